This is an optimization exercise on Yosys and OpenROAD, whose aim is small area, a short achievable clock period and few clock cycles per item, not a production implementation.
At most, simulation tests tie the RTL to the original design; equivalence was not proved.
Order is by start time. A run may have started before the one above it ended, and the first run may already hold edits.
The series may have gaps, and a smaller design here may also do less where the tests do not look.
No functional check of the RTL was part of runs 7, 8, 13, 18 and 21.
Power and IR drop assume default switching activity.

`design/flow/config.mk`:
```
export PLATFORM = sky130hd
export DESIGN_NAME = mb_booth_mult32
export DESIGN_NICKNAME = mb_booth_mult32
export VERILOG_FILES = /design/flow/design.v
export SDC_FILE = /design/flow/constraint.sdc
export NUM_CORES = 4
export LEC_CHECK = 0
export CAP_MARGIN = 20
export CORE_MARGIN = 2
export CORE_UTILIZATION = 40
export SLEW_MARGIN = 20
```
`design/flow/constraint.sdc`:
```
create_clock -name core_clock -period 10.0 [get_ports {clk}]
set_input_delay 2.0000 -clock core_clock [delete_from_list [all_inputs] [get_ports {clk}]]
set_output_delay 2.0000 -clock core_clock [all_outputs]
set_load 0.01 [all_outputs]
```
`design/flow/design.v`:
```
package mb_pkg;
    localparam int N      = 32;
    localparam int DIGITS = 16;
    localparam int PPW    = 34;
    localparam logic [63:0] COR_BASE = 64'h5555_5556_0000_0000;
    typedef struct packed {
        logic sign;
        logic one;
        logic two;
    } booth_digit_t;
endpackage
module mb_digit_enc (
    input  logic [2:0]   trip,
    output mb_pkg::booth_digit_t digit
);
    assign digit.sign = trip[2];
    assign digit.one  = trip[1] ^ trip[0];
    assign digit.two  = (trip[2] & ~trip[1] & ~trip[0]) | (~trip[2] & trip[1] & trip[0]);
endmodule
module mb_pp_sel (
    input  mb_pkg::booth_digit_t   digit,
    input  logic [mb_pkg::N-1:0]   b,
    output logic [mb_pkg::PPW-1:0] pp,
    output logic           neg
);
    logic [mb_pkg::PPW-1:0] sel_s;
    always_comb begin
        neg = digit.sign & (digit.one | digit.two);
        if (digit.one) begin
            sel_s = {{2{b[mb_pkg::N-1]}}, b};
        end else if (digit.two) begin
            sel_s = {b[mb_pkg::N-1], b, 1'b0};
        end else begin
            sel_s = {mb_pkg::PPW{1'b0}};
        end
        pp          = sel_s ^ {mb_pkg::PPW{neg}};
        pp[mb_pkg::PPW-1]   = ~pp[mb_pkg::PPW-1];
    end
endmodule
module mb_booth_mult32 (
    input  logic          clk,
    input  logic          rst,
    input  logic          in_valid,
    input  logic [mb_pkg::N-1:0]  a,
    input  logic [mb_pkg::N-1:0]  b,
    output logic          out_valid,
    output logic [63:0]   product
);
    logic [mb_pkg::N:0]        a_ext_s;
    logic [3*mb_pkg::DIGITS-1:0] digit_s;   
    logic [mb_pkg::PPW-1:0]    pp_s    [mb_pkg::DIGITS];
    logic [mb_pkg::DIGITS-1:0] neg_s;
    logic [63:0]       cor_s;
    logic [mb_pkg::PPW-1:0]    sum_pp_s [mb_pkg::DIGITS];
    logic [63:0]       sum_cor_s;
    logic              sum_valid_s;
    logic [63:0]       sum_s;
    logic              out_valid_d, out_valid_q;
    logic [63:0]       product_d, product_q;
    assign a_ext_s = {a, 1'b0};
    for (genvar g = 0; g < mb_pkg::DIGITS; g++) begin : g_digit
        mb_digit_enc u_enc (
            .trip  (a_ext_s[2*g+2 -: 3]),
            .digit (digit_s[3*g +: 3])
        );
        mb_pp_sel u_pp (
            .digit (digit_s[3*g +: 3]),
            .b     (b),
            .pp    (pp_s[g]),
            .neg   (neg_s[g])
        );
    end
    always_comb begin
        cor_s = mb_pkg::COR_BASE;
        for (int i = 0; i < mb_pkg::DIGITS; i++) begin
            cor_s[2*i] = neg_s[i];
        end
    end
    always_comb begin
        for (int i = 0; i < mb_pkg::DIGITS; i++) begin
            sum_pp_s[i] = pp_s[i];
        end
        sum_cor_s   = cor_s;
        sum_valid_s = in_valid;
    end
    always_comb begin
        sum_s = sum_cor_s;
        for (int i = 0; i < mb_pkg::DIGITS; i++) begin
            sum_s = sum_s + ({{(64-mb_pkg::PPW){1'b0}}, sum_pp_s[i]} << (2*i));
        end
    end
    always_comb begin
        out_valid_d = sum_valid_s;
        if (sum_valid_s) begin
            product_d = sum_s;
        end else begin
            product_d = product_q;
        end
    end
    always_ff @(posedge clk) begin
        if (rst) begin
            out_valid_q <= 1'b0;
            product_q   <= 64'd0;
        end else begin
            out_valid_q <= out_valid_d;
            product_q   <= product_d;
        end
    end
    assign out_valid = out_valid_q;
    assign product   = product_q;
endmodule
```
`design/flow/run.sh`:
```
#!/bin/bash
# synth_recipe.tcl (not shown) runs the flow's synth.tcl, then flattens the netlist and writes it again
# the make line also repeats each setting of config.mk as NAME=value (left out here)
make -C /OpenROAD-flow-scripts/flow DESIGN_CONFIG=/design/flow/config.mk WORK_HOME=/design/flow/orfs CLKGATE_MAP_FILE= SYNTH_SCRIPT=/design/flow/synth_recipe.tcl finish
```
==> results of run 1 <==
flip-flops by register name, indices dropped and copies added (netlist names):
name,cells
product_q,64
out_valid_q,1
synthesized netlist by cell type, types with 9 or more instances:
master      n
nor2_1    325
xnor2_1    53
inv_1     418
a31oi_1    12
xor2_1    505
a21oi_1   125
nand2_1   121
dfxtp_1    65
buf_2      11
nand2b_1   10
o21a_1     12
a221oi_1  221
nand3_1    21
mux2i_1    29
o21bai_1   11
nand4_1    19
buf_1      69
and2_1     14
nor3_1     22
a22oi_1   239
clkbuf_1  337
o21ai_1    13
fa_1      427
o21ai_0   301
o31ai_1     9
ha_1      218
and3_1     11
a21o_1     24
nor3b_1    14
logic make-up (layout without fill, tap and decap cells):
family / after synthesis / in the layout
other: 0 / 1
muxes: 29 / 29
adders and majority gates: 645 / 645
AOI/OAI and AO/OA: 1056 / 1056
and+or+nand+nor: 588 / 588
DFF: 65 / 65
xor gates and xnor gates: 558 / 558
buffers and inverters: 841 / 724
layout make-up:
cell class	instances	area, um2
tap	1030	1289
inverter	420	1577
timing repair buffer	288	2265
antenna	1	2.502
multi-input combinational	2876	26460
fill	7717	42900
clock inverter	6	40.04
clock buffer	10	239.0
sequential	65	1301
worst paths after layout:
path,cells past startpoint,slack [ns],to,startpoint
setup / recovery,23,0.75,product_q[56]$_SDFFE_PP0P_,a[8]
hold / removal,2,0.45,product_q[35]$_SDFFE_PP0P_,product_q[35]$_SDFFE_PP0P_
setup reg to reg,2,9.20,product_q[56]$_SDFFE_PP0P_,product_q[56]$_SDFFE_PP0P_
hold reg to reg,2,0.45,product_q[35]$_SDFFE_PP0P_,product_q[35]$_SDFFE_PP0P_
metal layers:
layer  track usage [%]  wire length [um]  vias up
met5                 0                14        -
li1                  -                 -    12580
met1             37.64             46220    13640
met4             11.81              5208        2
met2             42.29             48970     1169
met3             5.643              9529      214
stage by stage:
step	instance area [um2]	setup slack, ns
finish	33170	0.7461
floorplan	30800	1.354
detailed placement	32890	0.5444
global placement	32890	0.5318
global route	33170	0.4473
CTS	33170	0.8943
worst max-delay path, cell delays in order:
cell and delay, ns:
clkdlybuf4s50_1 0.62, nor2_1 0.14, nand2_1 0.44, nor2_1 0.07, a221oi_1 0.65, fa_1 0.54
inv_1 0.10, fa_1 0.44, fa_1 0.57, fa_1 0.43, fa_1 0.51, inv_1 0.05
fa_1 0.58, inv_1 0.07, ha_1 0.36, a21oi_1 0.30, o21ai_1 0.09, a221o_1 0.36
a31oi_2 0.26, o221a_4 0.25, a21oi_1 0.09, or4_1 0.51, o311ai_1 0.08
==> metrics.cfg, run 1 <==
[yosys]
yosysWarnings=5
ys_seq_elements=65
ys.flop_type=dfxtp_1
synthMuxAreaShare_pct=0.9424
synth_edf_count=0
synth.top_cells.by_area=fa_1 28%, xor2_1 14%, ha_1 8.9%
synthXorXnorAreaFrac_pct=15.87
seq_area_frac_synth_pct=4.225
synth_area_mm2=0.03080
yosysTopAreaCell=fa_1
avgSynthCellArea_um2=8.144
synth_fa_ha_area_share_pct=36.61
syn_inst=3782
synthSimpleGateAreaFrac_pct=8.307
synth-compound-area-share_pct=23.70
synth_top_area_share_pct=27.75
ys_async_sr_fraction_pct=0
synth_comb_area_leader=adder cells
synthDistinctLibCells=84

[grt]
grt_util_all_layers_pct=27.58
grt_pass1_wl_um=165900
grt_pass1_vias=26370
grt_max_degree=55
antenna_found_initial=2
overflow=0

[detailed_routing]
routed_wl_um=109900
post_drt_wl_per_cell_um=23.41
drtPass1Iterations=10
ant_nets=0
num_vias=27610
drc=0
drt-vias-per-instance=5.879
first_iter_violations=2523

[place]
placedCellCount=4679
place_hpwl_um=86420
gp_congestion=0.9398
port_buffers=131

[critical_path]
arrival_ns=9.53
cp_max_fo=15
critPathLaunchType=input pin
crit_required_ns=10.27
end_kind=register
path_class=in -> reg

[timing]
finalSetupViolCount=0
maxSlewViolCount=0
fin_tns_setup_ns=0
rsz0062_at_grt=no
max_slew_margin_pct=26.27
min_period_ns=9.254
hold_viol=0
fin_crit_sh_pct=92.54
fmax_mhz=108.1
tightest_slew_ns=1.094
hold_slack_ns=0.4515
final.setup_skew_ns=0

[layout]
drive_above_1_share_pct=7.640
nets=4372
final_cell_mix=490 x xor2_1, 427 x fa_1, 418 x inv_1, 314 x nor2_1, 301 x o21ai_0
area_delta_synth_final_pct=7.702
final_core_util_pct=43.61
final_common_cell=xor2_1
layout.cells.non_filler=4696

[clock_tree]
cts-resized-gates=0
cts_hold_buffers=0
cts_tree=done
root_buffer=clkbuf_16
clk_latency_ns=0.35
cts_sinks=65
cts_buffer_depth=2
cts_max_level=3
cts_buffers=9
postCtsSetupRepairBufs=0
cts.clk_slew.worst_paths_ns=0.07

[die]
die_h_um=281.5
die-area_mm2=0.07924
coreArea_mm2=0.07608
dieWidth_um=281.5
core.rowCount=101
initial_utilization_pct=40.49
pin_count=132

[run_status]
status=complete, no violations

[min_path]
holdCritPathClass=reg -> reg

[flow_run]
maxCapViolCount=0

Testbench counts, summed over its fixed seeds: cycles 160,000, items 160,000.
Power of run 1 is not shown: default switching activity piles up to over one toggle a cycle in this logic, so the estimate is an artifact.
==> inputs of run 2 (changes only) <==
==> design/flow/design.v (replaced) <==
package mb_pkg;
    localparam int N      = 32;
    localparam int DIGITS = 16;
    localparam int PPW    = 33;
    typedef struct packed {
        logic sign;
        logic one;
        logic two;
    } booth_digit_t;
endpackage
module mb_digit_enc (
    input  logic [2:0]   trip,
    output mb_pkg::booth_digit_t digit
);
    assign digit.sign = trip[2];
    assign digit.one  = trip[1] ^ trip[0];
    assign digit.two  = (trip[2] & ~trip[1] & ~trip[0]) | (~trip[2] & trip[1] & trip[0]);
endmodule
module mb_pp_sel (
    input  mb_pkg::booth_digit_t   digit,
    input  logic [mb_pkg::N-1:0]   b,
    output logic [mb_pkg::PPW-1:0] pp,
    output logic                   neg
);
    logic [mb_pkg::N:0]   b_ext;
    logic [mb_pkg::N:0]   b_sh;
    assign b_ext = {b[mb_pkg::N-1], b};
    assign b_sh  = {b, 1'b0};
    assign neg   = digit.sign;
    always_comb begin
        for (int j = 0; j <= mb_pkg::N; j++) begin
            pp[j] = ((digit.one & b_ext[j]) | (digit.two & b_sh[j])) ^ digit.sign;
        end
        pp[mb_pkg::PPW-1] = ~pp[mb_pkg::PPW-1];
    end
endmodule
module mb_fa (
    input  logic a,
    input  logic b,
    input  logic ci,
    output logic s,
    output logic co
);
    assign s  = a ^ b ^ ci;
    assign co = (a & b) | (a & ci) | (b & ci);
endmodule
module mb_ha (
    input  logic a,
    input  logic b,
    output logic s,
    output logic co
);
    assign s  = a ^ b;
    assign co = a & b;
endmodule
module mb_booth_mult32 (
    input  logic          clk,
    input  logic          rst,
    input  logic          in_valid,
    input  logic [mb_pkg::N-1:0]  a,
    input  logic [mb_pkg::N-1:0]  b,
    output logic          out_valid,
    output logic [63:0]   product
);
    logic [mb_pkg::N:0]          a_ext_s;
    logic [3*mb_pkg::DIGITS-1:0] digit_d, digit_q;
    logic [mb_pkg::N-1:0]        b_q;
    logic                        v0_q;
    assign a_ext_s = {a, 1'b0};
    for (genvar g = 0; g < mb_pkg::DIGITS; g++) begin : g_enc
        mb_digit_enc u_enc (.trip(a_ext_s[2*g+2 -: 3]), .digit(digit_d[3*g +: 3]));
    end
    always_ff @(posedge clk) begin
        digit_q <= digit_d;
        b_q     <= b;
        v0_q    <= in_valid & ~rst;
    end
    logic [mb_pkg::PPW-1:0] pp_s [mb_pkg::DIGITS];
    logic [mb_pkg::DIGITS-1:0] neg_s;
    logic [mb_pkg::N:0] b_ext_s, b_sh_s;
    assign b_ext_s = {b_q[mb_pkg::N-1], b_q};
    assign b_sh_s  = {b_q, 1'b0};
    always_comb begin
        for (int g = 0; g < mb_pkg::DIGITS; g++) begin
            for (int j = 0; j <= mb_pkg::N; j++) begin
                pp_s[g][j] = ((digit_q[3*g+1] & b_ext_s[j]) | (digit_q[3*g] & b_sh_s[j])) ^ digit_q[3*g+2];
            end
            pp_s[g][mb_pkg::N] = ~pp_s[g][mb_pkg::N];
            neg_s[g] = digit_q[3*g+2];
        end
    end
    logic s1;
    logic c2;
    logic s3;
    logic c4;
    logic s5;
    logic c6;
    logic s7;
    logic c8;
    logic s9;
    logic c10;
    logic s11;
    logic c12;
    logic s13;
    logic c14;
    logic s15;
    logic c16;
    logic s17;
    logic c18;
    logic s19;
    logic c20;
    logic s21;
    logic c22;
    logic s23;
    logic c24;
    logic s25;
    logic c26;
    logic s27;
    logic c28;
    logic s29;
    logic c30;
    logic s31;
    logic c32;
    logic s33;
    logic c34;
    logic s35;
    logic c36;
    logic s37;
    logic c38;
    logic s39;
    logic c40;
    logic s41;
    logic c42;
    logic s43;
    logic c44;
    logic s45;
    logic c46;
    logic s47;
    logic c48;
    logic s49;
    logic c50;
    logic s51;
    logic c52;
    logic s53;
    logic c54;
    logic s55;
    logic c56;
    logic s57;
    logic c58;
    logic s59;
    logic c60;
    logic s61;
    logic c62;
    logic s63;
    logic c64;
    logic s65;
    logic c66;
    logic s67;
    logic c68;
    logic s69;
    logic c70;
    logic s71;
    logic c72;
    logic s73;
    logic c74;
    logic s75;
    logic c76;
    logic s77;
    logic c78;
    logic s79;
    logic c80;
    logic s81;
    logic c82;
    logic s83;
    logic c84;
    logic s85;
    logic c86;
    logic s87;
    logic c88;
    logic s89;
    logic c90;
    logic s91;
    logic c92;
    logic s93;
    logic c94;
    logic s95;
    logic c96;
    logic s97;
    logic c98;
    logic s99;
    logic c100;
    logic s101;
    logic c102;
    logic s103;
    logic c104;
    logic s105;
    logic c106;
    logic s107;
    logic c108;
    logic s109;
    logic c110;
    logic s111;
    logic c112;
    logic s113;
    logic c114;
    logic s115;
    logic c116;
    logic s117;
    logic c118;
    logic s119;
    logic c120;
    logic s121;
    logic c122;
    logic s123;
    logic c124;
    logic s125;
    logic c126;
    logic s127;
    logic c128;
    logic s129;
    logic c130;
    logic s131;
    logic c132;
    logic s133;
    logic c134;
    logic s135;
    logic c136;
    logic s137;
    logic c138;
    logic s139;
    logic c140;
    logic s141;
    logic c142;
    logic s143;
    logic c144;
    logic s145;
    logic c146;
    logic s147;
    logic c148;
    logic s149;
    logic c150;
    logic s151;
    logic c152;
    logic s153;
    logic c154;
    logic s155;
    logic c156;
    logic s157;
    logic c158;
    logic s159;
    logic c160;
    logic s161;
    logic c162;
    logic s163;
    logic c164;
    logic s165;
    logic c166;
    logic s167;
    logic c168;
    logic s169;
    logic c170;
    logic s171;
    logic c172;
    logic s173;
    logic c174;
    logic s175;
    logic c176;
    logic s177;
    logic c178;
    logic s179;
    logic c180;
    logic s181;
    logic c182;
    logic s183;
    logic c184;
    logic s185;
    logic c186;
    logic s187;
    logic c188;
    logic s189;
    logic c190;
    logic s191;
    logic c192;
    logic s193;
    logic c194;
    logic s195;
    logic c196;
    logic s197;
    logic c198;
    logic s199;
    logic c200;
    logic s201;
    logic c202;
    logic s203;
    logic c204;
    logic s205;
    logic c206;
    logic s207;
    logic c208;
    logic s209;
    logic c210;
    logic s211;
    logic c212;
    logic s213;
    logic c214;
    logic s215;
    logic c216;
    logic s217;
    logic c218;
    logic s219;
    logic c220;
    logic s221;
    logic c222;
    logic s223;
    logic c224;
    logic s225;
    logic c226;
    logic s227;
    logic c228;
    logic s229;
    logic c230;
    logic s231;
    logic c232;
    logic s233;
    logic c234;
    logic s235;
    logic c236;
    logic s237;
    logic c238;
    logic s239;
    logic c240;
    logic s241;
    logic c242;
    logic s243;
    logic c244;
    logic s245;
    logic c246;
    logic s247;
    logic c248;
    logic s249;
    logic c250;
    logic s251;
    logic c252;
    logic s253;
    logic c254;
    logic s255;
    logic c256;
    logic s257;
    logic c258;
    logic s259;
    logic c260;
    logic s261;
    logic c262;
    logic s263;
    logic c264;
    logic s265;
    logic c266;
    logic s267;
    logic c268;
    logic s269;
    logic c270;
    logic s271;
    logic c272;
    logic s273;
    logic c274;
    logic s275;
    logic c276;
    logic s277;
    logic c278;
    logic s279;
    logic c280;
    logic s281;
    logic c282;
    logic s283;
    logic c284;
    logic s285;
    logic c286;
    logic s287;
    logic c288;
    logic s289;
    logic c290;
    logic s291;
    logic c292;
    logic s293;
    logic c294;
    logic s295;
    logic c296;
    logic s297;
    logic c298;
    logic s299;
    logic c300;
    logic s301;
    logic c302;
    logic s303;
    logic c304;
    logic s305;
    logic c306;
    logic s307;
    logic c308;
    logic s309;
    logic c310;
    logic s311;
    logic c312;
    logic s313;
    logic c314;
    logic s315;
    logic c316;
    logic s317;
    logic c318;
    logic s319;
    logic c320;
    logic s321;
    logic c322;
    logic s323;
    logic c324;
    logic s325;
    logic c326;
    logic s327;
    logic c328;
    logic s329;
    logic c330;
    logic s331;
    logic c332;
    logic s333;
    logic c334;
    logic s335;
    logic c336;
    logic s337;
    logic c338;
    logic s339;
    logic c340;
    logic s341;
    logic c342;
    logic s343;
    logic c344;
    logic s345;
    logic c346;
    logic s347;
    logic c348;
    logic s349;
    logic c350;
    logic s351;
    logic c352;
    logic s353;
    logic c354;
    logic s355;
    logic c356;
    logic s357;
    logic c358;
    logic s359;
    logic c360;
    logic s361;
    logic c362;
    logic s363;
    logic c364;
    logic s365;
    logic c366;
    logic s367;
    logic c368;
    logic s369;
    logic c370;
    logic s371;
    logic c372;
    logic s373;
    logic c374;
    logic s375;
    logic c376;
    logic s377;
    logic c378;
    logic s379;
    logic c380;
    logic s381;
    logic c382;
    logic s383;
    logic c384;
    logic s385;
    logic c386;
    logic s387;
    logic c388;
    logic s389;
    logic c390;
    logic s391;
    logic c392;
    logic s393;
    logic c394;
    logic s395;
    logic c396;
    logic s397;
    logic c398;
    logic s399;
    logic c400;
    logic s401;
    logic c402;
    logic s403;
    logic c404;
    logic s405;
    logic c406;
    logic s407;
    logic c408;
    logic s409;
    logic c410;
    logic s411;
    logic c412;
    logic s413;
    logic c414;
    logic s415;
    logic c416;
    logic s417;
    logic c418;
    logic s419;
    logic c420;
    logic s421;
    logic c422;
    logic s423;
    logic c424;
    logic s425;
    logic c426;
    logic s427;
    logic c428;
    logic s429;
    logic c430;
    logic s431;
    logic c432;
    logic s433;
    logic c434;
    logic s435;
    logic c436;
    logic s437;
    logic c438;
    logic s439;
    logic c440;
    logic s441;
    logic c442;
    logic s443;
    logic c444;
    logic s445;
    logic c446;
    logic s447;
    logic c448;
    logic s449;
    logic c450;
    logic s451;
    logic c452;
    logic s453;
    logic c454;
    logic s455;
    logic c456;
    logic s457;
    logic c458;
    logic s459;
    logic c460;
    logic s461;
    logic c462;
    logic s463;
    logic c464;
    logic s465;
    logic c466;
    logic s467;
    logic c468;
    logic s469;
    logic c470;
    logic s471;
    logic c472;
    logic s473;
    logic c474;
    logic s475;
    logic c476;
    logic s477;
    logic c478;
    logic s479;
    logic c480;
    logic s481;
    logic c482;
    logic s483;
    logic c484;
    logic s485;
    logic c486;
    logic s487;
    logic c488;
    logic s489;
    logic c490;
    logic s491;
    logic c492;
    logic s493;
    logic c494;
    logic s495;
    logic c496;
    logic s497;
    logic c498;
    logic s499;
    logic c500;
    logic s501;
    logic c502;
    logic s503;
    logic c504;
    logic s505;
    logic c506;
    logic s507;
    logic c508;
    logic s509;
    logic c510;
    logic s511;
    logic c512;
    logic s513;
    logic c514;
    logic s515;
    logic c516;
    logic s517;
    logic c518;
    logic s519;
    logic c520;
    logic s521;
    logic c522;
    logic s523;
    logic c524;
    logic s525;
    logic c526;
    logic s527;
    logic c528;
    logic s529;
    logic c530;
    logic s531;
    logic c532;
    logic s533;
    logic c534;
    logic s535;
    logic c536;
    logic s537;
    logic c538;
    logic s539;
    logic c540;
    logic s541;
    logic c542;
    logic s543;
    logic c544;
    logic s545;
    logic c546;
    logic s547;
    logic c548;
    logic s549;
    logic c550;
    logic s551;
    logic c552;
    logic s553;
    logic c554;
    logic s555;
    logic c556;
    logic s557;
    logic c558;
    logic s559;
    logic c560;
    logic s561;
    logic c562;
    logic s563;
    logic c564;
    logic s565;
    logic c566;
    logic s567;
    logic c568;
    logic s569;
    logic c570;
    logic s571;
    logic c572;
    logic s573;
    logic c574;
    logic s575;
    logic c576;
    logic s577;
    logic c578;
    logic s579;
    logic c580;
    logic s581;
    logic c582;
    logic s583;
    logic c584;
    logic s585;
    logic c586;
    logic s587;
    logic c588;
    logic s589;
    logic c590;
    logic s591;
    logic c592;
    logic s593;
    logic c594;
    logic s595;
    logic c596;
    logic s597;
    logic c598;
    logic s599;
    logic c600;
    logic s601;
    logic c602;
    logic s603;
    logic c604;
    logic s605;
    logic c606;
    logic s607;
    logic c608;
    logic s609;
    logic c610;
    logic s611;
    logic c612;
    logic s613;
    logic c614;
    logic s615;
    logic c616;
    logic s617;
    logic c618;
    logic s619;
    logic c620;
    logic s621;
    logic c622;
    logic s623;
    logic c624;
    logic s625;
    logic c626;
    logic s627;
    logic c628;
    logic s629;
    logic c630;
    logic s631;
    logic c632;
    logic s633;
    logic c634;
    logic s635;
    logic c636;
    logic s637;
    logic c638;
    logic s639;
    logic c640;
    logic s641;
    logic c642;
    logic s643;
    logic c644;
    logic s645;
    logic c646;
    logic s647;
    logic c648;
    logic s649;
    logic c650;
    logic s651;
    logic c652;
    logic s653;
    logic c654;
    logic s655;
    logic c656;
    logic s657;
    logic c658;
    logic s659;
    logic c660;
    logic s661;
    logic c662;
    logic s663;
    logic c664;
    logic s665;
    logic c666;
    logic s667;
    logic c668;
    logic s669;
    logic c670;
    logic s671;
    logic c672;
    logic s673;
    logic c674;
    logic s675;
    logic c676;
    logic s677;
    logic c678;
    logic s679;
    logic c680;
    logic s681;
    logic c682;
    logic s683;
    logic c684;
    logic s685;
    logic c686;
    logic s687;
    logic c688;
    logic s689;
    logic c690;
    logic s691;
    logic c692;
    logic s693;
    logic c694;
    logic s695;
    logic c696;
    logic s697;
    logic c698;
    logic s699;
    logic c700;
    logic s701;
    logic c702;
    logic s703;
    logic c704;
    logic s705;
    logic c706;
    logic s707;
    logic c708;
    logic s709;
    logic c710;
    logic s711;
    logic c712;
    logic s713;
    logic c714;
    logic s715;
    logic c716;
    logic s717;
    logic c718;
    logic s719;
    logic c720;
    logic s721;
    logic c722;
    logic s723;
    logic c724;
    logic s725;
    logic c726;
    logic s727;
    logic c728;
    logic s729;
    logic c730;
    logic s731;
    logic c732;
    logic s733;
    logic c734;
    logic s735;
    logic c736;
    logic s737;
    logic c738;
    logic s739;
    logic c740;
    logic s741;
    logic c742;
    logic s743;
    logic c744;
    logic s745;
    logic c746;
    logic s747;
    logic c748;
    logic s749;
    logic c750;
    logic s751;
    logic c752;
    logic s753;
    logic c754;
    logic s755;
    logic c756;
    logic s757;
    logic c758;
    logic s759;
    logic c760;
    logic s761;
    logic c762;
    logic s763;
    logic c764;
    logic s765;
    logic c766;
    logic s767;
    logic c768;
    logic s769;
    logic c770;
    logic s771;
    logic c772;
    logic s773;
    logic c774;
    logic s775;
    logic c776;
    logic s777;
    logic c778;
    logic s779;
    logic c780;
    logic s781;
    logic c782;
    logic s783;
    logic c784;
    logic s785;
    logic c786;
    logic s787;
    logic c788;
    logic s789;
    logic c790;
    logic s791;
    logic c792;
    logic s793;
    logic c794;
    logic s795;
    logic c796;
    logic s797;
    logic c798;
    logic s799;
    logic c800;
    logic s801;
    logic c802;
    logic s803;
    logic c804;
    logic s805;
    logic c806;
    logic s807;
    logic c808;
    logic s809;
    logic c810;
    logic s811;
    logic c812;
    logic s813;
    logic c814;
    logic s815;
    logic c816;
    logic s817;
    logic c818;
    logic s819;
    logic c820;
    logic s821;
    logic c822;
    logic s823;
    logic c824;
    logic s825;
    logic c826;
    logic s827;
    logic c828;
    logic s829;
    logic c830;
    logic s831;
    logic c832;
    logic s833;
    logic c834;
    logic s835;
    logic c836;
    logic s837;
    logic c838;
    logic s839;
    logic c840;
    logic s841;
    logic c842;
    logic s843;
    logic c844;
    logic s845;
    logic c846;
    logic s847;
    logic c848;
    logic s849;
    logic c850;
    logic s851;
    logic c852;
    logic s853;
    logic c854;
    logic s855;
    logic c856;
    logic s857;
    logic c858;
    logic s859;
    logic c860;
    logic s861;
    logic c862;
    logic s863;
    logic c864;
    logic s865;
    logic c866;
    logic s867;
    logic c868;
    logic s869;
    logic c870;
    logic s871;
    logic c872;
    logic s873;
    logic c874;
    logic s875;
    logic c876;
    logic s877;
    logic c878;
    logic s879;
    logic c880;
    logic s881;
    logic c882;
    logic s883;
    logic c884;
    logic s885;
    logic c886;
    logic s887;
    logic c888;
    logic s889;
    logic c890;
    logic s891;
    logic c892;
    logic s893;
    logic c894;
    logic s895;
    logic c896;
    logic s897;
    logic c898;
    logic s899;
    logic c900;
    logic s901;
    logic c902;
    logic s903;
    logic c904;
    logic s905;
    logic c906;
    logic s907;
    logic c908;
    logic s909;
    logic c910;
    logic s911;
    logic c912;
    logic s913;
    logic c914;
    logic s915;
    logic c916;
    logic s917;
    logic c918;
    logic s919;
    logic c920;
    logic s921;
    logic c922;
    logic s923;
    logic c924;
    logic s925;
    logic c926;
    logic s927;
    logic c928;
    logic s929;
    logic c930;
    logic s931;
    logic c932;
    logic s933;
    logic c934;
    logic s935;
    logic c936;
    logic s937;
    logic c938;
    logic s939;
    logic c940;
    logic s941;
    logic c942;
    logic s943;
    logic c944;
    logic s945;
    logic c946;
    logic s947;
    logic c948;
    logic s949;
    logic c950;
    logic s951;
    logic c952;
    logic s953;
    logic c954;
    logic s955;
    logic c956;
    logic s957;
    logic c958;
    logic s959;
    logic c960;
    logic s961;
    logic c962;
    logic r1_0_0;
    logic r1_0_1;
    logic r1_1_0;
    logic r1_2_0;
    logic r1_3_0;
    logic r1_4_0;
    logic r1_5_0;
    logic r1_6_0;
    logic r1_7_0;
    logic r1_8_0;
    logic r1_8_1;
    logic r1_8_2;
    logic r1_9_0;
    logic r1_9_1;
    logic r1_10_0;
    logic r1_10_1;
    logic r1_11_0;
    logic r1_11_1;
    logic r1_12_0;
    logic r1_12_1;
    logic r1_13_0;
    logic r1_13_1;
    logic r1_14_0;
    logic r1_14_1;
    logic r1_15_0;
    logic r1_15_1;
    logic r1_16_0;
    logic r1_16_1;
    logic r1_17_0;
    logic r1_17_1;
    logic r1_18_0;
    logic r1_18_1;
    logic r1_19_0;
    logic r1_19_1;
    logic r1_20_0;
    logic r1_20_1;
    logic r1_21_0;
    logic r1_21_1;
    logic r1_22_0;
    logic r1_22_1;
    logic r1_23_0;
    logic r1_23_1;
    logic r1_24_0;
    logic r1_24_1;
    logic r1_25_0;
    logic r1_25_1;
    logic r1_26_0;
    logic r1_26_1;
    logic r1_27_0;
    logic r1_27_1;
    logic r1_28_0;
    logic r1_28_1;
    logic r1_28_2;
    logic r1_28_3;
    logic r1_29_0;
    logic r1_29_1;
    logic r1_29_2;
    logic r1_30_0;
    logic r1_30_1;
    logic r1_30_2;
    logic r1_31_0;
    logic r1_31_1;
    logic r1_31_2;
    logic r1_32_0;
    logic r1_32_1;
    logic r1_32_2;
    logic r1_33_0;
    logic r1_33_1;
    logic r1_33_2;
    logic r1_34_0;
    logic r1_34_1;
    logic r1_34_2;
    logic r1_35_0;
    logic r1_35_1;
    logic r1_35_2;
    logic r1_35_3;
    logic r1_36_0;
    logic r1_36_1;
    logic r1_37_0;
    logic r1_37_1;
    logic r1_38_0;
    logic r1_38_1;
    logic r1_38_2;
    logic r1_39_0;
    logic r1_39_1;
    logic r1_40_0;
    logic r1_40_1;
    logic r1_40_2;
    logic r1_41_0;
    logic r1_41_1;
    logic r1_42_0;
    logic r1_42_1;
    logic r1_42_2;
    logic r1_43_0;
    logic r1_43_1;
    logic r1_44_0;
    logic r1_44_1;
    logic r1_44_2;
    logic r1_45_0;
    logic r1_45_1;
    logic r1_46_0;
    logic r1_46_1;
    logic r1_46_2;
    logic r1_47_0;
    logic r1_47_1;
    logic r1_48_0;
    logic r1_49_0;
    logic r1_49_1;
    logic r1_49_2;
    logic r1_50_0;
    logic r1_51_0;
    logic r1_51_1;
    logic r1_51_2;
    logic r1_52_0;
    logic r1_53_0;
    logic r1_53_1;
    logic r1_53_2;
    logic r1_54_0;
    logic r1_55_0;
    logic r1_56_0;
    logic r1_56_1;
    logic r1_57_0;
    logic r1_58_0;
    logic r1_58_1;
    logic r1_59_0;
    logic r1_60_0;
    logic r1_60_1;
    logic r1_61_0;
    logic r1_62_0;
    logic r1_62_1;
    logic v1_q;
    mb_fa u_s1 (.a(neg_s[1]), .b(pp_s[0][2]), .ci(pp_s[1][0]), .s(s1), .co(c2));
    mb_fa u_s3 (.a(pp_s[0][3]), .b(pp_s[1][1]), .ci(c2), .s(s3), .co(c4));
    mb_fa u_s5 (.a(neg_s[2]), .b(pp_s[0][4]), .ci(pp_s[1][2]), .s(s5), .co(c6));
    mb_fa u_s7 (.a(pp_s[2][0]), .b(s5), .ci(c4), .s(s7), .co(c8));
    mb_fa u_s9 (.a(pp_s[0][5]), .b(pp_s[1][3]), .ci(pp_s[2][1]), .s(s9), .co(c10));
    mb_fa u_s11 (.a(c6), .b(s9), .ci(c8), .s(s11), .co(c12));
    mb_fa u_s13 (.a(neg_s[3]), .b(pp_s[0][6]), .ci(pp_s[1][4]), .s(s13), .co(c14));
    mb_fa u_s15 (.a(pp_s[2][2]), .b(pp_s[3][0]), .ci(c10), .s(s15), .co(c16));
    mb_fa u_s17 (.a(s13), .b(s15), .ci(c12), .s(s17), .co(c18));
    mb_fa u_s19 (.a(pp_s[0][7]), .b(pp_s[1][5]), .ci(pp_s[2][3]), .s(s19), .co(c20));
    mb_fa u_s21 (.a(pp_s[3][1]), .b(c14), .ci(s19), .s(s21), .co(c22));
    mb_fa u_s23 (.a(c16), .b(s21), .ci(c18), .s(s23), .co(c24));
    mb_fa u_s25 (.a(neg_s[4]), .b(pp_s[0][8]), .ci(pp_s[1][6]), .s(s25), .co(c26));
    mb_fa u_s27 (.a(pp_s[2][4]), .b(pp_s[3][2]), .ci(pp_s[4][0]), .s(s27), .co(c28));
    mb_fa u_s29 (.a(c20), .b(s25), .ci(s27), .s(s29), .co(c30));
    mb_fa u_s31 (.a(pp_s[0][9]), .b(pp_s[1][7]), .ci(pp_s[2][5]), .s(s31), .co(c32));
    mb_fa u_s33 (.a(pp_s[3][3]), .b(pp_s[4][1]), .ci(c26), .s(s33), .co(c34));
    mb_fa u_s35 (.a(c28), .b(s31), .ci(c30), .s(s35), .co(c36));
    mb_fa u_s37 (.a(neg_s[5]), .b(pp_s[0][10]), .ci(pp_s[1][8]), .s(s37), .co(c38));
    mb_fa u_s39 (.a(pp_s[2][6]), .b(pp_s[3][4]), .ci(pp_s[4][2]), .s(s39), .co(c40));
    mb_fa u_s41 (.a(pp_s[5][0]), .b(c32), .ci(s37), .s(s41), .co(c42));
    mb_fa u_s43 (.a(s39), .b(c34), .ci(s41), .s(s43), .co(c44));
    mb_fa u_s45 (.a(pp_s[0][11]), .b(pp_s[1][9]), .ci(pp_s[2][7]), .s(s45), .co(c46));
    mb_fa u_s47 (.a(pp_s[3][5]), .b(pp_s[4][3]), .ci(pp_s[5][1]), .s(s47), .co(c48));
    mb_fa u_s49 (.a(c38), .b(c40), .ci(s45), .s(s49), .co(c50));
    mb_fa u_s51 (.a(s47), .b(c42), .ci(s49), .s(s51), .co(c52));
    mb_fa u_s53 (.a(neg_s[6]), .b(pp_s[0][12]), .ci(pp_s[1][10]), .s(s53), .co(c54));
    mb_fa u_s55 (.a(pp_s[2][8]), .b(pp_s[3][6]), .ci(pp_s[4][4]), .s(s55), .co(c56));
    mb_fa u_s57 (.a(pp_s[5][2]), .b(pp_s[6][0]), .ci(c46), .s(s57), .co(c58));
    mb_fa u_s59 (.a(c48), .b(s53), .ci(s55), .s(s59), .co(c60));
    mb_fa u_s61 (.a(c50), .b(s57), .ci(s59), .s(s61), .co(c62));
    mb_fa u_s63 (.a(pp_s[0][13]), .b(pp_s[1][11]), .ci(pp_s[2][9]), .s(s63), .co(c64));
    mb_fa u_s65 (.a(pp_s[3][7]), .b(pp_s[4][5]), .ci(pp_s[5][3]), .s(s65), .co(c66));
    mb_fa u_s67 (.a(pp_s[6][1]), .b(c54), .ci(c56), .s(s67), .co(c68));
    mb_fa u_s69 (.a(s63), .b(s65), .ci(c58), .s(s69), .co(c70));
    mb_fa u_s71 (.a(c60), .b(s67), .ci(s69), .s(s71), .co(c72));
    mb_fa u_s73 (.a(neg_s[7]), .b(pp_s[0][14]), .ci(pp_s[1][12]), .s(s73), .co(c74));
    mb_fa u_s75 (.a(pp_s[2][10]), .b(pp_s[3][8]), .ci(pp_s[4][6]), .s(s75), .co(c76));
    mb_fa u_s77 (.a(pp_s[5][4]), .b(pp_s[6][2]), .ci(pp_s[7][0]), .s(s77), .co(c78));
    mb_fa u_s79 (.a(c64), .b(c66), .ci(s73), .s(s79), .co(c80));
    mb_fa u_s81 (.a(s75), .b(s77), .ci(c68), .s(s81), .co(c82));
    mb_fa u_s83 (.a(s79), .b(c70), .ci(s81), .s(s83), .co(c84));
    mb_fa u_s85 (.a(pp_s[0][15]), .b(pp_s[1][13]), .ci(pp_s[2][11]), .s(s85), .co(c86));
    mb_fa u_s87 (.a(pp_s[3][9]), .b(pp_s[4][7]), .ci(pp_s[5][5]), .s(s87), .co(c88));
    mb_fa u_s89 (.a(pp_s[6][3]), .b(pp_s[7][1]), .ci(c74), .s(s89), .co(c90));
    mb_fa u_s91 (.a(c76), .b(c78), .ci(s85), .s(s91), .co(c92));
    mb_fa u_s93 (.a(s87), .b(c80), .ci(s89), .s(s93), .co(c94));
    mb_fa u_s95 (.a(s91), .b(c82), .ci(s93), .s(s95), .co(c96));
    mb_fa u_s97 (.a(neg_s[8]), .b(pp_s[0][16]), .ci(pp_s[1][14]), .s(s97), .co(c98));
    mb_fa u_s99 (.a(pp_s[2][12]), .b(pp_s[3][10]), .ci(pp_s[4][8]), .s(s99), .co(c100));
    mb_fa u_s101 (.a(pp_s[5][6]), .b(pp_s[6][4]), .ci(pp_s[7][2]), .s(s101), .co(c102));
    mb_fa u_s103 (.a(pp_s[8][0]), .b(c86), .ci(c88), .s(s103), .co(c104));
    mb_fa u_s105 (.a(s97), .b(s99), .ci(s101), .s(s105), .co(c106));
    mb_fa u_s107 (.a(c90), .b(c92), .ci(s103), .s(s107), .co(c108));
    mb_fa u_s109 (.a(s105), .b(c94), .ci(s107), .s(s109), .co(c110));
    mb_fa u_s111 (.a(pp_s[0][17]), .b(pp_s[1][15]), .ci(pp_s[2][13]), .s(s111), .co(c112));
    mb_fa u_s113 (.a(pp_s[3][11]), .b(pp_s[4][9]), .ci(pp_s[5][7]), .s(s113), .co(c114));
    mb_fa u_s115 (.a(pp_s[6][5]), .b(pp_s[7][3]), .ci(pp_s[8][1]), .s(s115), .co(c116));
    mb_fa u_s117 (.a(c98), .b(c100), .ci(c102), .s(s117), .co(c118));
    mb_fa u_s119 (.a(s111), .b(s113), .ci(s115), .s(s119), .co(c120));
    mb_fa u_s121 (.a(c104), .b(c106), .ci(s117), .s(s121), .co(c122));
    mb_fa u_s123 (.a(s119), .b(c108), .ci(s121), .s(s123), .co(c124));
    mb_fa u_s125 (.a(neg_s[9]), .b(pp_s[0][18]), .ci(pp_s[1][16]), .s(s125), .co(c126));
    mb_fa u_s127 (.a(pp_s[2][14]), .b(pp_s[3][12]), .ci(pp_s[4][10]), .s(s127), .co(c128));
    mb_fa u_s129 (.a(pp_s[5][8]), .b(pp_s[6][6]), .ci(pp_s[7][4]), .s(s129), .co(c130));
    mb_fa u_s131 (.a(pp_s[8][2]), .b(pp_s[9][0]), .ci(c112), .s(s131), .co(c132));
    mb_fa u_s133 (.a(c114), .b(c116), .ci(s125), .s(s133), .co(c134));
    mb_fa u_s135 (.a(s127), .b(s129), .ci(c118), .s(s135), .co(c136));
    mb_fa u_s137 (.a(c120), .b(s131), .ci(s133), .s(s137), .co(c138));
    mb_fa u_s139 (.a(s135), .b(c122), .ci(s137), .s(s139), .co(c140));
    mb_fa u_s141 (.a(pp_s[0][19]), .b(pp_s[1][17]), .ci(pp_s[2][15]), .s(s141), .co(c142));
    mb_fa u_s143 (.a(pp_s[3][13]), .b(pp_s[4][11]), .ci(pp_s[5][9]), .s(s143), .co(c144));
    mb_fa u_s145 (.a(pp_s[6][7]), .b(pp_s[7][5]), .ci(pp_s[8][3]), .s(s145), .co(c146));
    mb_fa u_s147 (.a(pp_s[9][1]), .b(c126), .ci(c128), .s(s147), .co(c148));
    mb_fa u_s149 (.a(c130), .b(s141), .ci(s143), .s(s149), .co(c150));
    mb_fa u_s151 (.a(s145), .b(c132), .ci(c134), .s(s151), .co(c152));
    mb_fa u_s153 (.a(s147), .b(s149), .ci(c136), .s(s153), .co(c154));
    mb_fa u_s155 (.a(c138), .b(s151), .ci(s153), .s(s155), .co(c156));
    mb_fa u_s157 (.a(neg_s[10]), .b(pp_s[0][20]), .ci(pp_s[1][18]), .s(s157), .co(c158));
    mb_fa u_s159 (.a(pp_s[2][16]), .b(pp_s[3][14]), .ci(pp_s[4][12]), .s(s159), .co(c160));
    mb_fa u_s161 (.a(pp_s[5][10]), .b(pp_s[6][8]), .ci(pp_s[7][6]), .s(s161), .co(c162));
    mb_fa u_s163 (.a(pp_s[8][4]), .b(pp_s[9][2]), .ci(pp_s[10][0]), .s(s163), .co(c164));
    mb_fa u_s165 (.a(c142), .b(c144), .ci(c146), .s(s165), .co(c166));
    mb_fa u_s167 (.a(s157), .b(s159), .ci(s161), .s(s167), .co(c168));
    mb_fa u_s169 (.a(s163), .b(c148), .ci(c150), .s(s169), .co(c170));
    mb_fa u_s171 (.a(s165), .b(s167), .ci(c152), .s(s171), .co(c172));
    mb_fa u_s173 (.a(s169), .b(c154), .ci(s171), .s(s173), .co(c174));
    mb_fa u_s175 (.a(pp_s[0][21]), .b(pp_s[1][19]), .ci(pp_s[2][17]), .s(s175), .co(c176));
    mb_fa u_s177 (.a(pp_s[3][15]), .b(pp_s[4][13]), .ci(pp_s[5][11]), .s(s177), .co(c178));
    mb_fa u_s179 (.a(pp_s[6][9]), .b(pp_s[7][7]), .ci(pp_s[8][5]), .s(s179), .co(c180));
    mb_fa u_s181 (.a(pp_s[9][3]), .b(pp_s[10][1]), .ci(c158), .s(s181), .co(c182));
    mb_fa u_s183 (.a(c160), .b(c162), .ci(c164), .s(s183), .co(c184));
    mb_fa u_s185 (.a(s175), .b(s177), .ci(s179), .s(s185), .co(c186));
    mb_fa u_s187 (.a(c166), .b(c168), .ci(s181), .s(s187), .co(c188));
    mb_fa u_s189 (.a(s183), .b(s185), .ci(c170), .s(s189), .co(c190));
    mb_fa u_s191 (.a(s187), .b(c172), .ci(s189), .s(s191), .co(c192));
    mb_fa u_s193 (.a(neg_s[11]), .b(pp_s[0][22]), .ci(pp_s[1][20]), .s(s193), .co(c194));
    mb_fa u_s195 (.a(pp_s[2][18]), .b(pp_s[3][16]), .ci(pp_s[4][14]), .s(s195), .co(c196));
    mb_fa u_s197 (.a(pp_s[5][12]), .b(pp_s[6][10]), .ci(pp_s[7][8]), .s(s197), .co(c198));
    mb_fa u_s199 (.a(pp_s[8][6]), .b(pp_s[9][4]), .ci(pp_s[10][2]), .s(s199), .co(c200));
    mb_fa u_s201 (.a(pp_s[11][0]), .b(c176), .ci(c178), .s(s201), .co(c202));
    mb_fa u_s203 (.a(c180), .b(s193), .ci(s195), .s(s203), .co(c204));
    mb_fa u_s205 (.a(s197), .b(s199), .ci(c182), .s(s205), .co(c206));
    mb_fa u_s207 (.a(c184), .b(c186), .ci(s201), .s(s207), .co(c208));
    mb_fa u_s209 (.a(s203), .b(s205), .ci(c188), .s(s209), .co(c210));
    mb_fa u_s211 (.a(s207), .b(c190), .ci(s209), .s(s211), .co(c212));
    mb_fa u_s213 (.a(pp_s[0][23]), .b(pp_s[1][21]), .ci(pp_s[2][19]), .s(s213), .co(c214));
    mb_fa u_s215 (.a(pp_s[3][17]), .b(pp_s[4][15]), .ci(pp_s[5][13]), .s(s215), .co(c216));
    mb_fa u_s217 (.a(pp_s[6][11]), .b(pp_s[7][9]), .ci(pp_s[8][7]), .s(s217), .co(c218));
    mb_fa u_s219 (.a(pp_s[9][5]), .b(pp_s[10][3]), .ci(pp_s[11][1]), .s(s219), .co(c220));
    mb_fa u_s221 (.a(c194), .b(c196), .ci(c198), .s(s221), .co(c222));
    mb_fa u_s223 (.a(c200), .b(s213), .ci(s215), .s(s223), .co(c224));
    mb_fa u_s225 (.a(s217), .b(s219), .ci(c202), .s(s225), .co(c226));
    mb_fa u_s227 (.a(c204), .b(s221), .ci(s223), .s(s227), .co(c228));
    mb_fa u_s229 (.a(c206), .b(s225), .ci(c208), .s(s229), .co(c230));
    mb_fa u_s231 (.a(s227), .b(c210), .ci(s229), .s(s231), .co(c232));
    mb_fa u_s233 (.a(neg_s[12]), .b(pp_s[0][24]), .ci(pp_s[1][22]), .s(s233), .co(c234));
    mb_fa u_s235 (.a(pp_s[2][20]), .b(pp_s[3][18]), .ci(pp_s[4][16]), .s(s235), .co(c236));
    mb_fa u_s237 (.a(pp_s[5][14]), .b(pp_s[6][12]), .ci(pp_s[7][10]), .s(s237), .co(c238));
    mb_fa u_s239 (.a(pp_s[8][8]), .b(pp_s[9][6]), .ci(pp_s[10][4]), .s(s239), .co(c240));
    mb_fa u_s241 (.a(pp_s[11][2]), .b(pp_s[12][0]), .ci(c214), .s(s241), .co(c242));
    mb_fa u_s243 (.a(c216), .b(c218), .ci(c220), .s(s243), .co(c244));
    mb_fa u_s245 (.a(s233), .b(s235), .ci(s237), .s(s245), .co(c246));
    mb_fa u_s247 (.a(s239), .b(c222), .ci(c224), .s(s247), .co(c248));
    mb_fa u_s249 (.a(s241), .b(s243), .ci(s245), .s(s249), .co(c250));
    mb_fa u_s251 (.a(c226), .b(c228), .ci(s247), .s(s251), .co(c252));
    mb_fa u_s253 (.a(s249), .b(c230), .ci(s251), .s(s253), .co(c254));
    mb_fa u_s255 (.a(pp_s[0][25]), .b(pp_s[1][23]), .ci(pp_s[2][21]), .s(s255), .co(c256));
    mb_fa u_s257 (.a(pp_s[3][19]), .b(pp_s[4][17]), .ci(pp_s[5][15]), .s(s257), .co(c258));
    mb_fa u_s259 (.a(pp_s[6][13]), .b(pp_s[7][11]), .ci(pp_s[8][9]), .s(s259), .co(c260));
    mb_fa u_s261 (.a(pp_s[9][7]), .b(pp_s[10][5]), .ci(pp_s[11][3]), .s(s261), .co(c262));
    mb_fa u_s263 (.a(pp_s[12][1]), .b(c234), .ci(c236), .s(s263), .co(c264));
    mb_fa u_s265 (.a(c238), .b(c240), .ci(s255), .s(s265), .co(c266));
    mb_fa u_s267 (.a(s257), .b(s259), .ci(s261), .s(s267), .co(c268));
    mb_fa u_s269 (.a(c242), .b(c244), .ci(c246), .s(s269), .co(c270));
    mb_fa u_s271 (.a(s263), .b(s265), .ci(s267), .s(s271), .co(c272));
    mb_fa u_s273 (.a(c248), .b(c250), .ci(s269), .s(s273), .co(c274));
    mb_fa u_s275 (.a(s271), .b(c252), .ci(s273), .s(s275), .co(c276));
    mb_fa u_s277 (.a(neg_s[13]), .b(pp_s[0][26]), .ci(pp_s[1][24]), .s(s277), .co(c278));
    mb_fa u_s279 (.a(pp_s[2][22]), .b(pp_s[3][20]), .ci(pp_s[4][18]), .s(s279), .co(c280));
    mb_fa u_s281 (.a(pp_s[5][16]), .b(pp_s[6][14]), .ci(pp_s[7][12]), .s(s281), .co(c282));
    mb_fa u_s283 (.a(pp_s[8][10]), .b(pp_s[9][8]), .ci(pp_s[10][6]), .s(s283), .co(c284));
    mb_fa u_s285 (.a(pp_s[11][4]), .b(pp_s[12][2]), .ci(pp_s[13][0]), .s(s285), .co(c286));
    mb_fa u_s287 (.a(c256), .b(c258), .ci(c260), .s(s287), .co(c288));
    mb_fa u_s289 (.a(c262), .b(s277), .ci(s279), .s(s289), .co(c290));
    mb_fa u_s291 (.a(s281), .b(s283), .ci(s285), .s(s291), .co(c292));
    mb_fa u_s293 (.a(c264), .b(c266), .ci(c268), .s(s293), .co(c294));
    mb_fa u_s295 (.a(s287), .b(s289), .ci(s291), .s(s295), .co(c296));
    mb_fa u_s297 (.a(c270), .b(c272), .ci(s293), .s(s297), .co(c298));
    mb_fa u_s299 (.a(s295), .b(c274), .ci(s297), .s(s299), .co(c300));
    mb_fa u_s301 (.a(pp_s[0][27]), .b(pp_s[1][25]), .ci(pp_s[2][23]), .s(s301), .co(c302));
    mb_fa u_s303 (.a(pp_s[3][21]), .b(pp_s[4][19]), .ci(pp_s[5][17]), .s(s303), .co(c304));
    mb_fa u_s305 (.a(pp_s[6][15]), .b(pp_s[7][13]), .ci(pp_s[8][11]), .s(s305), .co(c306));
    mb_fa u_s307 (.a(pp_s[9][9]), .b(pp_s[10][7]), .ci(pp_s[11][5]), .s(s307), .co(c308));
    mb_fa u_s309 (.a(pp_s[12][3]), .b(pp_s[13][1]), .ci(c278), .s(s309), .co(c310));
    mb_fa u_s311 (.a(c280), .b(c282), .ci(c284), .s(s311), .co(c312));
    mb_fa u_s313 (.a(c286), .b(s301), .ci(s303), .s(s313), .co(c314));
    mb_fa u_s315 (.a(s305), .b(s307), .ci(c288), .s(s315), .co(c316));
    mb_fa u_s317 (.a(c290), .b(c292), .ci(s309), .s(s317), .co(c318));
    mb_fa u_s319 (.a(s311), .b(s313), .ci(s315), .s(s319), .co(c320));
    mb_fa u_s321 (.a(c294), .b(c296), .ci(s317), .s(s321), .co(c322));
    mb_fa u_s323 (.a(s319), .b(c298), .ci(s321), .s(s323), .co(c324));
    mb_fa u_s325 (.a(neg_s[14]), .b(pp_s[0][28]), .ci(pp_s[1][26]), .s(s325), .co(c326));
    mb_fa u_s327 (.a(pp_s[2][24]), .b(pp_s[3][22]), .ci(pp_s[4][20]), .s(s327), .co(c328));
    mb_fa u_s329 (.a(pp_s[5][18]), .b(pp_s[6][16]), .ci(pp_s[7][14]), .s(s329), .co(c330));
    mb_fa u_s331 (.a(pp_s[8][12]), .b(pp_s[9][10]), .ci(pp_s[10][8]), .s(s331), .co(c332));
    mb_fa u_s333 (.a(pp_s[11][6]), .b(pp_s[12][4]), .ci(pp_s[13][2]), .s(s333), .co(c334));
    mb_fa u_s335 (.a(pp_s[14][0]), .b(c302), .ci(c304), .s(s335), .co(c336));
    mb_fa u_s337 (.a(c306), .b(c308), .ci(s325), .s(s337), .co(c338));
    mb_fa u_s339 (.a(s327), .b(s329), .ci(s331), .s(s339), .co(c340));
    mb_fa u_s341 (.a(s333), .b(c310), .ci(c312), .s(s341), .co(c342));
    mb_fa u_s343 (.a(c314), .b(s335), .ci(s337), .s(s343), .co(c344));
    mb_fa u_s345 (.a(s339), .b(c316), .ci(s341), .s(s345), .co(c346));
    mb_fa u_s347 (.a(c318), .b(s343), .ci(c320), .s(s347), .co(c348));
    mb_fa u_s349 (.a(pp_s[0][29]), .b(pp_s[1][27]), .ci(pp_s[2][25]), .s(s349), .co(c350));
    mb_fa u_s351 (.a(pp_s[3][23]), .b(pp_s[4][21]), .ci(pp_s[5][19]), .s(s351), .co(c352));
    mb_fa u_s353 (.a(pp_s[6][17]), .b(pp_s[7][15]), .ci(pp_s[8][13]), .s(s353), .co(c354));
    mb_fa u_s355 (.a(pp_s[9][11]), .b(pp_s[10][9]), .ci(pp_s[11][7]), .s(s355), .co(c356));
    mb_fa u_s357 (.a(pp_s[12][5]), .b(pp_s[13][3]), .ci(pp_s[14][1]), .s(s357), .co(c358));
    mb_fa u_s359 (.a(c326), .b(c328), .ci(c330), .s(s359), .co(c360));
    mb_fa u_s361 (.a(c332), .b(c334), .ci(s349), .s(s361), .co(c362));
    mb_fa u_s363 (.a(s351), .b(s353), .ci(s355), .s(s363), .co(c364));
    mb_fa u_s365 (.a(s357), .b(c336), .ci(c338), .s(s365), .co(c366));
    mb_fa u_s367 (.a(c340), .b(s359), .ci(s361), .s(s367), .co(c368));
    mb_fa u_s369 (.a(s363), .b(c342), .ci(c344), .s(s369), .co(c370));
    mb_fa u_s371 (.a(s365), .b(s367), .ci(c346), .s(s371), .co(c372));
    mb_fa u_s373 (.a(neg_s[15]), .b(pp_s[0][30]), .ci(pp_s[1][28]), .s(s373), .co(c374));
    mb_fa u_s375 (.a(pp_s[2][26]), .b(pp_s[3][24]), .ci(pp_s[4][22]), .s(s375), .co(c376));
    mb_fa u_s377 (.a(pp_s[5][20]), .b(pp_s[6][18]), .ci(pp_s[7][16]), .s(s377), .co(c378));
    mb_fa u_s379 (.a(pp_s[8][14]), .b(pp_s[9][12]), .ci(pp_s[10][10]), .s(s379), .co(c380));
    mb_fa u_s381 (.a(pp_s[11][8]), .b(pp_s[12][6]), .ci(pp_s[13][4]), .s(s381), .co(c382));
    mb_fa u_s383 (.a(pp_s[14][2]), .b(pp_s[15][0]), .ci(c350), .s(s383), .co(c384));
    mb_fa u_s385 (.a(c352), .b(c354), .ci(c356), .s(s385), .co(c386));
    mb_fa u_s387 (.a(c358), .b(s373), .ci(s375), .s(s387), .co(c388));
    mb_fa u_s389 (.a(s377), .b(s379), .ci(s381), .s(s389), .co(c390));
    mb_fa u_s391 (.a(c360), .b(c362), .ci(c364), .s(s391), .co(c392));
    mb_fa u_s393 (.a(s383), .b(s385), .ci(s387), .s(s393), .co(c394));
    mb_fa u_s395 (.a(s389), .b(c366), .ci(c368), .s(s395), .co(c396));
    mb_fa u_s397 (.a(s391), .b(s393), .ci(c370), .s(s397), .co(c398));
    mb_fa u_s399 (.a(pp_s[0][31]), .b(pp_s[1][29]), .ci(pp_s[2][27]), .s(s399), .co(c400));
    mb_fa u_s401 (.a(pp_s[3][25]), .b(pp_s[4][23]), .ci(pp_s[5][21]), .s(s401), .co(c402));
    mb_fa u_s403 (.a(pp_s[6][19]), .b(pp_s[7][17]), .ci(pp_s[8][15]), .s(s403), .co(c404));
    mb_fa u_s405 (.a(pp_s[9][13]), .b(pp_s[10][11]), .ci(pp_s[11][9]), .s(s405), .co(c406));
    mb_fa u_s407 (.a(pp_s[12][7]), .b(pp_s[13][5]), .ci(pp_s[14][3]), .s(s407), .co(c408));
    mb_fa u_s409 (.a(pp_s[15][1]), .b(c374), .ci(c376), .s(s409), .co(c410));
    mb_fa u_s411 (.a(c378), .b(c380), .ci(c382), .s(s411), .co(c412));
    mb_fa u_s413 (.a(s399), .b(s401), .ci(s403), .s(s413), .co(c414));
    mb_fa u_s415 (.a(s405), .b(s407), .ci(c384), .s(s415), .co(c416));
    mb_fa u_s417 (.a(c386), .b(c388), .ci(c390), .s(s417), .co(c418));
    mb_fa u_s419 (.a(s409), .b(s411), .ci(s413), .s(s419), .co(c420));
    mb_fa u_s421 (.a(s415), .b(c392), .ci(c394), .s(s421), .co(c422));
    mb_fa u_s423 (.a(s417), .b(s419), .ci(c396), .s(s423), .co(c424));
    mb_fa u_s425 (.a(pp_s[1][30]), .b(pp_s[2][28]), .ci(pp_s[3][26]), .s(s425), .co(c426));
    mb_fa u_s427 (.a(pp_s[4][24]), .b(pp_s[5][22]), .ci(pp_s[6][20]), .s(s427), .co(c428));
    mb_fa u_s429 (.a(pp_s[7][18]), .b(pp_s[8][16]), .ci(pp_s[9][14]), .s(s429), .co(c430));
    mb_fa u_s431 (.a(pp_s[10][12]), .b(pp_s[11][10]), .ci(pp_s[12][8]), .s(s431), .co(c432));
    mb_fa u_s433 (.a(pp_s[13][6]), .b(pp_s[14][4]), .ci(pp_s[15][2]), .s(s433), .co(c434));
    mb_fa u_s435 (.a(~pp_s[0][32]), .b(c400), .ci(c402), .s(s435), .co(c436));
    mb_fa u_s437 (.a(c404), .b(c406), .ci(c408), .s(s437), .co(c438));
    mb_fa u_s439 (.a(s425), .b(s427), .ci(s429), .s(s439), .co(c440));
    mb_fa u_s441 (.a(s431), .b(s433), .ci(c410), .s(s441), .co(c442));
    mb_fa u_s443 (.a(c412), .b(c414), .ci(s435), .s(s443), .co(c444));
    mb_fa u_s445 (.a(s437), .b(s439), .ci(c416), .s(s445), .co(c446));
    mb_fa u_s447 (.a(s441), .b(c418), .ci(c420), .s(s447), .co(c448));
    mb_fa u_s449 (.a(s443), .b(s445), .ci(c422), .s(s449), .co(c450));
    mb_fa u_s451 (.a(pp_s[1][31]), .b(pp_s[2][29]), .ci(pp_s[3][27]), .s(s451), .co(c452));
    mb_fa u_s453 (.a(pp_s[4][25]), .b(pp_s[5][23]), .ci(pp_s[6][21]), .s(s453), .co(c454));
    mb_fa u_s455 (.a(pp_s[7][19]), .b(pp_s[8][17]), .ci(pp_s[9][15]), .s(s455), .co(c456));
    mb_fa u_s457 (.a(pp_s[10][13]), .b(pp_s[11][11]), .ci(pp_s[12][9]), .s(s457), .co(c458));
    mb_fa u_s459 (.a(pp_s[13][7]), .b(pp_s[14][5]), .ci(pp_s[15][3]), .s(s459), .co(c460));
    mb_fa u_s461 (.a(~pp_s[0][32]), .b(c426), .ci(c428), .s(s461), .co(c462));
    mb_fa u_s463 (.a(c430), .b(c432), .ci(c434), .s(s463), .co(c464));
    mb_fa u_s465 (.a(s451), .b(s453), .ci(s455), .s(s465), .co(c466));
    mb_fa u_s467 (.a(s457), .b(s459), .ci(c436), .s(s467), .co(c468));
    mb_fa u_s469 (.a(c438), .b(c440), .ci(s461), .s(s469), .co(c470));
    mb_fa u_s471 (.a(s463), .b(s465), .ci(c442), .s(s471), .co(c472));
    mb_fa u_s473 (.a(s467), .b(c444), .ci(s469), .s(s473), .co(c474));
    mb_fa u_s475 (.a(c446), .b(s471), .ci(c448), .s(s475), .co(c476));
    mb_fa u_s477 (.a(pp_s[1][32]), .b(pp_s[2][30]), .ci(pp_s[3][28]), .s(s477), .co(c478));
    mb_fa u_s479 (.a(pp_s[4][26]), .b(pp_s[5][24]), .ci(pp_s[6][22]), .s(s479), .co(c480));
    mb_fa u_s481 (.a(pp_s[7][20]), .b(pp_s[8][18]), .ci(pp_s[9][16]), .s(s481), .co(c482));
    mb_fa u_s483 (.a(pp_s[10][14]), .b(pp_s[11][12]), .ci(pp_s[12][10]), .s(s483), .co(c484));
    mb_fa u_s485 (.a(pp_s[13][8]), .b(pp_s[14][6]), .ci(pp_s[15][4]), .s(s485), .co(c486));
    mb_fa u_s487 (.a(pp_s[0][32]), .b(c452), .ci(c454), .s(s487), .co(c488));
    mb_fa u_s489 (.a(c456), .b(c458), .ci(c460), .s(s489), .co(c490));
    mb_fa u_s491 (.a(s477), .b(s479), .ci(s481), .s(s491), .co(c492));
    mb_fa u_s493 (.a(s483), .b(s485), .ci(c462), .s(s493), .co(c494));
    mb_fa u_s495 (.a(c464), .b(c466), .ci(s487), .s(s495), .co(c496));
    mb_fa u_s497 (.a(s489), .b(s491), .ci(c468), .s(s497), .co(c498));
    mb_fa u_s499 (.a(s493), .b(c470), .ci(s495), .s(s499), .co(c500));
    mb_fa u_s501 (.a(c472), .b(s497), .ci(c474), .s(s501), .co(c502));
    assign s503 = ~(pp_s[2][31] ^ pp_s[3][29]);
    assign c504 = pp_s[2][31] | pp_s[3][29];
    mb_fa u_s505 (.a(pp_s[4][27]), .b(pp_s[5][25]), .ci(pp_s[6][23]), .s(s505), .co(c506));
    mb_fa u_s507 (.a(pp_s[7][21]), .b(pp_s[8][19]), .ci(pp_s[9][17]), .s(s507), .co(c508));
    mb_fa u_s509 (.a(pp_s[10][15]), .b(pp_s[11][13]), .ci(pp_s[12][11]), .s(s509), .co(c510));
    mb_fa u_s511 (.a(pp_s[13][9]), .b(pp_s[14][7]), .ci(pp_s[15][5]), .s(s511), .co(c512));
    mb_fa u_s513 (.a(s503), .b(c478), .ci(c480), .s(s513), .co(c514));
    mb_fa u_s515 (.a(c482), .b(c484), .ci(c486), .s(s515), .co(c516));
    mb_fa u_s517 (.a(s505), .b(s507), .ci(s509), .s(s517), .co(c518));
    mb_fa u_s519 (.a(s511), .b(c488), .ci(c490), .s(s519), .co(c520));
    mb_fa u_s521 (.a(c492), .b(s513), .ci(s515), .s(s521), .co(c522));
    mb_fa u_s523 (.a(s517), .b(c494), .ci(s519), .s(s523), .co(c524));
    mb_fa u_s525 (.a(c496), .b(s521), .ci(c498), .s(s525), .co(c526));
    mb_fa u_s527 (.a(pp_s[2][32]), .b(pp_s[3][30]), .ci(pp_s[4][28]), .s(s527), .co(c528));
    mb_fa u_s529 (.a(pp_s[5][26]), .b(pp_s[6][24]), .ci(pp_s[7][22]), .s(s529), .co(c530));
    mb_fa u_s531 (.a(pp_s[8][20]), .b(pp_s[9][18]), .ci(pp_s[10][16]), .s(s531), .co(c532));
    mb_fa u_s533 (.a(pp_s[11][14]), .b(pp_s[12][12]), .ci(pp_s[13][10]), .s(s533), .co(c534));
    mb_fa u_s535 (.a(pp_s[14][8]), .b(pp_s[15][6]), .ci(c504), .s(s535), .co(c536));
    mb_fa u_s537 (.a(c506), .b(c508), .ci(c510), .s(s537), .co(c538));
    mb_fa u_s539 (.a(c512), .b(s527), .ci(s529), .s(s539), .co(c540));
    mb_fa u_s541 (.a(s531), .b(s533), .ci(s535), .s(s541), .co(c542));
    mb_fa u_s543 (.a(c514), .b(c516), .ci(c518), .s(s543), .co(c544));
    mb_fa u_s545 (.a(s537), .b(s539), .ci(s541), .s(s545), .co(c546));
    mb_fa u_s547 (.a(c520), .b(c522), .ci(s543), .s(s547), .co(c548));
    mb_fa u_s549 (.a(s545), .b(c524), .ci(s547), .s(s549), .co(c550));
    assign s551 = ~(pp_s[3][31] ^ pp_s[4][29]);
    assign c552 = pp_s[3][31] | pp_s[4][29];
    mb_fa u_s553 (.a(pp_s[5][27]), .b(pp_s[6][25]), .ci(pp_s[7][23]), .s(s553), .co(c554));
    mb_fa u_s555 (.a(pp_s[8][21]), .b(pp_s[9][19]), .ci(pp_s[10][17]), .s(s555), .co(c556));
    mb_fa u_s557 (.a(pp_s[11][15]), .b(pp_s[12][13]), .ci(pp_s[13][11]), .s(s557), .co(c558));
    mb_fa u_s559 (.a(pp_s[14][9]), .b(pp_s[15][7]), .ci(s551), .s(s559), .co(c560));
    mb_fa u_s561 (.a(c528), .b(c530), .ci(c532), .s(s561), .co(c562));
    mb_fa u_s563 (.a(c534), .b(s553), .ci(s555), .s(s563), .co(c564));
    mb_fa u_s565 (.a(s557), .b(c536), .ci(s559), .s(s565), .co(c566));
    mb_fa u_s567 (.a(c538), .b(c540), .ci(s561), .s(s567), .co(c568));
    mb_fa u_s569 (.a(s563), .b(c542), .ci(s565), .s(s569), .co(c570));
    mb_fa u_s571 (.a(c544), .b(s567), .ci(c546), .s(s571), .co(c572));
    mb_fa u_s573 (.a(s569), .b(c548), .ci(s571), .s(s573), .co(c574));
    mb_fa u_s575 (.a(pp_s[3][32]), .b(pp_s[4][30]), .ci(pp_s[5][28]), .s(s575), .co(c576));
    mb_fa u_s577 (.a(pp_s[6][26]), .b(pp_s[7][24]), .ci(pp_s[8][22]), .s(s577), .co(c578));
    mb_fa u_s579 (.a(pp_s[9][20]), .b(pp_s[10][18]), .ci(pp_s[11][16]), .s(s579), .co(c580));
    mb_fa u_s581 (.a(pp_s[12][14]), .b(pp_s[13][12]), .ci(pp_s[14][10]), .s(s581), .co(c582));
    mb_fa u_s583 (.a(pp_s[15][8]), .b(c552), .ci(c554), .s(s583), .co(c584));
    mb_fa u_s585 (.a(c556), .b(c558), .ci(s575), .s(s585), .co(c586));
    mb_fa u_s587 (.a(s577), .b(s579), .ci(s581), .s(s587), .co(c588));
    mb_fa u_s589 (.a(c560), .b(c562), .ci(c564), .s(s589), .co(c590));
    mb_fa u_s591 (.a(s583), .b(s585), .ci(s587), .s(s591), .co(c592));
    mb_fa u_s593 (.a(c566), .b(c568), .ci(s589), .s(s593), .co(c594));
    mb_fa u_s595 (.a(s591), .b(c570), .ci(s593), .s(s595), .co(c596));
    assign s597 = ~(pp_s[4][31] ^ pp_s[5][29]);
    assign c598 = pp_s[4][31] | pp_s[5][29];
    mb_fa u_s599 (.a(pp_s[6][27]), .b(pp_s[7][25]), .ci(pp_s[8][23]), .s(s599), .co(c600));
    mb_fa u_s601 (.a(pp_s[9][21]), .b(pp_s[10][19]), .ci(pp_s[11][17]), .s(s601), .co(c602));
    mb_fa u_s603 (.a(pp_s[12][15]), .b(pp_s[13][13]), .ci(pp_s[14][11]), .s(s603), .co(c604));
    mb_fa u_s605 (.a(pp_s[15][9]), .b(s597), .ci(c576), .s(s605), .co(c606));
    mb_fa u_s607 (.a(c578), .b(c580), .ci(c582), .s(s607), .co(c608));
    mb_fa u_s609 (.a(s599), .b(s601), .ci(s603), .s(s609), .co(c610));
    mb_fa u_s611 (.a(c584), .b(c586), .ci(c588), .s(s611), .co(c612));
    mb_fa u_s613 (.a(s605), .b(s607), .ci(s609), .s(s613), .co(c614));
    mb_fa u_s615 (.a(c590), .b(c592), .ci(s611), .s(s615), .co(c616));
    mb_fa u_s617 (.a(s613), .b(c594), .ci(s615), .s(s617), .co(c618));
    mb_fa u_s619 (.a(pp_s[4][32]), .b(pp_s[5][30]), .ci(pp_s[6][28]), .s(s619), .co(c620));
    mb_fa u_s621 (.a(pp_s[7][26]), .b(pp_s[8][24]), .ci(pp_s[9][22]), .s(s621), .co(c622));
    mb_fa u_s623 (.a(pp_s[10][20]), .b(pp_s[11][18]), .ci(pp_s[12][16]), .s(s623), .co(c624));
    mb_fa u_s625 (.a(pp_s[13][14]), .b(pp_s[14][12]), .ci(pp_s[15][10]), .s(s625), .co(c626));
    mb_fa u_s627 (.a(c598), .b(c600), .ci(c602), .s(s627), .co(c628));
    mb_fa u_s629 (.a(c604), .b(s619), .ci(s621), .s(s629), .co(c630));
    mb_fa u_s631 (.a(s623), .b(s625), .ci(c606), .s(s631), .co(c632));
    mb_fa u_s633 (.a(c608), .b(c610), .ci(s627), .s(s633), .co(c634));
    mb_fa u_s635 (.a(s629), .b(s631), .ci(c612), .s(s635), .co(c636));
    mb_fa u_s637 (.a(c614), .b(s633), .ci(c616), .s(s637), .co(c638));
    assign s639 = ~(pp_s[5][31] ^ pp_s[6][29]);
    assign c640 = pp_s[5][31] | pp_s[6][29];
    mb_fa u_s641 (.a(pp_s[7][27]), .b(pp_s[8][25]), .ci(pp_s[9][23]), .s(s641), .co(c642));
    mb_fa u_s643 (.a(pp_s[10][21]), .b(pp_s[11][19]), .ci(pp_s[12][17]), .s(s643), .co(c644));
    mb_fa u_s645 (.a(pp_s[13][15]), .b(pp_s[14][13]), .ci(pp_s[15][11]), .s(s645), .co(c646));
    mb_fa u_s647 (.a(s639), .b(c620), .ci(c622), .s(s647), .co(c648));
    mb_fa u_s649 (.a(c624), .b(c626), .ci(s641), .s(s649), .co(c650));
    mb_fa u_s651 (.a(s643), .b(s645), .ci(c628), .s(s651), .co(c652));
    mb_fa u_s653 (.a(c630), .b(s647), .ci(s649), .s(s653), .co(c654));
    mb_fa u_s655 (.a(c632), .b(s651), .ci(c634), .s(s655), .co(c656));
    mb_fa u_s657 (.a(s653), .b(c636), .ci(s655), .s(s657), .co(c658));
    mb_fa u_s659 (.a(pp_s[5][32]), .b(pp_s[6][30]), .ci(pp_s[7][28]), .s(s659), .co(c660));
    mb_fa u_s661 (.a(pp_s[8][26]), .b(pp_s[9][24]), .ci(pp_s[10][22]), .s(s661), .co(c662));
    mb_fa u_s663 (.a(pp_s[11][20]), .b(pp_s[12][18]), .ci(pp_s[13][16]), .s(s663), .co(c664));
    mb_fa u_s665 (.a(pp_s[14][14]), .b(pp_s[15][12]), .ci(c640), .s(s665), .co(c666));
    mb_fa u_s667 (.a(c642), .b(c644), .ci(c646), .s(s667), .co(c668));
    mb_fa u_s669 (.a(s659), .b(s661), .ci(s663), .s(s669), .co(c670));
    mb_fa u_s671 (.a(s665), .b(c648), .ci(c650), .s(s671), .co(c672));
    mb_fa u_s673 (.a(s667), .b(s669), .ci(c652), .s(s673), .co(c674));
    mb_fa u_s675 (.a(c654), .b(s671), .ci(s673), .s(s675), .co(c676));
    assign s677 = ~(pp_s[6][31] ^ pp_s[7][29]);
    assign c678 = pp_s[6][31] | pp_s[7][29];
    mb_fa u_s679 (.a(pp_s[8][27]), .b(pp_s[9][25]), .ci(pp_s[10][23]), .s(s679), .co(c680));
    mb_fa u_s681 (.a(pp_s[11][21]), .b(pp_s[12][19]), .ci(pp_s[13][17]), .s(s681), .co(c682));
    mb_fa u_s683 (.a(pp_s[14][15]), .b(pp_s[15][13]), .ci(s677), .s(s683), .co(c684));
    mb_fa u_s685 (.a(c660), .b(c662), .ci(c664), .s(s685), .co(c686));
    mb_fa u_s687 (.a(s679), .b(s681), .ci(c666), .s(s687), .co(c688));
    mb_fa u_s689 (.a(s683), .b(c668), .ci(c670), .s(s689), .co(c690));
    mb_fa u_s691 (.a(s685), .b(s687), .ci(c672), .s(s691), .co(c692));
    mb_fa u_s693 (.a(s689), .b(c674), .ci(s691), .s(s693), .co(c694));
    mb_fa u_s695 (.a(pp_s[6][32]), .b(pp_s[7][30]), .ci(pp_s[8][28]), .s(s695), .co(c696));
    mb_fa u_s697 (.a(pp_s[9][26]), .b(pp_s[10][24]), .ci(pp_s[11][22]), .s(s697), .co(c698));
    mb_fa u_s699 (.a(pp_s[12][20]), .b(pp_s[13][18]), .ci(pp_s[14][16]), .s(s699), .co(c700));
    mb_fa u_s701 (.a(pp_s[15][14]), .b(c678), .ci(c680), .s(s701), .co(c702));
    mb_fa u_s703 (.a(c682), .b(s695), .ci(s697), .s(s703), .co(c704));
    mb_fa u_s705 (.a(s699), .b(c684), .ci(c686), .s(s705), .co(c706));
    mb_fa u_s707 (.a(s701), .b(s703), .ci(c688), .s(s707), .co(c708));
    mb_fa u_s709 (.a(s705), .b(c690), .ci(s707), .s(s709), .co(c710));
    assign s711 = ~(pp_s[7][31] ^ pp_s[8][29]);
    assign c712 = pp_s[7][31] | pp_s[8][29];
    mb_fa u_s713 (.a(pp_s[9][27]), .b(pp_s[10][25]), .ci(pp_s[11][23]), .s(s713), .co(c714));
    mb_fa u_s715 (.a(pp_s[12][21]), .b(pp_s[13][19]), .ci(pp_s[14][17]), .s(s715), .co(c716));
    mb_fa u_s717 (.a(pp_s[15][15]), .b(s711), .ci(c696), .s(s717), .co(c718));
    mb_fa u_s719 (.a(c698), .b(c700), .ci(s713), .s(s719), .co(c720));
    mb_fa u_s721 (.a(s715), .b(c702), .ci(c704), .s(s721), .co(c722));
    mb_fa u_s723 (.a(s717), .b(s719), .ci(c706), .s(s723), .co(c724));
    mb_fa u_s725 (.a(s721), .b(c708), .ci(s723), .s(s725), .co(c726));
    mb_fa u_s727 (.a(pp_s[7][32]), .b(pp_s[8][30]), .ci(pp_s[9][28]), .s(s727), .co(c728));
    mb_fa u_s729 (.a(pp_s[10][26]), .b(pp_s[11][24]), .ci(pp_s[12][22]), .s(s729), .co(c730));
    mb_fa u_s731 (.a(pp_s[13][20]), .b(pp_s[14][18]), .ci(pp_s[15][16]), .s(s731), .co(c732));
    mb_fa u_s733 (.a(c712), .b(c714), .ci(c716), .s(s733), .co(c734));
    mb_fa u_s735 (.a(s727), .b(s729), .ci(s731), .s(s735), .co(c736));
    mb_fa u_s737 (.a(c718), .b(c720), .ci(s733), .s(s737), .co(c738));
    mb_fa u_s739 (.a(s735), .b(c722), .ci(s737), .s(s739), .co(c740));
    assign s741 = ~(pp_s[8][31] ^ pp_s[9][29]);
    assign c742 = pp_s[8][31] | pp_s[9][29];
    mb_fa u_s743 (.a(pp_s[10][27]), .b(pp_s[11][25]), .ci(pp_s[12][23]), .s(s743), .co(c744));
    mb_fa u_s745 (.a(pp_s[13][21]), .b(pp_s[14][19]), .ci(pp_s[15][17]), .s(s745), .co(c746));
    mb_fa u_s747 (.a(s741), .b(c728), .ci(c730), .s(s747), .co(c748));
    mb_fa u_s749 (.a(c732), .b(s743), .ci(s745), .s(s749), .co(c750));
    mb_fa u_s751 (.a(c734), .b(c736), .ci(s747), .s(s751), .co(c752));
    mb_fa u_s753 (.a(s749), .b(c738), .ci(s751), .s(s753), .co(c754));
    mb_fa u_s755 (.a(pp_s[8][32]), .b(pp_s[9][30]), .ci(pp_s[10][28]), .s(s755), .co(c756));
    mb_fa u_s757 (.a(pp_s[11][26]), .b(pp_s[12][24]), .ci(pp_s[13][22]), .s(s757), .co(c758));
    mb_fa u_s759 (.a(pp_s[14][20]), .b(pp_s[15][18]), .ci(c742), .s(s759), .co(c760));
    mb_fa u_s761 (.a(c744), .b(c746), .ci(s755), .s(s761), .co(c762));
    mb_fa u_s763 (.a(s757), .b(s759), .ci(c748), .s(s763), .co(c764));
    mb_fa u_s765 (.a(c750), .b(s761), .ci(s763), .s(s765), .co(c766));
    mb_fa u_s767 (.a(c752), .b(s765), .ci(c754), .s(s767), .co(c768));
    assign s769 = ~(pp_s[9][31] ^ pp_s[10][29]);
    assign c770 = pp_s[9][31] | pp_s[10][29];
    mb_fa u_s771 (.a(pp_s[11][27]), .b(pp_s[12][25]), .ci(pp_s[13][23]), .s(s771), .co(c772));
    mb_fa u_s773 (.a(pp_s[14][21]), .b(pp_s[15][19]), .ci(s769), .s(s773), .co(c774));
    mb_fa u_s775 (.a(c756), .b(c758), .ci(s771), .s(s775), .co(c776));
    mb_fa u_s777 (.a(c760), .b(s773), .ci(c762), .s(s777), .co(c778));
    mb_fa u_s779 (.a(s775), .b(c764), .ci(s777), .s(s779), .co(c780));
    mb_fa u_s781 (.a(pp_s[9][32]), .b(pp_s[10][30]), .ci(pp_s[11][28]), .s(s781), .co(c782));
    mb_fa u_s783 (.a(pp_s[12][26]), .b(pp_s[13][24]), .ci(pp_s[14][22]), .s(s783), .co(c784));
    mb_fa u_s785 (.a(pp_s[15][20]), .b(c770), .ci(c772), .s(s785), .co(c786));
    mb_fa u_s787 (.a(s781), .b(s783), .ci(c774), .s(s787), .co(c788));
    mb_fa u_s789 (.a(c776), .b(s785), .ci(s787), .s(s789), .co(c790));
    mb_fa u_s791 (.a(c778), .b(s789), .ci(c780), .s(s791), .co(c792));
    assign s793 = ~(pp_s[10][31] ^ pp_s[11][29]);
    assign c794 = pp_s[10][31] | pp_s[11][29];
    mb_fa u_s795 (.a(pp_s[12][27]), .b(pp_s[13][25]), .ci(pp_s[14][23]), .s(s795), .co(c796));
    mb_fa u_s797 (.a(pp_s[15][21]), .b(s793), .ci(c782), .s(s797), .co(c798));
    mb_fa u_s799 (.a(c784), .b(s795), .ci(c786), .s(s799), .co(c800));
    mb_fa u_s801 (.a(s797), .b(c788), .ci(s799), .s(s801), .co(c802));
    mb_fa u_s803 (.a(pp_s[10][32]), .b(pp_s[11][30]), .ci(pp_s[12][28]), .s(s803), .co(c804));
    mb_fa u_s805 (.a(pp_s[13][26]), .b(pp_s[14][24]), .ci(pp_s[15][22]), .s(s805), .co(c806));
    mb_fa u_s807 (.a(c794), .b(c796), .ci(s803), .s(s807), .co(c808));
    mb_fa u_s809 (.a(s805), .b(c798), .ci(s807), .s(s809), .co(c810));
    mb_fa u_s811 (.a(c800), .b(s809), .ci(c802), .s(s811), .co(c812));
    assign s813 = ~(pp_s[11][31] ^ pp_s[12][29]);
    assign c814 = pp_s[11][31] | pp_s[12][29];
    mb_fa u_s815 (.a(pp_s[13][27]), .b(pp_s[14][25]), .ci(pp_s[15][23]), .s(s815), .co(c816));
    mb_fa u_s817 (.a(s813), .b(c804), .ci(c806), .s(s817), .co(c818));
    mb_fa u_s819 (.a(s815), .b(c808), .ci(s817), .s(s819), .co(c820));
    mb_fa u_s821 (.a(pp_s[11][32]), .b(pp_s[12][30]), .ci(pp_s[13][28]), .s(s821), .co(c822));
    mb_fa u_s823 (.a(pp_s[14][26]), .b(pp_s[15][24]), .ci(c814), .s(s823), .co(c824));
    mb_fa u_s825 (.a(c816), .b(s821), .ci(s823), .s(s825), .co(c826));
    mb_fa u_s827 (.a(c818), .b(s825), .ci(c820), .s(s827), .co(c828));
    assign s829 = ~(pp_s[12][31] ^ pp_s[13][29]);
    assign c830 = pp_s[12][31] | pp_s[13][29];
    mb_fa u_s831 (.a(pp_s[14][27]), .b(pp_s[15][25]), .ci(s829), .s(s831), .co(c832));
    mb_fa u_s833 (.a(c822), .b(c824), .ci(s831), .s(s833), .co(c834));
    mb_fa u_s835 (.a(c826), .b(s833), .ci(c828), .s(s835), .co(c836));
    mb_fa u_s837 (.a(pp_s[12][32]), .b(pp_s[13][30]), .ci(pp_s[14][28]), .s(s837), .co(c838));
    mb_fa u_s839 (.a(pp_s[15][26]), .b(c830), .ci(s837), .s(s839), .co(c840));
    mb_fa u_s841 (.a(c832), .b(s839), .ci(c834), .s(s841), .co(c842));
    assign s843 = ~(pp_s[13][31] ^ pp_s[14][29]);
    assign c844 = pp_s[13][31] | pp_s[14][29];
    mb_fa u_s845 (.a(pp_s[15][27]), .b(s843), .ci(c838), .s(s845), .co(c846));
    mb_fa u_s847 (.a(c840), .b(s845), .ci(c842), .s(s847), .co(c848));
    mb_fa u_s849 (.a(pp_s[13][32]), .b(pp_s[14][30]), .ci(pp_s[15][28]), .s(s849), .co(c850));
    mb_fa u_s851 (.a(c844), .b(s849), .ci(c846), .s(s851), .co(c852));
    assign s853 = ~(pp_s[14][31] ^ pp_s[15][29]);
    assign c854 = pp_s[14][31] | pp_s[15][29];
    mb_fa u_s855 (.a(s853), .b(c850), .ci(c852), .s(s855), .co(c856));
    mb_fa u_s857 (.a(pp_s[14][32]), .b(pp_s[15][30]), .ci(c854), .s(s857), .co(c858));
    assign s859 = ~(pp_s[15][31] ^ c858);
    assign c860 = pp_s[15][31] | c858;
    mb_ha u_s861 (.a(r1_8_0), .b(r1_8_1), .s(s861), .co(c862));
    mb_ha u_s863 (.a(r1_9_0), .b(r1_9_1), .s(s863), .co(c864));
    mb_ha u_s865 (.a(r1_10_0), .b(r1_10_1), .s(s865), .co(c866));
    mb_ha u_s867 (.a(r1_11_0), .b(r1_11_1), .s(s867), .co(c868));
    mb_ha u_s869 (.a(r1_12_0), .b(r1_12_1), .s(s869), .co(c870));
    mb_ha u_s871 (.a(r1_13_0), .b(r1_13_1), .s(s871), .co(c872));
    mb_ha u_s873 (.a(r1_14_0), .b(r1_14_1), .s(s873), .co(c874));
    mb_ha u_s875 (.a(r1_15_0), .b(r1_15_1), .s(s875), .co(c876));
    mb_ha u_s877 (.a(r1_16_0), .b(r1_16_1), .s(s877), .co(c878));
    mb_ha u_s879 (.a(r1_17_0), .b(r1_17_1), .s(s879), .co(c880));
    mb_ha u_s881 (.a(r1_18_0), .b(r1_18_1), .s(s881), .co(c882));
    mb_ha u_s883 (.a(r1_19_0), .b(r1_19_1), .s(s883), .co(c884));
    mb_ha u_s885 (.a(r1_20_0), .b(r1_20_1), .s(s885), .co(c886));
    mb_ha u_s887 (.a(r1_21_0), .b(r1_21_1), .s(s887), .co(c888));
    mb_ha u_s889 (.a(r1_22_0), .b(r1_22_1), .s(s889), .co(c890));
    mb_ha u_s891 (.a(r1_23_0), .b(r1_23_1), .s(s891), .co(c892));
    mb_ha u_s893 (.a(r1_24_0), .b(r1_24_1), .s(s893), .co(c894));
    mb_ha u_s895 (.a(r1_25_0), .b(r1_25_1), .s(s895), .co(c896));
    mb_ha u_s897 (.a(r1_26_0), .b(r1_26_1), .s(s897), .co(c898));
    mb_ha u_s899 (.a(r1_27_0), .b(r1_27_1), .s(s899), .co(c900));
    mb_fa u_s901 (.a(r1_28_0), .b(r1_28_1), .ci(r1_28_2), .s(s901), .co(c902));
    mb_ha u_s903 (.a(r1_28_3), .b(c900), .s(s903), .co(c904));
    mb_fa u_s905 (.a(r1_29_0), .b(r1_29_1), .ci(r1_29_2), .s(s905), .co(c906));
    mb_ha u_s907 (.a(c902), .b(c904), .s(s907), .co(c908));
    mb_fa u_s909 (.a(r1_30_0), .b(r1_30_1), .ci(r1_30_2), .s(s909), .co(c910));
    mb_ha u_s911 (.a(c906), .b(s909), .s(s911), .co(c912));
    mb_fa u_s913 (.a(r1_31_0), .b(r1_31_1), .ci(r1_31_2), .s(s913), .co(c914));
    mb_ha u_s915 (.a(c910), .b(s913), .s(s915), .co(c916));
    mb_fa u_s917 (.a(r1_32_0), .b(r1_32_1), .ci(r1_32_2), .s(s917), .co(c918));
    mb_ha u_s919 (.a(c914), .b(s917), .s(s919), .co(c920));
    mb_fa u_s921 (.a(r1_33_0), .b(r1_33_1), .ci(r1_33_2), .s(s921), .co(c922));
    mb_ha u_s923 (.a(c918), .b(s921), .s(s923), .co(c924));
    mb_fa u_s925 (.a(r1_34_0), .b(r1_34_1), .ci(r1_34_2), .s(s925), .co(c926));
    mb_ha u_s927 (.a(c922), .b(s925), .s(s927), .co(c928));
    mb_fa u_s929 (.a(r1_35_0), .b(r1_35_1), .ci(r1_35_2), .s(s929), .co(c930));
    mb_fa u_s931 (.a(r1_35_3), .b(c926), .ci(s929), .s(s931), .co(c932));
    mb_fa u_s933 (.a(r1_36_0), .b(r1_36_1), .ci(c930), .s(s933), .co(c934));
    mb_ha u_s935 (.a(r1_37_0), .b(r1_37_1), .s(s935), .co(c936));
    mb_fa u_s937 (.a(r1_38_0), .b(r1_38_1), .ci(r1_38_2), .s(s937), .co(c938));
    mb_ha u_s939 (.a(r1_39_0), .b(r1_39_1), .s(s939), .co(c940));
    mb_fa u_s941 (.a(r1_40_0), .b(r1_40_1), .ci(r1_40_2), .s(s941), .co(c942));
    mb_ha u_s943 (.a(r1_41_0), .b(r1_41_1), .s(s943), .co(c944));
    mb_fa u_s945 (.a(r1_42_0), .b(r1_42_1), .ci(r1_42_2), .s(s945), .co(c946));
    mb_ha u_s947 (.a(r1_43_0), .b(r1_43_1), .s(s947), .co(c948));
    mb_fa u_s949 (.a(r1_44_0), .b(r1_44_1), .ci(r1_44_2), .s(s949), .co(c950));
    mb_ha u_s951 (.a(r1_45_0), .b(r1_45_1), .s(s951), .co(c952));
    mb_fa u_s953 (.a(r1_46_0), .b(r1_46_1), .ci(r1_46_2), .s(s953), .co(c954));
    mb_ha u_s955 (.a(r1_47_0), .b(r1_47_1), .s(s955), .co(c956));
    mb_ha u_s957 (.a(r1_49_0), .b(r1_49_1), .s(s957), .co(c958));
    mb_ha u_s959 (.a(r1_51_0), .b(r1_51_1), .s(s959), .co(c960));
    mb_ha u_s961 (.a(r1_53_0), .b(r1_53_1), .s(s961), .co(c962));
    always_ff @(posedge clk) begin
        r1_0_0 <= neg_s[0];
        r1_0_1 <= pp_s[0][0];
        r1_1_0 <= pp_s[0][1];
        r1_2_0 <= s1;
        r1_3_0 <= s3;
        r1_4_0 <= s7;
        r1_5_0 <= s11;
        r1_6_0 <= s17;
        r1_7_0 <= s23;
        r1_8_0 <= c22;
        r1_8_1 <= s29;
        r1_8_2 <= c24;
        r1_9_0 <= s33;
        r1_9_1 <= s35;
        r1_10_0 <= c36;
        r1_10_1 <= s43;
        r1_11_0 <= c44;
        r1_11_1 <= s51;
        r1_12_0 <= c52;
        r1_12_1 <= s61;
        r1_13_0 <= c62;
        r1_13_1 <= s71;
        r1_14_0 <= c72;
        r1_14_1 <= s83;
        r1_15_0 <= c84;
        r1_15_1 <= s95;
        r1_16_0 <= c96;
        r1_16_1 <= s109;
        r1_17_0 <= c110;
        r1_17_1 <= s123;
        r1_18_0 <= c124;
        r1_18_1 <= s139;
        r1_19_0 <= c140;
        r1_19_1 <= s155;
        r1_20_0 <= c156;
        r1_20_1 <= s173;
        r1_21_0 <= c174;
        r1_21_1 <= s191;
        r1_22_0 <= c192;
        r1_22_1 <= s211;
        r1_23_0 <= c212;
        r1_23_1 <= s231;
        r1_24_0 <= c232;
        r1_24_1 <= s253;
        r1_25_0 <= c254;
        r1_25_1 <= s275;
        r1_26_0 <= c276;
        r1_26_1 <= s299;
        r1_27_0 <= c300;
        r1_27_1 <= s323;
        r1_28_0 <= s345;
        r1_28_1 <= c322;
        r1_28_2 <= s347;
        r1_28_3 <= c324;
        r1_29_0 <= s369;
        r1_29_1 <= c348;
        r1_29_2 <= s371;
        r1_30_0 <= s395;
        r1_30_1 <= c372;
        r1_30_2 <= s397;
        r1_31_0 <= s421;
        r1_31_1 <= c398;
        r1_31_2 <= s423;
        r1_32_0 <= s447;
        r1_32_1 <= c424;
        r1_32_2 <= s449;
        r1_33_0 <= s473;
        r1_33_1 <= c450;
        r1_33_2 <= s475;
        r1_34_0 <= s499;
        r1_34_1 <= c476;
        r1_34_2 <= s501;
        r1_35_0 <= s523;
        r1_35_1 <= c500;
        r1_35_2 <= s525;
        r1_35_3 <= c502;
        r1_36_0 <= c526;
        r1_36_1 <= s549;
        r1_37_0 <= c550;
        r1_37_1 <= s573;
        r1_38_0 <= c572;
        r1_38_1 <= s595;
        r1_38_2 <= c574;
        r1_39_0 <= c596;
        r1_39_1 <= s617;
        r1_40_0 <= s635;
        r1_40_1 <= c618;
        r1_40_2 <= s637;
        r1_41_0 <= c638;
        r1_41_1 <= s657;
        r1_42_0 <= c656;
        r1_42_1 <= s675;
        r1_42_2 <= c658;
        r1_43_0 <= c676;
        r1_43_1 <= s693;
        r1_44_0 <= c692;
        r1_44_1 <= s709;
        r1_44_2 <= c694;
        r1_45_0 <= c710;
        r1_45_1 <= s725;
        r1_46_0 <= c724;
        r1_46_1 <= s739;
        r1_46_2 <= c726;
        r1_47_0 <= c740;
        r1_47_1 <= s753;
        r1_48_0 <= s767;
        r1_49_0 <= c766;
        r1_49_1 <= s779;
        r1_49_2 <= c768;
        r1_50_0 <= s791;
        r1_51_0 <= c790;
        r1_51_1 <= s801;
        r1_51_2 <= c792;
        r1_52_0 <= s811;
        r1_53_0 <= c810;
        r1_53_1 <= s819;
        r1_53_2 <= c812;
        r1_54_0 <= s827;
        r1_55_0 <= s835;
        r1_56_0 <= s841;
        r1_56_1 <= c836;
        r1_57_0 <= s847;
        r1_58_0 <= s851;
        r1_58_1 <= c848;
        r1_59_0 <= s855;
        r1_60_0 <= s857;
        r1_60_1 <= c856;
        r1_61_0 <= s859;
        r1_62_0 <= pp_s[15][32];
        r1_62_1 <= c860;
        v1_q <= v0_q & ~rst;
    end
    logic [63:0] row_a_s, row_b_s, sum_s;
    assign row_a_s = {1'b1, r1_62_0, r1_61_0, r1_60_0, r1_59_0, r1_58_0, r1_57_0, r1_56_0, r1_55_0, r1_54_0, r1_53_2, r1_52_0, r1_51_2, r1_50_0, r1_49_2, r1_48_0, s955, c952, s951, c948, s947, c944, s943, c940, s939, c936, s935, c932, c928, c924, c920, c916, c912, c908, s905, s901, c898, c896, c894, c892, c890, c888, c886, c884, c882, c880, c878, c876, c874, c872, c870, c868, c866, c864, c862, r1_8_2, r1_7_0, r1_6_0, r1_5_0, r1_4_0, r1_3_0, r1_2_0, r1_1_0, r1_0_0};
    assign row_b_s = {1'b0, r1_62_1, 1'b0, r1_60_1, 1'b0, r1_58_1, 1'b0, r1_56_1, 1'b0, c962, s961, c960, s959, c958, s957, c956, c954, s953, c950, s949, c946, s945, c942, s941, c938, s937, c934, s933, s931, s927, s923, s919, s915, s911, s907, s903, s899, s897, s895, s893, s891, s889, s887, s885, s883, s881, s879, s877, s875, s873, s871, s869, s867, s865, s863, s861, 1'b0, 1'b0, 1'b0, 1'b0, 1'b0, 1'b0, 1'b0, r1_0_1};
    assign sum_s = row_a_s + row_b_s;
    logic        out_valid_q;
    logic [63:0] product_q;
    always_ff @(posedge clk) begin
        if (rst) begin
            out_valid_q <= 1'b0;
            product_q   <= 64'd0;
        end else begin
            out_valid_q <= v1_q;
            if (v1_q) product_q <= sum_s;
        end
    end
    assign out_valid = out_valid_q;
    assign product   = product_q;
endmodule
--- a/design/flow/config.mk
+++ b/design/flow/config.mk
@@ -10,2 +10,3 @@
 export CORE_UTILIZATION = 40
 export SLEW_MARGIN = 20
+export SYNTH_HIERARCHICAL = 1
==> metrics.cfg, run 2 <==
[die]
core.rowCount=99  ; -2.0%
dieWidth_um=274.7  ; -2.4%
pin_count=132  ; unchanged
coreArea_mm2=0.07271  ; -4.4%
die-area_mm2=0.07545  ; -4.8%
die_h_um=274.7  ; -2.4%
initial_utilization_pct=40.31  ; -0.18 points

[timing]
rsz0062_at_grt=no
fin_crit_sh_pct=41.52  ; -51 points
finalSetupViolCount=0  ; unchanged
min_period_ns=4.152  ; -5.102 ns
fin_tns_setup_ns=0  ; unchanged
tightest_slew_ns=1.121  ; +0.02674 ns
fmax_mhz=240.8  ; +120%
final.setup_skew_ns=0.02322  ; +0.02322 ns
maxSlewViolCount=0  ; unchanged
hold_viol=0  ; unchanged
max_slew_margin_pct=25.26  ; -1.0 points

[detailed_routing]
drt-vias-per-instance=6.262  ; +6.5%
routed_wl_um=103700  ; -5.7%
first_iter_violations=2696  ; +6.9%
num_vias=23290  ; -16%
drc=0  ; unchanged
ant_nets=0  ; unchanged
post_drt_wl_per_cell_um=27.88  ; +19%
drtPass1Iterations=6  ; -4

[clock_tree]
cts_hold_buffers=0  ; unchanged
cts_tree=done
cts_buffer_depth=3  ; +1
clk_latency_ns=0.56  ; +0.21 ns
cts_buffers=35  ; +26
postCtsSetupRepairBufs=0  ; unchanged
cts.clk_slew.worst_paths_ns=0.06  ; about the same
cts_sinks=277  ; +330%
root_buffer=clkbuf_16
cts-resized-gates=0  ; unchanged
cts_max_level=2  ; -1

[critical_path]
arrival_ns=4.59  ; -4.94 ns
critPathLaunchType=register
crit_required_ns=10.44  ; +0.17 ns
cp_max_fo=32  ; +17
path_class=reg -> reg
end_kind=register

[grt]
grt_max_degree=51  ; -7.3%
grt_pass1_wl_um=155500  ; -6.3%
antenna_found_initial=2  ; unchanged
grt_pass1_vias=24870  ; -5.7%
grt_util_all_layers_pct=27.25  ; -0.33 points
overflow=0  ; unchanged

[place]
placedCellCount=3656  ; -22%
gp_congestion=0.9330  ; -0.72%
place_hpwl_um=64210  ; -26%
port_buffers=131  ; unchanged

[run_status]
status=complete, no violations

[yosys]
synth.top_cells.by_area=fa_1 29%, dfxtp_1 19%, xnor2_1 15%
avgSynthCellArea_um2=10.31  ; +27%
ys_top_cells_by_count=516 x xnor2_1, 496 x a22oi_1, 431 x fa_1
synth_edf_count=0  ; unchanged
synth_area_mm2=0.02931  ; -4.8%
ys.flop_type=dfxtp_1
yosysTopAreaCell=fa_1
yosysWarnings=9  ; +4
synth_most_common_cell=xnor2_1
synthDistinctLibCells=71  ; -15%
synth_top_area_share_pct=29.44  ; +1.7 points
ys_async_sr_fraction_pct=0  ; unchanged
seq_area_frac_synth_pct=18.92  ; +15 points
ys_seq_elements=277  ; +330%
syn_inst=2842  ; -25%

[layout]
diodes=0  ; -1
final_common_cell=xnor2_1
top_register=product_q
drive_above_1_share_pct=7.244  ; -0.40 points
largest_reg_flops=64  ; unchanged
n_fill_cell=6771  ; -12%
area_delta_synth_final_pct=9.767
layout.cells.non_filler=3720  ; -21%
final_cell_mix=516 x xnor2_1, 496 x a22oi_1, 431 x fa_1, 225 x dfxtp_1, 130 x clkdlybuf4s50_1
top_regs=product_q: 64 flops, digit_q: 48 flops, b_q: 32 flops
nets=3335  ; -24%

[flow_run]
maxCapViolCount=0  ; unchanged

[min_path]
holdCritPathClass=reg -> reg

-- run 2: critical path, cell delays in order (launching register included) --
cell and delay, ns:
dfxtp_2 1.07, a22oi_1 0.25, xnor2_1 0.29, fa_1 0.50, fa_1 0.52, fa_1 0.42, fa_1 0.54, fa_1 0.41
-- run 2: through the flow --
| stage | util, % | hold WS [ns] | setup WS (ns) | instance area, um2 |
|---|---|---|---|---|
| floorplan | - | 0.3290 | 6.319 | 29320 |
| global placement | 42.58 | 0.4341 | 5.992 | 30960 |
| detailed placement | 42.58 | 0.4421 | 5.976 | 30960 |
| CTS | 44.25 | 0.4580 | 5.970 | 32170 |
| global route | 44.25 | 0.4762 | 5.687 | 32170 |
| finish | 44.25 | 0.4495 | 5.848 | 32170 |
-- run 2: area by class of cell --
class | count | area (um2) | share of cell area [%]
Multi-Input combinational cell | 2190 | 22280 | 69.26
Sequential cell | 277 | 5610 | 17.44
Timing Repair Buffer | 182 | 1689 | 5.250
Tap cell | 959 | 1200 | 3.730
Clock buffer | 48 | 996.0 | 3.096
Clock inverter | 16 | 215.2 | 0.6689
Inverter | 48 | 180.2 | 0.5600
-- run 2: final timing paths --
kind / from / to / slack (ns) / cells past startpoint
hold / removal: product_q[27]$_SDFFE_PP0P_ / product_q[27]$_SDFFE_PP0P_ / 0.45 / 2
setup reg to reg: b_q[21]$_DFF_P_ / r1_39_1$_DFF_P_ / 5.85 / 7
setup / recovery: b_q[21]$_DFF_P_ / r1_39_1$_DFF_P_ / 5.85 / 7
hold reg to reg: product_q[27]$_SDFFE_PP0P_ / product_q[27]$_SDFFE_PP0P_ / 0.45 / 2
-- run 2: kinds of logic (layout without fill, tap and decap cells) --
family,count (synthesis),after routing,synth area share (%)
adders and majority gates,534,534,33.84
muxes,25,25,0.8538
AOI/OAI and AO/OA,765,765,19.18
buffers and inverters,377,294,5.084
and+or+nand+nor,266,266,4.278
DFF,277,277,18.92
other,1,3,0.01279
xor gates and xnor gates,597,597,17.84
-- run 2: modules after synthesis, one instance, submodules excluded --
module	cells inside	cell area, um2	copies in the design	flops+latches
mb_booth_mult32	2295	19610	1	277
mb_digit_enc	5	38.79	16	0
mb_ha	1	12.51	36	0
mb_fa	1	20.02	431	0
-- run 2: per-layer routing --
layer	track usage, %	vias to the layer above	wire, um
li1	-	9563	-
met1	35.98	11590	40610
met2	41.14	1783	44700
met3	8.693	360	13870
met4	11.48	0	4527
met5	0	-	0
Testbench counts for the RTL of run 2, summed over its fixed seeds: cycles 160,016, items 160,000.
Power of run 2 is not shown: the default activity estimate is doubtful for this run.
==> inputs of run 3 (changes only) <==
--- a/design/flow/config.mk
+++ b/design/flow/config.mk
@@ -6,7 +6,7 @@
 export NUM_CORES = 4
 export LEC_CHECK = 0
-export CAP_MARGIN = 20
+export CAP_MARGIN = 50
 export CORE_MARGIN = 2
 export CORE_UTILIZATION = 40
-export SLEW_MARGIN = 20
+export SLEW_MARGIN = 70
 export SYNTH_HIERARCHICAL = 1
==> metrics.cfg, run 3 <==
[yosys]
synth_most_common_cell=xnor2_1
synthDistinctLibCells=71  ; unchanged
ys_async_sr_fraction_pct=0  ; unchanged
avgSynthCellArea_um2=10.31  ; unchanged
synth_area_mm2=0.02931  ; unchanged
seq_area_frac_synth_pct=18.92  ; unchanged
ys.flop_type=dfxtp_1
ys_top_cells_by_count=516 x xnor2_1, 496 x a22oi_1, 431 x fa_1
synth.top_cells.by_area=fa_1 29%, dfxtp_1 19%, xnor2_1 15%
yosysTopAreaCell=fa_1
synth_edf_count=0  ; unchanged
ys_seq_elements=277  ; unchanged
syn_inst=2842  ; unchanged
yosysWarnings=9  ; unchanged
synth_top_area_share_pct=29.44  ; unchanged

[place]
dpl_worst_slack_ns=6.079  ; +0.1023 ns
port_buffers=131  ; unchanged
place_hpwl_um=70710  ; +10%
placedCellCount=3707  ; +1.4%
gp_congestion=0.9330  ; unchanged

[critical_path]
ff2ff_setup_slack_ns=6.16  ; +0.31 ns
path_class=reg -> reg
arrival_ns=4.33  ; -0.26 ns
crit_required_ns=10.49  ; +0.05 ns
cp_max_fo=8  ; -75%
end_kind=register
rr_worst_depth=13  ; +6
critPathLaunchType=register

[clock_tree]
clk_latency_ns=0.57  ; about the same
cts_tree=done
root_buffer=clkbuf_16
cts_max_level=2  ; unchanged
cts_hold_buffers=0  ; unchanged
cts_buffer_depth=3  ; unchanged
cts_buffers=37  ; +5.7%
cts-resized-gates=0  ; unchanged
cts_sinks=277  ; unchanged
postCtsSetupRepairBufs=0  ; unchanged
cts.clk_slew.worst_paths_ns=0.06  ; about the same

[grt]
grt_util_all_layers_pct=27.49  ; +0.24 points
grt_max_degree=51  ; unchanged
grt_pass1_wl_um=156400  ; +0.59%
grt_pass1_vias=25040  ; +0.68%
overflow=0  ; unchanged
antenna_found_initial=4  ; +2

[layout]
top_regs=product_q: 64 flops, digit_q: 48 flops, b_q: 32 flops
layout.cells.non_filler=3781  ; +1.6%
area_delta_synth_final_pct=16.05
final_cell_mix=515 x xnor2_1, 496 x a22oi_1, 431 x fa_1, 225 x dfxtp_1, 130 x clkdlybuf4s50_1
nets=3397  ; +1.9%
final_common_cell=xnor2_1
top_register=product_q
drive_above_1_share_pct=9.642  ; +2.4 points
largest_reg_flops=64  ; unchanged

[detailed_routing]
routed_wl_um=104000  ; +0.27%
drt-vias-per-instance=6.225  ; -0.59%
num_vias=23540  ; +1.0%
post_drt_wl_per_cell_um=27.50  ; -1.4%
ant_nets=0  ; unchanged
drtPass1Iterations=9  ; +3
drc=0  ; unchanged
first_iter_violations=2997  ; +11%

[run_status]
status=complete, no violations

[timing]
setup_ws_ns=6.159  ; +0.3117 ns
fin_tns_setup_ns=0  ; unchanged
finalSetupViolCount=0  ; unchanged
hold_viol=0  ; unchanged
rsz0062_at_grt=no
fmax_mhz=260.4  ; +8.1%
maxSlewViolCount=0  ; unchanged
min_period_ns=3.841  ; -0.3117 ns
final.setup_skew_ns=0.01985  ; -0.003376 ns
fin_crit_sh_pct=38.41  ; -3.1 points

[die]
initial_utilization_pct=40.31  ; unchanged
die-area_mm2=0.07545  ; unchanged
coreArea_mm2=0.07271  ; unchanged
dieWidth_um=274.7  ; unchanged
die_h_um=274.7  ; unchanged
pin_count=132  ; unchanged
core.rowCount=99  ; unchanged

[flow_run]
maxCapViolCount=0  ; unchanged

[min_path]
holdCritPathClass=reg -> reg
min_path_cells=1  ; -1

## run 3: layout make-up
| type | count | area (um2) |
|---|---|---|
| clock buffer | 48 | 1039 |
| fill | 6511 | 38700 |
| antenna | 1 | 2.502 |
| clock inverter | 16 | 201.4 |
| sequential | 277 | 5693 |
| inverter | 48 | 180.2 |
| tap | 959 | 1200 |
| timing repair buffer | 242 | 3351 |
| multi-input combinational | 2190 | 22350 |
## run 3: routing by layer
layer | global-route usage [%] | wire [um]
met1 | 35.85 | 39920
met2 | 41.65 | 45750
met3 | 8.737 | 13830
met4 | 12.49 | 4483
met5 | 0 | 0
## run 3: final timing paths
kind | start | to
worst min register to register | v0_q$_DFF_P_ | v1_q$_DFF_P_
worst max register to register | r1_35_0$_DFF_P_ | product_q[62]$_SDFFE_PP0P_
worst max-delay path | r1_35_0$_DFF_P_ | product_q[62]$_SDFFE_PP0P_
worst min-delay path | v0_q$_DFF_P_ | v1_q$_DFF_P_
## run 3: modules after synthesis (local to each module, per instance)
| module | cell area (um2) | copies in the design | flops+latches |
|---|---|---|---|
| mb_ha | 12.51 | 36 | 0 |
| mb_fa | 20.02 | 431 | 0 |
| mb_booth_mult32 | 19610 | 1 | 277 |
| mb_digit_enc | 38.79 | 16 | 0 |
## run 3: per-stage QoR
| step | utilization, % | hold slack [ns] | area (um2) |
|---|---|---|---|
| 6_report | 46.78 | 0.4482 | 34010 |
| 5_1_grt | 46.77 | 0.4516 | 34010 |
| 4_1_cts | 46.47 | 0.4510 | 33790 |
| 3_5_place_dp | 44.76 | 0.4434 | 32550 |
| 3_3_place_gp | 42.58 | 0.4341 | 30960 |
| 2_1_floorplan | - | 0.3290 | 29320 |
## run 3: worst max-delay path: stages, from the launching register on
cell and delay, ns:
dfxtp_1 0.31, fa_1 0.56, fa_1 0.42, ha_1 0.39, a21oi_1 0.19, nor2b_1 0.19, nand2b_1 0.08, o31ai_2 0.32
o21ai_1 0.16, a2111oi_2 0.43, o31ai_2 0.12, a41oi_1 0.26, xor2_1 0.10, a211oi_1 0.21
## run 3: logic make-up (layout without fill, tap and decap cells)
kind of cell,Yosys count,in the layout,synth area share [%]
simple gates,266,266,4.278
mux,25,25,0.8538
xor+xnor,597,597,17.84
flops,277,277,18.92
fa+ha+maj,534,534,33.84
other cells,1,4,0.01279
compound gates,765,765,19.18
buf+inv,377,354,5.084
Power of run 3 is not shown: the default activity estimate is doubtful for this run.
==> inputs of run 4 (changes only) <==
==> design/flow/flow/run.sh (new file) <==
#!/bin/bash
set -euo pipefail
cd "$(dirname "$0")/.."
MARGIN=$(cat flow/setup_margin.txt)
bash standard.sh SETUP_SLACK_MARGIN="$MARGIN" finish > flow_standard.log 2>&1
==> design/flow/flow/setup_margin.txt (new file) <==
6.4
==> design/flow/standard.sh (new file) <==
#!/bin/bash
# synth_recipe.tcl (not shown) runs the flow's synth.tcl, then flattens the netlist and writes it again
# the make line also repeats each setting of config.mk as NAME=value (left out here)
make -C /OpenROAD-flow-scripts/flow DESIGN_CONFIG=/design/flow/config.mk WORK_HOME=/design/flow/orfs CLKGATE_MAP_FILE= SYNTH_SCRIPT=/design/flow/synth_recipe.tcl "${@:-finish}"
--- a/design/flow/config.mk
+++ b/design/flow/config.mk
@@ -6,7 +6,7 @@
 export NUM_CORES = 4
 export LEC_CHECK = 0
-export CAP_MARGIN = 50
+export CAP_MARGIN = 20
 export CORE_MARGIN = 2
 export CORE_UTILIZATION = 40
-export SLEW_MARGIN = 70
+export SLEW_MARGIN = 20
 export SYNTH_HIERARCHICAL = 1
removed: design/flow/run.sh
==> metrics.cfg, run 4 <==
[power]
power_frac_seq_pct=14.2
ir_drop_uv=317.6
p_leak_nw=13.20
p_switching_mw=6.542
total_power_mw=13.47
comb_power_share_pct=75.2
clkPwrFrac_pct=10.6
p_int_mw=6.926
swShare_pct=48.57
cellPowerDensity_mw_per_mm2=377.5

[die]
initial_utilization_pct=40.31  ; unchanged
core.rowCount=99  ; unchanged
pin_count=132  ; unchanged
coreArea_mm2=0.07271  ; unchanged
die_h_um=274.7  ; unchanged
die-area_mm2=0.07545  ; unchanged
dieWidth_um=274.7  ; unchanged

[clock_tree]
cts_max_level=2  ; unchanged
cts_buffers=36  ; -2.7%
cts_hold_buffers=0  ; unchanged
cts.clk_slew.worst_paths_ns=0.06  ; about the same
cts_tree=done
cts_buffer_depth=3  ; unchanged
cts_sinks=277  ; unchanged
clk_latency_ns=0.59  ; +0.02 ns
root_buffer=clkbuf_16

[critical_path]
critPathTopFamily=adder cells
crit_chain=buf_6, a22oi_1, xnor2_1, fa_1, fa_1, fa_1, fa_1, fa_1
end_kind=register
crit_required_ns=10.41  ; -0.08 ns
path_class=reg -> reg
arrival_ns=4.08  ; -0.25 ns
critPathLaunchType=register
cp_slowest_cell=fa_1
path_common_cell=fa_1
cp_max_fo=8  ; unchanged
crit_buf_inv=1  ; +1
cpPeakStageDelay_ns=0.54  ; -0.02 ns

[timing]
final.setup_skew_ns=0.04713  ; +0.02728 ns
fin_tns_setup_ns=0  ; unchanged
hold_viol=0  ; unchanged
tightest_slew_ns=0.7635
fmax_mhz=272.4  ; +4.6%
finalSetupViolCount=0  ; unchanged
fin_crit_sh_pct=36.71  ; -1.7 points
maxSlewViolCount=0  ; unchanged
max_slew_margin_pct=49.10
min_period_ns=3.671  ; -0.1696 ns
rsz0062_at_grt=yes

[place]
place_area_mm2=0.03092  ; -5.0%
place_hpwl_um=63960  ; -9.5%
gp_congestion=0.8984  ; -3.7%
placedCellCount=3650  ; -1.5%
port_buffers=131  ; unchanged

[yosys]
synthDistinctLibCells=71  ; unchanged
synth_edf_count=0  ; unchanged
yosysTopAreaCell=fa_1
avgSynthCellArea_um2=10.31  ; unchanged
ys_seq_elements=277  ; unchanged
synth.top_cells.by_area=fa_1 29%, dfxtp_1 19%, xnor2_1 15%
syn_inst=2842  ; unchanged
synth_most_common_cell=xnor2_1
ys_top_cells_by_count=516 x xnor2_1, 496 x a22oi_1, 431 x fa_1
ys_async_sr_fraction_pct=0  ; unchanged
seq_area_frac_synth_pct=18.92  ; unchanged
yosysWarnings=9  ; unchanged
ys.flop_type=dfxtp_1
synth_area_mm2=0.02931  ; unchanged
synth_top_area_share_pct=29.44  ; unchanged

[layout]
top_regs=product_q: 64 flops, digit_q: 48 flops, b_q: 32 flops
drive_above_1_share_pct=14.33  ; +4.7 points
largest_reg_flops=64  ; unchanged
top_register=product_q
final_cell_mix=515 x xnor2_1, 490 x a22oi_1, 423 x fa_1, 206 x dfxtp_1, 130 x clkdlybuf4s50_1
multiInputGateArea_mm2=0.02253  ; +0.83%
register_area_mm2=0.005757  ; +1.1%
n_fill_cell=6368  ; -2.2%
final_core_util_pct=49.06  ; +2.3 points
area_delta_synth_final_pct=21.72
nets=3489  ; +2.7%
final_common_cell=xnor2_1
layout.cells.non_filler=3876  ; +2.5%
stdcell_area_mm2=0.03567  ; +4.9%

[detailed_routing]
ant_nets=0  ; unchanged
first_iter_violations=3516  ; +17%
post_drt_wl_per_cell_um=30.91  ; +12%
drt-vias-per-instance=6.420  ; +3.1%
drc=0  ; unchanged
drtPass1Iterations=8  ; -1
num_vias=24880  ; +5.7%
routed_wl_um=119800  ; +15%

[grt]
antenna_found_initial=7  ; +3
grt_max_degree=58  ; +14%
overflow=0  ; unchanged
grt_pass1_vias=25440  ; +1.6%
grt_util_all_layers_pct=29.63  ; +2.1 points
grt_pass1_wl_um=165500  ; +5.8%

[flow_run]
maxCapViolCount=0  ; unchanged

[run_status]
status=complete, no violations

[min_path]
holdCritPathClass=reg -> reg

## run 4: per-module statistics from Yosys (local to each module, per instance)
module	cells	flip-flops and latches	times used	area (um2)
mb_booth_mult32	2295	277	1	19610
mb_fa	1	0	431	20.02
mb_ha	1	0	36	12.51
mb_digit_enc	5	0	16	38.79
## run 4: final cells by class
| class | count | share of cell area [%] |
|---|---|---|
| Antenna cell | 1 | 0.007015 |
| Clock buffer | 46 | 2.890 |
| Clock inverter | 20 | 0.8172 |
| Inverter | 48 | 0.5051 |
| Multi-Input combinational cell | 2190 | 63.16 |
| Sequential cell | 277 | 16.14 |
| Tap cell | 959 | 3.363 |
| Timing Repair Buffer | 335 | 13.12 |
## run 4: final timing paths
path,start,to,slack [ns],depth (start not counted)
setup / recovery,b_q[16]$_DFF_P_,r1_25_1$_DFF_P_,6.33,8
setup reg to reg,b_q[16]$_DFF_P_,r1_25_1$_DFF_P_,6.33,8
hold reg to reg,v0_q$_DFF_P_,v1_q$_DFF_P_,0.43,1
hold / removal,v0_q$_DFF_P_,v1_q$_DFF_P_,0.43,1
## run 4: repair_timing
action                                  4_1_cts  5_1_grt
endpoints found under the hold margin         0        0
gates cloned                                  0       13
pin swaps                                     6       26
gates resized for setup                     110      121
setup buffers                                41      105
endpoints found under the setup margin       79       59
## run 4: cell families after synthesis
| family | count (synthesis) | share of synthesized area, % |
|---|---|---|
| adder cells (fa/ha/maj) | 534 | 33.84 |
| other | 1 | 0.01279 |
| multiplexers | 25 | 0.8538 |
| buffers and inverters | 377 | 5.084 |
| AND/OR/NAND/NOR | 266 | 4.278 |
| flip-flops | 277 | 18.92 |
| AO/OA/AOI/OAI | 765 | 19.18 |
| XOR/XNOR | 597 | 17.84 |
## run 4: power groups by stage
stage | registers, mW | logic, mW | clock network (mW)
4_1_cts | 1.96 | 9.38 | 1.46
3_5_place_dp | 2.03 | 8.96 | 0
5_1_grt | 1.93 | 11.0 | 1.50
6_report | 1.91 | 10.1 | 1.43
2_1_floorplan | 1.81 | 6.28 | 0
3_3_place_gp | 2.02 | 8.78 | 0
## run 4: through the flow
step,hold slack [ns],setup WS [ns]
finish,0.4343,6.329
global route,0.4501,6.315
CTS,0.4336,6.389
detailed placement,0.4202,5.960
global placement,0.4310,5.723
floorplan,0.3290,6.379
## run 4: routing by layer
| metal | global-route usage, % | wire [um] |
|---|---|---|
| met4 | 15.29 | 8238 |
| met3 | 11.22 | 18050 |
| met1 | 37.18 | 43390 |
| met2 | 44.40 | 50050 |
| met5 | 0 | 96 |
==> inputs of run 5 (changes only) <==
==> design/flow/run.sh (new file) <==
#!/bin/bash
# synth_recipe.tcl (not shown) runs the flow's synth.tcl, then flattens the netlist and writes it again
# the make line also repeats each setting of config.mk as NAME=value (left out here)
make -C /OpenROAD-flow-scripts/flow DESIGN_CONFIG=/design/flow/config.mk WORK_HOME=/design/flow/orfs CLKGATE_MAP_FILE= SYNTH_SCRIPT=/design/flow/synth_recipe.tcl finish
--- a/design/flow/config.mk
+++ b/design/flow/config.mk
@@ -6,7 +6,8 @@
 export NUM_CORES = 4
 export LEC_CHECK = 0
-export CAP_MARGIN = 20
+export CAP_MARGIN = 40
 export CORE_MARGIN = 2
-export CORE_UTILIZATION = 40
-export SLEW_MARGIN = 20
+export CORE_UTILIZATION = 65
+export PLACE_DENSITY = 0.75
+export SLEW_MARGIN = 50
 export SYNTH_HIERARCHICAL = 1
removed: design/flow/flow/run.sh
removed: design/flow/flow/setup_margin.txt
removed: design/flow/standard.sh
==> metrics.cfg, run 5 <==
[yosys]
seq_area_frac_synth_pct=18.92  ; unchanged
syn_inst=2842  ; unchanged
yosysTopAreaCell=fa_1
synth.top_cells.by_area=fa_1 29%, dfxtp_1 19%, xnor2_1 15%
ys.flop_type=dfxtp_1
synthDistinctLibCells=71  ; unchanged
synth_most_common_cell=xnor2_1
synth_area_mm2=0.02931  ; unchanged
avgSynthCellArea_um2=10.31  ; unchanged
ys_seq_elements=277  ; unchanged
synth_top_area_share_pct=29.44  ; unchanged
ys_top_cells_by_count=516 x xnor2_1, 496 x a22oi_1, 431 x fa_1
yosysWarnings=9  ; unchanged
synth_edf_count=0  ; unchanged
ys_async_sr_fraction_pct=0  ; unchanged

[timing]
min_period_ns=4.129  ; +0.4580 ns
rsz0062_at_grt=no
maxSlewViolCount=0  ; unchanged
final.setup_skew_ns=0.03291  ; -0.01422 ns
hold_viol=0  ; unchanged
max_slew_margin_pct=47.80  ; -1.3 points
fin_tns_setup_ns=0  ; unchanged
fmax_mhz=242.2  ; -11%
finalSetupViolCount=0  ; unchanged
fin_crit_sh_pct=41.29  ; +4.6 points
tightest_slew_ns=0.7830  ; +0.01946 ns

[place]
gp_congestion=0.9621  ; +7.1%
port_buffers=131  ; unchanged
place_hpwl_um=59600  ; -6.8%
place_area_mm2=0.03056  ; -1.2%

[detailed_routing]
num_vias=24090  ; -3.2%
drt-vias-per-instance=7.192  ; +12%
drc=0  ; unchanged
first_iter_violations=3601  ; +2.4%
drtPass1Iterations=12  ; +4
ant_nets=0  ; unchanged
routed_wl_um=98380  ; -18%
post_drt_wl_per_cell_um=29.37  ; -5.0%

[clock_tree]
cts-resized-gates=0  ; -100%
cts_sinks=277  ; unchanged
root_buffer=clkbuf_16
postCtsSetupRepairBufs=0  ; -100%
cts.clk_slew.worst_paths_ns=0.05  ; about the same
cts_tree=done
cts_hold_buffers=0  ; unchanged
clk_latency_ns=0.59  ; about the same
cts_buffer_depth=3  ; unchanged
cts_buffers=36  ; unchanged
cts_max_level=2  ; unchanged

[critical_path]
cp_slowest_cell=dfxtp_1
crit_required_ns=10.42  ; about the same
end_kind=register
startpoint=digit_q[6]$_DFF_P_
path_class=reg -> reg
path_common_cell=fa_1
ff2ff_setup_slack_ns=5.87  ; -0.46 ns
cp_max_fo=20  ; +12
path_depth=8  ; unchanged
arrival_ns=4.55  ; +0.47 ns
critPathLaunchType=register
crit_buf_inv=1  ; unchanged
r2r-start=digit_q[6]$_DFF_P_
r2r_end=r1_24_1$_DFF_P_
cpPeakStageDelay_ns=0.70  ; +0.16 ns
cp-endpoint=r1_24_1$_DFF_P_
rr_worst_depth=8  ; unchanged
crit_chain=buf_4, a22oi_1, xnor2_1, fa_1, fa_1, fa_1, fa_1, fa_1
critPathTopFamily=adder cells

[layout]
top_register=product_q
stdcell_area_mm2=0.03184  ; -11%
final_cell_mix=516 x xnor2_1, 496 x a22oi_1, 431 x fa_1, 221 x dfxtp_1, 130 x clkdlybuf4s50_1
drive_above_1_share_pct=7.260  ; -7.1 points
final_common_cell=xnor2_1
nets=3330  ; -4.6%
area_delta_synth_final_pct=8.623
largest_reg_flops=64  ; unchanged
top_regs=product_q: 64 flops, digit_q: 48 flops, b_q: 32 flops

[die]
coreArea_mm2=0.04432  ; -39%
pin_count=132  ; unchanged
die-area_mm2=0.04681  ; -38%
dieWidth_um=216.3  ; -21%
die_h_um=216.3  ; -21%
core.rowCount=77  ; -22%
initial_utilization_pct=66.13  ; +26 points

[grt]
grt_pass1_wl_um=147800  ; -11%
grt_util_all_layers_pct=41.83  ; +12 points
grt_max_degree=58  ; unchanged
grt_pass1_vias=25380  ; -0.25%
overflow=0  ; unchanged
antenna_found_initial=6  ; -1

[min_path]
holdCritPathClass=reg -> reg

[run_status]
status=complete, no violations

[flow_run]
maxCapViolCount=0  ; unchanged

run 5: cell counts after synthesis:
No cell type changed its count.
run 5: modules after synthesis (local to each module, per instance):
module,cell area [um2],times used,cells
mb_booth_mult32,19610,1,2295
mb_fa,20.02,431,1
mb_ha,12.51,36,1
mb_digit_enc,38.79,16,5
run 5: area by class of cell:
cell class,count,area [um2]
Multi-Input combinational cell,2190,22290
Fill cell,3244,12480
Sequential cell,277,5713
Timing Repair Buffer,176,1687
Clock buffer,46,1001
Tap cell,592,740.7
Clock inverter,18,219.0
Inverter,48,180.2
Antenna cell,3,7.507
run 5: stage by stage:
| step | utilization, % | std cells | hold WS, ns | setup slack [ns] |
|---|---|---|---|---|
| final | 71.84 | 3350 | 0.4439 | 5.871 |
| after global routing | 71.82 | 3347 | 0.4620 | 5.810 |
| after CTS | 71.70 | 3346 | 0.4470 | 5.978 |
| after detailed placement | 68.95 | 3282 | 0.4401 | 5.979 |
| after global placement | 68.72 | 3282 | 0.4351 | 5.798 |
| after floorplan | - | 2844 | 0.3290 | 6.319 |
run 5: routing by layer:
layer	wire length, um	track usage, %	part of all wire, %
met4	5945	21.60	6.0
met5	32	0.9375	0.033
met1	35930	53.01	37
met3	15500	18.01	16
met2	40970	60.87	42
run 5: cells by family after synthesis:
group | Yosys count | synth area share (%)
other cells | 1 | 0.01279
compound gates | 765 | 19.18
fa+ha+maj | 534 | 33.84
mux | 25 | 0.8538
simple gates | 266 | 4.278
buf+inv | 377 | 5.084
xor+xnor | 597 | 17.84
flops | 277 | 18.92
run 5: worst min-delay path: cells and delay by family (launching register included):
family             cells  cell delay [ns]
DFF                    1             0.30
and+or+nand+nor        1             0.05
AOI/OAI and AO/OA      1             0.05
run 5: worst min-delay path by stage:
stage                                          start                         end  slack (ns)  cells past startpoint
after floorplan                   digit_q[2]$_DFF_P_              r1_0_0$_DFF_P_        0.33                      0
after CTS                 product_q[44]$_SDFFE_PP0P_  product_q[44]$_SDFFE_PP0P_        0.45                      2
after global placement    product_q[31]$_SDFFE_PP0P_  product_q[31]$_SDFFE_PP0P_        0.44                      2
after detailed placement  product_q[44]$_SDFFE_PP0P_  product_q[44]$_SDFFE_PP0P_        0.44                      2
final                     product_q[44]$_SDFFE_PP0P_  product_q[44]$_SDFFE_PP0P_        0.44                      2
after global routing      product_q[44]$_SDFFE_PP0P_  product_q[44]$_SDFFE_PP0P_        0.46                      2
Power of run 5 is not shown: the default activity estimate is doubtful for this run.
==> inputs of run 6 (changes only) <==
--- a/design/flow/config.mk
+++ b/design/flow/config.mk
@@ -6,8 +6,8 @@
 export NUM_CORES = 4
 export LEC_CHECK = 0
-export CAP_MARGIN = 40
+export CAP_MARGIN = 20
 export CORE_MARGIN = 2
 export CORE_UTILIZATION = 65
 export PLACE_DENSITY = 0.75
-export SLEW_MARGIN = 50
+export SLEW_MARGIN = 20
 export SYNTH_HIERARCHICAL = 1
==> metrics.cfg, run 6 <==
[detailed_routing]
num_vias=23830  ; -1.1%
ant_nets=0  ; unchanged
first_iter_violations=3416  ; -5.1%
post_drt_wl_per_cell_um=29.35  ; about the same
routed_wl_um=98210  ; -0.18%
drt-vias-per-instance=7.123  ; -0.96%
drc=0  ; unchanged
drtPass1Iterations=8  ; -4

[min_path]
holdCritPathClass=reg -> reg

[grt]
antenna_found_initial=5  ; -1
grt_pass1_wl_um=147700  ; about the same
grt_max_degree=58  ; unchanged
grt_pass1_vias=25370  ; -0.047%
grt_util_all_layers_pct=41.76  ; -0.070 points
overflow=0  ; unchanged

[timing]
finalSetupViolCount=0  ; unchanged
fin_tns_setup_ns=0  ; unchanged
final.setup_skew_ns=0.03306  ; +0.0001582 ns
hold_viol=0  ; unchanged
rsz0062_at_grt=no
min_period_ns=4.229  ; +0.09998 ns
setup_ws_ns=5.771  ; -0.09998 ns
tightest_slew_ns=1.152  ; +0.3693 ns
maxSlewViolCount=0  ; unchanged
fmax_mhz=236.5  ; -2.4%
max_slew_margin_pct=23.18  ; -25 points
fin_crit_sh_pct=42.29  ; +1.0 points

[yosys]
synthXorXnorAreaFrac_pct=17.84  ; unchanged
synth_comb_area_leader=adder cells
synthSimpleGateAreaFrac_pct=4.277  ; unchanged
synth.top_cells.by_area=fa_1 29%, dfxtp_1 19%, xnor2_1 15%
synthMuxAreaShare_pct=0.8538  ; unchanged
synthDistinctLibCells=71  ; unchanged
yosysTopAreaCell=fa_1
synth_edf_count=0  ; unchanged
synth_most_common_cell=xnor2_1
ys_top_cells_by_count=516 x xnor2_1, 496 x a22oi_1, 431 x fa_1
avgSynthCellArea_um2=10.31  ; unchanged
ys.flop_type=dfxtp_1
ys_seq_elements=277  ; unchanged
ys_async_sr_fraction_pct=0  ; unchanged
synth-compound-area-share_pct=19.18  ; unchanged
synth_area_mm2=0.02931  ; unchanged
seq_area_frac_synth_pct=18.92  ; unchanged
synth_fa_ha_area_share_pct=33.84  ; unchanged
yosysWarnings=9  ; unchanged
syn_inst=2842  ; unchanged
synth_top_area_share_pct=29.44  ; unchanged

[layout]
drive_above_1_share_pct=7.088  ; -0.17 points
top_regs=product_q: 64 flops, digit_q: 48 flops, b_q: 32 flops
nets=3327  ; -0.090%
area_delta_synth_final_pct=7.889
final_cell_mix=516 x xnor2_1, 496 x a22oi_1, 431 x fa_1, 221 x dfxtp_1, 130 x clkdlybuf4s50_1
n_fill_cell=3253  ; +0.28%
top_register=product_q
layout.cells.non_filler=3346  ; -0.12%
final_common_cell=xnor2_1
largest_reg_flops=64  ; unchanged

[critical_path]
path_common_cell=fa_1
crit_required_ns=10.42  ; about the same
critPathLaunchType=register
path_class=reg -> reg
cp_max_fo=32  ; +60%
arrival_ns=4.65  ; +0.10 ns
cpPeakStageDelay_ns=1.09  ; +0.39 ns
crit_chain=a22oi_1, xnor2_1, fa_1, fa_1, fa_1, fa_1, fa_1
end_kind=register
cp_slowest_cell=dfxtp_2

[clock_tree]
cts_tree=done
cts_max_level=2  ; unchanged
cts_buffers=34  ; -5.6%
cts_hold_buffers=0  ; unchanged
cts_sinks=277  ; unchanged
cts-resized-gates=0  ; unchanged
cts_buffer_depth=3  ; unchanged
cts.clk_slew.worst_paths_ns=0.06  ; about the same
root_buffer=clkbuf_16
postCtsSetupRepairBufs=0  ; unchanged
clk_latency_ns=0.58  ; about the same

[place]
dpl_worst_slack_ns=5.963  ; -0.01601 ns
port_buffers=131  ; unchanged
gp_congestion=0.9621  ; unchanged
placedCellCount=3282  ; unchanged
place_hpwl_um=59500  ; -0.17%

[die]
dieWidth_um=216.3  ; unchanged
coreArea_mm2=0.04432  ; unchanged
initial_utilization_pct=66.13  ; unchanged
die-area_mm2=0.04681  ; unchanged
die_h_um=216.3  ; unchanged
core.rowCount=77  ; unchanged
pin_count=132  ; unchanged

[flow_run]
maxCapViolCount=0  ; unchanged

[run_status]
status=complete, no violations

run 6: cell counts after synthesis:
Identical to the previous run, type by type.
run 6: per-module statistics from Yosys, one instance, submodules excluded:
module / flops+latches / cells inside
mb_booth_mult32: 277 / 2295
mb_digit_enc: 0 / 5
mb_fa: 0 / 1
mb_ha: 0 / 1
run 6: path summary, 6_finish.rpt:
kind | to | startpoint | cells after the start | slack, ns
worst max-delay path | r1_25_1$_DFF_P_ | b_q[13]$_DFF_P_ | 7 | 5.77
worst min-delay path | product_q[44]$_SDFFE_PP0P_ | product_q[44]$_SDFFE_PP0P_ | 2 | 0.44
worst max register to register | r1_25_1$_DFF_P_ | b_q[13]$_DFF_P_ | 7 | 5.77
worst min register to register | product_q[44]$_SDFFE_PP0P_ | product_q[44]$_SDFFE_PP0P_ | 2 | 0.44
run 6: cells by family (layout without fill, tap and decap cells):
family / Yosys count / count (layout)
xor+xnor: 597 / 597
simple gates: 266 / 266
compound gates: 765 / 765
buf+inv: 377 / 284
fa+ha+maj: 534 / 534
other cells: 1 / 6
mux: 25 / 25
flops: 277 / 277
run 6: area by class of cell:
| class | count | area, um2 | share of cell area (%) |
|---|---|---|---|
| antenna | 3 | 7.507 | 0.02374 |
| clock buffer | 48 | 973.4 | 3.078 |
| clock inverter | 13 | 183.9 | 0.5816 |
| inverter | 48 | 180.2 | 0.5698 |
| multi-input combinational | 2190 | 22280 | 70.47 |
| sequential | 277 | 5615 | 17.76 |
| tap | 592 | 740.7 | 2.342 |
| timing repair buffer | 175 | 1637 | 5.175 |
run 6: per-stage QoR:
step	area (um2)	utilization [%]	hold WS [ns]
final	31620	71.35	0.4439
after global routing	31620	71.34	0.4658
after CTS	31610	71.33	0.4489
after detailed placement	30450	68.72	0.4411
after global placement	30450	68.72	0.4351
after floorplan	29320	-	0.3290
run 6: critical path: cells and delay by family, from the launching register on:
kind | cells | cell delay, ns
flops | 1 | 1.09
compound gates | 1 | 0.27
xor+xnor | 1 | 0.23
fa+ha+maj | 5 | 2.44
run 6: routing by layer:
layer / routed length, um / track usage (%)
met5: 24 / 1.250
met2: 41310 / 61.41
met4: 5481 / 21.44
met1: 35750 / 53.16
met3: 15640 / 16.79
Power of run 6 is not shown: the default activity estimate is doubtful for this run.
==> inputs of run 7 (changes only) <==
--- a/design/flow/design.v
+++ b/design/flow/design.v
@@ -78,11 +78,27 @@
     logic [mb_pkg::PPW-1:0] pp_s [mb_pkg::DIGITS];
     logic [mb_pkg::DIGITS-1:0] neg_s;
-    logic [mb_pkg::N:0] b_ext_s, b_sh_s;
-    assign b_ext_s = {b_q[mb_pkg::N-1], b_q};
-    assign b_sh_s  = {b_q, 1'b0};
+    logic [3*mb_pkg::DIGITS-1:0] digitn_q;
+    logic [mb_pkg::N-1:0]        bn_q;
+    always_ff @(posedge clk) begin
+        digitn_q <= ~digit_d;
+        bn_q     <= ~b;
+    end
+    logic [mb_pkg::N:0] b_ext_s, b_sh_s, bh_ext_s, bh_sh_s;
+    logic [3*mb_pkg::DIGITS-1:0] digith_s;
+    assign b_ext_s  = {b_q[mb_pkg::N-1], b_q};
+    assign b_sh_s   = {b_q, 1'b0};
+    assign bh_ext_s = ~{bn_q[mb_pkg::N-1], bn_q};
+    assign bh_sh_s  = {~bn_q, 1'b0};
+    assign digith_s = ~digitn_q;
     always_comb begin
         for (int g = 0; g < mb_pkg::DIGITS; g++) begin
             for (int j = 0; j <= mb_pkg::N; j++) begin
-                pp_s[g][j] = ((digit_q[3*g+1] & b_ext_s[j]) | (digit_q[3*g] & b_sh_s[j])) ^ digit_q[3*g+2];
+                if (j < 17) begin
+                    pp_s[g][j] = ((digit_q[3*g+1] & (g < 8 ? b_ext_s[j] : bh_ext_s[j]))
+                                | (digit_q[3*g] & (g < 8 ? b_sh_s[j] : bh_sh_s[j]))) ^ digit_q[3*g+2];
+                end else begin
+                    pp_s[g][j] = ((digith_s[3*g+1] & (g < 8 ? b_ext_s[j] : bh_ext_s[j]))
+                                | (digith_s[3*g] & (g < 8 ? b_sh_s[j] : bh_sh_s[j]))) ^ digith_s[3*g+2];
+                end
             end
             pp_s[g][mb_pkg::N] = ~pp_s[g][mb_pkg::N];
--- a/design/flow/config.mk
+++ b/design/flow/config.mk
@@ -8,6 +8,5 @@
 export CAP_MARGIN = 20
 export CORE_MARGIN = 2
-export CORE_UTILIZATION = 65
-export PLACE_DENSITY = 0.75
+export CORE_UTILIZATION = 40
 export SLEW_MARGIN = 20
 export SYNTH_HIERARCHICAL = 1
==> metrics.cfg, run 7 <==
[clock_tree]
postCtsSetupRepairBufs=0  ; unchanged
cts.clk_slew.worst_paths_ns=0.06  ; about the same
cts_hold_buffers=0  ; unchanged
cts_buffer_depth=3  ; unchanged
cts_tree=done
cts_max_level=2  ; unchanged
clk_latency_ns=0.59  ; about the same
root_buffer=clkbuf_16
cts_buffers=41  ; +21%
cts_sinks=357  ; +29%
cts-resized-gates=0  ; unchanged

[critical_path]
crit_required_ns=10.46  ; +0.04 ns
arrival_ns=4.66  ; about the same
path_depth=10  ; +3
critPathTopFamily=adder cells
rr_worst_depth=10  ; +3
r2r-start=b_q[31]$_DFF_P_
cp_slowest_cell=dfxtp_1
ff2ff_setup_slack_ns=5.80  ; +0.03 ns
crit_buf_inv=2  ; +2
end_kind=register
cp-endpoint=r1_37_1$_DFF_P_
r2r_end=r1_37_1$_DFF_P_
cp_max_fo=9  ; -72%
critPathLaunchType=register
startpoint=b_q[31]$_DFF_P_
path_class=reg -> reg
path_common_cell=fa_1
crit_chain=clkinv_1, o22ai_1, xor2_1, ha_1, inv_1, fa_1, fa_1, fa_1, fa_1, fa_1
cpPeakStageDelay_ns=0.60  ; -0.49 ns

[grt]
overflow=0  ; unchanged
grt_pass1_vias=22770  ; -10%
antenna_found_initial=1  ; -4
grt_util_all_layers_pct=23.35  ; -18 points
grt_pass1_wl_um=143100  ; -3.1%
grt_max_degree=76  ; +31%

[yosys]
seq_area_frac_synth_pct=22.97  ; +4.1 points
synth_area_mm2=0.03111  ; +6.1%
yosysTopAreaCell=fa_1
avgSynthCellArea_um2=10.13  ; -1.8%
yosysWarnings=9  ; unchanged
syn_inst=3072  ; +8.1%
synth_most_common_cell=fa_1
ys_seq_elements=357  ; +29%
synth_top_area_share_pct=27.73  ; -1.7 points
ys_async_sr_fraction_pct=0  ; unchanged
synthDistinctLibCells=79  ; +11%
synth_edf_count=0  ; unchanged
ys_top_cells_by_count=431 x fa_1, 393 x xnor2_1, 372 x o22ai_1
ys.flop_type=dfxtp_1
synth.top_cells.by_area=fa_1 28%, dfxtp_1 23%, xnor2_1 11%

[die]
core.rowCount=102  ; +32%
initial_utilization_pct=40.29  ; -26 points
dieWidth_um=282.9  ; +31%
die-area_mm2=0.08002  ; +71%
coreArea_mm2=0.07721  ; +74%
pin_count=132  ; unchanged
die_h_um=282.9  ; +31%

[detailed_routing]
drt-vias-per-instance=5.655  ; -21%
ant_nets=0  ; unchanged
num_vias=22590  ; -5.2%
first_iter_violations=2165  ; -37%
drtPass1Iterations=6  ; -2
post_drt_wl_per_cell_um=23.37  ; -20%
routed_wl_um=93350  ; -4.9%
drc=0  ; unchanged

[run_status]
status=complete, no violations

[timing]
rsz0062_at_grt=no
max_slew_margin_pct=24.02  ; +0.84 points
finalSetupViolCount=0  ; unchanged
fin_tns_setup_ns=0  ; unchanged
min_period_ns=4.201  ; -0.02793 ns
tightest_slew_ns=1.138  ; -0.01418 ns
fmax_mhz=238.0  ; +0.66%
fin_crit_sh_pct=42.01  ; -0.28 points
hold_viol=0  ; unchanged
maxSlewViolCount=0  ; unchanged
final.setup_skew_ns=0.04261  ; +0.009551 ns

[place]
place_hpwl_um=70670  ; +19%
port_buffers=131  ; unchanged
gp_congestion=0.8909  ; -7.4%

[layout]
top_regs=product_q: 64 flops, digit_q: 48 flops, digitn_q: 48 flops
final_cell_mix=431 x fa_1, 393 x xnor2_1, 372 x o22ai_1, 355 x dfxtp_1, 199 x xor2_1
drive_above_1_share_pct=4.198  ; -2.9 points
final_common_cell=fa_1
top_register=product_q
largest_reg_flops=64  ; unchanged
nets=3523  ; +5.9%
area_delta_synth_final_pct=9.174

[min_path]
hold_start=v0_q$_DFF_P_
holdCritPathClass=reg -> reg

[flow_run]
maxCapViolCount=0  ; unchanged

[run 7: changes by cell type in the layout (fill, tap and decap cells not counted), sizes merged, moves of 18 or more]
cell | previous run | this run
nand2b | 19 | 37
dfxtp | 277 | 357
inv | 48 | 158
buf | 45 | 14
a22oi | 496 | 128
xnor2 | 516 | 393
o22ai | 17 | 388
xor2 | 81 | 199
[run 7: cell type report]
type                    instances  area (um2)
diodes                          1       2.502
flip-flops and latches        357        7152
clock buffers                  53        1194
well taps                    1040        1301
fillers                      7350       43250
clock inverters                22       277.8
multi-input cells            2223       22050
inverters                     155       581.8
repair buffers                144        1404
[run 7: how the worst min path moves through the flow]
stage / to / slack (ns) / cells past startpoint
finish: v1_q$_DFF_P_ / 0.44 / 1
floorplan: r1_0_0$_DFF_P_ / 0.33 / 0
global placement: v1_q$_DFF_P_ / 0.42 / 1
detailed placement: v1_q$_DFF_P_ / 0.43 / 1
CTS: v1_q$_DFF_P_ / 0.44 / 1
global route: v1_q$_DFF_P_ / 0.45 / 1
[run 7: through the flow]
stage | util [%] | std cells | hold WS (ns) | instance area (um2) | setup WS (ns)
floorplan | - | 3074 | 0.3290 | 31120 | 6.225
global placement | 42.08 | 3919 | 0.4156 | 32490 | 5.928
detailed placement | 42.08 | 3919 | 0.4297 | 32490 | 5.876
CTS | 43.98 | 3994 | 0.4401 | 33960 | 5.869
global route | 43.99 | 3994 | 0.4541 | 33960 | 5.686
finish | 43.99 | 3995 | 0.4358 | 33970 | 5.799
[run 7: routing by layer]
| metal | share of wire [%] | up-vias | global-route usage (%) |
|---|---|---|---|
| met4 | 2.9 | 0 | 7.014 |
| met1 | 43 | 11240 | 32.69 |
| met5 | 0 | - | 0 |
| met2 | 44 | 1083 | 35.17 |
| li1 | - | 10110 | - |
| met3 | 10 | 152 | 6.364 |
[run 7: per-module statistics from Yosys (local to each module, per instance)]
module           copies in the design  area [um2]  flops+latches  cells
mb_fa                             431       20.02              0      1
mb_digit_enc                       16       38.79              0      5
mb_booth_mult32                     1       21410            357   2525
mb_ha                              36       12.51              0      1
[run 7: cells by family (layout without fill, tap and decap cells)]
logic type / count (synthesis) / count (layout) / share of synthesized area [%]
AO/OA/AOI/OAI: 747 / 747 / 16.27
XOR/XNOR: 592 / 592 / 16.67
adder cells (fa/ha/maj): 534 / 534 / 31.88
buffers and inverters: 494 / 374 / 6.169
flip-flops: 357 / 357 / 22.97
multiplexers: 33 / 33 / 1.062
other: 1 / 4 / 0.01205
AND/OR/NAND/NOR: 314 / 314 / 4.975
Power of run 7 is not shown: the default activity estimate is doubtful for this run.
==> inputs of run 8 (changes only) <==
==> design/flow/design.v (replaced) <==
package mb_pkg;
    localparam int N      = 32;
    localparam int DIGITS = 16;
    localparam int PPW    = 33;
    typedef struct packed {
        logic sign;
        logic one;
        logic two;
    } booth_digit_t;
endpackage
module mb_digit_enc (
    input  logic [2:0]   trip,
    output mb_pkg::booth_digit_t digit
);
    assign digit.sign = trip[2];
    assign digit.one  = trip[1] ^ trip[0];
    assign digit.two  = (trip[2] & ~trip[1] & ~trip[0]) | (~trip[2] & trip[1] & trip[0]);
endmodule
module mb_pp_sel (
    input  mb_pkg::booth_digit_t   digit,
    input  logic [mb_pkg::N-1:0]   b,
    output logic [mb_pkg::PPW-1:0] pp,
    output logic                   neg
);
    logic [mb_pkg::N:0]   b_ext;
    logic [mb_pkg::N:0]   b_sh;
    assign b_ext = {b[mb_pkg::N-1], b};
    assign b_sh  = {b, 1'b0};
    assign neg   = digit.sign;
    always_comb begin
        for (int j = 0; j <= mb_pkg::N; j++) begin
            pp[j] = ((digit.one & b_ext[j]) | (digit.two & b_sh[j])) ^ digit.sign;
        end
        pp[mb_pkg::PPW-1] = ~pp[mb_pkg::PPW-1];
    end
endmodule
module mb_fa (
    input  logic a,
    input  logic b,
    input  logic ci,
    output logic s,
    output logic co
);
    assign s  = a ^ b ^ ci;
    assign co = (a & b) | (a & ci) | (b & ci);
endmodule
module mb_ha (
    input  logic a,
    input  logic b,
    output logic s,
    output logic co
);
    assign s  = a ^ b;
    assign co = a & b;
endmodule
module mb_booth_mult32 (
    input  logic          clk,
    input  logic          rst,
    input  logic          in_valid,
    input  logic [mb_pkg::N-1:0]  a,
    input  logic [mb_pkg::N-1:0]  b,
    output logic          out_valid,
    output logic [63:0]   product
);
    logic [mb_pkg::N:0]          a_ext_s;
    logic [3*mb_pkg::DIGITS-1:0] digit_d, digit_q;
    logic [mb_pkg::N-1:0]        b_q;
    logic                        v0_q;
    assign a_ext_s = {a, 1'b0};
    for (genvar g = 0; g < mb_pkg::DIGITS; g++) begin : g_enc
        mb_digit_enc u_enc (.trip(a_ext_s[2*g+2 -: 3]), .digit(digit_d[3*g +: 3]));
    end
    always_ff @(posedge clk) begin
        digit_q <= digit_d;
        b_q     <= b;
        v0_q    <= in_valid & ~rst;
    end
    logic [mb_pkg::PPW-1:0] pp_s [mb_pkg::DIGITS];
    logic [mb_pkg::DIGITS-1:0] neg_s;
    logic [mb_pkg::N:0] b_ext_s, b_sh_s;
    assign b_ext_s = {b_q[mb_pkg::N-1], b_q};
    assign b_sh_s  = {b_q, 1'b0};
    always_comb begin
        for (int g = 0; g < mb_pkg::DIGITS; g++) begin
            for (int j = 0; j <= mb_pkg::N; j++) begin
                pp_s[g][j] = ((digit_q[3*g+1] & b_ext_s[j]) | (digit_q[3*g] & b_sh_s[j])) ^ digit_q[3*g+2];
            end
            pp_s[g][mb_pkg::N] = ~pp_s[g][mb_pkg::N];
            neg_s[g] = digit_q[3*g+2];
        end
    end
    logic s1;
    logic c2;
    logic s3;
    logic c4;
    logic s5;
    logic c6;
    logic s7;
    logic c8;
    logic s9;
    logic c10;
    logic s11;
    logic c12;
    logic s13;
    logic c14;
    logic s15;
    logic c16;
    logic s17;
    logic c18;
    logic s19;
    logic c20;
    logic s21;
    logic c22;
    logic s23;
    logic c24;
    logic s25;
    logic c26;
    logic s27;
    logic c28;
    logic s29;
    logic c30;
    logic s31;
    logic c32;
    logic s33;
    logic c34;
    logic s35;
    logic c36;
    logic s37;
    logic c38;
    logic s39;
    logic c40;
    logic s41;
    logic c42;
    logic s43;
    logic c44;
    logic s45;
    logic c46;
    logic s47;
    logic c48;
    logic s49;
    logic c50;
    logic s51;
    logic c52;
    logic s53;
    logic c54;
    logic s55;
    logic c56;
    logic s57;
    logic c58;
    logic s59;
    logic c60;
    logic s61;
    logic c62;
    logic s63;
    logic c64;
    logic s65;
    logic c66;
    logic s67;
    logic c68;
    logic s69;
    logic c70;
    logic s71;
    logic c72;
    logic s73;
    logic c74;
    logic s75;
    logic c76;
    logic s77;
    logic c78;
    logic s79;
    logic c80;
    logic s81;
    logic c82;
    logic s83;
    logic c84;
    logic s85;
    logic c86;
    logic s87;
    logic c88;
    logic s89;
    logic c90;
    logic s91;
    logic c92;
    logic s93;
    logic c94;
    logic s95;
    logic c96;
    logic s97;
    logic c98;
    logic s99;
    logic c100;
    logic s101;
    logic c102;
    logic s103;
    logic c104;
    logic s105;
    logic c106;
    logic s107;
    logic c108;
    logic s109;
    logic c110;
    logic s111;
    logic c112;
    logic s113;
    logic c114;
    logic s115;
    logic c116;
    logic s117;
    logic c118;
    logic s119;
    logic c120;
    logic s121;
    logic c122;
    logic s123;
    logic c124;
    logic s125;
    logic c126;
    logic s127;
    logic c128;
    logic s129;
    logic c130;
    logic s131;
    logic c132;
    logic s133;
    logic c134;
    logic s135;
    logic c136;
    logic s137;
    logic c138;
    logic s139;
    logic c140;
    logic s141;
    logic c142;
    logic s143;
    logic c144;
    logic s145;
    logic c146;
    logic s147;
    logic c148;
    logic s149;
    logic c150;
    logic s151;
    logic c152;
    logic s153;
    logic c154;
    logic s155;
    logic c156;
    logic s157;
    logic c158;
    logic s159;
    logic c160;
    logic s161;
    logic c162;
    logic s163;
    logic c164;
    logic s165;
    logic c166;
    logic s167;
    logic c168;
    logic s169;
    logic c170;
    logic s171;
    logic c172;
    logic s173;
    logic c174;
    logic s175;
    logic c176;
    logic s177;
    logic c178;
    logic s179;
    logic c180;
    logic s181;
    logic c182;
    logic s183;
    logic c184;
    logic s185;
    logic c186;
    logic s187;
    logic c188;
    logic s189;
    logic c190;
    logic s191;
    logic c192;
    logic s193;
    logic c194;
    logic s195;
    logic c196;
    logic s197;
    logic c198;
    logic s199;
    logic c200;
    logic s201;
    logic c202;
    logic s203;
    logic c204;
    logic s205;
    logic c206;
    logic s207;
    logic c208;
    logic s209;
    logic c210;
    logic s211;
    logic c212;
    logic s213;
    logic c214;
    logic s215;
    logic c216;
    logic s217;
    logic c218;
    logic s219;
    logic c220;
    logic s221;
    logic c222;
    logic s223;
    logic c224;
    logic s225;
    logic c226;
    logic s227;
    logic c228;
    logic s229;
    logic c230;
    logic s231;
    logic c232;
    logic s233;
    logic c234;
    logic s235;
    logic c236;
    logic s237;
    logic c238;
    logic s239;
    logic c240;
    logic s241;
    logic c242;
    logic s243;
    logic c244;
    logic s245;
    logic c246;
    logic s247;
    logic c248;
    logic s249;
    logic c250;
    logic s251;
    logic c252;
    logic s253;
    logic c254;
    logic s255;
    logic c256;
    logic s257;
    logic c258;
    logic s259;
    logic c260;
    logic s261;
    logic c262;
    logic s263;
    logic c264;
    logic s265;
    logic c266;
    logic s267;
    logic c268;
    logic s269;
    logic c270;
    logic s271;
    logic c272;
    logic s273;
    logic c274;
    logic s275;
    logic c276;
    logic s277;
    logic c278;
    logic s279;
    logic c280;
    logic s281;
    logic c282;
    logic s283;
    logic c284;
    logic s285;
    logic c286;
    logic s287;
    logic c288;
    logic s289;
    logic c290;
    logic s291;
    logic c292;
    logic s293;
    logic c294;
    logic s295;
    logic c296;
    logic s297;
    logic c298;
    logic s299;
    logic c300;
    logic s301;
    logic c302;
    logic s303;
    logic c304;
    logic s305;
    logic c306;
    logic s307;
    logic c308;
    logic s309;
    logic c310;
    logic s311;
    logic c312;
    logic s313;
    logic c314;
    logic s315;
    logic c316;
    logic s317;
    logic c318;
    logic s319;
    logic c320;
    logic s321;
    logic c322;
    logic s323;
    logic c324;
    logic s325;
    logic c326;
    logic s327;
    logic c328;
    logic s329;
    logic c330;
    logic s331;
    logic c332;
    logic s333;
    logic c334;
    logic s335;
    logic c336;
    logic s337;
    logic c338;
    logic s339;
    logic c340;
    logic s341;
    logic c342;
    logic s343;
    logic c344;
    logic s345;
    logic c346;
    logic s347;
    logic c348;
    logic s349;
    logic c350;
    logic s351;
    logic c352;
    logic s353;
    logic c354;
    logic s355;
    logic c356;
    logic s357;
    logic c358;
    logic s359;
    logic c360;
    logic s361;
    logic c362;
    logic s363;
    logic c364;
    logic s365;
    logic c366;
    logic s367;
    logic c368;
    logic s369;
    logic c370;
    logic s371;
    logic c372;
    logic s373;
    logic c374;
    logic s375;
    logic c376;
    logic s377;
    logic c378;
    logic s379;
    logic c380;
    logic s381;
    logic c382;
    logic s383;
    logic c384;
    logic s385;
    logic c386;
    logic s387;
    logic c388;
    logic s389;
    logic c390;
    logic s391;
    logic c392;
    logic s393;
    logic c394;
    logic s395;
    logic c396;
    logic s397;
    logic c398;
    logic s399;
    logic c400;
    logic s401;
    logic c402;
    logic s403;
    logic c404;
    logic s405;
    logic c406;
    logic s407;
    logic c408;
    logic s409;
    logic c410;
    logic s411;
    logic c412;
    logic s413;
    logic c414;
    logic s415;
    logic c416;
    logic s417;
    logic c418;
    logic s419;
    logic c420;
    logic s421;
    logic c422;
    logic s423;
    logic c424;
    logic s425;
    logic c426;
    logic s427;
    logic c428;
    logic s429;
    logic c430;
    logic s431;
    logic c432;
    logic s433;
    logic c434;
    logic s435;
    logic c436;
    logic s437;
    logic c438;
    logic s439;
    logic c440;
    logic s441;
    logic c442;
    logic s443;
    logic c444;
    logic s445;
    logic c446;
    logic s447;
    logic c448;
    logic s449;
    logic c450;
    logic s451;
    logic c452;
    logic s453;
    logic c454;
    logic s455;
    logic c456;
    logic s457;
    logic c458;
    logic s459;
    logic c460;
    logic s461;
    logic c462;
    logic s463;
    logic c464;
    logic s465;
    logic c466;
    logic s467;
    logic c468;
    logic s469;
    logic c470;
    logic s471;
    logic c472;
    logic s473;
    logic c474;
    logic s475;
    logic c476;
    logic s477;
    logic c478;
    logic s479;
    logic c480;
    logic s481;
    logic c482;
    logic s483;
    logic c484;
    logic s485;
    logic c486;
    logic s487;
    logic c488;
    logic s489;
    logic c490;
    logic s491;
    logic c492;
    logic s493;
    logic c494;
    logic s495;
    logic c496;
    logic s497;
    logic c498;
    logic s499;
    logic c500;
    logic s501;
    logic c502;
    logic s503;
    logic c504;
    logic s505;
    logic c506;
    logic s507;
    logic c508;
    logic s509;
    logic c510;
    logic s511;
    logic c512;
    logic s513;
    logic c514;
    logic s515;
    logic c516;
    logic s517;
    logic c518;
    logic s519;
    logic c520;
    logic s521;
    logic c522;
    logic s523;
    logic c524;
    logic s525;
    logic c526;
    logic s527;
    logic c528;
    logic s529;
    logic c530;
    logic s531;
    logic c532;
    logic s533;
    logic c534;
    logic s535;
    logic c536;
    logic s537;
    logic c538;
    logic s539;
    logic c540;
    logic s541;
    logic c542;
    logic s543;
    logic c544;
    logic s545;
    logic c546;
    logic s547;
    logic c548;
    logic s549;
    logic c550;
    logic s551;
    logic c552;
    logic s553;
    logic c554;
    logic s555;
    logic c556;
    logic s557;
    logic c558;
    logic s559;
    logic c560;
    logic s561;
    logic c562;
    logic s563;
    logic c564;
    logic s565;
    logic c566;
    logic s567;
    logic c568;
    logic s569;
    logic c570;
    logic s571;
    logic c572;
    logic s573;
    logic c574;
    logic s575;
    logic c576;
    logic s577;
    logic c578;
    logic s579;
    logic c580;
    logic s581;
    logic c582;
    logic s583;
    logic c584;
    logic s585;
    logic c586;
    logic s587;
    logic c588;
    logic s589;
    logic c590;
    logic s591;
    logic c592;
    logic s593;
    logic c594;
    logic s595;
    logic c596;
    logic s597;
    logic c598;
    logic s599;
    logic c600;
    logic s601;
    logic c602;
    logic s603;
    logic c604;
    logic s605;
    logic c606;
    logic s607;
    logic c608;
    logic s609;
    logic c610;
    logic s611;
    logic c612;
    logic s613;
    logic c614;
    logic s615;
    logic c616;
    logic s617;
    logic c618;
    logic s619;
    logic c620;
    logic s621;
    logic c622;
    logic s623;
    logic c624;
    logic s625;
    logic c626;
    logic s627;
    logic c628;
    logic s629;
    logic c630;
    logic s631;
    logic c632;
    logic s633;
    logic c634;
    logic s635;
    logic c636;
    logic s637;
    logic c638;
    logic s639;
    logic c640;
    logic s641;
    logic c642;
    logic s643;
    logic c644;
    logic s645;
    logic c646;
    logic s647;
    logic c648;
    logic s649;
    logic c650;
    logic s651;
    logic c652;
    logic s653;
    logic c654;
    logic s655;
    logic c656;
    logic s657;
    logic c658;
    logic s659;
    logic c660;
    logic s661;
    logic c662;
    logic s663;
    logic c664;
    logic s665;
    logic c666;
    logic s667;
    logic c668;
    logic s669;
    logic c670;
    logic s671;
    logic c672;
    logic s673;
    logic c674;
    logic s675;
    logic c676;
    logic s677;
    logic c678;
    logic s679;
    logic c680;
    logic s681;
    logic c682;
    logic s683;
    logic c684;
    logic s685;
    logic c686;
    logic s687;
    logic c688;
    logic s689;
    logic c690;
    logic s691;
    logic c692;
    logic s693;
    logic c694;
    logic s695;
    logic c696;
    logic s697;
    logic c698;
    logic s699;
    logic c700;
    logic s701;
    logic c702;
    logic s703;
    logic c704;
    logic s705;
    logic c706;
    logic s707;
    logic c708;
    logic s709;
    logic c710;
    logic s711;
    logic c712;
    logic s713;
    logic c714;
    logic s715;
    logic c716;
    logic s717;
    logic c718;
    logic s719;
    logic c720;
    logic s721;
    logic c722;
    logic s723;
    logic c724;
    logic s725;
    logic c726;
    logic s727;
    logic c728;
    logic s729;
    logic c730;
    logic s731;
    logic c732;
    logic s733;
    logic c734;
    logic s735;
    logic c736;
    logic s737;
    logic c738;
    logic s739;
    logic c740;
    logic s741;
    logic c742;
    logic s743;
    logic c744;
    logic s745;
    logic c746;
    logic s747;
    logic c748;
    logic s749;
    logic c750;
    logic s751;
    logic c752;
    logic s753;
    logic c754;
    logic s755;
    logic c756;
    logic s757;
    logic c758;
    logic s759;
    logic c760;
    logic s761;
    logic c762;
    logic s763;
    logic c764;
    logic s765;
    logic c766;
    logic s767;
    logic c768;
    logic s769;
    logic c770;
    logic s771;
    logic c772;
    logic s773;
    logic c774;
    logic s775;
    logic c776;
    logic s777;
    logic c778;
    logic s779;
    logic c780;
    logic s781;
    logic c782;
    logic s783;
    logic c784;
    logic s785;
    logic c786;
    logic s787;
    logic c788;
    logic s789;
    logic c790;
    logic s791;
    logic c792;
    logic s793;
    logic c794;
    logic s795;
    logic c796;
    logic s797;
    logic c798;
    logic s799;
    logic c800;
    logic s801;
    logic c802;
    logic s803;
    logic c804;
    logic s805;
    logic c806;
    logic s807;
    logic c808;
    logic s809;
    logic c810;
    logic s811;
    logic c812;
    logic s813;
    logic c814;
    logic s815;
    logic c816;
    logic s817;
    logic c818;
    logic s819;
    logic c820;
    logic s821;
    logic c822;
    logic s823;
    logic c824;
    logic s825;
    logic c826;
    logic s827;
    logic c828;
    logic s829;
    logic c830;
    logic s831;
    logic c832;
    logic s833;
    logic c834;
    logic s835;
    logic c836;
    logic s837;
    logic c838;
    logic s839;
    logic c840;
    logic s841;
    logic c842;
    logic s843;
    logic c844;
    logic s845;
    logic c846;
    logic s847;
    logic c848;
    logic s849;
    logic c850;
    logic s851;
    logic c852;
    logic s853;
    logic c854;
    logic s855;
    logic c856;
    logic s857;
    logic c858;
    logic s859;
    logic c860;
    logic s861;
    logic c862;
    logic s863;
    logic c864;
    logic s865;
    logic c866;
    logic s867;
    logic c868;
    logic s869;
    logic c870;
    logic s871;
    logic c872;
    logic s873;
    logic c874;
    logic s875;
    logic c876;
    logic s877;
    logic c878;
    logic s879;
    logic c880;
    logic s881;
    logic c882;
    logic s883;
    logic c884;
    logic s885;
    logic c886;
    logic s887;
    logic c888;
    logic s889;
    logic c890;
    logic s891;
    logic c892;
    logic s893;
    logic c894;
    logic s895;
    logic c896;
    logic s897;
    logic c898;
    logic s899;
    logic c900;
    logic s901;
    logic c902;
    logic s903;
    logic c904;
    logic s905;
    logic c906;
    logic s907;
    logic c908;
    logic s909;
    logic c910;
    logic s911;
    logic c912;
    logic s913;
    logic c914;
    logic s915;
    logic c916;
    logic s917;
    logic c918;
    logic s919;
    logic c920;
    logic s921;
    logic c922;
    logic s923;
    logic c924;
    logic s925;
    logic c926;
    logic s927;
    logic c928;
    logic s929;
    logic c930;
    logic s931;
    logic c932;
    logic s933;
    logic c934;
    logic s935;
    logic c936;
    logic s937;
    logic c938;
    logic s939;
    logic c940;
    logic s941;
    logic c942;
    logic s943;
    logic c944;
    logic s945;
    logic c946;
    logic s947;
    logic c948;
    logic s949;
    logic c950;
    logic s951;
    logic c952;
    logic s953;
    logic c954;
    logic s955;
    logic c956;
    logic s957;
    logic c958;
    logic s959;
    logic c960;
    logic s961;
    logic c962;
    logic r1_0_0;
    logic r1_0_1;
    logic r1_1_0;
    logic r1_2_0;
    logic r1_3_0;
    logic r1_4_0;
    logic r1_5_0;
    logic r1_6_0;
    logic r1_6_1;
    logic r1_6_2;
    logic r1_7_0;
    logic r1_7_1;
    logic r1_8_0;
    logic r1_8_1;
    logic r1_9_0;
    logic r1_9_1;
    logic r1_10_0;
    logic r1_10_1;
    logic r1_11_0;
    logic r1_11_1;
    logic r1_12_0;
    logic r1_12_1;
    logic r1_13_0;
    logic r1_13_1;
    logic r1_14_0;
    logic r1_14_1;
    logic r1_15_0;
    logic r1_15_1;
    logic r1_16_0;
    logic r1_16_1;
    logic r1_17_0;
    logic r1_17_1;
    logic r1_18_0;
    logic r1_18_1;
    logic r1_19_0;
    logic r1_19_1;
    logic r1_19_2;
    logic r1_19_3;
    logic r1_20_0;
    logic r1_20_1;
    logic r1_20_2;
    logic r1_21_0;
    logic r1_21_1;
    logic r1_21_2;
    logic r1_22_0;
    logic r1_22_1;
    logic r1_22_2;
    logic r1_23_0;
    logic r1_23_1;
    logic r1_23_2;
    logic r1_24_0;
    logic r1_24_1;
    logic r1_24_2;
    logic r1_25_0;
    logic r1_25_1;
    logic r1_25_2;
    logic r1_26_0;
    logic r1_26_1;
    logic r1_26_2;
    logic r1_27_0;
    logic r1_27_1;
    logic r1_27_2;
    logic r1_28_0;
    logic r1_28_1;
    logic r1_28_2;
    logic r1_28_3;
    logic r1_28_4;
    logic r1_29_0;
    logic r1_29_1;
    logic r1_29_2;
    logic r1_29_3;
    logic r1_30_0;
    logic r1_30_1;
    logic r1_30_2;
    logic r1_30_3;
    logic r1_31_0;
    logic r1_31_1;
    logic r1_31_2;
    logic r1_31_3;
    logic r1_32_0;
    logic r1_32_1;
    logic r1_32_2;
    logic r1_32_3;
    logic r1_33_0;
    logic r1_33_1;
    logic r1_33_2;
    logic r1_33_3;
    logic r1_34_0;
    logic r1_34_1;
    logic r1_34_2;
    logic r1_34_3;
    logic r1_35_0;
    logic r1_35_1;
    logic r1_35_2;
    logic r1_35_3;
    logic r1_35_4;
    logic r1_36_0;
    logic r1_36_1;
    logic r1_36_2;
    logic r1_37_0;
    logic r1_37_1;
    logic r1_37_2;
    logic r1_37_3;
    logic r1_37_4;
    logic r1_38_0;
    logic r1_38_1;
    logic r1_38_2;
    logic r1_39_0;
    logic r1_39_1;
    logic r1_39_2;
    logic r1_40_0;
    logic r1_40_1;
    logic r1_40_2;
    logic r1_40_3;
    logic r1_41_0;
    logic r1_41_1;
    logic r1_41_2;
    logic r1_42_0;
    logic r1_42_1;
    logic r1_42_2;
    logic r1_42_3;
    logic r1_43_0;
    logic r1_43_1;
    logic r1_43_2;
    logic r1_44_0;
    logic r1_44_1;
    logic r1_44_2;
    logic r1_44_3;
    logic r1_45_0;
    logic r1_45_1;
    logic r1_45_2;
    logic r1_46_0;
    logic r1_46_1;
    logic r1_47_0;
    logic r1_47_1;
    logic r1_48_0;
    logic r1_48_1;
    logic r1_48_2;
    logic r1_49_0;
    logic r1_49_1;
    logic r1_50_0;
    logic r1_50_1;
    logic r1_50_2;
    logic r1_51_0;
    logic r1_51_1;
    logic r1_52_0;
    logic r1_52_1;
    logic r1_52_2;
    logic r1_53_0;
    logic r1_53_1;
    logic r1_54_0;
    logic r1_55_0;
    logic r1_55_1;
    logic r1_55_2;
    logic r1_56_0;
    logic r1_57_0;
    logic r1_57_1;
    logic r1_57_2;
    logic r1_58_0;
    logic r1_59_0;
    logic r1_60_0;
    logic r1_60_1;
    logic r1_61_0;
    logic r1_62_0;
    logic r1_62_1;
    logic r2_0_0;
    logic r2_0_1;
    logic r2_1_0;
    logic r2_2_0;
    logic r2_3_0;
    logic r2_4_0;
    logic r2_5_0;
    logic r2_6_0;
    logic r2_7_0;
    logic r2_8_0;
    logic r2_9_0;
    logic r2_10_0;
    logic r2_10_1;
    logic r2_10_2;
    logic r2_11_0;
    logic r2_11_1;
    logic r2_12_0;
    logic r2_12_1;
    logic r2_13_0;
    logic r2_13_1;
    logic r2_14_0;
    logic r2_14_1;
    logic r2_15_0;
    logic r2_15_1;
    logic r2_16_0;
    logic r2_16_1;
    logic r2_17_0;
    logic r2_17_1;
    logic r2_18_0;
    logic r2_18_1;
    logic r2_19_0;
    logic r2_19_1;
    logic r2_20_0;
    logic r2_20_1;
    logic r2_21_0;
    logic r2_21_1;
    logic r2_22_0;
    logic r2_22_1;
    logic r2_23_0;
    logic r2_23_1;
    logic r2_24_0;
    logic r2_24_1;
    logic r2_25_0;
    logic r2_25_1;
    logic r2_26_0;
    logic r2_26_1;
    logic r2_27_0;
    logic r2_27_1;
    logic r2_28_0;
    logic r2_28_1;
    logic r2_29_0;
    logic r2_29_1;
    logic r2_30_0;
    logic r2_30_1;
    logic r2_31_0;
    logic r2_31_1;
    logic r2_32_0;
    logic r2_32_1;
    logic r2_33_0;
    logic r2_33_1;
    logic r2_34_0;
    logic r2_34_1;
    logic r2_35_0;
    logic r2_36_0;
    logic r2_36_1;
    logic r2_37_0;
    logic r2_38_0;
    logic r2_38_1;
    logic r2_39_0;
    logic r2_40_0;
    logic r2_40_1;
    logic r2_41_0;
    logic r2_42_0;
    logic r2_42_1;
    logic r2_43_0;
    logic r2_44_0;
    logic r2_44_1;
    logic r2_45_0;
    logic r2_46_0;
    logic r2_46_1;
    logic r2_47_0;
    logic r2_48_0;
    logic r2_48_1;
    logic r2_49_0;
    logic r2_50_0;
    logic r2_50_1;
    logic r2_51_0;
    logic r2_52_0;
    logic r2_52_1;
    logic r2_53_0;
    logic r2_54_0;
    logic r2_54_1;
    logic r2_55_0;
    logic r2_56_0;
    logic r2_56_1;
    logic r2_57_0;
    logic r2_58_0;
    logic r2_58_1;
    logic r2_59_0;
    logic r2_60_0;
    logic r2_60_1;
    logic r2_61_0;
    logic r2_62_0;
    logic r2_62_1;
    logic v1_q;
    logic v2_q;
    mb_fa u_s1 (.a(neg_s[1]), .b(pp_s[0][2]), .ci(pp_s[1][0]), .s(s1), .co(c2));
    mb_fa u_s3 (.a(pp_s[0][3]), .b(pp_s[1][1]), .ci(c2), .s(s3), .co(c4));
    mb_fa u_s5 (.a(neg_s[2]), .b(pp_s[0][4]), .ci(pp_s[1][2]), .s(s5), .co(c6));
    mb_fa u_s7 (.a(pp_s[2][0]), .b(s5), .ci(c4), .s(s7), .co(c8));
    mb_fa u_s9 (.a(pp_s[0][5]), .b(pp_s[1][3]), .ci(pp_s[2][1]), .s(s9), .co(c10));
    mb_fa u_s11 (.a(c6), .b(s9), .ci(c8), .s(s11), .co(c12));
    mb_fa u_s13 (.a(neg_s[3]), .b(pp_s[0][6]), .ci(pp_s[1][4]), .s(s13), .co(c14));
    mb_fa u_s15 (.a(pp_s[2][2]), .b(pp_s[3][0]), .ci(c10), .s(s15), .co(c16));
    mb_fa u_s17 (.a(pp_s[0][7]), .b(pp_s[1][5]), .ci(pp_s[2][3]), .s(s17), .co(c18));
    mb_fa u_s19 (.a(pp_s[3][1]), .b(c14), .ci(s17), .s(s19), .co(c20));
    mb_fa u_s21 (.a(neg_s[4]), .b(pp_s[0][8]), .ci(pp_s[1][6]), .s(s21), .co(c22));
    mb_fa u_s23 (.a(pp_s[2][4]), .b(pp_s[3][2]), .ci(pp_s[4][0]), .s(s23), .co(c24));
    mb_fa u_s25 (.a(c18), .b(s21), .ci(s23), .s(s25), .co(c26));
    mb_fa u_s27 (.a(pp_s[0][9]), .b(pp_s[1][7]), .ci(pp_s[2][5]), .s(s27), .co(c28));
    mb_fa u_s29 (.a(pp_s[3][3]), .b(pp_s[4][1]), .ci(c22), .s(s29), .co(c30));
    mb_fa u_s31 (.a(c24), .b(s27), .ci(c26), .s(s31), .co(c32));
    mb_fa u_s33 (.a(neg_s[5]), .b(pp_s[0][10]), .ci(pp_s[1][8]), .s(s33), .co(c34));
    mb_fa u_s35 (.a(pp_s[2][6]), .b(pp_s[3][4]), .ci(pp_s[4][2]), .s(s35), .co(c36));
    mb_fa u_s37 (.a(pp_s[5][0]), .b(c28), .ci(s33), .s(s37), .co(c38));
    mb_fa u_s39 (.a(s35), .b(c30), .ci(s37), .s(s39), .co(c40));
    mb_fa u_s41 (.a(pp_s[0][11]), .b(pp_s[1][9]), .ci(pp_s[2][7]), .s(s41), .co(c42));
    mb_fa u_s43 (.a(pp_s[3][5]), .b(pp_s[4][3]), .ci(pp_s[5][1]), .s(s43), .co(c44));
    mb_fa u_s45 (.a(c34), .b(c36), .ci(s41), .s(s45), .co(c46));
    mb_fa u_s47 (.a(s43), .b(c38), .ci(s45), .s(s47), .co(c48));
    mb_fa u_s49 (.a(neg_s[6]), .b(pp_s[0][12]), .ci(pp_s[1][10]), .s(s49), .co(c50));
    mb_fa u_s51 (.a(pp_s[2][8]), .b(pp_s[3][6]), .ci(pp_s[4][4]), .s(s51), .co(c52));
    mb_fa u_s53 (.a(pp_s[5][2]), .b(pp_s[6][0]), .ci(c42), .s(s53), .co(c54));
    mb_fa u_s55 (.a(c44), .b(s49), .ci(s51), .s(s55), .co(c56));
    mb_fa u_s57 (.a(c46), .b(s53), .ci(s55), .s(s57), .co(c58));
    mb_fa u_s59 (.a(pp_s[0][13]), .b(pp_s[1][11]), .ci(pp_s[2][9]), .s(s59), .co(c60));
    mb_fa u_s61 (.a(pp_s[3][7]), .b(pp_s[4][5]), .ci(pp_s[5][3]), .s(s61), .co(c62));
    mb_fa u_s63 (.a(pp_s[6][1]), .b(c50), .ci(c52), .s(s63), .co(c64));
    mb_fa u_s65 (.a(s59), .b(s61), .ci(c54), .s(s65), .co(c66));
    mb_fa u_s67 (.a(c56), .b(s63), .ci(s65), .s(s67), .co(c68));
    mb_fa u_s69 (.a(neg_s[7]), .b(pp_s[0][14]), .ci(pp_s[1][12]), .s(s69), .co(c70));
    mb_fa u_s71 (.a(pp_s[2][10]), .b(pp_s[3][8]), .ci(pp_s[4][6]), .s(s71), .co(c72));
    mb_fa u_s73 (.a(pp_s[5][4]), .b(pp_s[6][2]), .ci(pp_s[7][0]), .s(s73), .co(c74));
    mb_fa u_s75 (.a(c60), .b(c62), .ci(s69), .s(s75), .co(c76));
    mb_fa u_s77 (.a(s71), .b(s73), .ci(c64), .s(s77), .co(c78));
    mb_fa u_s79 (.a(s75), .b(c66), .ci(s77), .s(s79), .co(c80));
    mb_fa u_s81 (.a(pp_s[0][15]), .b(pp_s[1][13]), .ci(pp_s[2][11]), .s(s81), .co(c82));
    mb_fa u_s83 (.a(pp_s[3][9]), .b(pp_s[4][7]), .ci(pp_s[5][5]), .s(s83), .co(c84));
    mb_fa u_s85 (.a(pp_s[6][3]), .b(pp_s[7][1]), .ci(c70), .s(s85), .co(c86));
    mb_fa u_s87 (.a(c72), .b(c74), .ci(s81), .s(s87), .co(c88));
    mb_fa u_s89 (.a(s83), .b(c76), .ci(s85), .s(s89), .co(c90));
    mb_fa u_s91 (.a(s87), .b(c78), .ci(s89), .s(s91), .co(c92));
    mb_fa u_s93 (.a(neg_s[8]), .b(pp_s[0][16]), .ci(pp_s[1][14]), .s(s93), .co(c94));
    mb_fa u_s95 (.a(pp_s[2][12]), .b(pp_s[3][10]), .ci(pp_s[4][8]), .s(s95), .co(c96));
    mb_fa u_s97 (.a(pp_s[5][6]), .b(pp_s[6][4]), .ci(pp_s[7][2]), .s(s97), .co(c98));
    mb_fa u_s99 (.a(pp_s[8][0]), .b(c82), .ci(c84), .s(s99), .co(c100));
    mb_fa u_s101 (.a(s93), .b(s95), .ci(s97), .s(s101), .co(c102));
    mb_fa u_s103 (.a(c86), .b(c88), .ci(s99), .s(s103), .co(c104));
    mb_fa u_s105 (.a(s101), .b(c90), .ci(s103), .s(s105), .co(c106));
    mb_fa u_s107 (.a(pp_s[0][17]), .b(pp_s[1][15]), .ci(pp_s[2][13]), .s(s107), .co(c108));
    mb_fa u_s109 (.a(pp_s[3][11]), .b(pp_s[4][9]), .ci(pp_s[5][7]), .s(s109), .co(c110));
    mb_fa u_s111 (.a(pp_s[6][5]), .b(pp_s[7][3]), .ci(pp_s[8][1]), .s(s111), .co(c112));
    mb_fa u_s113 (.a(c94), .b(c96), .ci(c98), .s(s113), .co(c114));
    mb_fa u_s115 (.a(s107), .b(s109), .ci(s111), .s(s115), .co(c116));
    mb_fa u_s117 (.a(c100), .b(c102), .ci(s113), .s(s117), .co(c118));
    mb_fa u_s119 (.a(s115), .b(c104), .ci(s117), .s(s119), .co(c120));
    mb_fa u_s121 (.a(neg_s[9]), .b(pp_s[0][18]), .ci(pp_s[1][16]), .s(s121), .co(c122));
    mb_fa u_s123 (.a(pp_s[2][14]), .b(pp_s[3][12]), .ci(pp_s[4][10]), .s(s123), .co(c124));
    mb_fa u_s125 (.a(pp_s[5][8]), .b(pp_s[6][6]), .ci(pp_s[7][4]), .s(s125), .co(c126));
    mb_fa u_s127 (.a(pp_s[8][2]), .b(pp_s[9][0]), .ci(c108), .s(s127), .co(c128));
    mb_fa u_s129 (.a(c110), .b(c112), .ci(s121), .s(s129), .co(c130));
    mb_fa u_s131 (.a(s123), .b(s125), .ci(c114), .s(s131), .co(c132));
    mb_fa u_s133 (.a(c116), .b(s127), .ci(s129), .s(s133), .co(c134));
    mb_fa u_s135 (.a(s131), .b(c118), .ci(s133), .s(s135), .co(c136));
    mb_fa u_s137 (.a(pp_s[0][19]), .b(pp_s[1][17]), .ci(pp_s[2][15]), .s(s137), .co(c138));
    mb_fa u_s139 (.a(pp_s[3][13]), .b(pp_s[4][11]), .ci(pp_s[5][9]), .s(s139), .co(c140));
    mb_fa u_s141 (.a(pp_s[6][7]), .b(pp_s[7][5]), .ci(pp_s[8][3]), .s(s141), .co(c142));
    mb_fa u_s143 (.a(pp_s[9][1]), .b(c122), .ci(c124), .s(s143), .co(c144));
    mb_fa u_s145 (.a(c126), .b(s137), .ci(s139), .s(s145), .co(c146));
    mb_fa u_s147 (.a(s141), .b(c128), .ci(c130), .s(s147), .co(c148));
    mb_fa u_s149 (.a(s143), .b(s145), .ci(c132), .s(s149), .co(c150));
    mb_fa u_s151 (.a(neg_s[10]), .b(pp_s[0][20]), .ci(pp_s[1][18]), .s(s151), .co(c152));
    mb_fa u_s153 (.a(pp_s[2][16]), .b(pp_s[3][14]), .ci(pp_s[4][12]), .s(s153), .co(c154));
    mb_fa u_s155 (.a(pp_s[5][10]), .b(pp_s[6][8]), .ci(pp_s[7][6]), .s(s155), .co(c156));
    mb_fa u_s157 (.a(pp_s[8][4]), .b(pp_s[9][2]), .ci(pp_s[10][0]), .s(s157), .co(c158));
    mb_fa u_s159 (.a(c138), .b(c140), .ci(c142), .s(s159), .co(c160));
    mb_fa u_s161 (.a(s151), .b(s153), .ci(s155), .s(s161), .co(c162));
    mb_fa u_s163 (.a(s157), .b(c144), .ci(c146), .s(s163), .co(c164));
    mb_fa u_s165 (.a(s159), .b(s161), .ci(c148), .s(s165), .co(c166));
    mb_fa u_s167 (.a(pp_s[0][21]), .b(pp_s[1][19]), .ci(pp_s[2][17]), .s(s167), .co(c168));
    mb_fa u_s169 (.a(pp_s[3][15]), .b(pp_s[4][13]), .ci(pp_s[5][11]), .s(s169), .co(c170));
    mb_fa u_s171 (.a(pp_s[6][9]), .b(pp_s[7][7]), .ci(pp_s[8][5]), .s(s171), .co(c172));
    mb_fa u_s173 (.a(pp_s[9][3]), .b(pp_s[10][1]), .ci(c152), .s(s173), .co(c174));
    mb_fa u_s175 (.a(c154), .b(c156), .ci(c158), .s(s175), .co(c176));
    mb_fa u_s177 (.a(s167), .b(s169), .ci(s171), .s(s177), .co(c178));
    mb_fa u_s179 (.a(c160), .b(c162), .ci(s173), .s(s179), .co(c180));
    mb_fa u_s181 (.a(s175), .b(s177), .ci(c164), .s(s181), .co(c182));
    mb_fa u_s183 (.a(neg_s[11]), .b(pp_s[0][22]), .ci(pp_s[1][20]), .s(s183), .co(c184));
    mb_fa u_s185 (.a(pp_s[2][18]), .b(pp_s[3][16]), .ci(pp_s[4][14]), .s(s185), .co(c186));
    mb_fa u_s187 (.a(pp_s[5][12]), .b(pp_s[6][10]), .ci(pp_s[7][8]), .s(s187), .co(c188));
    mb_fa u_s189 (.a(pp_s[8][6]), .b(pp_s[9][4]), .ci(pp_s[10][2]), .s(s189), .co(c190));
    mb_fa u_s191 (.a(pp_s[11][0]), .b(c168), .ci(c170), .s(s191), .co(c192));
    mb_fa u_s193 (.a(c172), .b(s183), .ci(s185), .s(s193), .co(c194));
    mb_fa u_s195 (.a(s187), .b(s189), .ci(c174), .s(s195), .co(c196));
    mb_fa u_s197 (.a(c176), .b(c178), .ci(s191), .s(s197), .co(c198));
    mb_fa u_s199 (.a(s193), .b(s195), .ci(c180), .s(s199), .co(c200));
    mb_fa u_s201 (.a(pp_s[0][23]), .b(pp_s[1][21]), .ci(pp_s[2][19]), .s(s201), .co(c202));
    mb_fa u_s203 (.a(pp_s[3][17]), .b(pp_s[4][15]), .ci(pp_s[5][13]), .s(s203), .co(c204));
    mb_fa u_s205 (.a(pp_s[6][11]), .b(pp_s[7][9]), .ci(pp_s[8][7]), .s(s205), .co(c206));
    mb_fa u_s207 (.a(pp_s[9][5]), .b(pp_s[10][3]), .ci(pp_s[11][1]), .s(s207), .co(c208));
    mb_fa u_s209 (.a(c184), .b(c186), .ci(c188), .s(s209), .co(c210));
    mb_fa u_s211 (.a(c190), .b(s201), .ci(s203), .s(s211), .co(c212));
    mb_fa u_s213 (.a(s205), .b(s207), .ci(c192), .s(s213), .co(c214));
    mb_fa u_s215 (.a(c194), .b(s209), .ci(s211), .s(s215), .co(c216));
    mb_fa u_s217 (.a(c196), .b(s213), .ci(c198), .s(s217), .co(c218));
    mb_fa u_s219 (.a(neg_s[12]), .b(pp_s[0][24]), .ci(pp_s[1][22]), .s(s219), .co(c220));
    mb_fa u_s221 (.a(pp_s[2][20]), .b(pp_s[3][18]), .ci(pp_s[4][16]), .s(s221), .co(c222));
    mb_fa u_s223 (.a(pp_s[5][14]), .b(pp_s[6][12]), .ci(pp_s[7][10]), .s(s223), .co(c224));
    mb_fa u_s225 (.a(pp_s[8][8]), .b(pp_s[9][6]), .ci(pp_s[10][4]), .s(s225), .co(c226));
    mb_fa u_s227 (.a(pp_s[11][2]), .b(pp_s[12][0]), .ci(c202), .s(s227), .co(c228));
    mb_fa u_s229 (.a(c204), .b(c206), .ci(c208), .s(s229), .co(c230));
    mb_fa u_s231 (.a(s219), .b(s221), .ci(s223), .s(s231), .co(c232));
    mb_fa u_s233 (.a(s225), .b(c210), .ci(c212), .s(s233), .co(c234));
    mb_fa u_s235 (.a(s227), .b(s229), .ci(s231), .s(s235), .co(c236));
    mb_fa u_s237 (.a(c214), .b(c216), .ci(s233), .s(s237), .co(c238));
    mb_fa u_s239 (.a(pp_s[0][25]), .b(pp_s[1][23]), .ci(pp_s[2][21]), .s(s239), .co(c240));
    mb_fa u_s241 (.a(pp_s[3][19]), .b(pp_s[4][17]), .ci(pp_s[5][15]), .s(s241), .co(c242));
    mb_fa u_s243 (.a(pp_s[6][13]), .b(pp_s[7][11]), .ci(pp_s[8][9]), .s(s243), .co(c244));
    mb_fa u_s245 (.a(pp_s[9][7]), .b(pp_s[10][5]), .ci(pp_s[11][3]), .s(s245), .co(c246));
    mb_fa u_s247 (.a(pp_s[12][1]), .b(c220), .ci(c222), .s(s247), .co(c248));
    mb_fa u_s249 (.a(c224), .b(c226), .ci(s239), .s(s249), .co(c250));
    mb_fa u_s251 (.a(s241), .b(s243), .ci(s245), .s(s251), .co(c252));
    mb_fa u_s253 (.a(c228), .b(c230), .ci(c232), .s(s253), .co(c254));
    mb_fa u_s255 (.a(s247), .b(s249), .ci(s251), .s(s255), .co(c256));
    mb_fa u_s257 (.a(c234), .b(c236), .ci(s253), .s(s257), .co(c258));
    mb_fa u_s259 (.a(neg_s[13]), .b(pp_s[0][26]), .ci(pp_s[1][24]), .s(s259), .co(c260));
    mb_fa u_s261 (.a(pp_s[2][22]), .b(pp_s[3][20]), .ci(pp_s[4][18]), .s(s261), .co(c262));
    mb_fa u_s263 (.a(pp_s[5][16]), .b(pp_s[6][14]), .ci(pp_s[7][12]), .s(s263), .co(c264));
    mb_fa u_s265 (.a(pp_s[8][10]), .b(pp_s[9][8]), .ci(pp_s[10][6]), .s(s265), .co(c266));
    mb_fa u_s267 (.a(pp_s[11][4]), .b(pp_s[12][2]), .ci(pp_s[13][0]), .s(s267), .co(c268));
    mb_fa u_s269 (.a(c240), .b(c242), .ci(c244), .s(s269), .co(c270));
    mb_fa u_s271 (.a(c246), .b(s259), .ci(s261), .s(s271), .co(c272));
    mb_fa u_s273 (.a(s263), .b(s265), .ci(s267), .s(s273), .co(c274));
    mb_fa u_s275 (.a(c248), .b(c250), .ci(c252), .s(s275), .co(c276));
    mb_fa u_s277 (.a(s269), .b(s271), .ci(s273), .s(s277), .co(c278));
    mb_fa u_s279 (.a(c254), .b(c256), .ci(s275), .s(s279), .co(c280));
    mb_fa u_s281 (.a(pp_s[0][27]), .b(pp_s[1][25]), .ci(pp_s[2][23]), .s(s281), .co(c282));
    mb_fa u_s283 (.a(pp_s[3][21]), .b(pp_s[4][19]), .ci(pp_s[5][17]), .s(s283), .co(c284));
    mb_fa u_s285 (.a(pp_s[6][15]), .b(pp_s[7][13]), .ci(pp_s[8][11]), .s(s285), .co(c286));
    mb_fa u_s287 (.a(pp_s[9][9]), .b(pp_s[10][7]), .ci(pp_s[11][5]), .s(s287), .co(c288));
    mb_fa u_s289 (.a(pp_s[12][3]), .b(pp_s[13][1]), .ci(c260), .s(s289), .co(c290));
    mb_fa u_s291 (.a(c262), .b(c264), .ci(c266), .s(s291), .co(c292));
    mb_fa u_s293 (.a(c268), .b(s281), .ci(s283), .s(s293), .co(c294));
    mb_fa u_s295 (.a(s285), .b(s287), .ci(c270), .s(s295), .co(c296));
    mb_fa u_s297 (.a(c272), .b(c274), .ci(s289), .s(s297), .co(c298));
    mb_fa u_s299 (.a(s291), .b(s293), .ci(s295), .s(s299), .co(c300));
    mb_fa u_s301 (.a(c276), .b(c278), .ci(s297), .s(s301), .co(c302));
    mb_fa u_s303 (.a(neg_s[14]), .b(pp_s[0][28]), .ci(pp_s[1][26]), .s(s303), .co(c304));
    mb_fa u_s305 (.a(pp_s[2][24]), .b(pp_s[3][22]), .ci(pp_s[4][20]), .s(s305), .co(c306));
    mb_fa u_s307 (.a(pp_s[5][18]), .b(pp_s[6][16]), .ci(pp_s[7][14]), .s(s307), .co(c308));
    mb_fa u_s309 (.a(pp_s[8][12]), .b(pp_s[9][10]), .ci(pp_s[10][8]), .s(s309), .co(c310));
    mb_fa u_s311 (.a(pp_s[11][6]), .b(pp_s[12][4]), .ci(pp_s[13][2]), .s(s311), .co(c312));
    mb_fa u_s313 (.a(pp_s[14][0]), .b(c282), .ci(c284), .s(s313), .co(c314));
    mb_fa u_s315 (.a(c286), .b(c288), .ci(s303), .s(s315), .co(c316));
    mb_fa u_s317 (.a(s305), .b(s307), .ci(s309), .s(s317), .co(c318));
    mb_fa u_s319 (.a(s311), .b(c290), .ci(c292), .s(s319), .co(c320));
    mb_fa u_s321 (.a(c294), .b(s313), .ci(s315), .s(s321), .co(c322));
    mb_fa u_s323 (.a(s317), .b(c296), .ci(s319), .s(s323), .co(c324));
    mb_fa u_s325 (.a(pp_s[0][29]), .b(pp_s[1][27]), .ci(pp_s[2][25]), .s(s325), .co(c326));
    mb_fa u_s327 (.a(pp_s[3][23]), .b(pp_s[4][21]), .ci(pp_s[5][19]), .s(s327), .co(c328));
    mb_fa u_s329 (.a(pp_s[6][17]), .b(pp_s[7][15]), .ci(pp_s[8][13]), .s(s329), .co(c330));
    mb_fa u_s331 (.a(pp_s[9][11]), .b(pp_s[10][9]), .ci(pp_s[11][7]), .s(s331), .co(c332));
    mb_fa u_s333 (.a(pp_s[12][5]), .b(pp_s[13][3]), .ci(pp_s[14][1]), .s(s333), .co(c334));
    mb_fa u_s335 (.a(c304), .b(c306), .ci(c308), .s(s335), .co(c336));
    mb_fa u_s337 (.a(c310), .b(c312), .ci(s325), .s(s337), .co(c338));
    mb_fa u_s339 (.a(s327), .b(s329), .ci(s331), .s(s339), .co(c340));
    mb_fa u_s341 (.a(s333), .b(c314), .ci(c316), .s(s341), .co(c342));
    mb_fa u_s343 (.a(c318), .b(s335), .ci(s337), .s(s343), .co(c344));
    mb_fa u_s345 (.a(s339), .b(c320), .ci(c322), .s(s345), .co(c346));
    mb_fa u_s347 (.a(neg_s[15]), .b(pp_s[0][30]), .ci(pp_s[1][28]), .s(s347), .co(c348));
    mb_fa u_s349 (.a(pp_s[2][26]), .b(pp_s[3][24]), .ci(pp_s[4][22]), .s(s349), .co(c350));
    mb_fa u_s351 (.a(pp_s[5][20]), .b(pp_s[6][18]), .ci(pp_s[7][16]), .s(s351), .co(c352));
    mb_fa u_s353 (.a(pp_s[8][14]), .b(pp_s[9][12]), .ci(pp_s[10][10]), .s(s353), .co(c354));
    mb_fa u_s355 (.a(pp_s[11][8]), .b(pp_s[12][6]), .ci(pp_s[13][4]), .s(s355), .co(c356));
    mb_fa u_s357 (.a(pp_s[14][2]), .b(pp_s[15][0]), .ci(c326), .s(s357), .co(c358));
    mb_fa u_s359 (.a(c328), .b(c330), .ci(c332), .s(s359), .co(c360));
    mb_fa u_s361 (.a(c334), .b(s347), .ci(s349), .s(s361), .co(c362));
    mb_fa u_s363 (.a(s351), .b(s353), .ci(s355), .s(s363), .co(c364));
    mb_fa u_s365 (.a(c336), .b(c338), .ci(c340), .s(s365), .co(c366));
    mb_fa u_s367 (.a(s357), .b(s359), .ci(s361), .s(s367), .co(c368));
    mb_fa u_s369 (.a(s363), .b(c342), .ci(c344), .s(s369), .co(c370));
    mb_fa u_s371 (.a(pp_s[0][31]), .b(pp_s[1][29]), .ci(pp_s[2][27]), .s(s371), .co(c372));
    mb_fa u_s373 (.a(pp_s[3][25]), .b(pp_s[4][23]), .ci(pp_s[5][21]), .s(s373), .co(c374));
    mb_fa u_s375 (.a(pp_s[6][19]), .b(pp_s[7][17]), .ci(pp_s[8][15]), .s(s375), .co(c376));
    mb_fa u_s377 (.a(pp_s[9][13]), .b(pp_s[10][11]), .ci(pp_s[11][9]), .s(s377), .co(c378));
    mb_fa u_s379 (.a(pp_s[12][7]), .b(pp_s[13][5]), .ci(pp_s[14][3]), .s(s379), .co(c380));
    mb_fa u_s381 (.a(pp_s[15][1]), .b(c348), .ci(c350), .s(s381), .co(c382));
    mb_fa u_s383 (.a(c352), .b(c354), .ci(c356), .s(s383), .co(c384));
    mb_fa u_s385 (.a(s371), .b(s373), .ci(s375), .s(s385), .co(c386));
    mb_fa u_s387 (.a(s377), .b(s379), .ci(c358), .s(s387), .co(c388));
    mb_fa u_s389 (.a(c360), .b(c362), .ci(c364), .s(s389), .co(c390));
    mb_fa u_s391 (.a(s381), .b(s383), .ci(s385), .s(s391), .co(c392));
    mb_fa u_s393 (.a(s387), .b(c366), .ci(c368), .s(s393), .co(c394));
    mb_fa u_s395 (.a(pp_s[1][30]), .b(pp_s[2][28]), .ci(pp_s[3][26]), .s(s395), .co(c396));
    mb_fa u_s397 (.a(pp_s[4][24]), .b(pp_s[5][22]), .ci(pp_s[6][20]), .s(s397), .co(c398));
    mb_fa u_s399 (.a(pp_s[7][18]), .b(pp_s[8][16]), .ci(pp_s[9][14]), .s(s399), .co(c400));
    mb_fa u_s401 (.a(pp_s[10][12]), .b(pp_s[11][10]), .ci(pp_s[12][8]), .s(s401), .co(c402));
    mb_fa u_s403 (.a(pp_s[13][6]), .b(pp_s[14][4]), .ci(pp_s[15][2]), .s(s403), .co(c404));
    mb_fa u_s405 (.a(~pp_s[0][32]), .b(c372), .ci(c374), .s(s405), .co(c406));
    mb_fa u_s407 (.a(c376), .b(c378), .ci(c380), .s(s407), .co(c408));
    mb_fa u_s409 (.a(s395), .b(s397), .ci(s399), .s(s409), .co(c410));
    mb_fa u_s411 (.a(s401), .b(s403), .ci(c382), .s(s411), .co(c412));
    mb_fa u_s413 (.a(c384), .b(c386), .ci(s405), .s(s413), .co(c414));
    mb_fa u_s415 (.a(s407), .b(s409), .ci(c388), .s(s415), .co(c416));
    mb_fa u_s417 (.a(s411), .b(c390), .ci(c392), .s(s417), .co(c418));
    mb_fa u_s419 (.a(pp_s[1][31]), .b(pp_s[2][29]), .ci(pp_s[3][27]), .s(s419), .co(c420));
    mb_fa u_s421 (.a(pp_s[4][25]), .b(pp_s[5][23]), .ci(pp_s[6][21]), .s(s421), .co(c422));
    mb_fa u_s423 (.a(pp_s[7][19]), .b(pp_s[8][17]), .ci(pp_s[9][15]), .s(s423), .co(c424));
    mb_fa u_s425 (.a(pp_s[10][13]), .b(pp_s[11][11]), .ci(pp_s[12][9]), .s(s425), .co(c426));
    mb_fa u_s427 (.a(pp_s[13][7]), .b(pp_s[14][5]), .ci(pp_s[15][3]), .s(s427), .co(c428));
    mb_fa u_s429 (.a(~pp_s[0][32]), .b(c396), .ci(c398), .s(s429), .co(c430));
    mb_fa u_s431 (.a(c400), .b(c402), .ci(c404), .s(s431), .co(c432));
    mb_fa u_s433 (.a(s419), .b(s421), .ci(s423), .s(s433), .co(c434));
    mb_fa u_s435 (.a(s425), .b(s427), .ci(c406), .s(s435), .co(c436));
    mb_fa u_s437 (.a(c408), .b(c410), .ci(s429), .s(s437), .co(c438));
    mb_fa u_s439 (.a(s431), .b(s433), .ci(c412), .s(s439), .co(c440));
    mb_fa u_s441 (.a(s435), .b(c414), .ci(s437), .s(s441), .co(c442));
    mb_fa u_s443 (.a(pp_s[1][32]), .b(pp_s[2][30]), .ci(pp_s[3][28]), .s(s443), .co(c444));
    mb_fa u_s445 (.a(pp_s[4][26]), .b(pp_s[5][24]), .ci(pp_s[6][22]), .s(s445), .co(c446));
    mb_fa u_s447 (.a(pp_s[7][20]), .b(pp_s[8][18]), .ci(pp_s[9][16]), .s(s447), .co(c448));
    mb_fa u_s449 (.a(pp_s[10][14]), .b(pp_s[11][12]), .ci(pp_s[12][10]), .s(s449), .co(c450));
    mb_fa u_s451 (.a(pp_s[13][8]), .b(pp_s[14][6]), .ci(pp_s[15][4]), .s(s451), .co(c452));
    mb_fa u_s453 (.a(pp_s[0][32]), .b(c420), .ci(c422), .s(s453), .co(c454));
    mb_fa u_s455 (.a(c424), .b(c426), .ci(c428), .s(s455), .co(c456));
    mb_fa u_s457 (.a(s443), .b(s445), .ci(s447), .s(s457), .co(c458));
    mb_fa u_s459 (.a(s449), .b(s451), .ci(c430), .s(s459), .co(c460));
    mb_fa u_s461 (.a(c432), .b(c434), .ci(s453), .s(s461), .co(c462));
    mb_fa u_s463 (.a(s455), .b(s457), .ci(c436), .s(s463), .co(c464));
    mb_fa u_s465 (.a(s459), .b(c438), .ci(s461), .s(s465), .co(c466));
    assign s467 = ~(pp_s[2][31] ^ pp_s[3][29]);
    assign c468 = pp_s[2][31] | pp_s[3][29];
    mb_fa u_s469 (.a(pp_s[4][27]), .b(pp_s[5][25]), .ci(pp_s[6][23]), .s(s469), .co(c470));
    mb_fa u_s471 (.a(pp_s[7][21]), .b(pp_s[8][19]), .ci(pp_s[9][17]), .s(s471), .co(c472));
    mb_fa u_s473 (.a(pp_s[10][15]), .b(pp_s[11][13]), .ci(pp_s[12][11]), .s(s473), .co(c474));
    mb_fa u_s475 (.a(pp_s[13][9]), .b(pp_s[14][7]), .ci(pp_s[15][5]), .s(s475), .co(c476));
    mb_fa u_s477 (.a(s467), .b(c444), .ci(c446), .s(s477), .co(c478));
    mb_fa u_s479 (.a(c448), .b(c450), .ci(c452), .s(s479), .co(c480));
    mb_fa u_s481 (.a(s469), .b(s471), .ci(s473), .s(s481), .co(c482));
    mb_fa u_s483 (.a(s475), .b(c454), .ci(c456), .s(s483), .co(c484));
    mb_fa u_s485 (.a(c458), .b(s477), .ci(s479), .s(s485), .co(c486));
    mb_fa u_s487 (.a(s481), .b(c460), .ci(s483), .s(s487), .co(c488));
    mb_fa u_s489 (.a(pp_s[2][32]), .b(pp_s[3][30]), .ci(pp_s[4][28]), .s(s489), .co(c490));
    mb_fa u_s491 (.a(pp_s[5][26]), .b(pp_s[6][24]), .ci(pp_s[7][22]), .s(s491), .co(c492));
    mb_fa u_s493 (.a(pp_s[8][20]), .b(pp_s[9][18]), .ci(pp_s[10][16]), .s(s493), .co(c494));
    mb_fa u_s495 (.a(pp_s[11][14]), .b(pp_s[12][12]), .ci(pp_s[13][10]), .s(s495), .co(c496));
    mb_fa u_s497 (.a(pp_s[14][8]), .b(pp_s[15][6]), .ci(c468), .s(s497), .co(c498));
    mb_fa u_s499 (.a(c470), .b(c472), .ci(c474), .s(s499), .co(c500));
    mb_fa u_s501 (.a(c476), .b(s489), .ci(s491), .s(s501), .co(c502));
    mb_fa u_s503 (.a(s493), .b(s495), .ci(s497), .s(s503), .co(c504));
    mb_fa u_s505 (.a(c478), .b(c480), .ci(c482), .s(s505), .co(c506));
    mb_fa u_s507 (.a(s499), .b(s501), .ci(s503), .s(s507), .co(c508));
    mb_fa u_s509 (.a(c484), .b(c486), .ci(s505), .s(s509), .co(c510));
    assign s511 = ~(pp_s[3][31] ^ pp_s[4][29]);
    assign c512 = pp_s[3][31] | pp_s[4][29];
    mb_fa u_s513 (.a(pp_s[5][27]), .b(pp_s[6][25]), .ci(pp_s[7][23]), .s(s513), .co(c514));
    mb_fa u_s515 (.a(pp_s[8][21]), .b(pp_s[9][19]), .ci(pp_s[10][17]), .s(s515), .co(c516));
    mb_fa u_s517 (.a(pp_s[11][15]), .b(pp_s[12][13]), .ci(pp_s[13][11]), .s(s517), .co(c518));
    mb_fa u_s519 (.a(pp_s[14][9]), .b(pp_s[15][7]), .ci(s511), .s(s519), .co(c520));
    mb_fa u_s521 (.a(c490), .b(c492), .ci(c494), .s(s521), .co(c522));
    mb_fa u_s523 (.a(c496), .b(s513), .ci(s515), .s(s523), .co(c524));
    mb_fa u_s525 (.a(s517), .b(c498), .ci(s519), .s(s525), .co(c526));
    mb_fa u_s527 (.a(c500), .b(c502), .ci(s521), .s(s527), .co(c528));
    mb_fa u_s529 (.a(s523), .b(c504), .ci(s525), .s(s529), .co(c530));
    mb_fa u_s531 (.a(pp_s[3][32]), .b(pp_s[4][30]), .ci(pp_s[5][28]), .s(s531), .co(c532));
    mb_fa u_s533 (.a(pp_s[6][26]), .b(pp_s[7][24]), .ci(pp_s[8][22]), .s(s533), .co(c534));
    mb_fa u_s535 (.a(pp_s[9][20]), .b(pp_s[10][18]), .ci(pp_s[11][16]), .s(s535), .co(c536));
    mb_fa u_s537 (.a(pp_s[12][14]), .b(pp_s[13][12]), .ci(pp_s[14][10]), .s(s537), .co(c538));
    mb_fa u_s539 (.a(pp_s[15][8]), .b(c512), .ci(c514), .s(s539), .co(c540));
    mb_fa u_s541 (.a(c516), .b(c518), .ci(s531), .s(s541), .co(c542));
    mb_fa u_s543 (.a(s533), .b(s535), .ci(s537), .s(s543), .co(c544));
    mb_fa u_s545 (.a(c520), .b(c522), .ci(c524), .s(s545), .co(c546));
    mb_fa u_s547 (.a(s539), .b(s541), .ci(s543), .s(s547), .co(c548));
    mb_fa u_s549 (.a(c526), .b(c528), .ci(s545), .s(s549), .co(c550));
    assign s551 = ~(pp_s[4][31] ^ pp_s[5][29]);
    assign c552 = pp_s[4][31] | pp_s[5][29];
    mb_fa u_s553 (.a(pp_s[6][27]), .b(pp_s[7][25]), .ci(pp_s[8][23]), .s(s553), .co(c554));
    mb_fa u_s555 (.a(pp_s[9][21]), .b(pp_s[10][19]), .ci(pp_s[11][17]), .s(s555), .co(c556));
    mb_fa u_s557 (.a(pp_s[12][15]), .b(pp_s[13][13]), .ci(pp_s[14][11]), .s(s557), .co(c558));
    mb_fa u_s559 (.a(pp_s[15][9]), .b(s551), .ci(c532), .s(s559), .co(c560));
    mb_fa u_s561 (.a(c534), .b(c536), .ci(c538), .s(s561), .co(c562));
    mb_fa u_s563 (.a(s553), .b(s555), .ci(s557), .s(s563), .co(c564));
    mb_fa u_s565 (.a(c540), .b(c542), .ci(c544), .s(s565), .co(c566));
    mb_fa u_s567 (.a(s559), .b(s561), .ci(s563), .s(s567), .co(c568));
    mb_fa u_s569 (.a(c546), .b(c548), .ci(s565), .s(s569), .co(c570));
    mb_fa u_s571 (.a(pp_s[4][32]), .b(pp_s[5][30]), .ci(pp_s[6][28]), .s(s571), .co(c572));
    mb_fa u_s573 (.a(pp_s[7][26]), .b(pp_s[8][24]), .ci(pp_s[9][22]), .s(s573), .co(c574));
    mb_fa u_s575 (.a(pp_s[10][20]), .b(pp_s[11][18]), .ci(pp_s[12][16]), .s(s575), .co(c576));
    mb_fa u_s577 (.a(pp_s[13][14]), .b(pp_s[14][12]), .ci(pp_s[15][10]), .s(s577), .co(c578));
    mb_fa u_s579 (.a(c552), .b(c554), .ci(c556), .s(s579), .co(c580));
    mb_fa u_s581 (.a(c558), .b(s571), .ci(s573), .s(s581), .co(c582));
    mb_fa u_s583 (.a(s575), .b(s577), .ci(c560), .s(s583), .co(c584));
    mb_fa u_s585 (.a(c562), .b(c564), .ci(s579), .s(s585), .co(c586));
    mb_fa u_s587 (.a(s581), .b(s583), .ci(c566), .s(s587), .co(c588));
    assign s589 = ~(pp_s[5][31] ^ pp_s[6][29]);
    assign c590 = pp_s[5][31] | pp_s[6][29];
    mb_fa u_s591 (.a(pp_s[7][27]), .b(pp_s[8][25]), .ci(pp_s[9][23]), .s(s591), .co(c592));
    mb_fa u_s593 (.a(pp_s[10][21]), .b(pp_s[11][19]), .ci(pp_s[12][17]), .s(s593), .co(c594));
    mb_fa u_s595 (.a(pp_s[13][15]), .b(pp_s[14][13]), .ci(pp_s[15][11]), .s(s595), .co(c596));
    mb_fa u_s597 (.a(s589), .b(c572), .ci(c574), .s(s597), .co(c598));
    mb_fa u_s599 (.a(c576), .b(c578), .ci(s591), .s(s599), .co(c600));
    mb_fa u_s601 (.a(s593), .b(s595), .ci(c580), .s(s601), .co(c602));
    mb_fa u_s603 (.a(c582), .b(s597), .ci(s599), .s(s603), .co(c604));
    mb_fa u_s605 (.a(c584), .b(s601), .ci(c586), .s(s605), .co(c606));
    mb_fa u_s607 (.a(pp_s[5][32]), .b(pp_s[6][30]), .ci(pp_s[7][28]), .s(s607), .co(c608));
    mb_fa u_s609 (.a(pp_s[8][26]), .b(pp_s[9][24]), .ci(pp_s[10][22]), .s(s609), .co(c610));
    mb_fa u_s611 (.a(pp_s[11][20]), .b(pp_s[12][18]), .ci(pp_s[13][16]), .s(s611), .co(c612));
    mb_fa u_s613 (.a(pp_s[14][14]), .b(pp_s[15][12]), .ci(c590), .s(s613), .co(c614));
    mb_fa u_s615 (.a(c592), .b(c594), .ci(c596), .s(s615), .co(c616));
    mb_fa u_s617 (.a(s607), .b(s609), .ci(s611), .s(s617), .co(c618));
    mb_fa u_s619 (.a(s613), .b(c598), .ci(c600), .s(s619), .co(c620));
    mb_fa u_s621 (.a(s615), .b(s617), .ci(c602), .s(s621), .co(c622));
    assign s623 = ~(pp_s[6][31] ^ pp_s[7][29]);
    assign c624 = pp_s[6][31] | pp_s[7][29];
    mb_fa u_s625 (.a(pp_s[8][27]), .b(pp_s[9][25]), .ci(pp_s[10][23]), .s(s625), .co(c626));
    mb_fa u_s627 (.a(pp_s[11][21]), .b(pp_s[12][19]), .ci(pp_s[13][17]), .s(s627), .co(c628));
    mb_fa u_s629 (.a(pp_s[14][15]), .b(pp_s[15][13]), .ci(s623), .s(s629), .co(c630));
    mb_fa u_s631 (.a(c608), .b(c610), .ci(c612), .s(s631), .co(c632));
    mb_fa u_s633 (.a(s625), .b(s627), .ci(c614), .s(s633), .co(c634));
    mb_fa u_s635 (.a(s629), .b(c616), .ci(c618), .s(s635), .co(c636));
    mb_fa u_s637 (.a(s631), .b(s633), .ci(c620), .s(s637), .co(c638));
    mb_fa u_s639 (.a(pp_s[6][32]), .b(pp_s[7][30]), .ci(pp_s[8][28]), .s(s639), .co(c640));
    mb_fa u_s641 (.a(pp_s[9][26]), .b(pp_s[10][24]), .ci(pp_s[11][22]), .s(s641), .co(c642));
    mb_fa u_s643 (.a(pp_s[12][20]), .b(pp_s[13][18]), .ci(pp_s[14][16]), .s(s643), .co(c644));
    mb_fa u_s645 (.a(pp_s[15][14]), .b(c624), .ci(c626), .s(s645), .co(c646));
    mb_fa u_s647 (.a(c628), .b(s639), .ci(s641), .s(s647), .co(c648));
    mb_fa u_s649 (.a(s643), .b(c630), .ci(c632), .s(s649), .co(c650));
    mb_fa u_s651 (.a(s645), .b(s647), .ci(c634), .s(s651), .co(c652));
    assign s653 = ~(pp_s[7][31] ^ pp_s[8][29]);
    assign c654 = pp_s[7][31] | pp_s[8][29];
    mb_fa u_s655 (.a(pp_s[9][27]), .b(pp_s[10][25]), .ci(pp_s[11][23]), .s(s655), .co(c656));
    mb_fa u_s657 (.a(pp_s[12][21]), .b(pp_s[13][19]), .ci(pp_s[14][17]), .s(s657), .co(c658));
    mb_fa u_s659 (.a(pp_s[15][15]), .b(s653), .ci(c640), .s(s659), .co(c660));
    mb_fa u_s661 (.a(c642), .b(c644), .ci(s655), .s(s661), .co(c662));
    mb_fa u_s663 (.a(s657), .b(c646), .ci(c648), .s(s663), .co(c664));
    mb_fa u_s665 (.a(s659), .b(s661), .ci(c650), .s(s665), .co(c666));
    mb_fa u_s667 (.a(pp_s[7][32]), .b(pp_s[8][30]), .ci(pp_s[9][28]), .s(s667), .co(c668));
    mb_fa u_s669 (.a(pp_s[10][26]), .b(pp_s[11][24]), .ci(pp_s[12][22]), .s(s669), .co(c670));
    mb_fa u_s671 (.a(pp_s[13][20]), .b(pp_s[14][18]), .ci(pp_s[15][16]), .s(s671), .co(c672));
    mb_fa u_s673 (.a(c654), .b(c656), .ci(c658), .s(s673), .co(c674));
    mb_fa u_s675 (.a(s667), .b(s669), .ci(s671), .s(s675), .co(c676));
    mb_fa u_s677 (.a(c660), .b(c662), .ci(s673), .s(s677), .co(c678));
    mb_fa u_s679 (.a(s675), .b(c664), .ci(s677), .s(s679), .co(c680));
    assign s681 = ~(pp_s[8][31] ^ pp_s[9][29]);
    assign c682 = pp_s[8][31] | pp_s[9][29];
    mb_fa u_s683 (.a(pp_s[10][27]), .b(pp_s[11][25]), .ci(pp_s[12][23]), .s(s683), .co(c684));
    mb_fa u_s685 (.a(pp_s[13][21]), .b(pp_s[14][19]), .ci(pp_s[15][17]), .s(s685), .co(c686));
    mb_fa u_s687 (.a(s681), .b(c668), .ci(c670), .s(s687), .co(c688));
    mb_fa u_s689 (.a(c672), .b(s683), .ci(s685), .s(s689), .co(c690));
    mb_fa u_s691 (.a(c674), .b(c676), .ci(s687), .s(s691), .co(c692));
    mb_fa u_s693 (.a(s689), .b(c678), .ci(s691), .s(s693), .co(c694));
    mb_fa u_s695 (.a(pp_s[8][32]), .b(pp_s[9][30]), .ci(pp_s[10][28]), .s(s695), .co(c696));
    mb_fa u_s697 (.a(pp_s[11][26]), .b(pp_s[12][24]), .ci(pp_s[13][22]), .s(s697), .co(c698));
    mb_fa u_s699 (.a(pp_s[14][20]), .b(pp_s[15][18]), .ci(c682), .s(s699), .co(c700));
    mb_fa u_s701 (.a(c684), .b(c686), .ci(s695), .s(s701), .co(c702));
    mb_fa u_s703 (.a(s697), .b(s699), .ci(c688), .s(s703), .co(c704));
    mb_fa u_s705 (.a(c690), .b(s701), .ci(s703), .s(s705), .co(c706));
    assign s707 = ~(pp_s[9][31] ^ pp_s[10][29]);
    assign c708 = pp_s[9][31] | pp_s[10][29];
    mb_fa u_s709 (.a(pp_s[11][27]), .b(pp_s[12][25]), .ci(pp_s[13][23]), .s(s709), .co(c710));
    mb_fa u_s711 (.a(pp_s[14][21]), .b(pp_s[15][19]), .ci(s707), .s(s711), .co(c712));
    mb_fa u_s713 (.a(c696), .b(c698), .ci(s709), .s(s713), .co(c714));
    mb_fa u_s715 (.a(c700), .b(s711), .ci(c702), .s(s715), .co(c716));
    mb_fa u_s717 (.a(s713), .b(c704), .ci(s715), .s(s717), .co(c718));
    mb_fa u_s719 (.a(pp_s[9][32]), .b(pp_s[10][30]), .ci(pp_s[11][28]), .s(s719), .co(c720));
    mb_fa u_s721 (.a(pp_s[12][26]), .b(pp_s[13][24]), .ci(pp_s[14][22]), .s(s721), .co(c722));
    mb_fa u_s723 (.a(pp_s[15][20]), .b(c708), .ci(c710), .s(s723), .co(c724));
    mb_fa u_s725 (.a(s719), .b(s721), .ci(c712), .s(s725), .co(c726));
    mb_fa u_s727 (.a(c714), .b(s723), .ci(s725), .s(s727), .co(c728));
    assign s729 = ~(pp_s[10][31] ^ pp_s[11][29]);
    assign c730 = pp_s[10][31] | pp_s[11][29];
    mb_fa u_s731 (.a(pp_s[12][27]), .b(pp_s[13][25]), .ci(pp_s[14][23]), .s(s731), .co(c732));
    mb_fa u_s733 (.a(pp_s[15][21]), .b(s729), .ci(c720), .s(s733), .co(c734));
    mb_fa u_s735 (.a(c722), .b(s731), .ci(c724), .s(s735), .co(c736));
    mb_fa u_s737 (.a(s733), .b(c726), .ci(s735), .s(s737), .co(c738));
    mb_fa u_s739 (.a(pp_s[10][32]), .b(pp_s[11][30]), .ci(pp_s[12][28]), .s(s739), .co(c740));
    mb_fa u_s741 (.a(pp_s[13][26]), .b(pp_s[14][24]), .ci(pp_s[15][22]), .s(s741), .co(c742));
    mb_fa u_s743 (.a(c730), .b(c732), .ci(s739), .s(s743), .co(c744));
    mb_fa u_s745 (.a(s741), .b(c734), .ci(s743), .s(s745), .co(c746));
    assign s747 = ~(pp_s[11][31] ^ pp_s[12][29]);
    assign c748 = pp_s[11][31] | pp_s[12][29];
    mb_fa u_s749 (.a(pp_s[13][27]), .b(pp_s[14][25]), .ci(pp_s[15][23]), .s(s749), .co(c750));
    mb_fa u_s751 (.a(s747), .b(c740), .ci(c742), .s(s751), .co(c752));
    mb_fa u_s753 (.a(s749), .b(c744), .ci(s751), .s(s753), .co(c754));
    mb_fa u_s755 (.a(pp_s[11][32]), .b(pp_s[12][30]), .ci(pp_s[13][28]), .s(s755), .co(c756));
    mb_fa u_s757 (.a(pp_s[14][26]), .b(pp_s[15][24]), .ci(c748), .s(s757), .co(c758));
    mb_fa u_s759 (.a(c750), .b(s755), .ci(s757), .s(s759), .co(c760));
    mb_fa u_s761 (.a(c752), .b(s759), .ci(c754), .s(s761), .co(c762));
    assign s763 = ~(pp_s[12][31] ^ pp_s[13][29]);
    assign c764 = pp_s[12][31] | pp_s[13][29];
    mb_fa u_s765 (.a(pp_s[14][27]), .b(pp_s[15][25]), .ci(s763), .s(s765), .co(c766));
    mb_fa u_s767 (.a(c756), .b(c758), .ci(s765), .s(s767), .co(c768));
    mb_fa u_s769 (.a(pp_s[12][32]), .b(pp_s[13][30]), .ci(pp_s[14][28]), .s(s769), .co(c770));
    mb_fa u_s771 (.a(pp_s[15][26]), .b(c764), .ci(s769), .s(s771), .co(c772));
    mb_fa u_s773 (.a(c766), .b(s771), .ci(c768), .s(s773), .co(c774));
    assign s775 = ~(pp_s[13][31] ^ pp_s[14][29]);
    assign c776 = pp_s[13][31] | pp_s[14][29];
    mb_fa u_s777 (.a(pp_s[15][27]), .b(s775), .ci(c770), .s(s777), .co(c778));
    mb_fa u_s779 (.a(pp_s[13][32]), .b(pp_s[14][30]), .ci(pp_s[15][28]), .s(s779), .co(c780));
    mb_fa u_s781 (.a(c776), .b(s779), .ci(c778), .s(s781), .co(c782));
    assign s783 = ~(pp_s[14][31] ^ pp_s[15][29]);
    assign c784 = pp_s[14][31] | pp_s[15][29];
    mb_fa u_s785 (.a(s783), .b(c780), .ci(c782), .s(s785), .co(c786));
    mb_fa u_s787 (.a(pp_s[14][32]), .b(pp_s[15][30]), .ci(c784), .s(s787), .co(c788));
    assign s789 = ~(pp_s[15][31] ^ c788);
    assign c790 = pp_s[15][31] | c788;
    mb_fa u_s791 (.a(r1_6_0), .b(r1_6_1), .ci(r1_6_2), .s(s791), .co(c792));
    mb_fa u_s793 (.a(r1_7_0), .b(r1_7_1), .ci(c792), .s(s793), .co(c794));
    mb_fa u_s795 (.a(r1_8_0), .b(r1_8_1), .ci(c794), .s(s795), .co(c796));
    mb_fa u_s797 (.a(r1_9_0), .b(r1_9_1), .ci(c796), .s(s797), .co(c798));
    mb_fa u_s799 (.a(r1_19_0), .b(r1_19_1), .ci(r1_19_2), .s(s799), .co(c800));
    mb_fa u_s801 (.a(r1_20_0), .b(r1_20_1), .ci(r1_20_2), .s(s801), .co(c802));
    mb_fa u_s803 (.a(r1_21_0), .b(r1_21_1), .ci(r1_21_2), .s(s803), .co(c804));
    mb_fa u_s805 (.a(r1_22_0), .b(r1_22_1), .ci(r1_22_2), .s(s805), .co(c806));
    mb_fa u_s807 (.a(r1_23_0), .b(r1_23_1), .ci(r1_23_2), .s(s807), .co(c808));
    mb_fa u_s809 (.a(r1_24_0), .b(r1_24_1), .ci(r1_24_2), .s(s809), .co(c810));
    mb_fa u_s811 (.a(r1_25_0), .b(r1_25_1), .ci(r1_25_2), .s(s811), .co(c812));
    mb_fa u_s813 (.a(r1_26_0), .b(r1_26_1), .ci(r1_26_2), .s(s813), .co(c814));
    mb_fa u_s815 (.a(r1_27_0), .b(r1_27_1), .ci(r1_27_2), .s(s815), .co(c816));
    mb_fa u_s817 (.a(r1_28_0), .b(r1_28_1), .ci(r1_28_2), .s(s817), .co(c818));
    mb_fa u_s819 (.a(r1_28_3), .b(r1_28_4), .ci(c816), .s(s819), .co(c820));
    mb_fa u_s821 (.a(r1_29_0), .b(r1_29_1), .ci(r1_29_2), .s(s821), .co(c822));
    mb_fa u_s823 (.a(r1_29_3), .b(c818), .ci(s821), .s(s823), .co(c824));
    mb_fa u_s825 (.a(r1_30_0), .b(r1_30_1), .ci(r1_30_2), .s(s825), .co(c826));
    mb_fa u_s827 (.a(r1_30_3), .b(c822), .ci(s825), .s(s827), .co(c828));
    mb_fa u_s829 (.a(r1_31_0), .b(r1_31_1), .ci(r1_31_2), .s(s829), .co(c830));
    mb_fa u_s831 (.a(r1_31_3), .b(c826), .ci(s829), .s(s831), .co(c832));
    mb_fa u_s833 (.a(r1_32_0), .b(r1_32_1), .ci(r1_32_2), .s(s833), .co(c834));
    mb_fa u_s835 (.a(r1_32_3), .b(c830), .ci(s833), .s(s835), .co(c836));
    mb_fa u_s837 (.a(r1_33_0), .b(r1_33_1), .ci(r1_33_2), .s(s837), .co(c838));
    mb_fa u_s839 (.a(r1_33_3), .b(c834), .ci(s837), .s(s839), .co(c840));
    mb_fa u_s841 (.a(r1_34_0), .b(r1_34_1), .ci(r1_34_2), .s(s841), .co(c842));
    mb_fa u_s843 (.a(r1_34_3), .b(c838), .ci(s841), .s(s843), .co(c844));
    mb_fa u_s845 (.a(r1_35_0), .b(r1_35_1), .ci(r1_35_2), .s(s845), .co(c846));
    mb_fa u_s847 (.a(r1_35_3), .b(r1_35_4), .ci(c842), .s(s847), .co(c848));
    mb_fa u_s849 (.a(s845), .b(c844), .ci(s847), .s(s849), .co(c850));
    mb_fa u_s851 (.a(r1_36_0), .b(r1_36_1), .ci(r1_36_2), .s(s851), .co(c852));
    mb_fa u_s853 (.a(c846), .b(s851), .ci(c848), .s(s853), .co(c854));
    mb_fa u_s855 (.a(r1_37_0), .b(r1_37_1), .ci(r1_37_2), .s(s855), .co(c856));
    mb_fa u_s857 (.a(r1_37_3), .b(r1_37_4), .ci(c852), .s(s857), .co(c858));
    mb_fa u_s859 (.a(s855), .b(s857), .ci(c854), .s(s859), .co(c860));
    mb_fa u_s861 (.a(r1_38_0), .b(r1_38_1), .ci(r1_38_2), .s(s861), .co(c862));
    mb_fa u_s863 (.a(c856), .b(s861), .ci(c858), .s(s863), .co(c864));
    mb_fa u_s865 (.a(r1_39_0), .b(r1_39_1), .ci(r1_39_2), .s(s865), .co(c866));
    mb_fa u_s867 (.a(c862), .b(s865), .ci(c864), .s(s867), .co(c868));
    mb_fa u_s869 (.a(r1_40_0), .b(r1_40_1), .ci(r1_40_2), .s(s869), .co(c870));
    mb_fa u_s871 (.a(r1_40_3), .b(c866), .ci(s869), .s(s871), .co(c872));
    mb_fa u_s873 (.a(r1_41_0), .b(r1_41_1), .ci(r1_41_2), .s(s873), .co(c874));
    mb_fa u_s875 (.a(c870), .b(s873), .ci(c872), .s(s875), .co(c876));
    mb_fa u_s877 (.a(r1_42_0), .b(r1_42_1), .ci(r1_42_2), .s(s877), .co(c878));
    mb_fa u_s879 (.a(r1_42_3), .b(c874), .ci(s877), .s(s879), .co(c880));
    mb_fa u_s881 (.a(r1_43_0), .b(r1_43_1), .ci(r1_43_2), .s(s881), .co(c882));
    mb_fa u_s883 (.a(c878), .b(s881), .ci(c880), .s(s883), .co(c884));
    mb_fa u_s885 (.a(r1_44_0), .b(r1_44_1), .ci(r1_44_2), .s(s885), .co(c886));
    mb_fa u_s887 (.a(r1_44_3), .b(c882), .ci(s885), .s(s887), .co(c888));
    mb_fa u_s889 (.a(r1_45_0), .b(r1_45_1), .ci(r1_45_2), .s(s889), .co(c890));
    mb_fa u_s891 (.a(c886), .b(s889), .ci(c888), .s(s891), .co(c892));
    mb_fa u_s893 (.a(r1_46_0), .b(r1_46_1), .ci(c890), .s(s893), .co(c894));
    mb_fa u_s895 (.a(r1_47_0), .b(r1_47_1), .ci(c894), .s(s895), .co(c896));
    mb_fa u_s897 (.a(r1_48_0), .b(r1_48_1), .ci(r1_48_2), .s(s897), .co(c898));
    mb_fa u_s899 (.a(r1_49_0), .b(r1_49_1), .ci(c898), .s(s899), .co(c900));
    mb_fa u_s901 (.a(r1_50_0), .b(r1_50_1), .ci(r1_50_2), .s(s901), .co(c902));
    mb_fa u_s903 (.a(r1_51_0), .b(r1_51_1), .ci(c902), .s(s903), .co(c904));
    mb_fa u_s905 (.a(r1_52_0), .b(r1_52_1), .ci(r1_52_2), .s(s905), .co(c906));
    mb_fa u_s907 (.a(r1_53_0), .b(r1_53_1), .ci(c906), .s(s907), .co(c908));
    mb_fa u_s909 (.a(r1_55_0), .b(r1_55_1), .ci(r1_55_2), .s(s909), .co(c910));
    mb_fa u_s911 (.a(r1_57_0), .b(r1_57_1), .ci(r1_57_2), .s(s911), .co(c912));
    mb_ha u_s913 (.a(r2_10_0), .b(r2_10_1), .s(s913), .co(c914));
    mb_ha u_s915 (.a(r2_11_0), .b(r2_11_1), .s(s915), .co(c916));
    mb_ha u_s917 (.a(r2_12_0), .b(r2_12_1), .s(s917), .co(c918));
    mb_ha u_s919 (.a(r2_13_0), .b(r2_13_1), .s(s919), .co(c920));
    mb_ha u_s921 (.a(r2_14_0), .b(r2_14_1), .s(s921), .co(c922));
    mb_ha u_s923 (.a(r2_15_0), .b(r2_15_1), .s(s923), .co(c924));
    mb_ha u_s925 (.a(r2_16_0), .b(r2_16_1), .s(s925), .co(c926));
    mb_ha u_s927 (.a(r2_17_0), .b(r2_17_1), .s(s927), .co(c928));
    mb_ha u_s929 (.a(r2_18_0), .b(r2_18_1), .s(s929), .co(c930));
    mb_ha u_s931 (.a(r2_19_0), .b(r2_19_1), .s(s931), .co(c932));
    mb_ha u_s933 (.a(r2_20_0), .b(r2_20_1), .s(s933), .co(c934));
    mb_ha u_s935 (.a(r2_21_0), .b(r2_21_1), .s(s935), .co(c936));
    mb_ha u_s937 (.a(r2_22_0), .b(r2_22_1), .s(s937), .co(c938));
    mb_ha u_s939 (.a(r2_23_0), .b(r2_23_1), .s(s939), .co(c940));
    mb_ha u_s941 (.a(r2_24_0), .b(r2_24_1), .s(s941), .co(c942));
    mb_ha u_s943 (.a(r2_25_0), .b(r2_25_1), .s(s943), .co(c944));
    mb_ha u_s945 (.a(r2_26_0), .b(r2_26_1), .s(s945), .co(c946));
    mb_ha u_s947 (.a(r2_27_0), .b(r2_27_1), .s(s947), .co(c948));
    mb_ha u_s949 (.a(r2_28_0), .b(r2_28_1), .s(s949), .co(c950));
    mb_ha u_s951 (.a(r2_29_0), .b(r2_29_1), .s(s951), .co(c952));
    mb_ha u_s953 (.a(r2_30_0), .b(r2_30_1), .s(s953), .co(c954));
    mb_ha u_s955 (.a(r2_31_0), .b(r2_31_1), .s(s955), .co(c956));
    mb_ha u_s957 (.a(r2_32_0), .b(r2_32_1), .s(s957), .co(c958));
    mb_ha u_s959 (.a(r2_33_0), .b(r2_33_1), .s(s959), .co(c960));
    mb_ha u_s961 (.a(r2_34_0), .b(r2_34_1), .s(s961), .co(c962));
    always_ff @(posedge clk) begin
        r1_0_0 <= neg_s[0];
        r1_0_1 <= pp_s[0][0];
        r1_1_0 <= pp_s[0][1];
        r1_2_0 <= s1;
        r1_3_0 <= s3;
        r1_4_0 <= s7;
        r1_5_0 <= s11;
        r1_6_0 <= s13;
        r1_6_1 <= s15;
        r1_6_2 <= c12;
        r1_7_0 <= c16;
        r1_7_1 <= s19;
        r1_8_0 <= c20;
        r1_8_1 <= s25;
        r1_9_0 <= s29;
        r1_9_1 <= s31;
        r1_10_0 <= c32;
        r1_10_1 <= s39;
        r1_11_0 <= c40;
        r1_11_1 <= s47;
        r1_12_0 <= c48;
        r1_12_1 <= s57;
        r1_13_0 <= c58;
        r1_13_1 <= s67;
        r1_14_0 <= c68;
        r1_14_1 <= s79;
        r1_15_0 <= c80;
        r1_15_1 <= s91;
        r1_16_0 <= c92;
        r1_16_1 <= s105;
        r1_17_0 <= c106;
        r1_17_1 <= s119;
        r1_18_0 <= c120;
        r1_18_1 <= s135;
        r1_19_0 <= c134;
        r1_19_1 <= s147;
        r1_19_2 <= s149;
        r1_19_3 <= c136;
        r1_20_0 <= s163;
        r1_20_1 <= c150;
        r1_20_2 <= s165;
        r1_21_0 <= s179;
        r1_21_1 <= c166;
        r1_21_2 <= s181;
        r1_22_0 <= s197;
        r1_22_1 <= c182;
        r1_22_2 <= s199;
        r1_23_0 <= s215;
        r1_23_1 <= c200;
        r1_23_2 <= s217;
        r1_24_0 <= s235;
        r1_24_1 <= c218;
        r1_24_2 <= s237;
        r1_25_0 <= s255;
        r1_25_1 <= c238;
        r1_25_2 <= s257;
        r1_26_0 <= s277;
        r1_26_1 <= c258;
        r1_26_2 <= s279;
        r1_27_0 <= s299;
        r1_27_1 <= c280;
        r1_27_2 <= s301;
        r1_28_0 <= c298;
        r1_28_1 <= s321;
        r1_28_2 <= c300;
        r1_28_3 <= s323;
        r1_28_4 <= c302;
        r1_29_0 <= s341;
        r1_29_1 <= s343;
        r1_29_2 <= c324;
        r1_29_3 <= s345;
        r1_30_0 <= s365;
        r1_30_1 <= s367;
        r1_30_2 <= c346;
        r1_30_3 <= s369;
        r1_31_0 <= s389;
        r1_31_1 <= s391;
        r1_31_2 <= c370;
        r1_31_3 <= s393;
        r1_32_0 <= s413;
        r1_32_1 <= s415;
        r1_32_2 <= c394;
        r1_32_3 <= s417;
        r1_33_0 <= c416;
        r1_33_1 <= s439;
        r1_33_2 <= c418;
        r1_33_3 <= s441;
        r1_34_0 <= c440;
        r1_34_1 <= s463;
        r1_34_2 <= c442;
        r1_34_3 <= s465;
        r1_35_0 <= c462;
        r1_35_1 <= s485;
        r1_35_2 <= c464;
        r1_35_3 <= s487;
        r1_35_4 <= c466;
        r1_36_0 <= s507;
        r1_36_1 <= c488;
        r1_36_2 <= s509;
        r1_37_0 <= c506;
        r1_37_1 <= s527;
        r1_37_2 <= c508;
        r1_37_3 <= s529;
        r1_37_4 <= c510;
        r1_38_0 <= s547;
        r1_38_1 <= c530;
        r1_38_2 <= s549;
        r1_39_0 <= s567;
        r1_39_1 <= c550;
        r1_39_2 <= s569;
        r1_40_0 <= c568;
        r1_40_1 <= s585;
        r1_40_2 <= c570;
        r1_40_3 <= s587;
        r1_41_0 <= s603;
        r1_41_1 <= c588;
        r1_41_2 <= s605;
        r1_42_0 <= c604;
        r1_42_1 <= s619;
        r1_42_2 <= s621;
        r1_42_3 <= c606;
        r1_43_0 <= s635;
        r1_43_1 <= c622;
        r1_43_2 <= s637;
        r1_44_0 <= s649;
        r1_44_1 <= c636;
        r1_44_2 <= s651;
        r1_44_3 <= c638;
        r1_45_0 <= s663;
        r1_45_1 <= c652;
        r1_45_2 <= s665;
        r1_46_0 <= c666;
        r1_46_1 <= s679;
        r1_47_0 <= c680;
        r1_47_1 <= s693;
        r1_48_0 <= c692;
        r1_48_1 <= s705;
        r1_48_2 <= c694;
        r1_49_0 <= c706;
        r1_49_1 <= s717;
        r1_50_0 <= c716;
        r1_50_1 <= s727;
        r1_50_2 <= c718;
        r1_51_0 <= c728;
        r1_51_1 <= s737;
        r1_52_0 <= c736;
        r1_52_1 <= s745;
        r1_52_2 <= c738;
        r1_53_0 <= c746;
        r1_53_1 <= s753;
        r1_54_0 <= s761;
        r1_55_0 <= c760;
        r1_55_1 <= s767;
        r1_55_2 <= c762;
        r1_56_0 <= s773;
        r1_57_0 <= c772;
        r1_57_1 <= s777;
        r1_57_2 <= c774;
        r1_58_0 <= s781;
        r1_59_0 <= s785;
        r1_60_0 <= s787;
        r1_60_1 <= c786;
        r1_61_0 <= s789;
        r1_62_0 <= pp_s[15][32];
        r1_62_1 <= c790;
        v1_q <= v0_q & ~rst;
    end
    always_ff @(posedge clk) begin
        r2_0_0 <= r1_0_0;
        r2_0_1 <= r1_0_1;
        r2_1_0 <= r1_1_0;
        r2_2_0 <= r1_2_0;
        r2_3_0 <= r1_3_0;
        r2_4_0 <= r1_4_0;
        r2_5_0 <= r1_5_0;
        r2_6_0 <= s791;
        r2_7_0 <= s793;
        r2_8_0 <= s795;
        r2_9_0 <= s797;
        r2_10_0 <= r1_10_0;
        r2_10_1 <= r1_10_1;
        r2_10_2 <= c798;
        r2_11_0 <= r1_11_0;
        r2_11_1 <= r1_11_1;
        r2_12_0 <= r1_12_0;
        r2_12_1 <= r1_12_1;
        r2_13_0 <= r1_13_0;
        r2_13_1 <= r1_13_1;
        r2_14_0 <= r1_14_0;
        r2_14_1 <= r1_14_1;
        r2_15_0 <= r1_15_0;
        r2_15_1 <= r1_15_1;
        r2_16_0 <= r1_16_0;
        r2_16_1 <= r1_16_1;
        r2_17_0 <= r1_17_0;
        r2_17_1 <= r1_17_1;
        r2_18_0 <= r1_18_0;
        r2_18_1 <= r1_18_1;
        r2_19_0 <= r1_19_3;
        r2_19_1 <= s799;
        r2_20_0 <= c800;
        r2_20_1 <= s801;
        r2_21_0 <= c802;
        r2_21_1 <= s803;
        r2_22_0 <= c804;
        r2_22_1 <= s805;
        r2_23_0 <= c806;
        r2_23_1 <= s807;
        r2_24_0 <= c808;
        r2_24_1 <= s809;
        r2_25_0 <= c810;
        r2_25_1 <= s811;
        r2_26_0 <= c812;
        r2_26_1 <= s813;
        r2_27_0 <= c814;
        r2_27_1 <= s815;
        r2_28_0 <= s817;
        r2_28_1 <= s819;
        r2_29_0 <= c820;
        r2_29_1 <= s823;
        r2_30_0 <= c824;
        r2_30_1 <= s827;
        r2_31_0 <= c828;
        r2_31_1 <= s831;
        r2_32_0 <= c832;
        r2_32_1 <= s835;
        r2_33_0 <= c836;
        r2_33_1 <= s839;
        r2_34_0 <= c840;
        r2_34_1 <= s843;
        r2_35_0 <= s849;
        r2_36_0 <= c850;
        r2_36_1 <= s853;
        r2_37_0 <= s859;
        r2_38_0 <= s863;
        r2_38_1 <= c860;
        r2_39_0 <= s867;
        r2_40_0 <= s871;
        r2_40_1 <= c868;
        r2_41_0 <= s875;
        r2_42_0 <= s879;
        r2_42_1 <= c876;
        r2_43_0 <= s883;
        r2_44_0 <= s887;
        r2_44_1 <= c884;
        r2_45_0 <= s891;
        r2_46_0 <= s893;
        r2_46_1 <= c892;
        r2_47_0 <= s895;
        r2_48_0 <= s897;
        r2_48_1 <= c896;
        r2_49_0 <= s899;
        r2_50_0 <= s901;
        r2_50_1 <= c900;
        r2_51_0 <= s903;
        r2_52_0 <= s905;
        r2_52_1 <= c904;
        r2_53_0 <= s907;
        r2_54_0 <= r1_54_0;
        r2_54_1 <= c908;
        r2_55_0 <= s909;
        r2_56_0 <= r1_56_0;
        r2_56_1 <= c910;
        r2_57_0 <= s911;
        r2_58_0 <= r1_58_0;
        r2_58_1 <= c912;
        r2_59_0 <= r1_59_0;
        r2_60_0 <= r1_60_0;
        r2_60_1 <= r1_60_1;
        r2_61_0 <= r1_61_0;
        r2_62_0 <= r1_62_0;
        r2_62_1 <= r1_62_1;
        v2_q <= v1_q & ~rst;
    end
    logic [63:0] row_a_s, row_b_s, sum_s;
    assign row_a_s = {1'b1, r2_62_0, r2_61_0, r2_60_0, r2_59_0, r2_58_0, r2_57_0, r2_56_0, r2_55_0, r2_54_0, r2_53_0, r2_52_0, r2_51_0, r2_50_0, r2_49_0, r2_48_0, r2_47_0, r2_46_0, r2_45_0, r2_44_0, r2_43_0, r2_42_0, r2_41_0, r2_40_0, r2_39_0, r2_38_0, r2_37_0, r2_36_0, r2_35_0, c960, c958, c956, c954, c952, c950, c948, c946, c944, c942, c940, c938, c936, c934, c932, c930, c928, c926, c924, c922, c920, c918, c916, c914, r2_10_2, r2_9_0, r2_8_0, r2_7_0, r2_6_0, r2_5_0, r2_4_0, r2_3_0, r2_2_0, r2_1_0, r2_0_0};
    assign row_b_s = {1'b0, r2_62_1, 1'b0, r2_60_1, 1'b0, r2_58_1, 1'b0, r2_56_1, 1'b0, r2_54_1, 1'b0, r2_52_1, 1'b0, r2_50_1, 1'b0, r2_48_1, 1'b0, r2_46_1, 1'b0, r2_44_1, 1'b0, r2_42_1, 1'b0, r2_40_1, 1'b0, r2_38_1, 1'b0, r2_36_1, c962, s961, s959, s957, s955, s953, s951, s949, s947, s945, s943, s941, s939, s937, s935, s933, s931, s929, s927, s925, s923, s921, s919, s917, s915, s913, 1'b0, 1'b0, 1'b0, 1'b0, 1'b0, 1'b0, 1'b0, 1'b0, 1'b0, r2_0_1};
    assign sum_s = row_a_s + row_b_s;
    logic        out_valid_q;
    logic [63:0] product_q;
    always_ff @(posedge clk) begin
        if (rst) begin
            out_valid_q <= 1'b0;
            product_q   <= 64'd0;
        end else begin
            out_valid_q <= v2_q;
            if (v2_q) product_q <= sum_s;
        end
    end
    assign out_valid = out_valid_q;
    assign product   = product_q;
endmodule
==> metrics.cfg, run 8 <==
[yosys]
synthMuxAreaShare_pct=1.221  ; +0.16 points
syn_inst=2928  ; -4.7%
synth_comb_area_leader=adder cells
synth_top_area_share_pct=27.67  ; -0.064 points
synth_most_common_cell=xnor2_1
avgSynthCellArea_um2=10.92  ; +7.8%
synth_edf_count=0  ; unchanged
ys_top_cells_by_count=521 x xnor2_1, 497 x a22oi_1, 442 x fa_1
seq_area_frac_synth_pct=26.10  ; +3.1 points
ys.flop_type=dfxtp_1
synth-compound-area-share_pct=16.30  ; +0.032 points
synthDistinctLibCells=82  ; +3.8%
yosysTopAreaCell=fa_1
synthXorXnorAreaFrac_pct=16.41  ; -0.26 points
ys_async_sr_fraction_pct=0  ; unchanged
synth.top_cells.by_area=fa_1 28%, dfxtp_1 26%, xnor2_1 14%
yosysWarnings=9  ; unchanged
synthSimpleGateAreaFrac_pct=4.167  ; -0.81 points
ys_seq_elements=417  ; +17%
synth_area_mm2=0.03198  ; +2.8%
synth_fa_ha_area_share_pct=30.84  ; -1.0 points

[timing]
min_period_ns=4.054  ; -0.1469 ns
hold_viol=0  ; unchanged
fin_crit_sh_pct=40.54  ; -1.5 points
fmax_mhz=246.7  ; +3.6%
max_slew_margin_pct=21.05  ; -3.0 points
tightest_slew_ns=1.184  ; +0.04607 ns
maxSlewViolCount=0  ; unchanged
fin_tns_setup_ns=0  ; unchanged
final.setup_skew_ns=0.04265  ; +0.00003830 ns
rsz0062_at_grt=no
finalSetupViolCount=0  ; unchanged

[layout]
top_regs=product_q: 64 flops, digit_q: 48 flops, b_q: 32 flops
top_register=product_q
layout.cells.non_filler=3902  ; -2.3%
final_cell_mix=521 x xnor2_1, 497 x a22oi_1, 442 x fa_1, 346 x dfxtp_1, 130 x clkdlybuf4s50_1
final_common_cell=xnor2_1
stdcell_area_mm2=0.03521  ; +3.7%
diodes=0  ; -1
nets=3405  ; -3.3%
area_delta_synth_final_pct=10.10
register_area_mm2=0.008439  ; +18%
n_fill_cell=7343  ; -0.095%
drive_above_1_share_pct=7.854  ; +3.7 points
largest_reg_flops=64  ; unchanged
multiInputGateArea_mm2=0.02205  ; about the same

[die]
die-area_mm2=0.08223  ; +2.8%
core.rowCount=103  ; +0.98%
initial_utilization_pct=40.41  ; +0.12 points
pin_count=132  ; unchanged
dieWidth_um=286.8  ; +1.4%
coreArea_mm2=0.07913  ; +2.5%
die_h_um=286.8  ; +1.4%

[detailed_routing]
drt-vias-per-instance=6.137  ; +8.5%
routed_wl_um=107400  ; +15%
num_vias=23950  ; +6.0%
post_drt_wl_per_cell_um=27.53  ; +18%
drc=0  ; unchanged
drtPass1Iterations=6  ; unchanged
ant_nets=0  ; unchanged
first_iter_violations=3016  ; +39%

[grt]
overflow=0  ; unchanged
antenna_found_initial=2  ; +1
grt_max_degree=77  ; +1.3%
grt_pass1_wl_um=160500  ; +12%
grt_util_all_layers_pct=25.73  ; +2.4 points
grt_pass1_vias=25290  ; +11%

[power]
power_frac_seq_pct=25.9
p_leak_nw=12.70
p_switching_mw=5.142
comb_power_share_pct=58.0
clkPwrFrac_pct=16.1
ir_drop_uv=151.6
cellPowerDensity_mw_per_mm2=330.2
swShare_pct=44.23
p_int_mw=6.483

[min_path]
holdCritPathClass=reg -> reg

[critical_path]
arrival_ns=4.52  ; -0.14 ns
end_kind=register
critPathLaunchType=register
cpPeakStageDelay_ns=0.56  ; -0.04 ns
crit_required_ns=10.47  ; about the same
cp_max_fo=6  ; -3
cp_slowest_cell=a41oi_1
crit_chain=ha_1, ha_1, a21o_1, a21o_1, a21o_1, a221o_1, a41oi_1, o21ai_1, o21ai_1, o21ai_1, nor4bb_1, or3_1
path_class=reg -> reg

[clock_tree]
cts.clk_slew.worst_paths_ns=0.06  ; about the same
cts_sinks=417  ; +17%
cts-resized-gates=0  ; unchanged
cts_hold_buffers=0  ; unchanged
cts_max_level=2  ; unchanged
cts_buffer_depth=3  ; unchanged
root_buffer=clkbuf_16
clk_latency_ns=0.61  ; +0.02 ns
cts_tree=done
cts_buffers=48  ; +17%
postCtsSetupRepairBufs=0  ; unchanged

[place]
port_buffers=131  ; unchanged
placedCellCount=3815  ; -2.7%
place_hpwl_um=63860  ; -9.6%
place_area_mm2=0.03350  ; +3.1%
gp_congestion=0.8887  ; -0.25%

[flow_run]
maxCapViolCount=0  ; unchanged

[run_status]
status=complete, no violations

## run 8: changes by cell type after synthesis, sizes merged, moves of 15 or more
| cell | previous run | this run |
|---|---|---|
| inv | 154 | 42 |
| a22oi | 128 | 497 |
| xnor2 | 393 | 521 |
| nand2b | 37 | 22 |
| o22ai | 388 | 20 |
| xor2 | 199 | 78 |
| ha | 103 | 81 |
| a21oi | 70 | 44 |
| nor2 | 81 | 96 |
| clkbuf | 309 | 252 |
| buf | 30 | 70 |
| dfxtp | 357 | 417 |
## run 8: path summary, 6_finish.rpt
kind / from / to / slack [ns] / depth (start not counted)
hold reg to reg: r1_62_1$_DFF_P_ / r2_62_1$_DFF_P_ / 0.32 / 0
setup / recovery: r2_16_0$_DFF_P_ / product_q[59]$_SDFFE_PP0P_ / 5.95 / 12
hold / removal: r1_62_1$_DFF_P_ / r2_62_1$_DFF_P_ / 0.32 / 0
setup reg to reg: r2_16_0$_DFF_P_ / product_q[59]$_SDFFE_PP0P_ / 5.95 / 12
## run 8: kinds of logic (layout without fill, tap and decap cells)
logic type / after synthesis / after routing
compound gates: 703 / 703
xor+xnor: 599 / 599
fa+ha+maj: 523 / 523
buf+inv: 369 / 291
flops: 417 / 417
mux: 39 / 39
other cells: 1 / 3
simple gates: 277 / 277
## run 8: through the flow
stage	hold WS, ns	setup slack [ns]	util [%]	power, mW
3_5_place_dp	0.3121	6.018	42.34	9.616
3_3_place_gp	0.3119	6.098	42.34	9.488
6_report	0.3238	5.946	44.50	11.62
5_1_grt	0.3242	5.854	44.50	12.43
4_1_cts	0.3234	6.013	44.50	11.50
2_1_floorplan	0.3096	6.549	-	7.225
## run 8: final cells by class
| cell class | count | area share (%) |
|---|---|---|
| clock buffer | 60 | 3.799 |
| clock inverter | 27 | 1.045 |
| inverter | 42 | 0.4477 |
| multi-input combinational | 2144 | 62.64 |
| sequential | 417 | 23.97 |
| tap | 1050 | 3.731 |
| timing repair buffer | 162 | 4.371 |
## run 8: per-module statistics from Yosys (local to each module, per instance)
module           flip-flops and latches  cell area, um2
mb_booth_mult32                     417           22200
mb_digit_enc                          0           38.79
mb_fa                                 0           20.02
mb_ha                                 0           12.51
## run 8: power groups by stage
stage	sequential, mW	combinational (mW)	clock [mW]
6_report	3.01	6.75	1.87
5_1_grt	3.06	7.40	1.97
4_1_cts	2.99	6.60	1.91
3_5_place_dp	3.03	6.59	0
3_3_place_gp	3.00	6.48	0
2_1_floorplan	2.71	4.52	0
## run 8: layer usage
metal	global-route usage [%]	routed length, um	vias to the layer above
met4	9.805	4228	2
li1	-	-	9779
met2	38.92	46470	1803
met5	0.2907	13	-
met1	33.97	42830	11970
met3	8.752	13890	395
## run 8: worst max-delay path: cells and delay by family, from the launching register on
| kind | cells | cell delay [ns] |
|---|---|---|
| flip-flops | 1 | 0.30 |
| AO/OA/AOI/OAI | 8 | 2.39 |
| adder cells (fa/ha/maj) | 2 | 0.65 |
| AND/OR/NAND/NOR | 2 | 0.58 |
## Run 9: large edit since run 8, in outline
design/flow/design.v: 2112 -> 3263 lines; modules unchanged: 4
  mb_gp: new, 11 lines
  mb_g: new, 8 lines
  mb_booth_mult32: edited, 2057 -> 3189 lines, shown in part
==> module mb_gp as of run 9 <==
module mb_gp (
    input  logic gh,
    input  logic ph,
    input  logic gl,
    input  logic pl,
    output logic g,
    output logic p
);
    assign g = gh | (ph & gl);
    assign p = ph & pl;
endmodule
==> module mb_g as of run 9 <==
module mb_g (
    input  logic gh,
    input  logic ph,
    input  logic gl,
    output logic g
);
    assign g = gh | (ph & gl);
endmodule
==> module mb_booth_mult32 as of run 9, first 67 of 3189 lines <==
module mb_booth_mult32 (
    input  logic          clk,
    input  logic          rst,
    input  logic          in_valid,
    input  logic [mb_pkg::N-1:0]  a,
    input  logic [mb_pkg::N-1:0]  b,
    output logic          out_valid,
    output logic [63:0]   product
);
    logic [mb_pkg::N:0]          a_ext_s;
    logic [3*mb_pkg::DIGITS-1:0] digit_d, digit_q;
    logic [mb_pkg::N-1:0]        b_q;
    logic                        v0_q;
    assign a_ext_s = {a, 1'b0};
    for (genvar g = 0; g < mb_pkg::DIGITS; g++) begin : g_enc
        mb_digit_enc u_enc (.trip(a_ext_s[2*g+2 -: 3]), .digit(digit_d[3*g +: 3]));
    end
    always_ff @(posedge clk) begin
        digit_q <= digit_d;
        b_q     <= b;
        v0_q    <= in_valid & ~rst;
    end
    logic [mb_pkg::PPW-1:0] pp_s [mb_pkg::DIGITS];
    logic [mb_pkg::DIGITS-1:0] neg_s;
    logic [mb_pkg::N:0] b_ext_s, b_sh_s;
    assign b_ext_s = {b_q[mb_pkg::N-1], b_q};
    assign b_sh_s  = {b_q, 1'b0};
    always_comb begin
        for (int g = 0; g < mb_pkg::DIGITS; g++) begin
            for (int j = 0; j <= mb_pkg::N; j++) begin
                pp_s[g][j] = ((digit_q[3*g+1] & b_ext_s[j]) | (digit_q[3*g] & b_sh_s[j])) ^ digit_q[3*g+2];
            end
            pp_s[g][mb_pkg::N] = ~pp_s[g][mb_pkg::N];
            neg_s[g] = digit_q[3*g+2];
        end
    end
    logic s1;
    logic c2;
    logic s3;
    logic c4;
    logic s5;
    logic c6;
    logic s7;
    logic c8;
    logic s9;
    logic c10;
    logic s11;
    logic c12;
    logic s13;
    logic c14;
    logic s15;
    logic c16;
    logic s17;
    logic c18;
    logic s19;
    logic c20;
    logic s21;
    logic c22;
    logic s23;
    logic c24;
    logic s25;
    logic c26;
    logic s27;
    logic c28;
    logic s29;
    logic c30;
    logic s31;
--- a/design/flow/config.mk
+++ b/design/flow/config.mk
@@ -6,7 +6,7 @@
 export NUM_CORES = 4
 export LEC_CHECK = 0
-export CAP_MARGIN = 20
+export CAP_MARGIN = 50
 export CORE_MARGIN = 2
 export CORE_UTILIZATION = 40
-export SLEW_MARGIN = 20
+export SLEW_MARGIN = 70
 export SYNTH_HIERARCHICAL = 1
==> metrics.cfg, run 9 <==
[critical_path]
cpPeakStageDelay_ns=0.61  ; +0.05 ns
critPathTopFamily=simple AND/OR/NAND/NOR gates
startpoint=r1_42_0$_DFF_P_
crit_chain=fa_1, ha_1, nand4_1, nor3_1, nand3_1, a211oi_2, a21oi_1, o41ai_4, or2b_2, or4b_1, nand3b_1
rr_worst_depth=11  ; -1
cp-endpoint=product_q[59]$_SDFFE_PP0P_
cp_max_fo=9  ; +3
critPathLaunchType=register
ff2ff_setup_slack_ns=6.07  ; +0.13 ns
path_depth=11  ; -1
cp_slowest_cell=fa_1
end_kind=register
r2r_end=product_q[59]$_SDFFE_PP0P_
crit_buf_inv=0  ; unchanged
path_class=reg -> reg
crit_required_ns=10.52  ; +0.05 ns
arrival_ns=4.44  ; -0.08 ns
r2r-start=r1_42_0$_DFF_P_

[die]
initial_utilization_pct=40.25  ; -0.17 points
pin_count=132  ; unchanged
core.rowCount=99  ; -3.9%
die-area_mm2=0.07534  ; -8.4%
die_h_um=274.5  ; -4.3%
coreArea_mm2=0.07271  ; -8.1%
dieWidth_um=274.5  ; -4.3%

[layout]
top_register=product_q
nets=3397  ; -0.23%
final_common_cell=xnor2_1
final_cell_mix=512 x xnor2_1, 497 x a22oi_1, 431 x fa_1, 214 x dfxtp_1, 130 x clkdlybuf4s50_1
largest_reg_flops=64  ; unchanged
top_regs=product_q: 64 flops, digit_q: 48 flops, b_q: 32 flops
n_fill_cell=6622  ; -9.8%
drive_above_1_share_pct=9.493  ; +1.6 points
diodes=0  ; unchanged
area_delta_synth_final_pct=16.20

[place]
gp_congestion=0.8904  ; +0.19%
place_hpwl_um=70410  ; +10%
port_buffers=131  ; unchanged

[timing]
maxSlewViolCount=0  ; unchanged
fin_tns_setup_ns=0  ; unchanged
hold_viol=0  ; unchanged
finalSetupViolCount=0  ; unchanged
fmax_mhz=254.7  ; +3.2%
min_period_ns=3.927  ; -0.1276 ns
fin_crit_sh_pct=39.27  ; -1.3 points
rsz0062_at_grt=no
final.setup_skew_ns=0.02930  ; -0.01335 ns

[detailed_routing]
first_iter_violations=2762  ; -8.4%
post_drt_wl_per_cell_um=26.75  ; -2.8%
ant_nets=0  ; unchanged
drc=0  ; unchanged
drt-vias-per-instance=6.207  ; +1.1%
routed_wl_um=101200  ; -5.8%
num_vias=23470  ; -2.0%
drtPass1Iterations=9  ; +3

[yosys]
syn_inst=2844  ; -2.9%
yosysWarnings=9  ; unchanged
ys_async_sr_fraction_pct=0  ; unchanged
synth.top_cells.by_area=fa_1 29%, dfxtp_1 19%, xnor2_1 15%
ys_seq_elements=277  ; -34%
avgSynthCellArea_um2=10.29  ; -5.8%
synthDistinctLibCells=69  ; -16%
synth_top_area_share_pct=29.49  ; +1.8 points
ys_top_cells_by_count=513 x xnor2_1, 497 x a22oi_1, 431 x fa_1
synth_most_common_cell=xnor2_1
yosysTopAreaCell=fa_1
synth_area_mm2=0.02926  ; -8.5%
seq_area_frac_synth_pct=18.95  ; -7.2 points
ys.flop_type=dfxtp_1
synth_edf_count=0  ; unchanged

[min_path]
holdCritPathClass=reg -> reg

[grt]
grt_util_all_layers_pct=26.79  ; +1.1 points
grt_pass1_vias=25150  ; -0.55%
antenna_found_initial=3  ; +1
grt_max_degree=59  ; -23%
overflow=0  ; unchanged
grt_pass1_wl_um=154000  ; -4.1%

[clock_tree]
cts_buffer_depth=3  ; unchanged
cts_hold_buffers=0  ; unchanged
cts_sinks=277  ; -34%
clk_latency_ns=0.59  ; -0.02 ns
cts_max_level=2  ; unchanged
cts_buffers=36  ; -25%
cts.clk_slew.worst_paths_ns=0.06  ; about the same
cts-resized-gates=0  ; unchanged
postCtsSetupRepairBufs=0  ; unchanged
cts_tree=done
root_buffer=clkbuf_16

[run_status]
status=complete, no violations

[flow_run]
maxCapViolCount=0  ; unchanged

-- run 9: cell types whose count changed after synthesis, sizes merged, moves of 7 or more --
cell | before | now
a21oi | 44 | 71
dfxtp | 417 | 277
fa | 442 | 431
ha | 81 | 103
mux2i | 39 | 32
nand2 | 80 | 99
nand3 | 13 | 24
nor2 | 96 | 67
o21ai | 46 | 53
xnor2 | 521 | 513
-- run 9: logic make-up after synthesis --
group                      share of synthesized area [%]
AOI/OAI and AO/OA                                  18.53
muxes                                              1.095
DFF                                                18.95
other                                            0.01281
and+or+nand+nor                                    4.883
adders and majority gates                          33.89
xor gates and xnor gates                           17.69
buffers and inverters                              4.951
-- run 9: modules after synthesis (local to each module, per instance) --
module,flops+latches,cell area [um2],cells inside,copies in the design
mb_digit_enc,0,38.79,5,16
mb_ha,0,12.51,1,36
mb_booth_mult32,277,19560,2297,1
mb_fa,0,20.02,1,431
-- run 9: worst min-delay path by stage --
stage                        from        endpoint  slack (ns)  cells past startpoint
2_1_floorplan  digit_q[2]$_DFF_P_  r1_0_0$_DFF_P_        0.33                      0
3_5_place_dp         v0_q$_DFF_P_    v1_q$_DFF_P_        0.44                      1
5_1_grt              v0_q$_DFF_P_    v1_q$_DFF_P_        0.46                      1
6_report             v0_q$_DFF_P_    v1_q$_DFF_P_        0.45                      1
4_1_cts              v0_q$_DFF_P_    v1_q$_DFF_P_        0.45                      1
3_3_place_gp         v0_q$_DFF_P_    v1_q$_DFF_P_        0.43                      1
-- run 9: layout make-up --
| class | instances | area [um2] | share of cell area, % |
|---|---|---|---|
| Timing Repair Buffer | 235 | 3324 | 9.777 |
| Sequential cell | 277 | 5737 | 16.87 |
| Clock inverter | 19 | 227.7 | 0.6697 |
| Multi-Input combinational cell | 2199 | 22350 | 65.73 |
| Clock buffer | 46 | 988.4 | 2.907 |
| Tap cell | 959 | 1200 | 3.529 |
| Inverter | 47 | 176.4 | 0.5188 |
-- run 9: per-stage QoR --
step                hold WS, ns  cell area [um2]  setup slack, ns  cells  utilization, %
floorplan                0.3290            29270            6.319   2846               -
global placement         0.4303            30870            5.373   3651           42.45
detailed placement       0.4352            32630            5.997   3711           44.88
CTS                      0.4541            33850            5.961   3776           46.55
global route             0.4631            34000            5.891   3782           46.77
finish                   0.4538            34000            6.073   3782           46.77
-- run 9: per-layer routing --
metal / GRT usage, % / part of all wire [%] / wire length (um)
met5: 0 / 0.026 / 26
met4: 10.81 / 3.7 / 3745
met3: 7.514 / 12 / 11640
met2: 40.87 / 44 / 44880
met1: 35.75 / 40 / 40880
Testbench counts for the RTL of run 9, summed over its fixed seeds: cycles 160,016, items 160,000.
Power of run 9 is not shown: the default activity estimate is doubtful for this run.
==> inputs of run 10 (changes only) <==
--- a/design/flow/config.mk
+++ b/design/flow/config.mk
@@ -6,7 +6,7 @@
 export NUM_CORES = 4
 export LEC_CHECK = 0
-export CAP_MARGIN = 50
+export CAP_MARGIN = 20
 export CORE_MARGIN = 2
 export CORE_UTILIZATION = 40
-export SLEW_MARGIN = 70
+export SLEW_MARGIN = 50
 export SYNTH_HIERARCHICAL = 1
==> metrics.cfg, run 10 <==
[detailed_routing]
drc=0  ; unchanged
ant_nets=0  ; unchanged
post_drt_wl_per_cell_um=26.98  ; +0.87%
drtPass1Iterations=6  ; -3
drt-vias-per-instance=6.241  ; +0.55%
routed_wl_um=100300  ; -0.89%
num_vias=23190  ; -1.2%
first_iter_violations=2643  ; -4.3%

[yosys]
synth_most_common_cell=xnor2_1
ys_async_sr_fraction_pct=0  ; unchanged
synth_top_area_share_pct=29.49  ; unchanged
avgSynthCellArea_um2=10.29  ; unchanged
ys_seq_elements=277  ; unchanged
synthDistinctLibCells=69  ; unchanged
yosysWarnings=9  ; unchanged
synth_area_mm2=0.02926  ; unchanged
ys.flop_type=dfxtp_1
seq_area_frac_synth_pct=18.95  ; unchanged
ys_top_cells_by_count=513 x xnor2_1, 497 x a22oi_1, 431 x fa_1
yosysTopAreaCell=fa_1
synth_edf_count=0  ; unchanged
syn_inst=2844  ; unchanged
synth.top_cells.by_area=fa_1 29%, dfxtp_1 19%, xnor2_1 15%

[layout]
register_area_mm2=0.005737  ; unchanged
final_common_cell=xnor2_1
diodes=0  ; unchanged
nets=3331  ; -1.9%
layout.cells.non_filler=3716  ; -1.7%
multiInputGateArea_mm2=0.02228  ; -0.32%
largest_reg_flops=64  ; unchanged
top_regs=product_q: 64 flops, digit_q: 48 flops, b_q: 32 flops
area_delta_synth_final_pct=10.38
final_cell_mix=513 x xnor2_1, 497 x a22oi_1, 431 x fa_1, 214 x dfxtp_1, 130 x clkdlybuf4s50_1
n_fill_cell=6776  ; +2.3%
drive_above_1_share_pct=7.182  ; -2.3 points
top_register=product_q

[timing]
rsz0062_at_grt=no
fin_crit_sh_pct=39.02  ; -0.24 points
maxSlewViolCount=0  ; unchanged
final.setup_skew_ns=0.03923  ; +0.009927 ns
hold_viol=0  ; unchanged
max_slew_margin_pct=49.27
finalSetupViolCount=0  ; unchanged
tightest_slew_ns=0.7609
hold_slack_ns=0.4472  ; -0.006606 ns
fin_tns_setup_ns=0  ; unchanged
min_period_ns=3.902  ; -0.02414 ns
fmax_mhz=256.3  ; +0.62%

[die]
initial_utilization_pct=40.25  ; unchanged
die_h_um=274.5  ; unchanged
core.rowCount=99  ; unchanged
pin_count=132  ; unchanged
die-area_mm2=0.07534  ; unchanged
coreArea_mm2=0.07271  ; unchanged
dieWidth_um=274.5  ; unchanged

[critical_path]
r2r-start=r1_30_0$_DFF_P_
end_kind=register
startpoint=r1_30_0$_DFF_P_
ff2ff_setup_slack_ns=6.10  ; +0.02 ns
cp_max_fo=7  ; -2
crit_required_ns=10.52  ; about the same
critPathLaunchType=register
path_class=reg -> reg
arrival_ns=4.43  ; about the same
rr_worst_depth=12  ; +1
r2r_end=product_q[59]$_SDFFE_PP0P_

[place]
port_buffers=131  ; unchanged
place_hpwl_um=62340  ; -11%
gp_congestion=0.8904  ; unchanged
placedCellCount=3651  ; -1.6%

[min_path]
holdPathEnd=v1_q$_DFF_P_
holdCritPathClass=reg -> reg
min_path_cells=1  ; unchanged
hold_start=v0_q$_DFF_P_

[clock_tree]
cts_tree=done
clk_latency_ns=0.59  ; about the same
cts.clk_slew.worst_paths_ns=0.06  ; about the same
cts_hold_buffers=0  ; unchanged
cts_buffer_depth=3  ; unchanged
cts_buffers=35  ; -2.8%
cts-resized-gates=0  ; unchanged
cts_max_level=2  ; unchanged
cts_sinks=277  ; unchanged
root_buffer=clkbuf_16
postCtsSetupRepairBufs=0  ; unchanged

[grt]
antenna_found_initial=0  ; -3
overflow=0  ; unchanged
grt_pass1_vias=25060  ; -0.38%
grt_util_all_layers_pct=26.71  ; -0.081 points
grt_pass1_wl_um=153800  ; about the same
grt_max_degree=68  ; +15%

[flow_run]
maxCapViolCount=0  ; unchanged

[run_status]
status=complete, no violations

-- run 10: changes by cell type in the layout (fill, tap and decap cells not counted), sizes merged --
cell	change
bufinv	+3
clkinv	+2
clkinvlp	+4
clkbuf	-11
buf	-63
inv	-1
-- run 10: worst max-delay path by stage --
stage | to | slack, ns | cells after the start
2_1_floorplan | r1_37_1$_DFF_P_ | 6.32 | 8
3_3_place_gp | product_q[45]$_SDFFE_PP0P_ | 5.37 | 8
3_5_place_dp | product_q[61]$_SDFFE_PP0P_ | 5.70 | 6
4_1_cts | product_q[59]$_SDFFE_PP0P_ | 5.96 | 12
5_1_grt | product_q[59]$_SDFFE_PP0P_ | 5.80 | 12
6_report | product_q[59]$_SDFFE_PP0P_ | 6.10 | 12
-- run 10: worst max-delay path, stage by stage (launching register included) --
cell and delay (ns):
dfxtp_1 0.31, fa_1 0.48, ha_1 0.29, ha_1 0.41
nand4_1 0.18, nor4_1 0.46, nand3_1 0.21, a211oi_2 0.34
a21oi_1 0.13, o41ai_2 0.31, or2b_2 0.20, or4b_1 0.42
nand3b_1 0.10
-- run 10: stage by stage --
step,setup WS (ns),utilization (%),instance area (um2)
after CTS,5.964,44.36,32250
after global placement,5.373,42.45,30870
after floorplan,6.319,-,29270
after detailed placement,5.699,42.62,30990
after global routing,5.804,44.42,32300
final,6.098,44.42,32300
-- run 10: logic make-up after synthesis --
group | synth area share [%]
AOI/OAI and AO/OA | 18.53
buffers and inverters | 4.951
DFF | 18.95
xor gates and xnor gates | 17.69
other | 0.01281
muxes | 1.095
and+or+nand+nor | 4.883
adders and majority gates | 33.89
-- run 10: layout make-up --
class | instances | share of cell area [%]
multi-input cells | 2199 | 68.98
flip-flops and latches | 277 | 17.76
repair buffers | 170 | 5.082
well taps | 959 | 3.715
clock buffers | 37 | 2.801
clock inverters | 27 | 1.120
inverters | 47 | 0.5462
-- run 10: per-module statistics from Yosys, one instance, submodules excluded --
module,area [um2],copies in the design,cells inside
mb_booth_mult32,19560,1,2297
mb_ha,12.51,36,1
mb_digit_enc,38.79,16,5
mb_fa,20.02,431,1
-- run 10: layer usage --
metal	vias to the layer above	routed length, um	global-route usage, %
met2	1661	43910	40.59
li1	9602	-	-
met1	11620	40240	35.66
met4	0	3809	10.18
met3	310	12310	8.057
met5	-	0	0
Power of run 10 is not shown: the default activity estimate is doubtful for this run.
==> inputs of run 11 (changes only) <==
--- a/design/flow/config.mk
+++ b/design/flow/config.mk
@@ -9,4 +9,4 @@
 export CORE_MARGIN = 2
 export CORE_UTILIZATION = 40
-export SLEW_MARGIN = 50
+export SLEW_MARGIN = 35
 export SYNTH_HIERARCHICAL = 1
==> metrics.cfg, run 11 <==
[yosys]
synthDistinctLibCells=69  ; unchanged
synth_most_common_cell=xnor2_1
avgSynthCellArea_um2=10.29  ; unchanged
synth.top_cells.by_area=fa_1 29%, dfxtp_1 19%, xnor2_1 15%
yosysTopAreaCell=fa_1
ys_seq_elements=277  ; unchanged
yosysWarnings=9  ; unchanged
syn_inst=2844  ; unchanged
seq_area_frac_synth_pct=18.95  ; unchanged
ys_top_cells_by_count=513 x xnor2_1, 497 x a22oi_1, 431 x fa_1
ys_async_sr_fraction_pct=0  ; unchanged
synth_area_mm2=0.02926  ; unchanged
synth_top_area_share_pct=29.49  ; unchanged
synth_edf_count=0  ; unchanged
ys.flop_type=dfxtp_1

[clock_tree]
cts-resized-gates=0  ; unchanged
clk_latency_ns=0.58  ; about the same
root_buffer=clkbuf_16
cts_sinks=277  ; unchanged
cts_buffers=35  ; unchanged
cts.clk_slew.worst_paths_ns=0.06  ; about the same
postCtsSetupRepairBufs=0  ; unchanged
cts_max_level=2  ; unchanged
cts_hold_buffers=0  ; unchanged
cts_tree=done
cts_buffer_depth=3  ; unchanged

[die]
dieWidth_um=274.5  ; unchanged
initial_utilization_pct=40.25  ; unchanged
die-area_mm2=0.07534  ; unchanged
core.rowCount=99  ; unchanged
die_h_um=274.5  ; unchanged
coreArea_mm2=0.07271  ; unchanged
pin_count=132  ; unchanged

[layout]
final_common_cell=xnor2_1
register_area_mm2=0.005679  ; -1.0%
area_delta_synth_final_pct=9.646
top_register=product_q
largest_reg_flops=64  ; unchanged
drive_above_1_share_pct=7.005  ; -0.18 points
n_fill_cell=6813  ; +0.55%
stdcell_area_mm2=0.03209  ; -0.66%
top_regs=product_q: 64 flops, digit_q: 48 flops, b_q: 32 flops
diodes=0  ; unchanged
multiInputGateArea_mm2=0.02228  ; unchanged
final_core_util_pct=44.13  ; -0.29 points
final_cell_mix=513 x xnor2_1, 497 x a22oi_1, 431 x fa_1, 214 x dfxtp_1, 130 x clkdlybuf4s50_1
nets=3330  ; -0.030%

[timing]
maxSlewViolCount=0  ; unchanged
rsz0062_at_grt=no
final.setup_skew_ns=0.02439  ; -0.01483 ns
finalSetupViolCount=0  ; unchanged
hold_slack_ns=0.4374  ; -0.009876 ns
fin_crit_sh_pct=41.47  ; +2.4 points
min_period_ns=4.147  ; +0.2442 ns
tightest_slew_ns=1.022  ; +0.2611 ns
hold_viol=0  ; unchanged
max_slew_margin_pct=31.87  ; -17 points
fmax_mhz=241.2  ; -5.9%
fin_tns_setup_ns=0  ; unchanged

[critical_path]
cp_slowest_cell=dfxtp_2
r2r_end=r1_23_1$_DFF_P_
path_class=reg -> reg
cpPeakStageDelay_ns=0.97  ; +0.49 ns
critPathTopFamily=adder cells
rr_worst_depth=7  ; -5
end_kind=register
critPathLaunchType=register
path_common_cell=fa_1
path_depth=7  ; -5
ff2ff_setup_slack_ns=5.85  ; -0.24 ns
crit_required_ns=10.40  ; -0.12 ns
cp_max_fo=32  ; +25
crit_chain=a22oi_1, xnor2_1, fa_1, fa_1, fa_1, fa_1, fa_1
arrival_ns=4.55  ; +0.12 ns
r2r-start=b_q[20]$_DFF_P_
crit_buf_inv=0  ; unchanged

[grt]
grt_util_all_layers_pct=26.56  ; -0.15 points
grt_max_degree=68  ; unchanged
antenna_found_initial=1  ; +1
grt_pass1_wl_um=152600  ; -0.77%
grt_pass1_vias=25030  ; -0.12%
overflow=0  ; unchanged

[detailed_routing]
ant_nets=0  ; unchanged
post_drt_wl_per_cell_um=27.11  ; +0.48%
routed_wl_um=100700  ; +0.42%
first_iter_violations=2645  ; +0.076%
drt-vias-per-instance=6.248  ; +0.11%
drc=0  ; unchanged
drtPass1Iterations=6  ; unchanged
num_vias=23200  ; +0.056%

[min_path]
min_path_cells=1  ; unchanged
hold_start=v0_q$_DFF_P_
holdCritPathClass=reg -> reg
holdPathEnd=v1_q$_DFF_P_

[place]
place_hpwl_um=62420  ; +0.13%
port_buffers=131  ; unchanged
place_area_mm2=0.03087  ; -0.38%
gp_congestion=0.8904  ; unchanged

[flow_run]
maxCapViolCount=0  ; unchanged

[run_status]
status=complete, no violations

[run 11: cell counts after synthesis]
Identical to the previous run, type by type.
[run 11: metrics by stage]
stage / std cells / setup WS [ns]
after floorplan: 2846 / 6.319
after global placement: 3651 / 5.373
after detailed placement: 3651 / 5.241
after CTS: 3714 / 5.846
after global routing: 3714 / 5.686
final: 3714 / 5.853
[run 11: cells by family (layout without fill, tap and decap cells)]
family / after synthesis / after routing / share of synthesized area, %
xor+xnor: 591 / 591 / 17.69
other cells: 1 / 3 / 0.01281
simple gates: 294 / 294 / 4.883
mux: 32 / 32 / 1.095
buf+inv: 370 / 279 / 4.951
compound gates: 745 / 745 / 18.53
flops: 277 / 277 / 18.95
fa+ha+maj: 534 / 534 / 33.89
[run 11: final cells by class]
cell class | count | area share (%)
well taps | 959 | 3.740
clock buffers | 45 | 3.038
multi-input cells | 2199 | 69.44
flip-flops and latches | 277 | 17.70
clock inverters | 18 | 0.5771
repair buffers | 169 | 4.960
inverters | 47 | 0.5498
[run 11: layer usage]
metal / track usage, % / part of all wire, % / routed length, um / up-vias
met2: 40.15 / 43 / 43730 / 1653
met5: 0 / 0.013 / 13 / -
met3: 9.099 / 13 / 12680 / 311
li1: - / - / - / 9592
met1: 34.92 / 40 / 40510 / 11650
met4: 10.18 / 3.7 / 3760 / 2
[run 11: how the worst max path moves through the flow]
stage                                    from                          to  slack (ns)
after global placement                    rst  product_q[45]$_SDFFE_PP0P_        5.37
after floorplan           digit_q[14]$_DFF_P_             r1_37_1$_DFF_P_        6.32
after detailed placement                  rst  product_q[61]$_SDFFE_PP0P_        5.24
after global routing          r1_30_0$_DFF_P_  product_q[59]$_SDFFE_PP0P_        5.69
after CTS                                 rst  product_q[61]$_SDFFE_PP0P_        5.85
final                         b_q[20]$_DFF_P_             r1_23_1$_DFF_P_        5.85
[run 11: per-module statistics from Yosys, one instance, submodules excluded]
module           cells  times used
mb_booth_mult32   2297           1
mb_digit_enc         5          16
mb_fa                1         431
mb_ha                1          36
Power of run 11 is not shown: the default activity estimate is doubtful for this run.
==> inputs of run 12 (changes only) <==
--- a/design/flow/config.mk
+++ b/design/flow/config.mk
@@ -8,5 +8,5 @@
 export CAP_MARGIN = 20
 export CORE_MARGIN = 2
-export CORE_UTILIZATION = 40
-export SLEW_MARGIN = 35
+export CORE_UTILIZATION = 50
+export SLEW_MARGIN = 50
 export SYNTH_HIERARCHICAL = 1
==> metrics.cfg, run 12 <==
[critical_path]
cp_max_fo=5  ; -84%
critPathLaunchType=register
path_class=reg -> reg
startpoint=r1_35_0$_DFF_P_
rr_worst_depth=12  ; +5
end_kind=register
arrival_ns=4.47  ; -0.08 ns
r2r-start=r1_35_0$_DFF_P_
crit_required_ns=10.49  ; +0.09 ns

[clock_tree]
cts_buffers=35  ; unchanged
cts_tree=done
postCtsSetupRepairBufs=0  ; unchanged
cts_max_level=2  ; unchanged
cts_buffer_depth=3  ; unchanged
root_buffer=clkbuf_16
cts_hold_buffers=0  ; unchanged
cts-resized-gates=0  ; unchanged
cts_sinks=277  ; unchanged
cts.clk_slew.worst_paths_ns=0.06  ; about the same
clk_latency_ns=0.56  ; -0.02 ns

[grt]
grt_max_degree=68  ; unchanged
grt_pass1_wl_um=151100  ; -0.99%
antenna_found_initial=4  ; +3
grt_util_all_layers_pct=33.02  ; +6.5 points
grt_pass1_vias=25000  ; -0.14%
overflow=0  ; unchanged

[die]
dieWidth_um=245.9  ; -10%
die_h_um=245.9  ; -10%
pin_count=132  ; unchanged
initial_utilization_pct=50.62  ; +10 points
die-area_mm2=0.06048  ; -20%
core.rowCount=88  ; -11%
coreArea_mm2=0.05781  ; -20%

[flow_run]
maxCapViolCount=0  ; unchanged

[timing]
rsz0062_at_grt=no
hold_viol=0  ; unchanged
fmax_mhz=251.5  ; +4.3%
finalSetupViolCount=0  ; unchanged
tightest_slew_ns=0.7677  ; -0.2543 ns
fin_crit_sh_pct=39.76  ; -1.7 points
final.setup_skew_ns=0.02292  ; -0.001470 ns
max_slew_margin_pct=48.82  ; +17 points
maxSlewViolCount=0  ; unchanged
fin_tns_setup_ns=0  ; unchanged
min_period_ns=3.976  ; -0.1705 ns
hold_slack_ns=0.4479  ; +0.01054 ns

[layout]
top_register=product_q
n_fill_cell=4979  ; -27%
drive_above_1_share_pct=7.177  ; +0.17 points
final_cell_mix=513 x xnor2_1, 497 x a22oi_1, 431 x fa_1, 215 x dfxtp_1, 130 x clkdlybuf4s50_1
nets=3333  ; +0.090%
area_delta_synth_final_pct=9.253
final_common_cell=xnor2_1
largest_reg_flops=64  ; unchanged
top_regs=product_q: 64 flops, digit_q: 48 flops, b_q: 32 flops

[yosys]
ys_top_cells_by_count=513 x xnor2_1, 497 x a22oi_1, 431 x fa_1
ys_seq_elements=277  ; unchanged
avgSynthCellArea_um2=10.29  ; unchanged
synth_top_area_share_pct=29.49  ; unchanged
yosysWarnings=9  ; unchanged
synth_area_mm2=0.02926  ; unchanged
syn_inst=2844  ; unchanged
synth_most_common_cell=xnor2_1
synth_edf_count=0  ; unchanged
synthDistinctLibCells=69  ; unchanged
yosysTopAreaCell=fa_1
ys_async_sr_fraction_pct=0  ; unchanged
seq_area_frac_synth_pct=18.95  ; unchanged
ys.flop_type=dfxtp_1
synth.top_cells.by_area=fa_1 29%, dfxtp_1 19%, xnor2_1 15%

[min_path]
hold_start=v0_q$_DFF_P_
min_path_cells=1  ; unchanged
holdCritPathClass=reg -> reg

[detailed_routing]
drc=0  ; unchanged
first_iter_violations=2856  ; +8.0%
ant_nets=0  ; unchanged
post_drt_wl_per_cell_um=28.22  ; +4.1%
drt-vias-per-instance=6.645  ; +6.4%
routed_wl_um=99480  ; -1.2%
num_vias=23420  ; +0.95%
drtPass1Iterations=6  ; unchanged

[place]
gp_congestion=0.8933  ; +0.33%
port_buffers=131  ; unchanged
place_hpwl_um=60570  ; -3.0%

[run_status]
status=complete, no violations

## run 12: final timing paths
path | end | slack (ns)
setup reg to reg | product_q[59]$_SDFFE_PP0P_ | 6.02
setup / recovery | product_q[59]$_SDFFE_PP0P_ | 6.02
hold reg to reg | v1_q$_DFF_P_ | 0.45
hold / removal | v1_q$_DFF_P_ | 0.45
## run 12: layout make-up
cell class / count / area [um2] / share of cell area, %
antenna: 1 / 2.502 / 0.007827
clock buffer: 43 / 957.2 / 2.994
clock inverter: 21 / 200.2 / 0.6262
inverter: 47 / 176.4 / 0.5518
multi-input combinational: 2199 / 22290 / 69.71
sequential: 277 / 5731 / 17.92
tap: 765 / 957.2 / 2.994
timing repair buffer: 172 / 1660 / 5.193
## run 12: layer usage
metal	share of wire (%)	vias up	GRT usage, %
li1	-	9617	-
met1	39	11730	43.00
met2	44	1735	50.01
met3	12	343	11.01
met4	4.2	4	14.39
met5	0.027	-	0
## run 12: per-stage QoR
stage	area [um2]	utilization (%)	setup WS, ns	std cells
after global routing	31970	55.30	5.832	3524
after global placement	30640	53.00	5.429	3459
final	31970	55.31	6.024	3525
after CTS	31920	55.22	6.102	3523
after detailed placement	30760	53.22	5.767	3459
after floorplan	29270	-	6.319	2846
## run 12: per-module statistics from Yosys (local to each module, per instance)
module,copies in the design,flip-flops and latches
mb_booth_mult32,1,277
mb_ha,36,0
mb_digit_enc,16,0
mb_fa,431,0
## run 12: cells by family after synthesis
logic type      after synthesis  synth area share (%)
compound gates              745                 18.53
flops                       277                 18.95
buf+inv                     370                 4.951
xor+xnor                    591                 17.69
fa+ha+maj                   534                 33.89
other cells                   1               0.01281
simple gates                294                 4.883
mux                          32                 1.095
## run 12: critical path: stages, from the launching register on
cell and delay (ns):
dfxtp_1 0.32, fa_1 0.43, fa_1 0.46, ha_1 0.42
nand4_1 0.18, nor3_1 0.36, nand3_1 0.17, a211oi_2 0.32
a21oi_1 0.14, o41ai_2 0.35, or2b_2 0.21, or4b_1 0.45
nand3b_1 0.09
Power of run 12 is not shown: the default activity estimate is doubtful for this run.
==> inputs of run 13 (changes only) <==
--- a/design/flow/design.v
+++ b/design/flow/design.v
@@ -1123,12 +1123,10 @@
     logic r1_28_0;
     logic r1_28_1;
-    logic r1_28_2;
-    logic r1_28_3;
     logic r1_29_0;
     logic r1_29_1;
-    logic r1_29_2;
     logic r1_30_0;
     logic r1_30_1;
     logic r1_30_2;
+    logic r1_30_3;
     logic r1_31_0;
     logic r1_31_1;
@@ -1145,8 +1143,7 @@
     logic r1_35_0;
     logic r1_35_1;
-    logic r1_35_2;
-    logic r1_35_3;
     logic r1_36_0;
     logic r1_36_1;
+    logic r1_36_2;
     logic r1_37_0;
     logic r1_37_1;
@@ -1162,31 +1159,25 @@
     logic r1_41_1;
     logic r1_42_0;
-    logic r1_42_1;
-    logic r1_42_2;
     logic r1_43_0;
     logic r1_43_1;
+    logic r1_43_2;
     logic r1_44_0;
-    logic r1_44_1;
-    logic r1_44_2;
     logic r1_45_0;
     logic r1_45_1;
+    logic r1_45_2;
     logic r1_46_0;
-    logic r1_46_1;
-    logic r1_46_2;
     logic r1_47_0;
     logic r1_47_1;
+    logic r1_47_2;
     logic r1_48_0;
     logic r1_49_0;
-    logic r1_49_1;
-    logic r1_49_2;
     logic r1_50_0;
+    logic r1_50_1;
     logic r1_51_0;
-    logic r1_51_1;
-    logic r1_51_2;
     logic r1_52_0;
+    logic r1_52_1;
     logic r1_53_0;
-    logic r1_53_1;
-    logic r1_53_2;
     logic r1_54_0;
+    logic r1_54_1;
     logic r1_55_0;
     logic r1_56_0;
@@ -1376,325 +1367,325 @@
     mb_fa u_s345 (.a(s339), .b(c316), .ci(s341), .s(s345), .co(c346));
     mb_fa u_s347 (.a(c318), .b(s343), .ci(c320), .s(s347), .co(c348));
-    mb_fa u_s349 (.a(pp_s[0][29]), .b(pp_s[1][27]), .ci(pp_s[2][25]), .s(s349), .co(c350));
-    mb_fa u_s351 (.a(pp_s[3][23]), .b(pp_s[4][21]), .ci(pp_s[5][19]), .s(s351), .co(c352));
-    mb_fa u_s353 (.a(pp_s[6][17]), .b(pp_s[7][15]), .ci(pp_s[8][13]), .s(s353), .co(c354));
-    mb_fa u_s355 (.a(pp_s[9][11]), .b(pp_s[10][9]), .ci(pp_s[11][7]), .s(s355), .co(c356));
-    mb_fa u_s357 (.a(pp_s[12][5]), .b(pp_s[13][3]), .ci(pp_s[14][1]), .s(s357), .co(c358));
-    mb_fa u_s359 (.a(c326), .b(c328), .ci(c330), .s(s359), .co(c360));
-    mb_fa u_s361 (.a(c332), .b(c334), .ci(s349), .s(s361), .co(c362));
-    mb_fa u_s363 (.a(s351), .b(s353), .ci(s355), .s(s363), .co(c364));
-    mb_fa u_s365 (.a(s357), .b(c336), .ci(c338), .s(s365), .co(c366));
-    mb_fa u_s367 (.a(c340), .b(s359), .ci(s361), .s(s367), .co(c368));
-    mb_fa u_s369 (.a(s363), .b(c342), .ci(c344), .s(s369), .co(c370));
-    mb_fa u_s371 (.a(s365), .b(s367), .ci(c346), .s(s371), .co(c372));
-    mb_fa u_s373 (.a(neg_s[15]), .b(pp_s[0][30]), .ci(pp_s[1][28]), .s(s373), .co(c374));
-    mb_fa u_s375 (.a(pp_s[2][26]), .b(pp_s[3][24]), .ci(pp_s[4][22]), .s(s375), .co(c376));
-    mb_fa u_s377 (.a(pp_s[5][20]), .b(pp_s[6][18]), .ci(pp_s[7][16]), .s(s377), .co(c378));
-    mb_fa u_s379 (.a(pp_s[8][14]), .b(pp_s[9][12]), .ci(pp_s[10][10]), .s(s379), .co(c380));
-    mb_fa u_s381 (.a(pp_s[11][8]), .b(pp_s[12][6]), .ci(pp_s[13][4]), .s(s381), .co(c382));
-    mb_fa u_s383 (.a(pp_s[14][2]), .b(pp_s[15][0]), .ci(c350), .s(s383), .co(c384));
-    mb_fa u_s385 (.a(c352), .b(c354), .ci(c356), .s(s385), .co(c386));
-    mb_fa u_s387 (.a(c358), .b(s373), .ci(s375), .s(s387), .co(c388));
-    mb_fa u_s389 (.a(s377), .b(s379), .ci(s381), .s(s389), .co(c390));
-    mb_fa u_s391 (.a(c360), .b(c362), .ci(c364), .s(s391), .co(c392));
-    mb_fa u_s393 (.a(s383), .b(s385), .ci(s387), .s(s393), .co(c394));
-    mb_fa u_s395 (.a(s389), .b(c366), .ci(c368), .s(s395), .co(c396));
-    mb_fa u_s397 (.a(s391), .b(s393), .ci(c370), .s(s397), .co(c398));
-    mb_fa u_s399 (.a(pp_s[0][31]), .b(pp_s[1][29]), .ci(pp_s[2][27]), .s(s399), .co(c400));
-    mb_fa u_s401 (.a(pp_s[3][25]), .b(pp_s[4][23]), .ci(pp_s[5][21]), .s(s401), .co(c402));
-    mb_fa u_s403 (.a(pp_s[6][19]), .b(pp_s[7][17]), .ci(pp_s[8][15]), .s(s403), .co(c404));
-    mb_fa u_s405 (.a(pp_s[9][13]), .b(pp_s[10][11]), .ci(pp_s[11][9]), .s(s405), .co(c406));
-    mb_fa u_s407 (.a(pp_s[12][7]), .b(pp_s[13][5]), .ci(pp_s[14][3]), .s(s407), .co(c408));
-    mb_fa u_s409 (.a(pp_s[15][1]), .b(c374), .ci(c376), .s(s409), .co(c410));
-    mb_fa u_s411 (.a(c378), .b(c380), .ci(c382), .s(s411), .co(c412));
-    mb_fa u_s413 (.a(s399), .b(s401), .ci(s403), .s(s413), .co(c414));
-    mb_fa u_s415 (.a(s405), .b(s407), .ci(c384), .s(s415), .co(c416));
-    mb_fa u_s417 (.a(c386), .b(c388), .ci(c390), .s(s417), .co(c418));
-    mb_fa u_s419 (.a(s409), .b(s411), .ci(s413), .s(s419), .co(c420));
-    mb_fa u_s421 (.a(s415), .b(c392), .ci(c394), .s(s421), .co(c422));
-    mb_fa u_s423 (.a(s417), .b(s419), .ci(c396), .s(s423), .co(c424));
-    mb_fa u_s425 (.a(pp_s[1][30]), .b(pp_s[2][28]), .ci(pp_s[3][26]), .s(s425), .co(c426));
-    mb_fa u_s427 (.a(pp_s[4][24]), .b(pp_s[5][22]), .ci(pp_s[6][20]), .s(s427), .co(c428));
-    mb_fa u_s429 (.a(pp_s[7][18]), .b(pp_s[8][16]), .ci(pp_s[9][14]), .s(s429), .co(c430));
-    mb_fa u_s431 (.a(pp_s[10][12]), .b(pp_s[11][10]), .ci(pp_s[12][8]), .s(s431), .co(c432));
-    mb_fa u_s433 (.a(pp_s[13][6]), .b(pp_s[14][4]), .ci(pp_s[15][2]), .s(s433), .co(c434));
-    mb_fa u_s435 (.a(~pp_s[0][32]), .b(c400), .ci(c402), .s(s435), .co(c436));
-    mb_fa u_s437 (.a(c404), .b(c406), .ci(c408), .s(s437), .co(c438));
-    mb_fa u_s439 (.a(s425), .b(s427), .ci(s429), .s(s439), .co(c440));
-    mb_fa u_s441 (.a(s431), .b(s433), .ci(c410), .s(s441), .co(c442));
-    mb_fa u_s443 (.a(c412), .b(c414), .ci(s435), .s(s443), .co(c444));
-    mb_fa u_s445 (.a(s437), .b(s439), .ci(c416), .s(s445), .co(c446));
-    mb_fa u_s447 (.a(s441), .b(c418), .ci(c420), .s(s447), .co(c448));
-    mb_fa u_s449 (.a(s443), .b(s445), .ci(c422), .s(s449), .co(c450));
-    mb_fa u_s451 (.a(pp_s[1][31]), .b(pp_s[2][29]), .ci(pp_s[3][27]), .s(s451), .co(c452));
-    mb_fa u_s453 (.a(pp_s[4][25]), .b(pp_s[5][23]), .ci(pp_s[6][21]), .s(s453), .co(c454));
-    mb_fa u_s455 (.a(pp_s[7][19]), .b(pp_s[8][17]), .ci(pp_s[9][15]), .s(s455), .co(c456));
-    mb_fa u_s457 (.a(pp_s[10][13]), .b(pp_s[11][11]), .ci(pp_s[12][9]), .s(s457), .co(c458));
-    mb_fa u_s459 (.a(pp_s[13][7]), .b(pp_s[14][5]), .ci(pp_s[15][3]), .s(s459), .co(c460));
-    mb_fa u_s461 (.a(~pp_s[0][32]), .b(c426), .ci(c428), .s(s461), .co(c462));
-    mb_fa u_s463 (.a(c430), .b(c432), .ci(c434), .s(s463), .co(c464));
-    mb_fa u_s465 (.a(s451), .b(s453), .ci(s455), .s(s465), .co(c466));
-    mb_fa u_s467 (.a(s457), .b(s459), .ci(c436), .s(s467), .co(c468));
-    mb_fa u_s469 (.a(c438), .b(c440), .ci(s461), .s(s469), .co(c470));
-    mb_fa u_s471 (.a(s463), .b(s465), .ci(c442), .s(s471), .co(c472));
-    mb_fa u_s473 (.a(s467), .b(c444), .ci(s469), .s(s473), .co(c474));
-    mb_fa u_s475 (.a(c446), .b(s471), .ci(c448), .s(s475), .co(c476));
-    mb_fa u_s477 (.a(pp_s[1][32]), .b(pp_s[2][30]), .ci(pp_s[3][28]), .s(s477), .co(c478));
-    mb_fa u_s479 (.a(pp_s[4][26]), .b(pp_s[5][24]), .ci(pp_s[6][22]), .s(s479), .co(c480));
-    mb_fa u_s481 (.a(pp_s[7][20]), .b(pp_s[8][18]), .ci(pp_s[9][16]), .s(s481), .co(c482));
-    mb_fa u_s483 (.a(pp_s[10][14]), .b(pp_s[11][12]), .ci(pp_s[12][10]), .s(s483), .co(c484));
-    mb_fa u_s485 (.a(pp_s[13][8]), .b(pp_s[14][6]), .ci(pp_s[15][4]), .s(s485), .co(c486));
-    mb_fa u_s487 (.a(pp_s[0][32]), .b(c452), .ci(c454), .s(s487), .co(c488));
-    mb_fa u_s489 (.a(c456), .b(c458), .ci(c460), .s(s489), .co(c490));
-    mb_fa u_s491 (.a(s477), .b(s479), .ci(s481), .s(s491), .co(c492));
-    mb_fa u_s493 (.a(s483), .b(s485), .ci(c462), .s(s493), .co(c494));
-    mb_fa u_s495 (.a(c464), .b(c466), .ci(s487), .s(s495), .co(c496));
-    mb_fa u_s497 (.a(s489), .b(s491), .ci(c468), .s(s497), .co(c498));
-    mb_fa u_s499 (.a(s493), .b(c470), .ci(s495), .s(s499), .co(c500));
-    mb_fa u_s501 (.a(c472), .b(s497), .ci(c474), .s(s501), .co(c502));
-    assign s503 = ~(pp_s[2][31] ^ pp_s[3][29]);
-    assign c504 = pp_s[2][31] | pp_s[3][29];
-    mb_fa u_s505 (.a(pp_s[4][27]), .b(pp_s[5][25]), .ci(pp_s[6][23]), .s(s505), .co(c506));
-    mb_fa u_s507 (.a(pp_s[7][21]), .b(pp_s[8][19]), .ci(pp_s[9][17]), .s(s507), .co(c508));
-    mb_fa u_s509 (.a(pp_s[10][15]), .b(pp_s[11][13]), .ci(pp_s[12][11]), .s(s509), .co(c510));
-    mb_fa u_s511 (.a(pp_s[13][9]), .b(pp_s[14][7]), .ci(pp_s[15][5]), .s(s511), .co(c512));
-    mb_fa u_s513 (.a(s503), .b(c478), .ci(c480), .s(s513), .co(c514));
-    mb_fa u_s515 (.a(c482), .b(c484), .ci(c486), .s(s515), .co(c516));
-    mb_fa u_s517 (.a(s505), .b(s507), .ci(s509), .s(s517), .co(c518));
-    mb_fa u_s519 (.a(s511), .b(c488), .ci(c490), .s(s519), .co(c520));
-    mb_fa u_s521 (.a(c492), .b(s513), .ci(s515), .s(s521), .co(c522));
-    mb_fa u_s523 (.a(s517), .b(c494), .ci(s519), .s(s523), .co(c524));
-    mb_fa u_s525 (.a(c496), .b(s521), .ci(c498), .s(s525), .co(c526));
-    mb_fa u_s527 (.a(pp_s[2][32]), .b(pp_s[3][30]), .ci(pp_s[4][28]), .s(s527), .co(c528));
-    mb_fa u_s529 (.a(pp_s[5][26]), .b(pp_s[6][24]), .ci(pp_s[7][22]), .s(s529), .co(c530));
-    mb_fa u_s531 (.a(pp_s[8][20]), .b(pp_s[9][18]), .ci(pp_s[10][16]), .s(s531), .co(c532));
-    mb_fa u_s533 (.a(pp_s[11][14]), .b(pp_s[12][12]), .ci(pp_s[13][10]), .s(s533), .co(c534));
-    mb_fa u_s535 (.a(pp_s[14][8]), .b(pp_s[15][6]), .ci(c504), .s(s535), .co(c536));
-    mb_fa u_s537 (.a(c506), .b(c508), .ci(c510), .s(s537), .co(c538));
-    mb_fa u_s539 (.a(c512), .b(s527), .ci(s529), .s(s539), .co(c540));
-    mb_fa u_s541 (.a(s531), .b(s533), .ci(s535), .s(s541), .co(c542));
-    mb_fa u_s543 (.a(c514), .b(c516), .ci(c518), .s(s543), .co(c544));
-    mb_fa u_s545 (.a(s537), .b(s539), .ci(s541), .s(s545), .co(c546));
-    mb_fa u_s547 (.a(c520), .b(c522), .ci(s543), .s(s547), .co(c548));
-    mb_fa u_s549 (.a(s545), .b(c524), .ci(s547), .s(s549), .co(c550));
-    assign s551 = ~(pp_s[3][31] ^ pp_s[4][29]);
-    assign c552 = pp_s[3][31] | pp_s[4][29];
-    mb_fa u_s553 (.a(pp_s[5][27]), .b(pp_s[6][25]), .ci(pp_s[7][23]), .s(s553), .co(c554));
-    mb_fa u_s555 (.a(pp_s[8][21]), .b(pp_s[9][19]), .ci(pp_s[10][17]), .s(s555), .co(c556));
-    mb_fa u_s557 (.a(pp_s[11][15]), .b(pp_s[12][13]), .ci(pp_s[13][11]), .s(s557), .co(c558));
-    mb_fa u_s559 (.a(pp_s[14][9]), .b(pp_s[15][7]), .ci(s551), .s(s559), .co(c560));
-    mb_fa u_s561 (.a(c528), .b(c530), .ci(c532), .s(s561), .co(c562));
-    mb_fa u_s563 (.a(c534), .b(s553), .ci(s555), .s(s563), .co(c564));
-    mb_fa u_s565 (.a(s557), .b(c536), .ci(s559), .s(s565), .co(c566));
-    mb_fa u_s567 (.a(c538), .b(c540), .ci(s561), .s(s567), .co(c568));
-    mb_fa u_s569 (.a(s563), .b(c542), .ci(s565), .s(s569), .co(c570));
-    mb_fa u_s571 (.a(c544), .b(s567), .ci(c546), .s(s571), .co(c572));
-    mb_fa u_s573 (.a(s569), .b(c548), .ci(s571), .s(s573), .co(c574));
-    mb_fa u_s575 (.a(pp_s[3][32]), .b(pp_s[4][30]), .ci(pp_s[5][28]), .s(s575), .co(c576));
-    mb_fa u_s577 (.a(pp_s[6][26]), .b(pp_s[7][24]), .ci(pp_s[8][22]), .s(s577), .co(c578));
-    mb_fa u_s579 (.a(pp_s[9][20]), .b(pp_s[10][18]), .ci(pp_s[11][16]), .s(s579), .co(c580));
-    mb_fa u_s581 (.a(pp_s[12][14]), .b(pp_s[13][12]), .ci(pp_s[14][10]), .s(s581), .co(c582));
-    mb_fa u_s583 (.a(pp_s[15][8]), .b(c552), .ci(c554), .s(s583), .co(c584));
-    mb_fa u_s585 (.a(c556), .b(c558), .ci(s575), .s(s585), .co(c586));
-    mb_fa u_s587 (.a(s577), .b(s579), .ci(s581), .s(s587), .co(c588));
-    mb_fa u_s589 (.a(c560), .b(c562), .ci(c564), .s(s589), .co(c590));
-    mb_fa u_s591 (.a(s583), .b(s585), .ci(s587), .s(s591), .co(c592));
-    mb_fa u_s593 (.a(c566), .b(c568), .ci(s589), .s(s593), .co(c594));
-    mb_fa u_s595 (.a(s591), .b(c570), .ci(s593), .s(s595), .co(c596));
-    assign s597 = ~(pp_s[4][31] ^ pp_s[5][29]);
-    assign c598 = pp_s[4][31] | pp_s[5][29];
-    mb_fa u_s599 (.a(pp_s[6][27]), .b(pp_s[7][25]), .ci(pp_s[8][23]), .s(s599), .co(c600));
-    mb_fa u_s601 (.a(pp_s[9][21]), .b(pp_s[10][19]), .ci(pp_s[11][17]), .s(s601), .co(c602));
-    mb_fa u_s603 (.a(pp_s[12][15]), .b(pp_s[13][13]), .ci(pp_s[14][11]), .s(s603), .co(c604));
-    mb_fa u_s605 (.a(pp_s[15][9]), .b(s597), .ci(c576), .s(s605), .co(c606));
-    mb_fa u_s607 (.a(c578), .b(c580), .ci(c582), .s(s607), .co(c608));
-    mb_fa u_s609 (.a(s599), .b(s601), .ci(s603), .s(s609), .co(c610));
-    mb_fa u_s611 (.a(c584), .b(c586), .ci(c588), .s(s611), .co(c612));
-    mb_fa u_s613 (.a(s605), .b(s607), .ci(s609), .s(s613), .co(c614));
-    mb_fa u_s615 (.a(c590), .b(c592), .ci(s611), .s(s615), .co(c616));
-    mb_fa u_s617 (.a(s613), .b(c594), .ci(s615), .s(s617), .co(c618));
-    mb_fa u_s619 (.a(pp_s[4][32]), .b(pp_s[5][30]), .ci(pp_s[6][28]), .s(s619), .co(c620));
-    mb_fa u_s621 (.a(pp_s[7][26]), .b(pp_s[8][24]), .ci(pp_s[9][22]), .s(s621), .co(c622));
-    mb_fa u_s623 (.a(pp_s[10][20]), .b(pp_s[11][18]), .ci(pp_s[12][16]), .s(s623), .co(c624));
-    mb_fa u_s625 (.a(pp_s[13][14]), .b(pp_s[14][12]), .ci(pp_s[15][10]), .s(s625), .co(c626));
-    mb_fa u_s627 (.a(c598), .b(c600), .ci(c602), .s(s627), .co(c628));
-    mb_fa u_s629 (.a(c604), .b(s619), .ci(s621), .s(s629), .co(c630));
-    mb_fa u_s631 (.a(s623), .b(s625), .ci(c606), .s(s631), .co(c632));
-    mb_fa u_s633 (.a(c608), .b(c610), .ci(s627), .s(s633), .co(c634));
-    mb_fa u_s635 (.a(s629), .b(s631), .ci(c612), .s(s635), .co(c636));
-    mb_fa u_s637 (.a(c614), .b(s633), .ci(c616), .s(s637), .co(c638));
-    assign s639 = ~(pp_s[5][31] ^ pp_s[6][29]);
-    assign c640 = pp_s[5][31] | pp_s[6][29];
-    mb_fa u_s641 (.a(pp_s[7][27]), .b(pp_s[8][25]), .ci(pp_s[9][23]), .s(s641), .co(c642));
-    mb_fa u_s643 (.a(pp_s[10][21]), .b(pp_s[11][19]), .ci(pp_s[12][17]), .s(s643), .co(c644));
-    mb_fa u_s645 (.a(pp_s[13][15]), .b(pp_s[14][13]), .ci(pp_s[15][11]), .s(s645), .co(c646));
-    mb_fa u_s647 (.a(s639), .b(c620), .ci(c622), .s(s647), .co(c648));
-    mb_fa u_s649 (.a(c624), .b(c626), .ci(s641), .s(s649), .co(c650));
-    mb_fa u_s651 (.a(s643), .b(s645), .ci(c628), .s(s651), .co(c652));
-    mb_fa u_s653 (.a(c630), .b(s647), .ci(s649), .s(s653), .co(c654));
-    mb_fa u_s655 (.a(c632), .b(s651), .ci(c634), .s(s655), .co(c656));
-    mb_fa u_s657 (.a(s653), .b(c636), .ci(s655), .s(s657), .co(c658));
-    mb_fa u_s659 (.a(pp_s[5][32]), .b(pp_s[6][30]), .ci(pp_s[7][28]), .s(s659), .co(c660));
-    mb_fa u_s661 (.a(pp_s[8][26]), .b(pp_s[9][24]), .ci(pp_s[10][22]), .s(s661), .co(c662));
-    mb_fa u_s663 (.a(pp_s[11][20]), .b(pp_s[12][18]), .ci(pp_s[13][16]), .s(s663), .co(c664));
-    mb_fa u_s665 (.a(pp_s[14][14]), .b(pp_s[15][12]), .ci(c640), .s(s665), .co(c666));
-    mb_fa u_s667 (.a(c642), .b(c644), .ci(c646), .s(s667), .co(c668));
-    mb_fa u_s669 (.a(s659), .b(s661), .ci(s663), .s(s669), .co(c670));
-    mb_fa u_s671 (.a(s665), .b(c648), .ci(c650), .s(s671), .co(c672));
-    mb_fa u_s673 (.a(s667), .b(s669), .ci(c652), .s(s673), .co(c674));
-    mb_fa u_s675 (.a(c654), .b(s671), .ci(s673), .s(s675), .co(c676));
-    assign s677 = ~(pp_s[6][31] ^ pp_s[7][29]);
-    assign c678 = pp_s[6][31] | pp_s[7][29];
-    mb_fa u_s679 (.a(pp_s[8][27]), .b(pp_s[9][25]), .ci(pp_s[10][23]), .s(s679), .co(c680));
-    mb_fa u_s681 (.a(pp_s[11][21]), .b(pp_s[12][19]), .ci(pp_s[13][17]), .s(s681), .co(c682));
-    mb_fa u_s683 (.a(pp_s[14][15]), .b(pp_s[15][13]), .ci(s677), .s(s683), .co(c684));
-    mb_fa u_s685 (.a(c660), .b(c662), .ci(c664), .s(s685), .co(c686));
-    mb_fa u_s687 (.a(s679), .b(s681), .ci(c666), .s(s687), .co(c688));
-    mb_fa u_s689 (.a(s683), .b(c668), .ci(c670), .s(s689), .co(c690));
-    mb_fa u_s691 (.a(s685), .b(s687), .ci(c672), .s(s691), .co(c692));
-    mb_fa u_s693 (.a(s689), .b(c674), .ci(s691), .s(s693), .co(c694));
-    mb_fa u_s695 (.a(pp_s[6][32]), .b(pp_s[7][30]), .ci(pp_s[8][28]), .s(s695), .co(c696));
-    mb_fa u_s697 (.a(pp_s[9][26]), .b(pp_s[10][24]), .ci(pp_s[11][22]), .s(s697), .co(c698));
-    mb_fa u_s699 (.a(pp_s[12][20]), .b(pp_s[13][18]), .ci(pp_s[14][16]), .s(s699), .co(c700));
-    mb_fa u_s701 (.a(pp_s[15][14]), .b(c678), .ci(c680), .s(s701), .co(c702));
-    mb_fa u_s703 (.a(c682), .b(s695), .ci(s697), .s(s703), .co(c704));
-    mb_fa u_s705 (.a(s699), .b(c684), .ci(c686), .s(s705), .co(c706));
-    mb_fa u_s707 (.a(s701), .b(s703), .ci(c688), .s(s707), .co(c708));
-    mb_fa u_s709 (.a(s705), .b(c690), .ci(s707), .s(s709), .co(c710));
-    assign s711 = ~(pp_s[7][31] ^ pp_s[8][29]);
-    assign c712 = pp_s[7][31] | pp_s[8][29];
-    mb_fa u_s713 (.a(pp_s[9][27]), .b(pp_s[10][25]), .ci(pp_s[11][23]), .s(s713), .co(c714));
-    mb_fa u_s715 (.a(pp_s[12][21]), .b(pp_s[13][19]), .ci(pp_s[14][17]), .s(s715), .co(c716));
-    mb_fa u_s717 (.a(pp_s[15][15]), .b(s711), .ci(c696), .s(s717), .co(c718));
-    mb_fa u_s719 (.a(c698), .b(c700), .ci(s713), .s(s719), .co(c720));
-    mb_fa u_s721 (.a(s715), .b(c702), .ci(c704), .s(s721), .co(c722));
-    mb_fa u_s723 (.a(s717), .b(s719), .ci(c706), .s(s723), .co(c724));
-    mb_fa u_s725 (.a(s721), .b(c708), .ci(s723), .s(s725), .co(c726));
-    mb_fa u_s727 (.a(pp_s[7][32]), .b(pp_s[8][30]), .ci(pp_s[9][28]), .s(s727), .co(c728));
-    mb_fa u_s729 (.a(pp_s[10][26]), .b(pp_s[11][24]), .ci(pp_s[12][22]), .s(s729), .co(c730));
-    mb_fa u_s731 (.a(pp_s[13][20]), .b(pp_s[14][18]), .ci(pp_s[15][16]), .s(s731), .co(c732));
-    mb_fa u_s733 (.a(c712), .b(c714), .ci(c716), .s(s733), .co(c734));
-    mb_fa u_s735 (.a(s727), .b(s729), .ci(s731), .s(s735), .co(c736));
-    mb_fa u_s737 (.a(c718), .b(c720), .ci(s733), .s(s737), .co(c738));
-    mb_fa u_s739 (.a(s735), .b(c722), .ci(s737), .s(s739), .co(c740));
-    assign s741 = ~(pp_s[8][31] ^ pp_s[9][29]);
-    assign c742 = pp_s[8][31] | pp_s[9][29];
-    mb_fa u_s743 (.a(pp_s[10][27]), .b(pp_s[11][25]), .ci(pp_s[12][23]), .s(s743), .co(c744));
-    mb_fa u_s745 (.a(pp_s[13][21]), .b(pp_s[14][19]), .ci(pp_s[15][17]), .s(s745), .co(c746));
-    mb_fa u_s747 (.a(s741), .b(c728), .ci(c730), .s(s747), .co(c748));
-    mb_fa u_s749 (.a(c732), .b(s743), .ci(s745), .s(s749), .co(c750));
-    mb_fa u_s751 (.a(c734), .b(c736), .ci(s747), .s(s751), .co(c752));
-    mb_fa u_s753 (.a(s749), .b(c738), .ci(s751), .s(s753), .co(c754));
-    mb_fa u_s755 (.a(pp_s[8][32]), .b(pp_s[9][30]), .ci(pp_s[10][28]), .s(s755), .co(c756));
-    mb_fa u_s757 (.a(pp_s[11][26]), .b(pp_s[12][24]), .ci(pp_s[13][22]), .s(s757), .co(c758));
-    mb_fa u_s759 (.a(pp_s[14][20]), .b(pp_s[15][18]), .ci(c742), .s(s759), .co(c760));
-    mb_fa u_s761 (.a(c744), .b(c746), .ci(s755), .s(s761), .co(c762));
-    mb_fa u_s763 (.a(s757), .b(s759), .ci(c748), .s(s763), .co(c764));
-    mb_fa u_s765 (.a(c750), .b(s761), .ci(s763), .s(s765), .co(c766));
-    mb_fa u_s767 (.a(c752), .b(s765), .ci(c754), .s(s767), .co(c768));
-    assign s769 = ~(pp_s[9][31] ^ pp_s[10][29]);
-    assign c770 = pp_s[9][31] | pp_s[10][29];
-    mb_fa u_s771 (.a(pp_s[11][27]), .b(pp_s[12][25]), .ci(pp_s[13][23]), .s(s771), .co(c772));
-    mb_fa u_s773 (.a(pp_s[14][21]), .b(pp_s[15][19]), .ci(s769), .s(s773), .co(c774));
-    mb_fa u_s775 (.a(c756), .b(c758), .ci(s771), .s(s775), .co(c776));
-    mb_fa u_s777 (.a(c760), .b(s773), .ci(c762), .s(s777), .co(c778));
-    mb_fa u_s779 (.a(s775), .b(c764), .ci(s777), .s(s779), .co(c780));
-    mb_fa u_s781 (.a(pp_s[9][32]), .b(pp_s[10][30]), .ci(pp_s[11][28]), .s(s781), .co(c782));
-    mb_fa u_s783 (.a(pp_s[12][26]), .b(pp_s[13][24]), .ci(pp_s[14][22]), .s(s783), .co(c784));
-    mb_fa u_s785 (.a(pp_s[15][20]), .b(c770), .ci(c772), .s(s785), .co(c786));
-    mb_fa u_s787 (.a(s781), .b(s783), .ci(c774), .s(s787), .co(c788));
-    mb_fa u_s789 (.a(c776), .b(s785), .ci(s787), .s(s789), .co(c790));
-    mb_fa u_s791 (.a(c778), .b(s789), .ci(c780), .s(s791), .co(c792));
-    assign s793 = ~(pp_s[10][31] ^ pp_s[11][29]);
-    assign c794 = pp_s[10][31] | pp_s[11][29];
-    mb_fa u_s795 (.a(pp_s[12][27]), .b(pp_s[13][25]), .ci(pp_s[14][23]), .s(s795), .co(c796));
-    mb_fa u_s797 (.a(pp_s[15][21]), .b(s793), .ci(c782), .s(s797), .co(c798));
-    mb_fa u_s799 (.a(c784), .b(s795), .ci(c786), .s(s799), .co(c800));
-    mb_fa u_s801 (.a(s797), .b(c788), .ci(s799), .s(s801), .co(c802));
-    mb_fa u_s803 (.a(pp_s[10][32]), .b(pp_s[11][30]), .ci(pp_s[12][28]), .s(s803), .co(c804));
-    mb_fa u_s805 (.a(pp_s[13][26]), .b(pp_s[14][24]), .ci(pp_s[15][22]), .s(s805), .co(c806));
-    mb_fa u_s807 (.a(c794), .b(c796), .ci(s803), .s(s807), .co(c808));
-    mb_fa u_s809 (.a(s805), .b(c798), .ci(s807), .s(s809), .co(c810));
-    mb_fa u_s811 (.a(c800), .b(s809), .ci(c802), .s(s811), .co(c812));
-    assign s813 = ~(pp_s[11][31] ^ pp_s[12][29]);
-    assign c814 = pp_s[11][31] | pp_s[12][29];
-    mb_fa u_s815 (.a(pp_s[13][27]), .b(pp_s[14][25]), .ci(pp_s[15][23]), .s(s815), .co(c816));
-    mb_fa u_s817 (.a(s813), .b(c804), .ci(c806), .s(s817), .co(c818));
-    mb_fa u_s819 (.a(s815), .b(c808), .ci(s817), .s(s819), .co(c820));
-    mb_fa u_s821 (.a(pp_s[11][32]), .b(pp_s[12][30]), .ci(pp_s[13][28]), .s(s821), .co(c822));
-    mb_fa u_s823 (.a(pp_s[14][26]), .b(pp_s[15][24]), .ci(c814), .s(s823), .co(c824));
-    mb_fa u_s825 (.a(c816), .b(s821), .ci(s823), .s(s825), .co(c826));
-    mb_fa u_s827 (.a(c818), .b(s825), .ci(c820), .s(s827), .co(c828));
-    assign s829 = ~(pp_s[12][31] ^ pp_s[13][29]);
-    assign c830 = pp_s[12][31] | pp_s[13][29];
-    mb_fa u_s831 (.a(pp_s[14][27]), .b(pp_s[15][25]), .ci(s829), .s(s831), .co(c832));
-    mb_fa u_s833 (.a(c822), .b(c824), .ci(s831), .s(s833), .co(c834));
-    mb_fa u_s835 (.a(c826), .b(s833), .ci(c828), .s(s835), .co(c836));
-    mb_fa u_s837 (.a(pp_s[12][32]), .b(pp_s[13][30]), .ci(pp_s[14][28]), .s(s837), .co(c838));
-    mb_fa u_s839 (.a(pp_s[15][26]), .b(c830), .ci(s837), .s(s839), .co(c840));
-    mb_fa u_s841 (.a(c832), .b(s839), .ci(c834), .s(s841), .co(c842));
-    assign s843 = ~(pp_s[13][31] ^ pp_s[14][29]);
-    assign c844 = pp_s[13][31] | pp_s[14][29];
-    mb_fa u_s845 (.a(pp_s[15][27]), .b(s843), .ci(c838), .s(s845), .co(c846));
-    mb_fa u_s847 (.a(c840), .b(s845), .ci(c842), .s(s847), .co(c848));
-    mb_fa u_s849 (.a(pp_s[13][32]), .b(pp_s[14][30]), .ci(pp_s[15][28]), .s(s849), .co(c850));
-    mb_fa u_s851 (.a(c844), .b(s849), .ci(c846), .s(s851), .co(c852));
-    assign s853 = ~(pp_s[14][31] ^ pp_s[15][29]);
-    assign c854 = pp_s[14][31] | pp_s[15][29];
-    mb_fa u_s855 (.a(s853), .b(c850), .ci(c852), .s(s855), .co(c856));
-    mb_fa u_s857 (.a(pp_s[14][32]), .b(pp_s[15][30]), .ci(c854), .s(s857), .co(c858));
-    assign s859 = ~(pp_s[15][31] ^ c858);
-    assign c860 = pp_s[15][31] | c858;
-    mb_ha u_s861 (.a(r1_8_0), .b(r1_8_1), .s(s861), .co(c862));
-    mb_ha u_s863 (.a(r1_9_0), .b(r1_9_1), .s(s863), .co(c864));
-    mb_ha u_s865 (.a(r1_10_0), .b(r1_10_1), .s(s865), .co(c866));
-    mb_ha u_s867 (.a(r1_11_0), .b(r1_11_1), .s(s867), .co(c868));
-    mb_ha u_s869 (.a(r1_12_0), .b(r1_12_1), .s(s869), .co(c870));
-    mb_ha u_s871 (.a(r1_13_0), .b(r1_13_1), .s(s871), .co(c872));
-    mb_ha u_s873 (.a(r1_14_0), .b(r1_14_1), .s(s873), .co(c874));
-    mb_ha u_s875 (.a(r1_15_0), .b(r1_15_1), .s(s875), .co(c876));
-    mb_ha u_s877 (.a(r1_16_0), .b(r1_16_1), .s(s877), .co(c878));
-    mb_ha u_s879 (.a(r1_17_0), .b(r1_17_1), .s(s879), .co(c880));
-    mb_ha u_s881 (.a(r1_18_0), .b(r1_18_1), .s(s881), .co(c882));
-    mb_ha u_s883 (.a(r1_19_0), .b(r1_19_1), .s(s883), .co(c884));
-    mb_ha u_s885 (.a(r1_20_0), .b(r1_20_1), .s(s885), .co(c886));
-    mb_ha u_s887 (.a(r1_21_0), .b(r1_21_1), .s(s887), .co(c888));
-    mb_ha u_s889 (.a(r1_22_0), .b(r1_22_1), .s(s889), .co(c890));
-    mb_ha u_s891 (.a(r1_23_0), .b(r1_23_1), .s(s891), .co(c892));
-    mb_ha u_s893 (.a(r1_24_0), .b(r1_24_1), .s(s893), .co(c894));
-    mb_ha u_s895 (.a(r1_25_0), .b(r1_25_1), .s(s895), .co(c896));
-    mb_ha u_s897 (.a(r1_26_0), .b(r1_26_1), .s(s897), .co(c898));
-    mb_ha u_s899 (.a(r1_27_0), .b(r1_27_1), .s(s899), .co(c900));
-    mb_fa u_s901 (.a(r1_28_0), .b(r1_28_1), .ci(r1_28_2), .s(s901), .co(c902));
-    mb_ha u_s903 (.a(r1_28_3), .b(c900), .s(s903), .co(c904));
-    mb_fa u_s905 (.a(r1_29_0), .b(r1_29_1), .ci(r1_29_2), .s(s905), .co(c906));
-    mb_ha u_s907 (.a(c902), .b(c904), .s(s907), .co(c908));
-    mb_fa u_s909 (.a(r1_30_0), .b(r1_30_1), .ci(r1_30_2), .s(s909), .co(c910));
-    mb_ha u_s911 (.a(c906), .b(s909), .s(s911), .co(c912));
-    mb_fa u_s913 (.a(r1_31_0), .b(r1_31_1), .ci(r1_31_2), .s(s913), .co(c914));
-    mb_ha u_s915 (.a(c910), .b(s913), .s(s915), .co(c916));
-    mb_fa u_s917 (.a(r1_32_0), .b(r1_32_1), .ci(r1_32_2), .s(s917), .co(c918));
-    mb_ha u_s919 (.a(c914), .b(s917), .s(s919), .co(c920));
-    mb_fa u_s921 (.a(r1_33_0), .b(r1_33_1), .ci(r1_33_2), .s(s921), .co(c922));
-    mb_ha u_s923 (.a(c918), .b(s921), .s(s923), .co(c924));
-    mb_fa u_s925 (.a(r1_34_0), .b(r1_34_1), .ci(r1_34_2), .s(s925), .co(c926));
-    mb_ha u_s927 (.a(c922), .b(s925), .s(s927), .co(c928));
-    mb_fa u_s929 (.a(r1_35_0), .b(r1_35_1), .ci(r1_35_2), .s(s929), .co(c930));
-    mb_fa u_s931 (.a(r1_35_3), .b(c926), .ci(s929), .s(s931), .co(c932));
-    mb_fa u_s933 (.a(r1_36_0), .b(r1_36_1), .ci(c930), .s(s933), .co(c934));
-    mb_ha u_s935 (.a(r1_37_0), .b(r1_37_1), .s(s935), .co(c936));
-    mb_fa u_s937 (.a(r1_38_0), .b(r1_38_1), .ci(r1_38_2), .s(s937), .co(c938));
-    mb_ha u_s939 (.a(r1_39_0), .b(r1_39_1), .s(s939), .co(c940));
-    mb_fa u_s941 (.a(r1_40_0), .b(r1_40_1), .ci(r1_40_2), .s(s941), .co(c942));
-    mb_ha u_s943 (.a(r1_41_0), .b(r1_41_1), .s(s943), .co(c944));
-    mb_fa u_s945 (.a(r1_42_0), .b(r1_42_1), .ci(r1_42_2), .s(s945), .co(c946));
-    mb_ha u_s947 (.a(r1_43_0), .b(r1_43_1), .s(s947), .co(c948));
-    mb_fa u_s949 (.a(r1_44_0), .b(r1_44_1), .ci(r1_44_2), .s(s949), .co(c950));
-    mb_ha u_s951 (.a(r1_45_0), .b(r1_45_1), .s(s951), .co(c952));
-    mb_fa u_s953 (.a(r1_46_0), .b(r1_46_1), .ci(r1_46_2), .s(s953), .co(c954));
-    mb_ha u_s955 (.a(r1_47_0), .b(r1_47_1), .s(s955), .co(c956));
-    mb_ha u_s957 (.a(r1_49_0), .b(r1_49_1), .s(s957), .co(c958));
-    mb_ha u_s959 (.a(r1_51_0), .b(r1_51_1), .s(s959), .co(c960));
-    mb_ha u_s961 (.a(r1_53_0), .b(r1_53_1), .s(s961), .co(c962));
+    mb_fa u_s349 (.a(s345), .b(c322), .ci(s347), .s(s349), .co(c350));
+    mb_fa u_s351 (.a(pp_s[0][29]), .b(pp_s[1][27]), .ci(pp_s[2][25]), .s(s351), .co(c352));
+    mb_fa u_s353 (.a(pp_s[3][23]), .b(pp_s[4][21]), .ci(pp_s[5][19]), .s(s353), .co(c354));
+    mb_fa u_s355 (.a(pp_s[6][17]), .b(pp_s[7][15]), .ci(pp_s[8][13]), .s(s355), .co(c356));
+    mb_fa u_s357 (.a(pp_s[9][11]), .b(pp_s[10][9]), .ci(pp_s[11][7]), .s(s357), .co(c358));
+    mb_fa u_s359 (.a(pp_s[12][5]), .b(pp_s[13][3]), .ci(pp_s[14][1]), .s(s359), .co(c360));
+    mb_fa u_s361 (.a(c326), .b(c328), .ci(c330), .s(s361), .co(c362));
+    mb_fa u_s363 (.a(c332), .b(c334), .ci(s351), .s(s363), .co(c364));
+    mb_fa u_s365 (.a(s353), .b(s355), .ci(s357), .s(s365), .co(c366));
+    mb_fa u_s367 (.a(s359), .b(c336), .ci(c338), .s(s367), .co(c368));
+    mb_fa u_s369 (.a(c340), .b(s361), .ci(s363), .s(s369), .co(c370));
+    mb_fa u_s371 (.a(s365), .b(c342), .ci(c344), .s(s371), .co(c372));
+    mb_fa u_s373 (.a(s367), .b(s369), .ci(c346), .s(s373), .co(c374));
+    mb_fa u_s375 (.a(s371), .b(c348), .ci(s373), .s(s375), .co(c376));
+    mb_fa u_s377 (.a(neg_s[15]), .b(pp_s[0][30]), .ci(pp_s[1][28]), .s(s377), .co(c378));
+    mb_fa u_s379 (.a(pp_s[2][26]), .b(pp_s[3][24]), .ci(pp_s[4][22]), .s(s379), .co(c380));
+    mb_fa u_s381 (.a(pp_s[5][20]), .b(pp_s[6][18]), .ci(pp_s[7][16]), .s(s381), .co(c382));
+    mb_fa u_s383 (.a(pp_s[8][14]), .b(pp_s[9][12]), .ci(pp_s[10][10]), .s(s383), .co(c384));
+    mb_fa u_s385 (.a(pp_s[11][8]), .b(pp_s[12][6]), .ci(pp_s[13][4]), .s(s385), .co(c386));
+    mb_fa u_s387 (.a(pp_s[14][2]), .b(pp_s[15][0]), .ci(c352), .s(s387), .co(c388));
+    mb_fa u_s389 (.a(c354), .b(c356), .ci(c358), .s(s389), .co(c390));
+    mb_fa u_s391 (.a(c360), .b(s377), .ci(s379), .s(s391), .co(c392));
+    mb_fa u_s393 (.a(s381), .b(s383), .ci(s385), .s(s393), .co(c394));
+    mb_fa u_s395 (.a(c362), .b(c364), .ci(c366), .s(s395), .co(c396));
+    mb_fa u_s397 (.a(s387), .b(s389), .ci(s391), .s(s397), .co(c398));
+    mb_fa u_s399 (.a(s393), .b(c368), .ci(c370), .s(s399), .co(c400));
+    mb_fa u_s401 (.a(s395), .b(s397), .ci(c372), .s(s401), .co(c402));
+    mb_fa u_s403 (.a(pp_s[0][31]), .b(pp_s[1][29]), .ci(pp_s[2][27]), .s(s403), .co(c404));
+    mb_fa u_s405 (.a(pp_s[3][25]), .b(pp_s[4][23]), .ci(pp_s[5][21]), .s(s405), .co(c406));
+    mb_fa u_s407 (.a(pp_s[6][19]), .b(pp_s[7][17]), .ci(pp_s[8][15]), .s(s407), .co(c408));
+    mb_fa u_s409 (.a(pp_s[9][13]), .b(pp_s[10][11]), .ci(pp_s[11][9]), .s(s409), .co(c410));
+    mb_fa u_s411 (.a(pp_s[12][7]), .b(pp_s[13][5]), .ci(pp_s[14][3]), .s(s411), .co(c412));
+    mb_fa u_s413 (.a(pp_s[15][1]), .b(c378), .ci(c380), .s(s413), .co(c414));
+    mb_fa u_s415 (.a(c382), .b(c384), .ci(c386), .s(s415), .co(c416));
+    mb_fa u_s417 (.a(s403), .b(s405), .ci(s407), .s(s417), .co(c418));
+    mb_fa u_s419 (.a(s409), .b(s411), .ci(c388), .s(s419), .co(c420));
+    mb_fa u_s421 (.a(c390), .b(c392), .ci(c394), .s(s421), .co(c422));
+    mb_fa u_s423 (.a(s413), .b(s415), .ci(s417), .s(s423), .co(c424));
+    mb_fa u_s425 (.a(s419), .b(c396), .ci(c398), .s(s425), .co(c426));
+    mb_fa u_s427 (.a(s421), .b(s423), .ci(c400), .s(s427), .co(c428));
+    mb_fa u_s429 (.a(pp_s[1][30]), .b(pp_s[2][28]), .ci(pp_s[3][26]), .s(s429), .co(c430));
+    mb_fa u_s431 (.a(pp_s[4][24]), .b(pp_s[5][22]), .ci(pp_s[6][20]), .s(s431), .co(c432));
+    mb_fa u_s433 (.a(pp_s[7][18]), .b(pp_s[8][16]), .ci(pp_s[9][14]), .s(s433), .co(c434));
+    mb_fa u_s435 (.a(pp_s[10][12]), .b(pp_s[11][10]), .ci(pp_s[12][8]), .s(s435), .co(c436));
+    mb_fa u_s437 (.a(pp_s[13][6]), .b(pp_s[14][4]), .ci(pp_s[15][2]), .s(s437), .co(c438));
+    mb_fa u_s439 (.a(~pp_s[0][32]), .b(c404), .ci(c406), .s(s439), .co(c440));
+    mb_fa u_s441 (.a(c408), .b(c410), .ci(c412), .s(s441), .co(c442));
+    mb_fa u_s443 (.a(s429), .b(s431), .ci(s433), .s(s443), .co(c444));
+    mb_fa u_s445 (.a(s435), .b(s437), .ci(c414), .s(s445), .co(c446));
+    mb_fa u_s447 (.a(c416), .b(c418), .ci(s439), .s(s447), .co(c448));
+    mb_fa u_s449 (.a(s441), .b(s443), .ci(c420), .s(s449), .co(c450));
+    mb_fa u_s451 (.a(s445), .b(c422), .ci(c424), .s(s451), .co(c452));
+    mb_fa u_s453 (.a(s447), .b(s449), .ci(c426), .s(s453), .co(c454));
+    mb_fa u_s455 (.a(pp_s[1][31]), .b(pp_s[2][29]), .ci(pp_s[3][27]), .s(s455), .co(c456));
+    mb_fa u_s457 (.a(pp_s[4][25]), .b(pp_s[5][23]), .ci(pp_s[6][21]), .s(s457), .co(c458));
+    mb_fa u_s459 (.a(pp_s[7][19]), .b(pp_s[8][17]), .ci(pp_s[9][15]), .s(s459), .co(c460));
+    mb_fa u_s461 (.a(pp_s[10][13]), .b(pp_s[11][11]), .ci(pp_s[12][9]), .s(s461), .co(c462));
+    mb_fa u_s463 (.a(pp_s[13][7]), .b(pp_s[14][5]), .ci(pp_s[15][3]), .s(s463), .co(c464));
+    mb_fa u_s465 (.a(~pp_s[0][32]), .b(c430), .ci(c432), .s(s465), .co(c466));
+    mb_fa u_s467 (.a(c434), .b(c436), .ci(c438), .s(s467), .co(c468));
+    mb_fa u_s469 (.a(s455), .b(s457), .ci(s459), .s(s469), .co(c470));
+    mb_fa u_s471 (.a(s461), .b(s463), .ci(c440), .s(s471), .co(c472));
+    mb_fa u_s473 (.a(c442), .b(c444), .ci(s465), .s(s473), .co(c474));
+    mb_fa u_s475 (.a(s467), .b(s469), .ci(c446), .s(s475), .co(c476));
+    mb_fa u_s477 (.a(s471), .b(c448), .ci(s473), .s(s477), .co(c478));
+    mb_fa u_s479 (.a(c450), .b(s475), .ci(c452), .s(s479), .co(c480));
+    mb_fa u_s481 (.a(pp_s[1][32]), .b(pp_s[2][30]), .ci(pp_s[3][28]), .s(s481), .co(c482));
+    mb_fa u_s483 (.a(pp_s[4][26]), .b(pp_s[5][24]), .ci(pp_s[6][22]), .s(s483), .co(c484));
+    mb_fa u_s485 (.a(pp_s[7][20]), .b(pp_s[8][18]), .ci(pp_s[9][16]), .s(s485), .co(c486));
+    mb_fa u_s487 (.a(pp_s[10][14]), .b(pp_s[11][12]), .ci(pp_s[12][10]), .s(s487), .co(c488));
+    mb_fa u_s489 (.a(pp_s[13][8]), .b(pp_s[14][6]), .ci(pp_s[15][4]), .s(s489), .co(c490));
+    mb_fa u_s491 (.a(pp_s[0][32]), .b(c456), .ci(c458), .s(s491), .co(c492));
+    mb_fa u_s493 (.a(c460), .b(c462), .ci(c464), .s(s493), .co(c494));
+    mb_fa u_s495 (.a(s481), .b(s483), .ci(s485), .s(s495), .co(c496));
+    mb_fa u_s497 (.a(s487), .b(s489), .ci(c466), .s(s497), .co(c498));
+    mb_fa u_s499 (.a(c468), .b(c470), .ci(s491), .s(s499), .co(c500));
+    mb_fa u_s501 (.a(s493), .b(s495), .ci(c472), .s(s501), .co(c502));
+    mb_fa u_s503 (.a(s497), .b(c474), .ci(s499), .s(s503), .co(c504));
+    mb_fa u_s505 (.a(c476), .b(s501), .ci(c478), .s(s505), .co(c506));
+    assign s507 = ~(pp_s[2][31] ^ pp_s[3][29]);
+    assign c508 = pp_s[2][31] | pp_s[3][29];
+    mb_fa u_s509 (.a(pp_s[4][27]), .b(pp_s[5][25]), .ci(pp_s[6][23]), .s(s509), .co(c510));
+    mb_fa u_s511 (.a(pp_s[7][21]), .b(pp_s[8][19]), .ci(pp_s[9][17]), .s(s511), .co(c512));
+    mb_fa u_s513 (.a(pp_s[10][15]), .b(pp_s[11][13]), .ci(pp_s[12][11]), .s(s513), .co(c514));
+    mb_fa u_s515 (.a(pp_s[13][9]), .b(pp_s[14][7]), .ci(pp_s[15][5]), .s(s515), .co(c516));
+    mb_fa u_s517 (.a(s507), .b(c482), .ci(c484), .s(s517), .co(c518));
+    mb_fa u_s519 (.a(c486), .b(c488), .ci(c490), .s(s519), .co(c520));
+    mb_fa u_s521 (.a(s509), .b(s511), .ci(s513), .s(s521), .co(c522));
+    mb_fa u_s523 (.a(s515), .b(c492), .ci(c494), .s(s523), .co(c524));
+    mb_fa u_s525 (.a(c496), .b(s517), .ci(s519), .s(s525), .co(c526));
+    mb_fa u_s527 (.a(s521), .b(c498), .ci(s523), .s(s527), .co(c528));
+    mb_fa u_s529 (.a(c500), .b(s525), .ci(c502), .s(s529), .co(c530));
+    mb_fa u_s531 (.a(s527), .b(c504), .ci(s529), .s(s531), .co(c532));
+    mb_fa u_s533 (.a(pp_s[2][32]), .b(pp_s[3][30]), .ci(pp_s[4][28]), .s(s533), .co(c534));
+    mb_fa u_s535 (.a(pp_s[5][26]), .b(pp_s[6][24]), .ci(pp_s[7][22]), .s(s535), .co(c536));
+    mb_fa u_s537 (.a(pp_s[8][20]), .b(pp_s[9][18]), .ci(pp_s[10][16]), .s(s537), .co(c538));
+    mb_fa u_s539 (.a(pp_s[11][14]), .b(pp_s[12][12]), .ci(pp_s[13][10]), .s(s539), .co(c540));
+    mb_fa u_s541 (.a(pp_s[14][8]), .b(pp_s[15][6]), .ci(c508), .s(s541), .co(c542));
+    mb_fa u_s543 (.a(c510), .b(c512), .ci(c514), .s(s543), .co(c544));
+    mb_fa u_s545 (.a(c516), .b(s533), .ci(s535), .s(s545), .co(c546));
+    mb_fa u_s547 (.a(s537), .b(s539), .ci(s541), .s(s547), .co(c548));
+    mb_fa u_s549 (.a(c518), .b(c520), .ci(c522), .s(s549), .co(c550));
+    mb_fa u_s551 (.a(s543), .b(s545), .ci(s547), .s(s551), .co(c552));
+    mb_fa u_s553 (.a(c524), .b(c526), .ci(s549), .s(s553), .co(c554));
+    mb_fa u_s555 (.a(s551), .b(c528), .ci(s553), .s(s555), .co(c556));
+    assign s557 = ~(pp_s[3][31] ^ pp_s[4][29]);
+    assign c558 = pp_s[3][31] | pp_s[4][29];
+    mb_fa u_s559 (.a(pp_s[5][27]), .b(pp_s[6][25]), .ci(pp_s[7][23]), .s(s559), .co(c560));
+    mb_fa u_s561 (.a(pp_s[8][21]), .b(pp_s[9][19]), .ci(pp_s[10][17]), .s(s561), .co(c562));
+    mb_fa u_s563 (.a(pp_s[11][15]), .b(pp_s[12][13]), .ci(pp_s[13][11]), .s(s563), .co(c564));
+    mb_fa u_s565 (.a(pp_s[14][9]), .b(pp_s[15][7]), .ci(s557), .s(s565), .co(c566));
+    mb_fa u_s567 (.a(c534), .b(c536), .ci(c538), .s(s567), .co(c568));
+    mb_fa u_s569 (.a(c540), .b(s559), .ci(s561), .s(s569), .co(c570));
+    mb_fa u_s571 (.a(s563), .b(c542), .ci(s565), .s(s571), .co(c572));
+    mb_fa u_s573 (.a(c544), .b(c546), .ci(s567), .s(s573), .co(c574));
+    mb_fa u_s575 (.a(s569), .b(c548), .ci(s571), .s(s575), .co(c576));
+    mb_fa u_s577 (.a(c550), .b(s573), .ci(c552), .s(s577), .co(c578));
+    mb_fa u_s579 (.a(s575), .b(c554), .ci(s577), .s(s579), .co(c580));
+    mb_fa u_s581 (.a(pp_s[3][32]), .b(pp_s[4][30]), .ci(pp_s[5][28]), .s(s581), .co(c582));
+    mb_fa u_s583 (.a(pp_s[6][26]), .b(pp_s[7][24]), .ci(pp_s[8][22]), .s(s583), .co(c584));
+    mb_fa u_s585 (.a(pp_s[9][20]), .b(pp_s[10][18]), .ci(pp_s[11][16]), .s(s585), .co(c586));
+    mb_fa u_s587 (.a(pp_s[12][14]), .b(pp_s[13][12]), .ci(pp_s[14][10]), .s(s587), .co(c588));
+    mb_fa u_s589 (.a(pp_s[15][8]), .b(c558), .ci(c560), .s(s589), .co(c590));
+    mb_fa u_s591 (.a(c562), .b(c564), .ci(s581), .s(s591), .co(c592));
+    mb_fa u_s593 (.a(s583), .b(s585), .ci(s587), .s(s593), .co(c594));
+    mb_fa u_s595 (.a(c566), .b(c568), .ci(c570), .s(s595), .co(c596));
+    mb_fa u_s597 (.a(s589), .b(s591), .ci(s593), .s(s597), .co(c598));
+    mb_fa u_s599 (.a(c572), .b(c574), .ci(s595), .s(s599), .co(c600));
+    mb_fa u_s601 (.a(s597), .b(c576), .ci(s599), .s(s601), .co(c602));
+    assign s603 = ~(pp_s[4][31] ^ pp_s[5][29]);
+    assign c604 = pp_s[4][31] | pp_s[5][29];
+    mb_fa u_s605 (.a(pp_s[6][27]), .b(pp_s[7][25]), .ci(pp_s[8][23]), .s(s605), .co(c606));
+    mb_fa u_s607 (.a(pp_s[9][21]), .b(pp_s[10][19]), .ci(pp_s[11][17]), .s(s607), .co(c608));
+    mb_fa u_s609 (.a(pp_s[12][15]), .b(pp_s[13][13]), .ci(pp_s[14][11]), .s(s609), .co(c610));
+    mb_fa u_s611 (.a(pp_s[15][9]), .b(s603), .ci(c582), .s(s611), .co(c612));
+    mb_fa u_s613 (.a(c584), .b(c586), .ci(c588), .s(s613), .co(c614));
+    mb_fa u_s615 (.a(s605), .b(s607), .ci(s609), .s(s615), .co(c616));
+    mb_fa u_s617 (.a(c590), .b(c592), .ci(c594), .s(s617), .co(c618));
+    mb_fa u_s619 (.a(s611), .b(s613), .ci(s615), .s(s619), .co(c620));
+    mb_fa u_s621 (.a(c596), .b(c598), .ci(s617), .s(s621), .co(c622));
+    mb_fa u_s623 (.a(s619), .b(c600), .ci(s621), .s(s623), .co(c624));
+    mb_fa u_s625 (.a(pp_s[4][32]), .b(pp_s[5][30]), .ci(pp_s[6][28]), .s(s625), .co(c626));
+    mb_fa u_s627 (.a(pp_s[7][26]), .b(pp_s[8][24]), .ci(pp_s[9][22]), .s(s627), .co(c628));
+    mb_fa u_s629 (.a(pp_s[10][20]), .b(pp_s[11][18]), .ci(pp_s[12][16]), .s(s629), .co(c630));
+    mb_fa u_s631 (.a(pp_s[13][14]), .b(pp_s[14][12]), .ci(pp_s[15][10]), .s(s631), .co(c632));
+    mb_fa u_s633 (.a(c604), .b(c606), .ci(c608), .s(s633), .co(c634));
+    mb_fa u_s635 (.a(c610), .b(s625), .ci(s627), .s(s635), .co(c636));
+    mb_fa u_s637 (.a(s629), .b(s631), .ci(c612), .s(s637), .co(c638));
+    mb_fa u_s639 (.a(c614), .b(c616), .ci(s633), .s(s639), .co(c640));
+    mb_fa u_s641 (.a(s635), .b(s637), .ci(c618), .s(s641), .co(c642));
+    mb_fa u_s643 (.a(c620), .b(s639), .ci(c622), .s(s643), .co(c644));
+    assign s645 = ~(pp_s[5][31] ^ pp_s[6][29]);
+    assign c646 = pp_s[5][31] | pp_s[6][29];
+    mb_fa u_s647 (.a(pp_s[7][27]), .b(pp_s[8][25]), .ci(pp_s[9][23]), .s(s647), .co(c648));
+    mb_fa u_s649 (.a(pp_s[10][21]), .b(pp_s[11][19]), .ci(pp_s[12][17]), .s(s649), .co(c650));
+    mb_fa u_s651 (.a(pp_s[13][15]), .b(pp_s[14][13]), .ci(pp_s[15][11]), .s(s651), .co(c652));
+    mb_fa u_s653 (.a(s645), .b(c626), .ci(c628), .s(s653), .co(c654));
+    mb_fa u_s655 (.a(c630), .b(c632), .ci(s647), .s(s655), .co(c656));
+    mb_fa u_s657 (.a(s649), .b(s651), .ci(c634), .s(s657), .co(c658));
+    mb_fa u_s659 (.a(c636), .b(s653), .ci(s655), .s(s659), .co(c660));
+    mb_fa u_s661 (.a(c638), .b(s657), .ci(c640), .s(s661), .co(c662));
+    mb_fa u_s663 (.a(s659), .b(c642), .ci(s661), .s(s663), .co(c664));
+    mb_fa u_s665 (.a(pp_s[5][32]), .b(pp_s[6][30]), .ci(pp_s[7][28]), .s(s665), .co(c666));
+    mb_fa u_s667 (.a(pp_s[8][26]), .b(pp_s[9][24]), .ci(pp_s[10][22]), .s(s667), .co(c668));
+    mb_fa u_s669 (.a(pp_s[11][20]), .b(pp_s[12][18]), .ci(pp_s[13][16]), .s(s669), .co(c670));
+    mb_fa u_s671 (.a(pp_s[14][14]), .b(pp_s[15][12]), .ci(c646), .s(s671), .co(c672));
+    mb_fa u_s673 (.a(c648), .b(c650), .ci(c652), .s(s673), .co(c674));
+    mb_fa u_s675 (.a(s665), .b(s667), .ci(s669), .s(s675), .co(c676));
+    mb_fa u_s677 (.a(s671), .b(c654), .ci(c656), .s(s677), .co(c678));
+    mb_fa u_s679 (.a(s673), .b(s675), .ci(c658), .s(s679), .co(c680));
+    mb_fa u_s681 (.a(c660), .b(s677), .ci(s679), .s(s681), .co(c682));
+    mb_fa u_s683 (.a(c662), .b(s681), .ci(c664), .s(s683), .co(c684));
+    assign s685 = ~(pp_s[6][31] ^ pp_s[7][29]);
+    assign c686 = pp_s[6][31] | pp_s[7][29];
+    mb_fa u_s687 (.a(pp_s[8][27]), .b(pp_s[9][25]), .ci(pp_s[10][23]), .s(s687), .co(c688));
+    mb_fa u_s689 (.a(pp_s[11][21]), .b(pp_s[12][19]), .ci(pp_s[13][17]), .s(s689), .co(c690));
+    mb_fa u_s691 (.a(pp_s[14][15]), .b(pp_s[15][13]), .ci(s685), .s(s691), .co(c692));
+    mb_fa u_s693 (.a(c666), .b(c668), .ci(c670), .s(s693), .co(c694));
+    mb_fa u_s695 (.a(s687), .b(s689), .ci(c672), .s(s695), .co(c696));
+    mb_fa u_s697 (.a(s691), .b(c674), .ci(c676), .s(s697), .co(c698));
+    mb_fa u_s699 (.a(s693), .b(s695), .ci(c678), .s(s699), .co(c700));
+    mb_fa u_s701 (.a(s697), .b(c680), .ci(s699), .s(s701), .co(c702));
+    mb_fa u_s703 (.a(pp_s[6][32]), .b(pp_s[7][30]), .ci(pp_s[8][28]), .s(s703), .co(c704));
+    mb_fa u_s705 (.a(pp_s[9][26]), .b(pp_s[10][24]), .ci(pp_s[11][22]), .s(s705), .co(c706));
+    mb_fa u_s707 (.a(pp_s[12][20]), .b(pp_s[13][18]), .ci(pp_s[14][16]), .s(s707), .co(c708));
+    mb_fa u_s709 (.a(pp_s[15][14]), .b(c686), .ci(c688), .s(s709), .co(c710));
+    mb_fa u_s711 (.a(c690), .b(s703), .ci(s705), .s(s711), .co(c712));
+    mb_fa u_s713 (.a(s707), .b(c692), .ci(c694), .s(s713), .co(c714));
+    mb_fa u_s715 (.a(s709), .b(s711), .ci(c696), .s(s715), .co(c716));
+    mb_fa u_s717 (.a(s713), .b(c698), .ci(s715), .s(s717), .co(c718));
+    mb_fa u_s719 (.a(c700), .b(s717), .ci(c702), .s(s719), .co(c720));
+    assign s721 = ~(pp_s[7][31] ^ pp_s[8][29]);
+    assign c722 = pp_s[7][31] | pp_s[8][29];
+    mb_fa u_s723 (.a(pp_s[9][27]), .b(pp_s[10][25]), .ci(pp_s[11][23]), .s(s723), .co(c724));
+    mb_fa u_s725 (.a(pp_s[12][21]), .b(pp_s[13][19]), .ci(pp_s[14][17]), .s(s725), .co(c726));
+    mb_fa u_s727 (.a(pp_s[15][15]), .b(s721), .ci(c704), .s(s727), .co(c728));
+    mb_fa u_s729 (.a(c706), .b(c708), .ci(s723), .s(s729), .co(c730));
+    mb_fa u_s731 (.a(s725), .b(c710), .ci(c712), .s(s731), .co(c732));
+    mb_fa u_s733 (.a(s727), .b(s729), .ci(c714), .s(s733), .co(c734));
+    mb_fa u_s735 (.a(s731), .b(c716), .ci(s733), .s(s735), .co(c736));
+    mb_fa u_s737 (.a(pp_s[7][32]), .b(pp_s[8][30]), .ci(pp_s[9][28]), .s(s737), .co(c738));
+    mb_fa u_s739 (.a(pp_s[10][26]), .b(pp_s[11][24]), .ci(pp_s[12][22]), .s(s739), .co(c740));
+    mb_fa u_s741 (.a(pp_s[13][20]), .b(pp_s[14][18]), .ci(pp_s[15][16]), .s(s741), .co(c742));
+    mb_fa u_s743 (.a(c722), .b(c724), .ci(c726), .s(s743), .co(c744));
+    mb_fa u_s745 (.a(s737), .b(s739), .ci(s741), .s(s745), .co(c746));
+    mb_fa u_s747 (.a(c728), .b(c730), .ci(s743), .s(s747), .co(c748));
+    mb_fa u_s749 (.a(s745), .b(c732), .ci(s747), .s(s749), .co(c750));
+    mb_fa u_s751 (.a(c734), .b(s749), .ci(c736), .s(s751), .co(c752));
+    assign s753 = ~(pp_s[8][31] ^ pp_s[9][29]);
+    assign c754 = pp_s[8][31] | pp_s[9][29];
+    mb_fa u_s755 (.a(pp_s[10][27]), .b(pp_s[11][25]), .ci(pp_s[12][23]), .s(s755), .co(c756));
+    mb_fa u_s757 (.a(pp_s[13][21]), .b(pp_s[14][19]), .ci(pp_s[15][17]), .s(s757), .co(c758));
+    mb_fa u_s759 (.a(s753), .b(c738), .ci(c740), .s(s759), .co(c760));
+    mb_fa u_s761 (.a(c742), .b(s755), .ci(s757), .s(s761), .co(c762));
+    mb_fa u_s763 (.a(c744), .b(c746), .ci(s759), .s(s763), .co(c764));
+    mb_fa u_s765 (.a(s761), .b(c748), .ci(s763), .s(s765), .co(c766));
+    mb_fa u_s767 (.a(pp_s[8][32]), .b(pp_s[9][30]), .ci(pp_s[10][28]), .s(s767), .co(c768));
+    mb_fa u_s769 (.a(pp_s[11][26]), .b(pp_s[12][24]), .ci(pp_s[13][22]), .s(s769), .co(c770));
+    mb_fa u_s771 (.a(pp_s[14][20]), .b(pp_s[15][18]), .ci(c754), .s(s771), .co(c772));
+    mb_fa u_s773 (.a(c756), .b(c758), .ci(s767), .s(s773), .co(c774));
+    mb_fa u_s775 (.a(s769), .b(s771), .ci(c760), .s(s775), .co(c776));
+    mb_fa u_s777 (.a(c762), .b(s773), .ci(s775), .s(s777), .co(c778));
+    mb_fa u_s779 (.a(c764), .b(s777), .ci(c766), .s(s779), .co(c780));
+    assign s781 = ~(pp_s[9][31] ^ pp_s[10][29]);
+    assign c782 = pp_s[9][31] | pp_s[10][29];
+    mb_fa u_s783 (.a(pp_s[11][27]), .b(pp_s[12][25]), .ci(pp_s[13][23]), .s(s783), .co(c784));
+    mb_fa u_s785 (.a(pp_s[14][21]), .b(pp_s[15][19]), .ci(s781), .s(s785), .co(c786));
+    mb_fa u_s787 (.a(c768), .b(c770), .ci(s783), .s(s787), .co(c788));
+    mb_fa u_s789 (.a(c772), .b(s785), .ci(c774), .s(s789), .co(c790));
+    mb_fa u_s791 (.a(s787), .b(c776), .ci(s789), .s(s791), .co(c792));
+    mb_fa u_s793 (.a(c778), .b(s791), .ci(c780), .s(s793), .co(c794));
+    mb_fa u_s795 (.a(pp_s[9][32]), .b(pp_s[10][30]), .ci(pp_s[11][28]), .s(s795), .co(c796));
+    mb_fa u_s797 (.a(pp_s[12][26]), .b(pp_s[13][24]), .ci(pp_s[14][22]), .s(s797), .co(c798));
+    mb_fa u_s799 (.a(pp_s[15][20]), .b(c782), .ci(c784), .s(s799), .co(c800));
+    mb_fa u_s801 (.a(s795), .b(s797), .ci(c786), .s(s801), .co(c802));
+    mb_fa u_s803 (.a(c788), .b(s799), .ci(s801), .s(s803), .co(c804));
+    mb_fa u_s805 (.a(c790), .b(s803), .ci(c792), .s(s805), .co(c806));
+    assign s807 = ~(pp_s[10][31] ^ pp_s[11][29]);
+    assign c808 = pp_s[10][31] | pp_s[11][29];
+    mb_fa u_s809 (.a(pp_s[12][27]), .b(pp_s[13][25]), .ci(pp_s[14][23]), .s(s809), .co(c810));
+    mb_fa u_s811 (.a(pp_s[15][21]), .b(s807), .ci(c796), .s(s811), .co(c812));
+    mb_fa u_s813 (.a(c798), .b(s809), .ci(c800), .s(s813), .co(c814));
+    mb_fa u_s815 (.a(s811), .b(c802), .ci(s813), .s(s815), .co(c816));
+    mb_fa u_s817 (.a(c804), .b(s815), .ci(c806), .s(s817), .co(c818));
+    mb_fa u_s819 (.a(pp_s[10][32]), .b(pp_s[11][30]), .ci(pp_s[12][28]), .s(s819), .co(c820));
+    mb_fa u_s821 (.a(pp_s[13][26]), .b(pp_s[14][24]), .ci(pp_s[15][22]), .s(s821), .co(c822));
+    mb_fa u_s823 (.a(c808), .b(c810), .ci(s819), .s(s823), .co(c824));
+    mb_fa u_s825 (.a(s821), .b(c812), .ci(s823), .s(s825), .co(c826));
+    mb_fa u_s827 (.a(c814), .b(s825), .ci(c816), .s(s827), .co(c828));
+    assign s829 = ~(pp_s[11][31] ^ pp_s[12][29]);
+    assign c830 = pp_s[11][31] | pp_s[12][29];
+    mb_fa u_s831 (.a(pp_s[13][27]), .b(pp_s[14][25]), .ci(pp_s[15][23]), .s(s831), .co(c832));
+    mb_fa u_s833 (.a(s829), .b(c820), .ci(c822), .s(s833), .co(c834));
+    mb_fa u_s835 (.a(s831), .b(c824), .ci(s833), .s(s835), .co(c836));
+    mb_fa u_s837 (.a(c826), .b(s835), .ci(c828), .s(s837), .co(c838));
+    mb_fa u_s839 (.a(pp_s[11][32]), .b(pp_s[12][30]), .ci(pp_s[13][28]), .s(s839), .co(c840));
+    mb_fa u_s841 (.a(pp_s[14][26]), .b(pp_s[15][24]), .ci(c830), .s(s841), .co(c842));
+    mb_fa u_s843 (.a(c832), .b(s839), .ci(s841), .s(s843), .co(c844));
+    mb_fa u_s845 (.a(c834), .b(s843), .ci(c836), .s(s845), .co(c846));
+    assign s847 = ~(pp_s[12][31] ^ pp_s[13][29]);
+    assign c848 = pp_s[12][31] | pp_s[13][29];
+    mb_fa u_s849 (.a(pp_s[14][27]), .b(pp_s[15][25]), .ci(s847), .s(s849), .co(c850));
+    mb_fa u_s851 (.a(c840), .b(c842), .ci(s849), .s(s851), .co(c852));
+    mb_fa u_s853 (.a(c844), .b(s851), .ci(c846), .s(s853), .co(c854));
+    mb_fa u_s855 (.a(pp_s[12][32]), .b(pp_s[13][30]), .ci(pp_s[14][28]), .s(s855), .co(c856));
+    mb_fa u_s857 (.a(pp_s[15][26]), .b(c848), .ci(s855), .s(s857), .co(c858));
+    mb_fa u_s859 (.a(c850), .b(s857), .ci(c852), .s(s859), .co(c860));
+    assign s861 = ~(pp_s[13][31] ^ pp_s[14][29]);
+    assign c862 = pp_s[13][31] | pp_s[14][29];
+    mb_fa u_s863 (.a(pp_s[15][27]), .b(s861), .ci(c856), .s(s863), .co(c864));
+    mb_fa u_s865 (.a(c858), .b(s863), .ci(c860), .s(s865), .co(c866));
+    mb_fa u_s867 (.a(pp_s[13][32]), .b(pp_s[14][30]), .ci(pp_s[15][28]), .s(s867), .co(c868));
+    mb_fa u_s869 (.a(c862), .b(s867), .ci(c864), .s(s869), .co(c870));
+    assign s871 = ~(pp_s[14][31] ^ pp_s[15][29]);
+    assign c872 = pp_s[14][31] | pp_s[15][29];
+    mb_fa u_s873 (.a(s871), .b(c868), .ci(c870), .s(s873), .co(c874));
+    mb_fa u_s875 (.a(pp_s[14][32]), .b(pp_s[15][30]), .ci(c872), .s(s875), .co(c876));
+    assign s877 = ~(pp_s[15][31] ^ c876);
+    assign c878 = pp_s[15][31] | c876;
+    mb_ha u_s879 (.a(r1_8_0), .b(r1_8_1), .s(s879), .co(c880));
+    mb_ha u_s881 (.a(r1_9_0), .b(r1_9_1), .s(s881), .co(c882));
+    mb_ha u_s883 (.a(r1_10_0), .b(r1_10_1), .s(s883), .co(c884));
+    mb_ha u_s885 (.a(r1_11_0), .b(r1_11_1), .s(s885), .co(c886));
+    mb_ha u_s887 (.a(r1_12_0), .b(r1_12_1), .s(s887), .co(c888));
+    mb_ha u_s889 (.a(r1_13_0), .b(r1_13_1), .s(s889), .co(c890));
+    mb_ha u_s891 (.a(r1_14_0), .b(r1_14_1), .s(s891), .co(c892));
+    mb_ha u_s893 (.a(r1_15_0), .b(r1_15_1), .s(s893), .co(c894));
+    mb_ha u_s895 (.a(r1_16_0), .b(r1_16_1), .s(s895), .co(c896));
+    mb_ha u_s897 (.a(r1_17_0), .b(r1_17_1), .s(s897), .co(c898));
+    mb_ha u_s899 (.a(r1_18_0), .b(r1_18_1), .s(s899), .co(c900));
+    mb_ha u_s901 (.a(r1_19_0), .b(r1_19_1), .s(s901), .co(c902));
+    mb_ha u_s903 (.a(r1_20_0), .b(r1_20_1), .s(s903), .co(c904));
+    mb_ha u_s905 (.a(r1_21_0), .b(r1_21_1), .s(s905), .co(c906));
+    mb_ha u_s907 (.a(r1_22_0), .b(r1_22_1), .s(s907), .co(c908));
+    mb_ha u_s909 (.a(r1_23_0), .b(r1_23_1), .s(s909), .co(c910));
+    mb_ha u_s911 (.a(r1_24_0), .b(r1_24_1), .s(s911), .co(c912));
+    mb_ha u_s913 (.a(r1_25_0), .b(r1_25_1), .s(s913), .co(c914));
+    mb_ha u_s915 (.a(r1_26_0), .b(r1_26_1), .s(s915), .co(c916));
+    mb_ha u_s917 (.a(r1_27_0), .b(r1_27_1), .s(s917), .co(c918));
+    mb_ha u_s919 (.a(r1_28_0), .b(r1_28_1), .s(s919), .co(c920));
+    mb_ha u_s921 (.a(r1_29_0), .b(r1_29_1), .s(s921), .co(c922));
+    mb_fa u_s923 (.a(r1_30_0), .b(r1_30_1), .ci(r1_30_2), .s(s923), .co(c924));
+    mb_ha u_s925 (.a(r1_30_3), .b(c922), .s(s925), .co(c926));
+    mb_fa u_s927 (.a(r1_31_0), .b(r1_31_1), .ci(r1_31_2), .s(s927), .co(c928));
+    mb_ha u_s929 (.a(c924), .b(c926), .s(s929), .co(c930));
+    mb_fa u_s931 (.a(r1_32_0), .b(r1_32_1), .ci(r1_32_2), .s(s931), .co(c932));
+    mb_ha u_s933 (.a(c928), .b(s931), .s(s933), .co(c934));
+    mb_fa u_s935 (.a(r1_33_0), .b(r1_33_1), .ci(r1_33_2), .s(s935), .co(c936));
+    mb_ha u_s937 (.a(c932), .b(s935), .s(s937), .co(c938));
+    mb_fa u_s939 (.a(r1_34_0), .b(r1_34_1), .ci(r1_34_2), .s(s939), .co(c940));
+    mb_ha u_s941 (.a(c936), .b(s939), .s(s941), .co(c942));
+    mb_fa u_s943 (.a(r1_35_0), .b(r1_35_1), .ci(c940), .s(s943), .co(c944));
+    mb_fa u_s945 (.a(r1_36_0), .b(r1_36_1), .ci(r1_36_2), .s(s945), .co(c946));
+    mb_ha u_s947 (.a(r1_37_0), .b(r1_37_1), .s(s947), .co(c948));
+    mb_fa u_s949 (.a(r1_38_0), .b(r1_38_1), .ci(r1_38_2), .s(s949), .co(c950));
+    mb_ha u_s951 (.a(r1_39_0), .b(r1_39_1), .s(s951), .co(c952));
+    mb_fa u_s953 (.a(r1_40_0), .b(r1_40_1), .ci(r1_40_2), .s(s953), .co(c954));
+    mb_ha u_s955 (.a(r1_41_0), .b(r1_41_1), .s(s955), .co(c956));
+    mb_ha u_s957 (.a(r1_43_0), .b(r1_43_1), .s(s957), .co(c958));
+    mb_ha u_s959 (.a(r1_45_0), .b(r1_45_1), .s(s959), .co(c960));
+    mb_ha u_s961 (.a(r1_47_0), .b(r1_47_1), .s(s961), .co(c962));
     always_ff @(posedge clk) begin
         r1_0_0 <= neg_s[0];
@@ -1748,89 +1739,80 @@
         r1_27_0 <= c300;
         r1_27_1 <= s323;
-        r1_28_0 <= s345;
-        r1_28_1 <= c322;
-        r1_28_2 <= s347;
-        r1_28_3 <= c324;
-        r1_29_0 <= s369;
-        r1_29_1 <= c348;
-        r1_29_2 <= s371;
-        r1_30_0 <= s395;
-        r1_30_1 <= c372;
-        r1_30_2 <= s397;
-        r1_31_0 <= s421;
-        r1_31_1 <= c398;
-        r1_31_2 <= s423;
-        r1_32_0 <= s447;
-        r1_32_1 <= c424;
-        r1_32_2 <= s449;
-        r1_33_0 <= s473;
-        r1_33_1 <= c450;
-        r1_33_2 <= s475;
-        r1_34_0 <= s499;
-        r1_34_1 <= c476;
-        r1_34_2 <= s501;
-        r1_35_0 <= s523;
-        r1_35_1 <= c500;
-        r1_35_2 <= s525;
-        r1_35_3 <= c502;
-        r1_36_0 <= c526;
-        r1_36_1 <= s549;
-        r1_37_0 <= c550;
-        r1_37_1 <= s573;
-        r1_38_0 <= c572;
-        r1_38_1 <= s595;
-        r1_38_2 <= c574;
-        r1_39_0 <= c596;
-        r1_39_1 <= s617;
-        r1_40_0 <= s635;
-        r1_40_1 <= c618;
-        r1_40_2 <= s637;
-        r1_41_0 <= c638;
-        r1_41_1 <= s657;
-        r1_42_0 <= c656;
-        r1_42_1 <= s675;
-        r1_42_2 <= c658;
-        r1_43_0 <= c676;
-        r1_43_1 <= s693;
-        r1_44_0 <= c692;
-        r1_44_1 <= s709;
-        r1_44_2 <= c694;
-        r1_45_0 <= c710;
-        r1_45_1 <= s725;
-        r1_46_0 <= c724;
-        r1_46_1 <= s739;
-        r1_46_2 <= c726;
-        r1_47_0 <= c740;
-        r1_47_1 <= s753;
-        r1_48_0 <= s767;
-        r1_49_0 <= c766;
-        r1_49_1 <= s779;
-        r1_49_2 <= c768;
-        r1_50_0 <= s791;
-        r1_51_0 <= c790;
-        r1_51_1 <= s801;
-        r1_51_2 <= c792;
-        r1_52_0 <= s811;
-        r1_53_0 <= c810;
-        r1_53_1 <= s819;
-        r1_53_2 <= c812;
-        r1_54_0 <= s827;
-        r1_55_0 <= s835;
-        r1_56_0 <= s841;
-        r1_56_1 <= c836;
-        r1_57_0 <= s847;
-        r1_58_0 <= s851;
-        r1_58_1 <= c848;
-        r1_59_0 <= s855;
-        r1_60_0 <= s857;
-        r1_60_1 <= c856;
-        r1_61_0 <= s859;
+        r1_28_0 <= c324;
+        r1_28_1 <= s349;
+        r1_29_0 <= c350;
+        r1_29_1 <= s375;
+        r1_30_0 <= s399;
+        r1_30_1 <= c374;
+        r1_30_2 <= s401;
+        r1_30_3 <= c376;
+        r1_31_0 <= s425;
+        r1_31_1 <= c402;
+        r1_31_2 <= s427;
+        r1_32_0 <= s451;
+        r1_32_1 <= c428;
+        r1_32_2 <= s453;
+        r1_33_0 <= s477;
+        r1_33_1 <= c454;
+        r1_33_2 <= s479;
+        r1_34_0 <= s503;
+        r1_34_1 <= c480;
+        r1_34_2 <= s505;
+        r1_35_0 <= c506;
+        r1_35_1 <= s531;
+        r1_36_0 <= c530;
+        r1_36_1 <= s555;
+        r1_36_2 <= c532;
+        r1_37_0 <= c556;
+        r1_37_1 <= s579;
+        r1_38_0 <= c578;
+        r1_38_1 <= s601;
+        r1_38_2 <= c580;
+        r1_39_0 <= c602;
+        r1_39_1 <= s623;
+        r1_40_0 <= s641;
+        r1_40_1 <= c624;
+        r1_40_2 <= s643;
+        r1_41_0 <= c644;
+        r1_41_1 <= s663;
+        r1_42_0 <= s683;
+        r1_43_0 <= c682;
+        r1_43_1 <= s701;
+        r1_43_2 <= c684;
+        r1_44_0 <= s719;
+        r1_45_0 <= c718;
+        r1_45_1 <= s735;
+        r1_45_2 <= c720;
+        r1_46_0 <= s751;
+        r1_47_0 <= c750;
+        r1_47_1 <= s765;
+        r1_47_2 <= c752;
+        r1_48_0 <= s779;
+        r1_49_0 <= s793;
+        r1_50_0 <= s805;
+        r1_50_1 <= c794;
+        r1_51_0 <= s817;
+        r1_52_0 <= s827;
+        r1_52_1 <= c818;
+        r1_53_0 <= s837;
+        r1_54_0 <= s845;
+        r1_54_1 <= c838;
+        r1_55_0 <= s853;
+        r1_56_0 <= s859;
+        r1_56_1 <= c854;
+        r1_57_0 <= s865;
+        r1_58_0 <= s869;
+        r1_58_1 <= c866;
+        r1_59_0 <= s873;
+        r1_60_0 <= s875;
+        r1_60_1 <= c874;
+        r1_61_0 <= s877;
         r1_62_0 <= pp_s[15][32];
-        r1_62_1 <= c860;
+        r1_62_1 <= c878;
         v1_q <= v0_q & ~rst;
     end
     logic [63:0] row_a_s, row_b_s, sum_s;
-    assign row_a_s = {1'b1, r1_62_0, r1_61_0, r1_60_0, r1_59_0, r1_58_0, r1_57_0, r1_56_0, r1_55_0, r1_54_0, r1_53_2, r1_52_0, r1_51_2, r1_50_0, r1_49_2, r1_48_0, s955, c952, s951, c948, s947, c944, s943, c940, s939, c936, s935, c932, c928, c924, c920, c916, c912, c908, s905, s901, c898, c896, c894, c892, c890, c888, c886, c884, c882, c880, c878, c876, c874, c872, c870, c868, c866, c864, c862, r1_8_2, r1_7_0, r1_6_0, r1_5_0, r1_4_0, r1_3_0, r1_2_0, r1_1_0, r1_0_0};
-    assign row_b_s = {1'b0, r1_62_1, 1'b0, r1_60_1, 1'b0, r1_58_1, 1'b0, r1_56_1, 1'b0, c962, s961, c960, s959, c958, s957, c956, c954, s953, c950, s949, c946, s945, c942, s941, c938, s937, c934, s933, s931, s927, s923, s919, s915, s911, s907, s903, s899, s897, s895, s893, s891, s889, s887, s885, s883, s881, s879, s877, s875, s873, s871, s869, s867, s865, s863, s861, 1'b0, 1'b0, 1'b0, 1'b0, 1'b0, 1'b0, 1'b0, r1_0_1};
+    assign row_a_s = {1'b1, r1_62_0, r1_61_0, r1_60_0, r1_59_0, r1_58_0, r1_57_0, r1_56_0, r1_55_0, r1_54_0, r1_53_0, r1_52_0, r1_51_0, r1_50_0, r1_49_0, r1_48_0, r1_47_2, r1_46_0, r1_45_2, r1_44_0, r1_43_2, r1_42_0, s955, c952, s951, c948, s947, s945, c942, c938, c934, c930, s927, s923, c920, c918, c916, c914, c912, c910, c908, c906, c904, c902, c900, c898, c896, c894, c892, c890, c888, c886, c884, c882, c880, r1_8_2, r1_7_0, r1_6_0, r1_5_0, r1_4_0, r1_3_0, r1_2_0, r1_1_0, r1_0_0};
+    assign row_b_s = {1'b0, r1_62_1, 1'b0, r1_60_1, 1'b0, r1_58_1, 1'b0, r1_56_1, 1'b0, r1_54_1, 1'b0, r1_52_1, 1'b0, r1_50_1, 1'b0, c962, s961, c960, s959, c958, s957, c956, c954, s953, c950, s949, c946, c944, s943, s941, s937, s933, s929, s925, s921, s919, s917, s915, s913, s911, s909, s907, s905, s903, s901, s899, s897, s895, s893, s891, s889, s887, s885, s883, s881, s879, 1'b0, 1'b0, 1'b0, 1'b0, 1'b0, 1'b0, 1'b0, r1_0_1};
     logic g0_0, g0_1, g0_2, g0_3, g0_4, g0_5, g0_6, g0_7, g0_8, g0_9, g0_10, g0_11, g0_12, g0_13, g0_14, g0_15, g0_16, g0_17, g0_18, g0_19, g0_20, g0_21, g0_22, g0_23, g0_24, g0_25, g0_26, g0_27, g0_28, g0_29, g0_30, g0_31, g0_32, g0_33, g0_34, g0_35, g0_36, g0_37, g0_38, g0_39, g0_40, g0_41, g0_42, g0_43, g0_44, g0_45, g0_46, g0_47, g0_48, g0_49, g0_50, g0_51, g0_52, g0_53, g0_54, g0_55, g0_56, g0_57, g0_58, g0_59, g0_60, g0_61, g0_62, g0_63;
     logic p0_0;
--- a/design/flow/config.mk
+++ b/design/flow/config.mk
@@ -8,5 +8,5 @@
 export CAP_MARGIN = 20
 export CORE_MARGIN = 2
-export CORE_UTILIZATION = 50
+export CORE_UTILIZATION = 40
 export SLEW_MARGIN = 50
 export SYNTH_HIERARCHICAL = 1
==> metrics.cfg, run 13 <==
[place]
dpl_worst_slack_ns=5.860  ; +0.09282 ns
place_area_mm2=0.03084  ; +0.24%
port_buffers=131  ; unchanged
place_hpwl_um=63140  ; +4.2%
gp_congestion=0.9104  ; +1.9%

[timing]
final.setup_skew_ns=0.03609  ; +0.01316 ns
finalSetupViolCount=0  ; unchanged
rsz0062_at_grt=no
fin_crit_sh_pct=41.26  ; +1.5 points
max_slew_margin_pct=50.13  ; +1.3 points
tightest_slew_ns=0.7480  ; -0.01963 ns
fmax_mhz=242.4  ; -3.6%
hold_viol=0  ; unchanged
hold_slack_ns=0.4520  ; +0.004067 ns
setup_ws_ns=5.874  ; -0.1497 ns
maxSlewViolCount=0  ; unchanged
min_period_ns=4.126  ; +0.1497 ns
fin_tns_setup_ns=0  ; unchanged

[grt]
overflow=0  ; unchanged
grt_max_degree=61  ; -10%
grt_pass1_vias=24670  ; -1.3%
grt_pass1_wl_um=151900  ; +0.49%
antenna_found_initial=5  ; +1
grt_util_all_layers_pct=26.60  ; -6.4 points

[layout]
register_area_mm2=0.005514  ; -3.8%
area_delta_synth_final_pct=10.04
nets=3320  ; -0.39%
drive_above_1_share_pct=7.096  ; -0.080 points
n_fill_cell=6695  ; +34%
final_common_cell=xnor2_1
largest_reg_flops=64  ; unchanged
top_register=product_q
top_regs=product_q: 64 flops, digit_q: 48 flops, b_q: 32 flops
multiInputGateArea_mm2=0.02227  ; about the same
stdcell_area_mm2=0.03199  ; about the same
final_cell_mix=513 x xnor2_1, 497 x a22oi_1, 434 x fa_1, 215 x dfxtp_1, 130 x clkdlybuf4s50_1
diodes=0  ; -1

[yosys]
synthDistinctLibCells=77  ; +12%
seq_area_frac_synth_pct=18.45  ; -0.50 points
ys_top_cells_by_count=513 x xnor2_1, 497 x a22oi_1, 434 x fa_1
synth_most_common_cell=xnor2_1
synth_top_area_share_pct=29.88  ; +0.40 points
synth_area_mm2=0.02908  ; -0.64%
avgSynthCellArea_um2=10.29  ; about the same
yosysWarnings=9  ; unchanged
synth_edf_count=0  ; unchanged
ys_seq_elements=268  ; -3.2%
synth.top_cells.by_area=fa_1 30%, dfxtp_1 18%, xnor2_1 15%
ys_async_sr_fraction_pct=0  ; unchanged
ys.flop_type=dfxtp_1
yosysTopAreaCell=fa_1
syn_inst=2825  ; -0.67%

[detailed_routing]
post_drt_wl_per_cell_um=27.21  ; -3.6%
drt-vias-per-instance=6.255  ; -5.9%
drtPass1Iterations=6  ; unchanged
routed_wl_um=100600  ; +1.2%
first_iter_violations=2954  ; +3.4%
ant_nets=0  ; unchanged
num_vias=23130  ; -1.3%
drc=0  ; unchanged

[clock_tree]
root_buffer=clkbuf_16
cts_tree=done
cts_sinks=268  ; -3.2%
cts_buffers=34  ; -2.9%
clk_latency_ns=0.59  ; +0.03 ns
cts_hold_buffers=0  ; unchanged
cts_buffer_depth=3  ; unchanged
postCtsSetupRepairBufs=0  ; unchanged
cts.clk_slew.worst_paths_ns=0.06  ; about the same
cts_max_level=2  ; unchanged
cts-resized-gates=0  ; unchanged

[die]
coreArea_mm2=0.07173  ; +24%
core.rowCount=98  ; +11%
die_h_um=273.6  ; +11%
die-area_mm2=0.07486  ; +24%
dieWidth_um=273.6  ; +11%
pin_count=132  ; unchanged
initial_utilization_pct=40.53  ; -10 points

[critical_path]
end_kind=register
crit_chain=buf_4, o21ai_0, xor2_1, fa_1, fa_1, fa_1, fa_1, fa_1, fa_1
cpPeakStageDelay_ns=0.51  ; +0.05 ns
path_common_cell=fa_1
crit_required_ns=10.45  ; -0.04 ns
cp_max_fo=33  ; +28
path_class=reg -> reg
cp_slowest_cell=fa_1
arrival_ns=4.58  ; +0.11 ns
critPathLaunchType=register

[flow_run]
maxCapViolCount=0  ; unchanged

[run_status]
status=complete, no violations

[min_path]
holdCritPathClass=reg -> reg

==> run 13: changes by cell type after synthesis, moves of 6 or more <==
cell,before,now
a21oi_1,71,52
a31oi_1,5,15
nand2_1,99,105
dfxtp_1,277,268
ha_1,103,97
==> run 13: layout make-up <==
cell class	instances	area share (%)
multi-input combinational	2189	69.61
sequential	268	17.24
timing repair buffer	182	5.471
tap	950	3.715
clock buffer	42	2.847
clock inverter	20	0.5710
inverter	47	0.5514
==> run 13: cells by family after synthesis <==
| group | share of synthesized area [%] |
|---|---|
| compound gates | 18.80 |
| xor+xnor | 17.92 |
| fa+ha+maj | 34.06 |
| buf+inv | 4.988 |
| flops | 18.45 |
| mux | 0.9984 |
| other cells | 0.01290 |
| simple gates | 4.768 |
==> run 13: worst paths after layout <==
| kind | startpoint | end | slack, ns | cells past startpoint |
|---|---|---|---|---|
| max reg2reg | digit_q[22]$_DFF_P_ | r1_49_0$_DFF_P_ | 5.87 | 9 |
| min reg2reg | product_q[36]$_SDFFE_PP0P_ | product_q[36]$_SDFFE_PP0P_ | 0.45 | 2 |
| max | digit_q[22]$_DFF_P_ | r1_49_0$_DFF_P_ | 5.87 | 9 |
| min | product_q[36]$_SDFFE_PP0P_ | product_q[36]$_SDFFE_PP0P_ | 0.45 | 2 |
==> run 13: routing by layer <==
layer / vias to the layer above / share of wire (%) / wire length [um] / global-route usage, %
li1: 9539 / - / - / -
met1: 11620 / 40 / 40600 / 34.95
met2: 1635 / 44 / 43910 / 40.23
met3: 335 / 12 / 12240 / 9.175
met4: 6 / 3.8 / 3830 / 10.08
met5: - / 0.040 / 40 / 0.3209
==> run 13: metrics by stage <==
| stage | util [%] | instances |
|---|---|---|
| 4_1_cts | 44.51 | 3696 |
| 3_5_place_dp | 42.99 | 3634 |
| 2_1_floorplan | - | 2827 |
| 6_report | 44.60 | 3698 |
| 3_3_place_gp | 42.85 | 3634 |
| 5_1_grt | 44.60 | 3698 |
==> run 13: per-module statistics from Yosys (local to each module, per instance) <==
module           cells  copies in the design  flops+latches
mb_booth_mult32   2278                     1            268
mb_fa                1                   434              0
mb_digit_enc         5                    16              0
mb_ha                1                    33              0
==> run 13: critical path, delay by kind of cell (launching register included) <==
kind            cells  cell delay (ns)
fa+ha+maj           6             2.73
xor+xnor            1             0.27
compound gates      1             0.21
flops               1             0.31
buf+inv             1             0.45
Power of run 13 is not shown: the default activity estimate is doubtful for this run.
==> inputs of run 14 (changes only) <==
==> design/flow/design.v: back to that of run 9 <==
--- a/design/flow/config.mk
+++ b/design/flow/config.mk
@@ -6,4 +6,5 @@
 export NUM_CORES = 4
 export LEC_CHECK = 0
+export ABC_AREA = 1
 export CAP_MARGIN = 20
 export CORE_MARGIN = 2
==> metrics.cfg, run 14 <==
[run_status]
status=complete, no violations

[layout]
stdcell_area_mm2=0.03468  ; +8.4%
final_core_util_pct=44.70  ; +0.095 points
diodes=0  ; unchanged
final_cell_mix=564 x xor2_1, 561 x nand2_1, 497 x o22ai_1, 496 x inv_1, 431 x fa_1
largest_reg_flops=64  ; unchanged
nets=4330  ; +30%
area_delta_synth_final_pct=10.27
drive_above_1_share_pct=6.313  ; -0.78 points
top_register=product_q
final_common_cell=xor2_1
top_regs=product_q: 64 flops, digit_q: 48 flops, b_q: 32 flops

[yosys]
synth_top_area_share_pct=27.43  ; -2.4 points
synth_most_common_cell=xor2_1
yosysTopAreaCell=fa_1
syn_inst=3770  ; +33%
synth.top_cells.by_area=fa_1 27%, dfxtp_1 18%, xor2_1 16%
seq_area_frac_synth_pct=17.63  ; -0.82 points
synth_edf_count=0  ; unchanged
synthDistinctLibCells=39  ; -49%
ys_seq_elements=277  ; +3.4%
ys_top_cells_by_count=564 x xor2_1, 561 x nand2_1, 509 x inv_1
yosysWarnings=9  ; unchanged
synth_area_mm2=0.03145  ; +8.2%
ys.flop_type=dfxtp_1
ys_async_sr_fraction_pct=0  ; unchanged
avgSynthCellArea_um2=8.343  ; -19%

[clock_tree]
cts_tree=done
root_buffer=clkbuf_16
cts.clk_slew.worst_paths_ns=0.06  ; about the same
postCtsSetupRepairBufs=0  ; unchanged
cts_sinks=277  ; +3.4%
clk_latency_ns=0.57  ; -0.02 ns
cts_buffer_depth=3  ; unchanged
cts_buffers=34  ; unchanged
cts-resized-gates=0  ; unchanged
cts_hold_buffers=0  ; unchanged
cts_max_level=2  ; unchanged

[timing]
maxSlewViolCount=0  ; unchanged
rsz0062_at_grt=no
tightest_slew_ns=0.7615  ; +0.01346 ns
max_slew_margin_pct=49.23  ; -0.90 points
fmax_mhz=228.6  ; -5.7%
finalSetupViolCount=0  ; unchanged
final.setup_skew_ns=0.02366  ; -0.01242 ns
hold_viol=0  ; unchanged
fin_crit_sh_pct=43.75  ; +2.5 points
fin_tns_setup_ns=0  ; unchanged
min_period_ns=4.375  ; +0.2495 ns

[detailed_routing]
first_iter_violations=2751  ; -6.9%
num_vias=26850  ; +16%
routed_wl_um=112600  ; +12%
post_drt_wl_per_cell_um=23.49  ; -14%
drc=0  ; unchanged
drt-vias-per-instance=5.600  ; -10%
ant_nets=0  ; unchanged
drtPass1Iterations=6  ; unchanged

[place]
port_buffers=131  ; unchanged
gp_congestion=0.9202  ; +1.1%
place_area_mm2=0.03351  ; +8.7%
place_hpwl_um=77320  ; +22%

[die]
dieWidth_um=284.4  ; +3.9%
coreArea_mm2=0.07759  ; +8.2%
die_h_um=284.4  ; +3.9%
initial_utilization_pct=40.53  ; about the same
core.rowCount=102  ; +4.1%
die-area_mm2=0.08089  ; +8.1%
pin_count=132  ; unchanged

[critical_path]
critPathLaunchType=register
startpoint=b_q[31]$_DFF_P_
end_kind=register
crit_required_ns=10.44  ; about the same
path_class=reg -> reg
cp_max_fo=17  ; -48%
r2r-start=b_q[31]$_DFF_P_
arrival_ns=4.81  ; +0.23 ns

[grt]
overflow=0  ; unchanged
grt_util_all_layers_pct=27.63  ; +1.0 points
grt_pass1_vias=27610  ; +12%
grt_pass1_wl_um=170400  ; +12%
grt_max_degree=49  ; -20%
antenna_found_initial=2  ; -3

[min_path]
hold_start=v0_q$_DFF_P_
holdCritPathClass=reg -> reg

[flow_run]
maxCapViolCount=0  ; unchanged

[run 14: cell types whose count changed in the layout (fill, tap and decap cells not counted), moves of 45 or more]
| cell | previous run | this run |
|---|---|---|
| xnor2_1 | 513 | 7 |
| xor2_1 | 82 | 564 |
| dfxtp_1 | 215 | 260 |
| inv_1 | 47 | 496 |
| nand3_1 | 19 | 89 |
| nand2_1 | 105 | 561 |
| o22ai_1 | 1 | 497 |
| nor2_1 | 71 | 216 |
| a22oi_1 | 497 | 0 |
[run 14: final timing paths]
| path | end | slack (ns) | cells after the start |
|---|---|---|---|
| min | v1_q$_DFF_P_ | 0.41 | 2 |
| max | r1_37_1$_DFF_P_ | 5.62 | 11 |
| max reg2reg | r1_37_1$_DFF_P_ | 5.62 | 11 |
| min reg2reg | v1_q$_DFF_P_ | 0.41 | 2 |
[run 14: layout make-up]
| cell class | instances | area [um2] |
|---|---|---|
| sequential | 277 | 5569 |
| multi-input combinational | 2683 | 22740 |
| timing repair buffer | 212 | 1939 |
| fill | 7729 | 42910 |
| clock buffer | 44 | 969.7 |
| clock inverter | 17 | 201.4 |
| inverter | 521 | 1962 |
| tap | 1040 | 1301 |
[run 14: cell families (layout without fill, tap and decap cells)]
logic type / count (synthesis) / after routing / synth area share (%)
AND/OR/NAND/NOR: 961 / 961 / 12.98
buffers and inverters: 812 / 794 / 10.09
AO/OA/AOI/OAI: 614 / 614 / 11.85
XOR/XNOR: 571 / 571 / 15.90
adder cells (fa/ha/maj): 534 / 534 / 31.53
flip-flops: 277 / 277 / 17.63
other: 1 / 3 / 0.01192
[run 14: per-stage QoR]
step / hold slack, ns / worst slack, ns / std cells
floorplan: 0.3290 / 6.384 / 3772
global placement: 0.3888 / 5.725 / 4731
detailed placement: 0.3984 / 5.708 / 4733
CTS: 0.4094 / 5.706 / 4794
global route: 0.4317 / 5.463 / 4794
finish: 0.4064 / 5.625 / 4794
[run 14: metal layers]
metal	vias to the layer above	routed length (um)	GRT usage, %
met5	-	26	0.1786
met1	12750	44370	35.53
met2	1756	48270	41.73
met4	4	6671	14.47
met3	446	13270	8.395
li1	11890	-	-
[run 14: modules after synthesis (local to each module, per instance)]
module | flops+latches | cell area [um2] | cells inside
mb_booth_mult32 | 277 | 21710 | 3175
mb_fa | 0 | 20.02 | 1
mb_digit_enc | 0 | 41.29 | 8
mb_ha | 0 | 12.51 | 1
[run 14: critical path: stages (launching register included)]
cell      delay (ns)
dfxtp_1         0.34
buf_4           0.26
clkinv_1        0.61
o22ai_1         0.40
xor2_1          0.18
ha_1            0.18
inv_1           0.06
fa_1            0.49
fa_1            0.43
fa_1            0.40
fa_1            0.51
fa_1            0.40
Testbench counts for the RTL of run 14, summed over its fixed seeds: cycles 160,016, items 160,000.
Power of run 14 is not shown: the default activity estimate is doubtful for this run.
==> inputs of run 15 (changes only) <==
--- a/design/flow/config.mk
+++ b/design/flow/config.mk
@@ -6,8 +6,8 @@
 export NUM_CORES = 4
 export LEC_CHECK = 0
-export ABC_AREA = 1
 export CAP_MARGIN = 20
 export CORE_MARGIN = 2
 export CORE_UTILIZATION = 40
+export CTS_BUF_LIST = sky130_fd_sc_hd__clkbuf_4 sky130_fd_sc_hd__clkbuf_8
 export SLEW_MARGIN = 50
 export SYNTH_HIERARCHICAL = 1
==> metrics.cfg, run 15 <==
[timing]
min_period_ns=3.934  ; -0.4410 ns
hold_viol=0  ; unchanged
final.setup_skew_ns=0.03069  ; +0.007026 ns
fin_crit_sh_pct=39.34  ; -4.4 points
fin_tns_setup_ns=0  ; unchanged
maxSlewViolCount=0  ; unchanged
max_slew_margin_pct=47.71  ; -1.5 points
finalSetupViolCount=0  ; unchanged
fmax_mhz=254.2  ; +11%
rsz0062_at_grt=no
tightest_slew_ns=0.7843  ; +0.02280 ns

[yosys]
syn_inst=2844  ; -25%
synthXorXnorAreaFrac_pct=17.69  ; +1.8 points
avgSynthCellArea_um2=10.29  ; +23%
ys_seq_elements=277  ; unchanged
synth_most_common_cell=xnor2_1
synth.top_cells.by_area=fa_1 29%, dfxtp_1 19%, xnor2_1 15%
yosysWarnings=9  ; unchanged
ys.flop_type=dfxtp_1
synth-compound-area-share_pct=18.53  ; +6.7 points
synthDistinctLibCells=69  ; +77%
synth_fa_ha_area_share_pct=33.89  ; +2.4 points
seq_area_frac_synth_pct=18.95  ; +1.3 points
ys_async_sr_fraction_pct=0  ; unchanged
ys_top_cells_by_count=513 x xnor2_1, 497 x a22oi_1, 431 x fa_1
synthMuxAreaShare_pct=1.095  ; +1.1 points
yosysTopAreaCell=fa_1
synth_edf_count=0  ; unchanged
synth_top_area_share_pct=29.49  ; +2.1 points
synth_area_mm2=0.02926  ; -7.0%
synthSimpleGateAreaFrac_pct=4.883  ; -8.1 points
synth_comb_area_leader=adder cells

[detailed_routing]
first_iter_violations=2722  ; -1.1%
num_vias=23230  ; -13%
drc=0  ; unchanged
post_drt_wl_per_cell_um=26.84  ; +14%
ant_nets=0  ; unchanged
drt-vias-per-instance=6.204  ; +11%
routed_wl_um=100500  ; -11%
drtPass1Iterations=8  ; +2

[grt]
overflow=0  ; unchanged
grt_pass1_wl_um=153600  ; -9.8%
grt_util_all_layers_pct=26.69  ; -0.94 points
grt_pass1_vias=25210  ; -8.7%
antenna_found_initial=1  ; -1
grt_max_degree=68  ; +39%

[critical_path]
cp-endpoint=product_q[59]$_SDFFE_PP0P_
path_common_cell=ha_1
cp_max_fo=7  ; -10
crit_buf_inv=0  ; -3
end_kind=register
crit_chain=fa_1, ha_1, ha_1, nand4_1, nor4_1, nand3_1, a211oi_2, a21oi_1, o41ai_2, or2b_2, or4b_1, nand3b_1
crit_required_ns=10.60  ; +0.16 ns
arrival_ns=4.53  ; -0.28 ns
cp_slowest_cell=fa_1
rr_worst_depth=12  ; +1
path_depth=12  ; +1
cpPeakStageDelay_ns=0.48  ; -0.13 ns
r2r_end=product_q[59]$_SDFFE_PP0P_
r2r-start=r1_30_0$_DFF_P_
critPathTopFamily=simple AND/OR/NAND/NOR gates
critPathLaunchType=register
path_class=reg -> reg
startpoint=r1_30_0$_DFF_P_
ff2ff_setup_slack_ns=6.07  ; +0.44 ns

[clock_tree]
cts_buffers=50  ; +47%
cts-resized-gates=0  ; unchanged
cts_tree=done
clk_latency_ns=0.66  ; +0.09 ns
cts_max_level=2  ; unchanged
cts_hold_buffers=0  ; unchanged
cts_buffer_depth=3  ; unchanged
cts_sinks=277  ; unchanged
root_buffer=clkbuf_8
cts.clk_slew.worst_paths_ns=0.06  ; about the same
postCtsSetupRepairBufs=0  ; unchanged

[layout]
n_fill_cell=6783  ; -12%
drive_above_1_share_pct=8.118  ; +1.8 points
top_regs=product_q: 64 flops, digit_q: 48 flops, b_q: 32 flops
top_register=product_q
final_common_cell=xnor2_1
stdcell_area_mm2=0.03228  ; -6.9%
nets=3346  ; -23%
final_cell_mix=513 x xnor2_1, 497 x a22oi_1, 431 x fa_1, 214 x dfxtp_1, 130 x clkdlybuf4s50_1
largest_reg_flops=64  ; unchanged
final_core_util_pct=44.40  ; -0.30 points
area_delta_synth_final_pct=10.33  ; about the same

[die]
dieWidth_um=274.5  ; -3.5%
coreArea_mm2=0.07271  ; -6.3%
die-area_mm2=0.07534  ; -6.9%
core.rowCount=99  ; -2.9%
initial_utilization_pct=40.25  ; -0.29 points
pin_count=132  ; unchanged
die_h_um=274.5  ; -3.5%

[min_path]
holdCritPathClass=reg -> reg
hold_start=v0_q$_DFF_P_

[flow_run]
maxCapViolCount=0  ; unchanged

[run_status]
status=complete, no violations

[place]
gp_congestion=0.8904  ; -3.2%
place_hpwl_um=62340  ; -19%
port_buffers=131  ; unchanged
place_area_mm2=0.03099  ; -7.5%

## run 15: area by class of cell
class | instances | area (um2) | area share [%]
antenna | 1 | 2.502 | 0.007751
multi-input combinational | 2199 | 22280 | 69.01
sequential | 277 | 5737 | 17.77
tap | 959 | 1200 | 3.717
clock inverter | 26 | 391.6 | 1.213
timing repair buffer | 170 | 1642 | 5.085
clock buffer | 65 | 857.1 | 2.655
inverter | 47 | 176.4 | 0.5464
## run 15: modules after synthesis, one instance, submodules excluded
| module | times used | flops+latches |
|---|---|---|
| mb_booth_mult32 | 1 | 277 |
| mb_ha | 36 | 0 |
| mb_fa | 431 | 0 |
| mb_digit_enc | 16 | 0 |
## run 15: metal layers
layer,track usage (%),routed length [um],vias to the layer above
met1,35.47,40050,11570
met4,10.41,3980,0
met5,0,0,-
met3,8.232,12580,327
li1,-,-,9636
met2,40.51,43890,1694
## run 15: worst min-delay path by stage
stage                     slack, ns  cells past startpoint             end
after floorplan                0.33                      0  r1_0_0$_DFF_P_
after global placement         0.43                      1    v1_q$_DFF_P_
after detailed placement       0.43                      1    v1_q$_DFF_P_
after CTS                      0.45                      1    v1_q$_DFF_P_
after global routing           0.46                      1    v1_q$_DFF_P_
final                          0.45                      1    v1_q$_DFF_P_
## run 15: logic make-up after synthesis
group | after synthesis
compound gates | 745
xor+xnor | 591
fa+ha+maj | 534
other cells | 1
flops | 277
simple gates | 294
buf+inv | 370
mux | 32
## run 15: stage by stage
stage,hold slack (ns),instances,setup WS [ns]
detailed placement,0.4347,3651,5.699
global placement,0.4303,3651,5.373
floorplan,0.3290,2846,6.319
global route,0.4550,3744,5.802
CTS,0.4488,3742,5.967
finish,0.4478,3744,6.066
Power of run 15 is not shown: the default activity estimate is doubtful for this run.
==> inputs of run 16 (changes only) <==
==> design/flow/flow/run.sh (new file) <==
#!/bin/bash
set -euo pipefail
cd "$(dirname "$0")/.."
MARGIN=$(cat flow/setup_margin.txt)
bash standard.sh SETUP_SLACK_MARGIN="$MARGIN" finish > flow_standard.log 2>&1
==> design/flow/flow/setup_margin.txt (new file) <==
6.35
==> design/flow/standard.sh (new file) <==
#!/bin/bash
# synth_recipe.tcl (not shown) runs the flow's synth.tcl, then flattens the netlist and writes it again
# the make line also repeats each setting of config.mk as NAME=value (left out here)
make -C /OpenROAD-flow-scripts/flow DESIGN_CONFIG=/design/flow/config.mk WORK_HOME=/design/flow/orfs CLKGATE_MAP_FILE= SYNTH_SCRIPT=/design/flow/synth_recipe.tcl "${@:-finish}"
--- a/design/flow/config.mk
+++ b/design/flow/config.mk
@@ -9,5 +9,4 @@
 export CORE_MARGIN = 2
 export CORE_UTILIZATION = 40
-export CTS_BUF_LIST = sky130_fd_sc_hd__clkbuf_4 sky130_fd_sc_hd__clkbuf_8
 export SLEW_MARGIN = 50
 export SYNTH_HIERARCHICAL = 1
removed: design/flow/run.sh
==> metrics.cfg, run 16 <==
[power]
cellPowerDensity_mw_per_mm2=378.2
ir_drop_uv=229.1
p_leak_nw=12.67

[layout]
final_core_util_pct=47.75  ; +3.4 points
multiInputGateArea_mm2=0.02262  ; +1.5%
nets=3443  ; +2.9%
top_register=product_q
largest_reg_flops=64  ; unchanged
layout.cells.non_filler=3828  ; +2.2%
register_area_mm2=0.005754  ; +0.31%
n_fill_cell=6513  ; -4.0%
drive_above_1_share_pct=12.30  ; +4.2 points
final_common_cell=xnor2_1
stdcell_area_mm2=0.03472  ; +7.5%
top_regs=product_q: 64 flops, digit_q: 48 flops, b_q: 32 flops
diodes=0  ; -1
final_cell_mix=513 x xnor2_1, 495 x a22oi_1, 428 x fa_1, 208 x dfxtp_1, 130 x clkdlybuf4s50_1
area_delta_synth_final_pct=18.66

[place]
port_buffers=131  ; unchanged
gp_congestion=0.8773  ; -1.5%
place_area_mm2=0.03098  ; about the same
placedCellCount=3649  ; -0.055%
place_hpwl_um=62070  ; -0.44%

[grt]
grt_max_degree=68  ; unchanged
grt_util_all_layers_pct=27.96  ; +1.3 points
overflow=0  ; unchanged
grt_pass1_wl_um=158300  ; +3.1%
grt_pass1_vias=24970  ; -0.93%
antenna_found_initial=0  ; -1

[timing]
fmax_mhz=267.1  ; +5.1%
finalSetupViolCount=0  ; unchanged
hold_viol=0  ; unchanged
maxSlewViolCount=0  ; unchanged
tightest_slew_ns=0.6350  ; -0.1493 ns
max_slew_margin_pct=57.41  ; +9.7 points
fin_crit_sh_pct=37.44  ; -1.9 points
min_period_ns=3.744  ; -0.1903 ns
rsz0062_at_grt=yes
final.setup_skew_ns=0.02351  ; -0.007184 ns
fin_tns_setup_ns=0  ; unchanged

[yosys]
synthSimpleGateAreaFrac_pct=4.883  ; unchanged
synthMuxAreaShare_pct=1.095  ; unchanged
ys_top_cells_by_count=513 x xnor2_1, 497 x a22oi_1, 431 x fa_1
yosysTopAreaCell=fa_1
avgSynthCellArea_um2=10.29  ; unchanged
synth_edf_count=0  ; unchanged
seq_area_frac_synth_pct=18.95  ; unchanged
syn_inst=2844  ; unchanged
synth.top_cells.by_area=fa_1 29%, dfxtp_1 19%, xnor2_1 15%
synthXorXnorAreaFrac_pct=17.69  ; unchanged
synth_area_mm2=0.02926  ; unchanged
ys_seq_elements=277  ; unchanged
synthDistinctLibCells=69  ; unchanged
synth_top_area_share_pct=29.49  ; unchanged
synth_comb_area_leader=adder cells
synth-compound-area-share_pct=18.53  ; unchanged
synth_most_common_cell=xnor2_1
synth_fa_ha_area_share_pct=33.89  ; unchanged
ys.flop_type=dfxtp_1
yosysWarnings=9  ; unchanged
ys_async_sr_fraction_pct=0  ; unchanged

[clock_tree]
cts_max_level=2  ; unchanged
root_buffer=clkbuf_16
cts_sinks=277  ; unchanged
cts.clk_slew.worst_paths_ns=0.06  ; about the same
cts_hold_buffers=0  ; unchanged
cts_buffer_depth=3  ; unchanged
cts_buffers=35  ; -30%
clk_latency_ns=0.58  ; -0.08 ns
cts_tree=done

[die]
die_h_um=274.5  ; unchanged
pin_count=132  ; unchanged
core.rowCount=99  ; unchanged
dieWidth_um=274.5  ; unchanged
initial_utilization_pct=40.25  ; unchanged
coreArea_mm2=0.07271  ; unchanged
die-area_mm2=0.07534  ; unchanged

[critical_path]
path_common_cell=fa_1
critPathTopFamily=adder cells
cp_max_fo=18  ; +11
cp_slowest_cell=dfxtp_4
crit_chain=a22oi_1, xnor2_1, fa_1, fa_1, fa_1, fa_1, fa_1
arrival_ns=4.14  ; -0.39 ns
crit_buf_inv=0  ; unchanged
cpPeakStageDelay_ns=0.61  ; +0.13 ns
critPathLaunchType=register
end_kind=register
crit_required_ns=10.40  ; -0.20 ns
path_class=reg -> reg

[detailed_routing]
num_vias=24560  ; +5.7%
first_iter_violations=3304  ; +21%
drt-vias-per-instance=6.415  ; +3.4%
routed_wl_um=112700  ; +12%
drtPass1Iterations=7  ; -1
ant_nets=0  ; unchanged
post_drt_wl_per_cell_um=29.45  ; +9.7%
drc=0  ; unchanged

[run_status]
status=complete, no violations

[flow_run]
maxCapViolCount=0  ; unchanged

[min_path]
holdCritPathClass=reg -> reg

-- run 16: cell counts after synthesis --
Identical to the previous run, type by type.
-- run 16: repair_timing --
item                                    4_1_cts  5_1_grt
gates cloned                                  0        4
pin swaps                                    14       14
endpoints found under the setup margin       28       52
setup buffers                                33       78
resized for setup                            62       71
-- run 16: cell families (layout without fill, tap and decap cells) --
group                    Yosys count  count (layout)
other                              1               3
XOR/XNOR                         591             591
multiplexers                      32              32
adder cells (fa/ha/maj)          534             534
flip-flops                       277             277
AND/OR/NAND/NOR                  294             294
buffers and inverters            370             393
AO/OA/AOI/OAI                    745             745
-- run 16: report_power, final --
part           internal, mW  switching, mW  total, mW
clock                 0.823          0.537       1.36
sequential             1.62          0.328       1.95
combinational          4.31           5.52       9.82
total                  6.75           6.38       13.1
-- run 16: cell type report --
cell class | count | area share (%)
Timing Repair Buffer | 282 | 10.78
Inverter | 47 | 0.5081
Clock buffer | 47 | 2.919
Sequential cell | 277 | 16.57
Tap cell | 959 | 3.456
Multi-Input combinational cell | 2199 | 65.14
Clock inverter | 17 | 0.6306
-- run 16: per-layer routing --
layer	track usage [%]	wire length, um	up-vias
li1	-	-	9841
met1	36.62	42270	12210
met2	41.65	47550	2045
met3	10.23	17090	460
met4	11.36	5768	2
met5	0	60	-
-- run 16: modules after synthesis, one instance, submodules excluded --
module           area, um2  flops+latches  copies in the design
mb_ha                12.51              0                    36
mb_digit_enc         38.79              0                    16
mb_fa                20.02              0                   431
mb_booth_mult32      19560            277                     1
-- run 16: metrics by stage --
stage	power, mW	worst slack (ns)	hold WS (ns)
6_report	13.13	6.256	0.4389
4_1_cts	12.68	6.326	0.4477
5_1_grt	14.13	6.304	0.4598
3_5_place_dp	10.79	5.702	0.4306
2_1_floorplan	7.801	6.345	0.3290
3_3_place_gp	10.64	5.351	0.4291
-- run 16: final timing paths --
kind,startpoint,end,slack [ns],cells past startpoint
hold reg to reg,v0_q$_DFF_P_,v1_q$_DFF_P_,0.44,1
hold / removal,v0_q$_DFF_P_,v1_q$_DFF_P_,0.44,1
setup / recovery,digit_q[25]$_DFF_P_,r1_23_1$_DFF_P_,6.26,7
setup reg to reg,digit_q[25]$_DFF_P_,r1_23_1$_DFF_P_,6.26,7
==> inputs of run 17 (changes only) <==
--- a/design/flow/design.v
+++ b/design/flow/design.v
@@ -1646,28 +1646,28 @@
     assign s859 = ~(pp_s[15][31] ^ c858);
     assign c860 = pp_s[15][31] | c858;
-    mb_ha u_s861 (.a(r1_8_0), .b(r1_8_1), .s(s861), .co(c862));
-    mb_ha u_s863 (.a(r1_9_0), .b(r1_9_1), .s(s863), .co(c864));
+    mb_fa u_s861 (.a(r1_8_0), .b(r1_8_1), .ci(r1_8_2), .s(s861), .co(c862));
+    mb_fa u_s863 (.a(r1_9_0), .b(r1_9_1), .ci(c862), .s(s863), .co(c864));
     mb_ha u_s865 (.a(r1_10_0), .b(r1_10_1), .s(s865), .co(c866));
-    mb_ha u_s867 (.a(r1_11_0), .b(r1_11_1), .s(s867), .co(c868));
+    mb_fa u_s867 (.a(r1_11_0), .b(r1_11_1), .ci(c866), .s(s867), .co(c868));
     mb_ha u_s869 (.a(r1_12_0), .b(r1_12_1), .s(s869), .co(c870));
-    mb_ha u_s871 (.a(r1_13_0), .b(r1_13_1), .s(s871), .co(c872));
+    mb_fa u_s871 (.a(r1_13_0), .b(r1_13_1), .ci(c870), .s(s871), .co(c872));
     mb_ha u_s873 (.a(r1_14_0), .b(r1_14_1), .s(s873), .co(c874));
-    mb_ha u_s875 (.a(r1_15_0), .b(r1_15_1), .s(s875), .co(c876));
+    mb_fa u_s875 (.a(r1_15_0), .b(r1_15_1), .ci(c874), .s(s875), .co(c876));
     mb_ha u_s877 (.a(r1_16_0), .b(r1_16_1), .s(s877), .co(c878));
-    mb_ha u_s879 (.a(r1_17_0), .b(r1_17_1), .s(s879), .co(c880));
+    mb_fa u_s879 (.a(r1_17_0), .b(r1_17_1), .ci(c878), .s(s879), .co(c880));
     mb_ha u_s881 (.a(r1_18_0), .b(r1_18_1), .s(s881), .co(c882));
-    mb_ha u_s883 (.a(r1_19_0), .b(r1_19_1), .s(s883), .co(c884));
+    mb_fa u_s883 (.a(r1_19_0), .b(r1_19_1), .ci(c882), .s(s883), .co(c884));
     mb_ha u_s885 (.a(r1_20_0), .b(r1_20_1), .s(s885), .co(c886));
-    mb_ha u_s887 (.a(r1_21_0), .b(r1_21_1), .s(s887), .co(c888));
+    mb_fa u_s887 (.a(r1_21_0), .b(r1_21_1), .ci(c886), .s(s887), .co(c888));
     mb_ha u_s889 (.a(r1_22_0), .b(r1_22_1), .s(s889), .co(c890));
-    mb_ha u_s891 (.a(r1_23_0), .b(r1_23_1), .s(s891), .co(c892));
+    mb_fa u_s891 (.a(r1_23_0), .b(r1_23_1), .ci(c890), .s(s891), .co(c892));
     mb_ha u_s893 (.a(r1_24_0), .b(r1_24_1), .s(s893), .co(c894));
-    mb_ha u_s895 (.a(r1_25_0), .b(r1_25_1), .s(s895), .co(c896));
+    mb_fa u_s895 (.a(r1_25_0), .b(r1_25_1), .ci(c894), .s(s895), .co(c896));
     mb_ha u_s897 (.a(r1_26_0), .b(r1_26_1), .s(s897), .co(c898));
-    mb_ha u_s899 (.a(r1_27_0), .b(r1_27_1), .s(s899), .co(c900));
+    mb_fa u_s899 (.a(r1_27_0), .b(r1_27_1), .ci(c898), .s(s899), .co(c900));
     mb_fa u_s901 (.a(r1_28_0), .b(r1_28_1), .ci(r1_28_2), .s(s901), .co(c902));
-    mb_ha u_s903 (.a(r1_28_3), .b(c900), .s(s903), .co(c904));
+    mb_ha u_s903 (.a(r1_28_3), .b(s901), .s(s903), .co(c904));
     mb_fa u_s905 (.a(r1_29_0), .b(r1_29_1), .ci(r1_29_2), .s(s905), .co(c906));
-    mb_ha u_s907 (.a(c902), .b(c904), .s(s907), .co(c908));
+    mb_ha u_s907 (.a(c902), .b(s905), .s(s907), .co(c908));
     mb_fa u_s909 (.a(r1_30_0), .b(r1_30_1), .ci(r1_30_2), .s(s909), .co(c910));
     mb_ha u_s911 (.a(c906), .b(s909), .s(s911), .co(c912));
@@ -1685,16 +1685,16 @@
     mb_ha u_s935 (.a(r1_37_0), .b(r1_37_1), .s(s935), .co(c936));
     mb_fa u_s937 (.a(r1_38_0), .b(r1_38_1), .ci(r1_38_2), .s(s937), .co(c938));
-    mb_ha u_s939 (.a(r1_39_0), .b(r1_39_1), .s(s939), .co(c940));
+    mb_fa u_s939 (.a(r1_39_0), .b(r1_39_1), .ci(c938), .s(s939), .co(c940));
     mb_fa u_s941 (.a(r1_40_0), .b(r1_40_1), .ci(r1_40_2), .s(s941), .co(c942));
-    mb_ha u_s943 (.a(r1_41_0), .b(r1_41_1), .s(s943), .co(c944));
+    mb_fa u_s943 (.a(r1_41_0), .b(r1_41_1), .ci(c942), .s(s943), .co(c944));
     mb_fa u_s945 (.a(r1_42_0), .b(r1_42_1), .ci(r1_42_2), .s(s945), .co(c946));
-    mb_ha u_s947 (.a(r1_43_0), .b(r1_43_1), .s(s947), .co(c948));
+    mb_fa u_s947 (.a(r1_43_0), .b(r1_43_1), .ci(c946), .s(s947), .co(c948));
     mb_fa u_s949 (.a(r1_44_0), .b(r1_44_1), .ci(r1_44_2), .s(s949), .co(c950));
-    mb_ha u_s951 (.a(r1_45_0), .b(r1_45_1), .s(s951), .co(c952));
+    mb_fa u_s951 (.a(r1_45_0), .b(r1_45_1), .ci(c950), .s(s951), .co(c952));
     mb_fa u_s953 (.a(r1_46_0), .b(r1_46_1), .ci(r1_46_2), .s(s953), .co(c954));
-    mb_ha u_s955 (.a(r1_47_0), .b(r1_47_1), .s(s955), .co(c956));
-    mb_ha u_s957 (.a(r1_49_0), .b(r1_49_1), .s(s957), .co(c958));
-    mb_ha u_s959 (.a(r1_51_0), .b(r1_51_1), .s(s959), .co(c960));
-    mb_ha u_s961 (.a(r1_53_0), .b(r1_53_1), .s(s961), .co(c962));
+    mb_fa u_s955 (.a(r1_47_0), .b(r1_47_1), .ci(c954), .s(s955), .co(c956));
+    mb_fa u_s957 (.a(r1_49_0), .b(r1_49_1), .ci(r1_49_2), .s(s957), .co(c958));
+    mb_fa u_s959 (.a(r1_51_0), .b(r1_51_1), .ci(r1_51_2), .s(s959), .co(c960));
+    mb_fa u_s961 (.a(r1_53_0), .b(r1_53_1), .ci(r1_53_2), .s(s961), .co(c962));
     always_ff @(posedge clk) begin
         r1_0_0 <= neg_s[0];
@@ -1831,6 +1831,6 @@
     end
     logic [63:0] row_a_s, row_b_s, sum_s;
-    assign row_a_s = {1'b1, r1_62_0, r1_61_0, r1_60_0, r1_59_0, r1_58_0, r1_57_0, r1_56_0, r1_55_0, r1_54_0, r1_53_2, r1_52_0, r1_51_2, r1_50_0, r1_49_2, r1_48_0, s955, c952, s951, c948, s947, c944, s943, c940, s939, c936, s935, c932, c928, c924, c920, c916, c912, c908, s905, s901, c898, c896, c894, c892, c890, c888, c886, c884, c882, c880, c878, c876, c874, c872, c870, c868, c866, c864, c862, r1_8_2, r1_7_0, r1_6_0, r1_5_0, r1_4_0, r1_3_0, r1_2_0, r1_1_0, r1_0_0};
-    assign row_b_s = {1'b0, r1_62_1, 1'b0, r1_60_1, 1'b0, r1_58_1, 1'b0, r1_56_1, 1'b0, c962, s961, c960, s959, c958, s957, c956, c954, s953, c950, s949, c946, s945, c942, s941, c938, s937, c934, s933, s931, s927, s923, s919, s915, s911, s907, s903, s899, s897, s895, s893, s891, s889, s887, s885, s883, s881, s879, s877, s875, s873, s871, s869, s867, s865, s863, s861, 1'b0, 1'b0, 1'b0, 1'b0, 1'b0, 1'b0, 1'b0, r1_0_1};
+    assign row_a_s = {1'b1, r1_62_0, r1_61_0, r1_60_0, r1_59_0, r1_58_0, r1_57_0, r1_56_0, r1_55_0, r1_54_0, s961, r1_52_0, s959, r1_50_0, s957, r1_48_0, s955, s953, s951, s949, s947, s945, s943, s941, s939, c936, s935, c932, c928, c924, c920, c916, c912, c908, c904, c900, s899, s897, s895, s893, s891, s889, s887, s885, s883, s881, s879, s877, s875, s873, s871, s869, s867, s865, s863, s861, r1_7_0, r1_6_0, r1_5_0, r1_4_0, r1_3_0, r1_2_0, r1_1_0, r1_0_0};
+    assign row_b_s = {1'b0, r1_62_1, 1'b0, r1_60_1, 1'b0, r1_58_1, 1'b0, r1_56_1, 1'b0, c962, 1'b0, c960, 1'b0, c958, 1'b0, c956, 1'b0, c952, 1'b0, c948, 1'b0, c944, 1'b0, c940, 1'b0, s937, c934, s933, s931, s927, s923, s919, s915, s911, s907, s903, 1'b0, c896, 1'b0, c892, 1'b0, c888, 1'b0, c884, 1'b0, c880, 1'b0, c876, 1'b0, c872, 1'b0, c868, 1'b0, c864, 1'b0, 1'b0, 1'b0, 1'b0, 1'b0, 1'b0, 1'b0, 1'b0, 1'b0, r1_0_1};
     logic g0_0, g0_1, g0_2, g0_3, g0_4, g0_5, g0_6, g0_7, g0_8, g0_9, g0_10, g0_11, g0_12, g0_13, g0_14, g0_15, g0_16, g0_17, g0_18, g0_19, g0_20, g0_21, g0_22, g0_23, g0_24, g0_25, g0_26, g0_27, g0_28, g0_29, g0_30, g0_31, g0_32, g0_33, g0_34, g0_35, g0_36, g0_37, g0_38, g0_39, g0_40, g0_41, g0_42, g0_43, g0_44, g0_45, g0_46, g0_47, g0_48, g0_49, g0_50, g0_51, g0_52, g0_53, g0_54, g0_55, g0_56, g0_57, g0_58, g0_59, g0_60, g0_61, g0_62, g0_63;
     logic p0_0;
==> design/flow/run.sh (new file) <==
#!/bin/bash
# synth_recipe.tcl (not shown) runs the flow's synth.tcl, then flattens the netlist and writes it again
# the make line also repeats each setting of config.mk as NAME=value (left out here)
make -C /OpenROAD-flow-scripts/flow DESIGN_CONFIG=/design/flow/config.mk WORK_HOME=/design/flow/orfs CLKGATE_MAP_FILE= SYNTH_SCRIPT=/design/flow/synth_recipe.tcl finish
removed: design/flow/flow/run.sh
removed: design/flow/flow/setup_margin.txt
removed: design/flow/standard.sh
==> metrics.cfg, run 17 <==
[detailed_routing]
num_vias=22680  ; -7.7%
drt-vias-per-instance=6.237  ; -2.8%
ant_nets=0  ; unchanged
met3_length_um=12730  ; -26%
routed_wl_um=98650  ; -12%
drc=0  ; unchanged
wirelength_met1_um=38740  ; -8.3%
top_layer=met5
first_iter_violations=2422  ; -27%
post_drt_wl_per_cell_um=27.13  ; -7.9%
wl_met2_um=43130  ; -9.3%
drtPass1Iterations=9  ; +2

[critical_path]
arrival_ns=4.25  ; +0.11 ns
crit_required_ns=10.40  ; about the same
r2r-start=digit_q[7]$_DFF_P_
crit_buf_inv=1  ; +1
cp_slowest_cell=fa_1
cpPeakStageDelay_ns=0.54  ; -0.07 ns
path_common_cell=fa_1
ff2ff_setup_slack_ns=6.15  ; -0.11 ns
critPathTopFamily=adder cells
end_kind=register
crit_chain=buf_4, a22oi_1, xnor2_1, fa_1, fa_1, fa_1, fa_1, fa_1
path_class=reg -> reg
critPathLaunchType=register
r2r_end=r1_36_1$_DFF_P_
rr_worst_depth=8  ; +1
cp_max_fo=33  ; +15

[layout]
nets=3241  ; -5.9%
top_regs=product_q: 64 flops, digit_q: 48 flops, b_q: 32 flops
final_common_cell=xnor2_1
diodes=0  ; unchanged
final_cell_mix=519 x xnor2_1, 498 x a22oi_1, 450 x fa_1, 223 x dfxtp_1, 130 x clkdlybuf4s50_1
largest_reg_flops=64  ; unchanged
drive_above_1_share_pct=7.483  ; -4.8 points
area_delta_synth_final_pct=10.44
top_register=product_q
n_fill_cell=6703  ; +2.9%

[min_path]
holdPathEnd=product_q[61]$_SDFFE_PP0P_
hold_start=product_q[61]$_SDFFE_PP0P_
min_path_cells=2  ; +1
holdCritPathClass=reg -> reg

[die]
die-area_mm2=0.07428  ; -1.4%
coreArea_mm2=0.07149  ; -1.7%
dieWidth_um=272.5  ; -0.70%
core.rowCount=98  ; -1.0%
die_h_um=272.5  ; -0.70%
initial_utilization_pct=40.35  ; +0.11 points
pin_count=132  ; unchanged

[clock_tree]
root_buffer=clkbuf_16
cts_hold_buffers=0  ; unchanged
cts-resized-gates=0  ; -100%
cts_tree=done
cts_max_level=2  ; unchanged
cts_buffer_depth=3  ; unchanged
cts.clk_slew.worst_paths_ns=0.06  ; about the same
cts_sinks=277  ; unchanged
clk_latency_ns=0.56  ; -0.02 ns
postCtsSetupRepairBufs=0  ; -100%
cts_buffers=37  ; +5.7%

[grt]
grt_pass1_vias=24220  ; -3.0%
grt_max_degree=77  ; +13%
grt_pass1_wl_um=149100  ; -5.8%
grt_util_all_layers_pct=26.37  ; -1.6 points
overflow=0  ; unchanged
antenna_found_initial=3  ; +3

[place]
dpl_worst_slack_ns=6.147  ; +0.4447 ns
port_buffers=131  ; unchanged
place_hpwl_um=60870  ; -1.9%
gp_congestion=0.8955  ; +2.1%

[yosys]
synth_area_mm2=0.02885  ; -1.4%
synth_edf_count=0  ; unchanged
avgSynthCellArea_um2=10.45  ; +1.5%
yosysTopAreaCell=fa_1
ys_top_cells_by_count=519 x xnor2_1, 498 x a22oi_1, 450 x fa_1
yosysWarnings=9  ; unchanged
ys.flop_type=dfxtp_1
synth_top_area_share_pct=31.23  ; +1.7 points
syn_inst=2761  ; -2.9%
seq_area_frac_synth_pct=19.22  ; +0.27 points
synthDistinctLibCells=70  ; +1.4%
ys_seq_elements=277  ; unchanged
synth.top_cells.by_area=fa_1 31%, dfxtp_1 19%, xnor2_1 16%
ys_async_sr_fraction_pct=0  ; unchanged
synth_most_common_cell=xnor2_1

[timing]
max_slew_margin_pct=49.45  ; -8.0 points
setup_ws_ns=6.146  ; -0.1096 ns
tightest_slew_ns=0.7582  ; +0.1232 ns
min_period_ns=3.854  ; +0.1096 ns
hold_viol=0  ; unchanged
final.setup_skew_ns=0.01975  ; -0.003755 ns
finalSetupViolCount=0  ; unchanged
fin_tns_setup_ns=0  ; unchanged
fmax_mhz=259.5  ; -2.8%
rsz0062_at_grt=no
fin_crit_sh_pct=38.54  ; +1.1 points
maxSlewViolCount=0  ; unchanged

[flow_run]
maxCapViolCount=0  ; unchanged

[run_status]
status=complete, no violations

-- run 17: worst max path at each step --
| stage | startpoint | end | slack (ns) | cells past startpoint |
|---|---|---|---|---|
| 2_1_floorplan | digit_q[14]$_DFF_P_ | r1_37_1$_DFF_P_ | 6.32 | 8 |
| 3_3_place_gp | b_q[21]$_DFF_P_ | r1_24_1$_DFF_P_ | 5.99 | 7 |
| 3_5_place_dp | digit_q[21]$_DFF_P_ | r1_36_1$_DFF_P_ | 6.15 | 7 |
| 4_1_cts | digit_q[21]$_DFF_P_ | r1_36_1$_DFF_P_ | 6.15 | 7 |
| 5_1_grt | b_q[25]$_DFF_P_ | r1_36_1$_DFF_P_ | 6.01 | 8 |
| 6_report | digit_q[7]$_DFF_P_ | r1_36_1$_DFF_P_ | 6.15 | 8 |
-- run 17: cells by family after synthesis --
group	after synthesis	synth area share, %
AOI/OAI and AO/OA	716	18.40
xor gates and xnor gates	597	18.13
adders and majority gates	515	34.05
buffers and inverters	360	4.902
and+or+nand+nor	279	4.728
DFF	277	19.22
muxes	16	0.5552
other	1	0.01300
-- run 17: cell type report --
cell class | instances | area (um2) | share of cell area [%]
Sequential cell | 277 | 5705 | 17.91
Clock inverter | 22 | 203.9 | 0.6402
Tap cell | 950 | 1189 | 3.731
Clock buffer | 44 | 972.2 | 3.052
Multi-Input combinational cell | 2126 | 21930 | 68.83
Timing Repair Buffer | 178 | 1714 | 5.381
Inverter | 39 | 146.4 | 0.4595
-- run 17: per-stage QoR --
| stage | util (%) | area (um2) | hold slack [ns] | cells |
|---|---|---|---|---|
| 2_1_floorplan | - | 28850 | 0.3290 | 2763 |
| 3_3_place_gp | 42.65 | 30490 | 0.4352 | 3568 |
| 3_5_place_dp | 42.78 | 30580 | 0.4307 | 3568 |
| 4_1_cts | 44.43 | 31760 | 0.4481 | 3634 |
| 5_1_grt | 44.56 | 31860 | 0.4588 | 3636 |
| 6_report | 44.56 | 31860 | 0.4449 | 3636 |
-- run 17: worst min-delay path, stage by stage, from the launching register on --
cell,delay (ns)
dfxtp_1,0.31
nand2_1,0.05
o21ai_1,0.05
-- run 17: Yosys stat by module (local to each module, per instance) --
module,cell area [um2],flops+latches
mb_booth_mult32,19000,277
mb_digit_enc,38.79,0
mb_fa,20.02,0
mb_ha,12.51,0
-- run 17: per-layer routing --
layer / vias to the layer above / track usage [%]
li1: 9304 / -
met1: 11390 / 33.97
met2: 1656 / 40.63
met3: 327 / 8.927
met4: 4 / 10.74
met5: - / 0
Testbench counts for the RTL of run 17, summed over its fixed seeds: cycles 160,016, items 160,000.
Power of run 17 is not shown: the default activity estimate is doubtful for this run.
## Run 18: large edit since run 17, in outline
design/flow/design.v: 3263 -> 3267 lines; modules unchanged: 6
  mb_booth_mult32: edited, 3189 -> 3193 lines, shown in part
==> module mb_booth_mult32, changes in run 18, first 38 of 1226 lines <==
@@ -1006,7 +1006,8 @@
     logic r1_6_0;
     logic r1_7_0;
+    logic r1_7_1;
+    logic r1_7_2;
     logic r1_8_0;
     logic r1_8_1;
-    logic r1_8_2;
     logic r1_9_0;
     logic r1_9_1;
@@ -1077,7 +1078,8 @@
     logic r1_37_0;
     logic r1_37_1;
+    logic r1_37_2;
+    logic r1_37_3;
     logic r1_38_0;
     logic r1_38_1;
-    logic r1_38_2;
     logic r1_39_0;
     logic r1_39_1;
@@ -1139,477 +1141,477 @@
     mb_fa u_s19 (.a(pp_s[0][7]), .b(pp_s[1][5]), .ci(pp_s[2][3]), .s(s19), .co(c20));
     mb_fa u_s21 (.a(pp_s[3][1]), .b(c14), .ci(s19), .s(s21), .co(c22));
-    mb_fa u_s23 (.a(c16), .b(s21), .ci(c18), .s(s23), .co(c24));
-    mb_fa u_s25 (.a(neg_s[4]), .b(pp_s[0][8]), .ci(pp_s[1][6]), .s(s25), .co(c26));
-    mb_fa u_s27 (.a(pp_s[2][4]), .b(pp_s[3][2]), .ci(pp_s[4][0]), .s(s27), .co(c28));
-    mb_fa u_s29 (.a(c20), .b(s25), .ci(s27), .s(s29), .co(c30));
-    mb_fa u_s31 (.a(pp_s[0][9]), .b(pp_s[1][7]), .ci(pp_s[2][5]), .s(s31), .co(c32));
-    mb_fa u_s33 (.a(pp_s[3][3]), .b(pp_s[4][1]), .ci(c26), .s(s33), .co(c34));
-    mb_fa u_s35 (.a(c28), .b(s31), .ci(c30), .s(s35), .co(c36));
-    mb_fa u_s37 (.a(neg_s[5]), .b(pp_s[0][10]), .ci(pp_s[1][8]), .s(s37), .co(c38));
-    mb_fa u_s39 (.a(pp_s[2][6]), .b(pp_s[3][4]), .ci(pp_s[4][2]), .s(s39), .co(c40));
-    mb_fa u_s41 (.a(pp_s[5][0]), .b(c32), .ci(s37), .s(s41), .co(c42));
-    mb_fa u_s43 (.a(s39), .b(c34), .ci(s41), .s(s43), .co(c44));
-    mb_fa u_s45 (.a(pp_s[0][11]), .b(pp_s[1][9]), .ci(pp_s[2][7]), .s(s45), .co(c46));
-    mb_fa u_s47 (.a(pp_s[3][5]), .b(pp_s[4][3]), .ci(pp_s[5][1]), .s(s47), .co(c48));
-    mb_fa u_s49 (.a(c38), .b(c40), .ci(s45), .s(s49), .co(c50));
-    mb_fa u_s51 (.a(s47), .b(c42), .ci(s49), .s(s51), .co(c52));
==> metrics.cfg, run 18 <==
[grt]
overflow=0  ; unchanged
grt_pass1_vias=24870  ; +2.7%
grt_util_all_layers_pct=26.47  ; +0.11 points
grt_max_degree=81  ; +5.2%
antenna_found_initial=3  ; unchanged
grt_pass1_wl_um=149800  ; +0.46%

[layout]
nets=3222  ; -0.59%
top_regs=product_q: 64 flops, digit_q: 48 flops, b_q: 32 flops
largest_reg_flops=64  ; unchanged
drive_above_1_share_pct=7.499  ; +0.016 points
layout.cells.non_filler=3618  ; -0.50%
final_core_util_pct=44.49  ; -0.075 points
n_fill_cell=6601  ; -1.5%
final_cell_mix=519 x xnor2_1, 498 x a22oi_1, 449 x fa_1, 210 x dfxtp_1, 130 x clkdlybuf4s50_1
area_delta_synth_final_pct=10.42  ; about the same
top_register=product_q
final_common_cell=xnor2_1

[yosys]
yosysTopAreaCell=fa_1
synth_most_common_cell=xnor2_1
synth_top_area_share_pct=31.32  ; +0.084 points
synthDistinctLibCells=54  ; -23%
avgSynthCellArea_um2=10.43  ; -0.16%
synth_edf_count=0  ; unchanged
synth.top_cells.by_area=fa_1 31%, dfxtp_1 19%, xnor2_1 16%
syn_inst=2752  ; -0.33%
ys.flop_type=dfxtp_1
synth_area_mm2=0.02870  ; -0.49%
seq_area_frac_synth_pct=19.46  ; +0.23 points
yosysWarnings=9  ; unchanged
ys_top_cells_by_count=519 x xnor2_1, 498 x a22oi_1, 449 x fa_1
ys_seq_elements=279  ; +0.72%
ys_async_sr_fraction_pct=0  ; unchanged

[place]
place_hpwl_um=59840  ; -1.7%
port_buffers=131  ; unchanged
placedCellCount=3548  ; -0.56%
gp_congestion=0.9112  ; +1.8%
dpl_worst_slack_ns=5.755  ; -0.3915 ns

[die]
dieWidth_um=271.9  ; -0.24%
coreArea_mm2=0.07124  ; -0.34%
core.rowCount=98  ; unchanged
die-area_mm2=0.07392  ; -0.48%
pin_count=132  ; unchanged
die_h_um=271.9  ; -0.24%
initial_utilization_pct=40.29  ; -0.060 points

[critical_path]
cp_max_fo=4  ; -88%
rr_worst_depth=13  ; +5
critPathLaunchType=register
arrival_ns=4.68  ; +0.43 ns
r2r_end=product_q[58]$_SDFFE_PP0P_
path_class=reg -> reg
ff2ff_setup_slack_ns=5.76  ; -0.38 ns
end_kind=register
crit_required_ns=10.44  ; +0.04 ns
r2r-start=r1_7_0$_DFF_P_

[power]
p_switching_mw=5.816
p_int_mw=6.072
p_leak_nw=11.17
comb_power_share_pct=72.1
swShare_pct=48.92
clkPwrFrac_pct=10.8
cellPowerDensity_mw_per_mm2=375.1
power_frac_seq_pct=17.1
ir_drop_uv=247.0

[timing]
final.setup_skew_ns=0.01501  ; -0.004740 ns
min_period_ns=4.238  ; +0.3848 ns
max_slew_margin_pct=49.13  ; -0.32 points
hold_viol=0  ; unchanged
rsz0062_at_grt=no
fin_crit_sh_pct=42.38  ; +3.8 points
hold_slack_ns=0.4380  ; -0.006945 ns
tightest_slew_ns=0.7630  ; +0.004853 ns
setup_ws_ns=5.762  ; -0.3848 ns
finalSetupViolCount=0  ; unchanged
fin_tns_setup_ns=0  ; unchanged
fmax_mhz=235.9  ; -9.1%
maxSlewViolCount=0  ; unchanged

[detailed_routing]
drt-vias-per-instance=6.271  ; +0.56%
routed_wl_um=99100  ; +0.46%
num_vias=22690  ; +0.062%
post_drt_wl_per_cell_um=27.39  ; +0.96%
drtPass1Iterations=6  ; -3
drc=0  ; unchanged
ant_nets=0  ; unchanged
first_iter_violations=2416  ; -0.25%

[clock_tree]
cts-resized-gates=0  ; unchanged
cts_buffers=36  ; -2.7%
cts_tree=done
root_buffer=clkbuf_16
cts_sinks=279  ; +0.72%
postCtsSetupRepairBufs=0  ; unchanged
cts_buffer_depth=3  ; unchanged
cts_max_level=2  ; unchanged
cts.clk_slew.worst_paths_ns=0.06  ; about the same
clk_latency_ns=0.56  ; about the same
cts_hold_buffers=0  ; unchanged

[min_path]
hold_start=v0_q$_DFF_P_
holdCritPathClass=reg -> reg
holdPathEnd=v1_q$_DFF_P_
min_path_cells=1  ; -1

[flow_run]
maxCapViolCount=0  ; unchanged

[run_status]
status=complete, no violations

[run 18: changes by cell type after synthesis, moves of 5 or more]
cell     before  now
and3_1        8    2
inv_1        39   44
mux2i_1      16   24
a21o_1        6   12
a21oi_1      30   36
o21ai_1      13    1
nor2_1       80   99
nand2_1      88   82
[run 18: kinds of logic (layout without fill, tap and decap cells)]
| family | Yosys count | count (layout) | share of synthesized area (%) |
|---|---|---|---|
| compound gates | 693 | 693 | 17.78 |
| xor+xnor | 601 | 601 | 18.34 |
| fa+ha+maj | 516 | 516 | 34.24 |
| buf+inv | 365 | 278 | 4.982 |
| flops | 279 | 279 | 19.46 |
| simple gates | 272 | 272 | 4.320 |
| mux | 25 | 25 | 0.8762 |
| other cells | 1 | 4 | 0.01306 |
[run 18: area by class of cell]
type / count / area, um2 / area share, %
inverter: 44 / 165.2 / 0.5211
clock buffer: 49 / 1031 / 3.253
sequential: 279 / 5794 / 18.28
tap: 950 / 1189 / 3.750
timing repair buffer: 168 / 1670 / 5.270
clock inverter: 17 / 141.4 / 0.4461
antenna: 1 / 2.502 / 0.007895
multi-input combinational: 2110 / 21700 / 68.47
[run 18: how the worst max path moves through the flow]
stage | end | depth (start not counted) | startpoint
after floorplan | product_q[60]$_SDFFE_PP0P_ | 13 | r1_35_0$_DFF_P_
after global placement | product_q[55]$_SDFFE_PP0P_ | 13 | r1_7_0$_DFF_P_
after detailed placement | product_q[58]$_SDFFE_PP0P_ | 13 | r1_7_0$_DFF_P_
after CTS | product_q[58]$_SDFFE_PP0P_ | 13 | r1_7_0$_DFF_P_
after global routing | product_q[57]$_SDFFE_PP0P_ | 13 | r1_7_0$_DFF_P_
final | product_q[58]$_SDFFE_PP0P_ | 13 | r1_7_0$_DFF_P_
[run 18: Yosys stat by module, one instance, submodules excluded]
module	copies in the design	flops+latches	cells inside
mb_digit_enc	16	0	5
mb_booth_mult32	1	279	2205
mb_ha	18	0	1
mb_fa	449	0	1
[run 18: per-layer routing]
metal | global-route usage, % | part of all wire [%] | vias up
met5 | 0 | 0.035 | -
met4 | 11.76 | 4.5 | 6
met3 | 8.631 | 13 | 381
met2 | 41.23 | 44 | 1666
met1 | 33.58 | 39 | 11460
li1 | - | - | 9180
[run 18: power by group through the flow]
stage               clock network (mW)  logic (mW)  registers (mW)
finish                            1.29        8.58            2.03
global route                      1.36        9.48            2.06
CTS                               1.32        8.42            2.01
detailed placement                   0        8.39            2.03
global placement                     0        8.13            2.02
floorplan                            0        5.86            1.81
[run 18: worst max-delay path, cell delays in order, from the launching register on]
cell and delay, ns:
dfxtp_1 0.32, fa_1 0.45, fa_1 0.39, ha_1 0.32, nand3_1 0.18, nor4_4 0.30
o211ai_1 0.24, a2111oi_2 0.55, nor3_1 0.20, o31ai_1 0.49, a21oi_1 0.16, nor2_1 0.16
mux2i_1 0.08, or2_2 0.29
[run 18: per-stage QoR]
stage | instance area, um2 | total power [mW]
2_1_floorplan | 28710 | 7.678
3_3_place_gp | 30290 | 10.16
3_5_place_dp | 30410 | 10.42
4_1_cts | 31590 | 11.75
5_1_grt | 31690 | 12.89
6_report | 31690 | 11.89
==> inputs of run 19 (changes only) <==
==> design/flow/design.v: back to that of run 17 <==
--- a/design/flow/config.mk
+++ b/design/flow/config.mk
@@ -6,7 +6,7 @@
 export NUM_CORES = 4
 export LEC_CHECK = 0
-export CAP_MARGIN = 20
+export CAP_MARGIN = 40
 export CORE_MARGIN = 2
 export CORE_UTILIZATION = 40
-export SLEW_MARGIN = 50
+export SLEW_MARGIN = 55
 export SYNTH_HIERARCHICAL = 1
==> metrics.cfg, run 19 <==
[layout]
diodes=0  ; -1
largest_reg_flops=64  ; unchanged
nets=3240  ; +0.56%
layout.cells.non_filler=3637  ; +0.53%
final_common_cell=xnor2_1
area_delta_synth_final_pct=10.73
drive_above_1_share_pct=7.778  ; +0.28 points
top_regs=product_q: 64 flops, digit_q: 48 flops, b_q: 32 flops
top_register=product_q
final_cell_mix=519 x xnor2_1, 498 x a22oi_1, 450 x fa_1, 223 x dfxtp_1, 130 x clkdlybuf4s50_1

[detailed_routing]
wl_met2_um=43090  ; -1.5%
routed_wl_um=97820  ; -1.3%
met3_length_um=11720  ; -6.3%
ant_nets=0  ; unchanged
wirelength_met1_um=38950  ; +1.6%
drc=0  ; unchanged
num_vias=22500  ; -0.83%
drtPass1Iterations=6  ; unchanged
top_layer=met5
first_iter_violations=2612  ; +8.1%
drt-vias-per-instance=6.187  ; -1.3%
post_drt_wl_per_cell_um=26.89  ; -1.8%

[clock_tree]
cts-resized-gates=0  ; unchanged
postCtsSetupRepairBufs=0  ; unchanged
cts_buffer_depth=3  ; unchanged
cts_buffers=37  ; +2.8%
cts_tree=done
root_buffer=clkbuf_16
cts_sinks=277  ; -0.72%
cts_hold_buffers=0  ; unchanged
cts.clk_slew.worst_paths_ns=0.05  ; about the same
clk_latency_ns=0.58  ; +0.02 ns
cts_max_level=2  ; unchanged

[die]
pin_count=132  ; unchanged
die-area_mm2=0.07428  ; +0.49%
initial_utilization_pct=40.35  ; +0.060 points
dieWidth_um=272.5  ; +0.24%
die_h_um=272.5  ; +0.24%
core.rowCount=98  ; unchanged
coreArea_mm2=0.07149  ; +0.34%

[critical_path]
path_common_cell=fa_1
crit_chain=fa_1, fa_1, ha_1, a31oi_1, o21ai_0, a22o_1, a41oi_1, o31ai_2, a2111oi_0, a211oi_1
crit_required_ns=10.44  ; about the same
ff2ff_setup_slack_ns=6.11  ; +0.35 ns
critPathTopFamily=compound AO/OA/AOI/OAI gates
cpPeakStageDelay_ns=0.55  ; about the same
arrival_ns=4.32  ; -0.36 ns
cp_max_fo=5  ; +1
cp_slowest_cell=fa_1
crit_buf_inv=0  ; unchanged
critPathLaunchType=register
path_class=reg -> reg
end_kind=register

[yosys]
ys.flop_type=dfxtp_1
synth_top_area_share_pct=31.23  ; -0.084 points
synth.top_cells.by_area=fa_1 31%, dfxtp_1 19%, xnor2_1 16%
avgSynthCellArea_um2=10.45  ; +0.16%
seq_area_frac_synth_pct=19.22  ; -0.23 points
syn_inst=2761  ; +0.33%
synth_edf_count=0  ; unchanged
ys_seq_elements=277  ; -0.72%
synthDistinctLibCells=70  ; +30%
ys_async_sr_fraction_pct=0  ; unchanged
synth_most_common_cell=xnor2_1
ys_top_cells_by_count=519 x xnor2_1, 498 x a22oi_1, 450 x fa_1
yosysWarnings=9  ; unchanged
synth_area_mm2=0.02885  ; +0.49%
yosysTopAreaCell=fa_1

[place]
place_hpwl_um=61020  ; +2.0%
gp_congestion=0.8955  ; -1.7%
placedCellCount=3569  ; +0.59%
port_buffers=131  ; unchanged

[timing]
hold_viol=0  ; unchanged
finalSetupViolCount=0  ; unchanged
fin_tns_setup_ns=0  ; unchanged
final.setup_skew_ns=0.02603  ; +0.01102 ns
rsz0062_at_grt=no
tightest_slew_ns=0.6441  ; -0.1190 ns
hold_slack_ns=0.4470  ; +0.008959 ns
fin_crit_sh_pct=38.88  ; -3.5 points
max_slew_margin_pct=57.06  ; +7.9 points
fmax_mhz=257.2  ; +9.0%
maxSlewViolCount=0  ; unchanged
min_period_ns=3.888  ; -0.3503 ns

[grt]
grt_pass1_wl_um=148400  ; -0.91%
grt_pass1_vias=24220  ; -2.6%
overflow=0  ; unchanged
antenna_found_initial=0  ; -3
grt_max_degree=77  ; -4.9%
grt_util_all_layers_pct=26.18  ; -0.29 points

[min_path]
holdCritPathClass=reg -> reg

[run_status]
status=complete, no violations

[flow_run]
maxCapViolCount=0  ; unchanged

run 19: cells by family after synthesis:
family / synth area share (%)
other: 0.01300
AO/OA/AOI/OAI: 18.40
buffers and inverters: 4.902
adder cells (fa/ha/maj): 34.05
flip-flops: 19.22
multiplexers: 0.5552
XOR/XNOR: 18.13
AND/OR/NAND/NOR: 4.728
run 19: layer usage:
layer	up-vias	GRT usage, %
met5	-	1.348
met4	2	10.83
met1	11320	34.13
met2	1554	40.31
met3	310	7.987
li1	9314	-
run 19: worst paths after layout:
path	startpoint	endpoint	depth (start not counted)
hold reg to reg	product_q[58]$_SDFFE_PP0P_	product_q[58]$_SDFFE_PP0P_	2
hold / removal	product_q[58]$_SDFFE_PP0P_	product_q[58]$_SDFFE_PP0P_	2
setup reg to reg	r1_42_0$_DFF_P_	product_q[62]$_SDFFE_PP0P_	10
setup / recovery	r1_42_0$_DFF_P_	product_q[62]$_SDFFE_PP0P_	10
run 19: stage by stage:
step                      cell area [um2]  utilization [%]  setup WS [ns]
after floorplan                     28850                -          6.319
after global placement              30490            42.65          5.995
after detailed placement            30680            42.91          6.266
after CTS                           31920            44.65          6.265
after global routing                31940            44.68          6.054
final                               31940            44.68          6.112
run 19: worst min-delay path, stage by stage (launching register included):
cell	delay, ns
dfxtp_1	0.31
nand2_1	0.05
o21ai_1	0.05
run 19: modules after synthesis, one instance, submodules excluded:
module | times used | flops+latches
mb_fa | 450 | 0
mb_ha | 17 | 0
mb_digit_enc | 16 | 0
mb_booth_mult32 | 1 | 277
run 19: layout make-up:
cell class | instances | area, um2
fillers | 6638 | 39550
multi-input cells | 2126 | 21930
flip-flops and latches | 277 | 5705
repair buffers | 177 | 1727
well taps | 950 | 1189
clock buffers | 43 | 958.4
clock inverters | 25 | 284.0
inverters | 39 | 146.4
Testbench counts for the RTL of run 19, summed over its fixed seeds: cycles 160,016, items 160,000.
Power of run 19 is not shown: the default activity estimate is doubtful for this run.
==> inputs of run 20 (changes only) <==
--- a/design/flow/config.mk
+++ b/design/flow/config.mk
@@ -6,7 +6,8 @@
 export NUM_CORES = 4
 export LEC_CHECK = 0
-export CAP_MARGIN = 40
+export CAP_MARGIN = 20
 export CORE_MARGIN = 2
 export CORE_UTILIZATION = 40
-export SLEW_MARGIN = 55
+export PLACE_DENSITY = 0.75
+export SLEW_MARGIN = 50
 export SYNTH_HIERARCHICAL = 1
==> metrics.cfg, run 20 <==
[clock_tree]
cts_buffer_depth=3  ; unchanged
cts.clk_slew.worst_paths_ns=0.06  ; about the same
clk_latency_ns=0.59  ; about the same
cts_buffers=35  ; -5.4%
cts_tree=done
cts_hold_buffers=0  ; unchanged
root_buffer=clkbuf_16
postCtsSetupRepairBufs=0  ; unchanged
cts_max_level=2  ; unchanged
cts_sinks=277  ; unchanged
cts-resized-gates=0  ; unchanged

[yosys]
ys_top_cells_by_count=519 x xnor2_1, 498 x a22oi_1, 450 x fa_1
synth_most_common_cell=xnor2_1
yosysWarnings=9  ; unchanged
synth_area_mm2=0.02885  ; unchanged
synth_top_area_share_pct=31.23  ; unchanged
seq_area_frac_synth_pct=19.22  ; unchanged
ys_async_sr_fraction_pct=0  ; unchanged
ys.flop_type=dfxtp_1
synthDistinctLibCells=70  ; unchanged
ys_seq_elements=277  ; unchanged
synth_edf_count=0  ; unchanged
yosysTopAreaCell=fa_1
avgSynthCellArea_um2=10.45  ; unchanged
syn_inst=2761  ; unchanged
synth.top_cells.by_area=fa_1 31%, dfxtp_1 19%, xnor2_1 16%

[layout]
drive_above_1_share_pct=7.572  ; -0.21 points
final_common_cell=xnor2_1
area_delta_synth_final_pct=10.11
final_cell_mix=519 x xnor2_1, 498 x a22oi_1, 450 x fa_1, 223 x dfxtp_1, 130 x clkdlybuf4s50_1
n_fill_cell=6560  ; -1.2%
nets=3238  ; -0.062%
largest_reg_flops=64  ; unchanged
top_register=product_q
top_regs=product_q: 64 flops, digit_q: 48 flops, b_q: 32 flops

[critical_path]
critPathTopFamily=adder cells
crit_required_ns=10.43  ; about the same
path_class=reg -> reg
critPathLaunchType=register
rr_worst_depth=8  ; -2
cpPeakStageDelay_ns=0.67  ; +0.12 ns
r2r-start=digit_q[18]$_DFF_P_
path_depth=8  ; -2
cp_max_fo=20  ; +15
arrival_ns=4.46  ; +0.14 ns
cp_slowest_cell=dfxtp_1
path_common_cell=fa_1
startpoint=digit_q[18]$_DFF_P_
crit_buf_inv=1  ; +1
crit_chain=buf_4, a22oi_1, xnor2_1, fa_1, fa_1, fa_1, fa_1, fa_1
end_kind=register

[timing]
final.setup_skew_ns=0.04133  ; +0.01530 ns
tightest_slew_ns=0.7712  ; +0.1271 ns
fmax_mhz=248.3  ; -3.5%
hold_viol=0  ; unchanged
rsz0062_at_grt=no
max_slew_margin_pct=48.58  ; -8.5 points
fin_crit_sh_pct=40.28  ; +1.4 points
fin_tns_setup_ns=0  ; unchanged
min_period_ns=4.028  ; +0.1396 ns
maxSlewViolCount=0  ; unchanged
finalSetupViolCount=0  ; unchanged

[grt]
overflow=0  ; unchanged
grt_pass1_vias=24050  ; -0.69%
grt_pass1_wl_um=142200  ; -4.2%
grt_max_degree=77  ; unchanged
antenna_found_initial=3  ; +3
grt_util_all_layers_pct=24.61  ; -1.6 points

[flow_run]
maxCapViolCount=0  ; unchanged

[detailed_routing]
routed_wl_um=92520  ; -5.4%
num_vias=22750  ; +1.1%
drtPass1Iterations=7  ; +1
first_iter_violations=3249  ; +24%
post_drt_wl_per_cell_um=25.47  ; -5.3%
drt-vias-per-instance=6.263  ; +1.2%
drc=0  ; unchanged
ant_nets=0  ; unchanged

[min_path]
min_path_cells=1  ; -1
hold_start=v0_q$_DFF_P_
holdCritPathClass=reg -> reg

[die]
core.rowCount=98  ; unchanged
dieWidth_um=272.5  ; unchanged
die_h_um=272.5  ; unchanged
pin_count=132  ; unchanged
coreArea_mm2=0.07149  ; unchanged
initial_utilization_pct=40.35  ; unchanged
die-area_mm2=0.07428  ; unchanged

[place]
port_buffers=131  ; unchanged
place_hpwl_um=57130  ; -6.4%
gp_congestion=0.9102  ; +1.6%

[run_status]
status=complete, no violations

[run 20: cell type report]
class                   count  area, um2  area share [%]
inverters                  39      146.4          0.4609
clock inverters            23      239.0          0.7524
multi-input cells        2126      21900           68.94
clock buffers              39      900.9           2.836
flip-flops and latches    277       5703           17.96
repair buffers            177       1683           5.298
diodes                      2      5.005         0.01576
well taps                 950       1189           3.742
[run 20: cell families after synthesis]
group / count (synthesis) / synth area share, %
simple gates: 279 / 4.728
other cells: 1 / 0.01300
buf+inv: 360 / 4.902
fa+ha+maj: 515 / 34.05
compound gates: 716 / 18.40
mux: 16 / 0.5552
flops: 277 / 19.22
xor+xnor: 597 / 18.13
[run 20: per-module statistics from Yosys, one instance, submodules excluded]
module / times used / cell area [um2] / cells inside
mb_booth_mult32: 1 / 19000 / 2214
mb_ha: 17 / 12.51 / 1
mb_digit_enc: 16 / 38.79 / 5
mb_fa: 450 / 20.02 / 1
[run 20: metrics by stage]
stage / area, um2 / instances / hold slack [ns] / setup WS (ns) / util (%)
global route: 31760 / 3631 / 0.4665 / 5.868 / 44.42
floorplan: 28850 / 2763 / 0.3290 / 6.319 / -
CTS: 31720 / 3630 / 0.4444 / 6.099 / 44.37
global placement: 30480 / 3568 / 0.4223 / 5.854 / 42.64
finish: 31760 / 3633 / 0.4403 / 5.972 / 44.43
detailed placement: 30580 / 3568 / 0.4281 / 6.083 / 42.78
[run 20: per-layer routing]
| layer | up-vias | part of all wire (%) | track usage, % |
|---|---|---|---|
| met2 | 1852 | 43 | 37.44 |
| met1 | 11180 | 38 | 31.12 |
| met5 | - | 0.20 | 1.669 |
| met3 | 403 | 14 | 9.164 |
| li1 | 9309 | - | - |
| met4 | 6 | 4.2 | 10.83 |
[run 20: path summary, 6_finish.rpt]
check / endpoint / slack, ns
worst max-delay path: r1_25_1$_DFF_P_ / 5.97
worst min-delay path: v1_q$_DFF_P_ / 0.44
worst min register to register: v1_q$_DFF_P_ / 0.44
worst max register to register: r1_25_1$_DFF_P_ / 5.97
Power of run 20 is not shown: the default activity estimate is doubtful for this run.
==> run 21: too many edits to list; what changed since run 20 <==
design/flow/design.v: 3263 -> 2553 lines; modules unchanged: 6
  mb_booth_mult32: edited, 3189 -> 2479 lines, shown in part
==> module mb_booth_mult32 as of run 21, first 67 of 2479 lines <==
module mb_booth_mult32 (
    input  logic          clk,
    input  logic          rst,
    input  logic          in_valid,
    input  logic [mb_pkg::N-1:0]  a,
    input  logic [mb_pkg::N-1:0]  b,
    output logic          out_valid,
    output logic [63:0]   product
);
    logic [mb_pkg::N:0]          a_ext_s;
    logic [3*mb_pkg::DIGITS-1:0] digit_d, digit_q;
    logic [mb_pkg::N-1:0]        b_q;
    logic                        v0_q;
    assign a_ext_s = {a, 1'b0};
    for (genvar g = 0; g < mb_pkg::DIGITS; g++) begin : g_enc
        mb_digit_enc u_enc (.trip(a_ext_s[2*g+2 -: 3]), .digit(digit_d[3*g +: 3]));
    end
    always_ff @(posedge clk) begin
        digit_q <= digit_d;
        b_q     <= b;
        v0_q    <= in_valid & ~rst;
    end
    logic [mb_pkg::PPW-1:0] pp_s [mb_pkg::DIGITS];
    logic [mb_pkg::DIGITS-1:0] neg_s;
    logic [mb_pkg::N:0] b_ext_s, b_sh_s;
    assign b_ext_s = {b_q[mb_pkg::N-1], b_q};
    assign b_sh_s  = {b_q, 1'b0};
    always_comb begin
        for (int g = 0; g < mb_pkg::DIGITS; g++) begin
            for (int j = 0; j <= mb_pkg::N; j++) begin
                pp_s[g][j] = ((digit_q[3*g+1] & b_ext_s[j]) | (digit_q[3*g] & b_sh_s[j])) ^ digit_q[3*g+2];
            end
            pp_s[g][mb_pkg::N] = ~pp_s[g][mb_pkg::N];
            neg_s[g] = digit_q[3*g+2];
        end
    end
    logic s1;
    logic c2;
    logic s3;
    logic c4;
    logic s5;
    logic c6;
    logic s7;
    logic c8;
    logic s9;
    logic c10;
    logic s11;
    logic c12;
    logic s13;
    logic c14;
    logic s15;
    logic c16;
    logic s17;
    logic c18;
    logic s19;
    logic c20;
    logic s21;
    logic c22;
    logic s23;
    logic c24;
    logic s25;
    logic c26;
    logic s27;
    logic c28;
    logic s29;
    logic c30;
    logic s31;
--- a/design/flow/config.mk
+++ b/design/flow/config.mk
@@ -9,5 +9,4 @@
 export CORE_MARGIN = 2
 export CORE_UTILIZATION = 40
-export PLACE_DENSITY = 0.75
 export SLEW_MARGIN = 50
 export SYNTH_HIERARCHICAL = 1
==> metrics.cfg, run 21 <==
[die]
core.rowCount=101  ; +3.1%
coreArea_mm2=0.07595  ; +6.2%
die-area_mm2=0.07898  ; +6.3%
die_h_um=281.0  ; +3.1%
pin_count=132  ; unchanged
dieWidth_um=281.0  ; +3.1%
initial_utilization_pct=40.42  ; +0.067 points

[clock_tree]
cts_sinks=277  ; unchanged
cts_buffer_depth=3  ; unchanged
cts_max_level=2  ; unchanged
root_buffer=clkbuf_16
cts-resized-gates=0  ; unchanged
cts.clk_slew.worst_paths_ns=0.06  ; about the same
cts_buffers=37  ; +5.7%
cts_tree=done
cts_hold_buffers=0  ; unchanged
clk_latency_ns=0.57  ; -0.02 ns
postCtsSetupRepairBufs=0  ; unchanged

[yosys]
synth.top_cells.by_area=fa_1 29%, dfxtp_1 18%, xnor2_1 16%
synth_top_area_share_pct=29.35  ; -1.9 points
ys_seq_elements=277  ; unchanged
yosysTopAreaCell=fa_1
syn_inst=2787  ; +0.94%
synth_most_common_cell=xnor2_1
synth_area_mm2=0.03070  ; +6.4%
ys.flop_type=dfxtp_1
seq_area_frac_synth_pct=18.06  ; -1.2 points
ys_async_sr_fraction_pct=0  ; unchanged
synth_edf_count=0  ; unchanged
avgSynthCellArea_um2=11.01  ; +5.4%
ys_top_cells_by_count=549 x xnor2_1, 450 x fa_1, 445 x a22oi_1
synthDistinctLibCells=26  ; -63%
yosysWarnings=9  ; unchanged

[timing]
finalSetupViolCount=0  ; unchanged
rsz0062_at_grt=no
fin_tns_setup_ns=0  ; unchanged
final.setup_skew_ns=0.01870  ; -0.02263 ns
min_period_ns=3.912  ; -0.1162 ns
tightest_slew_ns=0.7703  ; -0.0009329 ns
max_slew_margin_pct=48.65  ; +0.062 points
fmax_mhz=255.7  ; +3.0%
fin_crit_sh_pct=39.12  ; -1.2 points
setup_ws_ns=6.088  ; +0.1162 ns
hold_viol=0  ; unchanged
maxSlewViolCount=0  ; unchanged

[flow_run]
maxCapViolCount=0  ; unchanged

[layout]
top_regs=product_q: 64 flops, digit_q: 48 flops, b_q: 32 flops
drive_above_1_share_pct=9.288  ; +1.7 points
diodes=0  ; -2
n_fill_cell=7098  ; +8.2%
layout.cells.non_filler=3797  ; +4.5%
largest_reg_flops=64  ; unchanged
area_delta_synth_final_pct=8.612
final_cell_mix=549 x xnor2_1, 450 x fa_1, 445 x a22oi_1, 230 x dfxtp_1, 186 x a21o_1
nets=3351  ; +3.5%
final_common_cell=xnor2_1
top_register=product_q

[detailed_routing]
post_drt_wl_per_cell_um=27.01  ; +6.1%
first_iter_violations=2287  ; -30%
drt-vias-per-instance=5.986  ; -4.4%
routed_wl_um=102500  ; +11%
drc=0  ; unchanged
num_vias=22730  ; -0.11%
drtPass1Iterations=6  ; -1
ant_nets=0  ; unchanged

[place]
dpl_worst_slack_ns=6.190  ; +0.1068 ns
placedCellCount=3727  ; +4.5%
gp_congestion=0.9107  ; about the same
port_buffers=131  ; unchanged
place_hpwl_um=66260  ; +16%

[grt]
overflow=0  ; unchanged
grt_util_all_layers_pct=25.95  ; +1.3 points
antenna_found_initial=0  ; -3
grt_pass1_vias=24690  ; +2.6%
grt_pass1_wl_um=153700  ; +8.1%
grt_max_degree=68  ; -12%

[min_path]
holdCritPathClass=reg -> reg

[critical_path]
cp_max_fo=33  ; +65%
end_kind=register
arrival_ns=4.34  ; -0.12 ns
crit_required_ns=10.43  ; about the same
critPathLaunchType=register
path_class=reg -> reg

[run_status]
status=complete, no violations

==> run 21: changes by cell type after synthesis, sizes merged, moves of 19 or more <==
| cell | change |
|---|---|
| ha | +30 |
| xor2 | -19 |
| clkbuf | -252 |
| nand2 | -56 |
| and2 | +120 |
| a31oi | -20 |
| buf | +240 |
| nand3 | -20 |
| o21ai | -43 |
| a21o | +180 |
| a21oi | -30 |
| a211oi | +33 |
| xnor2 | +30 |
==> run 21: final cells by class <==
class / instances / area [um2] / area share [%]
clock buffer: 48 / 1081 / 3.242
clock inverter: 19 / 216.5 / 0.6492
inverter: 29 / 108.9 / 0.3265
timing repair buffer: 189 / 1822 / 5.464
multi-input combinational: 2205 / 23150 / 69.43
sequential: 277 / 5677 / 17.03
tap: 1030 / 1289 / 3.865
==> run 21: final timing paths <==
kind                       startpoint               to  slack, ns  cells past startpoint
hold / removal           v0_q$_DFF_P_     v1_q$_DFF_P_       0.44                      1
setup reg to reg  digit_q[10]$_DFF_P_  r1_37_1$_DFF_P_       6.09                     10
setup / recovery  digit_q[10]$_DFF_P_  r1_37_1$_DFF_P_       6.09                     10
hold reg to reg          v0_q$_DFF_P_     v1_q$_DFF_P_       0.44                      1
==> run 21: kinds of logic (layout without fill, tap and decap cells) <==
group	Yosys count	in the layout	synth area share, %
AOI/OAI and AO/OA	777	777	20.29
DFF	277	277	18.06
other	2	35	0.02446
adders and majority gates	545	545	33.22
buffers and inverters	338	285	6.933
and+or+nand+nor	239	239	4.088
muxes	1	1	0.03261
xor gates and xnor gates	608	608	17.35
==> run 21: stage by stage <==
stage / utilization, % / cell area (um2) / hold WS [ns]
after CTS: 43.78 / 33250 / 0.4421
final: 43.90 / 33340 / 0.4380
after detailed placement: 42.08 / 31960 / 0.4333
after global routing: 43.90 / 33340 / 0.4543
after global placement: 41.95 / 31860 / 0.4326
after floorplan: - / 30820 / 0.3319
==> run 21: routing by layer <==
layer | share of wire [%] | GRT usage [%] | up-vias
met5 | 0 | 0 | -
met2 | 45 | 40.65 | 1534
met3 | 11 | 6.543 | 344
met1 | 39 | 32.92 | 11440
li1 | - | - | 9413
met4 | 5.5 | 13.81 | 0
==> run 21: critical path, cell delays in order, from the launching register on <==
cell and delay, ns:
dfxtp_1 0.33, buf_4 0.52, a22oi_1 0.21, xor2_1 0.18, ha_1 0.23, inv_1 0.06, fa_1 0.42, fa_1 0.48
fa_1 0.40, fa_1 0.51, fa_1 0.41
==> run 21: modules after synthesis, one instance, submodules excluded <==
| module | cells | cell area, um2 | copies in the design |
|---|---|---|---|
| mb_booth_mult32 | 1866 | 17880 | 1 |
| mb_digit_enc | 5 | 38.79 | 16 |
| mb_fa | 1 | 20.02 | 450 |
| mb_g | 1 | 7.507 | 62 |
| mb_gp | 2 | 13.76 | 124 |
| mb_ha | 1 | 12.51 | 81 |
Power of run 21 is not shown: the default activity estimate is doubtful for this run.

## port drivers added, routing unchanged
The flow's constraints put no driver on any port. The routed layouts listed below were extracted and timed again, unchanged, in two steps. Step 1 assumes that a clkbuf_16 drives the clock port and a buf_2 every other input. Step 2 also shifts input and output timing later by t, the mid clock arrival at the registers, as if the neighbouring blocks saw the same clock. Three values: ideal ports, drivers, drivers and shift; two values: the first two.
run	shift t [ns]	slack for setup (ns)	hold WS [ns]	worst data-port slew with drivers (ns)
run 1	0.415	0.746 / 0.776 / 0.361	0.451 / 0.451 / 0.451	0.12
run 2	0.611	5.848 / 5.848 / 5.848	0.449 / 0.449 / 0.449	0.05
run 3	0.623	6.159 / 6.159 / 6.159	0.448 / 0.448 / 0.448	0.05
run 4	0.631	6.329 / 6.329 / 6.329	0.434 / 0.434 / 0.434	0.04
run 5	0.633	5.871 / 5.871 / 5.871	0.444 / 0.444 / 0.444	0.05
run 6	0.631	5.771 / 5.771 / 5.771	0.444 / 0.444 / 0.444	0.05
run 7	0.636	5.799 / 5.799 / 5.799	0.436 / 0.436 / 0.436	0.06
run 8	0.663	5.946 / 5.946 / 5.946	0.324 / 0.324 / 0.324	0.05
run 9	0.631	6.073 / 6.073 / 6.073	0.454 / 0.454 / 0.454	0.04
run 10	0.632	6.098 / 6.098 / 5.696	0.447 / 0.447 / 0.447	0.04
run 11	0.633	5.853 / 5.853 / 5.701	0.437 / 0.437 / 0.437	0.04
run 12	0.613	6.024 / 6.024 / 5.774	0.448 / 0.448 / 0.448	0.04
run 13	0.635	5.874 / 5.874 / 5.867	0.452 / 0.452 / 0.452	0.05
run 14	0.632	5.625 / 5.625 / 5.625	0.406 / 0.406 / 0.406	0.06
run 15	0.710	6.066 / 6.066 / 5.709	0.448 / 0.448 / 0.448	0.04
run 16	0.629	6.256 / 6.256 / 5.938	0.439 / 0.439 / 0.439	0.04
run 17	0.615	6.146 / 6.146 / 6.146	0.445 / 0.445 / 0.445	0.05
run 18	0.618	5.762 / 5.762 / 5.762	0.438 / 0.438 / 0.438	0.05
run 19	0.628	6.112 / 6.112 / 6.112	0.447 / 0.447 / 0.447	0.05
run 20	0.626	5.972 / 5.972 / 5.972	0.440 / 0.440 / 0.440	0.10
run 21	0.624	6.088 / 6.088 / 6.088	0.438 / 0.438 / 0.438	0.06
After both steps every run listed still meets setup and hold. For run 10, which loses most, drivers alone change the setup slack by 0.000 ns; drivers and shift together by -0.402 ns.
